Context: an optimization exercise on an open-source flow, tuned for small area and a short achievable clock period. The choices shown serve that exercise and are no tape-out recipe.
At most, simulation tests tie the RTL to the original design; equivalence was not proved.
Order is by start time. A run may have started before the one above it ended, and the first run may already hold edits.
The series may have gaps, and a smaller design here may also do less where the tests do not look.
Only the layout flow was run in runs 7, 10, 11, 13, 16, 20, 22, 23, 25, 26, 30, 33, 34 and 50; the RTL was not checked for function there.
The clock cells of runs 28, 39, 42 and 44 to 55 come from the design's own scripts or RTL, not from TritonCTS.
The clock input has no modelled driver; a real chip could not lean on it and would need a root buffer or a full tree.

==> flow/run.sh <==
#!/bin/bash
# synth_recipe.tcl (not shown) runs the flow's synth.tcl, then flattens the netlist and writes it again
# the make line also repeats each setting of config.mk as NAME=value (left out here)
make -C /OpenROAD-flow-scripts/flow DESIGN_CONFIG=/design/flow/config.mk WORK_HOME=/design/flow/orfs CLKGATE_MAP_FILE= SYNTH_SCRIPT=/design/flow/synth_recipe.tcl finish
==> flow/config.mk <==
export PLATFORM = sky130hd
export DESIGN_NAME = scoreboard_ctrl
export DESIGN_NICKNAME = scoreboard_ctrl
export VERILOG_FILES = /design/flow/design.v
export SDC_FILE = /design/flow/constraint.sdc
export NUM_CORES = 4
export LEC_CHECK = 0
export CAP_MARGIN = 20
export CORE_MARGIN = 2
export CORE_UTILIZATION = 40
export SLEW_MARGIN = 20
==> flow/constraint.sdc <==
create_clock -name core_clock -period 4.5 [get_ports {clk}]
set_input_delay 0.9000 -clock core_clock [delete_from_list [all_inputs] [get_ports {clk}]]
set_output_delay 0.9000 -clock core_clock [all_outputs]
set_load 0.01 [all_outputs]
==> flow/design.v <==
package sb_pkg;
    typedef logic [31:0] inst_t;
    typedef logic [2:0]  fu_id_t;
    typedef logic [4:0]  reg_idx_t;
    typedef logic [4:0]  fu_op_t;
    localparam int num_fu = 4;
    localparam fu_id_t fu_none = 3'd0;
    localparam fu_id_t fu_alu  = 3'd1;
    localparam fu_id_t fu_mem  = 3'd2;
    localparam fu_id_t fu_mul  = 3'd3;
    localparam fu_id_t fu_div  = 3'd4;
    localparam fu_op_t alu_add   = 5'h01;
    localparam fu_op_t alu_sub   = 5'h02;
    localparam fu_op_t alu_and   = 5'h03;
    localparam fu_op_t alu_or    = 5'h04;
    localparam fu_op_t alu_xor   = 5'h05;
    localparam fu_op_t alu_sll   = 5'h06;
    localparam fu_op_t alu_srl   = 5'h07;
    localparam fu_op_t alu_slt   = 5'h08;
    localparam fu_op_t alu_sltu  = 5'h09;
    localparam fu_op_t alu_sra   = 5'h0a;
    localparam fu_op_t alu_imm   = 5'h10;
    localparam fu_op_t alu_lui   = 5'h1b;
    localparam fu_op_t alu_auipc = 5'h1c;
    localparam fu_op_t mem_lb  = 5'b0_000_0;
    localparam fu_op_t mem_lh  = 5'b0_001_0;
    localparam fu_op_t mem_lw  = 5'b0_010_0;
    localparam fu_op_t mem_lbu = 5'b0_100_0;
    localparam fu_op_t mem_lhu = 5'b0_101_0;
    localparam fu_op_t mem_sb  = 5'b0_000_1;
    localparam fu_op_t mem_sh  = 5'b0_001_1;
    localparam fu_op_t mem_sw  = 5'b0_010_1;
    localparam fu_op_t mul_mul    = 5'd0;
    localparam fu_op_t mul_mulh   = 5'd1;
    localparam fu_op_t mul_mulhsu = 5'd2;
    localparam fu_op_t mul_mulhu  = 5'd3;
    localparam fu_op_t div_div    = 5'd0;
    localparam fu_op_t div_divu   = 5'd1;
    localparam fu_op_t div_rem    = 5'd2;
    localparam fu_op_t div_remu   = 5'd3;
    localparam logic [6:0] opc_r     = 7'b0110011;
    localparam logic [6:0] opc_i     = 7'b0010011;
    localparam logic [6:0] opc_load  = 7'b0000011;
    localparam logic [6:0] opc_store = 7'b0100011;
    localparam logic [6:0] opc_lui   = 7'b0110111;
    localparam logic [6:0] opc_auipc = 7'b0010111;
    localparam logic [6:0] f7_base   = 7'h00;
    localparam logic [6:0] f7_muldiv = 7'h01;
    localparam logic [6:0] f7_alt    = 7'h20;
endpackage
module scoreboard_ctrl (
    input  logic                      clk,
    input  logic                      rst,
    input  sb_pkg::inst_t             inst,
    input  logic                      inst_valid,
    input  logic [sb_pkg::num_fu-1:0] fu_done,
    output logic                      issue_ack,
    output logic [sb_pkg::num_fu-1:0] ro_en,
    output sb_pkg::fu_op_t            ro_op,
    output sb_pkg::reg_idx_t          rs1_ctrl,
    output sb_pkg::reg_idx_t          rs2_ctrl,
    output logic                      reg_write,
    output sb_pkg::fu_id_t            wb_fu,
    output sb_pkg::reg_idx_t          rd_ctrl
);
    logic [4:1]      busy;     
    logic [4:1]      pre;      
    logic [4:1]      rdy1;     
    logic [4:1]      rdy2;
    logic [4:1]      done;     
    logic [4:1][4:0] dst;      
    logic [4:1][4:0] src1;
    logic [4:1][4:0] src2;
    logic [4:0]      op1;      
    logic [3:0]      op2;      
    logic [1:0]      op3;      
    logic [1:0]      op4;
    logic [6:0] opc;
    logic [2:0] f3;
    logic [6:0] f7;
    logic [4:0] rd, rs1, rs2;
    assign opc = inst[6:0];
    assign f3  = inst[14:12];
    assign f7  = inst[31:25];
    assign rd  = inst[11:7];
    assign rs1 = inst[19:15];
    assign rs2 = inst[24:20];
    logic is_r, is_i, is_ld, is_st, is_lui, is_auipc;
    assign is_r     = (opc == sb_pkg::opc_r);
    assign is_i     = (opc == sb_pkg::opc_i);
    assign is_ld    = (opc == sb_pkg::opc_load);
    assign is_st    = (opc == sb_pkg::opc_store);
    assign is_lui   = (opc == sb_pkg::opc_lui);
    assign is_auipc = (opc == sb_pkg::opc_auipc);
    logic f7_0, f7_20, f7_1;
    assign f7_0  = (f7 == sb_pkg::f7_base);
    assign f7_20 = (f7 == sb_pkg::f7_alt);
    assign f7_1  = (f7 == sb_pkg::f7_muldiv);
    logic [4:1] val;           
    assign val[1] = (is_r && (f7_0 || (f7_20 && (f3 == 3'h0 || f3 == 3'h5)))) ||
                    (is_i && (f3 == 3'h1 ? f7_0 : (f3 == 3'h5 ? (f7_0 || f7_20) : 1'b1))) ||
                    is_lui || is_auipc;
    assign val[2] = (is_ld && (f3 != 3'h3 && f3 != 3'h6 && f3 != 3'h7)) ||
                    (is_st && !f3[2] && f3 != 3'h3);
    assign val[3] = is_r && f7_1 && !f3[2];
    assign val[4] = is_r && f7_1 &&  f3[2];
    logic [4:0] alu_op;
    logic       alu_alt;
    assign alu_alt = inst[30] && (inst[5] || f3 == 3'h5);
    always_comb begin
        case (f3)
            3'h0:    alu_op = alu_alt ? sb_pkg::alu_sub : sb_pkg::alu_add;
            3'h1:    alu_op = sb_pkg::alu_sll;
            3'h2:    alu_op = sb_pkg::alu_slt;
            3'h3:    alu_op = sb_pkg::alu_sltu;
            3'h4:    alu_op = sb_pkg::alu_xor;
            3'h5:    alu_op = alu_alt ? sb_pkg::alu_sra : sb_pkg::alu_srl;
            3'h6:    alu_op = sb_pkg::alu_or;
            default: alu_op = sb_pkg::alu_and;
        endcase
        if (!inst[5]) alu_op = alu_op | sb_pkg::alu_imm;
        if (inst[2])  alu_op = inst[5] ? sb_pkg::alu_lui : sb_pkg::alu_auipc;
    end
    logic [4:1][4:0] n_dst, n_src1, n_src2;
    logic [4:1]      has_s1, has_s2, has_d;
    assign has_d  = {1'b1, 1'b1, !inst[5], 1'b1};
    assign has_s1 = {1'b1, 1'b1, 1'b1, !inst[2]};
    assign has_s2 = {1'b1, 1'b1, inst[5], inst[5] && !inst[2]};
    always_comb begin
        for (int u = 1; u <= 4; u++) begin
            n_dst[u]  = has_d[u]  ? rd  : 5'd0;
            n_src1[u] = has_s1[u] ? rs1 : 5'd0;
            n_src2[u] = has_s2[u] ? rs2 : 5'd0;
        end
    end
    logic [4:1][4:1] eq1, eq2;    
    logic [4:1]      war_ok, ro_req, wb_req, rog, wbg;
    always_comb begin
        for (int u = 1; u <= 4; u++)
            for (int v = 1; v <= 4; v++) begin
                eq1[u][v] = (src1[u] == dst[v]);
                eq2[u][v] = (src2[u] == dst[v]);
            end
        for (int v = 1; v <= 4; v++) begin
            war_ok[v] = 1'b1;
            for (int u = 1; u <= 4; u++)
                if (u != v && ((rdy1[u] && eq1[u][v]) || (rdy2[u] && eq2[u][v])))
                    war_ok[v] = 1'b0;
            if (dst[v] == 5'd0) war_ok[v] = 1'b1;
        end
    end
    assign ro_req = rdy1 & rdy2;
    assign wb_req = done & war_ok;
    assign rog = {ro_req[4] & ~|ro_req[3:1], ro_req[3] & ~|ro_req[2:1], ro_req[2] & ~ro_req[1], ro_req[1]};
    assign wbg = {wb_req[4] & ~|wb_req[3:1], wb_req[3] & ~|wb_req[2:1], wb_req[2] & ~wb_req[1], wb_req[1]};
    logic [4:1] dmatch, s1match, s2match;
    logic       waw, pend1, pend2, dec_valid, issue_en;
    logic [4:1] issue;
    always_comb begin
        for (int v = 1; v <= 4; v++) begin
            dmatch[v]  = busy[v] && (dst[v] == rd);
            s1match[v] = busy[v] && !wbg[v] && (dst[v] == rs1);
            s2match[v] = busy[v] && !wbg[v] && (dst[v] == rs2);
        end
    end
    assign waw   = (rd  != 5'd0) && (|dmatch);
    assign pend1 = (rs1 != 5'd0) && (|s1match);
    assign pend2 = (rs2 != 5'd0) && (|s2match);
    assign dec_valid = |val;
    always_comb begin
        for (int u = 1; u <= 4; u++)
            issue[u] = inst_valid && val[u] && !busy[u] && !(has_d[u] && waw);
    end
    assign issue_en = (inst_valid && !dec_valid) || (|issue);
    logic [4:1] wake1, wake2;
    always_comb begin
        for (int u = 1; u <= 4; u++) begin
            wake1[u] = 1'b0;
            wake2[u] = 1'b0;
            for (int v = 1; v <= 4; v++)
                if (v != u) begin
                    if (wbg[v] && eq1[u][v]) wake1[u] = 1'b1;
                    if (wbg[v] && eq2[u][v]) wake2[u] = 1'b1;
                end
            wake1[u] = wake1[u] && pre[u];
            wake2[u] = wake2[u] && pre[u];
        end
    end
    always_ff @(posedge clk or posedge rst) begin
        if (rst) begin
            busy      <= '0;
            pre       <= '0;
            rdy1      <= '0;
            rdy2      <= '0;
            done      <= '0;
            issue_ack <= 1'b0;
        end else begin
            issue_ack <= issue_en;
            for (int u = 1; u <= 4; u++) begin
                if (busy[u]) begin
                    busy[u] <= !wbg[u];
                    pre[u]  <= pre[u] && !rog[u] && !wbg[u];
                    rdy1[u] <= !rog[u] && !wbg[u] && (rdy1[u] || wake1[u]);
                    rdy2[u] <= !rog[u] && !wbg[u] && (rdy2[u] || wake2[u]);
                    done[u] <= !wbg[u] && (done[u] || fu_done[u-1]);
                end else begin
                    busy[u] <= issue[u];
                    pre[u]  <= issue[u];
                    rdy1[u] <= issue[u] && !(has_s1[u] && pend1);
                    rdy2[u] <= issue[u] && !(has_s2[u] && pend2);
                    done[u] <= 1'b0;
                end
            end
        end
    end
    always_ff @(posedge clk) begin
        for (int u = 1; u <= 4; u++) begin
            if (!busy[u]) begin
                dst[u]  <= n_dst[u];
                src1[u] <= n_src1[u];
                src2[u] <= n_src2[u];
            end
        end
        if (!busy[1]) op1 <= alu_op;
        if (!busy[2]) op2 <= {f3, inst[5]};
        if (!busy[3]) op3 <= f3[1:0];
        if (!busy[4]) op4 <= f3[1:0];
    end
    assign ro_en     = rog;
    assign ro_op     = ({5{rog[1]}} & op1) | ({5{rog[2]}} & {1'b0, op2}) |
                       ({5{rog[3]}} & {3'b0, op3}) | ({5{rog[4]}} & {3'b0, op4});
    assign rs1_ctrl  = ({5{rog[1]}} & src1[1]) | ({5{rog[2]}} & src1[2]) |
                       ({5{rog[3]}} & src1[3]) | ({5{rog[4]}} & src1[4]);
    assign rs2_ctrl  = ({5{rog[1]}} & src2[1]) | ({5{rog[2]}} & src2[2]) |
                       ({5{rog[3]}} & src2[3]) | ({5{rog[4]}} & src2[4]);
    assign reg_write = |wb_req;
    assign wb_fu     = {wbg[4], wbg[2] | wbg[3], wbg[1] | wbg[3]};
    assign rd_ctrl   = ({5{wbg[1]}} & dst[1]) | ({5{wbg[2]}} & dst[2]) |
                       ({5{wbg[3]}} & dst[3]) | ({5{wbg[4]}} & dst[4]);
endmodule
==> out/results.ini, run 1 <==
[routing]
dr.first_iter.drc_count=748
drtAntennaViolNets=0
drc=0
viasPerCell=5.87
routed_wl_um=24300
vias=5905
detail_route.wl_per_cell_um=24.2
drt_pass1_iterations=6

[floorplanning]
io_pins=68
die_x_um=133
fp.dieH_um=133
start_util_pct=40.4
core_sq_um=16400
rows=47
dieArea_sq_um=17600

[timing]
tightest_slew_ps=1020
rsz0062_at_grt=no
period_minus_slack_ps=4320
fmax_ghz=0.232
finClkSkew_ps=13.3
slew-limit-headroom_pct=31.8
finalCritPeriodShare_pct=95.9
setup_viol_count_final=0
fin_setup_tns_ps=0
hold_viol=0
slew_violations=0

[synthesis]
syn_area_sq_um=6630
synth_simple_gate_area_share_pct=17.9
syn-instance-count=681
synth.area.top_cells=edfxtp_1 33%, xnor2_1 14%, xor2_1 9.9%, dfrtp_1 7.9%, nand3_1 3.7%
avgSynthCellArea_sq_um=9.74
synth-async-reset-ratio_pct=22.3
synth_cell_types=62
synth_flop_cell=edfxtp_1
ys_seq_elements=94
yosysSeqAreaShare_pct=41.0
synth_xor_area_share_pct=23.8
synth-adder-area-share_pct=0
synthMuxAreaShare_pct=0
synth_top_cell_by_area=edfxtp_1
synth_compound_area_share_pct=12.1
yosysWarnings=1
syn_nets=720
synth_top_area_share_pct=33.1
synth_comb_area_leader=XOR/XNOR gates
synth-edff-count=73

[clock_tree]
clockBufferDepth=2
cts_root_buf=clkbuf_16
clk_latency_ps=350
hold_buffers=0
htreeDepth=3
cts_sinks=94
cts_tree=built
cts_made_buffers=9
clkTransAtPathRegs_ps=70

[finish]
postLayoutCellArea_sq_um=8250
areaGrowthSynthToFinish_pct=24.4
nets=820
diodes=0
layout-drive-gt1-share_pct=13.0
final_common_cell=xnor2_1
final_cell_mix=105 x xnor2_1, 75 x xor2_1, 73 x edfxtp_1

[global_routing]
use_met3_pct=4.71
overflow=0
grt_pass1_wl_um=36100
grt_use_met2_pct=44.6
antenna_found_initial=0
grt_util_all_layers_pct=27.6
first_global_vias=5787
top_usage_layer=met2
grt_start_max_net_pins=26
use_met1_pct=35.9

[placed_design]
gp_congestion=1.06
post_dp_cell_area_sq_um=7500
dpl.hpwl_um=17600
portBuffers=67

[worst_setup_path]
path_buf_inv=3
crit_chain=buf_4 > xor2_1 > nor3_1 > nand3_1 > o2111a_1 > a32oi_1 > or4b_1 > clkinv_4 > nand2_1 > o21ai_0 > clkdlybuf4s50_1
crit_arrival_ps=3420
critical_path_class=reg -> out
start_kind=flop
slowest_delay_ps=650
critPathTopFamily=buffers and inverters
slowest_stage=or4b_1
cp-end-kind=output pin
crit_fanout=9
cp.required_ps=3600

[worst_hold_path]
hp-class=reg -> reg

[flow_run]
cap_violations=0

[outcome]
outcome=timing/DRC/antenna clean

synthesized netlist by cell type, types with 6 or more instances:
library cell  number
and2_1            13
xor2_1            75
o21ai_0           12
nor2_1            41
edfxtp_1          73
o21ai_1            6
nor2b_1           13
clkbuf_1          26
buf_4             15
xnor2_1          105
nor3_1            27
dfrtp_1           21
nor4_1             8
inv_1             15
a21oi_1           12
a222oi_1          12
nand3_1           49
a221oi_1          10
nand2_1           58
through the flow:
step | instances | setup slack, ps | hold WS [ps] | util, %
detailed placement | 945 | 187 | 510 | 45.7
global placement | 945 | 188 | 500 | 45.7
CTS | 976 | 1.22 | 529 | 48.4
global route | 1006 | 4.40 | 571 | 50.3
finish | 1006 | 183 | 531 | 50.3
floorplan | 681 | 1400 | 457 | -
timing repair:
item | in CTS | in global routing
pin swaps | 0 | 0
cloned | 0 | 0
setup buffers | 15 | 30
resized for setup | 0 | 6
endpoints found under the setup margin | 5 | 5
worst register-to-register path, delay by kind of cell (launching register included):
kind	cells	cell delay [ps]
flip-flops	1	610
AND/OR/NAND/NOR	3	880
buffers and inverters	2	490
XOR/XNOR	1	180
AO/OA/AOI/OAI	5	880
layer usage:
metal | part of all wire, % | wire length [um]
met1 | 41 | 10000
met2 | 47 | 11500
met3 | 7.2 | 1740
met4 | 4.2 | 1030
met5 | 0 | 0
area by class of cell:
class	count	area, sq um
fill	1479	8160
tap	220	275
timing repair buffer	139	1300
inverter	16	65.1
clock inverter	4	48.8
clock buffer	12	246
multi-input combinational	521	3600
sequential	94	2720
path summary, 6_finish.rpt:
path	cells after the start	slack [ps]	startpoint	endpoint
setup / recovery	11	180	dst[19]$_DFFE_PN_	rd_ctrl[2]
hold / removal	2	530	pre[1]$_DFF_PP0_	pre[1]$_DFF_PP0_
setup reg to reg	11	1350	dst[19]$_DFFE_PN_	rdy2[3]$_DFF_PP0_
hold reg to reg	2	530	pre[1]$_DFF_PP0_	pre[1]$_DFF_PP0_
max in group asynchronous	2	2970	rst	busy[2]$_DFF_PP0_
min in group asynchronous	2	1010	rst	rdy2[3]$_DFF_PP0_
kinds of logic (layout without fill, tap and decap cells):
logic type	after synthesis	after routing
AOI/OAI and AO/OA	102	102
xor gates and xnor gates	180	180
and+or+nand+nor	239	239
DFF	94	94
buffers and inverters	66	171
flip-flops by register name, indices dropped and copies added (netlist names):
signal and count:
src2 20, rdy2 4, issue_ack 1, op4 2, op1 5, src1 20, pre 4, busy 4
op2 4, done 4, op3 2, dst 20, rdy1 4
Power of run 1 is not shown: the default activity estimate is doubtful for this run.
==> inputs of run 2 (changes only) <==
--- a/flow/config.mk
+++ b/flow/config.mk
@@ -8,4 +8,5 @@
 export CAP_MARGIN = 20
 export CORE_MARGIN = 2
 export CORE_UTILIZATION = 40
+export SETUP_SLACK_MARGIN = 1.5
 export SLEW_MARGIN = 20
==> out/results.ini, run 2 <==
[worst_setup_path]
start_kind=flop  ; unchanged
cp.required_ps=3600  ; about the same
slowest_stage=edfxtp_1  ; was or4b_1
critical_path_class=reg -> out  ; unchanged
worstSetupStartpoint=dst[9]$_SDFFCE_PP0N_  ; was dst[19]$_DFFE_PN_
crit_arrival_ps=2860  ; was 3420 ps
cp-end-kind=output pin  ; unchanged
slowest_delay_ps=410  ; was 650 ps
crit_fanout=8  ; was 9
crit_chain=buf_4 > xor2_1 > nor3_4 > a221o_1 > o21a_1 > and2_4 > a221oi_1 > buf_4 > o21ai_2 > buf_2  ; was buf_4 > xor2_1 > nor3_1 > nand3_1 > o2111a_1 > a32oi_1 > or4b_1 > clkinv_4 > nand2_1 > o21ai_0 > clkdlybuf4s50_1
path_buf_inv=3  ; unchanged

[routing]
drt_pass1_iterations=6  ; unchanged
drtAntennaViolNets=0  ; unchanged
dr.first_iter.drc_count=848  ; was 748
vias=6221  ; was 5,905
viasPerCell=5.91  ; was 5.87
detail_route.wl_per_cell_um=25.2  ; was 24.2 um
routed_wl_um=26500  ; was 24,300 um

[finish]
finish.utilization_pct=53.8  ; was 50.3%
finalNonFillerCells=1053  ; was 1,006
diodes=0  ; unchanged
layout-drive-gt1-share_pct=27.3  ; was 13.0%
areaGrowthSynthToFinish_pct=33.1  ; was 24.4%
num-fill-cells=1433  ; was 1,479
nets=867  ; was 820
final_common_cell=xnor2_1  ; unchanged

[clock_tree]
cts_root_buf=clkbuf_16  ; unchanged
hold_buffers=0  ; unchanged
htreeDepth=3  ; unchanged
clkTransAtPathRegs_ps=80  ; was 70 ps
clk_latency_ps=360  ; was 350 ps
cts_sinks=94  ; unchanged
cts_made_buffers=9  ; unchanged

[synthesis]
synth_xor_area_share_pct=23.8  ; unchanged
synthMuxAreaShare_pct=0  ; unchanged
synth_top_cell_by_area=edfxtp_1  ; unchanged
synth-async-reset-ratio_pct=22.3  ; unchanged
syn_nets=720  ; unchanged
synth_most_common_cell=xnor2_1  ; unchanged
yosysSeqAreaShare_pct=41.0  ; unchanged
synth_compound_area_share_pct=12.1  ; unchanged
synth-edff-count=73  ; unchanged
syn-instance-count=681  ; unchanged
synth.area.top_cells=edfxtp_1 33%, xnor2_1 14%, xor2_1 9.9%, dfrtp_1 7.9%, nand3_1 3.7%  ; unchanged
synth_simple_gate_area_share_pct=17.9  ; unchanged
yosysWarnings=1  ; unchanged
synthTopCellsByCount=105 x xnor2_1, 75 x xor2_1, 73 x edfxtp_1  ; unchanged
synth_comb_area_leader=XOR/XNOR gates  ; unchanged
synth-adder-area-share_pct=0  ; unchanged
synth_cell_types=62  ; unchanged
synth_flop_cell=edfxtp_1  ; unchanged

[timing]
period_minus_slack_ps=3760  ; was 4320 ps
rsz0062_at_grt=yes  ; was no
hold_viol=0  ; unchanged
slew-limit-headroom_pct=35.9  ; was 31.8%
fmax_ghz=0.266  ; was 0.232 GHz
tightest_slew_ps=960  ; was 1020 ps

[worst_hold_path]
min-delay-start=pre[1]$_DFF_PP0_  ; unchanged
hp-class=reg -> reg  ; unchanged

[placed_design]
dpl.hpwl_um=18500  ; was 17,600 um
portBuffers=67  ; unchanged

[floorplanning]
rows=47  ; unchanged
io_pins=68  ; unchanged
start_util_pct=40.4  ; unchanged
die_x_um=133  ; unchanged

[global_routing]
overflow=0  ; unchanged
grt_util_all_layers_pct=30.3  ; was 27.6%
antenna_found_initial=0  ; unchanged
first_global_vias=6175  ; was 5,787
grt_pass1_wl_um=39400  ; was 36,100 um

[outcome]
outcome=timing/DRC/antenna clean  ; unchanged

## run 2: changes by cell type in the layout (fill, tap and decap cells not counted), moves of 6 or more
cell,before,now
buf_6,0,20
clkdlybuf4s50_1,67,39
o21ai_2,1,7
xnor2_2,0,6
nor3_1,23,17
buf_2,0,10
xnor2_1,105,99
clkbuf_2,0,11
buf_4,65,97
## run 2: per-stage QoR
| stage | hold WS, ps | TNS (ps) | instance area (sq um) |
|---|---|---|---|
| 2_1_floorplan | 457 | 0 | 6710 |
| 3_3_place_gp | 508 | -110 | 7550 |
| 3_5_place_dp | 514 | 0 | 7550 |
| 4_1_cts | 530 | 0 | 8670 |
| 5_1_grt | 557 | 0 | 8820 |
| 6_report | 527 | 0 | 8820 |
## run 2: final timing paths
path	depth (start not counted)	slack (ps)	to
max in group asynchronous	2	2960	rdy2[2]$_DFF_PP0_
worst min register to register	2	530	pre[1]$_DFF_PP0_
min in group asynchronous	2	980	busy[3]$_DFF_PP0_
worst max register to register	13	1390	rdy1[3]$_DFF_PP0_
worst max-delay path	10	740	rd_ctrl[2]
worst min-delay path	2	530	pre[1]$_DFF_PP0_
## run 2: final cells by class
class | count | area [sq um] | share of cell area (%)
Clock buffer | 11 | 254 | 2.88
Clock inverter | 5 | 37.5 | 0.425
Inverter | 16 | 80.1 | 0.908
Multi-Input combinational cell | 521 | 3880 | 44.0
Sequential cell | 94 | 2720 | 30.9
Tap cell | 220 | 275 | 3.12
Timing Repair Buffer | 186 | 1570 | 17.8
## run 2: kinds of logic after synthesis
kind of cell | after synthesis
simple gates | 239
compound gates | 102
xor+xnor | 180
flops | 94
buf+inv | 66
## run 2: layer usage
metal	track usage, %	up-vias	part of all wire (%)
met5	0	-	0
met4	17.4	0	5.2
met1	39.8	3055	40
li1	-	2706	-
met2	47.0	371	46
met3	5.52	89	8.2
## run 2: what timing repair did
action / 4_1_cts / 5_1_grt
gates cloned: 1 / 0
setup endpoints to repair: 40 / 32
setup buffers: 82 / 10
pin swaps: 27 / 17
resized for setup: 121 / 49
## run 2: worst reg2reg max path, delay by kind of cell, from the launching register on
family | cells | cell delay [ps]
and+or+nand+nor | 3 | 660
xor gates and xnor gates | 1 | 150
AOI/OAI and AO/OA | 5 | 1270
DFF | 1 | 360
buffers and inverters | 4 | 560
Power of run 2 is not shown: the default activity estimate is doubtful for this run.
==> inputs of run 3 (changes only) <==
==> flow/flow/run.sh (new file) <==
#!/bin/bash
# Standard ORFS layout, with the port buffers made from plain buffers
# instead of the delay cells buffer_ports picks on its own.
set -euo pipefail
export BUFFER_PORTS_ARGS="-buffer_cell sky130_fd_sc_hd__buf_2"
bash standard.sh > make.log 2>&1
==> flow/standard.sh (new file) <==
#!/bin/bash
# synth_recipe.tcl (not shown) runs the flow's synth.tcl, then flattens the netlist and writes it again
# the make line also repeats each setting of config.mk as NAME=value (left out here)
make -C /OpenROAD-flow-scripts/flow DESIGN_CONFIG=/design/flow/config.mk WORK_HOME=/design/flow/orfs CLKGATE_MAP_FILE= SYNTH_SCRIPT=/design/flow/synth_recipe.tcl "${@:-finish}"
--- a/flow/config.mk
+++ b/flow/config.mk
@@ -8,5 +8,4 @@
 export CAP_MARGIN = 20
 export CORE_MARGIN = 2
 export CORE_UTILIZATION = 40
-export SETUP_SLACK_MARGIN = 1.5
 export SLEW_MARGIN = 20
removed: flow/run.sh
==> out/results.ini, run 3 <==
[outcome]
outcome=timing/DRC/antenna clean  ; unchanged

[placed_design]
gp_congestion=0.962  ; was 1.00
pre_cts_ws_ps=360  ; was 46.6 ps
portBuffers=67  ; unchanged
dpl.hpwl_um=17200  ; was 18,500 um

[finish]
final_cell_mix=105 x xnor2_1, 75 x xor2_1, 73 x edfxtp_1  ; was 99 x xnor2_1, 97 x buf_4, 73 x edfxtp_1
finish.utilization_pct=45.7  ; was 53.8%
diodes=0  ; unchanged
nets=776  ; was 867
layout-drive-gt1-share_pct=16.3  ; was 27.3%
top_regs=dst (20), src1 (20), src2 (20)  ; unchanged
areaGrowthSynthToFinish_pct=13.0  ; was 33.1%
final_common_cell=xnor2_1  ; unchanged

[floorplanning]
core_sq_um=16400  ; unchanged
die_x_um=133  ; unchanged
io_pins=68  ; unchanged
rows=47  ; unchanged
dieArea_sq_um=17600  ; unchanged
fp.dieH_um=133  ; unchanged
start_util_pct=40.4  ; unchanged

[worst_setup_path]
crit_fanout=11  ; was 8
r2r_setup_slack_ps=1030  ; was 1390 ps
start_kind=flop  ; unchanged
reg2reg_to=rdy1[3]$_DFF_PP0_  ; unchanged
rr_worst_depth=10  ; was 13
cp.required_ps=3600  ; about the same
cp-end-kind=output pin  ; unchanged
crit_arrival_ps=3490  ; was 2860 ps
critical_path_class=reg -> out  ; unchanged
worstReg2RegStart=dst[16]$_DFFE_PN_  ; was dst[15]$_DFFE_PN_

[synthesis]
syn_nets=720  ; unchanged
synth_cell_types=62  ; unchanged
synth_most_common_cell=xnor2_1  ; unchanged
synth-async-reset-ratio_pct=22.3  ; unchanged
ys_seq_elements=94  ; unchanged
syn_area_sq_um=6630  ; unchanged
synth_top_cell_by_area=edfxtp_1  ; unchanged
synth-edff-count=73  ; unchanged
synth.area.top_cells=edfxtp_1 33%, xnor2_1 14%, xor2_1 9.9%, dfrtp_1 7.9%, nand3_1 3.7%  ; unchanged
yosysSeqAreaShare_pct=41.0  ; unchanged
syn-instance-count=681  ; unchanged
synth_flop_cell=edfxtp_1  ; unchanged
avgSynthCellArea_sq_um=9.74  ; unchanged
yosysWarnings=1  ; unchanged
synthTopCellsByCount=105 x xnor2_1, 75 x xor2_1, 73 x edfxtp_1  ; unchanged
synth_top_area_share_pct=33.1  ; unchanged

[clock_tree]
clockBufferDepth=2  ; unchanged
cts_setup_buffers=6  ; was 82
htreeDepth=3  ; unchanged
clkTransAtPathRegs_ps=70  ; was 80 ps
cts_root_buf=clkbuf_16  ; unchanged
hold_buffers=0  ; unchanged
cts_tree=built  ; unchanged
clk_latency_ps=350  ; was 360 ps
post_cts_resized=0  ; was 121
cts_sinks=94  ; unchanged
cts_made_buffers=9  ; unchanged

[global_routing]
grt_util_all_layers_pct=27.7  ; was 30.3%
antenna_found_initial=0  ; unchanged
first_global_vias=5625  ; was 6,175
overflow=0  ; unchanged
grt_pass1_wl_um=36000  ; was 39,400 um
grt_start_max_net_pins=26  ; was 22

[worst_hold_path]
whs_endpoint=pre[1]$_DFF_PP0_  ; unchanged
hold_path_depth=2  ; unchanged
min-delay-start=pre[1]$_DFF_PP0_  ; unchanged
hp-class=reg -> reg  ; unchanged

[timing]
finClkSkew_ps=6.76  ; was 11.7 ps
hold_viol=0  ; unchanged
slew-limit-headroom_pct=29.7  ; was 35.9%
tightest_slew_ps=1050  ; was 960 ps
setup_ws_ps=111  ; was 742 ps
period_minus_slack_ps=4390  ; was 3760 ps
rsz0062_at_grt=no  ; was yes
slew_violations=0  ; unchanged
fin_setup_tns_ps=0  ; unchanged
whs_ps=554  ; was 527 ps
setup_viol_count_final=0  ; unchanged
fmax_ghz=0.228  ; was 0.266 GHz
finalCritPeriodShare_pct=97.5  ; was 83.5%

[flow_run]
cap_violations=0  ; unchanged

[routing]
routed_wl_um=24100  ; was 26,500 um
drtAntennaViolNets=0  ; unchanged
vias=5688  ; was 6,221
viasPerCell=5.91  ; about the same
dr.first_iter.drc_count=759  ; was 848
drc=0  ; unchanged
drt_pass1_iterations=6  ; unchanged
detail_route.wl_per_cell_um=25.0  ; was 25.2 um

[run 3: how the worst max path moves through the flow]
stage                      start    endpoint  cells after the start
6_report       dst[14]$_DFFE_PN_  rd_ctrl[1]                      9
5_1_grt        dst[14]$_DFFE_PN_  rd_ctrl[1]                      9
4_1_cts        dst[12]$_DFFE_PN_  rd_ctrl[3]                     10
3_5_place_dp   dst[13]$_DFFE_PN_  rd_ctrl[3]                     10
3_3_place_gp   dst[13]$_DFFE_PN_  rd_ctrl[3]                     10
2_1_floorplan   dst[3]$_DFFE_PN_  rd_ctrl[3]                     11
[run 3: metal layers]
metal	share of wire (%)	routed length [um]	track usage [%]
met1	42	10200	37.3
met2	45	10900	42.9
met3	6.9	1660	4.67
met4	5.5	1330	14.6
met5	0	0	0
[run 3: layout make-up]
class                           instances  area (sq um)
Clock inverter                          7          71.3
Inverter                               16          65.1
Timing Repair Buffer                   95           571
Tap cell                              220           275
Sequential cell                        94          2720
Multi-Input combinational cell        521          3570
Clock buffer                            9           225
Fill cell                            1570          8910
[run 3: cells by family after synthesis]
| group | count (synthesis) | synth area share (%) |
|---|---|---|
| xor+xnor | 180 | 23.8 |
| buf+inv | 66 | 5.19 |
| simple gates | 239 | 17.9 |
| flops | 94 | 41.0 |
| compound gates | 102 | 12.1 |
[run 3: critical path: stages, from the launching register on]
cell and delay (ps):
edfxtp_1 920, xor2_1 130, nor3_1 460, a211o_1 230, o21ai_1 160, or4b_1 690
clkinv_4 170, nand2_1 60, o21ai_0 130, buf_2 170
[run 3: metrics by stage]
step                cells  cell area (sq um)
floorplan             681               6630
global placement      926               7020
detailed placement    926               7020
CTS                   948               7380
global route          962               7490
finish                962               7490
Power of run 3 is not shown: the default activity estimate is doubtful for this run.
==> inputs of run 4 (changes only) <==
--- a/flow/design.v
+++ b/flow/design.v
@@ -133,39 +133,53 @@
             n_src2[u] = has_s2[u] ? rs2 : 5'd0;
         end
     end
-    logic [4:1][4:1] eq1, eq2;    
-    logic [4:1]      war_ok, ro_req, wb_req, rog, wbg;
-    always_comb begin
+    logic       rd_nz, rs1_nz, rs2_nz;
+    assign rd_nz  = (rd  != 5'd0);
+    assign rs1_nz = (rs1 != 5'd0);
+    assign rs2_nz = (rs2 != 5'd0);
+    logic [4:1] rs1_hit, rs2_hit, rd_hit;    
+    logic [4:1] rd_s1, rd_s2;                
+    always_comb begin
+        for (int v = 1; v <= 4; v++) begin
+            rs1_hit[v] = rs1_nz && (rs1 == dst[v]);
+            rs2_hit[v] = rs2_nz && (rs2 == dst[v]);
+            rd_hit[v]  = rd_nz  && (rd  == dst[v]);
+            rd_s1[v]   = rd_nz  && (rd  == src1[v]);
+            rd_s2[v]   = rd_nz  && (rd  == src2[v]);
+        end
+    end
+    logic [4:1][4:1] eq1, eq2;
+    always_ff @(posedge clk) begin
         for (int u = 1; u <= 4; u++)
-            for (int v = 1; v <= 4; v++) begin
-                eq1[u][v] = (src1[u] == dst[v]);
-                eq2[u][v] = (src2[u] == dst[v]);
-            end
+            for (int v = 1; v <= 4; v++)
+                if (u != v) begin
+                    if (!busy[u]) begin
+                        eq1[u][v] <= has_s1[u] && rs1_hit[v];
+                        eq2[u][v] <= has_s2[u] && rs2_hit[v];
+                    end else if (!busy[v]) begin
+                        eq1[u][v] <= has_d[v] && rd_s1[u];
+                        eq2[u][v] <= has_d[v] && rd_s2[u];
+                    end
+                end
+    end
+    logic [4:1] war_ok, ro_req, wb_req, rog, wbg;
+    always_comb begin
         for (int v = 1; v <= 4; v++) begin
             war_ok[v] = 1'b1;
             for (int u = 1; u <= 4; u++)
                 if (u != v && ((rdy1[u] && eq1[u][v]) || (rdy2[u] && eq2[u][v])))
                     war_ok[v] = 1'b0;
-            if (dst[v] == 5'd0) war_ok[v] = 1'b1;
         end
     end
     assign ro_req = rdy1 & rdy2;
     assign wb_req = done & war_ok;
     assign rog = {ro_req[4] & ~|ro_req[3:1], ro_req[3] & ~|ro_req[2:1], ro_req[2] & ~ro_req[1], ro_req[1]};
     assign wbg = {wb_req[4] & ~|wb_req[3:1], wb_req[3] & ~|wb_req[2:1], wb_req[2] & ~wb_req[1], wb_req[1]};
-    logic [4:1] dmatch, s1match, s2match;
     logic       waw, pend1, pend2, dec_valid, issue_en;
     logic [4:1] issue;
-    always_comb begin
-        for (int v = 1; v <= 4; v++) begin
-            dmatch[v]  = busy[v] && (dst[v] == rd);
-            s1match[v] = busy[v] && !wbg[v] && (dst[v] == rs1);
-            s2match[v] = busy[v] && !wbg[v] && (dst[v] == rs2);
-        end
-    end
-    assign waw   = (rd  != 5'd0) && (|dmatch);
-    assign pend1 = (rs1 != 5'd0) && (|s1match);
-    assign pend2 = (rs2 != 5'd0) && (|s2match);
+    assign waw   = |(busy & rd_hit);
+    assign pend1 = |(busy & ~wbg & rs1_hit);
+    assign pend2 = |(busy & ~wbg & rs2_hit);
     assign dec_valid = |val;
     always_comb begin
         for (int u = 1; u <= 4; u++)
--- a/flow/config.mk
+++ b/flow/config.mk
@@ -8,4 +8,5 @@
 export CAP_MARGIN = 20
 export CORE_MARGIN = 2
 export CORE_UTILIZATION = 40
+export SETUP_SLACK_MARGIN = 2.0
 export SLEW_MARGIN = 20
==> out/results.ini, run 4 <==
[outcome]
outcome=timing/DRC/antenna clean  ; unchanged

[clock_tree]
clk_latency_ps=430  ; was 350 ps
cts_root_buf=clkbuf_16  ; unchanged
hold_buffers=0  ; unchanged
clockBufferDepth=2  ; unchanged
htreeDepth=4  ; was 3
clkTransAtPathRegs_ps=60  ; was 70 ps
cts_sinks=118  ; was 94
cts_made_buffers=17  ; was 9
cts_tree=built  ; unchanged

[finish]
final_cell_mix=97 x edfxtp_1, 64 x xor2_1, 60 x nand2_1  ; was 105 x xnor2_1, 75 x xor2_1, 73 x edfxtp_1
finalNonFillerCells=894  ; was 962
multi_input_area_sq_um=2840  ; was 3570 sq um
postLayoutCellArea_sq_um=7910  ; was 7490 sq um
layout-drive-gt1-share_pct=24.9  ; was 16.3%
diodes=0  ; unchanged
num-fill-cells=1433  ; was 1,570
final_common_cell=edfxtp_1  ; was xnor2_1
areaGrowthSynthToFinish_pct=24.1  ; was 13.0%
seq_area_sq_um=3440  ; was 2720 sq um
top_regs=dst (20), src1 (20), src2 (20)  ; unchanged

[global_routing]
overflow=0  ; unchanged
grt_start_max_net_pins=27  ; was 26
first_global_vias=5249  ; was 5,625
grt_util_all_layers_pct=24.4  ; was 27.7%
antenna_found_initial=0  ; unchanged

[floorplanning]
start_util_pct=40.6  ; was 40.4%
rows=46  ; was 47
io_pins=68  ; unchanged
fp.dieH_um=130  ; was 133 um
die_x_um=130  ; was 133 um
dieArea_sq_um=17000  ; was 17,600 sq um

[worst_setup_path]
critical_path_class=reg -> out  ; unchanged
cp-end-kind=output pin  ; unchanged
r2r_setup_slack_ps=1840  ; was 1030 ps
cp.required_ps=3600  ; about the same
crit_fanout=7  ; was 11
rr_worst_depth=10  ; unchanged
slowest_delay_ps=520  ; was 920 ps
worstSetupStartpoint=rdy2[1]$_DFF_PP0_  ; was dst[14]$_DFFE_PN_
crit_end=rd_ctrl[0]  ; was rd_ctrl[1]
crit_chain=a222oi_1 > nand4_2 > nor4b_4 > buf_6 > a22oi_2 > o21ai_1 > buf_2  ; was xor2_1 > nor3_1 > a211o_1 > o21ai_1 > or4b_1 > clkinv_4 > nand2_1 > o21ai_0 > buf_2

[routing]
routed_wl_um=19700  ; was 24,100 um
vias=5123  ; was 5,688
detail_route.wl_per_cell_um=22.0  ; was 25.0 um
drtAntennaViolNets=0  ; unchanged
viasPerCell=5.73  ; was 5.91
drc=0  ; unchanged
drt_pass1_iterations=7  ; was 6

[placed_design]
gp_congestion=0.932  ; was 0.962
portBuffers=67  ; unchanged
post_dp_cell_area_sq_um=6850  ; was 7020 sq um
pre_cts_ws_ps=1500  ; was 360 ps

[timing]
tightest_slew_ps=1010  ; was 1050 ps
period_minus_slack_ps=3270  ; was 4390 ps
slew_violations=0  ; unchanged
fmax_ghz=0.305  ; was 0.228 GHz
finalCritPeriodShare_pct=72.8  ; was 97.5%
rsz0062_at_grt=yes  ; was no

[synthesis]
syn-instance-count=578  ; was 681
yosysWarnings=1  ; unchanged
synth_flop_cell=edfxtp_1  ; unchanged
synth-async-reset-ratio_pct=17.8  ; was 22.3%
synth_top_cell_by_area=edfxtp_1  ; unchanged
yosysSeqAreaShare_pct=53.9  ; was 41.0%
avgSynthCellArea_sq_um=11.0  ; was 9.74 sq um
synthTopCellsByCount=97 x edfxtp_1, 64 x xor2_1, 61 x nand2_1  ; was 105 x xnor2_1, 75 x xor2_1, 73 x edfxtp_1
synth.area.top_cells=edfxtp_1 46%, xor2_1 8.8%, dfrtp_1 8.2%, xnor2_1 4.9%, nand2_1 3.6%  ; was edfxtp_1 33%, xnor2_1 14%, xor2_1 9.9%, dfrtp_1 7.9%, nand3_1 3.7%
synth-edff-count=97  ; was 73

[worst_hold_path]
hp-class=reg -> reg  ; unchanged

[flow_run]
cap_violations=0  ; unchanged

run 4: cell type report:
| cell class | count | area share [%] |
|---|---|---|
| Clock buffer | 17 | 5.38 |
| Clock inverter | 13 | 1.71 |
| Inverter | 14 | 0.664 |
| Multi-Input combinational cell | 410 | 35.9 |
| Sequential cell | 118 | 43.5 |
| Tap cell | 216 | 3.42 |
| Timing Repair Buffer | 106 | 9.44 |
run 4: worst min-delay path by stage:
| stage | start | cells past startpoint | endpoint |
|---|---|---|---|
| final | done[1]$_DFF_PP0_ | 2 | done[1]$_DFF_PP0_ |
| after global routing | pre[3]$_DFF_PP0_ | 2 | pre[3]$_DFF_PP0_ |
| after CTS | done[1]$_DFF_PP0_ | 2 | done[1]$_DFF_PP0_ |
| after detailed placement | pre[3]$_DFF_PP0_ | 2 | pre[3]$_DFF_PP0_ |
| after global placement | pre[3]$_DFF_PP0_ | 2 | pre[3]$_DFF_PP0_ |
| after floorplan | pre[3]$_DFF_PP0_ | 2 | pre[3]$_DFF_PP0_ |
run 4: stage by stage:
step	utilization (%)	hold WS, ps
6_report	50.3	497
4_1_cts	49.3	501
2_1_floorplan	-	445
3_5_place_dp	43.6	483
5_1_grt	50.3	547
3_3_place_gp	43.6	475
run 4: cell families after synthesis:
family	after synthesis	share of synthesized area [%]
AO/OA/AOI/OAI	117	13.2
buffers and inverters	51	3.51
XOR/XNOR	100	13.7
AND/OR/NAND/NOR	192	15.6
flip-flops	118	53.9
run 4: what timing repair did:
item / 4_1_cts / 5_1_grt
gates cloned: 3 / 0
gates resized for setup: 28 / 27
setup buffers: 25 / 9
endpoints found under the setup margin: 31 / 44
pin swaps: 22 / 19
run 4: metal layers:
| metal | part of all wire (%) | wire length, um | GRT usage (%) |
|---|---|---|---|
| met5 | 0 | 0 | 0 |
| met4 | 3.8 | 744 | 11.2 |
| met3 | 7.3 | 1430 | 6.07 |
| met2 | 46 | 9050 | 38.1 |
| met1 | 43 | 8460 | 32.3 |
run 4: worst max-delay path, delay by kind of cell (launching register included):
family	cells	cell delay, ps
and+or+nand+nor	2	470
buffers and inverters	2	290
DFF	1	420
AOI/OAI and AO/OA	3	750
Power of run 4 is not shown: the default activity estimate is doubtful for this run.
==> inputs of run 5 (changes only) <==
--- a/flow/config.mk
+++ b/flow/config.mk
@@ -8,5 +8,5 @@
 export CAP_MARGIN = 20
 export CORE_MARGIN = 2
 export CORE_UTILIZATION = 40
-export SETUP_SLACK_MARGIN = 2.0
+export SETUP_SLACK_MARGIN = 1.5
 export SLEW_MARGIN = 20
==> out/results.ini, run 5 <==
[outcome]
outcome=timing/DRC/antenna clean  ; unchanged

[floorplanning]
dieArea_sq_um=17000  ; unchanged
io_pins=68  ; unchanged
start_util_pct=40.6  ; unchanged
rows=46  ; unchanged
core_sq_um=15700  ; unchanged
die_x_um=130  ; unchanged
fp.dieH_um=130  ; unchanged

[synthesis]
synth_most_common_cell=edfxtp_1  ; unchanged
syn-instance-count=578  ; unchanged
synth.area.top_cells=edfxtp_1 46%, xor2_1 8.8%, dfrtp_1 8.2%, xnor2_1 4.9%, nand2_1 3.6%  ; unchanged
synth_cell_types=56  ; unchanged
syn_nets=617  ; unchanged
syn_area_sq_um=6370  ; unchanged
synth_top_cell_by_area=edfxtp_1  ; unchanged
synth-async-reset-ratio_pct=17.8  ; unchanged
yosysWarnings=1  ; unchanged
ys_seq_elements=118  ; unchanged
synth_top_area_share_pct=45.7  ; unchanged
synth_flop_cell=edfxtp_1  ; unchanged
synthTopCellsByCount=97 x edfxtp_1, 64 x xor2_1, 61 x nand2_1  ; unchanged
avgSynthCellArea_sq_um=11.0  ; unchanged
yosysSeqAreaShare_pct=53.9  ; unchanged
synth-edff-count=97  ; unchanged

[clock_tree]
cts_tree=built  ; unchanged
cts_made_buffers=17  ; unchanged
htreeDepth=4  ; unchanged
cts_root_buf=clkbuf_16  ; unchanged
clkTransAtPathRegs_ps=50  ; was 60 ps
clk_latency_ps=420  ; was 430 ps
clockBufferDepth=2  ; unchanged
hold_buffers=0  ; unchanged
cts_sinks=118  ; unchanged

[worst_setup_path]
crit_chain=a222oi_1 > nand4_1 > nor4b_4 > buf_6 > a22oi_1 > o21ai_1 > buf_2  ; was a222oi_1 > nand4_2 > nor4b_4 > buf_6 > a22oi_2 > o21ai_1 > buf_2
critPathTopFamily=compound AO/OA/AOI/OAI gates  ; unchanged
crit_fanout=7  ; unchanged
slowest_stage=edfxtp_1  ; was a222oi_1
path_buf_inv=2  ; unchanged
start_kind=flop  ; unchanged
critical_path_class=reg -> out  ; unchanged
crit_arrival_ps=2360  ; was 2370 ps
cp.required_ps=3600  ; about the same
slowest_delay_ps=430  ; was 520 ps
worstSetupStartpoint=eq2[3]$_DFFE_PP_  ; was rdy2[1]$_DFF_PP0_
cp-end-kind=output pin  ; unchanged
worstReg2RegStart=rdy2[2]$_DFF_PP0_  ; was rdy2[1]$_DFF_PP0_

[routing]
dr.first_iter.drc_count=586  ; was 644
viasPerCell=5.75  ; was 5.73
routed_wl_um=18700  ; was 19,700 um
dr_wl_met2_um=8760  ; was 9050 um
vias=5029  ; was 5,123
drt_pass1_iterations=6  ; was 7
topRoutingLayerUsed=met4  ; unchanged
drtAntennaViolNets=0  ; unchanged
met3_length_um=1490  ; was 1430 um
wl_met1_um=8010  ; was 8460 um
drc=0  ; unchanged
detail_route.wl_per_cell_um=21.4  ; was 22.0 um

[timing]
slew-limit-headroom_pct=33.3  ; was 32.4%
setup_viol_count_final=0  ; unchanged
fin_setup_tns_ps=0  ; unchanged
whs_ps=499  ; was 497 ps
finalCritPeriodShare_pct=72.5  ; was 72.8%
finClkSkew_ps=12.1  ; was 17.1 ps
tightest_slew_ps=999  ; was 1010 ps
fmax_ghz=0.307  ; was 0.305 GHz
period_minus_slack_ps=3260  ; was 3270 ps
hold_viol=0  ; unchanged
slew_violations=0  ; unchanged
rsz0062_at_grt=yes  ; unchanged

[finish]
layout-drive-gt1-share_pct=21.1  ; was 24.9%
diodes=0  ; unchanged
final_common_cell=edfxtp_1  ; unchanged
num-fill-cells=1446  ; was 1,433
nets=685  ; was 706
areaGrowthSynthToFinish_pct=18.9  ; was 24.1%
finalNonFillerCells=874  ; was 894
final_cell_mix=97 x edfxtp_1, 66 x buf_2, 64 x xor2_1  ; was 97 x edfxtp_1, 64 x xor2_1, 60 x nand2_1
top_regs=dst (20), src1 (20), src2 (20)  ; unchanged

[global_routing]
first_global_vias=5004  ; was 5,249
grt_util_all_layers_pct=23.2  ; was 24.4%
grt_pass1_wl_um=28900  ; was 30,500 um
grt_start_max_net_pins=27  ; unchanged
antenna_found_initial=0  ; unchanged
overflow=0  ; unchanged

[placed_design]
gp_congestion=0.915  ; was 0.932
portBuffers=67  ; unchanged
dp.cells=826  ; was 827
dpl.hpwl_um=13200  ; was 13,500 um

[worst_hold_path]
hp-class=reg -> reg  ; unchanged
min-delay-start=done[1]$_DFF_PP0_  ; unchanged

[flow_run]
cap_violations=0  ; unchanged

run 5: changes by cell type in the layout (fill, tap and decap cells not counted), sizes merged:
| cell | change |
|---|---|
| clkbuf | -4 |
| bufinv | -1 |
| buf | -16 |
| clkinv | +1 |
run 5: cells by family after synthesis:
| logic type | after synthesis | share of synthesized area, % |
|---|---|---|
| AND/OR/NAND/NOR | 192 | 15.6 |
| AO/OA/AOI/OAI | 117 | 13.2 |
| buffers and inverters | 51 | 3.51 |
| flip-flops | 118 | 53.9 |
| XOR/XNOR | 100 | 13.7 |
run 5: routing by layer:
metal  up-vias  track usage, %
met3        37            5.13
met2       256            36.7
met1      2454            31.1
li1       2282               -
met4         0            9.17
met5         -               0
run 5: repair_timing:
item	in CTS	in global routing
gates resized for setup	14	9
setup buffers	12	4
cloned	1	0
setup endpoints to repair	20	9
pin swaps	12	5
run 5: path summary, 6_finish.rpt:
path                                     end  slack, ps  depth (start not counted)
min in group asynchronous   pre[4]$_DFF_PP0_        640                          2
hold reg to reg            done[1]$_DFF_PP0_        500                          2
setup / recovery                  rd_ctrl[0]       1240                          7
setup reg to reg           rdy2[1]$_DFF_PP0_       1840                         10
max in group asynchronous  rdy2[1]$_DFF_PP0_       3280                          2
hold / removal             done[1]$_DFF_PP0_        500                          2
run 5: metrics by stage:
step	setup slack, ps	cell area [sq um]	util [%]
final	1240	7580	48.2
after global routing	1090	7580	48.2
after CTS	1320	7520	47.9
after detailed placement	1340	6830	43.5
after global placement	1360	6830	43.5
after floorplan	1880	6370	-
run 5: area by class of cell:
type | instances | area, sq um | share of cell area (%)
Inverter | 14 | 52.6 | 0.693
Clock buffer | 18 | 429 | 5.66
Sequential cell | 118 | 3440 | 45.4
Multi-Input combinational cell | 410 | 2780 | 36.7
Timing Repair Buffer | 85 | 500 | 6.60
Clock inverter | 13 | 110 | 1.45
Tap cell | 216 | 270 | 3.56
run 5: worst min-delay path: cells and delay by family, from the launching register on:
kind	cells	cell delay (ps)
DFF	1	340
and+or+nand+nor	2	130
Power of run 5 is not shown: the default activity estimate is doubtful for this run.
==> inputs of run 6 (changes only) <==
--- a/flow/design.v
+++ b/flow/design.v
@@ -133,6 +133,7 @@
             n_src2[u] = has_s2[u] ? rs2 : 5'd0;
         end
     end
+    logic [4:1] wake1, wake2;
     logic       rd_nz, rs1_nz, rs2_nz;
     assign rd_nz  = (rd  != 5'd0);
     assign rs1_nz = (rs1 != 5'd0);
@@ -162,19 +163,34 @@
                     end
                 end
     end
-    logic [4:1] war_ok, ro_req, wb_req, rog, wbg;
-    always_comb begin
+    logic [4:1] ro_req, rog, wbg, done_n, rdy1_n, rdy2_n, war_n, wb_req_n, wbg_n;
+    logic [4:0] rd_n;
+    assign ro_req = rdy1 & rdy2;
+    assign rog = {ro_req[4] & ~|ro_req[3:1], ro_req[3] & ~|ro_req[2:1], ro_req[2] & ~ro_req[1], ro_req[1]};
+    always_comb begin
+        for (int u = 1; u <= 4; u++) begin
+            done_n[u] = busy[u] && !wbg[u] && (done[u] || fu_done[u-1]);
+            rdy1_n[u] = busy[u] && !rog[u] && !wbg[u] && (rdy1[u] || wake1[u]);
+            rdy2_n[u] = busy[u] && !rog[u] && !wbg[u] && (rdy2[u] || wake2[u]);
+        end
         for (int v = 1; v <= 4; v++) begin
-            war_ok[v] = 1'b1;
+            war_n[v] = 1'b0;
             for (int u = 1; u <= 4; u++)
-                if (u != v && ((rdy1[u] && eq1[u][v]) || (rdy2[u] && eq2[u][v])))
-                    war_ok[v] = 1'b0;
-        end
-    end
-    assign ro_req = rdy1 & rdy2;
-    assign wb_req = done & war_ok;
-    assign rog = {ro_req[4] & ~|ro_req[3:1], ro_req[3] & ~|ro_req[2:1], ro_req[2] & ~ro_req[1], ro_req[1]};
-    assign wbg = {wb_req[4] & ~|wb_req[3:1], wb_req[3] & ~|wb_req[2:1], wb_req[2] & ~wb_req[1], wb_req[1]};
+                if (u != v && ((rdy1_n[u] && eq1[u][v]) || (rdy2_n[u] && eq2[u][v])))
+                    war_n[v] = 1'b1;
+        end
+    end
+    assign wb_req_n = done_n & ~war_n;
+    assign wbg_n = {wb_req_n[4] & ~|wb_req_n[3:1], wb_req_n[3] & ~|wb_req_n[2:1],
+                    wb_req_n[2] & ~wb_req_n[1], wb_req_n[1]};
+    assign rd_n  = ({5{wbg_n[1]}} & dst[1]) | ({5{wbg_n[2]}} & dst[2]) |
+                   ({5{wbg_n[3]}} & dst[3]) | ({5{wbg_n[4]}} & dst[4]);
+    logic [4:0] rd_q;
+    always_ff @(posedge clk or posedge rst) begin
+        if (rst) wbg <= '0;
+        else     wbg <= wbg_n;
+    end
+    always_ff @(posedge clk) rd_q <= rd_n;
     logic       waw, pend1, pend2, dec_valid, issue_en;
     logic [4:1] issue;
     assign waw   = |(busy & rd_hit);
@@ -186,7 +202,6 @@
             issue[u] = inst_valid && val[u] && !busy[u] && !(has_d[u] && waw);
     end
     assign issue_en = (inst_valid && !dec_valid) || (|issue);
-    logic [4:1] wake1, wake2;
     always_comb begin
         for (int u = 1; u <= 4; u++) begin
             wake1[u] = 1'b0;
@@ -247,8 +262,7 @@
                        ({5{rog[3]}} & src1[3]) | ({5{rog[4]}} & src1[4]);
     assign rs2_ctrl  = ({5{rog[1]}} & src2[1]) | ({5{rog[2]}} & src2[2]) |
                        ({5{rog[3]}} & src2[3]) | ({5{rog[4]}} & src2[4]);
-    assign reg_write = |wb_req;
+    assign reg_write = |wbg;
     assign wb_fu     = {wbg[4], wbg[2] | wbg[3], wbg[1] | wbg[3]};
-    assign rd_ctrl   = ({5{wbg[1]}} & dst[1]) | ({5{wbg[2]}} & dst[2]) |
-                       ({5{wbg[3]}} & dst[3]) | ({5{wbg[4]}} & dst[4]);
+    assign rd_ctrl   = rd_q;
 endmodule
==> out/results.ini, run 6 <==
[routing]
drc=0  ; unchanged
routed_wl_um=20300  ; was 18,700 um
drt_pass1_iterations=7  ; was 6
dr.first_iter.drc_count=548  ; was 586
vias=5297  ; was 5,029
drtAntennaViolNets=0  ; unchanged
detail_route.wl_per_cell_um=22.6  ; was 21.4 um
viasPerCell=5.89  ; was 5.75

[floorplanning]
dieArea_sq_um=17800  ; was 17,000 sq um

[worst_hold_path]
hp-class=reg -> reg  ; unchanged
hold_path_depth=2  ; unchanged
min-delay-start=done[3]$_DFF_PP0_  ; was done[1]$_DFF_PP0_
whs_endpoint=done[3]$_DFF_PP0_  ; was done[1]$_DFF_PP0_

[worst_setup_path]
crit_fanout=16  ; was 7
worstReg2RegStart=rdy2[1]$_DFF_PP0_  ; was rdy2[2]$_DFF_PP0_
reg2reg_to=rd_q[2]$_DFF_P_  ; was rdy2[1]$_DFF_PP0_
slowest_stage=a222oi_1  ; was edfxtp_1
critical_path_class=reg -> reg  ; was reg -> out
cp-end-kind=flop  ; was output pin
crit_arrival_ps=3270  ; was 2360 ps
path_buf_inv=2  ; unchanged
rr_worst_depth=9  ; was 10
slowest_delay_ps=460  ; was 430 ps
start_kind=flop  ; unchanged
critPathTopFamily=simple AND/OR/NAND/NOR gates  ; was compound AO/OA/AOI/OAI gates
r2r_setup_slack_ps=1520  ; was 1840 ps

[synthesis]
synth_top_area_share_pct=43.5  ; was 45.7%
syn_area_sq_um=6700  ; was 6370 sq um
synth_top_cell_by_area=edfxtp_1  ; unchanged
ys_seq_elements=127  ; was 118
synth-edff-count=97  ; unchanged
yosysWarnings=1  ; unchanged
synth_most_common_cell=edfxtp_1  ; unchanged
synth_flop_cell=edfxtp_1  ; unchanged
syn-instance-count=616  ; was 578
syn_nets=655  ; was 617
synth-async-reset-ratio_pct=19.7  ; was 17.8%
synth.area.top_cells=edfxtp_1 43%, dfrtp_1 9.3%, xor2_1 8.4%, xnor2_1 4.7%, nand2_1 3.8%  ; was edfxtp_1 46%, xor2_1 8.8%, dfrtp_1 8.2%, xnor2_1 4.9%, nand2_1 3.6%
synth_cell_types=59  ; was 56

[finish]
nets=705  ; was 685
diodes=0  ; unchanged
final_cell_mix=97 x edfxtp_1, 67 x nand2_1, 67 x buf_2  ; was 97 x edfxtp_1, 66 x buf_2, 64 x xor2_1
finalNonFillerCells=899  ; was 874
num-fill-cells=1561  ; was 1,446
layout-drive-gt1-share_pct=17.5  ; was 21.1%
final_common_cell=edfxtp_1  ; unchanged

[outcome]
outcome=timing/DRC/antenna clean  ; unchanged

[timing]
slew_violations=0  ; unchanged
finClkSkew_ps=5.82  ; was 12.1 ps
rsz0062_at_grt=yes  ; unchanged
finalCritPeriodShare_pct=66.2  ; was 72.5%
tightest_slew_ps=1050  ; was 999 ps
setup_viol_count_final=0  ; unchanged
whs_ps=495  ; was 499 ps
period_minus_slack_ps=2980  ; was 3260 ps
hold_viol=0  ; unchanged

[global_routing]
overflow=0  ; unchanged
grt_start_max_net_pins=27  ; unchanged
grt_util_all_layers_pct=22.8  ; was 23.2%
antenna_found_initial=0  ; unchanged
grt_pass1_wl_um=30100  ; was 28,900 um

[clock_tree]
hold_buffers=0  ; unchanged
clockBufferDepth=2  ; unchanged
cts_tree=built  ; unchanged
cts_sinks=127  ; was 118
cts_made_buffers=17  ; unchanged
clkTransAtPathRegs_ps=60  ; was 50 ps

[placed_design]
dpl.hpwl_um=14100  ; was 13,200 um
portBuffers=67  ; unchanged
dp.cells=862  ; was 826

[flow_run]
cap_violations=0  ; unchanged

[run 6: changes by cell type in the layout (fill, tap and decap cells not counted), sizes merged, moves of 7 or more]
cell	before	now
a22oi	16	5
nor3	13	20
inv	15	25
o21ai	43	29
buf	85	75
[run 6: cell type report]
type	instances	area, sq um	share of cell area [%]
Sequential cell	127	3640	46.7
Tap cell	220	275	3.53
Clock buffer	19	464	5.95
Clock inverter	13	130	1.67
Multi-Input combinational cell	426	2810	36.0
Inverter	19	71.3	0.915
Timing Repair Buffer	75	408	5.23
[run 6: routing by layer]
metal	part of all wire, %	GRT usage [%]	vias to the layer above	wire (um)
met5	0	0	-	0
met4	1.9	8.10	0	392
met3	8.1	4.76	43	1650
met2	48	37.7	292	9840
met1	41	29.9	2610	8410
li1	-	-	2352	-
[run 6: cells by family (layout without fill, tap and decap cells)]
kind of cell	count (synthesis)	count (layout)	synth area share [%]
AO/OA/AOI/OAI	116	116	12.8
XOR/XNOR	100	100	13.1
buffers and inverters	64	126	3.98
flip-flops	127	127	54.3
multiplexers	1	1	0.149
AND/OR/NAND/NOR	208	209	15.6
[run 6: worst reg2reg max path: stages, from the launching register on]
cell	delay, ps
dfrtp_1	410
buf_4	150
a22oi_1	190
and4_1	210
buf_4	260
nor3_1	170
a222oi_1	460
and4b_2	450
and2b_4	260
a222oi_1	310
[run 6: per-stage QoR]
step / setup slack (ps) / utilization, %
final: 1520 / 47.3
after floorplan: 1810 / -
after global placement: 1480 / 43.4
after global routing: 1380 / 47.3
after detailed placement: 1340 / 43.4
after CTS: 1500 / 47.0
[run 6: how the worst max path moves through the flow]
stage,start,to,slack [ps],cells past startpoint
after global placement,inst[11],rdy2[2]$_DFF_PP0_,1480,8
after floorplan,inst[7],rdy2[2]$_DFF_PP0_,1810,7
after detailed placement,inst[11],issue_ack$_DFF_PP0_,1340,8
after CTS,rdy1[1]$_DFF_PP0_,rs2_ctrl[4],1500,7
after global routing,rdy2[1]$_DFF_PP0_,rd_q[2]$_DFF_P_,1380,9
final,rdy2[1]$_DFF_PP0_,rd_q[2]$_DFF_P_,1520,9
[run 6: what timing repair did]
item,in CTS,in global routing
hold endpoints to repair,0,0
resized for setup,1,4
cloned,0,1
setup buffers,0,4
pin swaps,0,3
endpoints found under the setup margin,11,16
Power of run 6 is not shown: the default activity estimate is doubtful for this run.
==> inputs of run 7 (changes only) <==
--- a/flow/design.v
+++ b/flow/design.v
@@ -163,10 +163,8 @@
                     end
                 end
     end
-    logic [4:1] ro_req, rog, wbg, done_n, rdy1_n, rdy2_n, war_n, wb_req_n, wbg_n;
+    logic [4:1] rog, wbg, done_n, rdy1_n, rdy2_n, war_n, wb_req_n, wbg_n;
     logic [4:0] rd_n;
-    assign ro_req = rdy1 & rdy2;
-    assign rog = {ro_req[4] & ~|ro_req[3:1], ro_req[3] & ~|ro_req[2:1], ro_req[2] & ~ro_req[1], ro_req[1]};
     always_comb begin
         for (int u = 1; u <= 4; u++) begin
             done_n[u] = busy[u] && !wbg[u] && (done[u] || fu_done[u-1]);
@@ -202,6 +200,42 @@
             issue[u] = inst_valid && val[u] && !busy[u] && !(has_d[u] && waw);
     end
     assign issue_en = (inst_valid && !dec_valid) || (|issue);
+    logic [4:1] req_n, rog_n;
+    logic [4:0] op_n, rs1_n, rs2_n, op_q, rs1_q, rs2_q;
+    logic [4:1][4:0] src1_d, src2_d;
+    logic [4:1][4:0] op_d;
+    always_comb begin
+        for (int u = 1; u <= 4; u++) begin
+            req_n[u]  = busy[u] ? (rdy1_n[u] && rdy2_n[u])
+                                : (issue[u] && !(has_s1[u] && pend1) && !(has_s2[u] && pend2));
+            src1_d[u] = busy[u] ? src1[u] : n_src1[u];
+            src2_d[u] = busy[u] ? src2[u] : n_src2[u];
+        end
+        op_d[1] = busy[1] ? op1 : alu_op;
+        op_d[2] = {1'b0, busy[2] ? op2 : {f3, inst[5]}};
+        op_d[3] = {3'b0, busy[3] ? op3 : f3[1:0]};
+        op_d[4] = {3'b0, busy[4] ? op4 : f3[1:0]};
+    end
+    assign rog_n = {req_n[4] & ~|req_n[3:1], req_n[3] & ~|req_n[2:1], req_n[2] & ~req_n[1], req_n[1]};
+    always_comb begin
+        op_n  = '0;
+        rs1_n = '0;
+        rs2_n = '0;
+        for (int u = 1; u <= 4; u++) begin
+            op_n  = op_n  | ({5{rog_n[u]}} & op_d[u]);
+            rs1_n = rs1_n | ({5{rog_n[u]}} & src1_d[u]);
+            rs2_n = rs2_n | ({5{rog_n[u]}} & src2_d[u]);
+        end
+    end
+    always_ff @(posedge clk or posedge rst) begin
+        if (rst) rog <= '0;
+        else     rog <= rog_n;
+    end
+    always_ff @(posedge clk) begin
+        op_q  <= op_n;
+        rs1_q <= rs1_n;
+        rs2_q <= rs2_n;
+    end
     always_comb begin
         for (int u = 1; u <= 4; u++) begin
             wake1[u] = 1'b0;
@@ -256,12 +290,9 @@
         if (!busy[4]) op4 <= f3[1:0];
     end
     assign ro_en     = rog;
-    assign ro_op     = ({5{rog[1]}} & op1) | ({5{rog[2]}} & {1'b0, op2}) |
-                       ({5{rog[3]}} & {3'b0, op3}) | ({5{rog[4]}} & {3'b0, op4});
-    assign rs1_ctrl  = ({5{rog[1]}} & src1[1]) | ({5{rog[2]}} & src1[2]) |
-                       ({5{rog[3]}} & src1[3]) | ({5{rog[4]}} & src1[4]);
-    assign rs2_ctrl  = ({5{rog[1]}} & src2[1]) | ({5{rog[2]}} & src2[2]) |
-                       ({5{rog[3]}} & src2[3]) | ({5{rog[4]}} & src2[4]);
+    assign ro_op     = op_q;
+    assign rs1_ctrl  = rs1_q;
+    assign rs2_ctrl  = rs2_q;
     assign reg_write = |wbg;
     assign wb_fu     = {wbg[4], wbg[2] | wbg[3], wbg[1] | wbg[3]};
     assign rd_ctrl   = rd_q;
==> out/results.ini, run 7 <==
[clock_tree]
cts_root_buf=clkbuf_16  ; unchanged
cts_made_buffers=17  ; unchanged
hold_buffers=0  ; unchanged
clk_latency_ps=430  ; was 420 ps
cts_tree=built  ; unchanged
clkTransAtPathRegs_ps=60  ; about the same
clockBufferDepth=2  ; unchanged
cts_sinks=146  ; was 127
htreeDepth=4  ; unchanged

[routing]
viasPerCell=5.93  ; was 5.89
detail_route.wl_per_cell_um=22.8  ; was 22.6 um
vias=6231  ; was 5,297
drtAntennaViolNets=0  ; unchanged
routed_wl_um=23900  ; was 20,300 um
drt_pass1_iterations=6  ; was 7
dr.first_iter.drc_count=863  ; was 548
drc=0  ; unchanged

[finish]
num-fill-cells=1638  ; was 1,561
nets=847  ; was 705
top_regs=dst (20), src1 (20), src2 (20)  ; unchanged
final_cell_mix=73 x dfxtp_1, 64 x xnor2_1, 61 x nand2_1  ; was 97 x edfxtp_1, 67 x nand2_1, 67 x buf_2
finalNonFillerCells=1050  ; was 899
multi_input_area_sq_um=3740  ; was 2810 sq um
finish.utilization_pct=49.2  ; was 47.3%
areaGrowthSynthToFinish_pct=19.6  ; was 16.4%
final_common_cell=dfxtp_1  ; was edfxtp_1
diodes=0  ; unchanged
postLayoutCellArea_sq_um=8900  ; was 7800 sq um
seq_area_sq_um=3510  ; was 3640 sq um
layout-drive-gt1-share_pct=22.9  ; was 17.5%

[synthesis]
synth_cell_types=60  ; was 59
syn_area_sq_um=7450  ; was 6700 sq um
synth_top_area_share_pct=19.6  ; was 43.5%
synth_top_cell_by_area=dfxtp_1  ; was edfxtp_1
synth_most_common_cell=dfxtp_1  ; was edfxtp_1
yosysSeqAreaShare_pct=47.1  ; was 54.3%
synthTopCellsByCount=73 x dfxtp_1, 64 x xnor2_1, 62 x nand2_1  ; was 97 x edfxtp_1, 67 x nand2_1, 64 x xor2_1
synth-async-reset-ratio_pct=19.9  ; was 19.7%
synth.area.top_cells=dfxtp_1 20%, edfxtp_1 18%, dfrtp_1 9.7%, xnor2_1 7.5%, xor2_1 4.4%  ; was edfxtp_1 43%, dfrtp_1 9.3%, xor2_1 8.4%, xnor2_1 4.7%, nand2_1 3.8%
avgSynthCellArea_sq_um=9.94  ; was 10.9 sq um
syn_nets=788  ; was 655
synth_flop_cell=dfxtp_1  ; was edfxtp_1
syn-instance-count=749  ; was 616
yosysWarnings=1  ; unchanged
synth-edff-count=44  ; was 97
ys_seq_elements=146  ; was 127

[floorplanning]
start_util_pct=41.2  ; was 40.7%
core_sq_um=18100  ; was 16,500 sq um
io_pins=68  ; unchanged
dieArea_sq_um=19700  ; was 17,800 sq um
rows=49  ; was 47
fp.dieH_um=140  ; was 133 um
die_x_um=140  ; was 133 um

[timing]
fmax_ghz=0.331  ; was 0.336 GHz
setup_ws_ps=1480  ; was 1520 ps
finClkSkew_ps=11.2  ; was 5.82 ps
setup_viol_count_final=0  ; unchanged
fin_setup_tns_ps=0  ; unchanged
whs_ps=453  ; was 495 ps
slew_violations=0  ; unchanged
tightest_slew_ps=674  ; was 1050 ps
finalCritPeriodShare_pct=67.1  ; was 66.2%
hold_viol=0  ; unchanged
slew-limit-headroom_pct=55.0  ; was 29.8%
rsz0062_at_grt=yes  ; unchanged
period_minus_slack_ps=3020  ; was 2980 ps

[global_routing]
grt_util_all_layers_pct=24.2  ; was 22.8%
overflow=0  ; unchanged
grt_start_max_net_pins=30  ; was 27
first_global_vias=6136  ; was 5,166
grt_pass1_wl_um=36100  ; was 30,100 um
antenna_found_initial=0  ; unchanged

[worst_setup_path]
start_kind=primary input  ; was flop
cp-end-kind=flop  ; unchanged
crit_fanout=9  ; was 16
crit_chain=buf_2 > or4_4 > nor2_4 > nor4b_4 > nor3_4 > or3b_4 > o21ai_4 > clkbuf_16 > a311oi_1 > o22ai_1  ; was buf_4 > a22oi_1 > and4_1 > buf_4 > nor3_1 > a222oi_1 > and4b_2 > and2b_4 > a222oi_1
slowest_delay_ps=520  ; was 460 ps
crit_arrival_ps=3370  ; was 3270 ps
cp.required_ps=4850  ; was 4790 ps
critical_path_class=in -> reg  ; was reg -> reg
slowest_stage=or4_4  ; was a222oi_1

[placed_design]
gp_congestion=0.955  ; was 0.937
portBuffers=67  ; unchanged
post_dp_cell_area_sq_um=7890  ; was 7150 sq um
pre_cts_ws_ps=148  ; was 1340 ps
dp.cells=1000  ; was 862
dpl.hpwl_um=17500  ; was 14,100 um

[outcome]
outcome=timing/DRC/antenna clean  ; unchanged

[flow_run]
cap_violations=0  ; unchanged

[worst_hold_path]
hp-class=reg -> reg  ; unchanged

==> run 7: cell count changes in the layout (fill, tap and decap cells not counted), moves of 10 or more <==
cell	delta
nor2_1	+25
dfxtp_1	+68
a311oi_1	+10
xor2_1	-27
buf_4	+25
edfxtp_1	-53
xnor2_1	+28
o22ai_1	+11
nand3_1	+22
nor3_1	-13
buf_2	-12
mux2_2	+28
==> run 7: path summary, 6_finish.rpt <==
path / to / depth (start not counted) / start / slack [ps]
max: rs1_q[0]$_DFF_P_ / 10 / inst[15] / 1480
min: op1[4]$_DFF_P_ / 1 / op1[4]$_DFF_P_ / 450
max reg2reg: rs1_q[4]$_DFF_P_ / 10 / busy[1]$_DFF_PP0_ / 1570
min reg2reg: op1[4]$_DFF_P_ / 1 / op1[4]$_DFF_P_ / 450
max in group asynchronous: busy[4]$_DFF_PP0_ / 2 / rst / 3470
min in group asynchronous: rdy1[3]$_DFF_PP0_ / 2 / rst / 560
==> run 7: what timing repair did <==
action	4_1_cts	5_1_grt
gates cloned	0	1
setup buffers	4	13
setup endpoints to repair	28	18
pin swaps	5	9
gates resized for setup	24	29
==> run 7: area by class of cell <==
cell class / count / area share, %
Clock buffer: 24 / 5.54
Clock inverter: 8 / 1.39
Inverter: 26 / 1.12
Multi-Input combinational cell: 522 / 42.0
Sequential cell: 146 / 39.4
Tap cell: 229 / 3.22
Timing Repair Buffer: 95 / 7.31
==> run 7: cells by family after synthesis <==
family / Yosys count / share of synthesized area [%]
XOR/XNOR: 101 / 11.9
multiplexers: 28 / 4.23
buffers and inverters: 81 / 5.06
flip-flops: 146 / 47.1
AND/OR/NAND/NOR: 239 / 16.5
AO/OA/AOI/OAI: 154 / 15.2
==> run 7: layer usage <==
layer	global-route usage (%)	routed length (um)	vias up
met4	9.36	805	0
met5	0	0	-
met1	32.1	10000	3039
met3	5.03	1810	62
met2	39.0	11300	321
li1	-	-	2809
==> run 7: critical path: cells and delay by family <==
family / cells / cell delay, ps
simple gates: 5 / 1550
compound gates: 3 / 530
buf+inv: 2 / 380
Power of run 7 is not shown: the default activity estimate is doubtful for this run.
==> inputs of run 8 (changes only) <==
==> flow/design.v: back to that of run 6 <==
==> flow/flow/run.sh (replaced) <==
#!/bin/bash
# Standard ORFS layout with two changes: the port buffers are plain buffers
# instead of the delay cells buffer_ports picks on its own, and the clock tree
# uses smaller clock buffers and no dummy balancing loads.
set -euo pipefail
export BUFFER_PORTS_ARGS="-buffer_cell sky130_fd_sc_hd__buf_2"
export CTS_ARGS="-sink_clustering_enable -repair_clock_nets -dont_use_dummy_load -buf_list sky130_fd_sc_hd__clkbuf_8 -sink_clustering_size 30"
bash standard.sh > make.log 2>&1
==> out/results.ini, run 8 <==
[routing]
dr.first_iter.drc_count=699  ; was 863
detail_route.wl_per_cell_um=22.8  ; about the same
drtAntennaViolNets=0  ; unchanged
routed_wl_um=20100  ; was 23,900 um
drt_pass1_iterations=6  ; unchanged
viasPerCell=5.87  ; was 5.93
vias=5185  ; was 6,231
drc=0  ; unchanged

[worst_setup_path]
cp-end-kind=flop  ; unchanged
critical_path_class=reg -> reg  ; was in -> reg
worstSetupStartpoint=rdy2[1]$_DFF_PP0_  ; was inst[15]
crit_arrival_ps=3230  ; was 3370 ps
slowest_delay_ps=460  ; was 520 ps
slowest_stage=and4b_2  ; was or4_4
crit_chain=buf_4 > a22oi_1 > and4_1 > buf_4 > nor3_1 > a222oi_1 > and4b_2 > and2b_4 > a222oi_1  ; was buf_2 > or4_4 > nor2_4 > nor4b_4 > nor3_4 > or3b_4 > o21ai_4 > clkbuf_16 > a311oi_1 > o22ai_1
cp.required_ps=4820  ; was 4850 ps
r2r_setup_slack_ps=1580  ; was 1570 ps
path_buf_inv=2  ; unchanged
worstReg2RegStart=rdy2[1]$_DFF_PP0_  ; was busy[1]$_DFF_PP0_
crit_fanout=16  ; was 9
start_kind=flop  ; was primary input
critPathTopFamily=simple AND/OR/NAND/NOR gates  ; unchanged

[global_routing]
grt_start_max_net_pins=27  ; was 30
grt_util_all_layers_pct=22.8  ; was 24.2%
overflow=0  ; unchanged
antenna_found_initial=0  ; unchanged
grt_pass1_wl_um=30000  ; was 36,100 um
first_global_vias=5122  ; was 6,136

[synthesis]
ys_seq_elements=127  ; was 146
syn_area_sq_um=6700  ; was 7450 sq um
synth_flop_cell=edfxtp_1  ; was dfxtp_1
synth-async-reset-ratio_pct=19.7  ; was 19.9%
syn-instance-count=616  ; was 749
synthTopCellsByCount=97 x edfxtp_1, 67 x nand2_1, 64 x xor2_1  ; was 73 x dfxtp_1, 64 x xnor2_1, 62 x nand2_1
synth_most_common_cell=edfxtp_1  ; was dfxtp_1
synth.area.top_cells=edfxtp_1 43%, dfrtp_1 9.3%, xor2_1 8.4%, xnor2_1 4.7%, nand2_1 3.8%  ; was dfxtp_1 20%, edfxtp_1 18%, dfrtp_1 9.7%, xnor2_1 7.5%, xor2_1 4.4%
synth_top_area_share_pct=43.5  ; was 19.6%
yosysWarnings=1  ; unchanged
synth-edff-count=97  ; was 44
synth_cell_types=59  ; was 60
synth_top_cell_by_area=edfxtp_1  ; was dfxtp_1
avgSynthCellArea_sq_um=10.9  ; was 9.94 sq um
yosysSeqAreaShare_pct=54.3  ; was 47.1%
syn_nets=655  ; was 788

[finish]
finish.utilization_pct=45.3  ; was 49.2%
top_regs=dst (20), src1 (20), src2 (20)  ; unchanged
diodes=0  ; unchanged
layout-drive-gt1-share_pct=15.5  ; was 22.9%
nets=704  ; was 847
final_common_cell=edfxtp_1  ; was dfxtp_1
areaGrowthSynthToFinish_pct=11.4  ; was 19.6%
final_cell_mix=97 x edfxtp_1, 67 x nand2_1, 67 x buf_2  ; was 73 x dfxtp_1, 64 x xnor2_1, 61 x nand2_1

[timing]
rsz0062_at_grt=no  ; was yes
fin_setup_tns_ps=0  ; unchanged
fmax_ghz=0.343  ; was 0.331 GHz
whs_ps=340  ; was 453 ps
hold_viol=0  ; unchanged
slew-limit-headroom_pct=31.7  ; was 55.0%
slew_violations=0  ; unchanged
setup_viol_count_final=0  ; unchanged
period_minus_slack_ps=2920  ; was 3020 ps
tightest_slew_ps=1020  ; was 674 ps
finClkSkew_ps=20.7  ; was 11.2 ps
finalCritPeriodShare_pct=64.8  ; was 67.1%

[floorplanning]
rows=47  ; was 49
io_pins=68  ; unchanged
fp.dieH_um=133  ; was 140 um
dieArea_sq_um=17800  ; was 19,700 sq um
core_sq_um=16500  ; was 18,100 sq um
start_util_pct=40.7  ; was 41.2%
die_x_um=133  ; was 140 um

[clock_tree]
htreeDepth=4  ; unchanged
cts_sinks=127  ; was 146
clockBufferDepth=2  ; unchanged
hold_buffers=0  ; unchanged
clk_latency_ps=450  ; was 430 ps
cts_tree=built  ; unchanged
cts_root_buf=clkbuf_8  ; was clkbuf_16
clkTransAtPathRegs_ps=70  ; was 60 ps
cts_made_buffers=17  ; unchanged

[worst_hold_path]
hp-class=in -> async  ; was reg -> reg

[placed_design]
gp_congestion=0.937  ; was 0.955
portBuffers=67  ; unchanged
dpl.hpwl_um=14100  ; was 17,500 um

[flow_run]
cap_violations=0  ; unchanged

[outcome]
outcome=timing/DRC/antenna clean  ; unchanged

==> run 8: cell count changes in the layout (fill, tap and decap cells not counted), moves of 17 or more <==
cell / before / now
mux2_2: 28 / 0
nor2_1: 51 / 26
buf_4: 32 / 4
xor2_1: 37 / 64
edfxtp_1: 44 / 97
clkbuf_16: 19 / 2
dfxtp_1: 73 / 5
xnor2_1: 64 / 36
nand3_1: 43 / 21
==> run 8: stage by stage <==
| step | setup WS [ps] | instances | cell area [sq um] |
|---|---|---|---|
| after floorplan | 1810 | 616 | 6700 |
| after global placement | 1480 | 862 | 7150 |
| after detailed placement | 1340 | 862 | 7150 |
| after CTS | 1550 | 881 | 7410 |
| after global routing | 1460 | 883 | 7460 |
| final | 1580 | 883 | 7460 |
==> run 8: cell families after synthesis <==
kind of cell | after synthesis | synth area share, %
buf+inv | 64 | 3.98
mux | 1 | 0.149
simple gates | 208 | 15.6
compound gates | 116 | 12.8
xor+xnor | 100 | 13.1
flops | 127 | 54.3
==> run 8: layer usage <==
metal  part of all wire (%)  vias to the layer above  global-route usage [%]
li1                       -                     2331                       -
met1                     43                     2578                    30.1
met2                     48                      238                    37.2
met3                    6.6                       38                    4.87
met4                    1.9                        0                    8.39
met5                      0                        -                       0
==> run 8: cell type report <==
class | instances | area, sq um
tap | 220 | 275
clock buffer | 17 | 234
inverter | 19 | 71.3
multi-input combinational | 425 | 2800
sequential | 127 | 3640
timing repair buffer | 75 | 447
fill | 1584 | 9000
==> run 8: repair_timing <==
| action | CTS | global route |
|---|---|---|
| pin swaps | 1 | 2 |
| setup buffers | 2 | 0 |
| resized for setup | 3 | 4 |
| cloned | 0 | 1 |
| setup endpoints to repair | 12 | 7 |
==> run 8: path summary, 6_finish.rpt <==
check / endpoint / cells after the start
min: wbg[4]$_DFF_PP0_ / 2
max reg2reg: rd_q[2]$_DFF_P_ / 9
min in group core_clock: done[3]$_DFF_PP0_ / 2
max in group asynchronous: rdy1[1]$_DFF_PP0_ / 3
max: rd_q[2]$_DFF_P_ / 9
min reg2reg: done[3]$_DFF_PP0_ / 2
Power of run 8 is not shown: the default activity estimate is doubtful for this run.
==> inputs of run 9 (changes only) <==
--- a/flow/flow/run.sh
+++ b/flow/flow/run.sh
@@ -5,4 +5,5 @@
 set -euo pipefail
 export BUFFER_PORTS_ARGS="-buffer_cell sky130_fd_sc_hd__buf_2"
 export CTS_ARGS="-sink_clustering_enable -repair_clock_nets -dont_use_dummy_load -buf_list sky130_fd_sc_hd__clkbuf_8 -sink_clustering_size 30"
+export RECOVER_POWER=100
 bash standard.sh > make.log 2>&1
--- a/flow/config.mk
+++ b/flow/config.mk
@@ -7,6 +7,6 @@
 export LEC_CHECK = 0
 export CAP_MARGIN = 20
 export CORE_MARGIN = 2
-export CORE_UTILIZATION = 40
+export CORE_UTILIZATION = 65
 export SETUP_SLACK_MARGIN = 1.5
 export SLEW_MARGIN = 20
==> out/results.ini, run 9 <==
[floorplanning]
rows=37  ; was 47
core_sq_um=10200  ; was 16,500 sq um
io_pins=68  ; unchanged
dieArea_sq_um=11100  ; was 17,800 sq um
start_util_pct=65.8  ; was 40.7%
fp.dieH_um=106  ; was 133 um
die_x_um=106  ; was 133 um

[finish]
num-fill-cells=803  ; was 1,584
top_regs=dst (20), src1 (20), src2 (20)  ; unchanged
final_common_cell=edfxtp_1  ; unchanged
areaGrowthSynthToFinish_pct=7.54  ; was 11.4%
final_cell_mix=97 x edfxtp_1, 67 x nand2_1, 64 x xor2_1  ; was 97 x edfxtp_1, 67 x nand2_1, 67 x buf_2
finish.utilization_pct=70.7  ; was 45.3%
nets=701  ; was 704
layout-drive-gt1-share_pct=7.27  ; was 15.5%
diodes=0  ; unchanged

[synthesis]
syn-instance-count=616  ; unchanged
syn_nets=655  ; unchanged
synth_cell_types=59  ; unchanged
syn_area_sq_um=6700  ; unchanged
avgSynthCellArea_sq_um=10.9  ; unchanged
synth_most_common_cell=edfxtp_1  ; unchanged
synth-edff-count=97  ; unchanged
synth_top_cell_by_area=edfxtp_1  ; unchanged
synth_top_area_share_pct=43.5  ; unchanged
synth.area.top_cells=edfxtp_1 43%, dfrtp_1 9.3%, xor2_1 8.4%, xnor2_1 4.7%, nand2_1 3.8%  ; unchanged
yosysSeqAreaShare_pct=54.3  ; unchanged
synthTopCellsByCount=97 x edfxtp_1, 67 x nand2_1, 64 x xor2_1  ; unchanged
yosysWarnings=1  ; unchanged
synth_flop_cell=edfxtp_1  ; unchanged
ys_seq_elements=127  ; unchanged
synth-async-reset-ratio_pct=19.7  ; unchanged

[clock_tree]
clockBufferDepth=2  ; unchanged
cts_made_buffers=17  ; unchanged
cts_sinks=127  ; unchanged
hold_buffers=0  ; unchanged
clk_latency_ps=450  ; about the same
htreeDepth=4  ; unchanged
clkTransAtPathRegs_ps=60  ; was 70 ps
cts_root_buf=clkbuf_8  ; unchanged
cts_tree=built  ; unchanged

[worst_setup_path]
cp-end-kind=output pin  ; was flop
start_kind=flop  ; unchanged
worstSetupStartpoint=rdy1[2]$_DFF_PP0_  ; was rdy2[1]$_DFF_PP0_
crit_arrival_ps=2520  ; was 3230 ps
worstReg2RegStart=rdy1[2]$_DFF_PP0_  ; was rdy2[1]$_DFF_PP0_
cp.required_ps=3600  ; was 4820 ps
crit_fanout=16  ; unchanged
critical_path_class=reg -> out  ; was reg -> reg

[routing]
routed_wl_um=17700  ; was 20,100 um
detail_route.wl_per_cell_um=22.2  ; was 22.8 um
drc=0  ; unchanged
viasPerCell=6.41  ; was 5.87
vias=5105  ; was 5,185
dr.first_iter.drc_count=418  ; was 699
drtAntennaViolNets=0  ; unchanged
drt_pass1_iterations=5  ; was 6

[timing]
slew-limit-headroom_pct=10.8  ; was 31.7%
finalCritPeriodShare_pct=76.1  ; was 64.8%
fmax_ghz=0.292  ; was 0.343 GHz
finClkSkew_ps=22.7  ; was 20.7 ps
slew_violations=0  ; unchanged
rsz0062_at_grt=no  ; unchanged
setup_viol_count_final=0  ; unchanged
hold_viol=0  ; unchanged
tightest_slew_ps=1340  ; was 1020 ps
fin_setup_tns_ps=0  ; unchanged
period_minus_slack_ps=3420  ; was 2920 ps

[global_routing]
grt_start_max_net_pins=27  ; unchanged
grt_pass1_wl_um=27600  ; was 30,000 um
overflow=0  ; unchanged
grt_util_all_layers_pct=33.3  ; was 22.8%
first_global_vias=5154  ; was 5,122
antenna_found_initial=0  ; unchanged

[placed_design]
portBuffers=67  ; unchanged
dpl.hpwl_um=12500  ; was 14,100 um
gp_congestion=0.998  ; was 0.937

[outcome]
outcome=timing/DRC/antenna clean  ; unchanged

[worst_hold_path]
hp-class=in -> async  ; unchanged

[flow_run]
cap_violations=0  ; unchanged

## run 9: layer usage
layer | GRT usage, % | up-vias | wire length [um]
met5 | 0 | - | 0
met2 | 56.3 | 248 | 8890
met3 | 7.73 | 43 | 1330
met1 | 41.8 | 2489 | 6940
li1 | - | 2325 | -
met4 | 13.2 | 0 | 537
## run 9: worst max-delay path, stage by stage, from the launching register on
cell and delay (ps):
dfrtp_1 410, a22oi_1 280, and4_1 220, clkbuf_1 740, nand2_1 140, nand2_1 130, clkbuf_1 160
## run 9: path summary, 6_finish.rpt
check	endpoint	slack [ps]	cells past startpoint
max in group asynchronous	busy[1]$_DFF_PP0_	2880	3
min reg2reg	done[3]$_DFF_PP0_	500	2
min	wbg[2]$_DFF_PP0_	370	2
max	rs2_ctrl[2]	1080	6
min in group core_clock	done[3]$_DFF_PP0_	500	2
max reg2reg	rd_q[4]$_DFF_P_	1080	8
## run 9: cells by family after synthesis
family	share of synthesized area (%)
buf+inv	3.98
mux	0.149
xor+xnor	13.1
simple gates	15.6
flops	54.3
compound gates	12.8
## run 9: repair_timing
item,CTS,global route
hold endpoints to repair,0,0
gates resized for setup,1,1
setup endpoints to repair,13,3
cloned,0,0
pin swaps,0,0
setup buffers,0,0
## run 9: cell type report
class	instances	area [sq um]	share of cell area [%]
repair buffers	72	299	4.15
multi-input cells	425	2790	38.8
clock buffers	17	234	3.25
well taps	136	170	2.36
flip-flops and latches	127	3640	50.5
inverters	19	71.3	0.990
## run 9: per-stage QoR
| stage | worst slack, ps | std cells | hold WS [ps] | instance area, sq um |
|---|---|---|---|---|
| 3_3_place_gp | 1470 | 778 | 495 | 7040 |
| 4_1_cts | 1560 | 795 | 506 | 7280 |
| 6_report | 1080 | 796 | 371 | 7210 |
| 5_1_grt | 857 | 796 | 375 | 7210 |
| 3_5_place_dp | 1320 | 778 | 494 | 7040 |
| 2_1_floorplan | 1810 | 616 | 447 | 6700 |
Power of run 9 is not shown: the default activity estimate is doubtful for this run.
==> inputs of run 10 (changes only) <==
--- a/flow/design.v
+++ b/flow/design.v
@@ -67,7 +67,10 @@
     logic [4:1]      pre;      
     logic [4:1]      rdy1;     
     logic [4:1]      rdy2;
+    logic [4:1]      rq;       
     logic [4:1]      done;     
+    logic [4:1]      wbg;      
+    logic [4:0]      rd_q;     
     logic [4:1][4:0] dst;      
     logic [4:1][4:0] src1;
     logic [4:1][4:0] src2;
@@ -75,6 +78,7 @@
     logic [3:0]      op2;      
     logic [1:0]      op3;      
     logic [1:0]      op4;
+    logic [4:1][4:1] eq1, eq2;    
     logic [6:0] opc;
     logic [2:0] f3;
     logic [6:0] f7;
@@ -133,7 +137,6 @@
             n_src2[u] = has_s2[u] ? rs2 : 5'd0;
         end
     end
-    logic [4:1] wake1, wake2;
     logic       rd_nz, rs1_nz, rs2_nz;
     assign rd_nz  = (rd  != 5'd0);
     assign rs1_nz = (rs1 != 5'd0);
@@ -149,7 +152,6 @@
             rd_s2[v]   = rd_nz  && (rd  == src2[v]);
         end
     end
-    logic [4:1][4:1] eq1, eq2;
     always_ff @(posedge clk) begin
         for (int u = 1; u <= 4; u++)
             for (int v = 1; v <= 4; v++)
@@ -163,45 +165,8 @@
                     end
                 end
     end
-    logic [4:1] ro_req, rog, wbg, done_n, rdy1_n, rdy2_n, war_n, wb_req_n, wbg_n;
-    logic [4:0] rd_n;
-    assign ro_req = rdy1 & rdy2;
-    assign rog = {ro_req[4] & ~|ro_req[3:1], ro_req[3] & ~|ro_req[2:1], ro_req[2] & ~ro_req[1], ro_req[1]};
-    always_comb begin
-        for (int u = 1; u <= 4; u++) begin
-            done_n[u] = busy[u] && !wbg[u] && (done[u] || fu_done[u-1]);
-            rdy1_n[u] = busy[u] && !rog[u] && !wbg[u] && (rdy1[u] || wake1[u]);
-            rdy2_n[u] = busy[u] && !rog[u] && !wbg[u] && (rdy2[u] || wake2[u]);
-        end
-        for (int v = 1; v <= 4; v++) begin
-            war_n[v] = 1'b0;
-            for (int u = 1; u <= 4; u++)
-                if (u != v && ((rdy1_n[u] && eq1[u][v]) || (rdy2_n[u] && eq2[u][v])))
-                    war_n[v] = 1'b1;
-        end
-    end
-    assign wb_req_n = done_n & ~war_n;
-    assign wbg_n = {wb_req_n[4] & ~|wb_req_n[3:1], wb_req_n[3] & ~|wb_req_n[2:1],
-                    wb_req_n[2] & ~wb_req_n[1], wb_req_n[1]};
-    assign rd_n  = ({5{wbg_n[1]}} & dst[1]) | ({5{wbg_n[2]}} & dst[2]) |
-                   ({5{wbg_n[3]}} & dst[3]) | ({5{wbg_n[4]}} & dst[4]);
-    logic [4:0] rd_q;
-    always_ff @(posedge clk or posedge rst) begin
-        if (rst) wbg <= '0;
-        else     wbg <= wbg_n;
-    end
-    always_ff @(posedge clk) rd_q <= rd_n;
-    logic       waw, pend1, pend2, dec_valid, issue_en;
-    logic [4:1] issue;
-    assign waw   = |(busy & rd_hit);
-    assign pend1 = |(busy & ~wbg & rs1_hit);
-    assign pend2 = |(busy & ~wbg & rs2_hit);
-    assign dec_valid = |val;
-    always_comb begin
-        for (int u = 1; u <= 4; u++)
-            issue[u] = inst_valid && val[u] && !busy[u] && !(has_d[u] && waw);
-    end
-    assign issue_en = (inst_valid && !dec_valid) || (|issue);
+    logic [4:1] rog, wake1, wake2;
+    assign rog = {rq[4] & ~|rq[3:1], rq[3] & ~|rq[2:1], rq[2] & ~rq[1], rq[1]};
     always_comb begin
         for (int u = 1; u <= 4; u++) begin
             wake1[u] = 1'b0;
@@ -215,34 +180,73 @@
             wake2[u] = wake2[u] && pre[u];
         end
     end
+    logic       waw, pend1, pend2, dec_valid, issue_en;
+    logic [4:1] issue;
+    assign waw   = |(busy & rd_hit);
+    assign pend1 = |(busy & ~wbg & rs1_hit);
+    assign pend2 = |(busy & ~wbg & rs2_hit);
+    assign dec_valid = |val;
+    always_comb begin
+        for (int u = 1; u <= 4; u++)
+            issue[u] = inst_valid && val[u] && !busy[u] && !(has_d[u] && waw);
+    end
+    assign issue_en = (inst_valid && !dec_valid) || (|issue);
+    logic [4:1] busy_n, pre_n, rdy1_n, rdy2_n, done_n;
+    always_comb begin
+        for (int u = 1; u <= 4; u++) begin
+            if (busy[u]) begin
+                busy_n[u] = !wbg[u];
+                pre_n[u]  = pre[u] && !rog[u];
+                rdy1_n[u] = !rog[u] && !wbg[u] && (rdy1[u] || wake1[u]);
+                rdy2_n[u] = !rog[u] && !wbg[u] && (rdy2[u] || wake2[u]);
+                done_n[u] = !wbg[u] && (done[u] || fu_done[u-1]);
+            end else begin
+                busy_n[u] = issue[u];
+                pre_n[u]  = 1'b1;
+                rdy1_n[u] = issue[u] && !(has_s1[u] && pend1);
+                rdy2_n[u] = issue[u] && !(has_s2[u] && pend2);
+                done_n[u] = 1'b0;
+            end
+        end
+    end
+    logic [4:1] st1_n, st2_n, war_n, wbr_n, wbg_n;
+    logic [4:0] rd_n;
+    always_comb begin
+        for (int u = 1; u <= 4; u++) begin
+            st1_n[u] = busy[u] && rdy1_n[u];
+            st2_n[u] = busy[u] && rdy2_n[u];
+        end
+        for (int v = 1; v <= 4; v++) begin
+            war_n[v] = 1'b0;
+            for (int u = 1; u <= 4; u++)
+                if (u != v && ((st1_n[u] && eq1[u][v]) || (st2_n[u] && eq2[u][v])))
+                    war_n[v] = 1'b1;
+        end
+    end
+    assign wbr_n = busy & done_n & ~war_n;
+    assign wbg_n = {wbr_n[4] & ~|wbr_n[3:1], wbr_n[3] & ~|wbr_n[2:1], wbr_n[2] & ~wbr_n[1], wbr_n[1]};
+    assign rd_n  = wbr_n[1] ? dst[1] : wbr_n[2] ? dst[2] : wbr_n[3] ? dst[3] : dst[4];
     always_ff @(posedge clk or posedge rst) begin
         if (rst) begin
             busy      <= '0;
-            pre       <= '0;
             rdy1      <= '0;
             rdy2      <= '0;
-            done      <= '0;
+            rq        <= '0;
+            wbg       <= '0;
             issue_ack <= 1'b0;
         end else begin
+            busy      <= busy_n;
+            rdy1      <= rdy1_n;
+            rdy2      <= rdy2_n;
+            rq        <= rdy1_n & rdy2_n;
+            wbg       <= wbg_n;
             issue_ack <= issue_en;
-            for (int u = 1; u <= 4; u++) begin
-                if (busy[u]) begin
-                    busy[u] <= !wbg[u];
-                    pre[u]  <= pre[u] && !rog[u] && !wbg[u];
-                    rdy1[u] <= !rog[u] && !wbg[u] && (rdy1[u] || wake1[u]);
-                    rdy2[u] <= !rog[u] && !wbg[u] && (rdy2[u] || wake2[u]);
-                    done[u] <= !wbg[u] && (done[u] || fu_done[u-1]);
-                end else begin
-                    busy[u] <= issue[u];
-                    pre[u]  <= issue[u];
-                    rdy1[u] <= issue[u] && !(has_s1[u] && pend1);
-                    rdy2[u] <= issue[u] && !(has_s2[u] && pend2);
-                    done[u] <= 1'b0;
-                end
-            end
         end
     end
     always_ff @(posedge clk) begin
+        pre  <= pre_n;
+        done <= done_n;
+        rd_q <= rd_n;
         for (int u = 1; u <= 4; u++) begin
             if (!busy[u]) begin
                 dst[u]  <= n_dst[u];
@@ -256,12 +260,9 @@
         if (!busy[4]) op4 <= f3[1:0];
     end
     assign ro_en     = rog;
-    assign ro_op     = ({5{rog[1]}} & op1) | ({5{rog[2]}} & {1'b0, op2}) |
-                       ({5{rog[3]}} & {3'b0, op3}) | ({5{rog[4]}} & {3'b0, op4});
-    assign rs1_ctrl  = ({5{rog[1]}} & src1[1]) | ({5{rog[2]}} & src1[2]) |
-                       ({5{rog[3]}} & src1[3]) | ({5{rog[4]}} & src1[4]);
-    assign rs2_ctrl  = ({5{rog[1]}} & src2[1]) | ({5{rog[2]}} & src2[2]) |
-                       ({5{rog[3]}} & src2[3]) | ({5{rog[4]}} & src2[4]);
+    assign ro_op     = rq[1] ? op1 : rq[2] ? {1'b0, op2} : rq[3] ? {3'b0, op3} : {3'b0, op4};
+    assign rs1_ctrl  = rq[1] ? src1[1] : rq[2] ? src1[2] : rq[3] ? src1[3] : src1[4];
+    assign rs2_ctrl  = rq[1] ? src2[1] : rq[2] ? src2[2] : rq[3] ? src2[3] : src2[4];
     assign reg_write = |wbg;
     assign wb_fu     = {wbg[4], wbg[2] | wbg[3], wbg[1] | wbg[3]};
     assign rd_ctrl   = rd_q;
--- a/flow/flow/run.sh
+++ b/flow/flow/run.sh
@@ -5,5 +5,4 @@
 set -euo pipefail
 export BUFFER_PORTS_ARGS="-buffer_cell sky130_fd_sc_hd__buf_2"
 export CTS_ARGS="-sink_clustering_enable -repair_clock_nets -dont_use_dummy_load -buf_list sky130_fd_sc_hd__clkbuf_8 -sink_clustering_size 30"
-export RECOVER_POWER=100
 bash standard.sh > make.log 2>&1
==> out/results.ini, run 10 <==
[timing]
hold_viol=0  ; unchanged
rsz0062_at_grt=no  ; unchanged
fin_setup_tns_ps=0  ; unchanged
finalCritPeriodShare_pct=61.8  ; was 76.1%
slew_violations=0  ; unchanged
setup_viol_count_final=0  ; unchanged
fmax_ghz=0.359  ; was 0.292 GHz
period_minus_slack_ps=2780  ; was 3420 ps
slew-limit-headroom_pct=36.1  ; was 10.8%
finClkSkew_ps=12.6  ; was 22.7 ps
tightest_slew_ps=958  ; was 1340 ps

[worst_setup_path]
worst-path-stages=5  ; was 6
crit_arrival_ps=1880  ; was 2520 ps
start_kind=flop  ; unchanged
r2r_setup_slack_ps=1730  ; was 1080 ps
cp.required_ps=3600  ; about the same
crit_fanout=14  ; was 16
critPathTopFamily=flip-flops  ; was buffers and inverters
reg2reg_to=rd_q[2]$_DFF_P_  ; was rd_q[4]$_DFF_P_
rr_worst_depth=7  ; was 8
cp-end-kind=output pin  ; unchanged
worstSetupStartpoint=rq[3]$_DFF_PP0_  ; was rdy1[2]$_DFF_PP0_
crit_end=ro_op[1]  ; was rs2_ctrl[2]
path_buf_inv=1  ; was 2
crit_chain=mux2i_1 > nor2_1 > a21oi_1 > o21ai_0 > buf_2  ; was a22oi_1 > and4_1 > clkbuf_1 > nand2_1 > nand2_1 > clkbuf_1
slowest_delay_ps=700  ; was 740 ps
worstReg2RegStart=rq[2]$_DFF_PP0_  ; was rdy1[2]$_DFF_PP0_
slowest_stage=dfrtp_2  ; was clkbuf_1
critical_path_class=reg -> out  ; unchanged

[finish]
layout-drive-gt1-share_pct=17.3  ; was 7.27%
top_regs=dst (20), src1 (20), src2 (20)  ; unchanged
final_cell_mix=97 x edfxtp_1, 67 x buf_2, 66 x xor2_1  ; was 97 x edfxtp_1, 67 x nand2_1, 64 x xor2_1
num-fill-cells=821  ; was 803
areaGrowthSynthToFinish_pct=7.76  ; was 7.54%
postLayoutCellArea_sq_um=7590  ; was 7210 sq um
nets=722  ; was 701
diodes=0  ; unchanged
final_common_cell=edfxtp_1  ; unchanged

[routing]
drt_pass1_iterations=7  ; was 5
drtAntennaViolNets=0  ; unchanged
viasPerCell=6.42  ; was 6.41
dr.first_iter.drc_count=415  ; was 418
detail_route.wl_per_cell_um=22.5  ; was 22.2 um
drc=0  ; unchanged
routed_wl_um=18400  ; was 17,700 um
vias=5274  ; was 5,105

[synthesis]
yosysSeqAreaShare_pct=52.5  ; was 54.3%
syn_nets=679  ; was 655
synth-async-reset-ratio_pct=16.0  ; was 19.7%
syn_area_sq_um=7040  ; was 6700 sq um
yosysWarnings=1  ; unchanged
synth_most_common_cell=edfxtp_1  ; unchanged
synth_cell_types=62  ; was 59
synth.area.top_cells=edfxtp_1 41%, xor2_1 8.2%, dfrtp_1 7.5%, xnor2_1 4.2%, dfxtp_1 3.7%  ; was edfxtp_1 43%, dfrtp_1 9.3%, xor2_1 8.4%, xnor2_1 4.7%, nand2_1 3.8%
synth_top_area_share_pct=41.4  ; was 43.5%
synth_top_cell_by_area=edfxtp_1  ; unchanged
synth_flop_cell=edfxtp_1  ; unchanged
syn-instance-count=640  ; was 616
ys_seq_elements=131  ; was 127
avgSynthCellArea_sq_um=11.0  ; was 10.9 sq um
synth-edff-count=97  ; unchanged
synthTopCellsByCount=97 x edfxtp_1, 66 x xor2_1, 47 x o21ai_0  ; was 97 x edfxtp_1, 67 x nand2_1, 64 x xor2_1

[global_routing]
first_global_vias=5223  ; was 5,154
antenna_found_initial=0  ; unchanged
grt_start_max_net_pins=34  ; was 27
grt_util_all_layers_pct=33.7  ; was 33.3%
overflow=0  ; unchanged
grt_pass1_wl_um=28600  ; was 27,600 um

[floorplanning]
dieArea_sq_um=11700  ; was 11,100 sq um
die_x_um=108  ; was 106 um
start_util_pct=65.8  ; about the same
io_pins=68  ; unchanged
rows=38  ; was 37
core_sq_um=10700  ; was 10,200 sq um
fp.dieH_um=108  ; was 106 um

[flow_run]
cap_violations=0  ; unchanged

[worst_hold_path]
hp-class=reg -> reg  ; was in -> async
hold_path_depth=2

[placed_design]
gp_congestion=0.929  ; was 0.998
dpl.hpwl_um=13000  ; was 12,500 um
portBuffers=67  ; unchanged
post_dp_cell_area_sq_um=7340  ; was 7040 sq um

[clock_tree]
hold_buffers=0  ; unchanged
cts_made_buffers=17  ; unchanged
cts_root_buf=clkbuf_8  ; unchanged
cts_sinks=131  ; was 127
clk_latency_ps=450  ; about the same
clockBufferDepth=2  ; unchanged
cts_tree=built  ; unchanged
clkTransAtPathRegs_ps=70  ; was 60 ps
htreeDepth=4  ; unchanged

[outcome]
outcome=timing/DRC/antenna clean  ; unchanged

==> run 10: cell types whose count changed after synthesis, sizes merged, moves of 7 or more <==
cell | before | now
mux2i | 1 | 18
a21oi | 9 | 24
a222oi | 18 | 7
nor2 | 26 | 36
o21ai | 29 | 47
buf | 13 | 23
dfxtp | 5 | 13
nand2 | 67 | 44
clkbuf | 32 | 23
nor3 | 20 | 13
==> run 10: logic make-up after synthesis <==
| family | Yosys count | share of synthesized area [%] |
|---|---|---|
| AO/OA/AOI/OAI | 133 | 13.5 |
| multiplexers | 18 | 2.56 |
| XOR/XNOR | 100 | 12.4 |
| buffers and inverters | 66 | 4.32 |
| flip-flops | 131 | 52.5 |
| AND/OR/NAND/NOR | 192 | 14.6 |
==> run 10: how the worst min path moves through the flow <==
stage	start	end	slack, ps
final	pre[1]$_SDFF_PN1_	pre[1]$_SDFF_PN1_	480
after global routing	done[3]$_DFF_P_	done[3]$_DFF_P_	530
after CTS	pre[1]$_SDFF_PN1_	pre[1]$_SDFF_PN1_	480
after detailed placement	pre[1]$_SDFF_PN1_	pre[1]$_SDFF_PN1_	470
after global placement	done[2]$_DFF_P_	done[2]$_DFF_P_	470
after floorplan	done[1]$_DFF_P_	done[1]$_DFF_P_	440
==> run 10: timing repair <==
item	4_1_cts	5_1_grt
cloned	0	1
setup buffers	0	0
resized for setup	3	3
pin swaps	0	0
setup endpoints to repair	21	11
==> run 10: cell type report <==
cell class	instances	area, sq um	share of cell area, %
Inverter	20	78.8	1.04
Multi-Input combinational cell	443	3040	40.1
Tap cell	140	175	2.31
Sequential cell	131	3700	48.8
Clock buffer	17	234	3.08
Timing Repair inverter	1	5.00	0.0660
Timing Repair Buffer	69	350	4.62
==> run 10: metal layers <==
metal	part of all wire (%)	up-vias	wire length (um)	track usage (%)
met5	0	-	0	0
met4	3.7	0	684	16.8
met3	8.1	52	1490	7.29
met2	48	268	8900	53.1
met1	40	2583	7360	44.5
li1	-	2371	-	-
==> run 10: per-stage QoR <==
step	util [%]	worst slack (ps)	hold WS [ps]	cells
finish	70.9	1720	476	821
global placement	68.6	1310	467	803
floorplan	-	1900	435	640
CTS	70.8	1550	482	820
global route	70.9	1560	526	821
detailed placement	68.6	1210	469	803
Power of run 10 is not shown: the default activity estimate is doubtful for this run.
==> inputs of run 11 (changes only) <==
==> flow/flow/run.sh (replaced) <==
#!/bin/bash
# Standard ORFS layout with two changes: the port buffers are plain buffers
# instead of the delay cells buffer_ports picks on its own, and the clock tree
# uses smaller clock buffers and no dummy balancing loads.
set -euo pipefail
export BUFFER_PORTS_ARGS="-buffer_cell sky130_fd_sc_hd__buf_2"
export CTS_ARGS="-sink_clustering_enable -repair_clock_nets -dont_use_dummy_load -buf_list sky130_fd_sc_hd__clkbuf_4 -sink_clustering_size 30"
bash standard.sh > make.log 2>&1
==> out/results.ini, run 11 <==
[outcome]
outcome=timing/DRC/antenna clean  ; unchanged

[synthesis]
synth_most_common_cell=edfxtp_1  ; unchanged
synth-edff-count=97  ; unchanged
syn-instance-count=640  ; unchanged
synth_cell_types=62  ; unchanged
synth-async-reset-ratio_pct=16.0  ; unchanged
synth_top_cell_by_area=edfxtp_1  ; unchanged
syn_area_sq_um=7040  ; unchanged
ys_seq_elements=131  ; unchanged
synth.area.top_cells=edfxtp_1 41%, xor2_1 8.2%, dfrtp_1 7.5%, xnor2_1 4.2%, dfxtp_1 3.7%  ; unchanged
avgSynthCellArea_sq_um=11.0  ; unchanged
yosysSeqAreaShare_pct=52.5  ; unchanged
syn_nets=679  ; unchanged
synth_flop_cell=edfxtp_1  ; unchanged
yosysWarnings=1  ; unchanged
synth_top_area_share_pct=41.4  ; unchanged
synthTopCellsByCount=97 x edfxtp_1, 66 x xor2_1, 47 x o21ai_0  ; unchanged

[floorplanning]
core_sq_um=10700  ; unchanged
io_pins=68  ; unchanged
dieArea_sq_um=11700  ; unchanged
start_util_pct=65.8  ; unchanged
rows=38  ; unchanged
die_x_um=108  ; unchanged
fp.dieH_um=108  ; unchanged

[finish]
top_regs=dst (20), src1 (20), src2 (20)  ; unchanged
areaGrowthSynthToFinish_pct=6.25  ; was 7.76%
nets=722  ; unchanged
final_common_cell=edfxtp_1  ; unchanged
finish.utilization_pct=69.9  ; was 70.9%
diodes=0  ; unchanged
final_cell_mix=97 x edfxtp_1, 67 x buf_2, 66 x xor2_1  ; unchanged
layout-drive-gt1-share_pct=17.2  ; was 17.3%

[clock_tree]
clk_latency_ps=560  ; was 450 ps
cts_setup_buffers=0  ; unchanged
cts_sinks=131  ; unchanged
clkTransAtPathRegs_ps=100  ; was 70 ps
clockBufferDepth=2  ; unchanged
cts_tree=built  ; unchanged
htreeDepth=4  ; unchanged
cts_made_buffers=17  ; unchanged
cts_root_buf=clkbuf_4  ; was clkbuf_8

[global_routing]
grt_util_all_layers_pct=33.6  ; was 33.7%
antenna_found_initial=0  ; unchanged
first_global_vias=5140  ; was 5,223
grt_start_max_net_pins=34  ; unchanged
overflow=0  ; unchanged
grt_pass1_wl_um=28400  ; was 28,600 um

[routing]
dr.first_iter.drc_count=507  ; was 415
detail_route.wl_per_cell_um=22.4  ; was 22.5 um
viasPerCell=6.39  ; was 6.42
drc=0  ; unchanged
routed_wl_um=18400  ; about the same
vias=5246  ; was 5,274
drt_pass1_iterations=6  ; was 7
drtAntennaViolNets=0  ; unchanged

[worst_setup_path]
cp.required_ps=3600  ; about the same
crit_arrival_ps=1910  ; was 1880 ps
worstSetupStartpoint=rq[2]$_DFF_PP0_  ; was rq[3]$_DFF_PP0_
cp-end-kind=output pin  ; unchanged
worstReg2RegStart=rq[2]$_DFF_PP0_  ; unchanged
start_kind=flop  ; unchanged
crit_fanout=27  ; was 14
critical_path_class=reg -> out  ; unchanged

[timing]
rsz0062_at_grt=no  ; unchanged
tightest_slew_ps=945  ; was 958 ps
finClkSkew_ps=21.2  ; was 12.6 ps
fmax_ghz=0.356  ; was 0.359 GHz
slew_violations=0  ; unchanged
setup_ws_ps=1690  ; was 1720 ps
period_minus_slack_ps=2810  ; was 2780 ps
fin_setup_tns_ps=0  ; unchanged
slew-limit-headroom_pct=36.9  ; was 36.1%
finalCritPeriodShare_pct=62.4  ; was 61.8%
setup_viol_count_final=0  ; unchanged
hold_viol=0  ; unchanged

[placed_design]
pre_cts_ws_ps=1210  ; unchanged
portBuffers=67  ; unchanged
gp_congestion=0.929  ; unchanged
dpl.hpwl_um=13000  ; unchanged

[worst_hold_path]
hp-class=in -> async  ; was reg -> reg

[flow_run]
cap_violations=0  ; unchanged

## run 11: repair_timing
action / in CTS / in global routing
cloned: 0 / 1
hold buffers: 0 / 0
resized for setup: 3 / 3
setup endpoints to repair: 23 / 12
## run 11: path summary, 6_finish.rpt
check	end	slack, ps	cells past startpoint
worst max-delay path	ro_op[3]	1690	3
worst min-delay path	rq[1]$_DFF_PP0_	490	2
max in group asynchronous	rq[3]$_DFF_PP0_	3370	2
worst max register to register	rd_q[2]$_DFF_P_	1730	7
worst min register to register	pre[1]$_SDFF_PN1_	490	2
min in group core_clock	pre[1]$_SDFF_PN1_	490	2
## run 11: cell type report
class	count	area [sq um]
flip-flops and latches	131	3700
fillers	835	3220
multi-input cells	443	3040
repair buffers	69	350
well taps	140	175
clock buffers	17	128
inverters	20	78.8
repair inverters	1	5.00
## run 11: cell families after synthesis
kind of cell              synth area share (%)
AOI/OAI and AO/OA                         13.5
buffers and inverters                     4.32
and+or+nand+nor                           14.6
xor gates and xnor gates                  12.4
DFF                                       52.5
muxes                                     2.56
## run 11: routing by layer
metal	vias up	track usage (%)	share of wire [%]
met3	52	7.11	7.9
li1	2375	-	-
met4	0	16.3	3.4
met1	2554	44.4	40
met2	265	53.1	48
met5	-	0	0
## run 11: worst max-delay path: stages (launching register included)
cell and delay (ps):
dfrtp_2 710, nor2b_2 350, a22o_1 170, buf_2 130
## run 11: stage by stage
step	area (sq um)	hold WS, ps	instances
after floorplan	7040	435	640
after global placement	7340	467	803
after detailed placement	7340	469	803
after CTS	7470	486	820
after global routing	7480	531	821
final	7480	488	821
Power of run 11 is not shown: the default activity estimate is doubtful for this run.
==> inputs of run 12 (changes only) <==
==> flow/design.v: back to that of run 6 <==
==> flow/flow/run.sh (replaced) <==
#!/bin/bash
# Standard ORFS layout with two changes: the port buffers are plain buffers
# instead of the delay cells buffer_ports picks on its own, and the clock tree
# uses smaller clock buffers and no dummy balancing loads.
set -euo pipefail
export BUFFER_PORTS_ARGS="-buffer_cell sky130_fd_sc_hd__buf_2"
export CTS_ARGS="-sink_clustering_enable -repair_clock_nets -dont_use_dummy_load -buf_list sky130_fd_sc_hd__clkbuf_8 -sink_clustering_size 30"
bash standard.sh > make.log 2>&1
--- a/flow/config.mk
+++ b/flow/config.mk
@@ -8,5 +8,5 @@
 export CAP_MARGIN = 20
 export CORE_MARGIN = 2
 export CORE_UTILIZATION = 65
-export SETUP_SLACK_MARGIN = 1.5
+export SETUP_SLACK_MARGIN = 2.0
 export SLEW_MARGIN = 20
==> out/results.ini, run 12 <==
[finish]
final_cell_mix=97 x edfxtp_1, 64 x xor2_1, 58 x buf_2  ; was 97 x edfxtp_1, 67 x buf_2, 66 x xor2_1
layout-drive-gt1-share_pct=23.3  ; was 17.2%
top_regs=dst (20), src1 (20), src2 (20)  ; unchanged
diodes=0  ; unchanged
final_common_cell=edfxtp_1  ; unchanged
nets=728  ; was 722
areaGrowthSynthToFinish_pct=16.1  ; was 6.25%

[flow_run]
cap_violations=0  ; unchanged

[clock_tree]
htreeDepth=4  ; unchanged
cts_tree=built  ; unchanged
cts_sinks=127  ; was 131
cts_root_buf=clkbuf_8  ; was clkbuf_4
hold_buffers=0  ; unchanged
clockBufferDepth=2  ; unchanged
cts_made_buffers=17  ; unchanged
clk_latency_ps=460  ; was 560 ps
clkTransAtPathRegs_ps=70  ; was 100 ps

[worst_setup_path]
crit_top_cell=nand2_1
reg2reg_to=rd_q[4]$_DFF_P_  ; was rd_q[2]$_DFF_P_
worstReg2RegStart=rdy1[2]$_DFF_PP0_  ; was rq[2]$_DFF_PP0_
slowest_delay_ps=430  ; was 710 ps
crit_arrival_ps=1940  ; was 1910 ps
cp-end-kind=output pin  ; unchanged
critical_path_class=reg -> out  ; unchanged
start_kind=flop  ; unchanged
r2r_setup_slack_ps=1710  ; was 1730 ps
crit_chain=a22oi_2 > and4_4 > buf_12 > nand2_1 > nand2_1 > buf_2  ; was nor2b_2 > a22o_1 > buf_2
rr_worst_depth=8  ; was 7
slowest_stage=dfrtp_1  ; was dfrtp_2
crit_fanout=5  ; was 27
cp.required_ps=3600  ; about the same

[routing]
dr.first_iter.drc_count=702  ; was 507
drt_pass1_iterations=5  ; was 6
viasPerCell=6.58  ; was 6.39
detail_route.wl_per_cell_um=23.5  ; was 22.4 um
drtAntennaViolNets=0  ; unchanged
routed_wl_um=19300  ; was 18,400 um
vias=5419  ; was 5,246
drc=0  ; unchanged

[timing]
period_minus_slack_ps=2840  ; was 2810 ps
tightest_slew_ps=984  ; was 945 ps
hold_viol=0  ; unchanged
rsz0062_at_grt=yes  ; was no
finalCritPeriodShare_pct=63.1  ; was 62.4%
finClkSkew_ps=15.7  ; was 21.2 ps
fin_setup_tns_ps=0  ; unchanged
fmax_ghz=0.352  ; was 0.356 GHz
slew-limit-headroom_pct=34.3  ; was 36.9%
setup_viol_count_final=0  ; unchanged
slew_violations=0  ; unchanged

[worst_hold_path]
hp-class=in -> async  ; unchanged

[synthesis]
ys_seq_elements=127  ; was 131
synth_comb_area_leader=simple AND/OR/NAND/NOR gates  ; unchanged
syn-instance-count=616  ; was 640
synth-adder-area-share_pct=0  ; unchanged
synth_top_area_share_pct=43.5  ; was 41.4%
syn_area_sq_um=6700  ; was 7040 sq um
yosysSeqAreaShare_pct=54.3  ; was 52.5%
synth_cell_types=59  ; was 62
syn_nets=655  ; was 679
synth-async-reset-ratio_pct=19.7  ; was 16.0%
synthMuxAreaShare_pct=0.149  ; was 2.56%
synth_xor_area_share_pct=13.1  ; was 12.4%
yosysWarnings=1  ; unchanged
synth-edff-count=97  ; unchanged
synth_compound_area_share_pct=12.8  ; was 13.5%
avgSynthCellArea_sq_um=10.9  ; was 11.0 sq um
synth_simple_gate_area_share_pct=15.6  ; was 14.6%
synth_most_common_cell=edfxtp_1  ; unchanged
synth_top_cell_by_area=edfxtp_1  ; unchanged
synthTopCellsByCount=97 x edfxtp_1, 67 x nand2_1, 64 x xor2_1  ; was 97 x edfxtp_1, 66 x xor2_1, 47 x o21ai_0
synth.area.top_cells=edfxtp_1 43%, dfrtp_1 9.3%, xor2_1 8.4%, xnor2_1 4.7%, nand2_1 3.8%  ; was edfxtp_1 41%, xor2_1 8.2%, dfrtp_1 7.5%, xnor2_1 4.2%, dfxtp_1 3.7%
synth_flop_cell=edfxtp_1  ; unchanged

[floorplanning]
io_pins=68  ; unchanged
rows=37  ; was 38
core_sq_um=10200  ; was 10,700 sq um
die_x_um=106  ; was 108 um
fp.dieH_um=106  ; was 108 um
dieArea_sq_um=11100  ; was 11,700 sq um
start_util_pct=65.8  ; about the same

[global_routing]
grt_start_max_net_pins=27  ; was 34
first_global_vias=5220  ; was 5,140
grt_pass1_wl_um=29000  ; was 28,400 um
grt_util_all_layers_pct=35.7  ; was 33.6%
overflow=0  ; unchanged
antenna_found_initial=0  ; unchanged

[placed_design]
dpl.hpwl_um=12300  ; was 13,000 um
gp_congestion=0.957  ; was 0.929
portBuffers=67  ; unchanged

[outcome]
outcome=timing/DRC/antenna clean  ; unchanged

run 12: area by class of cell:
type / count / area [sq um]
Timing Repair Buffer: 97 / 684
Multi-Input combinational cell: 427 / 2970
Inverter: 19 / 71.3
Clock buffer: 17 / 234
Fill cell: 705 / 2410
Tap cell: 136 / 170
Sequential cell: 127 / 3650
run 12: what timing repair did:
action,in CTS,in global routing
resized for setup,48,19
setup endpoints to repair,40,39
hold endpoints to repair,0,0
pin swaps,22,15
cloned,3,1
setup buffers,18,9
run 12: logic make-up after synthesis:
| logic type | after synthesis |
|---|---|
| AOI/OAI and AO/OA | 116 |
| xor gates and xnor gates | 100 |
| buffers and inverters | 64 |
| DFF | 127 |
| muxes | 1 |
| and+or+nand+nor | 208 |
run 12: worst max-delay path: cells and delay by family, from the launching register on:
family | cells | cell delay, ps
and+or+nand+nor | 3 | 490
AOI/OAI and AO/OA | 1 | 280
buffers and inverters | 2 | 280
DFF | 1 | 430
run 12: layer usage:
| metal | global-route usage, % | vias up | wire length [um] |
|---|---|---|---|
| met5 | 0 | - | 0 |
| met4 | 19.8 | 0 | 637 |
| met3 | 8.23 | 77 | 1930 |
| met2 | 57.9 | 373 | 9750 |
| met1 | 44.5 | 2587 | 7000 |
| li1 | - | 2382 | - |
run 12: metrics by stage:
step                utilization (%)  std cells  setup slack (ps)  cell area (sq um)  hold WS, ps
global route                   76.4        823              1610               7780          399
floorplan                         -        616              1980               6720          447
global placement               69.0        774              1060               7020          477
CTS                            74.6        812              1730               7590          494
finish                         76.4        823              1660               7780          384
detailed placement             69.0        774              1220               7030          483
run 12: worst max-delay path by stage:
stage                      start  slack (ps)                 to  cells after the start
5_1_grt        rdy1[2]$_DFF_PP0_        1610        rs2_ctrl[3]                      6
2_1_floorplan            inst[5]        1980  rdy1[4]$_DFF_PP0_                      8
3_5_place_dp             inst[5]        1220  rdy2[3]$_DFF_PP0_                      8
4_1_cts        rdy1[2]$_DFF_PP0_        1730        rs2_ctrl[2]                      6
3_3_place_gp   rdy2[1]$_DFF_PP0_        1060        rs2_ctrl[3]                      5
6_report       rdy1[2]$_DFF_PP0_        1660        rs2_ctrl[2]                      6
Power of run 12 is not shown: the default activity estimate is doubtful for this run.
==> inputs of run 13 (changes only) <==
==> flow/design.v: back to that of run 10 <==
==> out/results.ini, run 13 <==
[global_routing]
overflow=0  ; unchanged
grt_util_all_layers_pct=34.0  ; was 35.7%
antenna_found_initial=0  ; unchanged
grt_pass1_wl_um=28800  ; was 29,000 um
grt_start_max_net_pins=29  ; was 27
first_global_vias=5418  ; was 5,220

[floorplanning]
io_pins=68  ; unchanged
die_x_um=108  ; was 106 um
dieArea_sq_um=11700  ; was 11,100 sq um
rows=38  ; was 37
start_util_pct=65.8  ; about the same
fp.dieH_um=108  ; was 106 um
core_sq_um=10700  ; was 10,200 sq um

[worst_setup_path]
crit_arrival_ps=1750  ; was 1940 ps
start_kind=flop  ; unchanged
slowest_delay_ps=510  ; was 430 ps
critPathTopFamily=flip-flops  ; was simple AND/OR/NAND/NOR gates
rr_worst_depth=8  ; unchanged
reg2reg_to=rd_q[1]$_DFF_P_  ; was rd_q[4]$_DFF_P_
crit_fanout=6  ; was 5
slowest_stage=dfrtp_4  ; was dfrtp_1
worstReg2RegStart=rq[2]$_DFF_PP0_  ; was rdy1[2]$_DFF_PP0_
path_buf_inv=2  ; unchanged
crit_chain=clkbuf_4 > nor2b_2 > a22o_1 > buf_2  ; was a22oi_2 > and4_4 > buf_12 > nand2_1 > nand2_1 > buf_2
cp-end-kind=output pin  ; unchanged
r2r_setup_slack_ps=2010  ; was 1710 ps
critical_path_class=reg -> out  ; unchanged
cp.required_ps=3600  ; about the same

[synthesis]
synth_most_common_cell=edfxtp_1  ; unchanged
synth_cell_types=62  ; was 59
synthTopCellsByCount=97 x edfxtp_1, 66 x xor2_1, 47 x o21ai_0  ; was 97 x edfxtp_1, 67 x nand2_1, 64 x xor2_1
ys_seq_elements=131  ; was 127
synth.area.top_cells=edfxtp_1 41%, xor2_1 8.2%, dfrtp_1 7.5%, xnor2_1 4.2%, dfxtp_1 3.7%  ; was edfxtp_1 43%, dfrtp_1 9.3%, xor2_1 8.4%, xnor2_1 4.7%, nand2_1 3.8%
synth_top_cell_by_area=edfxtp_1  ; unchanged
syn_area_sq_um=7040  ; was 6700 sq um
yosysSeqAreaShare_pct=52.5  ; was 54.3%
syn-instance-count=640  ; was 616
synth-async-reset-ratio_pct=16.0  ; was 19.7%
synth_top_area_share_pct=41.4  ; was 43.5%
syn_nets=679  ; was 655
avgSynthCellArea_sq_um=11.0  ; was 10.9 sq um
synth_flop_cell=edfxtp_1  ; unchanged
synth-edff-count=97  ; unchanged
yosysWarnings=1  ; unchanged

[finish]
num-fill-cells=774  ; was 705
finish.utilization_pct=74.0  ; was 76.4%
final_common_cell=edfxtp_1  ; unchanged
final_cell_mix=97 x edfxtp_1, 66 x xor2_1, 61 x buf_2  ; was 97 x edfxtp_1, 64 x xor2_1, 58 x buf_2
top_regs=dst (20), src1 (20), src2 (20)  ; unchanged
layout-drive-gt1-share_pct=22.6  ; was 23.3%
diodes=0  ; unchanged
nets=740  ; was 728
areaGrowthSynthToFinish_pct=12.4  ; was 16.1%

[placed_design]
dpl.hpwl_um=13100  ; was 12,300 um
gp_congestion=0.926  ; was 0.957
pre_cts_ws_ps=1250  ; was 1220 ps
portBuffers=67  ; unchanged

[clock_tree]
clk_latency_ps=450  ; was 460 ps
cts_tree=built  ; unchanged
cts_root_buf=clkbuf_8  ; unchanged
htreeDepth=4  ; unchanged
clkTransAtPathRegs_ps=60  ; was 70 ps
clockBufferDepth=2  ; unchanged
cts_sinks=131  ; was 127
cts_made_buffers=17  ; unchanged

[worst_hold_path]
min-delay-start=done[2]$_DFF_P_
hp-class=reg -> reg  ; was in -> async
hold_path_depth=2
whs_endpoint=done[2]$_DFF_P_

[timing]
rsz0062_at_grt=yes  ; unchanged
finClkSkew_ps=17.5  ; was 15.7 ps
hold_viol=0  ; unchanged
slew_violations=0  ; unchanged
fmax_ghz=0.378  ; was 0.352 GHz
slew-limit-headroom_pct=37.6  ; was 34.3%
fin_setup_tns_ps=0  ; unchanged
period_minus_slack_ps=2650  ; was 2840 ps
setup_ws_ps=1850  ; was 1660 ps
finalCritPeriodShare_pct=58.8  ; was 63.1%
tightest_slew_ps=934  ; was 984 ps
whs_ps=496  ; was 384 ps
setup_viol_count_final=0  ; unchanged

[routing]
vias=5418  ; was 5,419
drtAntennaViolNets=0  ; unchanged
drc=0  ; unchanged
dr.first_iter.drc_count=503  ; was 702
viasPerCell=6.46  ; was 6.58
detail_route.wl_per_cell_um=23.3  ; was 23.5 um
drt_pass1_iterations=8  ; was 5
routed_wl_um=19500  ; was 19,300 um

[flow_run]
cap_violations=0  ; unchanged

[outcome]
outcome=timing/DRC/antenna clean  ; unchanged

## run 13: cell types whose count changed after synthesis, sizes merged, moves of 9 or more
cell / before / now
a222oi: 18 / 7
buf: 13 / 23
nand2: 67 / 44
a21oi: 9 / 24
nor2: 26 / 36
mux2i: 1 / 18
o21ai: 29 / 47
clkbuf: 32 / 23
## run 13: timing repair
item | in CTS | in global routing
gates resized for setup | 27 | 29
pin swaps | 3 | 13
gates cloned | 0 | 0
endpoints found under the hold margin | 0 | 0
endpoints found under the setup margin | 38 | 37
hold buffers | 0 | 0
setup buffers | 12 | 8
## run 13: cell families (layout without fill, tap and decap cells)
group | Yosys count | count (layout) | synth area share [%]
compound gates | 133 | 133 | 13.5
xor+xnor | 100 | 100 | 12.4
buf+inv | 66 | 125 | 4.32
flops | 131 | 131 | 52.5
mux | 18 | 18 | 2.56
simple gates | 192 | 192 | 14.6
## run 13: worst max path at each step
stage                         start                   to  slack (ps)  cells past startpoint
floorplan                  inst[11]  issue_ack$_DFF_PP0_        1970                      8
global placement            inst[5]      rq[4]$_DFF_PP0_        1330                      8
detailed placement  rq[2]$_DFF_PP0_      rd_q[3]$_DFF_P_        1250                      7
CTS                 rq[3]$_DFF_PP0_          rs2_ctrl[1]        1890                      6
global route        rq[3]$_DFF_PP0_          rs2_ctrl[1]        1790                      6
finish              rq[2]$_DFF_PP0_             ro_op[3]        1850                      4
## run 13: per-stage QoR
step                cell area (sq um)  std cells
finish                           7920        839
floorplan                        7080        640
global placement                 7360        802
detailed placement               7360        802
CTS                              7750        831
global route                     7920        839
## run 13: worst min-delay path, delay by kind of cell (launching register included)
family / cells / cell delay, ps
DFF: 1 / 310
and+or+nand+nor: 2 / 140
## run 13: area by class of cell
type                       instances  area (sq um)  area share (%)
clock buffer                      17           234            2.96
inverter                          20          75.1           0.948
multi-input combinational        443          3160            39.9
sequential                       131          3720            46.9
tap                              140           175            2.21
timing repair buffer              88           556            7.02
## run 13: layer usage
layer / wire length (um) / share of wire, % / global-route usage, %
met2: 9600 / 49 / 56.2
met5: 0 / 0 / 0
met4: 603 / 3.1 / 16.0
met1: 7820 / 40 / 41.3
met3: 1490 / 7.6 / 9.83
Power of run 13 is not shown: the default activity estimate is doubtful for this run.
==> inputs of run 14 (changes only) <==
==> flow/design.v: back to that of run 6 <==
==> flow/flow/run.sh (replaced) <==
#!/bin/bash
# Standard ORFS layout with two changes: the port buffers are plain buffers
# instead of the delay cells buffer_ports picks on its own, and the clock tree
# uses smaller clock buffers and no dummy balancing loads.
set -euo pipefail
export BUFFER_PORTS_ARGS="-buffer_cell sky130_fd_sc_hd__buf_1"
export CTS_ARGS="-sink_clustering_enable -repair_clock_nets -dont_use_dummy_load -buf_list sky130_fd_sc_hd__clkbuf_4 -sink_clustering_size 30"
bash standard.sh > make.log 2>&1
--- a/flow/config.mk
+++ b/flow/config.mk
@@ -8,5 +8,5 @@
 export CAP_MARGIN = 20
 export CORE_MARGIN = 2
 export CORE_UTILIZATION = 65
-export SETUP_SLACK_MARGIN = 2.0
+export SETUP_SLACK_MARGIN = 1.5
 export SLEW_MARGIN = 20
==> out/results.ini, run 14 <==
[routing]
drt_pass1_iterations=6  ; was 8
vias=5243  ; was 5,418
viasPerCell=6.51  ; was 6.46
routed_wl_um=17700  ; was 19,500 um
detail_route.wl_per_cell_um=22.0  ; was 23.3 um
drtAntennaViolNets=0  ; unchanged
dr.first_iter.drc_count=602  ; was 503
drc=0  ; unchanged

[worst_setup_path]
cp-end-kind=output pin  ; unchanged
crit_fanout=16  ; was 6
crit_arrival_ps=2060  ; was 1750 ps
worstReg2RegStart=wbg[1]$_DFF_PP0_  ; was rq[2]$_DFF_PP0_
critical_path_class=reg -> out  ; unchanged
r2r_setup_slack_ps=1710  ; was 2010 ps
rr_worst_depth=7  ; was 8
reg2reg_to=rd_q[3]$_DFF_P_  ; was rd_q[1]$_DFF_P_
start_kind=flop  ; unchanged
cp.required_ps=3600  ; about the same

[synthesis]
synthTopCellsByCount=97 x edfxtp_1, 67 x nand2_1, 64 x xor2_1  ; was 97 x edfxtp_1, 66 x xor2_1, 47 x o21ai_0
yosysWarnings=1  ; unchanged
synth-edff-count=97  ; unchanged
synth_top_area_share_pct=43.5  ; was 41.4%
ys_seq_elements=127  ; was 131
synth_top_cell_by_area=edfxtp_1  ; unchanged
synth_cell_types=59  ; was 62
synth_flop_cell=edfxtp_1  ; unchanged
syn_nets=655  ; was 679
syn_area_sq_um=6700  ; was 7040 sq um
synth.area.top_cells=edfxtp_1 43%, dfrtp_1 9.3%, xor2_1 8.4%, xnor2_1 4.7%, nand2_1 3.8%  ; was edfxtp_1 41%, xor2_1 8.2%, dfrtp_1 7.5%, xnor2_1 4.2%, dfxtp_1 3.7%
synth_most_common_cell=edfxtp_1  ; unchanged
synth-async-reset-ratio_pct=19.7  ; was 16.0%
yosysSeqAreaShare_pct=54.3  ; was 52.5%
avgSynthCellArea_sq_um=10.9  ; was 11.0 sq um
syn-instance-count=616  ; was 640

[timing]
fmax_ghz=0.338  ; was 0.378 GHz
setup_viol_count_final=0  ; unchanged
rsz0062_at_grt=yes  ; unchanged
whs_ps=398  ; was 496 ps
tightest_slew_ps=989  ; was 934 ps
fin_setup_tns_ps=0  ; unchanged
hold_viol=0  ; unchanged
finalCritPeriodShare_pct=65.8  ; was 58.8%
slew-limit-headroom_pct=34.0  ; was 37.6%
period_minus_slack_ps=2960  ; was 2650 ps
slew_violations=0  ; unchanged
finClkSkew_ps=29.4  ; was 17.5 ps

[clock_tree]
hold_buffers=0  ; unchanged
htreeDepth=4  ; unchanged
clk_latency_ps=550  ; was 450 ps
cts_tree=built  ; unchanged
clockBufferDepth=2  ; unchanged
cts_sinks=127  ; was 131
cts_made_buffers=17  ; unchanged
clkTransAtPathRegs_ps=110  ; was 60 ps
cts_root_buf=clkbuf_4  ; was clkbuf_8

[floorplanning]
core_sq_um=10200  ; was 10,700 sq um
dieArea_sq_um=11100  ; was 11,700 sq um
io_pins=68  ; unchanged
start_util_pct=65.8  ; about the same
die_x_um=106  ; was 108 um
rows=37  ; was 38
fp.dieH_um=106  ; was 108 um

[global_routing]
overflow=0  ; unchanged
grt_start_max_net_pins=27  ; was 29
grt_pass1_wl_um=27500  ; was 28,800 um
grt_util_all_layers_pct=33.3  ; was 34.0%
antenna_found_initial=1  ; was 0
first_global_vias=5155  ; was 5,418

[placed_design]
portBuffers=67  ; unchanged
dpl.hpwl_um=12700  ; was 13,100 um
post_dp_cell_area_sq_um=6990  ; was 7360 sq um
gp_congestion=0.921  ; was 0.926

[finish]
areaGrowthSynthToFinish_pct=7.21  ; was 12.4%
finish.utilization_pct=70.5  ; was 74.0%
nets=709  ; was 740
num-fill-cells=795  ; was 774
postLayoutCellArea_sq_um=7180  ; was 7920 sq um
top_regs=dst (20), src1 (20), src2 (20)  ; unchanged
final_cell_mix=97 x edfxtp_1, 67 x nand2_1, 67 x buf_1  ; was 97 x edfxtp_1, 66 x xor2_1, 61 x buf_2
layout-drive-gt1-share_pct=6.59  ; was 22.6%
final_common_cell=edfxtp_1  ; unchanged

[worst_hold_path]
hp-class=in -> async  ; was reg -> reg

[outcome]
outcome=timing/DRC/antenna clean  ; unchanged

[flow_run]
cap_violations=0  ; unchanged

## run 14: cell count changes in the layout (fill, tap and decap cells not counted), sizes merged, moves of 6 or more
cell,change
nand2,+23
o21ai,-18
mux2i,-17
a21oi,-15
a222oi,+11
nor2,-10
dfxtp,-8
nor3,+7
a22o,+6
clkbuf,-6
or4,-6
## run 14: worst max-delay path by stage
stage                            startpoint                   to  slack [ps]  cells after the start
after floorplan                     inst[7]    rdy2[2]$_DFF_PP0_        1810                      7
after global placement             inst[11]  issue_ack$_DFF_PP0_        1430                      9
after detailed placement  rdy1[2]$_DFF_PP0_      rd_q[3]$_DFF_P_        1380                      7
after CTS                 rdy2[1]$_DFF_PP0_          rs2_ctrl[2]        1550                      5
after global routing      rdy2[1]$_DFF_PP0_          rs2_ctrl[2]        1490                      5
final                     rdy2[1]$_DFF_PP0_          rs2_ctrl[2]        1540                      5
## run 14: kinds of logic after synthesis
kind of cell	synth area share (%)
buffers and inverters	3.98
and+or+nand+nor	15.6
DFF	54.3
AOI/OAI and AO/OA	12.8
muxes	0.149
xor gates and xnor gates	13.1
## run 14: timing repair
| item | in CTS | in global routing |
|---|---|---|
| gates resized for setup | 6 | 3 |
| setup buffers | 1 | 3 |
| cloned | 1 | 0 |
| pin swaps | 1 | 3 |
| endpoints found under the setup margin | 22 | 7 |
| hold endpoints to repair | 0 | 0 |
## run 14: layer usage
layer,up-vias,GRT usage (%),share of wire (%)
met2,305,53.4,48
met3,67,7.85,8.8
li1,2341,-,-
met4,0,17.0,4.5
met1,2530,42.5,38
met5,-,0,0
## run 14: stage by stage
stage               std cells  setup slack, ps
detailed placement        782             1380
global route              805             1490
finish                    805             1540
CTS                       801             1550
global placement          782             1430
floorplan                 616             1810
## run 14: area by class of cell
class	instances	area [sq um]	area share, %
flip-flops and latches	127	3640	50.7
diodes	1	2.50	0.0348
inverters	19	71.3	0.993
well taps	136	170	2.37
multi-input cells	426	2810	39.2
clock buffers	17	128	1.78
repair buffers	79	358	4.98
## run 14: critical path: stages, from the launching register on
cell and delay (ps):
dfrtp_1 450, a22oi_1 260, and4_4 440, nand2_1 80, nand2_1 110, buf_1 170
Power of run 14 is not shown: the default activity estimate is doubtful for this run.
==> inputs of run 15 (changes only) <==
--- a/flow/config.mk
+++ b/flow/config.mk
@@ -8,5 +8,5 @@
 export CAP_MARGIN = 20
 export CORE_MARGIN = 2
 export CORE_UTILIZATION = 65
-export SETUP_SLACK_MARGIN = 1.5
+export SETUP_SLACK_MARGIN = 1.8
 export SLEW_MARGIN = 20
==> out/results.ini, run 15 <==
[outcome]
outcome=timing/DRC/antenna clean  ; unchanged

[flow_run]
cap_violations=0  ; unchanged

[placed_design]
pre_cts_ws_ps=1380  ; unchanged
dpl.hpwl_um=12700  ; unchanged
portBuffers=67  ; unchanged
gp_congestion=0.921  ; unchanged

[worst_setup_path]
worstReg2RegStart=rdy2[1]$_DFF_PP0_  ; was wbg[1]$_DFF_PP0_
start_kind=flop  ; unchanged
reg2reg_to=rd_q[3]$_DFF_P_  ; unchanged
cp-end-kind=output pin  ; unchanged
crit_arrival_ps=1970  ; was 2060 ps
r2r_setup_slack_ps=1730  ; was 1710 ps
critical_path_class=reg -> out  ; unchanged
cp.required_ps=3600  ; about the same
rr_worst_depth=9  ; was 7
crit_fanout=7  ; was 16

[clock_tree]
cts_tree=built  ; unchanged
cts_sinks=127  ; unchanged
clk_latency_ps=550  ; about the same
clockBufferDepth=2  ; unchanged
clkTransAtPathRegs_ps=100  ; was 110 ps
cts_made_buffers=17  ; unchanged
htreeDepth=4  ; unchanged
cts_root_buf=clkbuf_4  ; unchanged

[timing]
slew_violations=0  ; unchanged
period_minus_slack_ps=2870  ; was 2960 ps
rsz0062_at_grt=yes  ; unchanged
slew-limit-headroom_pct=32.0  ; was 34.0%
finalCritPeriodShare_pct=63.7  ; was 65.8%
hold_viol=0  ; unchanged
fmax_ghz=0.349  ; was 0.338 GHz
tightest_slew_ps=1020  ; was 989 ps
finClkSkew_ps=25.5  ; was 29.4 ps
setup_viol_count_final=0  ; unchanged
setup_ws_ps=1630  ; was 1540 ps
fin_setup_tns_ps=0  ; unchanged

[finish]
areaGrowthSynthToFinish_pct=11.7  ; was 7.21%
top_regs=dst (20), src1 (20), src2 (20)  ; unchanged
layout-drive-gt1-share_pct=13.7  ; was 6.59%
num-fill-cells=741  ; was 795
finish.utilization_pct=73.5  ; was 70.5%
nets=729  ; was 709
final_common_cell=edfxtp_1  ; unchanged
final_cell_mix=97 x edfxtp_1, 66 x nand2_1, 64 x xor2_1  ; was 97 x edfxtp_1, 67 x nand2_1, 67 x buf_1

[synthesis]
yosysSeqAreaShare_pct=54.3  ; unchanged
synth-async-reset-ratio_pct=19.7  ; unchanged
ys_seq_elements=127  ; unchanged
syn_nets=655  ; unchanged
synth_top_area_share_pct=43.5  ; unchanged
synth.area.top_cells=edfxtp_1 43%, dfrtp_1 9.3%, xor2_1 8.4%, xnor2_1 4.7%, nand2_1 3.8%  ; unchanged
synth_flop_cell=edfxtp_1  ; unchanged
yosysWarnings=1  ; unchanged
avgSynthCellArea_sq_um=10.9  ; unchanged
synthTopCellsByCount=97 x edfxtp_1, 67 x nand2_1, 64 x xor2_1  ; unchanged
synth-edff-count=97  ; unchanged
syn_area_sq_um=6700  ; unchanged
synth_top_cell_by_area=edfxtp_1  ; unchanged
synth_most_common_cell=edfxtp_1  ; unchanged
syn-instance-count=616  ; unchanged
synth_cell_types=59  ; unchanged

[routing]
drt_pass1_iterations=8  ; was 6
viasPerCell=6.52  ; was 6.51
routed_wl_um=18800  ; was 17,700 um
vias=5381  ; was 5,243
detail_route.wl_per_cell_um=22.7  ; was 22.0 um
dr.first_iter.drc_count=564  ; was 602
drc=0  ; unchanged
drtAntennaViolNets=0  ; unchanged

[floorplanning]
die_x_um=106  ; unchanged
dieArea_sq_um=11100  ; unchanged
io_pins=68  ; unchanged
rows=37  ; unchanged
core_sq_um=10200  ; unchanged
start_util_pct=65.8  ; unchanged
fp.dieH_um=106  ; unchanged

[global_routing]
overflow=0  ; unchanged
grt_start_max_net_pins=27  ; unchanged
first_global_vias=5282  ; was 5,155
grt_pass1_wl_um=28900  ; was 27,500 um
grt_util_all_layers_pct=35.2  ; was 33.3%
antenna_found_initial=1  ; unchanged

[worst_hold_path]
hp-class=in -> async  ; unchanged

[run 15: area by class of cell]
class	count	area (sq um)	area share, %
multi-input combinational	428	2900	38.7
tap	136	170	2.27
inverter	19	71.3	0.953
clock buffer	17	128	1.70
sequential	127	3650	48.7
timing repair buffer	97	568	7.59
antenna	1	2.50	0.0334
[run 15: layer usage]
layer,global-route usage (%),vias to the layer above,routed length [um]
li1,-,2382,-
met1,44.2,2594,7060
met2,55.6,332,9090
met3,9.96,73,1810
met4,18.4,0,805
met5,0,-,0
[run 15: metrics by stage]
stage               area (sq um)  std cells  hold WS (ps)
finish                      7490        825           228
global route                7490        825           214
CTS                         7320        818           521
detailed placement          6990        782           503
global placement            6990        782           495
floorplan                   6700        616           447
[run 15: timing repair]
item,4_1_cts,5_1_grt
setup buffers,15,5
cloned,4,0
pin swaps,16,11
resized for setup,22,36
hold buffers,0,0
hold endpoints to repair,0,0
endpoints found under the setup margin,27,28
[run 15: how the worst max path moves through the flow]
stage,to,from,depth (start not counted)
CTS,rs2_ctrl[3],rdy2[1]$_DFF_PP0_,6
global placement,issue_ack$_DFF_PP0_,inst[11],9
floorplan,rdy2[2]$_DFF_PP0_,inst[7],7
detailed placement,rd_q[3]$_DFF_P_,rdy1[2]$_DFF_PP0_,7
global route,rs2_ctrl[1],rdy2[1]$_DFF_PP0_,6
finish,rs2_ctrl[3],rdy2[1]$_DFF_PP0_,6
[run 15: critical path, cell delays in order, from the launching register on]
cell      delay, ps
dfrtp_2         430
and2_4          200
nor2_4           60
buf_6           140
a222oi_1        310
nand2_1         130
buf_1           150
[run 15: kinds of logic (layout without fill, tap and decap cells)]
kind of cell,Yosys count,after routing,synth area share [%]
compound gates,116,116,12.8
xor+xnor,100,100,13.1
buf+inv,64,133,3.98
flops,127,127,54.3
mux,1,1,0.149
other cells,0,1,0
simple gates,208,211,15.6
Power of run 15 is not shown: the default activity estimate is doubtful for this run.
==> inputs of run 16 (changes only) <==
--- a/flow/design.v
+++ b/flow/design.v
@@ -67,7 +67,10 @@
     logic [4:1]      pre;      
     logic [4:1]      rdy1;     
     logic [4:1]      rdy2;
+    logic [4:1]      rog;      
     logic [4:1]      done;     
+    logic [4:1]      wbg;      
+    logic [4:0]      rd_q;     
     logic [4:1][4:0] dst;      
     logic [4:1][4:0] src1;
     logic [4:1][4:0] src2;
@@ -75,6 +78,7 @@
     logic [3:0]      op2;      
     logic [1:0]      op3;      
     logic [1:0]      op4;
+    logic [4:1][4:1] eq1, eq2;    
     logic [6:0] opc;
     logic [2:0] f3;
     logic [6:0] f7;
@@ -133,7 +137,6 @@
             n_src2[u] = has_s2[u] ? rs2 : 5'd0;
         end
     end
-    logic [4:1] wake1, wake2;
     logic       rd_nz, rs1_nz, rs2_nz;
     assign rd_nz  = (rd  != 5'd0);
     assign rs1_nz = (rs1 != 5'd0);
@@ -149,7 +152,6 @@
             rd_s2[v]   = rd_nz  && (rd  == src2[v]);
         end
     end
-    logic [4:1][4:1] eq1, eq2;
     always_ff @(posedge clk) begin
         for (int u = 1; u <= 4; u++)
             for (int v = 1; v <= 4; v++)
@@ -163,45 +165,7 @@
                     end
                 end
     end
-    logic [4:1] ro_req, rog, wbg, done_n, rdy1_n, rdy2_n, war_n, wb_req_n, wbg_n;
-    logic [4:0] rd_n;
-    assign ro_req = rdy1 & rdy2;
-    assign rog = {ro_req[4] & ~|ro_req[3:1], ro_req[3] & ~|ro_req[2:1], ro_req[2] & ~ro_req[1], ro_req[1]};
-    always_comb begin
-        for (int u = 1; u <= 4; u++) begin
-            done_n[u] = busy[u] && !wbg[u] && (done[u] || fu_done[u-1]);
-            rdy1_n[u] = busy[u] && !rog[u] && !wbg[u] && (rdy1[u] || wake1[u]);
-            rdy2_n[u] = busy[u] && !rog[u] && !wbg[u] && (rdy2[u] || wake2[u]);
-        end
-        for (int v = 1; v <= 4; v++) begin
-            war_n[v] = 1'b0;
-            for (int u = 1; u <= 4; u++)
-                if (u != v && ((rdy1_n[u] && eq1[u][v]) || (rdy2_n[u] && eq2[u][v])))
-                    war_n[v] = 1'b1;
-        end
-    end
-    assign wb_req_n = done_n & ~war_n;
-    assign wbg_n = {wb_req_n[4] & ~|wb_req_n[3:1], wb_req_n[3] & ~|wb_req_n[2:1],
-                    wb_req_n[2] & ~wb_req_n[1], wb_req_n[1]};
-    assign rd_n  = ({5{wbg_n[1]}} & dst[1]) | ({5{wbg_n[2]}} & dst[2]) |
-                   ({5{wbg_n[3]}} & dst[3]) | ({5{wbg_n[4]}} & dst[4]);
-    logic [4:0] rd_q;
-    always_ff @(posedge clk or posedge rst) begin
-        if (rst) wbg <= '0;
-        else     wbg <= wbg_n;
-    end
-    always_ff @(posedge clk) rd_q <= rd_n;
-    logic       waw, pend1, pend2, dec_valid, issue_en;
-    logic [4:1] issue;
-    assign waw   = |(busy & rd_hit);
-    assign pend1 = |(busy & ~wbg & rs1_hit);
-    assign pend2 = |(busy & ~wbg & rs2_hit);
-    assign dec_valid = |val;
-    always_comb begin
-        for (int u = 1; u <= 4; u++)
-            issue[u] = inst_valid && val[u] && !busy[u] && !(has_d[u] && waw);
-    end
-    assign issue_en = (inst_valid && !dec_valid) || (|issue);
+    logic [4:1] wake1, wake2;
     always_comb begin
         for (int u = 1; u <= 4; u++) begin
             wake1[u] = 1'b0;
@@ -215,34 +179,76 @@
             wake2[u] = wake2[u] && pre[u];
         end
     end
+    logic       waw, pend1, pend2, dec_valid, issue_en;
+    logic [4:1] issue;
+    assign waw   = |(busy & rd_hit);
+    assign pend1 = |(busy & ~wbg & rs1_hit);
+    assign pend2 = |(busy & ~wbg & rs2_hit);
+    assign dec_valid = |val;
+    always_comb begin
+        for (int u = 1; u <= 4; u++)
+            issue[u] = inst_valid && val[u] && !busy[u] && !(has_d[u] && waw);
+    end
+    assign issue_en = (inst_valid && !dec_valid) || (|issue);
+    logic [4:1] busy_n, pre_n, rdy1_n, rdy2_n, done_n;
+    always_comb begin
+        for (int u = 1; u <= 4; u++) begin
+            if (busy[u]) begin
+                busy_n[u] = !wbg[u];
+                pre_n[u]  = pre[u] && !rog[u];
+                rdy1_n[u] = !rog[u] && !wbg[u] && (rdy1[u] || wake1[u]);
+                rdy2_n[u] = !rog[u] && !wbg[u] && (rdy2[u] || wake2[u]);
+                done_n[u] = !wbg[u] && (done[u] || fu_done[u-1]);
+            end else begin
+                busy_n[u] = issue[u];
+                pre_n[u]  = 1'b1;
+                rdy1_n[u] = issue[u] && !(has_s1[u] && pend1);
+                rdy2_n[u] = issue[u] && !(has_s2[u] && pend2);
+                done_n[u] = 1'b0;
+            end
+        end
+    end
+    logic [4:1] st1_n, st2_n, war_n, wbr_n, wbg_n;
+    logic [4:0] rd_n;
+    always_comb begin
+        for (int u = 1; u <= 4; u++) begin
+            st1_n[u] = busy[u] && rdy1_n[u];
+            st2_n[u] = busy[u] && rdy2_n[u];
+        end
+        for (int v = 1; v <= 4; v++) begin
+            war_n[v] = 1'b0;
+            for (int u = 1; u <= 4; u++)
+                if (u != v && ((st1_n[u] && eq1[u][v]) || (st2_n[u] && eq2[u][v])))
+                    war_n[v] = 1'b1;
+        end
+    end
+    assign wbr_n = busy & done_n & ~war_n;
+    assign wbg_n = {wbr_n[4] & ~|wbr_n[3:1], wbr_n[3] & ~|wbr_n[2:1], wbr_n[2] & ~wbr_n[1], wbr_n[1]};
+    assign rd_n  = wbr_n[1] ? dst[1] : wbr_n[2] ? dst[2] : wbr_n[3] ? dst[3] : dst[4];
+    logic [4:1] rq_n, rog_n;
+    assign rq_n  = rdy1_n & rdy2_n;
+    assign rog_n = {rq_n[4] & ~|rq_n[3:1], rq_n[3] & ~|rq_n[2:1], rq_n[2] & ~rq_n[1], rq_n[1]};
     always_ff @(posedge clk or posedge rst) begin
         if (rst) begin
             busy      <= '0;
-            pre       <= '0;
             rdy1      <= '0;
             rdy2      <= '0;
-            done      <= '0;
+            rog       <= '0;
+            wbg       <= '0;
             issue_ack <= 1'b0;
         end else begin
+            busy      <= busy_n;
+            rdy1      <= rdy1_n;
+            rdy2      <= rdy2_n;
+            rog       <= rog_n;
+            wbg       <= wbg_n;
             issue_ack <= issue_en;
-            for (int u = 1; u <= 4; u++) begin
-                if (busy[u]) begin
-                    busy[u] <= !wbg[u];
-                    pre[u]  <= pre[u] && !rog[u] && !wbg[u];
-                    rdy1[u] <= !rog[u] && !wbg[u] && (rdy1[u] || wake1[u]);
-                    rdy2[u] <= !rog[u] && !wbg[u] && (rdy2[u] || wake2[u]);
-                    done[u] <= !wbg[u] && (done[u] || fu_done[u-1]);
-                end else begin
-                    busy[u] <= issue[u];
-                    pre[u]  <= issue[u];
-                    rdy1[u] <= issue[u] && !(has_s1[u] && pend1);
-                    rdy2[u] <= issue[u] && !(has_s2[u] && pend2);
-                    done[u] <= 1'b0;
-                end
-            end
         end
     end
     always_ff @(posedge clk) begin
+        pre  <= pre_n;
+        done <= done_n;
+        rd_q <= rd_n;
         for (int u = 1; u <= 4; u++) begin
             if (!busy[u]) begin
                 dst[u]  <= n_dst[u];
==> flow/flow/run.sh (replaced) <==
#!/bin/bash
# Standard ORFS layout with two changes: the port buffers are plain buffers
# instead of the delay cells buffer_ports picks on its own, and the clock tree
# uses smaller clock buffers and no dummy balancing loads.
set -euo pipefail
export BUFFER_PORTS_ARGS="-buffer_cell sky130_fd_sc_hd__buf_2"
export CTS_ARGS="-sink_clustering_enable -repair_clock_nets -dont_use_dummy_load -buf_list sky130_fd_sc_hd__clkbuf_8 -sink_clustering_size 30"
bash standard.sh > make.log 2>&1
--- a/flow/config.mk
+++ b/flow/config.mk
@@ -8,5 +8,5 @@
 export CAP_MARGIN = 20
 export CORE_MARGIN = 2
 export CORE_UTILIZATION = 65
-export SETUP_SLACK_MARGIN = 1.8
+export SETUP_SLACK_MARGIN = 1.5
 export SLEW_MARGIN = 20
==> out/results.ini, run 16 <==
[outcome]
outcome=timing/DRC/antenna clean  ; unchanged

[global_routing]
grt_pass1_wl_um=27800  ; was 28,900 um
top_usage_layer=met2  ; unchanged
overflow=0  ; unchanged
use_met1_pct=43.5  ; was 44.2%
grt_util_all_layers_pct=33.5  ; was 35.2%
grt_start_max_net_pins=30  ; was 27
antenna_found_initial=0  ; was 1
use_met3_pct=7.05  ; was 9.96%
first_global_vias=5140  ; was 5,282
grt_use_met2_pct=55.2  ; was 55.6%

[timing]
slew_violations=0  ; unchanged
fmax_ghz=0.350  ; was 0.349 GHz
period_minus_slack_ps=2860  ; was 2870 ps
whs_ps=476  ; was 228 ps
hold_viol=0  ; unchanged
tightest_slew_ps=919  ; was 1020 ps
slew-limit-headroom_pct=38.6  ; was 32.0%
setup_viol_count_final=0  ; unchanged
finClkSkew_ps=21.6  ; was 25.5 ps
finalCritPeriodShare_pct=63.5  ; was 63.7%
rsz0062_at_grt=no  ; was yes
fin_setup_tns_ps=0  ; unchanged

[routing]
detail_route.wl_per_cell_um=22.5  ; was 22.7 um
viasPerCell=6.52  ; about the same
drt_pass1_iterations=7  ; was 8
routed_wl_um=17900  ; was 18,800 um
drtAntennaViolNets=0  ; unchanged
dr.first_iter.drc_count=550  ; was 564
drc=0  ; unchanged
vias=5208  ; was 5,381

[synthesis]
synth-async-reset-ratio_pct=16.0  ; was 19.7%
synth-edff-count=97  ; unchanged
synth_most_common_cell=edfxtp_1  ; unchanged
syn_area_sq_um=6790  ; was 6700 sq um
synth_flop_cell=edfxtp_1  ; unchanged
syn_nets=660  ; was 655
synth.area.top_cells=edfxtp_1 43%, dfrtp_1 7.7%, xor2_1 7.6%, xnor2_1 5.3%, dfxtp_1 3.8%  ; was edfxtp_1 43%, dfrtp_1 9.3%, xor2_1 8.4%, xnor2_1 4.7%, nand2_1 3.8%
synth_cell_types=50  ; was 59
syn-instance-count=621  ; was 616
ys_seq_elements=131  ; was 127
synth_top_area_share_pct=42.9  ; was 43.5%
avgSynthCellArea_sq_um=10.9  ; about the same
yosysSeqAreaShare_pct=54.4  ; was 54.3%
synth_top_cell_by_area=edfxtp_1  ; unchanged
yosysWarnings=1  ; unchanged
synthTopCellsByCount=97 x edfxtp_1, 59 x xor2_1, 57 x nand2_1  ; was 97 x edfxtp_1, 67 x nand2_1, 64 x xor2_1

[worst_setup_path]
crit_arrival_ps=3180  ; was 1970 ps
start_kind=primary input  ; was flop
crit_top_cell=or4_4
critical_path_class=in -> reg  ; was reg -> out
path_buf_inv=1  ; was 2
crit_chain=buf_2 > or4_4 > nor2_1 > nor4_1 > or4_4 > o21bai_1 > a22oi_2 > and4_1  ; was and2_4 > nor2_4 > buf_6 > a222oi_1 > nand2_1 > buf_1
slowest_stage=or4_4  ; was dfrtp_2
critPathTopFamily=simple AND/OR/NAND/NOR gates  ; was flip-flops
cp.required_ps=4820  ; was 3600 ps
slowest_delay_ps=590  ; was 430 ps
crit_fanout=9  ; was 7
cp-end-kind=flop  ; was output pin

[clock_tree]
cts_sinks=131  ; was 127
cts_root_buf=clkbuf_8  ; was clkbuf_4
cts_tree=built  ; unchanged
htreeDepth=4  ; unchanged
clk_latency_ps=430  ; was 550 ps
clkTransAtPathRegs_ps=80  ; was 100 ps
clockBufferDepth=2  ; unchanged
cts_made_buffers=17  ; unchanged

[finish]
finish.utilization_pct=72.2  ; was 73.5%
areaGrowthSynthToFinish_pct=8.69  ; was 11.7%
finalNonFillerCells=799  ; was 825
final_common_cell=edfxtp_1  ; unchanged
nets=704  ; was 729
top_regs=dst (20), src1 (20), src2 (20)  ; unchanged
layout-drive-gt1-share_pct=16.0  ; was 13.7%
final_cell_mix=97 x edfxtp_1, 66 x buf_2, 59 x xor2_1  ; was 97 x edfxtp_1, 66 x nand2_1, 64 x xor2_1
diodes=0  ; was 1

[worst_hold_path]
hp-class=reg -> reg  ; was in -> async

[placed_design]
dpl.hpwl_um=12600  ; was 12,700 um
gp_congestion=1.05  ; was 0.921
portBuffers=67  ; unchanged
dp.cells=780  ; was 782

[floorplanning]
core_sq_um=10200  ; about the same
io_pins=68  ; unchanged
die_x_um=106  ; about the same
rows=37  ; unchanged
dieArea_sq_um=11300  ; was 11,100 sq um
fp.dieH_um=106  ; about the same
start_util_pct=66.4  ; was 65.8%

[flow_run]
cap_violations=0  ; unchanged

## run 16: kinds of logic (layout without fill, tap and decap cells)
| logic type | after synthesis | in the layout | share of synthesized area [%] |
|---|---|---|---|
| multiplexers | 12 | 12 | 1.86 |
| XOR/XNOR | 100 | 100 | 12.9 |
| AO/OA/AOI/OAI | 120 | 120 | 12.6 |
| AND/OR/NAND/NOR | 197 | 197 | 14.6 |
| buffers and inverters | 61 | 103 | 3.59 |
| flip-flops | 131 | 131 | 54.4 |
## run 16: final timing paths
| path | cells past startpoint | slack [ps] | start | endpoint |
|---|---|---|---|---|
| max | 8 | 1640 | inst[17] | rog[4]$_DFF_PP0_ |
| min | 2 | 480 | done[3]$_DFF_P_ | done[3]$_DFF_P_ |
| max reg2reg | 8 | 1660 | busy[1]$_DFF_PP0_ | rog[4]$_DFF_PP0_ |
| min reg2reg | 2 | 480 | done[3]$_DFF_P_ | done[3]$_DFF_P_ |
| max in group asynchronous | 2 | 3350 | rst | busy[1]$_DFF_PP0_ |
| min in group asynchronous | 2 | 620 | rst | rdy2[2]$_DFF_PP0_ |
## run 16: through the flow
stage / area [sq um] / worst slack, ps
2_1_floorplan: 6810 / 1490
3_3_place_gp: 7130 / 1230
3_5_place_dp: 7130 / 1090
4_1_cts: 7370 / 1530
5_1_grt: 7380 / 1490
6_report: 7380 / 1640
## run 16: repair_timing
| item | 4_1_cts | 5_1_grt |
|---|---|---|
| setup buffers | 0 | 1 |
| hold buffers | 0 | 0 |
| resized for setup | 0 | 2 |
| setup endpoints to repair | 0 | 6 |
## run 16: worst register-to-register path, stage by stage, from the launching register on
cell and delay [ps]:
dfrtp_1 700, clkinvlp_4 530, nor2_1 350, nand3_1 110, o2111a_1 200, nand2b_1 170
a41o_1 280, a22oi_2 220, and4_1 240
## run 16: area by class of cell
class	instances	area (sq um)
repair buffers	69	353
fillers	767	2850
flip-flops and latches	131	3700
clock buffers	17	234
multi-input cells	429	2860
well taps	136	170
inverters	16	63.8
repair inverters	1	5.00
## run 16: metal layers
metal	wire [um]	vias up
met3	1660	57
met5	0	-
li1	-	2324
met2	8690	324
met4	484	0
met1	7110	2503
Power of run 16 is not shown: the default activity estimate is doubtful for this run.
==> inputs of run 17 (changes only) <==
==> flow/design.v: back to that of run 6 <==
==> out/results.ini, run 17 <==
[synthesis]
syn_area_sq_um=6700  ; was 6790 sq um
synth_top_area_share_pct=43.5  ; was 42.9%
synth_most_common_cell=edfxtp_1  ; unchanged
synth_cell_types=59  ; was 50
synthTopCellsByCount=97 x edfxtp_1, 67 x nand2_1, 64 x xor2_1  ; was 97 x edfxtp_1, 59 x xor2_1, 57 x nand2_1
synth-edff-count=97  ; unchanged
syn-instance-count=616  ; was 621
yosysSeqAreaShare_pct=54.3  ; was 54.4%
synth.area.top_cells=edfxtp_1 43%, dfrtp_1 9.3%, xor2_1 8.4%, xnor2_1 4.7%, nand2_1 3.8%  ; was edfxtp_1 43%, dfrtp_1 7.7%, xor2_1 7.6%, xnor2_1 5.3%, dfxtp_1 3.8%
ys_seq_elements=127  ; was 131
yosysWarnings=1  ; unchanged
synth_top_cell_by_area=edfxtp_1  ; unchanged
synth-async-reset-ratio_pct=19.7  ; was 16.0%
synth_flop_cell=edfxtp_1  ; unchanged
avgSynthCellArea_sq_um=10.9  ; about the same
syn_nets=655  ; was 660

[finish]
top_regs=dst (20), src1 (20), src2 (20)  ; unchanged
diodes=0  ; unchanged
layout-drive-gt1-share_pct=15.0  ; was 16.0%
areaGrowthSynthToFinish_pct=9.06  ; was 8.69%
final_cell_mix=97 x edfxtp_1, 67 x nand2_1, 67 x buf_2  ; was 97 x edfxtp_1, 66 x buf_2, 59 x xor2_1
final_common_cell=edfxtp_1  ; unchanged
nets=701  ; was 704

[clock_tree]
htreeDepth=4  ; unchanged
cts_setup_buffers=0  ; unchanged
clkTransAtPathRegs_ps=60  ; was 80 ps
cts_sinks=127  ; was 131
hold_buffers=0  ; unchanged
cts_tree=built  ; unchanged
cts_root_buf=clkbuf_8  ; unchanged
clockBufferDepth=2  ; unchanged
clk_latency_ps=450  ; was 430 ps
cts_made_buffers=17  ; unchanged

[timing]
fin_setup_tns_ps=0  ; unchanged
slew_violations=0  ; unchanged
rsz0062_at_grt=no  ; unchanged
hold_viol=0  ; unchanged
period_minus_slack_ps=2860  ; about the same
setup_viol_count_final=0  ; unchanged
setup_ws_ps=1640  ; about the same
finClkSkew_ps=25.4  ; was 21.6 ps
fmax_ghz=0.350  ; about the same
slew-limit-headroom_pct=29.7  ; was 38.6%
tightest_slew_ps=1050  ; was 919 ps
finalCritPeriodShare_pct=63.5  ; about the same

[floorplanning]
start_util_pct=65.8  ; was 66.4%
rows=37  ; unchanged
io_pins=68  ; unchanged
core_sq_um=10200  ; about the same
die_x_um=106  ; about the same
dieArea_sq_um=11100  ; was 11,300 sq um
fp.dieH_um=106  ; about the same

[placed_design]
pre_cts_ws_ps=1320  ; was 1090 ps
gp_congestion=0.998  ; was 1.05
portBuffers=67  ; unchanged
dpl.hpwl_um=12500  ; was 12,600 um

[global_routing]
antenna_found_initial=0  ; unchanged
grt_start_max_net_pins=27  ; was 30
grt_pass1_wl_um=27600  ; was 27,800 um
grt_util_all_layers_pct=33.3  ; was 33.5%
first_global_vias=5154  ; was 5,140
overflow=0  ; unchanged

[routing]
dr.first_iter.drc_count=458  ; was 550
dr_wl_met2_um=8820  ; was 8690 um
drc=0  ; unchanged
vias=5119  ; was 5,208
met3_length_um=1340  ; was 1660 um
routed_wl_um=17600  ; was 17,900 um
detail_route.wl_per_cell_um=22.1  ; was 22.5 um
viasPerCell=6.43  ; was 6.52
topRoutingLayerUsed=met4  ; unchanged
wl_met1_um=6900  ; was 7110 um
drtAntennaViolNets=0  ; unchanged
drt_pass1_iterations=5  ; was 7

[worst_setup_path]
r2r_setup_slack_ps=1720  ; was 1660 ps
cp.required_ps=3600  ; was 4820 ps
crit_arrival_ps=1960  ; was 3180 ps
crit_fanout=20  ; was 9
start_kind=flop  ; was primary input
cp-end-kind=output pin  ; was flop
critical_path_class=reg -> out  ; was in -> reg

[worst_hold_path]
hp-class=in -> async  ; was reg -> reg

[flow_run]
cap_violations=0  ; unchanged

[outcome]
outcome=timing/DRC/antenna clean  ; unchanged

[run 17: through the flow]
stage          util, %  hold slack [ps]  std cells  area (sq um)
6_report          71.7              421        796          7310
5_1_grt           71.7              416        796          7310
4_1_cts           71.4              506        795          7280
3_5_place_dp      69.1              494        778          7040
3_3_place_gp      69.1              495        778          7040
2_1_floorplan        -              447        616          6700
[run 17: layer usage]
layer / GRT usage (%) / vias up
li1: - / 2328
met1: 41.8 / 2477
met2: 56.3 / 262
met3: 7.73 / 52
met4: 13.2 / 0
met5: 0 / -
[run 17: logic make-up after synthesis]
group	after synthesis	synth area share, %
and+or+nand+nor	208	15.6
DFF	127	54.3
buffers and inverters	64	3.98
xor gates and xnor gates	100	13.1
AOI/OAI and AO/OA	116	12.8
muxes	1	0.149
[run 17: path summary, 6_finish.rpt]
path | from | to | depth (start not counted)
max | rdy2[1]$_DFF_PP0_ | rs2_ctrl[3] | 5
min in group core_clock | done[3]$_DFF_PP0_ | done[3]$_DFF_PP0_ | 2
max reg2reg | rdy1[2]$_DFF_PP0_ | rd_q[3]$_DFF_P_ | 8
max in group asynchronous | rst | busy[1]$_DFF_PP0_ | 3
min | rst | wbg[2]$_DFF_PP0_ | 2
min reg2reg | done[3]$_DFF_PP0_ | done[3]$_DFF_PP0_ | 2
[run 17: critical path, stage by stage, from the launching register on]
cell and delay, ps:
dfrtp_1 420, and2_1 190, buf_4 220, a222oi_1 400
nand2_1 130, buf_2 160
[run 17: timing repair]
action	in CTS	in global routing
cloned	0	0
endpoints found under the setup margin	13	3
hold endpoints to repair	0	0
gates resized for setup	1	1
[run 17: cell type report]
type,instances,area (sq um)
repair buffers,72,393
multi-input cells,425,2800
inverters,19,71.3
fillers,774,2880
clock buffers,17,234
flip-flops and latches,127,3640
well taps,136,170
Power of run 17 is not shown: the default activity estimate is doubtful for this run.
==> inputs of run 18 (changes only) <==
--- a/flow/config.mk
+++ b/flow/config.mk
@@ -8,5 +8,6 @@
 export CAP_MARGIN = 20
 export CORE_MARGIN = 2
 export CORE_UTILIZATION = 65
+export PLACE_DENSITY = 0.75
 export SETUP_SLACK_MARGIN = 1.5
 export SLEW_MARGIN = 20
==> out/results.ini, run 18 <==
[timing]
finClkSkew_ps=16.8  ; was 25.4 ps
rsz0062_at_grt=no  ; unchanged
finalCritPeriodShare_pct=64.2  ; was 63.5%
period_minus_slack_ps=2890  ; was 2860 ps
setup_ws_ps=1610  ; was 1640 ps
tightest_slew_ps=990  ; was 1050 ps
setup_viol_count_final=0  ; unchanged
fin_setup_tns_ps=0  ; unchanged
hold_viol=0  ; unchanged
slew-limit-headroom_pct=33.9  ; was 29.7%
slew_violations=0  ; unchanged
fmax_ghz=0.346  ; was 0.350 GHz

[clock_tree]
clkTransAtPathRegs_ps=60  ; about the same
cts_root_buf=clkbuf_8  ; unchanged
hold_buffers=0  ; unchanged
cts_setup_buffers=0  ; unchanged
clk_latency_ps=450  ; about the same
cts_sinks=127  ; unchanged
cts_made_buffers=17  ; unchanged
cts_tree=built  ; unchanged
clockBufferDepth=2  ; unchanged
htreeDepth=4  ; unchanged

[global_routing]
overflow=0  ; unchanged
grt_util_all_layers_pct=33.1  ; was 33.3%
first_global_vias=4995  ; was 5,154
antenna_found_initial=0  ; unchanged
grt_start_max_net_pins=27  ; unchanged
grt_pass1_wl_um=27400  ; was 27,600 um

[worst_setup_path]
cp-end-kind=output pin  ; unchanged
crit_fanout=16  ; was 20
cp.required_ps=3600  ; about the same
r2r_setup_slack_ps=1780  ; was 1720 ps
crit_arrival_ps=1990  ; was 1960 ps
start_kind=flop  ; unchanged
critical_path_class=reg -> out  ; unchanged

[routing]
drc=0  ; unchanged
viasPerCell=6.49  ; was 6.43
drt_pass1_iterations=9  ; was 5
dr_wl_met2_um=8550  ; was 8820 um
topRoutingLayerUsed=met4  ; unchanged
routed_wl_um=17500  ; was 17,600 um
drtAntennaViolNets=0  ; unchanged
detail_route.wl_per_cell_um=22.0  ; was 22.1 um
met3_length_um=1750  ; was 1340 um
wl_met1_um=6730  ; was 6900 um
dr.first_iter.drc_count=704  ; was 458
vias=5156  ; was 5,119

[synthesis]
synth_top_area_share_pct=43.5  ; unchanged
synth_cell_types=59  ; unchanged
synth.area.top_cells=edfxtp_1 43%, dfrtp_1 9.3%, xor2_1 8.4%, xnor2_1 4.7%, nand2_1 3.8%  ; unchanged
synth_most_common_cell=edfxtp_1  ; unchanged
synth_top_cell_by_area=edfxtp_1  ; unchanged
avgSynthCellArea_sq_um=10.9  ; unchanged
synth_flop_cell=edfxtp_1  ; unchanged
syn_area_sq_um=6700  ; unchanged
synth-async-reset-ratio_pct=19.7  ; unchanged
synth-edff-count=97  ; unchanged
ys_seq_elements=127  ; unchanged
synthTopCellsByCount=97 x edfxtp_1, 67 x nand2_1, 64 x xor2_1  ; unchanged
syn-instance-count=616  ; unchanged
yosysWarnings=1  ; unchanged
yosysSeqAreaShare_pct=54.3  ; unchanged
syn_nets=655  ; unchanged

[floorplanning]
die_x_um=106  ; unchanged
start_util_pct=65.8  ; unchanged
rows=37  ; unchanged
core_sq_um=10200  ; unchanged
io_pins=68  ; unchanged
fp.dieH_um=106  ; unchanged
dieArea_sq_um=11100  ; unchanged

[finish]
diodes=0  ; unchanged
finish.utilization_pct=71.5  ; was 71.7%
areaGrowthSynthToFinish_pct=8.66  ; was 9.06%
nets=700  ; was 701
postLayoutCellArea_sq_um=7280  ; was 7310 sq um
layout-drive-gt1-share_pct=15.0  ; about the same
seq_area_sq_um=3640  ; unchanged
final_common_cell=edfxtp_1  ; unchanged
multi_input_area_sq_um=2800  ; about the same
num-fill-cells=781  ; was 774
final_cell_mix=97 x edfxtp_1, 67 x nand2_1, 67 x buf_2  ; unchanged
top_regs=dst (20), src1 (20), src2 (20)  ; unchanged

[placed_design]
pre_cts_ws_ps=1430  ; was 1320 ps
post_dp_cell_area_sq_um=7040  ; unchanged
gp_congestion=0.972  ; was 0.998
portBuffers=67  ; unchanged
dpl.hpwl_um=12500  ; about the same

[worst_hold_path]
hp-class=reg -> reg  ; was in -> async

[outcome]
outcome=timing/DRC/antenna clean  ; unchanged

[flow_run]
cap_violations=0  ; unchanged

[run 18: cell types whose count changed in the layout (fill, tap and decap cells not counted)]
cell	delta
and4b_1	-1
and4b_2	+1
buf_16	-1
[run 18: path summary, 6_finish.rpt]
| check | start | to | cells after the start |
|---|---|---|---|
| setup / recovery | rdy1[2]$_DFF_PP0_ | rs2_ctrl[2] | 6 |
| hold / removal | done[3]$_DFF_PP0_ | done[3]$_DFF_PP0_ | 2 |
| setup reg to reg | rdy1[2]$_DFF_PP0_ | rd_q[4]$_DFF_P_ | 8 |
| hold reg to reg | done[3]$_DFF_PP0_ | done[3]$_DFF_PP0_ | 2 |
| max in group asynchronous | rst | rdy1[1]$_DFF_PP0_ | 2 |
| min in group asynchronous | rst | wbg[3]$_DFF_PP0_ | 2 |
[run 18: through the flow]
step | hold WS, ps | instances
2_1_floorplan | 447 | 616
3_3_place_gp | 492 | 778
3_5_place_dp | 491 | 778
4_1_cts | 509 | 795
5_1_grt | 563 | 795
6_report | 509 | 795
[run 18: logic make-up (layout without fill, tap and decap cells)]
kind of cell | count (synthesis) | in the layout | share of synthesized area, %
muxes | 1 | 1 | 0.149
AOI/OAI and AO/OA | 116 | 116 | 12.8
buffers and inverters | 64 | 107 | 3.98
xor gates and xnor gates | 100 | 100 | 13.1
DFF | 127 | 127 | 54.3
and+or+nand+nor | 208 | 208 | 15.6
[run 18: per-layer routing]
| metal | global-route usage [%] | up-vias |
|---|---|---|
| met1 | 42.2 | 2471 |
| li1 | - | 2315 |
| met3 | 8.04 | 40 |
| met4 | 13.2 | 0 |
| met2 | 54.7 | 330 |
| met5 | 0 | - |
[run 18: final cells by class]
class | count | area share [%]
Timing Repair Buffer | 71 | 5.02
Tap cell | 136 | 2.34
Inverter | 19 | 0.980
Sequential cell | 127 | 50.0
Clock buffer | 17 | 3.21
Multi-Input combinational cell | 425 | 38.5
[run 18: what timing repair did]
item	4_1_cts	5_1_grt
setup endpoints to repair	12	9
resized for setup	1	2
hold endpoints to repair	0	0
pin swaps	0	0
[run 18: critical path, cell delays in order (launching register included)]
cell	delay, ps
dfrtp_1	410
a22oi_1	290
and4_1	250
buf_4	270
nand2_1	100
nand2_1	90
buf_2	130
Power of run 18 is not shown: the default activity estimate is doubtful for this run.
==> inputs of run 19 (changes only) <==
--- a/flow/config.mk
+++ b/flow/config.mk
@@ -7,7 +7,6 @@
 export LEC_CHECK = 0
 export CAP_MARGIN = 20
 export CORE_MARGIN = 2
-export CORE_UTILIZATION = 65
-export PLACE_DENSITY = 0.75
+export CORE_UTILIZATION = 73
 export SETUP_SLACK_MARGIN = 1.5
 export SLEW_MARGIN = 20
==> out/results.ini, run 19 <==
[clock_tree]
cts_root_buf=clkbuf_8  ; unchanged
htreeDepth=4  ; unchanged
cts_tree=built  ; unchanged
cts_sinks=127  ; unchanged
cts_made_buffers=17  ; unchanged
clkTransAtPathRegs_ps=50  ; was 60 ps
hold_buffers=0  ; unchanged
clk_latency_ps=440  ; was 450 ps
clockBufferDepth=2  ; unchanged

[finish]
final_common_cell=edfxtp_1  ; unchanged
diodes=0  ; unchanged
areaGrowthSynthToFinish_pct=8.83  ; was 8.66%
final_cell_mix=97 x edfxtp_1, 67 x nand2_1, 67 x buf_2  ; unchanged
postLayoutCellArea_sq_um=7290  ; was 7280 sq um
nets=702  ; was 700
top_regs=dst (20), src1 (20), src2 (20)  ; unchanged
layout-drive-gt1-share_pct=15.7  ; was 15.0%

[synthesis]
yosysWarnings=1  ; unchanged
synth_cell_types=59  ; unchanged
syn_nets=655  ; unchanged
synth-adder-area-share_pct=0  ; unchanged
synth.area.top_cells=edfxtp_1 43%, dfrtp_1 9.3%, xor2_1 8.4%, xnor2_1 4.7%, nand2_1 3.8%  ; unchanged
syn_area_sq_um=6700  ; unchanged
synth_compound_area_share_pct=12.8  ; unchanged
ys_seq_elements=127  ; unchanged
avgSynthCellArea_sq_um=10.9  ; unchanged
synth-edff-count=97  ; unchanged
yosysSeqAreaShare_pct=54.3  ; unchanged
synth_top_area_share_pct=43.5  ; unchanged
synth_xor_area_share_pct=13.1  ; unchanged
synthMuxAreaShare_pct=0.149  ; unchanged
synth-async-reset-ratio_pct=19.7  ; unchanged
synth_top_cell_by_area=edfxtp_1  ; unchanged
synth_flop_cell=edfxtp_1  ; unchanged
syn-instance-count=616  ; unchanged
synthTopCellsByCount=97 x edfxtp_1, 67 x nand2_1, 64 x xor2_1  ; unchanged
synth_comb_area_leader=simple AND/OR/NAND/NOR gates  ; unchanged
synth_simple_gate_area_share_pct=15.6  ; unchanged
synth_most_common_cell=edfxtp_1  ; unchanged

[global_routing]
first_global_vias=5441  ; was 4,995
overflow=0  ; unchanged
grt_pass1_wl_um=27800  ; was 27,400 um
grt_start_max_net_pins=27  ; unchanged
antenna_found_initial=0  ; unchanged
grt_util_all_layers_pct=37.3  ; was 33.1%

[worst_setup_path]
critPathTopFamily=buffers and inverters  ; was simple AND/OR/NAND/NOR gates
r2r_setup_slack_ps=1740  ; was 1780 ps
worstReg2RegStart=rdy2[1]$_DFF_PP0_  ; was rdy1[2]$_DFF_PP0_
cp.required_ps=3600  ; about the same
cp-end-kind=output pin  ; unchanged
start_kind=flop  ; unchanged
crit_chain=and2_4 > buf_12 > nor2_1 > buf_4 > a222oi_1 > nand2_1 > buf_2  ; was a22oi_1 > and4_1 > buf_4 > nand2_1 > nand2_1 > buf_2
reg2reg_to=rd_q[2]$_DFF_P_  ; was rd_q[4]$_DFF_P_
rr_worst_depth=7  ; was 8
slowest_delay_ps=420  ; was 410 ps
crit_fanout=15  ; was 16
path_buf_inv=3  ; was 2
critical_path_class=reg -> out  ; unchanged
crit_arrival_ps=2120  ; was 1990 ps
slowest_stage=dfrtp_1  ; unchanged

[timing]
rsz0062_at_grt=no  ; unchanged
slew_violations=0  ; unchanged
period_minus_slack_ps=3020  ; was 2890 ps
fin_setup_tns_ps=0  ; unchanged
finalCritPeriodShare_pct=67.0  ; was 64.2%
slew-limit-headroom_pct=34.9  ; was 33.9%
tightest_slew_ps=976  ; was 990 ps
fmax_ghz=0.332  ; was 0.346 GHz
finClkSkew_ps=35.0  ; was 16.8 ps
hold_viol=0  ; unchanged
setup_viol_count_final=0  ; unchanged

[floorplanning]
start_util_pct=76.1  ; was 65.8%
rows=34  ; was 37
fp.dieH_um=99.8  ; was 106 um
dieArea_sq_um=9960  ; was 11,100 sq um
core_sq_um=8810  ; was 10,200 sq um
io_pins=68  ; unchanged
die_x_um=99.8  ; was 106 um

[outcome]
outcome=timing/DRC/antenna clean  ; unchanged

[routing]
drt_pass1_iterations=7  ; was 9
drc=0  ; unchanged
routed_wl_um=18100  ; was 17,500 um
vias=5420  ; was 5,156
viasPerCell=7.05  ; was 6.49
dr.first_iter.drc_count=688  ; was 704
drtAntennaViolNets=0  ; unchanged
detail_route.wl_per_cell_um=23.6  ; was 22.0 um

[flow_run]
cap_violations=0  ; unchanged

[worst_hold_path]
min-delay-start=done[2]$_DFF_PP0_  ; was done[3]$_DFF_PP0_
whs_endpoint=done[2]$_DFF_PP0_  ; was done[3]$_DFF_PP0_
hp-class=reg -> reg  ; unchanged
hold_path_depth=2  ; unchanged

[placed_design]
portBuffers=67  ; unchanged
post_dp_cell_area_sq_um=7000  ; was 7040 sq um
dpl.hpwl_um=12300  ; was 12,500 um
gp_congestion=0.974  ; was 0.972

==> run 19: metal layers <==
layer	up-vias	part of all wire [%]	global-route usage (%)
met4	0	5.1	23.0
met2	453	48	59.5
met5	-	0	0
met1	2548	35	47.5
li1	2323	-	-
met3	96	13	7.52
==> run 19: worst min-delay path, cell delays in order, from the launching register on <==
cell and delay, ps:
dfrtp_1 320, nor2_1 40, nor2_1 110
==> run 19: layout make-up <==
cell class | instances | area, sq um
Fill cell | 512 | 1510
Sequential cell | 127 | 3640
Clock buffer | 17 | 234
Multi-Input combinational cell | 425 | 2800
Timing Repair Buffer | 73 | 410
Inverter | 19 | 71.3
Tap cell | 108 | 135
==> run 19: through the flow <==
stage | setup slack (ps) | utilization, % | std cells | hold slack, ps
final | 1480 | 82.8 | 769 | 516
after detailed placement | 1340 | 79.5 | 749 | 506
after global placement | 1480 | 79.5 | 749 | 492
after global routing | 1470 | 82.8 | 769 | 535
after floorplan | 1810 | - | 616 | 447
after CTS | 1470 | 82.2 | 766 | 521
==> run 19: timing repair <==
item / CTS / global route
resized for setup: 3 / 6
gates cloned: 0 / 1
pin swaps: 0 / 4
endpoints found under the hold margin: 0 / 0
setup endpoints to repair: 14 / 16
setup buffers: 0 / 2
==> run 19: worst max-delay path by stage <==
stage | startpoint | end | slack (ps) | cells past startpoint
6_report | rdy2[1]$_DFF_PP0_ | rs2_ctrl[3] | 1480 | 7
3_3_place_gp | inst[11] | rdy2[2]$_DFF_PP0_ | 1480 | 8
4_1_cts | rdy1[1]$_DFF_PP0_ | rs2_ctrl[3] | 1470 | 7
2_1_floorplan | inst[7] | rdy2[2]$_DFF_PP0_ | 1810 | 7
5_1_grt | rdy2[1]$_DFF_PP0_ | rs2_ctrl[2] | 1470 | 7
3_5_place_dp | inst[11] | issue_ack$_DFF_PP0_ | 1340 | 8
==> run 19: cells by family (layout without fill, tap and decap cells) <==
group / Yosys count / in the layout
xor gates and xnor gates: 100 / 100
AOI/OAI and AO/OA: 116 / 116
DFF: 127 / 127
buffers and inverters: 64 / 109
and+or+nand+nor: 208 / 208
muxes: 1 / 1
Power of run 19 is not shown: the default activity estimate is doubtful for this run.
==> inputs of run 20 (changes only) <==
==> flow/design.v: back to that of run 16 <==
--- a/flow/config.mk
+++ b/flow/config.mk
@@ -7,6 +7,6 @@
 export LEC_CHECK = 0
 export CAP_MARGIN = 20
 export CORE_MARGIN = 2
-export CORE_UTILIZATION = 73
+export CORE_UTILIZATION = 70
 export SETUP_SLACK_MARGIN = 1.5
 export SLEW_MARGIN = 20
==> out/results.ini, run 20 <==
[outcome]
outcome=timing/DRC/antenna clean  ; unchanged

[timing]
fin_setup_tns_ps=0  ; unchanged
setup_viol_count_final=0  ; unchanged
slew-limit-headroom_pct=41.6  ; was 34.9%
finalCritPeriodShare_pct=62.6  ; was 67.0%
tightest_slew_ps=875  ; was 976 ps
fmax_ghz=0.355  ; was 0.332 GHz
period_minus_slack_ps=2820  ; was 3020 ps
finClkSkew_ps=21.8  ; was 35.0 ps
hold_viol=0  ; unchanged
rsz0062_at_grt=no  ; unchanged
slew_violations=0  ; unchanged

[routing]
drt_pass1_iterations=8  ; was 7
routed_wl_um=18500  ; was 18,100 um
dr.first_iter.drc_count=561  ; was 688
vias=5340  ; was 5,420
drc=0  ; unchanged
drtAntennaViolNets=0  ; unchanged
detail_route.wl_per_cell_um=23.4  ; was 23.6 um
viasPerCell=6.74  ; was 7.05

[worst_setup_path]
worstSetupStartpoint=inst[17]  ; was rdy2[1]$_DFF_PP0_
path_buf_inv=1  ; was 3
slowest_stage=or4_4  ; was dfrtp_1
start_kind=primary input  ; was flop
crit_fanout=9  ; was 15
cp.required_ps=4840  ; was 3600 ps
slowest_delay_ps=580  ; was 420 ps
crit_arrival_ps=3160  ; was 2120 ps
cp-end-kind=flop  ; was output pin
crit_chain=buf_2 > or4_4 > nor2_1 > nor4_1 > or4_4 > nand2_1 > a41o_2 > a22oi_2 > and4_1  ; was and2_4 > buf_12 > nor2_1 > buf_4 > a222oi_1 > nand2_1 > buf_2
worstReg2RegStart=wbg[1]$_DFF_PP0_  ; was rdy2[1]$_DFF_PP0_
critical_path_class=in -> reg  ; was reg -> out
critPathTopFamily=simple AND/OR/NAND/NOR gates  ; was buffers and inverters
crit_top_cell=or4_4

[floorplanning]
die_x_um=103  ; was 99.8 um
fp.dieH_um=103  ; was 99.8 um
io_pins=68  ; unchanged
start_util_pct=72.8  ; was 76.1%
dieArea_sq_um=10500  ; was 9960 sq um
rows=35  ; was 34
core_sq_um=9330  ; was 8810 sq um

[synthesis]
syn_nets=660  ; was 655
synth_xor_area_share_pct=12.9  ; was 13.1%
synth_simple_gate_area_share_pct=14.6  ; was 15.6%
synth_comb_area_leader=simple AND/OR/NAND/NOR gates  ; unchanged
synth-edff-count=97  ; unchanged
yosysWarnings=1  ; unchanged
synth_flop_cell=edfxtp_1  ; unchanged
synthTopCellsByCount=97 x edfxtp_1, 59 x xor2_1, 57 x nand2_1  ; was 97 x edfxtp_1, 67 x nand2_1, 64 x xor2_1
synthMuxAreaShare_pct=1.86  ; was 0.149%
yosysSeqAreaShare_pct=54.4  ; was 54.3%
synth.area.top_cells=edfxtp_1 43%, dfrtp_1 7.7%, xor2_1 7.6%, xnor2_1 5.3%, dfxtp_1 3.8%  ; was edfxtp_1 43%, dfrtp_1 9.3%, xor2_1 8.4%, xnor2_1 4.7%, nand2_1 3.8%
syn-instance-count=621  ; was 616
synth-async-reset-ratio_pct=16.0  ; was 19.7%
ys_seq_elements=131  ; was 127
syn_area_sq_um=6790  ; was 6700 sq um
synth_top_cell_by_area=edfxtp_1  ; unchanged
synth-adder-area-share_pct=0  ; unchanged
synth_cell_types=50  ; was 59
avgSynthCellArea_sq_um=10.9  ; about the same
synth_compound_area_share_pct=12.6  ; was 12.8%
synth_top_area_share_pct=42.9  ; was 43.5%
synth_most_common_cell=edfxtp_1  ; unchanged

[clock_tree]
clockBufferDepth=2  ; unchanged
htreeDepth=4  ; unchanged
clkTransAtPathRegs_ps=70  ; was 50 ps
hold_buffers=0  ; unchanged
clk_latency_ps=450  ; was 440 ps
cts_root_buf=clkbuf_8  ; unchanged
cts_sinks=131  ; was 127
cts_tree=built  ; unchanged
cts_made_buffers=17  ; unchanged

[finish]
seq_area_sq_um=3700  ; was 3640 sq um
multi_input_area_sq_um=2860  ; was 2800 sq um
num-fill-cells=609  ; was 512
layout-drive-gt1-share_pct=15.8  ; was 15.7%
nets=704  ; was 702
final_common_cell=edfxtp_1  ; unchanged
top_regs=dst (20), src1 (20), src2 (20)  ; unchanged
final_cell_mix=97 x edfxtp_1, 66 x buf_2, 59 x xor2_1  ; was 97 x edfxtp_1, 67 x nand2_1, 67 x buf_2
areaGrowthSynthToFinish_pct=8.55  ; was 8.83%
diodes=0  ; unchanged

[placed_design]
dpl.hpwl_um=13100  ; was 12,300 um
portBuffers=67  ; unchanged
gp_congestion=1.02  ; was 0.974

[flow_run]
cap_violations=0  ; unchanged

[global_routing]
grt_start_max_net_pins=30  ; was 27
antenna_found_initial=0  ; unchanged
grt_util_all_layers_pct=36.9  ; was 37.3%
overflow=0  ; unchanged
first_global_vias=5171  ; was 5,441
grt_pass1_wl_um=27800  ; unchanged

[worst_hold_path]
min-delay-start=done[1]$_DFF_P_  ; was done[2]$_DFF_PP0_
hp-class=reg -> reg  ; unchanged

-- run 20: per-stage QoR --
step,instance area [sq um],hold WS (ps),setup WS (ps),instances,util [%]
finish,7370,476,1680,792,79.1
global route,7370,509,1580,792,79.1
global placement,7130,468,1210,774,76.4
detailed placement,7130,467,1100,774,76.4
floorplan,6810,437,1490,621,-
CTS,7360,476,1560,791,79.0
-- run 20: kinds of logic after synthesis --
group / Yosys count
simple gates: 197
buf+inv: 61
flops: 131
mux: 12
compound gates: 120
xor+xnor: 100
-- run 20: path summary, 6_finish.rpt --
check / endpoint / slack [ps] / depth (start not counted)
worst max-delay path: rog[4]$_DFF_PP0_ / 1680 / 9
worst min register to register: done[1]$_DFF_P_ / 480 / 2
worst max register to register: rd_q[1]$_DFF_P_ / 1740 / 8
max in group asynchronous: rdy1[1]$_DFF_PP0_ / 3380 / 2
worst min-delay path: done[1]$_DFF_P_ / 480 / 2
min in group asynchronous: rdy2[3]$_DFF_PP0_ / 600 / 2
-- run 20: timing repair --
| item | in CTS | in global routing |
|---|---|---|
| setup buffers | 0 | 1 |
| endpoints found under the setup margin | 0 | 2 |
| gates resized for setup | 0 | 1 |
-- run 20: layout make-up --
cell class	instances	area share, %
clock buffer	17	3.17
inverter	16	0.814
timing repair buffer	70	4.89
multi-input combinational	429	38.8
sequential	131	50.2
tap	129	2.19
-- run 20: metal layers --
layer  track usage [%]  vias up  part of all wire, %
li1                  -     2324                    -
met1              46.1     2567                   37
met2              59.8      363                   48
met3              8.47       86                  9.4
met4              20.3        0                  4.8
met5                 0        -                    0
-- run 20: worst register-to-register path: stages (launching register included) --
cell and delay [ps]:
dfrtp_1 520, a222oi_1 470, nor2_1 80, o21a_1 240
a22oi_1 150, and4_1 470, mux2_2 400, mux2i_1 170
o21ai_0 130
Power of run 20 is not shown: the default activity estimate is doubtful for this run.
==> inputs of run 21 (changes only) <==
==> flow/design.v: back to that of run 6 <==
==> out/results.ini, run 21 <==
[synthesis]
syn_nets=655  ; was 660
synth_flop_cell=edfxtp_1  ; unchanged
ys_seq_elements=127  ; was 131
syn_area_sq_um=6700  ; was 6790 sq um
avgSynthCellArea_sq_um=10.9  ; about the same
synth-edff-count=97  ; unchanged
synthTopCellsByCount=97 x edfxtp_1, 67 x nand2_1, 64 x xor2_1  ; was 97 x edfxtp_1, 59 x xor2_1, 57 x nand2_1
synth-adder-area-share_pct=0  ; unchanged
synth_cell_types=59  ; was 50
syn-instance-count=616  ; was 621
synthMuxAreaShare_pct=0.149  ; was 1.86%
yosysWarnings=1  ; unchanged
synth.area.top_cells=edfxtp_1 43%, dfrtp_1 9.3%, xor2_1 8.4%, xnor2_1 4.7%, nand2_1 3.8%  ; was edfxtp_1 43%, dfrtp_1 7.7%, xor2_1 7.6%, xnor2_1 5.3%, dfxtp_1 3.8%
synth_compound_area_share_pct=12.8  ; was 12.6%
synth_comb_area_leader=simple AND/OR/NAND/NOR gates  ; unchanged
synth_simple_gate_area_share_pct=15.6  ; was 14.6%
synth-async-reset-ratio_pct=19.7  ; was 16.0%
synth_xor_area_share_pct=13.1  ; was 12.9%
yosysSeqAreaShare_pct=54.3  ; was 54.4%
synth_top_area_share_pct=43.5  ; was 42.9%
synth_most_common_cell=edfxtp_1  ; unchanged
synth_top_cell_by_area=edfxtp_1  ; unchanged

[global_routing]
use_met1_pct=46.5  ; was 46.1%
use_met3_pct=7.32  ; was 8.47%
grt_pass1_wl_um=27000  ; was 27,800 um
top_usage_layer=met2  ; unchanged
grt_use_met2_pct=58.4  ; was 59.8%
overflow=0  ; unchanged
grt_start_max_net_pins=27  ; was 30
grt_util_all_layers_pct=35.5  ; was 36.9%
antenna_found_initial=0  ; unchanged
first_global_vias=4979  ; was 5,171

[timing]
period_minus_slack_ps=2820  ; about the same
tightest_slew_ps=1020  ; was 875 ps
setup_viol_count_final=0  ; unchanged
rsz0062_at_grt=no  ; unchanged
slew_violations=0  ; unchanged
fmax_ghz=0.355  ; about the same
slew-limit-headroom_pct=31.9  ; was 41.6%
fin_setup_tns_ps=0  ; unchanged
finalCritPeriodShare_pct=62.6  ; about the same
finClkSkew_ps=27.1  ; was 21.8 ps
hold_viol=0  ; unchanged

[worst_setup_path]
critical_path_class=reg -> out  ; was in -> reg
crit_arrival_ps=1920  ; was 3160 ps
cp-end-kind=output pin  ; was flop
crit_fanout=20  ; was 9
cp.required_ps=3600  ; was 4840 ps
rr_worst_depth=7  ; was 8
start_kind=flop  ; was primary input

[clock_tree]
cts_tree=built  ; unchanged
clk_latency_ps=450  ; about the same
cts_sinks=127  ; was 131
clkTransAtPathRegs_ps=60  ; was 70 ps
cts_made_buffers=17  ; unchanged
clockBufferDepth=2  ; unchanged
cts_setup_buffers=0  ; unchanged
cts_root_buf=clkbuf_8  ; unchanged
htreeDepth=4  ; unchanged

[flow_run]
cap_violations=0  ; unchanged

[floorplanning]
dieArea_sq_um=10400  ; was 10,500 sq um
die_x_um=102  ; was 103 um
start_util_pct=72.2  ; was 72.8%
rows=35  ; unchanged
io_pins=68  ; unchanged
fp.dieH_um=102  ; was 103 um
core_sq_um=9280  ; was 9330 sq um

[finish]
finalNonFillerCells=787  ; was 792
num-fill-cells=650  ; was 609
layout-drive-gt1-share_pct=14.9  ; was 15.8%
seq_area_sq_um=3640  ; was 3700 sq um
final_common_cell=edfxtp_1  ; unchanged
areaGrowthSynthToFinish_pct=8.44  ; was 8.55%
nets=699  ; was 704
top_regs=dst (20), src1 (20), src2 (20)  ; unchanged
multi_input_area_sq_um=2800  ; was 2860 sq um
final_cell_mix=97 x edfxtp_1, 67 x nand2_1, 67 x buf_2  ; was 97 x edfxtp_1, 66 x buf_2, 59 x xor2_1
diodes=0  ; unchanged

[worst_hold_path]
hp-class=reg -> reg  ; unchanged
hold_path_depth=2  ; unchanged

[routing]
drc=0  ; unchanged
detail_route.wl_per_cell_um=21.8  ; was 23.4 um
drtAntennaViolNets=0  ; unchanged
viasPerCell=6.62  ; was 6.74
routed_wl_um=17200  ; was 18,500 um
drt_pass1_iterations=6  ; was 8
vias=5212  ; was 5,340
dr.first_iter.drc_count=569  ; was 561

[outcome]
outcome=timing/DRC/antenna clean  ; unchanged

[placed_design]
dpl.hpwl_um=12100  ; was 13,100 um
portBuffers=67  ; unchanged
gp_congestion=0.961  ; was 1.02
dp.cells=770  ; was 774

-- run 21: changes by cell type in the layout (fill, tap and decap cells not counted), sizes merged, moves of 5 or more --
| cell | previous run | this run |
|---|---|---|
| dfxtp | 13 | 5 |
| and2 | 8 | 16 |
| o21a | 7 | 2 |
| mux2i | 7 | 1 |
| xor2 | 59 | 64 |
| nor2 | 37 | 26 |
| a22o | 2 | 8 |
| xnor2 | 41 | 36 |
| a222oi | 11 | 18 |
| a22oi | 29 | 5 |
| o21ai | 34 | 29 |
| nand2 | 57 | 67 |
| nor3 | 12 | 20 |
| mux2 | 5 | 0 |
-- run 21: final timing paths --
check	slack, ps	from	endpoint
setup / recovery	1680	rdy2[1]$_DFF_PP0_	rs2_ctrl[2]
setup reg to reg	1750	rdy1[2]$_DFF_PP0_	rd_q[4]$_DFF_P_
min in group asynchronous	670	rst	wbg[2]$_DFF_PP0_
hold reg to reg	510	done[4]$_DFF_PP0_	done[4]$_DFF_PP0_
max in group asynchronous	3230	rst	done[1]$_DFF_PP0_
hold / removal	510	done[4]$_DFF_PP0_	done[4]$_DFF_PP0_
-- run 21: final cells by class --
type | instances | area share [%]
clock buffer | 17 | 3.22
inverter | 19 | 0.982
multi-input combinational | 425 | 38.6
sequential | 127 | 50.1
tap | 129 | 2.22
timing repair buffer | 70 | 4.93
-- run 21: layer usage --
layer | routed length, um | up-vias | share of wire (%)
met3 | 1950 | 54 | 11
met4 | 551 | 0 | 3.2
li1 | - | 2318 | -
met5 | 0 | - | 0
met1 | 6450 | 2481 | 38
met2 | 8210 | 359 | 48
-- run 21: timing repair --
item                       in CTS  in global routing
setup endpoints to repair      16                  2
gates resized for setup         2                  2
hold buffers                    0                  0
hold endpoints to repair        0                  0
-- run 21: critical path, stage by stage (launching register included) --
cell	delay (ps)
dfrtp_1	420
and2_1	190
buf_4	220
a222oi_1	360
nand2_1	130
buf_2	160
-- run 21: through the flow --
| step | setup WS, ps | hold slack, ps | utilization, % | instance area [sq um] |
|---|---|---|---|---|
| floorplan | 1810 | 447 | - | 6700 |
| global placement | 1500 | 492 | 75.7 | 7020 |
| detailed placement | 1440 | 496 | 75.7 | 7020 |
| CTS | 1590 | 510 | 78.2 | 7260 |
| global route | 1590 | 536 | 78.3 | 7270 |
| finish | 1680 | 506 | 78.3 | 7270 |
Power of run 21 is not shown: the default activity estimate is doubtful for this run.
==> inputs of run 22 (changes only) <==
--- a/flow/design.v
+++ b/flow/design.v
@@ -67,7 +67,10 @@
     logic [4:1]      pre;      
     logic [4:1]      rdy1;     
     logic [4:1]      rdy2;
+    logic [4:1]      rog;      
     logic [4:1]      done;     
+    logic [4:1]      wbg;      
+    logic [4:0]      rd_q;     
     logic [4:1][4:0] dst;      
     logic [4:1][4:0] src1;
     logic [4:1][4:0] src2;
@@ -75,6 +78,7 @@
     logic [3:0]      op2;      
     logic [1:0]      op3;      
     logic [1:0]      op4;
+    logic [4:1][4:1] eq1, eq2;    
     logic [6:0] opc;
     logic [2:0] f3;
     logic [6:0] f7;
@@ -133,75 +137,37 @@
             n_src2[u] = has_s2[u] ? rs2 : 5'd0;
         end
     end
-    logic [4:1] wake1, wake2;
-    logic       rd_nz, rs1_nz, rs2_nz;
-    assign rd_nz  = (rd  != 5'd0);
-    assign rs1_nz = (rs1 != 5'd0);
-    assign rs2_nz = (rs2 != 5'd0);
-    logic [4:1] rs1_hit, rs2_hit, rd_hit;    
-    logic [4:1] rd_s1, rd_s2;                
+    logic [4:1] dnz, bz, bzw;       
+    logic [4:1] m_rd, m_rs1, m_rs2;  
+    logic [4:1] rd_s1, rd_s2;        
+    logic       rd_nz;
+    assign rd_nz = (rd != 5'd0);
     always_comb begin
         for (int v = 1; v <= 4; v++) begin
-            rs1_hit[v] = rs1_nz && (rs1 == dst[v]);
-            rs2_hit[v] = rs2_nz && (rs2 == dst[v]);
-            rd_hit[v]  = rd_nz  && (rd  == dst[v]);
-            rd_s1[v]   = rd_nz  && (rd  == src1[v]);
-            rd_s2[v]   = rd_nz  && (rd  == src2[v]);
-        end
-    end
-    logic [4:1][4:1] eq1, eq2;
+            dnz[v]   = (dst[v] != 5'd0);
+            m_rd[v]  = (rd  == dst[v]);
+            m_rs1[v] = (rs1 == dst[v]);
+            m_rs2[v] = (rs2 == dst[v]);
+            rd_s1[v] = rd_nz && (rd == src1[v]);
+            rd_s2[v] = rd_nz && (rd == src2[v]);
+        end
+    end
+    assign bz  = busy & dnz;
+    assign bzw = bz & ~wbg;
     always_ff @(posedge clk) begin
         for (int u = 1; u <= 4; u++)
             for (int v = 1; v <= 4; v++)
                 if (u != v) begin
                     if (!busy[u]) begin
-                        eq1[u][v] <= has_s1[u] && rs1_hit[v];
-                        eq2[u][v] <= has_s2[u] && rs2_hit[v];
+                        eq1[u][v] <= has_s1[u] && dnz[v] && m_rs1[v];
+                        eq2[u][v] <= has_s2[u] && dnz[v] && m_rs2[v];
                     end else if (!busy[v]) begin
                         eq1[u][v] <= has_d[v] && rd_s1[u];
                         eq2[u][v] <= has_d[v] && rd_s2[u];
                     end
                 end
     end
-    logic [4:1] ro_req, rog, wbg, done_n, rdy1_n, rdy2_n, war_n, wb_req_n, wbg_n;
-    logic [4:0] rd_n;
-    assign ro_req = rdy1 & rdy2;
-    assign rog = {ro_req[4] & ~|ro_req[3:1], ro_req[3] & ~|ro_req[2:1], ro_req[2] & ~ro_req[1], ro_req[1]};
-    always_comb begin
-        for (int u = 1; u <= 4; u++) begin
-            done_n[u] = busy[u] && !wbg[u] && (done[u] || fu_done[u-1]);
-            rdy1_n[u] = busy[u] && !rog[u] && !wbg[u] && (rdy1[u] || wake1[u]);
-            rdy2_n[u] = busy[u] && !rog[u] && !wbg[u] && (rdy2[u] || wake2[u]);
-        end
-        for (int v = 1; v <= 4; v++) begin
-            war_n[v] = 1'b0;
-            for (int u = 1; u <= 4; u++)
-                if (u != v && ((rdy1_n[u] && eq1[u][v]) || (rdy2_n[u] && eq2[u][v])))
-                    war_n[v] = 1'b1;
-        end
-    end
-    assign wb_req_n = done_n & ~war_n;
-    assign wbg_n = {wb_req_n[4] & ~|wb_req_n[3:1], wb_req_n[3] & ~|wb_req_n[2:1],
-                    wb_req_n[2] & ~wb_req_n[1], wb_req_n[1]};
-    assign rd_n  = ({5{wbg_n[1]}} & dst[1]) | ({5{wbg_n[2]}} & dst[2]) |
-                   ({5{wbg_n[3]}} & dst[3]) | ({5{wbg_n[4]}} & dst[4]);
-    logic [4:0] rd_q;
-    always_ff @(posedge clk or posedge rst) begin
-        if (rst) wbg <= '0;
-        else     wbg <= wbg_n;
-    end
-    always_ff @(posedge clk) rd_q <= rd_n;
-    logic       waw, pend1, pend2, dec_valid, issue_en;
-    logic [4:1] issue;
-    assign waw   = |(busy & rd_hit);
-    assign pend1 = |(busy & ~wbg & rs1_hit);
-    assign pend2 = |(busy & ~wbg & rs2_hit);
-    assign dec_valid = |val;
-    always_comb begin
-        for (int u = 1; u <= 4; u++)
-            issue[u] = inst_valid && val[u] && !busy[u] && !(has_d[u] && waw);
-    end
-    assign issue_en = (inst_valid && !dec_valid) || (|issue);
+    logic [4:1] wake1, wake2;
     always_comb begin
         for (int u = 1; u <= 4; u++) begin
             wake1[u] = 1'b0;
@@ -215,34 +181,87 @@
             wake2[u] = wake2[u] && pre[u];
         end
     end
+    logic       waw, pend1, pend2, dec_valid, issue_en;
+    logic [4:1] issue;
+    assign waw   = |(bz  & m_rd);
+    assign pend1 = |(bzw & m_rs1);
+    assign pend2 = |(bzw & m_rs2);
+    assign dec_valid = |val;
+    always_comb begin
+        for (int u = 1; u <= 4; u++)
+            issue[u] = inst_valid && val[u] && !busy[u] && !(has_d[u] && waw);
+    end
+    assign issue_en = (inst_valid && !dec_valid) || (|issue);
+    logic [4:1] busy_n, pre_n, rdy1_n, rdy2_n, done_n;
+    always_comb begin
+        for (int u = 1; u <= 4; u++) begin
+            if (busy[u]) begin
+                busy_n[u] = !wbg[u];
+                pre_n[u]  = pre[u] && !rog[u];
+                rdy1_n[u] = !rog[u] && !wbg[u] && (rdy1[u] || wake1[u]);
+                rdy2_n[u] = !rog[u] && !wbg[u] && (rdy2[u] || wake2[u]);
+                done_n[u] = !wbg[u] && (done[u] || fu_done[u-1]);
+            end else begin
+                busy_n[u] = issue[u];
+                pre_n[u]  = 1'b1;
+                rdy1_n[u] = issue[u] && !(has_s1[u] && pend1);
+                rdy2_n[u] = issue[u] && !(has_s2[u] && pend2);
+                done_n[u] = 1'b0;
+            end
+        end
+    end
+    logic [4:1] st1_n, st2_n, war_n, wbr_n, wbg_n;
+    logic [4:0] rd_n;
+    always_comb begin
+        for (int u = 1; u <= 4; u++) begin
+            st1_n[u] = busy[u] && rdy1_n[u];
+            st2_n[u] = busy[u] && rdy2_n[u];
+        end
+        for (int v = 1; v <= 4; v++) begin
+            war_n[v] = 1'b0;
+            for (int u = 1; u <= 4; u++)
+                if (u != v && ((st1_n[u] && eq1[u][v]) || (st2_n[u] && eq2[u][v])))
+                    war_n[v] = 1'b1;
+        end
+    end
+    assign wbr_n = busy & done_n & ~war_n;
+    assign wbg_n = {wbr_n[4] & ~|wbr_n[3:1], wbr_n[3] & ~|wbr_n[2:1], wbr_n[2] & ~wbr_n[1], wbr_n[1]};
+    assign rd_n  = wbr_n[1] ? dst[1] : wbr_n[2] ? dst[2] : wbr_n[3] ? dst[3] : dst[4];
+    logic [4:1] st_rq, iv, go, rog_n;
+    logic [4:1] st_low, iv_low;
+    always_comb begin
+        for (int u = 1; u <= 4; u++) begin
+            st_rq[u] = busy[u] && rdy1_n[u] && rdy2_n[u];
+            iv[u]    = inst_valid && val[u] && !busy[u];
+            go[u]    = !((has_d[u] && waw) || (has_s1[u] && pend1) || (has_s2[u] && pend2));
+        end
+        st_low = {|st_rq[3:1], |st_rq[2:1], st_rq[1], 1'b0};
+        iv_low = {|(iv[3:1] & go[3:1]), |(iv[2:1] & go[2:1]), iv[1] & go[1], 1'b0};
+        for (int u = 1; u <= 4; u++)
+            rog_n[u] = busy[u] ? (st_rq[u] && !st_low[u] && !iv_low[u])
+                               : (iv[u] && go[u] && !st_low[u]);
+    end
     always_ff @(posedge clk or posedge rst) begin
         if (rst) begin
             busy      <= '0;
-            pre       <= '0;
             rdy1      <= '0;
             rdy2      <= '0;
-            done      <= '0;
+            rog       <= '0;
+            wbg       <= '0;
             issue_ack <= 1'b0;
         end else begin
+            busy      <= busy_n;
+            rdy1      <= rdy1_n;
+            rdy2      <= rdy2_n;
+            rog       <= rog_n;
+            wbg       <= wbg_n;
             issue_ack <= issue_en;
-            for (int u = 1; u <= 4; u++) begin
-                if (busy[u]) begin
-                    busy[u] <= !wbg[u];
-                    pre[u]  <= pre[u] && !rog[u] && !wbg[u];
-                    rdy1[u] <= !rog[u] && !wbg[u] && (rdy1[u] || wake1[u]);
-                    rdy2[u] <= !rog[u] && !wbg[u] && (rdy2[u] || wake2[u]);
-                    done[u] <= !wbg[u] && (done[u] || fu_done[u-1]);
-                end else begin
-                    busy[u] <= issue[u];
-                    pre[u]  <= issue[u];
-                    rdy1[u] <= issue[u] && !(has_s1[u] && pend1);
-                    rdy2[u] <= issue[u] && !(has_s2[u] && pend2);
-                    done[u] <= 1'b0;
-                end
-            end
         end
     end
     always_ff @(posedge clk) begin
+        pre  <= pre_n;
+        done <= done_n;
+        rd_q <= rd_n;
         for (int u = 1; u <= 4; u++) begin
             if (!busy[u]) begin
                 dst[u]  <= n_dst[u];
==> out/results.ini, run 22 <==
[placed_design]
portBuffers=67  ; unchanged
gp_congestion=0.996  ; was 0.961
post_dp_cell_area_sq_um=7160  ; was 7020 sq um
dpl.hpwl_um=13100  ; was 12,100 um

[finish]
areaGrowthSynthToFinish_pct=11.6  ; was 8.44%
nets=722  ; was 699
top_regs=dst (20), src1 (20), src2 (20)  ; unchanged
postLayoutCellArea_sq_um=7600  ; was 7270 sq um
finish.utilization_pct=81.5  ; was 78.3%
layout-drive-gt1-share_pct=18.8  ; was 14.9%
diodes=0  ; unchanged
final_cell_mix=97 x edfxtp_1, 67 x buf_2, 60 x xnor2_1  ; was 97 x edfxtp_1, 67 x nand2_1, 67 x buf_2
final_common_cell=edfxtp_1  ; unchanged

[outcome]
outcome=timing/DRC/antenna clean  ; unchanged

[timing]
hold_viol=0  ; unchanged
period_minus_slack_ps=2980  ; was 2820 ps
fin_setup_tns_ps=0  ; unchanged
rsz0062_at_grt=yes  ; was no
finClkSkew_ps=27.6  ; was 27.1 ps
slew-limit-headroom_pct=45.7  ; was 31.9%
slew_violations=0  ; unchanged
finalCritPeriodShare_pct=66.3  ; was 62.6%
fmax_ghz=0.335  ; was 0.355 GHz
setup_viol_count_final=0  ; unchanged
tightest_slew_ps=814  ; was 1020 ps

[clock_tree]
cts_sinks=131  ; was 127
clockBufferDepth=2  ; unchanged
clkTransAtPathRegs_ps=60  ; about the same
htreeDepth=4  ; unchanged
cts_root_buf=clkbuf_8  ; unchanged
clk_latency_ps=450  ; about the same
hold_buffers=0  ; unchanged
cts_made_buffers=17  ; unchanged
cts_tree=built  ; unchanged

[synthesis]
yosysWarnings=1  ; unchanged
synth.area.top_cells=edfxtp_1 43%, dfrtp_1 7.7%, xnor2_1 7.7%, xor2_1 5.3%, dfxtp_1 3.8%  ; was edfxtp_1 43%, dfrtp_1 9.3%, xor2_1 8.4%, xnor2_1 4.7%, nand2_1 3.8%
syn_area_sq_um=6810  ; was 6700 sq um
yosysSeqAreaShare_pct=54.3  ; about the same
synthTopCellsByCount=97 x edfxtp_1, 60 x xnor2_1, 47 x nand2_1  ; was 97 x edfxtp_1, 67 x nand2_1, 64 x xor2_1
synth_flop_cell=edfxtp_1  ; unchanged
avgSynthCellArea_sq_um=10.9  ; about the same
syn-instance-count=622  ; was 616
ys_seq_elements=131  ; was 127
synth_top_cell_by_area=edfxtp_1  ; unchanged
synth_cell_types=50  ; was 59
syn_nets=661  ; was 655
synth-edff-count=97  ; unchanged
synth-async-reset-ratio_pct=16.0  ; was 19.7%
synth_most_common_cell=edfxtp_1  ; unchanged
synth_top_area_share_pct=42.8  ; was 43.5%

[worst_setup_path]
critical_path_class=reg -> reg  ; was reg -> out
r2r_setup_slack_ps=1520  ; was 1750 ps
crit_arrival_ps=3350  ; was 1920 ps
crit_fanout=5  ; was 20
start_kind=flop  ; unchanged
cp-end-kind=flop  ; was output pin
cp.required_ps=4870  ; was 3600 ps

[routing]
drc=0  ; unchanged
detail_route.wl_per_cell_um=23.9  ; was 21.8 um
routed_wl_um=19400  ; was 17,200 um
viasPerCell=6.93  ; was 6.62
drtAntennaViolNets=0  ; unchanged
vias=5615  ; was 5,212
drt_pass1_iterations=7  ; was 6
dr.first_iter.drc_count=681  ; was 569

[global_routing]
grt_util_all_layers_pct=38.2  ; was 35.5%
overflow=0  ; unchanged
first_global_vias=5409  ; was 4,979
antenna_found_initial=0  ; unchanged
grt_start_max_net_pins=29  ; was 27
grt_pass1_wl_um=29100  ; was 27,000 um

[floorplanning]
core_sq_um=9330  ; was 9280 sq um
fp.dieH_um=103  ; was 102 um
dieArea_sq_um=10500  ; was 10,400 sq um
rows=35  ; unchanged
die_x_um=103  ; was 102 um
io_pins=68  ; unchanged
start_util_pct=73.0  ; was 72.2%

[flow_run]
cap_violations=0  ; unchanged

[worst_hold_path]
hp-class=reg -> reg  ; unchanged

-- run 22: changes by cell type in the layout (fill, tap and decap cells not counted), sizes merged, moves of 7 or more --
cell	delta
xor2	-23
dfxtp	+8
or4	+11
nor3	-11
a22oi	+24
buf	+19
xnor2	+24
nand2	-20
o22ai	+7
-- run 22: repair_timing --
| action | CTS | global route |
|---|---|---|
| setup buffers | 11 | 7 |
| endpoints found under the setup margin | 4 | 3 |
| gates resized for setup | 2 | 14 |
| pin swaps | 0 | 2 |
-- run 22: per-layer routing --
metal	wire, um	part of all wire [%]	GRT usage (%)	up-vias
met3	2380	12	9.63	109
met1	6760	35	47.2	2623
met2	9310	48	63.6	494
li1	-	-	-	2389
met5	0	0	0	-
met4	903	4.7	17.3	0
-- run 22: cells by family (layout without fill, tap and decap cells) --
family                    Yosys count  count (layout)  share of synthesized area, %
muxes                               7               7                          1.03
xor gates and xnor gates          101             101                          13.0
DFF                               131             131                          54.3
AOI/OAI and AO/OA                 128             128                          13.1
and+or+nand+nor                   191             191                          15.0
buffers and inverters              64             123                          3.58
-- run 22: final cells by class --
cell class / instances / area, sq um
multi-input cells: 427 / 2940
flip-flops and latches: 131 / 3700
well taps: 129 / 161
inverters: 17 / 67.6
clock buffers: 17 / 234
repair buffers: 89 / 500
fillers: 587 / 1730
-- run 22: path summary, 6_finish.rpt --
path / cells after the start / end / startpoint
setup / recovery: 8 / rog[4]$_DFF_PP0_ / dst[3]$_DFFE_PN_
hold / removal: 2 / done[3]$_DFF_P_ / done[3]$_DFF_P_
setup reg to reg: 8 / rog[4]$_DFF_PP0_ / dst[3]$_DFFE_PN_
hold reg to reg: 2 / done[3]$_DFF_P_ / done[3]$_DFF_P_
max in group asynchronous: 2 / busy[3]$_DFF_PP0_ / rst
min in group asynchronous: 2 / wbg[3]$_DFF_PP0_ / rst
-- run 22: through the flow --
step	std cells	worst slack [ps]	hold slack, ps
5_1_grt	810	1470	486
6_report	810	1520	473
3_5_place_dp	775	1050	462
4_1_cts	803	1500	474
2_1_floorplan	622	1500	437
3_3_place_gp	775	1230	458
-- run 22: critical path, cell delays in order (launching register included) --
cell and delay [ps]:
edfxtp_1 480, or4_4 530, nor2_4 160, nor4_2 90, or3_4 420, or4_4 550
or3_4 370, nor3_2 140, o2111a_1 190
Power of run 22 is not shown: the default activity estimate is doubtful for this run.
==> inputs of run 23 (changes only) <==
--- a/flow/design.v
+++ b/flow/design.v
@@ -67,10 +67,7 @@
     logic [4:1]      pre;      
     logic [4:1]      rdy1;     
     logic [4:1]      rdy2;
-    logic [4:1]      rog;      
     logic [4:1]      done;     
-    logic [4:1]      wbg;      
-    logic [4:0]      rd_q;     
     logic [4:1][4:0] dst;      
     logic [4:1][4:0] src1;
     logic [4:1][4:0] src2;
@@ -78,7 +75,6 @@
     logic [3:0]      op2;      
     logic [1:0]      op3;      
     logic [1:0]      op4;
-    logic [4:1][4:1] eq1, eq2;    
     logic [6:0] opc;
     logic [2:0] f3;
     logic [6:0] f7;
@@ -137,37 +133,70 @@
             n_src2[u] = has_s2[u] ? rs2 : 5'd0;
         end
     end
-    logic [4:1] dnz, bz, bzw;       
-    logic [4:1] m_rd, m_rs1, m_rs2;  
-    logic [4:1] rd_s1, rd_s2;        
-    logic       rd_nz;
-    assign rd_nz = (rd != 5'd0);
+    logic [4:1] wake1, wake2;
+    logic       rd_nz, rs1_nz, rs2_nz;
+    assign rd_nz  = (rd  != 5'd0);
+    assign rs1_nz = (rs1 != 5'd0);
+    assign rs2_nz = (rs2 != 5'd0);
+    logic [4:1] rs1_hit, rs2_hit, rd_hit;    
+    logic [4:1] rd_s1, rd_s2;                
     always_comb begin
         for (int v = 1; v <= 4; v++) begin
-            dnz[v]   = (dst[v] != 5'd0);
-            m_rd[v]  = (rd  == dst[v]);
-            m_rs1[v] = (rs1 == dst[v]);
-            m_rs2[v] = (rs2 == dst[v]);
-            rd_s1[v] = rd_nz && (rd == src1[v]);
-            rd_s2[v] = rd_nz && (rd == src2[v]);
-        end
-    end
-    assign bz  = busy & dnz;
-    assign bzw = bz & ~wbg;
+            rs1_hit[v] = rs1_nz && (rs1 == dst[v]);
+            rs2_hit[v] = rs2_nz && (rs2 == dst[v]);
+            rd_hit[v]  = rd_nz  && (rd  == dst[v]);
+            rd_s1[v]   = rd_nz  && (rd  == src1[v]);
+            rd_s2[v]   = rd_nz  && (rd  == src2[v]);
+        end
+    end
+    logic [4:1][4:1] eq1, eq2;
     always_ff @(posedge clk) begin
         for (int u = 1; u <= 4; u++)
             for (int v = 1; v <= 4; v++)
                 if (u != v) begin
                     if (!busy[u]) begin
-                        eq1[u][v] <= has_s1[u] && dnz[v] && m_rs1[v];
-                        eq2[u][v] <= has_s2[u] && dnz[v] && m_rs2[v];
+                        eq1[u][v] <= has_s1[u] && rs1_hit[v];
+                        eq2[u][v] <= has_s2[u] && rs2_hit[v];
                     end else if (!busy[v]) begin
                         eq1[u][v] <= has_d[v] && rd_s1[u];
                         eq2[u][v] <= has_d[v] && rd_s2[u];
                     end
                 end
     end
-    logic [4:1] wake1, wake2;
+    logic [4:1] ro_req, rog, wbg, done_n, rdy1_n, rdy2_n, war_n, wb_req_n, wbg_n;
+    assign ro_req = rdy1 & rdy2;
+    assign rog = {ro_req[4] & ~|ro_req[3:1], ro_req[3] & ~|ro_req[2:1], ro_req[2] & ~ro_req[1], ro_req[1]};
+    always_comb begin
+        for (int u = 1; u <= 4; u++) begin
+            done_n[u] = busy[u] && !wbg[u] && (done[u] || fu_done[u-1]);
+            rdy1_n[u] = busy[u] && !rog[u] && !wbg[u] && (rdy1[u] || wake1[u]);
+            rdy2_n[u] = busy[u] && !rog[u] && !wbg[u] && (rdy2[u] || wake2[u]);
+        end
+        for (int v = 1; v <= 4; v++) begin
+            war_n[v] = 1'b0;
+            for (int u = 1; u <= 4; u++)
+                if (u != v && ((rdy1_n[u] && eq1[u][v]) || (rdy2_n[u] && eq2[u][v])))
+                    war_n[v] = 1'b1;
+        end
+    end
+    assign wb_req_n = done_n & ~war_n;
+    assign wbg_n = {wb_req_n[4] & ~|wb_req_n[3:1], wb_req_n[3] & ~|wb_req_n[2:1],
+                    wb_req_n[2] & ~wb_req_n[1], wb_req_n[1]};
+    always_ff @(posedge clk or posedge rst) begin
+        if (rst) wbg <= '0;
+        else     wbg <= wbg_n;
+    end
+    logic       waw, pend1, pend2, dec_valid, issue_en;
+    logic [4:1] issue;
+    assign waw   = |(busy & rd_hit);
+    assign pend1 = |(busy & ~wbg & rs1_hit);
+    assign pend2 = |(busy & ~wbg & rs2_hit);
+    assign dec_valid = |val;
+    always_comb begin
+        for (int u = 1; u <= 4; u++)
+            issue[u] = inst_valid && val[u] && !busy[u] && !(has_d[u] && waw);
+    end
+    assign issue_en = (inst_valid && !dec_valid) || (|issue);
     always_comb begin
         for (int u = 1; u <= 4; u++) begin
             wake1[u] = 1'b0;
@@ -181,87 +210,34 @@
             wake2[u] = wake2[u] && pre[u];
         end
     end
-    logic       waw, pend1, pend2, dec_valid, issue_en;
-    logic [4:1] issue;
-    assign waw   = |(bz  & m_rd);
-    assign pend1 = |(bzw & m_rs1);
-    assign pend2 = |(bzw & m_rs2);
-    assign dec_valid = |val;
-    always_comb begin
-        for (int u = 1; u <= 4; u++)
-            issue[u] = inst_valid && val[u] && !busy[u] && !(has_d[u] && waw);
-    end
-    assign issue_en = (inst_valid && !dec_valid) || (|issue);
-    logic [4:1] busy_n, pre_n, rdy1_n, rdy2_n, done_n;
-    always_comb begin
-        for (int u = 1; u <= 4; u++) begin
-            if (busy[u]) begin
-                busy_n[u] = !wbg[u];
-                pre_n[u]  = pre[u] && !rog[u];
-                rdy1_n[u] = !rog[u] && !wbg[u] && (rdy1[u] || wake1[u]);
-                rdy2_n[u] = !rog[u] && !wbg[u] && (rdy2[u] || wake2[u]);
-                done_n[u] = !wbg[u] && (done[u] || fu_done[u-1]);
-            end else begin
-                busy_n[u] = issue[u];
-                pre_n[u]  = 1'b1;
-                rdy1_n[u] = issue[u] && !(has_s1[u] && pend1);
-                rdy2_n[u] = issue[u] && !(has_s2[u] && pend2);
-                done_n[u] = 1'b0;
-            end
-        end
-    end
-    logic [4:1] st1_n, st2_n, war_n, wbr_n, wbg_n;
-    logic [4:0] rd_n;
-    always_comb begin
-        for (int u = 1; u <= 4; u++) begin
-            st1_n[u] = busy[u] && rdy1_n[u];
-            st2_n[u] = busy[u] && rdy2_n[u];
-        end
-        for (int v = 1; v <= 4; v++) begin
-            war_n[v] = 1'b0;
-            for (int u = 1; u <= 4; u++)
-                if (u != v && ((st1_n[u] && eq1[u][v]) || (st2_n[u] && eq2[u][v])))
-                    war_n[v] = 1'b1;
-        end
-    end
-    assign wbr_n = busy & done_n & ~war_n;
-    assign wbg_n = {wbr_n[4] & ~|wbr_n[3:1], wbr_n[3] & ~|wbr_n[2:1], wbr_n[2] & ~wbr_n[1], wbr_n[1]};
-    assign rd_n  = wbr_n[1] ? dst[1] : wbr_n[2] ? dst[2] : wbr_n[3] ? dst[3] : dst[4];
-    logic [4:1] st_rq, iv, go, rog_n;
-    logic [4:1] st_low, iv_low;
-    always_comb begin
-        for (int u = 1; u <= 4; u++) begin
-            st_rq[u] = busy[u] && rdy1_n[u] && rdy2_n[u];
-            iv[u]    = inst_valid && val[u] && !busy[u];
-            go[u]    = !((has_d[u] && waw) || (has_s1[u] && pend1) || (has_s2[u] && pend2));
-        end
-        st_low = {|st_rq[3:1], |st_rq[2:1], st_rq[1], 1'b0};
-        iv_low = {|(iv[3:1] & go[3:1]), |(iv[2:1] & go[2:1]), iv[1] & go[1], 1'b0};
-        for (int u = 1; u <= 4; u++)
-            rog_n[u] = busy[u] ? (st_rq[u] && !st_low[u] && !iv_low[u])
-                               : (iv[u] && go[u] && !st_low[u]);
-    end
     always_ff @(posedge clk or posedge rst) begin
         if (rst) begin
             busy      <= '0;
+            pre       <= '0;
             rdy1      <= '0;
             rdy2      <= '0;
-            rog       <= '0;
-            wbg       <= '0;
+            done      <= '0;
             issue_ack <= 1'b0;
         end else begin
-            busy      <= busy_n;
-            rdy1      <= rdy1_n;
-            rdy2      <= rdy2_n;
-            rog       <= rog_n;
-            wbg       <= wbg_n;
             issue_ack <= issue_en;
+            for (int u = 1; u <= 4; u++) begin
+                if (busy[u]) begin
+                    busy[u] <= !wbg[u];
+                    pre[u]  <= pre[u] && !rog[u] && !wbg[u];
+                    rdy1[u] <= !rog[u] && !wbg[u] && (rdy1[u] || wake1[u]);
+                    rdy2[u] <= !rog[u] && !wbg[u] && (rdy2[u] || wake2[u]);
+                    done[u] <= !wbg[u] && (done[u] || fu_done[u-1]);
+                end else begin
+                    busy[u] <= issue[u];
+                    pre[u]  <= issue[u];
+                    rdy1[u] <= issue[u] && !(has_s1[u] && pend1);
+                    rdy2[u] <= issue[u] && !(has_s2[u] && pend2);
+                    done[u] <= 1'b0;
+                end
+            end
         end
     end
     always_ff @(posedge clk) begin
-        pre  <= pre_n;
-        done <= done_n;
-        rd_q <= rd_n;
         for (int u = 1; u <= 4; u++) begin
             if (!busy[u]) begin
                 dst[u]  <= n_dst[u];
@@ -283,5 +259,6 @@
                        ({5{rog[3]}} & src2[3]) | ({5{rog[4]}} & src2[4]);
     assign reg_write = |wbg;
     assign wb_fu     = {wbg[4], wbg[2] | wbg[3], wbg[1] | wbg[3]};
-    assign rd_ctrl   = rd_q;
+    assign rd_ctrl   = ({5{wbg[1]}} & dst[1]) | ({5{wbg[2]}} & dst[2]) |
+                       ({5{wbg[3]}} & dst[3]) | ({5{wbg[4]}} & dst[4]);
 endmodule
==> out/results.ini, run 23 <==
[worst_setup_path]
crit_fanout=14  ; was 5
start_kind=flop  ; unchanged
path_buf_inv=1  ; was 0
crit_chain=a22oi_1 > and2_4 > a222oi_1 > nand2_1 > buf_2  ; was or4_4 > nor2_4 > nor4_2 > or3_4 > or4_4 > or3_4 > nor3_2 > o2111a_1
crit_arrival_ps=1950  ; was 3350 ps
slowest_delay_ps=410  ; was 550 ps
slowest_stage=dfrtp_1  ; was or4_4
critPathTopFamily=compound AO/OA/AOI/OAI gates  ; was simple AND/OR/NAND/NOR gates
critical_path_class=reg -> out  ; was reg -> reg
cp-end-kind=output pin  ; was flop
cp.required_ps=3600  ; was 4870 ps

[timing]
hold_viol=0  ; unchanged
tightest_slew_ps=943  ; was 814 ps
slew_violations=0  ; unchanged
fin_setup_tns_ps=0  ; unchanged
period_minus_slack_ps=2850  ; was 2980 ps
setup_viol_count_final=0  ; unchanged
finClkSkew_ps=24.2  ; was 27.6 ps
fmax_ghz=0.351  ; was 0.335 GHz
slew-limit-headroom_pct=37.1  ; was 45.7%
finalCritPeriodShare_pct=63.3  ; was 66.3%
rsz0062_at_grt=no  ; was yes

[routing]
drtAntennaViolNets=0  ; unchanged
routed_wl_um=17100  ; was 19,400 um
dr.first_iter.drc_count=452  ; was 681
vias=5090  ; was 5,615
drt_pass1_iterations=8  ; was 7
drc=0  ; unchanged
detail_route.wl_per_cell_um=22.2  ; was 23.9 um
viasPerCell=6.59  ; was 6.93

[global_routing]
antenna_found_initial=0  ; unchanged
grt_util_all_layers_pct=34.9  ; was 38.2%
first_global_vias=5022  ; was 5,409
grt_start_max_net_pins=29  ; unchanged
top_usage_layer=met2  ; unchanged
grt_pass1_wl_um=26600  ; was 29,100 um
use_met1_pct=43.4  ; was 47.2%
use_met3_pct=8.76  ; was 9.63%
overflow=0  ; unchanged
grt_use_met2_pct=58.4  ; was 63.6%

[synthesis]
synth_most_common_cell=edfxtp_1  ; unchanged
syn_area_sq_um=6720  ; was 6810 sq um
synth-async-reset-ratio_pct=20.5  ; was 16.0%
yosysWarnings=1  ; unchanged
avgSynthCellArea_sq_um=11.2  ; was 10.9 sq um
syn_nets=638  ; was 661
synth_top_cell_by_area=edfxtp_1  ; unchanged
ys_seq_elements=122  ; was 131
synthTopCellsByCount=97 x edfxtp_1, 60 x nand2_1, 50 x xnor2_1, 50 x xor2_1, 28 x o21ai_0  ; was 97 x edfxtp_1, 60 x xnor2_1, 47 x nand2_1
synth-edff-count=97  ; unchanged
synth_flop_cell=edfxtp_1  ; unchanged
syn-instance-count=599  ; was 622
synth.area.top_cells=edfxtp_1 43%, dfrtp_1 9.3%, xnor2_1 6.5%, xor2_1 6.5%, nand2_1 3.3%  ; was edfxtp_1 43%, dfrtp_1 7.7%, xnor2_1 7.7%, xor2_1 5.3%, dfxtp_1 3.8%
synth_cell_types=63  ; was 50
yosysSeqAreaShare_pct=52.6  ; was 54.3%
synth_top_area_share_pct=43.3  ; was 42.8%

[floorplanning]
fp.dieH_um=102  ; was 103 um
io_pins=68  ; unchanged
dieArea_sq_um=10400  ; was 10,500 sq um
die_x_um=102  ; was 103 um
start_util_pct=72.4  ; was 73.0%
core_sq_um=9280  ; was 9330 sq um
rows=35  ; unchanged

[finish]
final_cell_mix=97 x edfxtp_1, 67 x buf_2, 60 x nand2_1  ; was 97 x edfxtp_1, 67 x buf_2, 60 x xnor2_1
final_common_cell=edfxtp_1  ; unchanged
diodes=0  ; unchanged
nets=684  ; was 722
top_regs=dst (20), src1 (20), src2 (20)  ; unchanged
layout-drive-gt1-share_pct=17.6  ; was 18.8%
finalNonFillerCells=772  ; was 810
areaGrowthSynthToFinish_pct=7.70  ; was 11.6%

[outcome]
outcome=timing/DRC/antenna clean  ; unchanged

[worst_hold_path]
hp-class=reg -> reg  ; unchanged

[clock_tree]
cts_sinks=122  ; was 131
cts_made_buffers=17  ; unchanged
clkTransAtPathRegs_ps=60  ; about the same
cts_tree=built  ; unchanged
clk_latency_ps=430  ; was 450 ps
clockBufferDepth=2  ; unchanged
htreeDepth=4  ; unchanged
cts_root_buf=clkbuf_8  ; unchanged

[flow_run]
cap_violations=0  ; unchanged

[placed_design]
portBuffers=67  ; unchanged
gp_congestion=0.958  ; was 0.996
dp.cells=754  ; was 775
dpl.hpwl_um=12100  ; was 13,100 um

run 23: worst paths after layout:
kind	endpoint	from	slack, ps	cells after the start
worst max-delay path	rs2_ctrl[2]	rdy2[2]$_DFF_PP0_	1650	5
worst min-delay path	done[1]$_DFF_PP0_	done[1]$_DFF_PP0_	480	2
worst max register to register	rdy2[2]$_DFF_PP0_	busy[3]$_DFF_PP0_	2010	5
worst min register to register	done[1]$_DFF_PP0_	done[1]$_DFF_PP0_	480	2
max in group asynchronous	done[3]$_DFF_PP0_	rst	3250	2
min in group asynchronous	wbg[2]$_DFF_PP0_	rst	660	2
run 23: tightest hold or removal path: stages, from the launching register on:
cell	delay, ps
dfrtp_1	320
nor2_1	50
nor2_1	70
run 23: repair_timing:
action                     CTS  global route
setup buffers                1             0
hold buffers                 0             0
setup endpoints to repair   16            12
resized for setup            5             2
pin swaps                    1             0
run 23: final cells by class:
class,instances,area [sq um]
multi-input combinational,419,2890
sequential,122,3540
tap,129,161
fill,635,2040
timing repair buffer,68,355
inverter,17,63.8
clock buffer,17,234
run 23: per-stage QoR:
stage               area, sq um  util (%)  setup WS [ps]  hold WS, ps
global placement           6980      75.1           1460          468
global route               7240      78.0           1560          551
detailed placement         6980      75.1           1320          469
CTS                        7240      78.0           1540          484
floorplan                  6720         -           2020          446
finish                     7240      78.0           1650          476
run 23: kinds of logic after synthesis:
kind of cell              synth area share [%]
buffers and inverters                     4.60
AOI/OAI and AO/OA                         13.7
xor gates and xnor gates                  13.0
muxes                                    0.149
DFF                                       52.6
and+or+nand+nor                           15.9
run 23: per-layer routing:
metal,share of wire (%),vias to the layer above
met4,2.9,0
met2,50,333
met5,0,-
met3,9.2,45
met1,38,2418
li1,-,2294
Power of run 23 is not shown: the default activity estimate is doubtful for this run.
==> inputs of run 24 (changes only) <==
--- a/flow/design.v
+++ b/flow/design.v
@@ -164,6 +164,7 @@
                 end
     end
     logic [4:1] ro_req, rog, wbg, done_n, rdy1_n, rdy2_n, war_n, wb_req_n, wbg_n;
+    logic [4:0] rd_n;
     assign ro_req = rdy1 & rdy2;
     assign rog = {ro_req[4] & ~|ro_req[3:1], ro_req[3] & ~|ro_req[2:1], ro_req[2] & ~ro_req[1], ro_req[1]};
     always_comb begin
@@ -182,10 +183,14 @@
     assign wb_req_n = done_n & ~war_n;
     assign wbg_n = {wb_req_n[4] & ~|wb_req_n[3:1], wb_req_n[3] & ~|wb_req_n[2:1],
                     wb_req_n[2] & ~wb_req_n[1], wb_req_n[1]};
+    assign rd_n  = ({5{wbg_n[1]}} & dst[1]) | ({5{wbg_n[2]}} & dst[2]) |
+                   ({5{wbg_n[3]}} & dst[3]) | ({5{wbg_n[4]}} & dst[4]);
+    logic [4:0] rd_q;
     always_ff @(posedge clk or posedge rst) begin
         if (rst) wbg <= '0;
         else     wbg <= wbg_n;
     end
+    always_ff @(posedge clk) rd_q <= rd_n;
     logic       waw, pend1, pend2, dec_valid, issue_en;
     logic [4:1] issue;
     assign waw   = |(busy & rd_hit);
@@ -259,6 +264,5 @@
                        ({5{rog[3]}} & src2[3]) | ({5{rog[4]}} & src2[4]);
     assign reg_write = |wbg;
     assign wb_fu     = {wbg[4], wbg[2] | wbg[3], wbg[1] | wbg[3]};
-    assign rd_ctrl   = ({5{wbg[1]}} & dst[1]) | ({5{wbg[2]}} & dst[2]) |
-                       ({5{wbg[3]}} & dst[3]) | ({5{wbg[4]}} & dst[4]);
+    assign rd_ctrl   = rd_q;
 endmodule
==> flow/flow/run.sh (replaced) <==
#!/bin/bash
# Standard ORFS layout with these changes:
#  - synthesis is the standard flow's own script, except that ABC maps with the ORFS speed
#    script minus its final buffering and gate sizing (flow/abc_map.script);
#    the resizer in the later steps sizes the gates against the real timing;
#  - the port buffers are plain buffers instead of the delay cells buffer_ports
#    picks on its own;
#  - the clock tree uses smaller clock buffers and no dummy balancing loads.
set -euo pipefail
here=$(pwd)
{
  echo 'proc abc {args} {'
  echo '  set i [lsearch $args -script]'
  echo "  if {\$i >= 0} { lset args [expr {\$i+1}] $here/flow/abc_map.script }"
  echo '  yosys abc {*}$args'
  echo '}'
  cat synth_recipe.tcl
} > flow/synth_abc.tcl
export BUFFER_PORTS_ARGS="-buffer_cell sky130_fd_sc_hd__buf_2"
export CTS_ARGS="-sink_clustering_enable -repair_clock_nets -dont_use_dummy_load -buf_list sky130_fd_sc_hd__clkbuf_8 -sink_clustering_size 30"
bash standard.sh SYNTH_SCRIPT="$here/flow/synth_abc.tcl" finish > make.log 2>&1
==> flow/flow/abc_map.script (new file) <==
&get -n
&st
&dch
&nf
&st
&syn2
&if -g -K 6
&synch2
&nf
&st
&syn2
&if -g -K 6
&synch2
&nf
&st
&syn2
&if -g -K 6
&synch2
&nf
&st
&syn2
&if -g -K 6
&synch2
&nf
&st
&syn2
&if -g -K 6
&synch2
&nf
&put
==> flow/flow/synth_abc.tcl (new file) <==
proc abc {args} {
  set i [lsearch $args -script]
  if {$i >= 0} { lset args [expr {$i+1}] /design/flow/flow/abc_map.script }
  yosys abc {*}$args
}
proc synth {args} { yosys synth -nofsm -noshare {*}$args }
source $::env(SCRIPTS_DIR)/synth.tcl
# left out here: clear keep_hierarchy, flatten, clean up, hide names made inside functions, write 1_2_yosys.v
==> out/results.ini, run 24 <==
[outcome]
outcome=timing/DRC/antenna clean  ; unchanged

[floorplanning]
rows=35  ; unchanged
core_sq_um=9110  ; was 9280 sq um
dieArea_sq_um=10000  ; was 10,400 sq um
start_util_pct=71.2  ; was 72.4%
io_pins=68  ; unchanged
fp.dieH_um=100  ; was 102 um
die_x_um=100  ; was 102 um

[routing]
vias=5277  ; was 5,090
drt_pass1_iterations=6  ; was 8
dr.first_iter.drc_count=645  ; was 452
drc=0  ; unchanged
routed_wl_um=17900  ; was 17,100 um
drtAntennaViolNets=0  ; unchanged
viasPerCell=6.85  ; was 6.59
detail_route.wl_per_cell_um=23.2  ; was 22.2 um

[placed_design]
dpl.hpwl_um=12400  ; was 12,100 um
portBuffers=67  ; unchanged
gp_congestion=0.969  ; was 0.958

[timing]
slew-limit-headroom_pct=36.4  ; was 37.1%
hold_viol=0  ; unchanged
tightest_slew_ps=948  ; was 943 ps
period_minus_slack_ps=2890  ; was 2850 ps
slew_violations=0  ; unchanged
fmax_ghz=0.346  ; was 0.351 GHz
rsz0062_at_grt=yes  ; was no
fin_setup_tns_ps=0  ; unchanged
setup_viol_count_final=0  ; unchanged
finClkSkew_ps=29.7  ; was 24.2 ps
finalCritPeriodShare_pct=64.3  ; was 63.3%

[clock_tree]
hold_buffers=0  ; unchanged
clockBufferDepth=2  ; unchanged
cts_sinks=127  ; was 122
post_cts_resized=3  ; was 5
cts_made_buffers=17  ; unchanged
cts_setup_buffers=0  ; was 1
clkTransAtPathRegs_ps=50  ; was 60 ps
cts_tree=built  ; unchanged
cts_root_buf=clkbuf_8  ; unchanged
htreeDepth=4  ; unchanged
clk_latency_ps=440  ; was 430 ps

[global_routing]
grt_util_all_layers_pct=37.1  ; was 34.9%
grt_start_max_net_pins=26  ; was 29
overflow=0  ; unchanged
first_global_vias=5176  ; was 5,022
antenna_found_initial=0  ; unchanged
grt_pass1_wl_um=27700  ; was 26,600 um

[synthesis]
synth-async-reset-ratio_pct=19.7  ; was 20.5%
ys_seq_elements=127  ; was 122
syn_nets=611  ; was 638
syn_area_sq_um=6480  ; was 6720 sq um
syn-instance-count=572  ; was 599
synth_most_common_cell=edfxtp_1  ; unchanged
synth.area.top_cells=edfxtp_1 45%, dfrtp_1 9.6%, xor2_1 8.6%, xnor2_1 4.9%, nand2_1 3.9%  ; was edfxtp_1 43%, dfrtp_1 9.3%, xnor2_1 6.5%, xor2_1 6.5%, nand2_1 3.3%
synth_cell_types=49  ; was 63
yosysWarnings=1  ; unchanged
synth_flop_cell=edfxtp_1  ; unchanged
synth_top_area_share_pct=44.9  ; was 43.3%
yosysSeqAreaShare_pct=56.1  ; was 52.6%
avgSynthCellArea_sq_um=11.3  ; was 11.2 sq um
synth-edff-count=97  ; unchanged
synth_top_cell_by_area=edfxtp_1  ; unchanged
synthTopCellsByCount=97 x edfxtp_1, 67 x nand2_1, 64 x xor2_1  ; was 97 x edfxtp_1, 60 x nand2_1, 50 x xnor2_1, 50 x xor2_1, 28 x o21ai_0

[finish]
areaGrowthSynthToFinish_pct=11.4  ; was 7.70%
top_regs=dst (20), src1 (20), src2 (20)  ; unchanged
final_common_cell=edfxtp_1  ; unchanged
layout-drive-gt1-share_pct=14.0  ; was 17.6%
nets=700  ; was 684
diodes=0  ; unchanged
final_cell_mix=97 x edfxtp_1, 67 x nand2_1, 67 x buf_2  ; was 97 x edfxtp_1, 67 x buf_2, 60 x nand2_1
finish.utilization_pct=79.3  ; was 78.0%

[worst_setup_path]
crit_fanout=16  ; was 14
crit_arrival_ps=1990  ; was 1950 ps
cp-end-kind=output pin  ; unchanged
start_kind=flop  ; unchanged
cp.required_ps=3600  ; about the same
critical_path_class=reg -> out  ; unchanged

[worst_hold_path]
hp-class=reg -> reg  ; unchanged

[flow_run]
cap_violations=0  ; unchanged

[run 24: changes by cell type after synthesis, moves of 7 or more]
cell      delta
xnor2_1     -14
and2_0      +14
inv_1       -17
buf_2       -16
nor3_1      +16
and2_1      -15
nand2_1      +7
clkinv_1    +19
o21ba_2      -7
xor2_1      +14
clkbuf_1    -13
a22oi_1      -8
[run 24: per-stage QoR]
stage | area, sq um | hold slack, ps | setup WS (ps) | instances
4_1_cts | 7220 | 507 | 1470 | 770
3_5_place_dp | 6980 | 493 | 1440 | 753
6_report | 7230 | 506 | 1610 | 770
5_1_grt | 7230 | 568 | 1480 | 770
2_1_floorplan | 6480 | 447 | 1690 | 572
3_3_place_gp | 6980 | 487 | 1500 | 753
[run 24: routing by layer]
layer  vias to the layer above  share of wire (%)  global-route usage, %
met2                       397                 48                   60.3
li1                       2321                  -                      -
met3                        54                 12                   6.75
met4                         0                3.1                   15.8
met1                      2505                 37                   49.6
met5                         -                  0                      0
[run 24: worst paths after layout]
kind / endpoint / from / slack, ps / cells past startpoint
worst max-delay path: rs1_ctrl[3] / rdy1[2]$_DFF_PP0_ / 1610 / 5
worst min-delay path: done[4]$_DFF_PP0_ / done[4]$_DFF_PP0_ / 510 / 2
worst max register to register: rd_q[3]$_DFF_P_ / rdy1[2]$_DFF_PP0_ / 1670 / 7
worst min register to register: done[4]$_DFF_PP0_ / done[4]$_DFF_PP0_ / 510 / 2
max in group asynchronous: pre[4]$_DFF_PP0_ / rst / 3470 / 2
min in group asynchronous: pre[2]$_DFF_PP0_ / rst / 580 / 2
[run 24: area by class of cell]
class | instances | area (sq um)
clock buffers | 17 | 234
fillers | 573 | 1880
inverters | 19 | 71.3
multi-input cells | 425 | 2780
flip-flops and latches | 127 | 3640
well taps | 111 | 139
repair buffers | 71 | 365
[run 24: cell families (layout without fill, tap and decap cells)]
family | count (synthesis) | after routing | synth area share (%)
xor+xnor | 100 | 100 | 13.5
buf+inv | 20 | 107 | 1.22
simple gates | 208 | 208 | 15.9
mux | 1 | 1 | 0.154
compound gates | 116 | 116 | 13.1
flops | 127 | 127 | 56.1
[run 24: critical path, stage by stage (launching register included)]
cell and delay [ps]:
dfrtp_1 410, a22oi_1 220, and4_2 570, nand2_1 140, nand2_1 110, buf_2 130
Power of run 24 is not shown: the default activity estimate is doubtful for this run.
==> inputs of run 25 (changes only) <==
--- a/flow/design.v
+++ b/flow/design.v
@@ -67,7 +67,10 @@
     logic [4:1]      pre;      
     logic [4:1]      rdy1;     
     logic [4:1]      rdy2;
+    logic [4:1]      rq;       
     logic [4:1]      done;     
+    logic [4:1]      wbg;      
+    logic [4:0]      rd_q;     
     logic [4:1][4:0] dst;      
     logic [4:1][4:0] src1;
     logic [4:1][4:0] src2;
@@ -75,6 +78,7 @@
     logic [3:0]      op2;      
     logic [1:0]      op3;      
     logic [1:0]      op4;
+    logic [4:1][4:1] eq1, eq2;    
     logic [6:0] opc;
     logic [2:0] f3;
     logic [6:0] f7;
@@ -133,7 +137,6 @@
             n_src2[u] = has_s2[u] ? rs2 : 5'd0;
         end
     end
-    logic [4:1] wake1, wake2;
     logic       rd_nz, rs1_nz, rs2_nz;
     assign rd_nz  = (rd  != 5'd0);
     assign rs1_nz = (rs1 != 5'd0);
@@ -149,7 +152,6 @@
             rd_s2[v]   = rd_nz  && (rd  == src2[v]);
         end
     end
-    logic [4:1][4:1] eq1, eq2;
     always_ff @(posedge clk) begin
         for (int u = 1; u <= 4; u++)
             for (int v = 1; v <= 4; v++)
@@ -163,45 +165,8 @@
                     end
                 end
     end
-    logic [4:1] ro_req, rog, wbg, done_n, rdy1_n, rdy2_n, war_n, wb_req_n, wbg_n;
-    logic [4:0] rd_n;
-    assign ro_req = rdy1 & rdy2;
-    assign rog = {ro_req[4] & ~|ro_req[3:1], ro_req[3] & ~|ro_req[2:1], ro_req[2] & ~ro_req[1], ro_req[1]};
-    always_comb begin
-        for (int u = 1; u <= 4; u++) begin
-            done_n[u] = busy[u] && !wbg[u] && (done[u] || fu_done[u-1]);
-            rdy1_n[u] = busy[u] && !rog[u] && !wbg[u] && (rdy1[u] || wake1[u]);
-            rdy2_n[u] = busy[u] && !rog[u] && !wbg[u] && (rdy2[u] || wake2[u]);
-        end
-        for (int v = 1; v <= 4; v++) begin
-            war_n[v] = 1'b0;
-            for (int u = 1; u <= 4; u++)
-                if (u != v && ((rdy1_n[u] && eq1[u][v]) || (rdy2_n[u] && eq2[u][v])))
-                    war_n[v] = 1'b1;
-        end
-    end
-    assign wb_req_n = done_n & ~war_n;
-    assign wbg_n = {wb_req_n[4] & ~|wb_req_n[3:1], wb_req_n[3] & ~|wb_req_n[2:1],
-                    wb_req_n[2] & ~wb_req_n[1], wb_req_n[1]};
-    assign rd_n  = ({5{wbg_n[1]}} & dst[1]) | ({5{wbg_n[2]}} & dst[2]) |
-                   ({5{wbg_n[3]}} & dst[3]) | ({5{wbg_n[4]}} & dst[4]);
-    logic [4:0] rd_q;
-    always_ff @(posedge clk or posedge rst) begin
-        if (rst) wbg <= '0;
-        else     wbg <= wbg_n;
-    end
-    always_ff @(posedge clk) rd_q <= rd_n;
-    logic       waw, pend1, pend2, dec_valid, issue_en;
-    logic [4:1] issue;
-    assign waw   = |(busy & rd_hit);
-    assign pend1 = |(busy & ~wbg & rs1_hit);
-    assign pend2 = |(busy & ~wbg & rs2_hit);
-    assign dec_valid = |val;
-    always_comb begin
-        for (int u = 1; u <= 4; u++)
-            issue[u] = inst_valid && val[u] && !busy[u] && !(has_d[u] && waw);
-    end
-    assign issue_en = (inst_valid && !dec_valid) || (|issue);
+    logic [4:1] rog, wake1, wake2;
+    assign rog = {rq[4] & ~|rq[3:1], rq[3] & ~|rq[2:1], rq[2] & ~rq[1], rq[1]};
     always_comb begin
         for (int u = 1; u <= 4; u++) begin
             wake1[u] = 1'b0;
@@ -215,34 +180,73 @@
             wake2[u] = wake2[u] && pre[u];
         end
     end
+    logic       waw, pend1, pend2, dec_valid, issue_en;
+    logic [4:1] issue;
+    assign waw   = |(busy & rd_hit);
+    assign pend1 = |(busy & ~wbg & rs1_hit);
+    assign pend2 = |(busy & ~wbg & rs2_hit);
+    assign dec_valid = |val;
+    always_comb begin
+        for (int u = 1; u <= 4; u++)
+            issue[u] = inst_valid && val[u] && !busy[u] && !(has_d[u] && waw);
+    end
+    assign issue_en = (inst_valid && !dec_valid) || (|issue);
+    logic [4:1] busy_n, pre_n, rdy1_n, rdy2_n, done_n;
+    always_comb begin
+        for (int u = 1; u <= 4; u++) begin
+            if (busy[u]) begin
+                busy_n[u] = !wbg[u];
+                pre_n[u]  = pre[u] && !rog[u];
+                rdy1_n[u] = !rog[u] && !wbg[u] && (rdy1[u] || wake1[u]);
+                rdy2_n[u] = !rog[u] && !wbg[u] && (rdy2[u] || wake2[u]);
+                done_n[u] = !wbg[u] && (done[u] || fu_done[u-1]);
+            end else begin
+                busy_n[u] = issue[u];
+                pre_n[u]  = 1'b1;
+                rdy1_n[u] = issue[u] && !(has_s1[u] && pend1);
+                rdy2_n[u] = issue[u] && !(has_s2[u] && pend2);
+                done_n[u] = 1'b0;
+            end
+        end
+    end
+    logic [4:1] st1_n, st2_n, war_n, wbr_n, wbg_n;
+    logic [4:0] rd_n;
+    always_comb begin
+        for (int u = 1; u <= 4; u++) begin
+            st1_n[u] = busy[u] && rdy1_n[u];
+            st2_n[u] = busy[u] && rdy2_n[u];
+        end
+        for (int v = 1; v <= 4; v++) begin
+            war_n[v] = 1'b0;
+            for (int u = 1; u <= 4; u++)
+                if (u != v && ((st1_n[u] && eq1[u][v]) || (st2_n[u] && eq2[u][v])))
+                    war_n[v] = 1'b1;
+        end
+    end
+    assign wbr_n = busy & done_n & ~war_n;
+    assign wbg_n = {wbr_n[4] & ~|wbr_n[3:1], wbr_n[3] & ~|wbr_n[2:1], wbr_n[2] & ~wbr_n[1], wbr_n[1]};
+    assign rd_n  = ({5{wbg_n[1]}} & dst[1]) | ({5{wbg_n[2]}} & dst[2]) | ({5{wbg_n[3]}} & dst[3]) | ({5{wbg_n[4]}} & dst[4]);
     always_ff @(posedge clk or posedge rst) begin
         if (rst) begin
             busy      <= '0;
-            pre       <= '0;
             rdy1      <= '0;
             rdy2      <= '0;
-            done      <= '0;
+            rq        <= '0;
+            wbg       <= '0;
             issue_ack <= 1'b0;
         end else begin
+            busy      <= busy_n;
+            rdy1      <= rdy1_n;
+            rdy2      <= rdy2_n;
+            rq        <= rdy1_n & rdy2_n;
+            wbg       <= wbg_n;
             issue_ack <= issue_en;
-            for (int u = 1; u <= 4; u++) begin
-                if (busy[u]) begin
-                    busy[u] <= !wbg[u];
-                    pre[u]  <= pre[u] && !rog[u] && !wbg[u];
-                    rdy1[u] <= !rog[u] && !wbg[u] && (rdy1[u] || wake1[u]);
-                    rdy2[u] <= !rog[u] && !wbg[u] && (rdy2[u] || wake2[u]);
-                    done[u] <= !wbg[u] && (done[u] || fu_done[u-1]);
-                end else begin
-                    busy[u] <= issue[u];
-                    pre[u]  <= issue[u];
-                    rdy1[u] <= issue[u] && !(has_s1[u] && pend1);
-                    rdy2[u] <= issue[u] && !(has_s2[u] && pend2);
-                    done[u] <= 1'b0;
-                end
-            end
         end
     end
     always_ff @(posedge clk) begin
+        pre  <= pre_n;
+        done <= done_n;
+        rd_q <= rd_n;
         for (int u = 1; u <= 4; u++) begin
             if (!busy[u]) begin
                 dst[u]  <= n_dst[u];
==> flow/flow/run.sh (replaced) <==
#!/bin/bash
# Standard ORFS layout with two changes: the port buffers are plain buffers
# instead of the delay cells buffer_ports picks on its own, and the clock tree
# uses smaller clock buffers and no dummy balancing loads.
set -euo pipefail
export BUFFER_PORTS_ARGS="-buffer_cell sky130_fd_sc_hd__buf_2"
export CTS_ARGS="-sink_clustering_enable -repair_clock_nets -dont_use_dummy_load -buf_list sky130_fd_sc_hd__clkbuf_8 -sink_clustering_size 30"
bash standard.sh > make.log 2>&1
--- a/flow/config.mk
+++ b/flow/config.mk
@@ -8,5 +8,5 @@
 export CAP_MARGIN = 20
 export CORE_MARGIN = 2
 export CORE_UTILIZATION = 70
-export SETUP_SLACK_MARGIN = 1.5
+export SETUP_SLACK_MARGIN = 1.8
 export SLEW_MARGIN = 20
removed: flow/flow/abc_map.script
removed: flow/flow/synth_abc.tcl
==> out/results.ini, run 25 <==
[timing]
slew_violations=0  ; unchanged
fmax_ghz=0.336  ; was 0.346 GHz
finClkSkew_ps=21.0  ; was 29.7 ps
setup_viol_count_final=0  ; unchanged
tightest_slew_ps=1020  ; was 948 ps
setup_ws_ps=1520  ; was 1610 ps
hold_viol=0  ; unchanged
fin_setup_tns_ps=0  ; unchanged
slew-limit-headroom_pct=32.1  ; was 36.4%
finalCritPeriodShare_pct=66.2  ; was 64.3%
period_minus_slack_ps=2980  ; was 2890 ps
rsz0062_at_grt=yes  ; unchanged

[clock_tree]
cts_made_buffers=17  ; unchanged
clockBufferDepth=2  ; unchanged
cts_root_buf=clkbuf_8  ; unchanged
cts_sinks=131  ; was 127
clkTransAtPathRegs_ps=60  ; was 50 ps
hold_buffers=0  ; unchanged
htreeDepth=4  ; unchanged
clk_latency_ps=460  ; was 440 ps
cts_tree=built  ; unchanged

[placed_design]
portBuffers=67  ; unchanged
dpl.hpwl_um=13000  ; was 12,400 um
gp_congestion=0.934  ; was 0.969
pre_cts_ws_ps=990  ; was 1440 ps

[synthesis]
synth_cell_types=64  ; was 49
syn_area_sq_um=6960  ; was 6480 sq um
synth.area.top_cells=edfxtp_1 42%, xor2_1 8.3%, dfrtp_1 7.5%, xnor2_1 4.3%, dfxtp_1 3.7%  ; was edfxtp_1 45%, dfrtp_1 9.6%, xor2_1 8.6%, xnor2_1 4.9%, nand2_1 3.9%
synth_most_common_cell=edfxtp_1  ; unchanged
synth_flop_cell=edfxtp_1  ; unchanged
synth-edff-count=97  ; unchanged
synthTopCellsByCount=97 x edfxtp_1, 66 x xor2_1, 42 x o21ai_0  ; was 97 x edfxtp_1, 67 x nand2_1, 64 x xor2_1
syn-instance-count=645  ; was 572
syn_nets=684  ; was 611
synth-async-reset-ratio_pct=16.0  ; was 19.7%
yosysSeqAreaShare_pct=53.1  ; was 56.1%
ys_seq_elements=131  ; was 127
synth_top_cell_by_area=edfxtp_1  ; unchanged
yosysWarnings=1  ; unchanged
synth_top_area_share_pct=41.8  ; was 44.9%
avgSynthCellArea_sq_um=10.8  ; was 11.3 sq um

[worst_setup_path]
start_kind=flop  ; unchanged
crit_arrival_ps=2080  ; was 1990 ps
worstSetupStartpoint=rq[2]$_DFF_PP0_  ; was rdy1[2]$_DFF_PP0_
cp.required_ps=3600  ; about the same
worstReg2RegStart=wbg[2]$_DFF_PP0_  ; was rdy1[2]$_DFF_PP0_
cp-end-kind=output pin  ; unchanged
critical_path_class=reg -> out  ; unchanged
crit_fanout=14  ; was 16

[routing]
detail_route.wl_per_cell_um=22.6  ; was 23.2 um
routed_wl_um=18700  ; was 17,900 um
drc=0  ; unchanged
drt_pass1_iterations=7  ; was 6
dr.first_iter.drc_count=604  ; was 645
drtAntennaViolNets=0  ; unchanged
viasPerCell=6.73  ; was 6.85
vias=5563  ; was 5,277

[global_routing]
antenna_found_initial=0  ; unchanged
grt_start_max_net_pins=32  ; was 26
grt_pass1_wl_um=29000  ; was 27,700 um
first_global_vias=5361  ; was 5,176
grt_util_all_layers_pct=35.9  ; was 37.1%
overflow=0  ; unchanged

[finish]
top_regs=dst (20), src1 (20), src2 (20)  ; unchanged
multi_input_area_sq_um=3010  ; was 2780 sq um
final_common_cell=edfxtp_1  ; unchanged
final_cell_mix=97 x edfxtp_1, 66 x xor2_1, 61 x buf_2  ; was 97 x edfxtp_1, 67 x nand2_1, 67 x buf_2
diodes=0  ; unchanged
seq_area_sq_um=3710  ; was 3640 sq um
num-fill-cells=643  ; was 573
nets=735  ; was 700
areaGrowthSynthToFinish_pct=10.3  ; was 11.4%
layout-drive-gt1-share_pct=17.7  ; was 14.0%

[floorplanning]
core_sq_um=9730  ; was 9110 sq um
dieArea_sq_um=10800  ; was 10,000 sq um
io_pins=68  ; unchanged
die_x_um=104  ; was 100 um
start_util_pct=71.6  ; was 71.2%
rows=36  ; was 35
fp.dieH_um=104  ; was 100 um

[outcome]
outcome=timing/DRC/antenna clean  ; unchanged

[flow_run]
cap_violations=0  ; unchanged

[worst_hold_path]
hp-class=reg -> reg  ; unchanged
min-delay-start=done[1]$_DFF_P_  ; was done[4]$_DFF_PP0_

run 25: cell types whose count changed after synthesis, sizes merged, moves of 17 or more:
cell / change
inv: +30
nand2: -28
clkbuf: +27
a22oi: +22
clkinv: -19
a222oi: -17
run 25: final cells by class:
| class | count | share of cell area, % |
|---|---|---|
| timing repair buffer | 75 | 5.83 |
| multi-input combinational | 441 | 39.1 |
| inverter | 30 | 1.55 |
| sequential | 131 | 48.3 |
| tap | 133 | 2.17 |
| clock buffer | 17 | 3.05 |
run 25: kinds of logic after synthesis:
family,count (synthesis),synth area share (%)
DFF,131,53.1
and+or+nand+nor,198,15.4
AOI/OAI and AO/OA,143,14.6
xor gates and xnor gates,100,12.6
buffers and inverters,73,4.37
run 25: worst max-delay path, stage by stage, from the launching register on:
cell        delay (ps)
dfrtp_4            490
or4b_4             520
clkinvlp_4         120
buf_12             150
a22oi_1             70
o21ai_0            110
buf_2              180
run 25: worst paths after layout:
path	end	slack, ps	cells after the start
min	done[1]$_DFF_P_	470	2
min in group asynchronous	busy[3]$_DFF_PP0_	610	2
max in group asynchronous	rq[2]$_DFF_PP0_	3270	2
max reg2reg	rd_q[3]$_DFF_P_	1870	7
max	rs1_ctrl[1]	1520	6
min reg2reg	done[1]$_DFF_P_	470	2
run 25: what timing repair did:
item                                    in CTS  in global routing
pin swaps                                    3                  0
gates cloned                                 0                  0
endpoints found under the setup margin      34                 26
setup buffers                                6                  0
endpoints found under the hold margin        0                  0
gates resized for setup                     10                 19
run 25: per-stage QoR:
| stage | hold WS (ps) | std cells | util [%] | cell area, sq um |
|---|---|---|---|---|
| 2_1_floorplan | 435 | 645 | - | 6970 |
| 3_3_place_gp | 462 | 804 | 74.9 | 7290 |
| 3_5_place_dp | 462 | 804 | 74.9 | 7290 |
| 4_1_cts | 473 | 827 | 78.3 | 7620 |
| 5_1_grt | 504 | 827 | 78.9 | 7680 |
| 6_report | 470 | 827 | 78.9 | 7680 |
run 25: per-layer routing:
layer | vias up | wire length, um | share of wire (%) | GRT usage (%)
met4 | 0 | 852 | 4.6 | 17.1
met1 | 2649 | 6890 | 37 | 45.5
met2 | 403 | 9050 | 48 | 57.9
met3 | 73 | 1910 | 10 | 9.63
li1 | 2438 | - | - | -
met5 | - | 0 | 0 | 0
Power of run 25 is not shown: the default activity estimate is doubtful for this run.
==> inputs of run 26 (changes only) <==
--- a/flow/design.v
+++ b/flow/design.v
@@ -67,7 +67,7 @@
     logic [4:1]      pre;      
     logic [4:1]      rdy1;     
     logic [4:1]      rdy2;
-    logic [4:1]      rq;       
+    logic [4:1]      rog;      
     logic [4:1]      done;     
     logic [4:1]      wbg;      
     logic [4:0]      rd_q;     
@@ -165,8 +165,7 @@
                     end
                 end
     end
-    logic [4:1] rog, wake1, wake2;
-    assign rog = {rq[4] & ~|rq[3:1], rq[3] & ~|rq[2:1], rq[2] & ~rq[1], rq[1]};
+    logic [4:1] wake1, wake2;
     always_comb begin
         for (int u = 1; u <= 4; u++) begin
             wake1[u] = 1'b0;
@@ -225,20 +224,23 @@
     end
     assign wbr_n = busy & done_n & ~war_n;
     assign wbg_n = {wbr_n[4] & ~|wbr_n[3:1], wbr_n[3] & ~|wbr_n[2:1], wbr_n[2] & ~wbr_n[1], wbr_n[1]};
-    assign rd_n  = ({5{wbg_n[1]}} & dst[1]) | ({5{wbg_n[2]}} & dst[2]) | ({5{wbg_n[3]}} & dst[3]) | ({5{wbg_n[4]}} & dst[4]);
+    assign rd_n  = wbr_n[1] ? dst[1] : wbr_n[2] ? dst[2] : wbr_n[3] ? dst[3] : dst[4];
+    logic [4:1] rq_n, rog_n;
+    assign rq_n  = rdy1_n & rdy2_n;
+    assign rog_n = {rq_n[4] & ~|rq_n[3:1], rq_n[3] & ~|rq_n[2:1], rq_n[2] & ~rq_n[1], rq_n[1]};
     always_ff @(posedge clk or posedge rst) begin
         if (rst) begin
             busy      <= '0;
             rdy1      <= '0;
             rdy2      <= '0;
-            rq        <= '0;
+            rog       <= '0;
             wbg       <= '0;
             issue_ack <= 1'b0;
         end else begin
             busy      <= busy_n;
             rdy1      <= rdy1_n;
             rdy2      <= rdy2_n;
-            rq        <= rdy1_n & rdy2_n;
+            rog       <= rog_n;
             wbg       <= wbg_n;
             issue_ack <= issue_en;
         end
==> out/results.ini, run 26 <==
[synthesis]
syn_nets=660  ; was 684
synth_top_cell_by_area=edfxtp_1  ; unchanged
syn-instance-count=621  ; was 645
synth_flop_cell=edfxtp_1  ; unchanged
yosysWarnings=1  ; unchanged
avgSynthCellArea_sq_um=10.9  ; was 10.8 sq um
synth_most_common_cell=edfxtp_1  ; unchanged
synth_top_area_share_pct=42.9  ; was 41.8%
synthTopCellsByCount=97 x edfxtp_1, 59 x xor2_1, 57 x nand2_1  ; was 97 x edfxtp_1, 66 x xor2_1, 42 x o21ai_0
yosysSeqAreaShare_pct=54.4  ; was 53.1%
syn_area_sq_um=6790  ; was 6960 sq um
synth-async-reset-ratio_pct=16.0  ; unchanged
synth.area.top_cells=edfxtp_1 43%, dfrtp_1 7.7%, xor2_1 7.6%, xnor2_1 5.3%, dfxtp_1 3.8%  ; was edfxtp_1 42%, xor2_1 8.3%, dfrtp_1 7.5%, xnor2_1 4.3%, dfxtp_1 3.7%
synth_cell_types=50  ; was 64
synth-edff-count=97  ; unchanged
ys_seq_elements=131  ; unchanged

[timing]
hold_viol=0  ; unchanged
whs_ps=474  ; was 470 ps
finClkSkew_ps=35.1  ; was 21.0 ps
rsz0062_at_grt=yes  ; unchanged
fin_setup_tns_ps=0  ; unchanged
slew_violations=0  ; unchanged
finalCritPeriodShare_pct=60.7  ; was 66.2%
tightest_slew_ps=903  ; was 1020 ps
setup_viol_count_final=0  ; unchanged
slew-limit-headroom_pct=39.8  ; was 32.1%
fmax_ghz=0.366  ; was 0.336 GHz
period_minus_slack_ps=2730  ; was 2980 ps

[routing]
drtAntennaViolNets=0  ; unchanged
vias=5402  ; was 5,563
routed_wl_um=18600  ; was 18,700 um
dr.first_iter.drc_count=668  ; was 604
drc=0  ; unchanged
drt_pass1_iterations=7  ; unchanged
viasPerCell=6.79  ; was 6.73
detail_route.wl_per_cell_um=23.4  ; was 22.6 um

[clock_tree]
cts_tree=built  ; unchanged
clockBufferDepth=2  ; unchanged
hold_buffers=0  ; unchanged
cts_sinks=131  ; unchanged
cts_root_buf=clkbuf_8  ; unchanged
htreeDepth=4  ; unchanged
clk_latency_ps=440  ; was 460 ps
clkTransAtPathRegs_ps=60  ; about the same
cts_made_buffers=17  ; unchanged

[global_routing]
first_global_vias=5240  ; was 5,361
grt_pass1_wl_um=28300  ; was 29,000 um
grt_util_all_layers_pct=36.9  ; was 35.9%
antenna_found_initial=0  ; unchanged
overflow=0  ; unchanged
grt_start_max_net_pins=30  ; was 32

[finish]
nets=708  ; was 735
layout-drive-gt1-share_pct=18.3  ; was 17.7%
finish.utilization_pct=80.4  ; was 78.9%
top_regs=dst (20), src1 (20), src2 (20)  ; unchanged
areaGrowthSynthToFinish_pct=10.3  ; about the same
final_cell_mix=97 x edfxtp_1, 59 x xor2_1, 57 x buf_2  ; was 97 x edfxtp_1, 66 x xor2_1, 61 x buf_2
final_common_cell=edfxtp_1  ; unchanged
diodes=0  ; unchanged

[placed_design]
portBuffers=67  ; unchanged
dpl.hpwl_um=12900  ; was 13,000 um
gp_congestion=1.04  ; was 0.934

[worst_setup_path]
path_buf_inv=1  ; was 3
critical_path_class=in -> reg  ; was reg -> out
crit_fanout=4  ; was 14
slowest_delay_ps=610  ; was 520 ps
crit_chain=buf_12 > or4_4 > o211ai_1 > nor3_1 > or4_4 > nand2_2 > a41o_2 > a22oi_2 > and4_1  ; was or4b_4 > clkinvlp_4 > buf_12 > a22oi_1 > o21ai_0 > buf_2
start_kind=primary input  ; was flop
critPathTopFamily=simple AND/OR/NAND/NOR gates  ; unchanged
crit_top_cell=or4_4
crit_arrival_ps=3040  ; was 2080 ps
slowest_stage=or4_4  ; was or4b_4
cp.required_ps=4810  ; was 3600 ps
cp-end-kind=flop  ; was output pin

[floorplanning]
io_pins=68  ; unchanged
core_sq_um=9330  ; was 9730 sq um
start_util_pct=72.8  ; was 71.6%
fp.dieH_um=103  ; was 104 um
die_x_um=103  ; was 104 um
dieArea_sq_um=10500  ; was 10,800 sq um
rows=35  ; was 36

[outcome]
outcome=timing/DRC/antenna clean  ; unchanged

[flow_run]
cap_violations=0  ; unchanged

[worst_hold_path]
hp-class=reg -> reg  ; unchanged

[run 26: kinds of logic (layout without fill, tap and decap cells)]
logic type,Yosys count,count (layout),share of synthesized area [%]
AND/OR/NAND/NOR,197,197,14.6
AO/OA/AOI/OAI,120,120,12.6
buffers and inverters,61,107,3.59
multiplexers,12,12,1.86
XOR/XNOR,100,100,12.9
flip-flops,131,131,54.4
[run 26: cell type report]
cell class / count / area, sq um
Sequential cell: 131 / 3700
Multi-Input combinational cell: 429 / 2900
Fill cell: 576 / 1830
Timing Repair Buffer: 74 / 442
Clock buffer: 17 / 234
Tap cell: 129 / 161
Inverter: 16 / 60.1
[run 26: metal layers]
layer / global-route usage [%] / wire [um] / vias to the layer above
met3: 8.54 / 2090 / 91
met1: 48.2 / 6770 / 2538
met5: 0 / 0 / -
met4: 18.1 / 913 / 0
li1: - / - / 2334
met2: 58.7 / 8850 / 439
[run 26: worst min-delay path, cell delays in order (launching register included)]
cell     delay (ps)
dfxtp_1         300
nor2_1           40
nor2_1           90
[run 26: worst paths after layout]
path,slack [ps],to,cells after the start,startpoint
setup / recovery,1770,rog[4]$_DFF_PP0_,9,inst[16]
hold / removal,470,done[1]$_DFF_P_,2,done[1]$_DFF_P_
setup reg to reg,1960,rog[4]$_DFF_PP0_,8,busy[2]$_DFF_PP0_
hold reg to reg,470,done[1]$_DFF_P_,2,done[1]$_DFF_P_
max in group asynchronous,3320,busy[4]$_DFF_PP0_,2,rst
min in group asynchronous,610,wbg[4]$_DFF_PP0_,2,rst
[run 26: repair_timing]
action,CTS,global route
pin swaps,8,9
gates resized for setup,15,20
setup buffers,4,2
endpoints found under the setup margin,7,13
[run 26: metrics by stage]
step,setup WS (ps),instances,cell area (sq um)
global route,1700,796,7500
CTS,1780,794,7440
finish,1770,796,7500
floorplan,1490,621,6810
detailed placement,1170,773,7120
global placement,1260,773,7120
Power of run 26 is not shown: the default activity estimate is doubtful for this run.
==> inputs of run 27 (changes only) <==
==> flow/design.v: back to that of run 6 <==
==> out/results.ini, run 27 <==
[synthesis]
synthTopCellsByCount=97 x edfxtp_1, 67 x nand2_1, 64 x xor2_1  ; was 97 x edfxtp_1, 59 x xor2_1, 57 x nand2_1
synth_top_cell_by_area=edfxtp_1  ; unchanged
synth_xor_area_share_pct=13.1  ; was 12.9%
synth-async-reset-ratio_pct=19.7  ; was 16.0%
synth_flop_cell=edfxtp_1  ; unchanged
synth_simple_gate_area_share_pct=15.6  ; was 14.6%
yosysWarnings=1  ; unchanged
synth-edff-count=97  ; unchanged
synth-adder-area-share_pct=0  ; unchanged
synth_cell_types=59  ; was 50
synth_compound_area_share_pct=12.8  ; was 12.6%
synthMuxAreaShare_pct=0.149  ; was 1.86%
syn-instance-count=616  ; was 621
synth.area.top_cells=edfxtp_1 43%, dfrtp_1 9.3%, xor2_1 8.4%, xnor2_1 4.7%, nand2_1 3.8%  ; was edfxtp_1 43%, dfrtp_1 7.7%, xor2_1 7.6%, xnor2_1 5.3%, dfxtp_1 3.8%
synth_top_area_share_pct=43.5  ; was 42.9%
avgSynthCellArea_sq_um=10.9  ; about the same
synth_most_common_cell=edfxtp_1  ; unchanged
syn_nets=655  ; was 660
ys_seq_elements=127  ; was 131
synth_comb_area_leader=simple AND/OR/NAND/NOR gates  ; unchanged
yosysSeqAreaShare_pct=54.3  ; was 54.4%
syn_area_sq_um=6700  ; was 6790 sq um

[timing]
slew_violations=0  ; unchanged
fmax_ghz=0.366  ; about the same
fin_setup_tns_ps=0  ; unchanged
rsz0062_at_grt=yes  ; unchanged
tightest_slew_ps=1000  ; was 903 ps
hold_viol=0  ; unchanged
slew-limit-headroom_pct=33.1  ; was 39.8%
setup_viol_count_final=0  ; unchanged
finClkSkew_ps=28.7  ; was 35.1 ps
finalCritPeriodShare_pct=60.7  ; about the same
period_minus_slack_ps=2730  ; about the same

[finish]
num-fill-cells=629  ; was 576
diodes=0  ; unchanged
top_regs=dst (20), src1 (20), src2 (20)  ; unchanged
layout-drive-gt1-share_pct=18.1  ; was 18.3%
final_common_cell=edfxtp_1  ; unchanged
final_cell_mix=97 x edfxtp_1, 67 x buf_2, 64 x nand2_1, 64 x xor2_1, 36 x xnor2_1  ; was 97 x edfxtp_1, 59 x xor2_1, 57 x buf_2
areaGrowthSynthToFinish_pct=10.9  ; was 10.3%
nets=710  ; was 708

[worst_setup_path]
start_kind=flop  ; was primary input
critical_path_class=reg -> out  ; was in -> reg
worstSetupStartpoint=rdy2[1]$_DFF_PP0_  ; was inst[16]
cp.required_ps=3600  ; was 4810 ps
crit_arrival_ps=1830  ; was 3040 ps
worstReg2RegStart=wbg[2]$_DFF_PP0_  ; was busy[2]$_DFF_PP0_
crit_fanout=20  ; was 4
cp-end-kind=output pin  ; was flop

[routing]
dr_wl_met2_um=8570  ; was 8850 um
drtAntennaViolNets=0  ; unchanged
drc=0  ; unchanged
drt_pass1_iterations=6  ; was 7
met3_length_um=2090  ; unchanged
wl_met1_um=6670  ; was 6770 um
routed_wl_um=18000  ; was 18,600 um
vias=5286  ; was 5,402
detail_route.wl_per_cell_um=22.5  ; was 23.4 um
topRoutingLayerUsed=met4  ; unchanged
dr.first_iter.drc_count=595  ; was 668
viasPerCell=6.62  ; was 6.79

[placed_design]
gp_congestion=0.961  ; was 1.04
portBuffers=67  ; unchanged
dpl.hpwl_um=12100  ; was 12,900 um

[clock_tree]
cts_made_buffers=17  ; unchanged
htreeDepth=4  ; unchanged
clockBufferDepth=2  ; unchanged
cts_sinks=127  ; was 131
clk_latency_ps=440  ; about the same
cts_tree=built  ; unchanged
cts_root_buf=clkbuf_8  ; unchanged
clkTransAtPathRegs_ps=60  ; about the same
hold_buffers=0  ; unchanged

[flow_run]
cap_violations=0  ; unchanged

[global_routing]
grt_pass1_wl_um=27800  ; was 28,300 um
grt_util_all_layers_pct=36.6  ; was 36.9%
first_global_vias=5079  ; was 5,240
overflow=0  ; unchanged
antenna_found_initial=0  ; unchanged
grt_start_max_net_pins=27  ; was 30

[floorplanning]
rows=35  ; unchanged
dieArea_sq_um=10400  ; was 10,500 sq um
core_sq_um=9280  ; was 9330 sq um
fp.dieH_um=102  ; was 103 um
start_util_pct=72.2  ; was 72.8%
die_x_um=102  ; was 103 um
io_pins=68  ; unchanged

[worst_hold_path]
hp-class=reg -> reg  ; unchanged
min-delay-start=done[4]$_DFF_PP0_  ; was done[1]$_DFF_P_

[outcome]
outcome=timing/DRC/antenna clean  ; unchanged

==> run 27: cell types whose count changed after synthesis, moves of 8 or more <==
cell     before  now
a22oi_1      29    5
nor2_1       37   26
dfxtp_1      13    5
and2_1        8   16
nand2_1      57   67
==> run 27: critical path, stage by stage (launching register included) <==
cell	delay [ps]
dfrtp_1	420
and2_4	200
buf_12	160
a222oi_1	330
nand2_1	120
buf_2	160
==> run 27: layout make-up <==
type                    count  area (sq um)  share of cell area, %
flip-flops and latches    127          3640                   49.0
inverters                  19          71.3                  0.960
multi-input cells         426          2850                   38.4
clock buffers              17           234                   3.15
repair buffers             80           469                   6.32
well taps                 129           161                   2.17
==> run 27: final timing paths <==
check | endpoint | slack [ps] | depth (start not counted)
max | rs2_ctrl[2] | 1770 | 5
min | done[4]$_DFF_PP0_ | 510 | 2
max reg2reg | rd_q[4]$_DFF_P_ | 1820 | 7
min reg2reg | done[4]$_DFF_PP0_ | 510 | 2
max in group asynchronous | busy[4]$_DFF_PP0_ | 3150 | 2
min in group asynchronous | wbg[2]$_DFF_PP0_ | 680 | 2
==> run 27: timing repair <==
action | in CTS | in global routing
endpoints found under the setup margin | 22 | 20
pin swaps | 7 | 8
gates cloned | 1 | 1
endpoints found under the hold margin | 0 | 0
resized for setup | 11 | 13
setup buffers | 8 | 1
==> run 27: cells by family after synthesis <==
group                     after synthesis
AOI/OAI and AO/OA                     116
xor gates and xnor gates              100
buffers and inverters                  64
DFF                                   127
muxes                                   1
and+or+nand+nor                       208
==> run 27: layer usage <==
metal	global-route usage, %	vias up
met4	13.9	0
met1	47.5	2492
met3	8.48	64
li1	-	2344
met5	0	-
met2	60.5	386
==> run 27: through the flow <==
step           area [sq um]  setup slack (ps)  std cells  hold WS [ps]  util (%)
5_1_grt                7430              1700        798           536      80.0
2_1_floorplan          6700              1810        616           447         -
3_5_place_dp           7020              1440        770           496      75.7
4_1_cts                7370              1800        796           510      79.4
6_report               7430              1770        798           509      80.0
3_3_place_gp           7020              1500        770           492      75.7
Power of run 27 is not shown: the default activity estimate is doubtful for this run.
==> inputs of run 28 (changes only) <==
==> flow/flow/run.sh (replaced) <==
#!/bin/bash
# Standard ORFS layout with these changes:
#  - the port buffers are plain buffers instead of the delay cells
#    buffer_ports picks on its own;
#  - the clock tree is a balanced two-level tree built by flow/manual_cts.tcl
#    (one root buffer, one leaf buffer per group of nearby flops), in place of
#    TritonCTS's H-tree; the rest of the CTS step (legalisation, timing
#    repair) runs unchanged.
set -euo pipefail
here=$(pwd)
export BUFFER_PORTS_ARGS="-buffer_cell sky130_fd_sc_hd__buf_2"
export PRE_CTS_TCL="$here/flow/manual_cts.tcl"
export MCTS_CLK=clk
export MCTS_ROOT=sky130_fd_sc_hd__clkbuf_8
export MCTS_LEAF=sky130_fd_sc_hd__clkbuf_8
export MCTS_NLEAF=8
bash standard.sh > make.log 2>&1
==> flow/flow/manual_cts.tcl (new file) <==
# Replaces clock_tree_synthesis with a small two-level clock tree: one root
# buffer next to the clock's loads, driving one leaf buffer per group of flops;
# the flops are grouped by position so each leaf drives a compact cluster.
proc clock_tree_synthesis {args} {
  set block [ord::get_db_block]
  set db [ord::get_db]
  set leaf_master [$db findMaster $::env(MCTS_LEAF)]
  set root_master [$db findMaster $::env(MCTS_ROOT)]
  set nleaf $::env(MCTS_NLEAF)
  set clk [$block findNet $::env(MCTS_CLK)]
  set sinks {}
  foreach it [$clk getITerms] {
    if {[$it isInputSignal]} { lappend sinks $it }
  }
  # group the sinks: sort by x into columns, each column by y into cells
  set pts {}
  foreach it $sinks {
    set inst [$it getInst]
    set loc [$inst getLocation]
    lappend pts [list [lindex $loc 0] [lindex $loc 1] $it]
  }
  set n [llength $pts]
  set ncol [expr {int(ceil(sqrt($nleaf)))}]
  set nrow [expr {int(ceil(double($nleaf) / $ncol))}]
  set pts [lsort -integer -index 0 $pts]
  set groups {}
  set per_col [expr {int(ceil(double($n) / $ncol))}]
  for {set c 0} {$c < $ncol} {incr c} {
    set col [lsort -integer -index 1 [lrange $pts [expr {$c*$per_col}] [expr {($c+1)*$per_col-1}]]]
    set m [llength $col]
    if {$m == 0} continue
    set per_row [expr {int(ceil(double($m) / $nrow))}]
    for {set r 0} {$r < $nrow} {incr r} {
      set g [lrange $col [expr {$r*$per_row}] [expr {($r+1)*$per_row-1}]]
      if {[llength $g]} { lappend groups $g }
    }
  }
  # root buffer at the centroid of all sinks
  set sx 0; set sy 0
  foreach p $pts { incr sx [lindex $p 0]; incr sy [lindex $p 1] }
  set rx [expr {$sx / $n}]; set ry [expr {$sy / $n}]
  set root [odb::dbInst_create $block $root_master clkbuf_root]
  $root setLocation $rx $ry
  $root setPlacementStatus PLACED
  set rnet [odb::dbNet_create $block clknet_root]
  $rnet setSigType CLOCK
  [$root findITerm A] connect $clk
  [$root findITerm X] connect $rnet
  set i 0
  foreach g $groups {
    set gx 0; set gy 0
    foreach p $g { incr gx [lindex $p 0]; incr gy [lindex $p 1] }
    set gx [expr {$gx / [llength $g]}]; set gy [expr {$gy / [llength $g]}]
    set leaf [odb::dbInst_create $block $leaf_master clkbuf_leaf_$i]
    $leaf setLocation $gx $gy
    $leaf setPlacementStatus PLACED
    set lnet [odb::dbNet_create $block clknet_leaf_$i]
    $lnet setSigType CLOCK
    [$leaf findITerm A] connect $rnet
    [$leaf findITerm X] connect $lnet
    foreach p $g {
      set it [lindex $p 2]
      $it disconnect
      $it connect $lnet
    }
    puts "manual cts: leaf $i drives [llength $g] sinks"
    incr i
  }
  puts "manual cts: $n sinks, $i leaf buffers"
  detailed_placement
  set_propagated_clock [all_clocks]
}
==> out/results.ini, run 28 <==
[floorplanning]
io_pins=68  ; unchanged
fp.dieH_um=102  ; unchanged
start_util_pct=72.2  ; unchanged
dieArea_sq_um=10400  ; unchanged
rows=35  ; unchanged
die_x_um=102  ; unchanged
core_sq_um=9280  ; unchanged

[placed_design]
portBuffers=67  ; unchanged
dp.cells=770  ; unchanged
dpl.hpwl_um=12100  ; unchanged
pre_cts_ws_ps=1440  ; unchanged
gp_congestion=0.961  ; unchanged

[synthesis]
synth.area.top_cells=edfxtp_1 43%, dfrtp_1 9.3%, xor2_1 8.4%, xnor2_1 4.7%, nand2_1 3.8%  ; unchanged
syn-instance-count=616  ; unchanged
synth_top_area_share_pct=43.5  ; unchanged
synth_most_common_cell=edfxtp_1  ; unchanged
synthTopCellsByCount=97 x edfxtp_1, 67 x nand2_1, 64 x xor2_1  ; unchanged
yosysWarnings=1  ; unchanged
yosysSeqAreaShare_pct=54.3  ; unchanged
syn_area_sq_um=6700  ; unchanged
avgSynthCellArea_sq_um=10.9  ; unchanged
synth-async-reset-ratio_pct=19.7  ; unchanged
ys_seq_elements=127  ; unchanged
synth_cell_types=59  ; unchanged
synth-edff-count=97  ; unchanged
syn_nets=655  ; unchanged
synth_flop_cell=edfxtp_1  ; unchanged
synth_top_cell_by_area=edfxtp_1  ; unchanged

[global_routing]
antenna_found_initial=0  ; unchanged
first_global_vias=4976  ; was 5,079
grt_util_all_layers_pct=33.6  ; was 36.6%
overflow=0  ; unchanged
grt_pass1_wl_um=26700  ; was 27,800 um
grt_start_max_net_pins=27  ; unchanged

[finish]
layout-drive-gt1-share_pct=17.3  ; was 18.1%
diodes=0  ; unchanged
areaGrowthSynthToFinish_pct=9.86  ; was 10.9%
nets=707  ; was 710
top_regs=dst (20), src1 (20), src2 (20)  ; unchanged
final_cell_mix=97 x edfxtp_1, 68 x buf_2, 65 x nand2_1  ; was 97 x edfxtp_1, 67 x buf_2, 64 x nand2_1, 64 x xor2_1, 36 x xnor2_1
finish.utilization_pct=79.3  ; was 80.0%
finalNonFillerCells=795  ; was 798
final_common_cell=edfxtp_1  ; unchanged

[flow_run]
cap_violations=0  ; unchanged

[worst_setup_path]
crit_arrival_ps=1880  ; was 1830 ps
rr_worst_depth=8  ; was 7
start_kind=flop  ; unchanged
cp-end-kind=output pin  ; unchanged
cp.required_ps=3600  ; about the same
crit_fanout=7  ; was 20
critical_path_class=reg -> out  ; unchanged

[timing]
period_minus_slack_ps=2780  ; was 2730 ps
hold_viol=0  ; unchanged
slew_violations=0  ; unchanged
setup_viol_count_final=0  ; unchanged
fin_setup_tns_ps=0  ; unchanged
setup_ws_ps=1720  ; was 1770 ps
fmax_ghz=0.360  ; was 0.366 GHz
tightest_slew_ps=1020  ; was 1000 ps
rsz0062_at_grt=yes  ; unchanged
finalCritPeriodShare_pct=61.7  ; was 60.7%
slew-limit-headroom_pct=32.1  ; was 33.1%
finClkSkew_ps=17.8  ; was 28.7 ps

[clock_tree]
clk_latency_ps=410  ; was 440 ps
clkTransAtPathRegs_ps=90  ; was 60 ps

[routing]
vias=5238  ; was 5,286
drc=0  ; unchanged
routed_wl_um=17800  ; was 18,000 um
drt_pass1_iterations=9  ; was 6
dr.first_iter.drc_count=544  ; was 595
detail_route.wl_per_cell_um=22.4  ; was 22.5 um
viasPerCell=6.59  ; was 6.62
drtAntennaViolNets=0  ; unchanged

[worst_hold_path]
hp-class=in -> async  ; was reg -> reg

[outcome]
outcome=timing/DRC/antenna clean  ; unchanged

run 28: worst max-delay path, cell delays in order (launching register included):
cell and delay, ps:
dfrtp_1 430, and2_4 200, nor2_4 50, buf_6 150
a222oi_1 360, nand2_1 120, buf_2 160
run 28: path summary, 6_finish.rpt:
path	startpoint	end	slack, ps
min reg2reg	done[3]$_DFF_PP0_	done[3]$_DFF_PP0_	530
min in group core_clock	done[3]$_DFF_PP0_	done[3]$_DFF_PP0_	530
max in group asynchronous	rst	busy[4]$_DFF_PP0_	3630
max reg2reg	rdy2[2]$_DFF_PP0_	rd_q[4]$_DFF_P_	1810
max	rdy2[1]$_DFF_PP0_	rs2_ctrl[3]	1720
min	rst	wbg[2]$_DFF_PP0_	450
run 28: per-layer routing:
layer  track usage, %  share of wire, %
met4             9.13               2.4
met1             46.8                37
met3             2.60                11
met5                0                 0
met2             57.7                49
run 28: through the flow:
stage / area [sq um] / hold WS (ps)
CTS: 7200 / 520
global route: 7360 / 473
detailed placement: 7020 / 496
finish: 7360 / 454
global placement: 7020 / 492
floorplan: 6700 / 447
run 28: cells by family (layout without fill, tap and decap cells):
group                     after synthesis  after routing  synth area share (%)
and+or+nand+nor                       208            209                  15.6
DFF                                   127            127                  54.3
AOI/OAI and AO/OA                     116            116                  12.8
xor gates and xnor gates              100            100                  13.1
buffers and inverters                  64            113                  3.98
muxes                                   1              1                 0.149
run 28: cell type report:
cell class | instances | area (sq um)
sequential | 127 | 3640
multi-input combinational | 426 | 2840
fill | 639 | 1920
timing repair buffer | 84 | 508
tap | 129 | 161
buffer | 10 | 138
inverter | 19 | 71.3
run 28: timing repair:
action | CTS | global route
pin swaps | 3 | 19
setup endpoints to repair | 22 | 21
hold buffers | 0 | 0
gates resized for setup | 5 | 14
gates cloned | 0 | 2
setup buffers | 3 | 9
Power of run 28 is not shown: the default activity estimate is doubtful for this run.
==> inputs of run 29 (changes only) <==
--- a/flow/design.v
+++ b/flow/design.v
@@ -149,21 +149,20 @@
             rd_s2[v]   = rd_nz  && (rd  == src2[v]);
         end
     end
-    logic [4:1][4:1] eq1, eq2;
+    logic [4:1] rog;
+    logic [4:1][4:1] war;
     always_ff @(posedge clk) begin
-        for (int u = 1; u <= 4; u++)
-            for (int v = 1; v <= 4; v++)
+        for (int v = 1; v <= 4; v++)
+            for (int u = 1; u <= 4; u++)
                 if (u != v) begin
-                    if (!busy[u]) begin
-                        eq1[u][v] <= has_s1[u] && rs1_hit[v];
-                        eq2[u][v] <= has_s2[u] && rs2_hit[v];
-                    end else if (!busy[v]) begin
-                        eq1[u][v] <= has_d[v] && rd_s1[u];
-                        eq2[u][v] <= has_d[v] && rd_s2[u];
-                    end
+                    if (!busy[v])
+                        war[v][u] <= has_d[v] && !rog[u] &&
+                                     ((rdy1[u] && rd_s1[u]) || (rdy2[u] && rd_s2[u]));
+                    else
+                        war[v][u] <= war[v][u] && !rog[u];
                 end
     end
-    logic [4:1] ro_req, rog, wbg, done_n, rdy1_n, rdy2_n, war_n, wb_req_n, wbg_n;
+    logic [4:1] ro_req, wbg, done_n, rdy1_n, rdy2_n, war_n, wb_req_n, wbg_n;
     logic [4:0] rd_n;
     assign ro_req = rdy1 & rdy2;
     assign rog = {ro_req[4] & ~|ro_req[3:1], ro_req[3] & ~|ro_req[2:1], ro_req[2] & ~ro_req[1], ro_req[1]};
@@ -176,7 +175,7 @@
         for (int v = 1; v <= 4; v++) begin
             war_n[v] = 1'b0;
             for (int u = 1; u <= 4; u++)
-                if (u != v && ((rdy1_n[u] && eq1[u][v]) || (rdy2_n[u] && eq2[u][v])))
+                if (u != v && war[v][u] && !rog[u])
                     war_n[v] = 1'b1;
         end
     end
@@ -204,15 +203,8 @@
     assign issue_en = (inst_valid && !dec_valid) || (|issue);
     always_comb begin
         for (int u = 1; u <= 4; u++) begin
-            wake1[u] = 1'b0;
-            wake2[u] = 1'b0;
-            for (int v = 1; v <= 4; v++)
-                if (v != u) begin
-                    if (wbg[v] && eq1[u][v]) wake1[u] = 1'b1;
-                    if (wbg[v] && eq2[u][v]) wake2[u] = 1'b1;
-                end
-            wake1[u] = wake1[u] && pre[u];
-            wake2[u] = wake2[u] && pre[u];
+            wake1[u] = pre[u] && (|wbg) && (rd_q == src1[u]);
+            wake2[u] = pre[u] && (|wbg) && (rd_q == src2[u]);
         end
     end
     always_ff @(posedge clk or posedge rst) begin
==> flow/flow/run.sh (replaced) <==
#!/bin/bash
# Standard ORFS layout with two changes: the port buffers are plain buffers
# instead of the delay cells buffer_ports picks on its own, and the clock tree
# uses smaller clock buffers and no dummy balancing loads.
set -euo pipefail
export BUFFER_PORTS_ARGS="-buffer_cell sky130_fd_sc_hd__buf_2"
export CTS_ARGS="-sink_clustering_enable -repair_clock_nets -dont_use_dummy_load -buf_list sky130_fd_sc_hd__clkbuf_8 -sink_clustering_size 30"
bash standard.sh > make.log 2>&1
--- a/flow/config.mk
+++ b/flow/config.mk
@@ -8,5 +8,5 @@
 export CAP_MARGIN = 20
 export CORE_MARGIN = 2
 export CORE_UTILIZATION = 70
-export SETUP_SLACK_MARGIN = 1.8
+export SETUP_SLACK_MARGIN = 1.5
 export SLEW_MARGIN = 20
removed: flow/flow/manual_cts.tcl
==> out/results.ini, run 29 <==
[routing]
vias=5341  ; was 5,238
drtAntennaViolNets=0  ; unchanged
detail_route.wl_per_cell_um=24.7  ; was 22.4 um
routed_wl_um=18800  ; was 17,800 um
drt_pass1_iterations=6  ; was 9
dr.first_iter.drc_count=826  ; was 544
viasPerCell=7.03  ; was 6.59
drc=0  ; unchanged

[timing]
tightest_slew_ps=957  ; was 1020 ps
rsz0062_at_grt=no  ; was yes
hold_viol=0  ; unchanged
fmax_ghz=0.344  ; was 0.360 GHz
finalCritPeriodShare_pct=64.6  ; was 61.7%
fin_setup_tns_ps=0  ; unchanged
setup_viol_count_final=0  ; unchanged
slew-limit-headroom_pct=35.8  ; was 32.1%
finClkSkew_ps=30.5  ; was 17.8 ps
slew_violations=0  ; unchanged
period_minus_slack_ps=2900  ; was 2780 ps

[synthesis]
avgSynthCellArea_sq_um=10.5  ; was 10.9 sq um
yosysWarnings=1  ; unchanged
syn-instance-count=608  ; was 616
synth_top_cell_by_area=edfxtp_1  ; unchanged
synth-edff-count=73  ; was 97
synth_top_area_share_pct=34.4  ; was 43.5%
synthTopCellsByCount=79 x xor2_1, 73 x edfxtp_1, 57 x xnor2_1  ; was 97 x edfxtp_1, 67 x nand2_1, 64 x xor2_1
yosysSeqAreaShare_pct=49.5  ; was 54.3%
synth.area.top_cells=edfxtp_1 34%, xor2_1 11%, dfrtp_1 9.8%, xnor2_1 7.8%, dfxtp_1 5.3%  ; was edfxtp_1 43%, dfrtp_1 9.3%, xor2_1 8.4%, xnor2_1 4.7%, nand2_1 3.8%
ys_seq_elements=115  ; was 127
syn_area_sq_um=6380  ; was 6700 sq um
synth-async-reset-ratio_pct=21.7  ; was 19.7%
syn_nets=647  ; was 655
synth_most_common_cell=xor2_1  ; was edfxtp_1
synth_cell_types=58  ; was 59
synth_flop_cell=edfxtp_1  ; unchanged

[floorplanning]
core_sq_um=8760  ; was 9280 sq um
rows=34  ; was 35
io_pins=68  ; unchanged
dieArea_sq_um=9890  ; was 10,400 sq um
die_x_um=99.5  ; was 102 um
fp.dieH_um=99.5  ; was 102 um
start_util_pct=72.8  ; was 72.2%

[clock_tree]
cts_sinks=115
clockBufferDepth=2
hold_buffers=0  ; unchanged
cts_tree=built
cts_made_buffers=17
clk_latency_ps=420  ; was 410 ps
htreeDepth=4
clkTransAtPathRegs_ps=60  ; was 90 ps
cts_root_buf=clkbuf_8

[worst_hold_path]
whs_endpoint=pre[3]$_DFF_PP0_
min-delay-start=pre[3]$_DFF_PP0_
hold_path_depth=2
hp-class=reg -> reg  ; was in -> async

[finish]
diodes=0  ; unchanged
layout-drive-gt1-share_pct=17.6  ; was 17.3%
finish.utilization_pct=79.6  ; was 79.3%
top_regs=dst (20), src1 (20), src2 (20)  ; unchanged
nets=693  ; was 707
final_common_cell=xor2_1  ; was edfxtp_1
num-fill-cells=585  ; was 639
multi_input_area_sq_um=2980  ; was 2840 sq um
final_cell_mix=79 x xor2_1, 73 x edfxtp_1, 67 x buf_2  ; was 97 x edfxtp_1, 68 x buf_2, 65 x nand2_1
areaGrowthSynthToFinish_pct=9.44  ; was 9.86%
seq_area_sq_um=3160  ; was 3640 sq um

[worst_setup_path]
worstReg2RegStart=rdy1[2]$_DFF_PP0_  ; was rdy2[2]$_DFF_PP0_
slowest_delay_ps=460  ; was 430 ps
reg2reg_to=rd_q[3]$_DFF_P_  ; was rd_q[4]$_DFF_P_
crit_fanout=16  ; was 7
r2r_setup_slack_ps=2020  ; was 1810 ps
cp-end-kind=output pin  ; unchanged
worstSetupStartpoint=rdy1[2]$_DFF_PP0_  ; was rdy2[1]$_DFF_PP0_
start_kind=flop  ; unchanged
crit_arrival_ps=2000  ; was 1880 ps
slowest_stage=dfrtp_2  ; was dfrtp_1
crit_end=rs1_ctrl[3]  ; was rs2_ctrl[3]
critical_path_class=reg -> out  ; unchanged
rr_worst_depth=7  ; was 8
cp.required_ps=3600  ; about the same
crit_chain=a22oi_2 > nand4_2 > inv_6 > a222oi_1 > nand2_1 > buf_2  ; was and2_4 > nor2_4 > buf_6 > a222oi_1 > nand2_1 > buf_2

[outcome]
outcome=timing/DRC/antenna clean  ; unchanged

[placed_design]
portBuffers=67  ; unchanged
gp_congestion=1.02  ; was 0.961
dpl.hpwl_um=13200  ; was 12,100 um

[global_routing]
overflow=0  ; unchanged
grt_start_max_net_pins=26  ; was 27
grt_util_all_layers_pct=39.2  ; was 33.6%
antenna_found_initial=0  ; unchanged
grt_pass1_wl_um=28800  ; was 26,700 um
first_global_vias=5321  ; was 4,976

[flow_run]
cap_violations=0  ; unchanged

run 29: cell count changes in the layout (fill, tap and decap cells not counted), sizes merged, moves of 10 or more:
cell | previous run | this run
xnor2 | 36 | 57
dfxtp | 5 | 17
nand2 | 67 | 53
edfxtp | 97 | 73
nor4 | 13 | 23
xor2 | 64 | 79
nand3 | 21 | 31
buf | 84 | 70
run 29: routing by layer:
layer / up-vias / global-route usage, % / share of wire [%]
met4: 0 / 20.0 / 5.4
li1: 2256 / - / -
met2: 458 / 61.0 / 46
met1: 2522 / 52.1 / 36
met5: - / 0 / 0
met3: 105 / 8.85 / 13
run 29: final cells by class:
class                      instances  share of cell area, %
clock buffer                      17                   3.35
tap                              108                   1.94
multi-input combinational        430                   42.7
timing repair inverter             1                  0.108
inverter                          19                   1.27
sequential                       115                   45.3
timing repair buffer              70                   5.31
run 29: per-stage QoR:
| stage | setup slack, ps | hold slack (ps) | instance area (sq um) | instances |
|---|---|---|---|---|
| global route | 1510 | 518 | 6980 | 760 |
| global placement | 1550 | 466 | 6670 | 740 |
| floorplan | 1850 | 446 | 6380 | 608 |
| finish | 1600 | 477 | 6980 | 760 |
| CTS | 1500 | 476 | 6920 | 757 |
| detailed placement | 1450 | 464 | 6670 | 740 |
run 29: logic make-up (layout without fill, tap and decap cells):
group | Yosys count | count (layout) | share of synthesized area (%)
simple gates | 200 | 200 | 16.6
buf+inv | 63 | 107 | 3.96
xor+xnor | 136 | 136 | 18.7
flops | 115 | 115 | 49.5
compound gates | 92 | 92 | 11.0
mux | 2 | 2 | 0.314
run 29: what timing repair did:
| item | CTS | global route |
|---|---|---|
| pin swaps | 0 | 0 |
| gates cloned | 0 | 1 |
| setup buffers | 0 | 2 |
| gates resized for setup | 4 | 10 |
| setup endpoints to repair | 15 | 12 |
run 29: worst max-delay path: cells and delay by family (launching register included):
family,cells,cell delay [ps]
buf+inv,2,360
flops,1,460
compound gates,2,400
simple gates,2,360
Power of run 29 is not shown: the default activity estimate is doubtful for this run.
==> inputs of run 30 (changes only) <==
--- a/flow/design.v
+++ b/flow/design.v
@@ -162,9 +162,9 @@
                         war[v][u] <= war[v][u] && !rog[u];
                 end
     end
-    logic [4:1] ro_req, wbg, done_n, rdy1_n, rdy2_n, war_n, wb_req_n, wbg_n;
+    logic [4:1] wbg, done_n, rdy1_n, rdy2_n, war_n, wb_req_n, wbg_n;
     logic [4:0] rd_n;
-    assign ro_req = rdy1 & rdy2;
+    logic [4:1] ro_req;
     assign rog = {ro_req[4] & ~|ro_req[3:1], ro_req[3] & ~|ro_req[2:1], ro_req[2] & ~ro_req[1], ro_req[1]};
     always_comb begin
         for (int u = 1; u <= 4; u++) begin
@@ -213,6 +213,7 @@
             pre       <= '0;
             rdy1      <= '0;
             rdy2      <= '0;
+            ro_req    <= '0;
             done      <= '0;
             issue_ack <= 1'b0;
         end else begin
@@ -223,12 +224,14 @@
                     pre[u]  <= pre[u] && !rog[u] && !wbg[u];
                     rdy1[u] <= !rog[u] && !wbg[u] && (rdy1[u] || wake1[u]);
                     rdy2[u] <= !rog[u] && !wbg[u] && (rdy2[u] || wake2[u]);
+                    ro_req[u] <= !rog[u] && !wbg[u] && (rdy1[u] || wake1[u]) && (rdy2[u] || wake2[u]);
                     done[u] <= !wbg[u] && (done[u] || fu_done[u-1]);
                 end else begin
                     busy[u] <= issue[u];
                     pre[u]  <= issue[u];
                     rdy1[u] <= issue[u] && !(has_s1[u] && pend1);
                     rdy2[u] <= issue[u] && !(has_s2[u] && pend2);
+                    ro_req[u] <= issue[u] && !(has_s1[u] && pend1) && !(has_s2[u] && pend2);
                     done[u] <= 1'b0;
                 end
             end
--- a/flow/config.mk
+++ b/flow/config.mk
@@ -8,5 +8,5 @@
 export CAP_MARGIN = 20
 export CORE_MARGIN = 2
 export CORE_UTILIZATION = 70
-export SETUP_SLACK_MARGIN = 1.5
+export SETUP_SLACK_MARGIN = 1.8
 export SLEW_MARGIN = 20
==> out/results.ini, run 30 <==
[worst_setup_path]
crit_chain=or4b_4 > clkinvlp_4 > a22oi_1 > nand2_1 > buf_2  ; was a22oi_2 > nand4_2 > inv_6 > a222oi_1 > nand2_1 > buf_2
slowest_delay_ps=560  ; was 460 ps
r2r_setup_slack_ps=1890  ; was 2020 ps
path_buf_inv=2  ; unchanged
critical_path_class=reg -> out  ; unchanged
cp-end-kind=output pin  ; unchanged
critPathTopFamily=simple AND/OR/NAND/NOR gates  ; was flip-flops
rr_worst_depth=7  ; unchanged
start_kind=flop  ; unchanged
cp.required_ps=3600  ; about the same
worstReg2RegStart=ro_req[1]$_DFF_PP0_  ; was rdy1[2]$_DFF_PP0_
crit_arrival_ps=1990  ; was 2000 ps

[synthesis]
synth_flop_cell=edfxtp_1  ; unchanged
syn_area_sq_um=6540  ; was 6380 sq um
synth.area.top_cells=edfxtp_1 33%, xor2_1 11%, dfrtp_1 11%, xnor2_1 7.6%, dfxtp_1 5.2%  ; was edfxtp_1 34%, xor2_1 11%, dfrtp_1 9.8%, xnor2_1 7.8%, dfxtp_1 5.3%
yosysWarnings=1  ; unchanged
synth-async-reset-ratio_pct=24.4  ; was 21.7%
synth_cell_types=54  ; was 58
synthTopCellsByCount=83 x xor2_1, 73 x edfxtp_1, 57 x xnor2_1  ; was 79 x xor2_1, 73 x edfxtp_1, 57 x xnor2_1
synth_top_cell_by_area=edfxtp_1  ; unchanged
ys_seq_elements=119  ; was 115
synth_top_area_share_pct=33.5  ; was 34.4%
synth_most_common_cell=xor2_1  ; unchanged
yosysSeqAreaShare_pct=49.8  ; was 49.5%

[finish]
final_cell_mix=83 x xor2_1, 73 x edfxtp_1, 66 x buf_2  ; was 79 x xor2_1, 73 x edfxtp_1, 67 x buf_2
top_regs=dst (20), src1 (20), src2 (20)  ; unchanged
num-fill-cells=615  ; was 585
final_common_cell=xor2_1  ; unchanged
diodes=0  ; unchanged
areaGrowthSynthToFinish_pct=11.1  ; was 9.44%

[floorplanning]
start_util_pct=71.5  ; was 72.8%
die_x_um=101  ; was 99.5 um
fp.dieH_um=101  ; was 99.5 um
core_sq_um=9150  ; was 8760 sq um
dieArea_sq_um=10100  ; was 9890 sq um

[timing]
period_minus_slack_ps=2890  ; was 2900 ps
tightest_slew_ps=940  ; was 957 ps
hold_viol=0  ; unchanged
fin_setup_tns_ps=0  ; unchanged
fmax_ghz=0.346  ; was 0.344 GHz
setup_viol_count_final=0  ; unchanged
rsz0062_at_grt=yes  ; was no
slew_violations=0  ; unchanged

[global_routing]
grt_util_all_layers_pct=39.1  ; was 39.2%
use_met3_pct=9.85  ; was 8.85%
grt_start_max_net_pins=30  ; was 26
grt_pass1_wl_um=28900  ; was 28,800 um
use_met1_pct=54.2  ; was 52.1%
antenna_found_initial=0  ; unchanged
top_usage_layer=met2  ; unchanged
overflow=0  ; unchanged

[worst_hold_path]
whs_endpoint=pre[4]$_DFF_PP0_  ; was pre[3]$_DFF_PP0_
hold_path_depth=2  ; unchanged
min-delay-start=pre[4]$_DFF_PP0_  ; was pre[3]$_DFF_PP0_

[clock_tree]
htreeDepth=4  ; unchanged
clockBufferDepth=2  ; unchanged
cts_sinks=119  ; was 115
cts_made_buffers=17  ; unchanged
hold_buffers=0  ; unchanged

[routing]
topRoutingLayerUsed=met4  ; unchanged
dr_wl_met2_um=8810  ; was 8620 um
routed_wl_um=19300  ; was 18,800 um
detail_route.wl_per_cell_um=24.7  ; about the same
met3_length_um=2600  ; was 2420 um
drt_pass1_iterations=6  ; unchanged
viasPerCell=6.99  ; was 7.03
drc=0  ; unchanged
wl_met1_um=7040  ; was 6750 um

[placed_design]
dpl.hpwl_um=12800  ; was 13,200 um
gp_congestion=0.960  ; was 1.02

[outcome]
outcome=timing/DRC/antenna clean  ; unchanged

==> run 30: cell count changes in the layout (fill, tap and decap cells not counted), moves of 7 or more <==
cell / before / now
a222oi_1: 12 / 0
a22oi_1: 0 / 18
a22oi_2: 1 / 13
buf_4: 2 / 9
nand2_1: 52 / 40
nand3_1: 29 / 22
nor4_1: 23 / 16
o21ai_0: 23 / 14
o21ai_1: 4 / 14
==> run 30: worst min-delay path, cell delays in order, from the launching register on <==
cell and delay [ps]:
dfrtp_1 340, nand2_1 50, nand2_1 50
==> run 30: worst max-delay path by stage <==
stage	startpoint	to	slack, ps	cells past startpoint
global route	ro_req[1]$_DFF_PP0_	rs1_ctrl[1]	1560	5
global placement	ro_req[1]$_DFF_PP0_	rs2_ctrl[2]	1320	5
detailed placement	ro_req[1]$_DFF_PP0_	rs1_ctrl[1]	1270	5
finish	ro_req[1]$_DFF_PP0_	rs2_ctrl[2]	1610	5
CTS	ro_req[1]$_DFF_PP0_	rs2_ctrl[2]	1660	5
floorplan	ro_req[1]$_DFF_PP0_	ro_op[0]	1800	6
==> run 30: per-stage QoR <==
stage               util (%)  cell area, sq um  setup WS, ps  hold slack (ps)  instances
floorplan                  -              6540          1800              439        619
global placement        74.6              6830          1320              461        752
detailed placement      74.6              6830          1270              462        752
CTS                     78.1              7150          1660              474        777
global route            79.4              7270          1560              508        781
finish                  79.4              7270          1610              471        781
==> run 30: logic make-up after synthesis <==
group,after synthesis,share of synthesized area (%)
AO/OA/AOI/OAI,100,11.2
XOR/XNOR,140,18.7
buffers and inverters,55,3.50
flip-flops,119,49.8
multiplexers,1,0.153
AND/OR/NAND/NOR,204,16.7
==> run 30: area by class of cell <==
| class | instances | area, sq um | area share, % |
|---|---|---|---|
| well taps | 111 | 139 | 1.91 |
| flip-flops and latches | 119 | 3260 | 44.9 |
| inverters | 10 | 52.6 | 0.723 |
| clock buffers | 17 | 234 | 3.22 |
| multi-input cells | 445 | 3150 | 43.4 |
| repair inverters | 3 | 21.3 | 0.293 |
| repair buffers | 76 | 409 | 5.63 |
==> run 30: repair_timing <==
item                       4_1_cts  5_1_grt
gates resized for setup         12       22
setup endpoints to repair       24       30
cloned                           2        1
pin swaps                        7        1
setup buffers                    6        3
Power of run 30 is not shown: the default activity estimate is doubtful for this run.
==> inputs of run 31 (changes only) <==
--- a/flow/design.v
+++ b/flow/design.v
@@ -162,9 +162,9 @@
                         war[v][u] <= war[v][u] && !rog[u];
                 end
     end
-    logic [4:1] wbg, done_n, rdy1_n, rdy2_n, war_n, wb_req_n, wbg_n;
+    logic [4:1] ro_req, wbg, done_n, rdy1_n, rdy2_n, war_n, wb_req_n, wbg_n;
     logic [4:0] rd_n;
-    logic [4:1] ro_req;
+    assign ro_req = rdy1 & rdy2;
     assign rog = {ro_req[4] & ~|ro_req[3:1], ro_req[3] & ~|ro_req[2:1], ro_req[2] & ~ro_req[1], ro_req[1]};
     always_comb begin
         for (int u = 1; u <= 4; u++) begin
@@ -213,7 +213,6 @@
             pre       <= '0;
             rdy1      <= '0;
             rdy2      <= '0;
-            ro_req    <= '0;
             done      <= '0;
             issue_ack <= 1'b0;
         end else begin
@@ -224,14 +223,12 @@
                     pre[u]  <= pre[u] && !rog[u] && !wbg[u];
                     rdy1[u] <= !rog[u] && !wbg[u] && (rdy1[u] || wake1[u]);
                     rdy2[u] <= !rog[u] && !wbg[u] && (rdy2[u] || wake2[u]);
-                    ro_req[u] <= !rog[u] && !wbg[u] && (rdy1[u] || wake1[u]) && (rdy2[u] || wake2[u]);
                     done[u] <= !wbg[u] && (done[u] || fu_done[u-1]);
                 end else begin
                     busy[u] <= issue[u];
                     pre[u]  <= issue[u];
                     rdy1[u] <= issue[u] && !(has_s1[u] && pend1);
                     rdy2[u] <= issue[u] && !(has_s2[u] && pend2);
-                    ro_req[u] <= issue[u] && !(has_s1[u] && pend1) && !(has_s2[u] && pend2);
                     done[u] <= 1'b0;
                 end
             end
==> out/results.ini, run 31 <==
[outcome]
outcome=timing/DRC/antenna clean  ; unchanged

[synthesis]
synthTopCellsByCount=79 x xor2_1, 73 x edfxtp_1, 57 x xnor2_1  ; was 83 x xor2_1, 73 x edfxtp_1, 57 x xnor2_1
synth_most_common_cell=xor2_1  ; unchanged
synth-adder-area-share_pct=0  ; unchanged
synth_cell_types=58  ; was 54
synth_flop_cell=edfxtp_1  ; unchanged
yosysWarnings=1  ; unchanged
synth_compound_area_share_pct=11.0  ; was 11.2%
ys_seq_elements=115  ; was 119
yosysSeqAreaShare_pct=49.5  ; was 49.8%
syn-instance-count=608  ; was 619
synth-async-reset-ratio_pct=21.7  ; was 24.4%
synth.area.top_cells=edfxtp_1 34%, xor2_1 11%, dfrtp_1 9.8%, xnor2_1 7.8%, dfxtp_1 5.3%  ; was edfxtp_1 33%, xor2_1 11%, dfrtp_1 11%, xnor2_1 7.6%, dfxtp_1 5.2%
synth_top_area_share_pct=34.4  ; was 33.5%
synth-edff-count=73  ; unchanged
synth_xor_area_share_pct=18.7  ; about the same
synth_simple_gate_area_share_pct=16.6  ; was 16.7%
syn_area_sq_um=6380  ; was 6540 sq um
synth_top_cell_by_area=edfxtp_1  ; unchanged
synthMuxAreaShare_pct=0.314  ; was 0.153%
syn_nets=647  ; was 658
synth_comb_area_leader=XOR/XNOR gates  ; unchanged
avgSynthCellArea_sq_um=10.5  ; was 10.6 sq um

[worst_setup_path]
slowest_delay_ps=450  ; was 560 ps
reg2reg_to=rd_q[3]$_DFF_P_  ; was rd_q[4]$_DFF_P_
start_kind=flop  ; unchanged
slowest_stage=dfrtp_2  ; was or4b_4
rr_worst_depth=9  ; was 7
crit_fanout=7  ; was 8
crit_top_cell=nand2_1
cp.required_ps=3600  ; about the same
critical_path_class=reg -> out  ; unchanged
crit_chain=a22oi_2 > nand3_4 > clkinvlp_4 > nand2_1 > nand2_1 > buf_2  ; was or4b_4 > clkinvlp_4 > a22oi_1 > nand2_1 > buf_2
worstReg2RegStart=rdy1[2]$_DFF_PP0_  ; was ro_req[1]$_DFF_PP0_
crit_arrival_ps=1890  ; was 1990 ps
cp-end-kind=output pin  ; unchanged
r2r_setup_slack_ps=1920  ; was 1890 ps

[timing]
setup_viol_count_final=0  ; unchanged
fmax_ghz=0.358  ; was 0.346 GHz
rsz0062_at_grt=yes  ; unchanged
period_minus_slack_ps=2790  ; was 2890 ps
finClkSkew_ps=34.7  ; was 21.8 ps
fin_setup_tns_ps=0  ; unchanged
slew_violations=0  ; unchanged
tightest_slew_ps=942  ; was 940 ps
hold_viol=0  ; unchanged
slew-limit-headroom_pct=37.1  ; was 37.3%
whs_ps=437  ; was 471 ps
finalCritPeriodShare_pct=62.0  ; was 64.2%

[placed_design]
dp.cells=740  ; was 752
dpl.hpwl_um=13200  ; was 12,800 um
post_dp_cell_area_sq_um=6670  ; was 6830 sq um
gp_congestion=1.02  ; was 0.960
portBuffers=67  ; unchanged

[finish]
postLayoutCellArea_sq_um=7200  ; was 7270 sq um
nets=713  ; was 711
layout-drive-gt1-share_pct=20.7  ; was 19.7%
areaGrowthSynthToFinish_pct=12.9  ; was 11.1%
diodes=0  ; unchanged
final_cell_mix=79 x xor2_1, 73 x edfxtp_1, 62 x buf_2  ; was 83 x xor2_1, 73 x edfxtp_1, 66 x buf_2
finalNonFillerCells=780  ; was 781
final_common_cell=xor2_1  ; unchanged
top_regs=dst (20), src1 (20), src2 (20)  ; unchanged

[floorplanning]
io_pins=68  ; unchanged
fp.dieH_um=99.5  ; was 101 um
dieArea_sq_um=9890  ; was 10,100 sq um
core_sq_um=8760  ; was 9150 sq um
die_x_um=99.5  ; was 101 um
rows=34  ; was 35
start_util_pct=72.8  ; was 71.5%

[clock_tree]
cts_tree=built  ; unchanged
cts_sinks=115  ; was 119
clk_latency_ps=430  ; about the same
clkTransAtPathRegs_ps=80  ; was 60 ps
cts_made_buffers=17  ; unchanged
clockBufferDepth=2  ; unchanged
cts_root_buf=clkbuf_8  ; unchanged
hold_buffers=0  ; unchanged
htreeDepth=4  ; unchanged

[global_routing]
grt_pass1_wl_um=29800  ; was 28,900 um
antenna_found_initial=0  ; unchanged
grt_util_all_layers_pct=40.5  ; was 39.1%
first_global_vias=5450  ; was 5,244
overflow=0  ; unchanged
grt_start_max_net_pins=26  ; was 30

[routing]
detail_route.wl_per_cell_um=24.6  ; was 24.7 um
dr.first_iter.drc_count=757  ; unchanged
drtAntennaViolNets=0  ; unchanged
routed_wl_um=19200  ; was 19,300 um
vias=5471  ; was 5,459
drc=0  ; unchanged
viasPerCell=7.01  ; was 6.99
drt_pass1_iterations=8  ; was 6

[flow_run]
cap_violations=0  ; unchanged

[worst_hold_path]
hp-class=in -> async  ; was reg -> reg

[run 31: worst max path at each step]
stage / from / to / slack, ps / depth (start not counted)
detailed placement: inst[5] / rdy2[4]$_DFF_PP0_ / 1450 / 8
finish: rdy1[2]$_DFF_PP0_ / rs1_ctrl[1] / 1710 / 6
floorplan: inst[28] / issue_ack$_DFF_PP0_ / 1850 / 5
global route: rdy1[2]$_DFF_PP0_ / rs2_ctrl[2] / 1640 / 6
global placement: inst[5] / rdy1[3]$_DFF_PP0_ / 1550 / 9
CTS: rdy2[2]$_DFF_PP0_ / rs2_ctrl[0] / 1760 / 6
[run 31: per-stage QoR]
| step | setup WS [ps] | utilization, % |
|---|---|---|
| after floorplan | 1850 | - |
| after global placement | 1550 | 76.2 |
| after detailed placement | 1450 | 76.2 |
| after CTS | 1760 | 81.1 |
| after global routing | 1640 | 82.1 |
| final | 1710 | 82.1 |
[run 31: worst max-delay path, delay by kind of cell (launching register included)]
kind	cells	cell delay (ps)
buf+inv	2	350
simple gates	3	320
compound gates	1	350
flops	1	450
[run 31: timing repair]
| item | in CTS | in global routing |
|---|---|---|
| endpoints found under the setup margin | 17 | 24 |
| resized for setup | 17 | 9 |
| cloned | 1 | 0 |
| setup buffers | 16 | 5 |
| pin swaps | 12 | 7 |
[run 31: layout make-up]
cell class / instances / area (sq um)
Sequential cell: 115 / 3160
Multi-Input combinational cell: 430 / 3010
Fill cell: 542 / 1570
Timing Repair Buffer: 90 / 561
Clock buffer: 17 / 234
Tap cell: 108 / 135
Inverter: 19 / 91.3
Timing Repair inverter: 1 / 7.51
[run 31: logic make-up after synthesis]
logic type	after synthesis
buffers and inverters	63
XOR/XNOR	136
AND/OR/NAND/NOR	200
AO/OA/AOI/OAI	92
flip-flops	115
multiplexers	2
[run 31: per-layer routing]
metal	wire, um	track usage, %	vias to the layer above	share of wire (%)
met5	0	0	-	0
met4	964	19.4	0	5.0
met3	2520	10.1	95	13
met2	8820	63.9	483	46
met1	6910	53.0	2593	36
li1	-	-	2300	-
Power of run 31 is not shown: the default activity estimate is doubtful for this run.
==> inputs of run 32 (changes only) <==
--- a/flow/config.mk
+++ b/flow/config.mk
@@ -8,5 +8,5 @@
 export CAP_MARGIN = 20
 export CORE_MARGIN = 2
 export CORE_UTILIZATION = 70
-export SETUP_SLACK_MARGIN = 1.8
+export SETUP_SLACK_MARGIN = 2.0
 export SLEW_MARGIN = 20
==> out/results.ini, run 32 <==
[timing]
setup_ws_ps=1730  ; was 1710 ps
slew-limit-headroom_pct=37.7  ; was 37.1%
rsz0062_at_grt=yes  ; unchanged
slew_violations=0  ; unchanged
tightest_slew_ps=929  ; was 942 ps
setup_viol_count_final=0  ; unchanged
finClkSkew_ps=30.6  ; was 34.7 ps
hold_viol=0  ; unchanged
fmax_ghz=0.361  ; was 0.358 GHz
finalCritPeriodShare_pct=61.5  ; was 62.0%
period_minus_slack_ps=2770  ; was 2790 ps
fin_setup_tns_ps=0  ; unchanged

[clock_tree]
clkTransAtPathRegs_ps=50  ; was 80 ps
hold_buffers=0  ; unchanged
cts_sinks=115  ; unchanged
cts_tree=built  ; unchanged
cts_made_buffers=17  ; unchanged
htreeDepth=4  ; unchanged
cts_root_buf=clkbuf_8  ; unchanged
clk_latency_ps=430  ; about the same
clockBufferDepth=2  ; unchanged

[worst_setup_path]
start_kind=flop  ; unchanged
crit_fanout=16  ; was 7
path_buf_inv=3  ; was 2
slowest_stage=dfrtp_2  ; unchanged
crit_chain=nand2_4 > clkinvlp_4 > buf_12 > a222oi_1 > nand2_1 > buf_2  ; was a22oi_2 > nand3_4 > clkinvlp_4 > nand2_1 > nand2_1 > buf_2
critical_path_class=reg -> out  ; unchanged
cp.required_ps=3600  ; about the same
cp-end-kind=output pin  ; unchanged
critPathTopFamily=buffers and inverters  ; was flip-flops
crit_arrival_ps=1870  ; was 1890 ps
slowest_delay_ps=430  ; was 450 ps

[finish]
multi_input_area_sq_um=3040  ; was 3010 sq um
diodes=0  ; unchanged
num-fill-cells=542  ; unchanged
top_regs=dst (20), src1 (20), src2 (20)  ; unchanged
postLayoutCellArea_sq_um=7330  ; was 7200 sq um
layout-drive-gt1-share_pct=22.3  ; was 20.7%
final_cell_mix=79 x xor2_1, 73 x edfxtp_1, 59 x buf_2  ; was 79 x xor2_1, 73 x edfxtp_1, 62 x buf_2
nets=722  ; was 713
seq_area_sq_um=3170  ; was 3160 sq um
final_common_cell=xor2_1  ; unchanged
areaGrowthSynthToFinish_pct=15.0  ; was 12.9%

[synthesis]
synth_cell_types=58  ; unchanged
synth-async-reset-ratio_pct=21.7  ; unchanged
yosysSeqAreaShare_pct=49.5  ; unchanged
syn_nets=647  ; unchanged
synth_top_cell_by_area=edfxtp_1  ; unchanged
synth_most_common_cell=xor2_1  ; unchanged
synthTopCellsByCount=79 x xor2_1, 73 x edfxtp_1, 57 x xnor2_1  ; unchanged
ys_seq_elements=115  ; unchanged
synth-edff-count=73  ; unchanged
syn-instance-count=608  ; unchanged
avgSynthCellArea_sq_um=10.5  ; unchanged
syn_area_sq_um=6380  ; unchanged
yosysWarnings=1  ; unchanged
synth_top_area_share_pct=34.4  ; unchanged
synth.area.top_cells=edfxtp_1 34%, xor2_1 11%, dfrtp_1 9.8%, xnor2_1 7.8%, dfxtp_1 5.3%  ; unchanged
synth_flop_cell=edfxtp_1  ; unchanged

[global_routing]
first_global_vias=5302  ; was 5,450
overflow=0  ; unchanged
grt_pass1_wl_um=29600  ; was 29,800 um
grt_util_all_layers_pct=40.4  ; was 40.5%
antenna_found_initial=0  ; unchanged
grt_start_max_net_pins=26  ; unchanged

[floorplanning]
dieArea_sq_um=9890  ; unchanged
fp.dieH_um=99.5  ; unchanged
core_sq_um=8760  ; unchanged
rows=34  ; unchanged
io_pins=68  ; unchanged
start_util_pct=72.8  ; unchanged
die_x_um=99.5  ; unchanged

[outcome]
outcome=timing/DRC/antenna clean  ; unchanged

[placed_design]
portBuffers=67  ; unchanged
pre_cts_ws_ps=1400  ; was 1450 ps
post_dp_cell_area_sq_um=6670  ; unchanged
gp_congestion=0.975  ; was 1.02
dpl.hpwl_um=13200  ; about the same

[flow_run]
cap_violations=0  ; unchanged

[routing]
viasPerCell=7.00  ; was 7.01
drc=0  ; unchanged
drt_pass1_iterations=10  ; was 8
vias=5525  ; was 5,471
routed_wl_um=19700  ; was 19,200 um
drtAntennaViolNets=0  ; unchanged
detail_route.wl_per_cell_um=24.9  ; was 24.6 um
dr.first_iter.drc_count=807  ; was 757

[worst_hold_path]
hp-class=reg -> reg  ; was in -> async

[run 32: kinds of logic (layout without fill, tap and decap cells)]
| group | after synthesis | in the layout | share of synthesized area, % |
|---|---|---|---|
| buffers and inverters | 63 | 136 | 3.96 |
| xor gates and xnor gates | 136 | 136 | 18.7 |
| AOI/OAI and AO/OA | 92 | 92 | 11.0 |
| DFF | 115 | 115 | 49.5 |
| and+or+nand+nor | 200 | 200 | 16.6 |
| muxes | 2 | 2 | 0.314 |
[run 32: through the flow]
step | hold WS [ps] | utilization [%] | std cells
finish | 483 | 83.7 | 789
global route | 520 | 83.7 | 789
CTS | 490 | 82.0 | 777
detailed placement | 474 | 76.2 | 740
global placement | 464 | 76.2 | 740
floorplan | 446 | - | 608
[run 32: final timing paths]
check | from | cells past startpoint | slack [ps] | to
setup / recovery | rdy1[1]$_DFF_PP0_ | 6 | 1730 | ro_op[1]
hold / removal | pre[4]$_DFF_PP0_ | 2 | 480 | pre[4]$_DFF_PP0_
setup reg to reg | busy[3]$_DFF_PP0_ | 6 | 1990 | rdy2[1]$_DFF_PP0_
hold reg to reg | pre[4]$_DFF_PP0_ | 2 | 480 | pre[4]$_DFF_PP0_
max in group asynchronous | rst | 2 | 3440 | rdy2[1]$_DFF_PP0_
min in group asynchronous | rst | 2 | 550 | done[3]$_DFF_PP0_
[run 32: repair_timing]
action	CTS	global route
setup buffers	19	11
endpoints found under the setup margin	30	37
pin swaps	7	12
gates resized for setup	25	17
cloned	1	1
[run 32: cell type report]
cell class | count | share of cell area, %
Timing Repair inverter | 2 | 0.341
Sequential cell | 115 | 43.2
Multi-Input combinational cell | 430 | 41.4
Inverter | 19 | 1.25
Timing Repair Buffer | 98 | 8.84
Tap cell | 108 | 1.84
Clock buffer | 17 | 3.19
[run 32: metal layers]
layer / wire length [um] / share of wire (%) / global-route usage, % / vias up
met3: 2660 / 13 / 10.6 / 104
li1: - / - / - / 2319
met4: 979 / 5.0 / 21.2 / 0
met2: 9120 / 46 / 62.2 / 483
met5: 0 / 0 / 0 / -
met1: 6920 / 35 / 52.9 / 2619
[run 32: worst register-to-register path, stage by stage, from the launching register on]
cell	delay [ps]
dfrtp_1	630
nand2b_1	300
a221o_1	340
nor4_1	460
nor4_1	180
nor3_1	320
o22ai_1	130
Power of run 32 is not shown: the default activity estimate is doubtful for this run.
==> inputs of run 33 (changes only) <==
--- a/flow/design.v
+++ b/flow/design.v
@@ -162,15 +162,13 @@
                         war[v][u] <= war[v][u] && !rog[u];
                 end
     end
-    logic [4:1] ro_req, wbg, done_n, rdy1_n, rdy2_n, war_n, wb_req_n, wbg_n;
+    logic [4:1] ro_req, wbg, done_n, war_n, wb_req_n, wbg_n;
     logic [4:0] rd_n;
     assign ro_req = rdy1 & rdy2;
     assign rog = {ro_req[4] & ~|ro_req[3:1], ro_req[3] & ~|ro_req[2:1], ro_req[2] & ~ro_req[1], ro_req[1]};
     always_comb begin
         for (int u = 1; u <= 4; u++) begin
             done_n[u] = busy[u] && !wbg[u] && (done[u] || fu_done[u-1]);
-            rdy1_n[u] = busy[u] && !rog[u] && !wbg[u] && (rdy1[u] || wake1[u]);
-            rdy2_n[u] = busy[u] && !rog[u] && !wbg[u] && (rdy2[u] || wake2[u]);
         end
         for (int v = 1; v <= 4; v++) begin
             war_n[v] = 1'b0;
@@ -210,27 +208,32 @@
     always_ff @(posedge clk or posedge rst) begin
         if (rst) begin
             busy      <= '0;
-            pre       <= '0;
             rdy1      <= '0;
             rdy2      <= '0;
-            done      <= '0;
             issue_ack <= 1'b0;
         end else begin
             issue_ack <= issue_en;
             for (int u = 1; u <= 4; u++) begin
                 if (busy[u]) begin
                     busy[u] <= !wbg[u];
-                    pre[u]  <= pre[u] && !rog[u] && !wbg[u];
                     rdy1[u] <= !rog[u] && !wbg[u] && (rdy1[u] || wake1[u]);
                     rdy2[u] <= !rog[u] && !wbg[u] && (rdy2[u] || wake2[u]);
-                    done[u] <= !wbg[u] && (done[u] || fu_done[u-1]);
                 end else begin
                     busy[u] <= issue[u];
-                    pre[u]  <= issue[u];
                     rdy1[u] <= issue[u] && !(has_s1[u] && pend1);
                     rdy2[u] <= issue[u] && !(has_s2[u] && pend2);
-                    done[u] <= 1'b0;
                 end
+            end
+        end
+    end
+    always_ff @(posedge clk) begin
+        for (int u = 1; u <= 4; u++) begin
+            if (busy[u]) begin
+                pre[u]  <= pre[u] && !rog[u] && !wbg[u];
+                done[u] <= !wbg[u] && (done[u] || fu_done[u-1]);
+            end else begin
+                pre[u]  <= 1'b1;
+                done[u] <= 1'b0;
             end
         end
     end
--- a/flow/config.mk
+++ b/flow/config.mk
@@ -8,5 +8,5 @@
 export CAP_MARGIN = 20
 export CORE_MARGIN = 2
 export CORE_UTILIZATION = 70
-export SETUP_SLACK_MARGIN = 2.0
+export SETUP_SLACK_MARGIN = 1.8
 export SLEW_MARGIN = 20
==> out/results.ini, run 33 <==
[placed_design]
dp.cells=734  ; was 740
pre_cts_ws_ps=1330  ; was 1400 ps
post_dp_cell_area_sq_um=6630  ; was 6670 sq um
portBuffers=67  ; unchanged
gp_congestion=1.01  ; was 0.975
dpl.hpwl_um=13000  ; was 13,200 um

[global_routing]
grt_pass1_wl_um=29300  ; was 29,600 um
overflow=0  ; unchanged
antenna_found_initial=0  ; unchanged
first_global_vias=5347  ; was 5,302
grt_util_all_layers_pct=40.0  ; was 40.4%
grt_start_max_net_pins=27  ; was 26

[finish]
num-fill-cells=540  ; was 542
final_common_cell=xor2_1  ; unchanged
top_regs=dst (20), src1 (20), src2 (20)  ; unchanged
diodes=0  ; unchanged
layout-drive-gt1-share_pct=18.9  ; was 22.3%
finish.utilization_pct=81.4  ; was 83.7%
finalNonFillerCells=770  ; was 789
nets=703  ; was 722
areaGrowthSynthToFinish_pct=12.5  ; was 15.0%
final_cell_mix=80 x xor2_1, 73 x edfxtp_1, 67 x buf_2  ; was 79 x xor2_1, 73 x edfxtp_1, 59 x buf_2
postLayoutCellArea_sq_um=7130  ; was 7330 sq um

[synthesis]
synth_top_cell_by_area=edfxtp_1  ; unchanged
yosysWarnings=1  ; unchanged
syn_nets=638  ; was 647
synth_most_common_cell=xor2_1  ; unchanged
syn-instance-count=599  ; was 608
yosysSeqAreaShare_pct=49.2  ; was 49.5%
syn_area_sq_um=6340  ; was 6380 sq um
ys_seq_elements=115  ; unchanged
synth-async-reset-ratio_pct=14.8  ; was 21.7%
synth.area.top_cells=edfxtp_1 35%, xor2_1 11%, xnor2_1 8.3%, dfxtp_1 7.9%, dfrtp_1 6.7%  ; was edfxtp_1 34%, xor2_1 11%, dfrtp_1 9.8%, xnor2_1 7.8%, dfxtp_1 5.3%
avgSynthCellArea_sq_um=10.6  ; was 10.5 sq um
synthTopCellsByCount=80 x xor2_1, 73 x edfxtp_1, 60 x xnor2_1  ; was 79 x xor2_1, 73 x edfxtp_1, 57 x xnor2_1
synth-edff-count=73  ; unchanged
synth_top_area_share_pct=34.6  ; was 34.4%
synth_flop_cell=edfxtp_1  ; unchanged
synth_cell_types=50  ; was 58

[clock_tree]
hold_buffers=0  ; unchanged
cts_made_buffers=17  ; unchanged
clkTransAtPathRegs_ps=50  ; about the same
htreeDepth=4  ; unchanged
clk_latency_ps=440  ; was 430 ps
cts_sinks=115  ; unchanged
cts_root_buf=clkbuf_8  ; unchanged
clockBufferDepth=2  ; unchanged
cts_tree=built  ; unchanged

[timing]
rsz0062_at_grt=yes  ; unchanged
period_minus_slack_ps=2950  ; was 2770 ps
hold_viol=0  ; unchanged
fin_setup_tns_ps=0  ; unchanged
finClkSkew_ps=27.1  ; was 30.6 ps
finalCritPeriodShare_pct=65.6  ; was 61.5%
setup_viol_count_final=0  ; unchanged
setup_ws_ps=1550  ; was 1730 ps
slew_violations=0  ; unchanged
tightest_slew_ps=1120  ; was 929 ps
whs_ps=478  ; was 483 ps
slew-limit-headroom_pct=24.9  ; was 37.7%
fmax_ghz=0.339  ; was 0.361 GHz

[floorplanning]
start_util_pct=72.3  ; was 72.8%
io_pins=68  ; unchanged
core_sq_um=8760  ; unchanged
dieArea_sq_um=9830  ; was 9890 sq um
die_x_um=99.2  ; was 99.5 um
fp.dieH_um=99.2  ; was 99.5 um
rows=34  ; unchanged

[worst_setup_path]
crit_fanout=13  ; was 16
start_kind=flop  ; unchanged
path_buf_inv=3  ; unchanged
critPathTopFamily=simple AND/OR/NAND/NOR gates  ; was buffers and inverters
crit_chain=a22o_4 > or3_4 > clkinvlp_4 > buf_12 > nand2_1 > nand2_1 > buf_2  ; was nand2_4 > clkinvlp_4 > buf_12 > a222oi_1 > nand2_1 > buf_2
crit_top_cell=nand2_1
crit_arrival_ps=2050  ; was 1870 ps
cp.required_ps=3600  ; about the same
critical_path_class=reg -> out  ; unchanged
slowest_delay_ps=450  ; was 430 ps
cp-end-kind=output pin  ; unchanged
slowest_stage=dfrtp_2  ; unchanged

[routing]
vias=5454  ; was 5,525
detail_route.wl_per_cell_um=25.0  ; was 24.9 um
viasPerCell=7.08  ; was 7.00
routed_wl_um=19200  ; was 19,700 um
drc=0  ; unchanged
drtAntennaViolNets=0  ; unchanged
dr.first_iter.drc_count=734  ; was 807
drt_pass1_iterations=6  ; was 10

[worst_hold_path]
hp-class=reg -> reg  ; unchanged

[outcome]
outcome=timing/DRC/antenna clean  ; unchanged

[flow_run]
cap_violations=0  ; unchanged

[run 33: cells by family after synthesis]
family | count (synthesis) | synth area share [%]
and+or+nand+nor | 197 | 16.1
muxes | 5 | 0.790
AOI/OAI and AO/OA | 90 | 11.0
buffers and inverters | 52 | 3.61
xor gates and xnor gates | 140 | 19.3
DFF | 115 | 49.2
[run 33: path summary, 6_finish.rpt]
kind,slack [ps],endpoint,start,depth (start not counted)
worst max-delay path,1550,rs2_ctrl[2],rdy2[2]$_DFF_PP0_,7
max in group asynchronous,3430,rdy2[1]$_DFF_PP0_,rst,2
worst min register to register,480,done[1]$_SDFF_PN0_,done[1]$_SDFF_PN0_,2
worst min-delay path,480,done[1]$_SDFF_PN0_,done[1]$_SDFF_PN0_,2
min in group asynchronous,570,wbg[4]$_DFF_PP0_,rst,2
worst max register to register,2070,rd_q[0]$_DFF_P_,rdy1[1]$_DFF_PP0_,8
[run 33: cell type report]
| type | count | area, sq um | area share (%) |
|---|---|---|---|
| clock buffer | 17 | 234 | 3.28 |
| inverter | 11 | 52.6 | 0.737 |
| multi-input combinational | 432 | 3060 | 42.9 |
| sequential | 115 | 3120 | 43.8 |
| tap | 108 | 135 | 1.89 |
| timing repair buffer | 86 | 523 | 7.33 |
| timing repair inverter | 1 | 7.51 | 0.105 |
[run 33: what timing repair did]
action / 4_1_cts / 5_1_grt
pin swaps: 3 / 5
resized for setup: 15 / 10
setup endpoints to repair: 22 / 17
setup buffers: 12 / 5
gates cloned: 1 / 1
[run 33: per-layer routing]
layer | share of wire [%] | vias to the layer above | GRT usage (%)
met2 | 45 | 496 | 62.1
met4 | 5.3 | 0 | 21.1
met5 | 0 | - | 0
met1 | 36 | 2574 | 53.4
met3 | 14 | 101 | 8.64
li1 | - | 2283 | -
[run 33: worst register-to-register path, cell delays in order, from the launching register on]
cell        delay (ps)
dfrtp_2            460
nand2_8            120
buf_12             110
clkinvlp_4         220
o21ai_0            350
nand4_1            210
nor2_1             340
a221oi_1           140
o31ai_1            360
Power of run 33 is not shown: the default activity estimate is doubtful for this run.
==> inputs of run 34 (changes only) <==
--- a/flow/config.mk
+++ b/flow/config.mk
@@ -7,6 +7,6 @@
 export LEC_CHECK = 0
 export CAP_MARGIN = 20
 export CORE_MARGIN = 2
-export CORE_UTILIZATION = 70
+export CORE_UTILIZATION = 65
 export SETUP_SLACK_MARGIN = 1.8
 export SLEW_MARGIN = 20
==> out/results.ini, run 34 <==
[clock_tree]
cts_root_buf=clkbuf_8  ; unchanged
htreeDepth=4  ; unchanged
clk_latency_ps=440  ; about the same
cts_made_buffers=17  ; unchanged
clockBufferDepth=2  ; unchanged
cts_tree=built  ; unchanged
hold_buffers=0  ; unchanged
cts_sinks=115  ; unchanged
clkTransAtPathRegs_ps=60  ; was 50 ps

[outcome]
outcome=timing/DRC/antenna clean  ; unchanged

[global_routing]
overflow=0  ; unchanged
grt_pass1_wl_um=28200  ; was 29,300 um
first_global_vias=5160  ; was 5,347
grt_util_all_layers_pct=37.0  ; was 40.0%
grt_start_max_net_pins=27  ; unchanged
antenna_found_initial=0  ; unchanged

[placed_design]
dpl.hpwl_um=12900  ; was 13,000 um
dp.cells=759  ; was 734
portBuffers=67  ; unchanged
gp_congestion=0.997  ; was 1.01

[floorplanning]
fp.dieH_um=103  ; was 99.2 um
start_util_pct=65.8  ; was 72.3%
dieArea_sq_um=10600  ; was 9830 sq um
die_x_um=103  ; was 99.2 um
rows=36  ; was 34
core_sq_um=9640  ; was 8760 sq um
io_pins=68  ; unchanged

[finish]
layout-drive-gt1-share_pct=18.4  ; was 18.9%
top_regs=dst (20), src1 (20), src2 (20)  ; unchanged
final_cell_mix=80 x xor2_1, 73 x edfxtp_1, 66 x buf_2  ; was 80 x xor2_1, 73 x edfxtp_1, 67 x buf_2
diodes=0  ; unchanged
num-fill-cells=716  ; was 540
nets=704  ; was 703
areaGrowthSynthToFinish_pct=13.0  ; was 12.5%
final_common_cell=xor2_1  ; unchanged
finalNonFillerCells=796  ; was 770

[timing]
rsz0062_at_grt=yes  ; unchanged
tightest_slew_ps=1090  ; was 1120 ps
slew_violations=0  ; unchanged
slew-limit-headroom_pct=27.5  ; was 24.9%
period_minus_slack_ps=2860  ; was 2950 ps
setup_viol_count_final=0  ; unchanged
finClkSkew_ps=20.9  ; was 27.1 ps
hold_viol=0  ; unchanged
fin_setup_tns_ps=0  ; unchanged
finalCritPeriodShare_pct=63.5  ; was 65.6%
fmax_ghz=0.350  ; was 0.339 GHz

[synthesis]
synth.area.top_cells=edfxtp_1 35%, xor2_1 11%, xnor2_1 8.3%, dfxtp_1 7.9%, dfrtp_1 6.7%  ; unchanged
synth_most_common_cell=xor2_1  ; unchanged
avgSynthCellArea_sq_um=10.6  ; unchanged
synth_top_area_share_pct=34.6  ; unchanged
ys_seq_elements=115  ; unchanged
syn-instance-count=599  ; unchanged
synth_flop_cell=edfxtp_1  ; unchanged
syn_nets=638  ; unchanged
synth_cell_types=50  ; unchanged
syn_area_sq_um=6340  ; unchanged
synth_top_cell_by_area=edfxtp_1  ; unchanged
synthTopCellsByCount=80 x xor2_1, 73 x edfxtp_1, 60 x xnor2_1  ; unchanged
yosysSeqAreaShare_pct=49.2  ; unchanged
yosysWarnings=1  ; unchanged
synth-async-reset-ratio_pct=14.8  ; unchanged
synth-edff-count=73  ; unchanged

[worst_setup_path]
crit_fanout=12  ; was 13
r2r_setup_slack_ps=2090  ; was 2070 ps
slowest_delay_ps=450  ; about the same
cp.required_ps=3600  ; about the same
cp-end-kind=output pin  ; unchanged
crit_chain=a22o_1 > or3_4 > clkinvlp_4 > buf_12 > nand2_1 > nand2_1 > buf_2  ; was a22o_4 > or3_4 > clkinvlp_4 > buf_12 > nand2_1 > nand2_1 > buf_2
critical_path_class=reg -> out  ; unchanged
slowest_stage=dfrtp_2  ; unchanged
start_kind=flop  ; unchanged
crit_top_cell=nand2_1  ; unchanged
rr_worst_depth=7  ; was 8
crit_arrival_ps=1960  ; was 2050 ps

[flow_run]
cap_violations=0  ; unchanged

[routing]
dr.first_iter.drc_count=608  ; was 734
drc=0  ; unchanged
drtAntennaViolNets=0  ; unchanged
routed_wl_um=18400  ; was 19,200 um
drt_pass1_iterations=8  ; was 6
detail_route.wl_per_cell_um=23.1  ; was 25.0 um
viasPerCell=6.61  ; was 7.08
vias=5260  ; was 5,454

[worst_hold_path]
hp-class=reg -> reg  ; unchanged
hold_path_depth=2  ; unchanged

-- run 34: cell counts after synthesis --
Identical to the previous run, type by type.
-- run 34: critical path: cells and delay by family (launching register included) --
kind	cells	cell delay, ps
buffers and inverters	3	360
AOI/OAI and AO/OA	1	230
and+or+nand+nor	3	480
DFF	1	450
-- run 34: final timing paths --
| check | from | end |
|---|---|---|
| min in group asynchronous | rst | busy[1]$_DFF_PP0_ |
| setup reg to reg | rdy2[1]$_DFF_PP0_ | rd_q[0]$_DFF_P_ |
| max in group asynchronous | rst | rdy2[1]$_DFF_PP0_ |
| setup / recovery | rdy1[1]$_DFF_PP0_ | rs2_ctrl[2] |
| hold reg to reg | done[3]$_SDFF_PN0_ | done[3]$_SDFF_PN0_ |
| hold / removal | done[3]$_SDFF_PN0_ | done[3]$_SDFF_PN0_ |
-- run 34: layout make-up --
type                       count  area [sq um]  share of cell area [%]
clock buffer                  17           234                    3.27
multi-input combinational    432          3040                    42.4
timing repair inverter         1          7.51                   0.105
timing repair buffer          87           548                    7.65
sequential                   115          3120                    43.6
tap                          133           166                    2.32
inverter                      11          52.6                   0.733
-- run 34: timing repair --
item	CTS	global route
endpoints found under the setup margin	22	19
setup buffers	17	1
resized for setup	16	3
gates cloned	1	0
pin swaps	7	3
-- run 34: layer usage --
layer  global-route usage, %  routed length, um
met3                    11.3               1930
met4                    16.9                656
met5                       0                  0
met1                    49.1               7230
met2                    56.1               8580
-- run 34: kinds of logic after synthesis --
family | synth area share, %
compound gates | 11.0
xor+xnor | 19.3
buf+inv | 3.61
flops | 49.2
mux | 0.790
simple gates | 16.1
-- run 34: metrics by stage --
stage	hold WS, ps	utilization (%)	instance area [sq um]	worst slack, ps
6_report	480	74.3	7160	1640
5_1_grt	492	74.3	7160	1560
3_5_place_dp	468	69.1	6660	1430
4_1_cts	479	73.8	7110	1650
2_1_floorplan	437	-	6340	1820
3_3_place_gp	462	69.1	6660	1360
Power of run 34 is not shown: the default activity estimate is doubtful for this run.
==> inputs of run 35 (changes only) <==
--- a/flow/design.v
+++ b/flow/design.v
@@ -162,10 +162,8 @@
                         war[v][u] <= war[v][u] && !rog[u];
                 end
     end
-    logic [4:1] ro_req, wbg, done_n, war_n, wb_req_n, wbg_n;
+    logic [4:1] wbg, done_n, war_n, wb_req_n, wbg_n;
     logic [4:0] rd_n;
-    assign ro_req = rdy1 & rdy2;
-    assign rog = {ro_req[4] & ~|ro_req[3:1], ro_req[3] & ~|ro_req[2:1], ro_req[2] & ~ro_req[1], ro_req[1]};
     always_comb begin
         for (int u = 1; u <= 4; u++) begin
             done_n[u] = busy[u] && !wbg[u] && (done[u] || fu_done[u-1]);
@@ -205,25 +203,35 @@
             wake2[u] = pre[u] && (|wbg) && (rd_q == src2[u]);
         end
     end
+    logic [4:1] busy_n, rdy1_n, rdy2_n, rq_n, rog_n;
+    always_comb begin
+        for (int u = 1; u <= 4; u++) begin
+            if (busy[u]) begin
+                busy_n[u] = !wbg[u];
+                rdy1_n[u] = !rog[u] && !wbg[u] && (rdy1[u] || wake1[u]);
+                rdy2_n[u] = !rog[u] && !wbg[u] && (rdy2[u] || wake2[u]);
+            end else begin
+                busy_n[u] = issue[u];
+                rdy1_n[u] = issue[u] && !(has_s1[u] && pend1);
+                rdy2_n[u] = issue[u] && !(has_s2[u] && pend2);
+            end
+        end
+    end
+    assign rq_n  = rdy1_n & rdy2_n;
+    assign rog_n = {rq_n[4] & ~|rq_n[3:1], rq_n[3] & ~|rq_n[2:1], rq_n[2] & ~rq_n[1], rq_n[1]};
     always_ff @(posedge clk or posedge rst) begin
         if (rst) begin
             busy      <= '0;
             rdy1      <= '0;
             rdy2      <= '0;
+            rog       <= '0;
             issue_ack <= 1'b0;
         end else begin
+            busy      <= busy_n;
+            rdy1      <= rdy1_n;
+            rdy2      <= rdy2_n;
+            rog       <= rog_n;
             issue_ack <= issue_en;
-            for (int u = 1; u <= 4; u++) begin
-                if (busy[u]) begin
-                    busy[u] <= !wbg[u];
-                    rdy1[u] <= !rog[u] && !wbg[u] && (rdy1[u] || wake1[u]);
-                    rdy2[u] <= !rog[u] && !wbg[u] && (rdy2[u] || wake2[u]);
-                end else begin
-                    busy[u] <= issue[u];
-                    rdy1[u] <= issue[u] && !(has_s1[u] && pend1);
-                    rdy2[u] <= issue[u] && !(has_s2[u] && pend2);
-                end
-            end
         end
     end
     always_ff @(posedge clk) begin
==> out/results.ini, run 35 <==
[floorplanning]
core_sq_um=9860  ; was 9640 sq um
io_pins=68  ; unchanged
rows=36  ; unchanged
die_x_um=105  ; was 103 um
fp.dieH_um=105  ; was 103 um
start_util_pct=67.4  ; was 65.8%
dieArea_sq_um=11100  ; was 10,600 sq um

[timing]
slew-limit-headroom_pct=44.8  ; was 27.5%
fmax_ghz=0.385  ; was 0.350 GHz
hold_viol=0  ; unchanged
tightest_slew_ps=827  ; was 1090 ps
finalCritPeriodShare_pct=57.8  ; was 63.5%
period_minus_slack_ps=2600  ; was 2860 ps
fin_setup_tns_ps=0  ; unchanged
rsz0062_at_grt=yes  ; unchanged
setup_viol_count_final=0  ; unchanged
slew_violations=0  ; unchanged
finClkSkew_ps=32.3  ; was 20.9 ps

[synthesis]
yosysSeqAreaShare_pct=48.4  ; was 49.2%
synth_cell_types=61  ; was 50
avgSynthCellArea_sq_um=10.9  ; was 10.6 sq um
synth_flop_cell=edfxtp_1  ; unchanged
synth-async-reset-ratio_pct=17.6  ; was 14.8%
synth_most_common_cell=xnor2_1  ; was xor2_1
syn_nets=651  ; was 638
synth_top_cell_by_area=edfxtp_1  ; unchanged
synth-edff-count=73  ; unchanged
synth_top_area_share_pct=33.0  ; was 34.6%
synthTopCellsByCount=76 x xnor2_1, 73 x edfxtp_1, 64 x xor2_1  ; was 80 x xor2_1, 73 x edfxtp_1, 60 x xnor2_1
syn_area_sq_um=6650  ; was 6340 sq um
yosysWarnings=1  ; unchanged
ys_seq_elements=119  ; was 115
syn-instance-count=612  ; was 599
synth.area.top_cells=edfxtp_1 33%, xnor2_1 10%, xor2_1 8.4%, dfrtp_1 7.9%, dfxtp_1 7.5%  ; was edfxtp_1 35%, xor2_1 11%, xnor2_1 8.3%, dfxtp_1 7.9%, dfrtp_1 6.7%

[finish]
final_common_cell=xnor2_1  ; was xor2_1
final_cell_mix=76 x xnor2_1, 73 x edfxtp_1, 64 x xor2_1  ; was 80 x xor2_1, 73 x edfxtp_1, 66 x buf_2
nets=704  ; unchanged
top_regs=dst (20), src1 (20), src2 (20)  ; unchanged
areaGrowthSynthToFinish_pct=9.04  ; was 13.0%
diodes=0  ; unchanged
layout-drive-gt1-share_pct=17.5  ; was 18.4%

[clock_tree]
clkTransAtPathRegs_ps=80  ; was 60 ps
cts_root_buf=clkbuf_8  ; unchanged
hold_buffers=0  ; unchanged
cts_tree=built  ; unchanged
clk_latency_ps=450  ; was 440 ps
cts_made_buffers=17  ; unchanged
clockBufferDepth=2  ; unchanged
cts_sinks=119  ; was 115
htreeDepth=4  ; unchanged

[global_routing]
grt_util_all_layers_pct=34.9  ; was 37.0%
grt_start_max_net_pins=25  ; was 27
grt_pass1_wl_um=28500  ; was 28,200 um
antenna_found_initial=0  ; unchanged
first_global_vias=5017  ; was 5,160
overflow=0  ; unchanged

[worst_setup_path]
worstReg2RegStart=busy[2]$_DFF_PP0_  ; was rdy2[1]$_DFF_PP0_
crit_fanout=9  ; was 12
worstSetupStartpoint=inst[24]  ; was rdy1[1]$_DFF_PP0_
start_kind=primary input  ; was flop
cp-end-kind=flop  ; was output pin
crit_arrival_ps=2920  ; was 1960 ps
cp.required_ps=4820  ; was 3600 ps
critical_path_class=in -> reg  ; was reg -> out

[worst_hold_path]
min-delay-start=pre[2]$_SDFF_PN1_  ; was done[3]$_SDFF_PN0_
hp-class=reg -> reg  ; unchanged

[routing]
drt_pass1_iterations=5  ; was 8
drc=0  ; unchanged
vias=5183  ; was 5,260
dr.first_iter.drc_count=482  ; was 608
detail_route.wl_per_cell_um=23.2  ; was 23.1 um
routed_wl_um=18500  ; was 18,400 um
viasPerCell=6.51  ; was 6.61
drtAntennaViolNets=0  ; unchanged

[flow_run]
cap_violations=0  ; unchanged

[outcome]
outcome=timing/DRC/antenna clean  ; unchanged

[placed_design]
portBuffers=67  ; unchanged
gp_congestion=0.984  ; was 0.997
dpl.hpwl_um=13100  ; was 12,900 um

run 35: changes by cell type after synthesis, sizes merged, moves of 10 or more:
cell and change:
nor4 -10, a222oi -12, xor2 -16, o21ai -10, a22oi +29, o31ai -14, xnor2 +16, nor2 +10
nand3 -13, nor3 +14
run 35: timing repair:
item,CTS,global route
setup endpoints to repair,9,11
setup buffers,0,2
pin swaps,0,0
resized for setup,4,9
hold endpoints to repair,0,0
run 35: kinds of logic after synthesis:
family	Yosys count	share of synthesized area (%)
flip-flops	119	48.4
XOR/XNOR	140	18.4
multiplexers	8	1.20
AO/OA/AOI/OAI	86	10.3
AND/OR/NAND/NOR	210	17.6
buffers and inverters	49	3.99
run 35: path summary, 6_finish.rpt:
path,endpoint,slack [ps],cells past startpoint
max reg2reg,rog[4]$_DFF_PP0_,1920,6
max in group asynchronous,rog[3]$_DFF_PP0_,3310,2
min in group asynchronous,rdy2[4]$_DFF_PP0_,590,2
max,rog[4]$_DFF_PP0_,1900,8
min,pre[2]$_SDFF_PN1_,450,2
min reg2reg,pre[2]$_SDFF_PN1_,450,2
run 35: routing by layer:
layer | up-vias | share of wire [%] | track usage, %
li1 | 2288 | - | -
met1 | 2538 | 39 | 45.7
met2 | 303 | 48 | 55.3
met3 | 54 | 9.4 | 8.73
met4 | 0 | 3.3 | 14.8
met5 | - | 0 | 0
run 35: cell type report:
cell class / count / area (sq um)
clock buffer: 17 / 234
fill: 688 / 2620
inverter: 9 / 33.8
multi-input combinational: 444 / 3190
sequential: 119 / 3220
timing repair buffer: 74 / 403
tap: 133 / 166
run 35: worst max-delay path: stages:
cell and delay (ps):
buf_2 240, xnor2_1 120, nand4_1 100, nor3_1 60, nor4_1 640, o221ai_1 300, a22o_1 270, a2111oi_2 280
run 35: metrics by stage:
stage | util (%) | cell area [sq um] | hold WS [ps] | setup WS, ps | std cells
after floorplan | - | 6650 | 416 | 1810 | 612
after global placement | 70.5 | 6950 | 425 | 1420 | 777
after detailed placement | 70.5 | 6950 | 429 | 1340 | 777
after CTS | 73.0 | 7200 | 441 | 1840 | 794
after global routing | 73.5 | 7250 | 463 | 1800 | 796
final | 73.5 | 7250 | 445 | 1900 | 796
Power of run 35 is not shown: the default activity estimate is doubtful for this run.
==> inputs of run 36 (changes only) <==
==> flow/design.v: back to that of run 29 <==
==> out/results.ini, run 36 <==
[outcome]
outcome=timing/DRC/antenna clean  ; unchanged

[synthesis]
syn-instance-count=608  ; was 612
synth_flop_cell=edfxtp_1  ; unchanged
synth_compound_area_share_pct=11.0  ; was 10.3%
ys_seq_elements=115  ; was 119
synthMuxAreaShare_pct=0.314  ; was 1.20%
synth_top_area_share_pct=34.4  ; was 33.0%
synth.area.top_cells=edfxtp_1 34%, xor2_1 11%, dfrtp_1 9.8%, xnor2_1 7.8%, dfxtp_1 5.3%  ; was edfxtp_1 33%, xnor2_1 10%, xor2_1 8.4%, dfrtp_1 7.9%, dfxtp_1 7.5%
synth_comb_area_leader=XOR/XNOR gates  ; unchanged
yosysWarnings=1  ; unchanged
synth-edff-count=73  ; unchanged
avgSynthCellArea_sq_um=10.5  ; was 10.9 sq um
synth_cell_types=58  ; was 61
synth_top_cell_by_area=edfxtp_1  ; unchanged
synth-async-reset-ratio_pct=21.7  ; was 17.6%
synth-adder-area-share_pct=0  ; unchanged
yosysSeqAreaShare_pct=49.5  ; was 48.4%
synth_xor_area_share_pct=18.7  ; was 18.4%
synthTopCellsByCount=79 x xor2_1, 73 x edfxtp_1, 57 x xnor2_1  ; was 76 x xnor2_1, 73 x edfxtp_1, 64 x xor2_1
synth_most_common_cell=xor2_1  ; was xnor2_1
synth_simple_gate_area_share_pct=16.6  ; was 17.6%
syn_area_sq_um=6380  ; was 6650 sq um
syn_nets=647  ; was 651

[clock_tree]
cts_root_buf=clkbuf_8  ; unchanged
clkTransAtPathRegs_ps=60  ; was 80 ps
cts_tree=built  ; unchanged
htreeDepth=4  ; unchanged
clk_latency_ps=440  ; was 450 ps
clockBufferDepth=2  ; unchanged
cts_sinks=115  ; was 119
cts_made_buffers=17  ; unchanged

[floorplanning]
fp.dieH_um=103  ; was 105 um
io_pins=68  ; unchanged
dieArea_sq_um=10600  ; was 11,100 sq um
start_util_pct=66.2  ; was 67.4%
die_x_um=103  ; was 105 um
rows=36  ; unchanged
core_sq_um=9640  ; was 9860 sq um

[global_routing]
grt_pass1_wl_um=28900  ; was 28,500 um
grt_util_all_layers_pct=38.1  ; was 34.9%
top_usage_layer=met2  ; unchanged
first_global_vias=5249  ; was 5,017
grt_start_max_net_pins=26  ; was 25
use_met3_pct=11.5  ; was 8.73%
overflow=0  ; unchanged
antenna_found_initial=0  ; unchanged
use_met1_pct=48.8  ; was 45.7%
grt_use_met2_pct=59.0  ; was 55.3%

[worst_hold_path]
hp-class=reg -> reg  ; unchanged

[timing]
finClkSkew_ps=15.0  ; was 32.3 ps
setup_viol_count_final=0  ; unchanged
period_minus_slack_ps=2760  ; was 2600 ps
tightest_slew_ps=973  ; was 827 ps
finalCritPeriodShare_pct=61.4  ; was 57.8%
slew_violations=0  ; unchanged
slew-limit-headroom_pct=35.0  ; was 44.8%
fmax_ghz=0.362  ; was 0.385 GHz
hold_viol=0  ; unchanged
fin_setup_tns_ps=0  ; unchanged
rsz0062_at_grt=yes  ; unchanged

[finish]
final_cell_mix=79 x xor2_1, 73 x edfxtp_1, 62 x buf_2  ; was 76 x xnor2_1, 73 x edfxtp_1, 64 x xor2_1
nets=711  ; was 704
top_regs=dst (20), src1 (20), src2 (20)  ; unchanged
layout-drive-gt1-share_pct=20.3  ; was 17.5%
multi_input_area_sq_um=3000  ; was 3190 sq um
num-fill-cells=701  ; was 688
areaGrowthSynthToFinish_pct=13.0  ; was 9.04%
seq_area_sq_um=3160  ; was 3220 sq um
final_common_cell=xor2_1  ; was xnor2_1
diodes=0  ; unchanged

[routing]
drc=0  ; unchanged
routed_wl_um=18900  ; was 18,500 um
wl_met1_um=7090  ; was 7230 um
drtAntennaViolNets=0  ; unchanged
dr.first_iter.drc_count=612  ; was 482
detail_route.wl_per_cell_um=23.5  ; was 23.2 um
viasPerCell=6.61  ; was 6.51
vias=5304  ; was 5,183
topRoutingLayerUsed=met4  ; unchanged
drt_pass1_iterations=8  ; was 5
met3_length_um=2210  ; was 1740 um
dr_wl_met2_um=8800  ; was 8890 um

[worst_setup_path]
crit_fanout=14  ; was 9
cp.required_ps=3600  ; was 4820 ps
start_kind=flop  ; was primary input
critical_path_class=reg -> out  ; was in -> reg
crit_arrival_ps=1860  ; was 2920 ps
cp-end-kind=output pin  ; was flop

[flow_run]
cap_violations=0  ; unchanged

[placed_design]
portBuffers=67  ; unchanged
dpl.hpwl_um=13100  ; about the same
gp_congestion=0.984  ; about the same

-- run 36: changes by cell type in the layout (fill, tap and decap cells not counted), sizes merged, moves of 8 or more --
| cell | delta |
|---|---|
| xor2 | +15 |
| buf | +15 |
| dfxtp | -8 |
| xnor2 | -19 |
| nor2 | -11 |
| nand2 | +10 |
| a22oi | -28 |
| nor3 | -12 |
| a222oi | +12 |
| nand3 | +20 |
| nor2b | -10 |
| nand4 | -12 |
| o21ai | +11 |
| nor4 | +9 |
-- run 36: final cells by class --
cell class | count | area share (%)
flip-flops and latches | 115 | 43.9
multi-input cells | 430 | 41.7
repair buffers | 89 | 7.64
clock buffers | 17 | 3.25
well taps | 133 | 2.31
inverters | 19 | 1.27
-- run 36: path summary, 6_finish.rpt --
kind	startpoint	endpoint	slack [ps]	cells after the start
worst min register to register	pre[2]$_DFF_PP0_	pre[2]$_DFF_PP0_	480	2
worst max register to register	busy[2]$_DFF_PP0_	rd_q[2]$_DFF_P_	1950	6
worst max-delay path	rdy1[2]$_DFF_PP0_	rs2_ctrl[0]	1740	6
min in group asynchronous	rst	wbg[4]$_DFF_PP0_	680	2
max in group asynchronous	rst	rdy2[1]$_DFF_PP0_	3150	2
worst min-delay path	pre[2]$_DFF_PP0_	pre[2]$_DFF_PP0_	480	2
-- run 36: worst max-delay path, stage by stage, from the launching register on --
cell	delay [ps]
dfrtp_2	430
a22oi_2	130
nand4_4	130
inv_8	70
a222oi_1	410
nand2_1	100
buf_2	160
-- run 36: stage by stage --
stage	cells	utilization [%]	area, sq um	hold WS [ps]	setup slack (ps)
4_1_cts	802	74.5	7180	477	1750
6_report	803	74.8	7210	481	1740
3_3_place_gp	765	69.6	6710	465	1510
5_1_grt	803	74.8	7210	490	1650
2_1_floorplan	608	-	6380	446	1850
3_5_place_dp	765	69.6	6710	463	1390
-- run 36: cell families (layout without fill, tap and decap cells) --
| group | after synthesis | in the layout |
|---|---|---|
| simple gates | 200 | 200 |
| buf+inv | 63 | 125 |
| compound gates | 92 | 92 |
| mux | 2 | 2 |
| flops | 115 | 115 |
| xor+xnor | 136 | 136 |
-- run 36: what timing repair did --
item | CTS | global route
pin swaps | 9 | 7
hold endpoints to repair | 0 | 0
hold buffers | 0 | 0
setup buffers | 20 | 1
setup endpoints to repair | 18 | 32
gates resized for setup | 16 | 7
Power of run 36 is not shown: the default activity estimate is doubtful for this run.
==> inputs of run 37 (changes only) <==
==> flow/design.v: back to that of run 35 <==
--- a/flow/config.mk
+++ b/flow/config.mk
@@ -8,5 +8,5 @@
 export CAP_MARGIN = 20
 export CORE_MARGIN = 2
 export CORE_UTILIZATION = 65
-export SETUP_SLACK_MARGIN = 1.8
+export SETUP_SLACK_MARGIN = 2.2
 export SLEW_MARGIN = 20
==> out/results.ini, run 37 <==
[finish]
postLayoutCellArea_sq_um=8130  ; was 7210 sq um
final_common_cell=edfxtp_1  ; was xor2_1
nets=747  ; was 711
top_regs=dst (20), src1 (20), src2 (20)  ; unchanged
areaGrowthSynthToFinish_pct=22.3  ; was 13.0%
layout-drive-gt1-share_pct=32.2  ; was 20.3%
final_cell_mix=73 x edfxtp_1, 71 x xnor2_1, 63 x xor2_1  ; was 79 x xor2_1, 73 x edfxtp_1, 62 x buf_2
diodes=0  ; unchanged

[global_routing]
overflow=0  ; unchanged
grt_pass1_wl_um=30100  ; was 28,900 um
antenna_found_initial=0  ; unchanged
grt_util_all_layers_pct=37.0  ; was 38.1%
grt_start_max_net_pins=25  ; was 26
first_global_vias=5380  ; was 5,249

[synthesis]
synth_most_common_cell=xnor2_1  ; was xor2_1
avgSynthCellArea_sq_um=10.9  ; was 10.5 sq um
synth_top_cell_by_area=edfxtp_1  ; unchanged
yosysWarnings=1  ; unchanged
syn_nets=651  ; was 647
ys_seq_elements=119  ; was 115
yosysSeqAreaShare_pct=48.4  ; was 49.5%
synth-async-reset-ratio_pct=17.6  ; was 21.7%
synthTopCellsByCount=76 x xnor2_1, 73 x edfxtp_1, 64 x xor2_1  ; was 79 x xor2_1, 73 x edfxtp_1, 57 x xnor2_1
synth.area.top_cells=edfxtp_1 33%, xnor2_1 10%, xor2_1 8.4%, dfrtp_1 7.9%, dfxtp_1 7.5%  ; was edfxtp_1 34%, xor2_1 11%, dfrtp_1 9.8%, xnor2_1 7.8%, dfxtp_1 5.3%
synth-edff-count=73  ; unchanged
synth_cell_types=61  ; was 58
synth_flop_cell=edfxtp_1  ; unchanged
synth_top_area_share_pct=33.0  ; was 34.4%
syn-instance-count=612  ; was 608
syn_area_sq_um=6650  ; was 6380 sq um

[clock_tree]
cts_root_buf=clkbuf_8  ; unchanged
htreeDepth=4  ; unchanged
clkTransAtPathRegs_ps=70  ; was 60 ps
cts_made_buffers=17  ; unchanged
cts_tree=built  ; unchanged
clk_latency_ps=450  ; was 440 ps
cts_sinks=119  ; was 115
clockBufferDepth=2  ; unchanged

[timing]
tightest_slew_ps=806  ; was 973 ps
hold_viol=0  ; unchanged
finClkSkew_ps=17.4  ; was 15.0 ps
rsz0062_at_grt=yes  ; unchanged
fin_setup_tns_ps=0  ; unchanged
setup_viol_count_final=0  ; unchanged
fmax_ghz=0.408  ; was 0.362 GHz
finalCritPeriodShare_pct=54.4  ; was 61.4%
period_minus_slack_ps=2450  ; was 2760 ps
slew_violations=0  ; unchanged
slew-limit-headroom_pct=46.2  ; was 35.0%

[flow_run]
cap_violations=0  ; unchanged

[outcome]
outcome=timing/DRC/antenna clean  ; unchanged

[worst_setup_path]
slowest_delay_ps=510  ; was 430 ps
start_kind=flop  ; unchanged
crit_fanout=10  ; was 14
slowest_stage=dfrtp_4  ; was dfrtp_2
crit_arrival_ps=1550  ; was 1860 ps
cp.required_ps=3600  ; about the same
crit_chain=buf_12 > a22oi_2 > nand2_1 > buf_2  ; was a22oi_2 > nand4_4 > inv_8 > a222oi_1 > nand2_1 > buf_2
cp-end-kind=output pin  ; unchanged
critical_path_class=reg -> out  ; unchanged

[placed_design]
gp_congestion=1.06  ; was 0.984
portBuffers=67  ; unchanged
dpl.hpwl_um=13100  ; about the same
post_dp_cell_area_sq_um=6970  ; was 6710 sq um

[floorplanning]
start_util_pct=67.4  ; was 66.2%
fp.dieH_um=105  ; was 103 um
io_pins=68  ; unchanged
dieArea_sq_um=11100  ; was 10,600 sq um
die_x_um=105  ; was 103 um
rows=36  ; unchanged
core_sq_um=9860  ; was 9640 sq um

[routing]
routed_wl_um=20400  ; was 18,900 um
vias=5470  ; was 5,304
drtAntennaViolNets=0  ; unchanged
viasPerCell=6.52  ; was 6.61
detail_route.wl_per_cell_um=24.4  ; was 23.5 um
drt_pass1_iterations=5  ; was 8
dr.first_iter.drc_count=522  ; was 612
drc=0  ; unchanged

[worst_hold_path]
hp-class=reg -> reg  ; unchanged

[run 37: cell types whose count changed after synthesis, sizes merged, moves of 15 or more]
| cell | change |
|---|---|
| a22oi | +28 |
| buf | +17 |
| clkbuf | -21 |
| nand3 | -20 |
| xnor2 | +19 |
| xor2 | -15 |
[run 37: area by class of cell]
class | count | area, sq um
Timing Repair Buffer | 117 | 921
Sequential cell | 119 | 3240
Tap cell | 133 | 166
Fill cell | 581 | 1730
Clock buffer | 17 | 234
Multi-Input combinational cell | 444 | 3530
Inverter | 9 | 38.8
[run 37: repair_timing]
action	4_1_cts	5_1_grt
hold buffers	0	0
setup buffers	24	21
gates cloned	0	0
endpoints found under the setup margin	39	25
pin swaps	23	21
resized for setup	80	47
[run 37: worst max-delay path: cells and delay by family, from the launching register on]
family / cells / cell delay, ps
and+or+nand+nor: 1 / 80
AOI/OAI and AO/OA: 1 / 210
buffers and inverters: 2 / 300
DFF: 1 / 510
[run 37: through the flow]
step           utilization [%]  instances  setup WS, ps  hold WS, ps
2_1_floorplan                -        612          1810          416
3_3_place_gp              70.7        777          1430          427
3_5_place_dp              70.7        777          1290          442
4_1_cts                   78.4        818          2070          452
5_1_grt                   82.4        839          2020          469
6_report                  82.4        839          2050          454
[run 37: path summary, 6_finish.rpt]
path | depth (start not counted) | to | slack, ps | from
max | 4 | rs2_ctrl[3] | 2050 | rog[1]$_DFF_PP0_
min | 2 | pre[4]$_SDFF_PN1_ | 450 | pre[4]$_SDFF_PN1_
max reg2reg | 7 | rog[3]$_DFF_PP0_ | 2140 | src2[1]$_SDFFCE_PN0N_
min reg2reg | 2 | pre[4]$_SDFF_PN1_ | 450 | pre[4]$_SDFF_PN1_
max in group asynchronous | 2 | rog[2]$_DFF_PP0_ | 3280 | rst
min in group asynchronous | 2 | wbg[2]$_DFF_PP0_ | 620 | rst
[run 37: cells by family after synthesis]
group           Yosys count  share of synthesized area [%]
flops                   119                           48.4
buf+inv                  49                           3.99
simple gates            210                           17.6
compound gates           86                           10.3
mux                       8                           1.20
xor+xnor                140                           18.4
[run 37: per-layer routing]
layer	share of wire, %	wire length, um	GRT usage [%]
met4	4.9	1010	19.7
met1	37	7550	46.7
met5	0	0	0
met2	48	9720	58.3
met3	11	2160	9.79
Power of run 37 is not shown: the default activity estimate is doubtful for this run.
==> inputs of run 38 (changes only) <==
--- a/flow/config.mk
+++ b/flow/config.mk
@@ -8,5 +8,5 @@
 export CAP_MARGIN = 20
 export CORE_MARGIN = 2
 export CORE_UTILIZATION = 65
-export SETUP_SLACK_MARGIN = 2.2
+export SETUP_SLACK_MARGIN = 2.0
 export SLEW_MARGIN = 20
==> out/results.ini, run 38 <==
[floorplanning]
rows=36  ; unchanged
start_util_pct=67.4  ; unchanged
io_pins=68  ; unchanged
die_x_um=105  ; unchanged
core_sq_um=9860  ; unchanged
fp.dieH_um=105  ; unchanged
dieArea_sq_um=11100  ; unchanged

[worst_setup_path]
crit_fanout=13  ; was 10
cp-end-kind=output pin  ; unchanged
r2r_setup_slack_ps=2100  ; was 2140 ps
crit_arrival_ps=1610  ; was 1550 ps
critical_path_class=reg -> out  ; unchanged
cp.required_ps=3600  ; about the same
worstReg2RegStart=busy[2]$_DFF_PP0_  ; was src2[1]$_SDFFCE_PN0N_
reg2reg_to=rd_q[1]$_DFF_P_  ; was rog[3]$_DFF_PP0_
start_kind=flop  ; unchanged
rr_worst_depth=7  ; unchanged

[worst_hold_path]
min-delay-start=pre[2]$_SDFF_PN1_  ; was pre[4]$_SDFF_PN1_
hold_path_depth=2  ; unchanged
whs_endpoint=pre[2]$_SDFF_PN1_  ; was pre[4]$_SDFF_PN1_
hp-class=reg -> reg  ; unchanged

[clock_tree]
clockBufferDepth=2  ; unchanged
clkTransAtPathRegs_ps=80  ; was 70 ps
cts_tree=built  ; unchanged
cts_root_buf=clkbuf_8  ; unchanged
cts_sinks=119  ; unchanged
cts_made_buffers=17  ; unchanged
clk_latency_ps=450  ; about the same
htreeDepth=4  ; unchanged
hold_buffers=0  ; unchanged

[flow_run]
cap_violations=0  ; unchanged

[finish]
postLayoutCellArea_sq_um=7330  ; was 8130 sq um
layout-drive-gt1-share_pct=20.0  ; was 32.2%
final_cell_mix=76 x xnor2_1, 73 x edfxtp_1, 64 x xor2_1  ; was 73 x edfxtp_1, 71 x xnor2_1, 63 x xor2_1
diodes=0  ; unchanged
areaGrowthSynthToFinish_pct=10.3  ; was 22.3%
final_common_cell=xnor2_1  ; was edfxtp_1
top_regs=dst (20), src1 (20), src2 (20)  ; unchanged
nets=706  ; was 747

[timing]
fin_setup_tns_ps=0  ; unchanged
setup_viol_count_final=0  ; unchanged
finalCritPeriodShare_pct=55.8  ; was 54.4%
period_minus_slack_ps=2510  ; was 2450 ps
finClkSkew_ps=32.2  ; was 17.4 ps
fmax_ghz=0.398  ; was 0.408 GHz
setup_ws_ps=1990  ; was 2050 ps
slew-limit-headroom_pct=47.7  ; was 46.2%
tightest_slew_ps=783  ; was 806 ps
hold_viol=0  ; unchanged
rsz0062_at_grt=yes  ; unchanged
slew_violations=0  ; unchanged

[routing]
drtAntennaViolNets=0  ; unchanged
drc=0  ; unchanged
detail_route.wl_per_cell_um=23.8  ; was 24.4 um
dr.first_iter.drc_count=465  ; was 522
vias=5170  ; was 5,470
drt_pass1_iterations=5  ; unchanged
viasPerCell=6.48  ; was 6.52
routed_wl_um=19000  ; was 20,400 um

[synthesis]
ys_seq_elements=119  ; unchanged
synth_top_area_share_pct=33.0  ; unchanged
synth-edff-count=73  ; unchanged
synth_most_common_cell=xnor2_1  ; unchanged
synthTopCellsByCount=76 x xnor2_1, 73 x edfxtp_1, 64 x xor2_1  ; unchanged
yosysSeqAreaShare_pct=48.4  ; unchanged
synth-async-reset-ratio_pct=17.6  ; unchanged
synth_flop_cell=edfxtp_1  ; unchanged
syn_nets=651  ; unchanged
synth_cell_types=61  ; unchanged
syn-instance-count=612  ; unchanged
synth_top_cell_by_area=edfxtp_1  ; unchanged
syn_area_sq_um=6650  ; unchanged
synth.area.top_cells=edfxtp_1 33%, xnor2_1 10%, xor2_1 8.4%, dfrtp_1 7.9%, dfxtp_1 7.5%  ; unchanged
avgSynthCellArea_sq_um=10.9  ; unchanged
yosysWarnings=1  ; unchanged

[placed_design]
gp_congestion=0.985  ; was 1.06
post_dp_cell_area_sq_um=6970  ; unchanged
dpl.hpwl_um=13300  ; was 13,100 um
pre_cts_ws_ps=1320  ; was 1290 ps
portBuffers=67  ; unchanged

[global_routing]
antenna_found_initial=0  ; unchanged
grt_util_all_layers_pct=35.5  ; was 37.0%
grt_start_max_net_pins=25  ; unchanged
first_global_vias=5136  ; was 5,380
overflow=0  ; unchanged
grt_pass1_wl_um=29000  ; was 30,100 um

[outcome]
outcome=timing/DRC/antenna clean  ; unchanged

## run 38: final cells by class
class / instances / area [sq um]
Inverter: 9 / 33.8
Tap cell: 133 / 166
Timing Repair Buffer: 76 / 437
Clock buffer: 17 / 234
Sequential cell: 119 / 3240
Fill cell: 720 / 2530
Multi-Input combinational cell: 444 / 3230
## run 38: repair_timing
action,4_1_cts,5_1_grt
resized for setup,14,17
endpoints found under the setup margin,27,13
setup buffers,2,2
pin swaps,1,2
## run 38: logic make-up after synthesis
group,share of synthesized area [%]
simple gates,17.6
xor+xnor,18.4
flops,48.4
compound gates,10.3
buf+inv,3.99
mux,1.20
## run 38: critical path, stage by stage, from the launching register on
cell and delay (ps):
dfrtp_4 590, buf_6 200, a22o_1 220, buf_2 140
## run 38: worst max path at each step
stage,start,slack [ps],end
final,rog[1]$_DFF_PP0_,1990,ro_op[2]
after floorplan,inst[7],1810,rog[3]$_DFF_PP0_
after global routing,rog[1]$_DFF_PP0_,1950,ro_op[2]
after global placement,inst[11],1380,rog[3]$_DFF_PP0_
after detailed placement,inst[11],1320,rog[3]$_DFF_PP0_
after CTS,rog[1]$_DFF_PP0_,1990,rs1_ctrl[4]
## run 38: metal layers
layer,GRT usage [%],routed length [um],up-vias
met3,7.49,1880,72
li1,-,-,2276
met5,0,0,-
met2,55.7,8950,305
met4,18.5,929,0
met1,46.6,7220,2517
## run 38: metrics by stage
step	std cells	utilization (%)	hold WS [ps]
final	798	74.3	438
after global routing	798	74.3	482
after CTS	796	73.6	440
after detailed placement	777	70.7	430
after global placement	777	70.7	426
after floorplan	612	-	416
Power of run 38 is not shown: the default activity estimate is doubtful for this run.
==> inputs of run 39 (changes only) <==
==> flow/flow/run.sh (replaced) <==
#!/bin/bash
# Standard ORFS layout with these changes:
#  - the port buffers are plain buffers instead of the delay cells
#    buffer_ports picks on its own;
#  - the clock tree is a balanced two-level tree built by flow/manual_cts.tcl
#    (one root buffer, one leaf buffer per group of nearby flops), in place of
#    TritonCTS's H-tree; the rest of the CTS step (legalisation, timing
#    repair) runs unchanged.
set -euo pipefail
here=$(pwd)
export BUFFER_PORTS_ARGS="-buffer_cell sky130_fd_sc_hd__buf_2"
export PRE_CTS_TCL="$here/flow/manual_cts.tcl"
export MCTS_CLK=clk
export MCTS_ROOT=sky130_fd_sc_hd__clkbuf_8
export MCTS_LEAF=sky130_fd_sc_hd__clkbuf_8
export MCTS_NLEAF=8
bash standard.sh > make.log 2>&1
==> flow/flow/manual_cts.tcl: back to that of run 28 <==
==> out/results.ini, run 39 <==
[outcome]
outcome=timing/DRC/antenna clean  ; unchanged

[finish]
postLayoutCellArea_sq_um=7260  ; was 7330 sq um
top_regs=dst (20), src1 (20), src2 (20)  ; unchanged
diodes=0  ; unchanged
layout-drive-gt1-share_pct=19.6  ; was 20.0%
num-fill-cells=721  ; was 720
nets=700  ; was 706
final_common_cell=xnor2_1  ; unchanged
areaGrowthSynthToFinish_pct=9.26  ; was 10.3%
final_cell_mix=76 x xnor2_1, 73 x edfxtp_1, 64 x xor2_1  ; unchanged

[clock_tree]
clk_latency_ps=410  ; was 450 ps
clkTransAtPathRegs_ps=80  ; about the same
hold_buffers=0  ; unchanged

[placed_design]
portBuffers=67  ; unchanged
pre_cts_ws_ps=1320  ; unchanged
dpl.hpwl_um=13300  ; unchanged
gp_congestion=0.985  ; unchanged
post_dp_cell_area_sq_um=6970  ; unchanged

[worst_setup_path]
critPathTopFamily=compound AO/OA/AOI/OAI gates  ; was flip-flops
slowest_stage=a211oi_4  ; was dfrtp_4
critical_path_class=in -> reg  ; was reg -> out
crit_fanout=19  ; was 13
crit_arrival_ps=2780  ; was 1610 ps
r2r_setup_slack_ps=2060  ; was 2100 ps
cp-end-kind=flop  ; was output pin
start_kind=primary input  ; was flop
path_buf_inv=2  ; unchanged
slowest_delay_ps=390  ; was 590 ps
cp.required_ps=4800  ; was 3600 ps
crit_chain=buf_4 > inv_1 > o21ai_1 > a311o_1 > a21oi_2 > o2111ai_4 > a211oi_4 > and4b_1  ; was buf_6 > a22o_1 > buf_2

[timing]
fin_setup_tns_ps=0  ; unchanged
finalCritPeriodShare_pct=55.1  ; was 55.8%
slew_violations=0  ; unchanged
whs_ps=443  ; was 438 ps
finClkSkew_ps=9.29  ; was 32.2 ps
tightest_slew_ps=792  ; was 783 ps
setup_ws_ps=2020  ; was 1990 ps
period_minus_slack_ps=2480  ; was 2510 ps
hold_viol=0  ; unchanged
fmax_ghz=0.403  ; was 0.398 GHz
rsz0062_at_grt=yes  ; unchanged
slew-limit-headroom_pct=47.1  ; was 47.7%
setup_viol_count_final=0  ; unchanged

[worst_hold_path]
hp-class=reg -> reg  ; unchanged

[synthesis]
yosysWarnings=1  ; unchanged
synth_most_common_cell=xnor2_1  ; unchanged
yosysSeqAreaShare_pct=48.4  ; unchanged
synth_flop_cell=edfxtp_1  ; unchanged
synth-edff-count=73  ; unchanged
syn-instance-count=612  ; unchanged
synthTopCellsByCount=76 x xnor2_1, 73 x edfxtp_1, 64 x xor2_1  ; unchanged
synth-async-reset-ratio_pct=17.6  ; unchanged
synth_cell_types=61  ; unchanged
avgSynthCellArea_sq_um=10.9  ; unchanged
synth_top_cell_by_area=edfxtp_1  ; unchanged
ys_seq_elements=119  ; unchanged
syn_area_sq_um=6650  ; unchanged
synth.area.top_cells=edfxtp_1 33%, xnor2_1 10%, xor2_1 8.4%, dfrtp_1 7.9%, dfxtp_1 7.5%  ; unchanged
synth_top_area_share_pct=33.0  ; unchanged
syn_nets=651  ; unchanged

[floorplanning]
die_x_um=105  ; unchanged
dieArea_sq_um=11100  ; unchanged
io_pins=68  ; unchanged
start_util_pct=67.4  ; unchanged
rows=36  ; unchanged
core_sq_um=9860  ; unchanged
fp.dieH_um=105  ; unchanged

[routing]
drtAntennaViolNets=0  ; unchanged
vias=5071  ; was 5,170
dr.first_iter.drc_count=480  ; was 465
detail_route.wl_per_cell_um=23.8  ; about the same
drt_pass1_iterations=5  ; unchanged
routed_wl_um=18800  ; was 19,000 um
drc=0  ; unchanged
viasPerCell=6.40  ; was 6.48

[global_routing]
overflow=0  ; unchanged
grt_util_all_layers_pct=34.0  ; was 35.5%
first_global_vias=5039  ; was 5,136
antenna_found_initial=0  ; unchanged
grt_pass1_wl_um=28800  ; was 29,000 um
grt_start_max_net_pins=25  ; unchanged

[flow_run]
cap_violations=0  ; unchanged

-- run 39: changes by cell type in the layout (fill, tap and decap cells not counted), sizes merged --
cell	change
clkbuf	-6
-- run 39: cell families after synthesis --
logic type	share of synthesized area, %
buf+inv	3.99
xor+xnor	18.4
compound gates	10.3
mux	1.20
simple gates	17.6
flops	48.4
-- run 39: repair_timing --
action	CTS	global route
pin swaps	1	2
endpoints found under the setup margin	24	11
resized for setup	16	18
cloned	0	0
setup buffers	2	3
-- run 39: worst paths after layout --
path | start | end | depth (start not counted)
worst max-delay path | inst[5] | rog[3]$_DFF_PP0_ | 8
worst min-delay path | pre[1]$_SDFF_PN1_ | pre[1]$_SDFF_PN1_ | 2
worst max register to register | busy[1]$_DFF_PP0_ | rog[3]$_DFF_PP0_ | 7
worst min register to register | pre[1]$_SDFF_PN1_ | pre[1]$_SDFF_PN1_ | 2
max in group asynchronous | rst | rog[1]$_DFF_PP0_ | 2
min in group asynchronous | rst | rog[2]$_DFF_PP0_ | 2
-- run 39: worst min-delay path, cell delays in order (launching register included) --
cell and delay [ps]:
dfxtp_1 310, nand2_1 50, nand2_1 40
-- run 39: cell type report --
cell class / instances / area, sq um / share of cell area (%)
inverter: 9 / 33.8 / 0.465
buffer: 10 / 138 / 1.90
multi-input combinational: 444 / 3240 / 44.7
sequential: 119 / 3230 / 44.5
timing repair buffer: 77 / 447 / 6.15
tap: 133 / 166 / 2.29
-- run 39: through the flow --
step	instances	util, %
after floorplan	612	-
after global placement	777	70.7
after detailed placement	777	70.7
after CTS	789	72.7
after global routing	792	73.6
final	792	73.6
-- run 39: layer usage --
layer / wire (um) / track usage, %
met5: 0 / 0
met2: 8910 / 55.8
met1: 7290 / 46.5
met4: 767 / 12.0
met3: 1880 / 4.49
Power of run 39 is not shown: the default activity estimate is doubtful for this run.
==> inputs of run 40 (changes only) <==
==> flow/flow/run.sh (replaced) <==
#!/bin/bash
# Standard ORFS layout with two changes: the port buffers are plain buffers
# instead of the delay cells buffer_ports picks on its own, and the clock tree
# uses smaller clock buffers and no dummy balancing loads.
set -euo pipefail
export BUFFER_PORTS_ARGS="-buffer_cell sky130_fd_sc_hd__buf_2"
export CTS_ARGS="-sink_clustering_enable -repair_clock_nets -dont_use_dummy_load -buf_list sky130_fd_sc_hd__clkbuf_8 -sink_clustering_size 30"
bash standard.sh > make.log 2>&1
--- a/flow/config.mk
+++ b/flow/config.mk
@@ -8,5 +8,5 @@
 export CAP_MARGIN = 20
 export CORE_MARGIN = 2
 export CORE_UTILIZATION = 65
-export SETUP_SLACK_MARGIN = 2.0
+export SETUP_SLACK_MARGIN = 2.1
 export SLEW_MARGIN = 20
removed: flow/flow/manual_cts.tcl
==> out/results.ini, run 40 <==
[synthesis]
synth-async-reset-ratio_pct=17.6  ; unchanged
synth_top_area_share_pct=33.0  ; unchanged
synth.area.top_cells=edfxtp_1 33%, xnor2_1 10%, xor2_1 8.4%, dfrtp_1 7.9%, dfxtp_1 7.5%  ; unchanged
syn-instance-count=612  ; unchanged
yosysSeqAreaShare_pct=48.4  ; unchanged
synthTopCellsByCount=76 x xnor2_1, 73 x edfxtp_1, 64 x xor2_1  ; unchanged
ys_seq_elements=119  ; unchanged
avgSynthCellArea_sq_um=10.9  ; unchanged
synth_flop_cell=edfxtp_1  ; unchanged
synth-edff-count=73  ; unchanged
synth_cell_types=61  ; unchanged
syn_area_sq_um=6650  ; unchanged
synth_top_cell_by_area=edfxtp_1  ; unchanged
yosysWarnings=1  ; unchanged
syn_nets=651  ; unchanged
synth_most_common_cell=xnor2_1  ; unchanged

[worst_setup_path]
slowest_stage=nor3_1  ; was a211oi_4
worstSetupStartpoint=rd_q[1]$_DFF_P_  ; was inst[5]
worstReg2RegStart=rd_q[1]$_DFF_P_  ; was busy[1]$_DFF_PP0_
slowest_delay_ps=550  ; was 390 ps
cp-end-kind=flop  ; unchanged
crit_chain=xor2_1 > nor3_1 > a41oi_1 > nor3_1 > nand2_1 > a211oi_4 > and4b_1  ; was buf_4 > inv_1 > o21ai_1 > a311o_1 > a21oi_2 > o2111ai_4 > a211oi_4 > and4b_1
critPathTopFamily=simple AND/OR/NAND/NOR gates  ; was compound AO/OA/AOI/OAI gates
critical_path_class=reg -> reg  ; was in -> reg
crit_top_cell=nor3_1
r2r_setup_slack_ps=1990  ; was 2060 ps
cp.required_ps=4860  ; was 4800 ps
crit_fanout=9  ; was 19
path_buf_inv=0  ; was 2
crit_arrival_ps=2870  ; was 2780 ps
start_kind=flop  ; was primary input

[placed_design]
portBuffers=67  ; unchanged
gp_congestion=0.969  ; was 0.985
dp.cells=777  ; unchanged
dpl.hpwl_um=13100  ; was 13,300 um

[worst_hold_path]
min-delay-start=pre[2]$_SDFF_PN1_  ; was pre[1]$_SDFF_PN1_
hp-class=reg -> reg  ; unchanged

[timing]
slew-limit-headroom_pct=43.5  ; was 47.1%
finClkSkew_ps=20.1  ; was 9.29 ps
period_minus_slack_ps=2510  ; was 2480 ps
fmax_ghz=0.398  ; was 0.403 GHz
hold_viol=0  ; unchanged
setup_viol_count_final=0  ; unchanged
slew_violations=0  ; unchanged
rsz0062_at_grt=yes  ; unchanged
fin_setup_tns_ps=0  ; unchanged
finalCritPeriodShare_pct=55.9  ; was 55.1%
tightest_slew_ps=847  ; was 792 ps

[finish]
finalNonFillerCells=813  ; was 792
top_regs=dst (20), src1 (20), src2 (20)  ; unchanged
layout-drive-gt1-share_pct=26.2  ; was 19.6%
diodes=0  ; unchanged
nets=721  ; was 700
final_common_cell=xnor2_1  ; unchanged
final_cell_mix=76 x xnor2_1, 73 x edfxtp_1, 64 x xor2_1  ; unchanged
areaGrowthSynthToFinish_pct=16.5  ; was 9.26%
finish.utilization_pct=78.5  ; was 73.6%

[routing]
drt_pass1_iterations=8  ; was 5
vias=5346  ; was 5,071
routed_wl_um=19800  ; was 18,800 um
viasPerCell=6.58  ; was 6.40
drc=0  ; unchanged
dr.first_iter.drc_count=463  ; was 480
detail_route.wl_per_cell_um=24.4  ; was 23.8 um
drtAntennaViolNets=0  ; unchanged

[clock_tree]
cts_tree=built
clkTransAtPathRegs_ps=70  ; was 80 ps
clk_latency_ps=470  ; was 410 ps
clockBufferDepth=2
hold_buffers=0  ; unchanged
cts_made_buffers=17
cts_sinks=119
cts_root_buf=clkbuf_8
htreeDepth=4

[global_routing]
grt_util_all_layers_pct=35.8  ; was 34.0%
grt_pass1_wl_um=28900  ; was 28,800 um
antenna_found_initial=0  ; unchanged
overflow=0  ; unchanged
first_global_vias=5201  ; was 5,039
grt_start_max_net_pins=25  ; unchanged

[floorplanning]
rows=36  ; unchanged
dieArea_sq_um=11100  ; unchanged
die_x_um=105  ; unchanged
fp.dieH_um=105  ; unchanged
core_sq_um=9860  ; unchanged
io_pins=68  ; unchanged
start_util_pct=67.4  ; unchanged

[outcome]
outcome=timing/DRC/antenna clean  ; unchanged

[flow_run]
cap_violations=0  ; unchanged

-- run 40: cell counts after synthesis --
No cell type changed its count.
-- run 40: cells by family after synthesis --
logic type	Yosys count	synth area share (%)
xor gates and xnor gates	140	18.4
buffers and inverters	49	3.99
DFF	119	48.4
and+or+nand+nor	210	17.6
AOI/OAI and AO/OA	86	10.3
muxes	8	1.20
-- run 40: layer usage --
layer | wire length (um) | up-vias | global-route usage (%)
met5 | 0 | - | 0
met4 | 902 | 0 | 17.4
met3 | 1860 | 81 | 9.86
met2 | 9510 | 387 | 56.5
met1 | 7550 | 2570 | 45.5
li1 | - | 2308 | -
-- run 40: worst paths after layout --
| kind | to | cells past startpoint |
|---|---|---|
| max in group asynchronous | rog[1]$_DFF_PP0_ | 2 |
| max reg2reg | rog[3]$_DFF_PP0_ | 7 |
| min in group asynchronous | wbg[1]$_DFF_PP0_ | 2 |
| min | pre[2]$_SDFF_PN1_ | 2 |
| max | rog[3]$_DFF_PP0_ | 7 |
| min reg2reg | pre[2]$_SDFF_PN1_ | 2 |
-- run 40: stage by stage --
step	area (sq um)	hold WS (ps)	setup slack [ps]
3_3_place_gp	6970	425	1410
6_report	7740	451	1990
4_1_cts	7460	447	2070
5_1_grt	7740	466	1920
3_5_place_dp	6970	438	1330
2_1_floorplan	6670	416	1810
-- run 40: layout make-up --
type	instances	area (sq um)
Timing Repair Buffer	91	661
Multi-Input combinational cell	444	3400
Sequential cell	119	3240
Inverter	9	36.3
Fill cell	641	2120
Clock buffer	17	234
Tap cell	133	166
-- run 40: worst register-to-register path: stages, from the launching register on --
cell      delay [ps]
dfxtp_2          520
xor2_1           150
nor3_1           260
a41oi_1          180
nor3_1           550
nand2_1          200
a211oi_4         330
and4b_1          220
-- run 40: what timing repair did --
action                                  4_1_cts  5_1_grt
cloned                                        0        1
gates resized for setup                      42       38
setup buffers                                 9        9
pin swaps                                     4        6
endpoints found under the setup margin       29       23
endpoints found under the hold margin         0        0
Power of run 40 is not shown: the default activity estimate is doubtful for this run.
==> inputs of run 41 (changes only) <==
--- a/flow/config.mk
+++ b/flow/config.mk
@@ -7,6 +7,6 @@
 export LEC_CHECK = 0
 export CAP_MARGIN = 20
 export CORE_MARGIN = 2
-export CORE_UTILIZATION = 65
-export SETUP_SLACK_MARGIN = 2.1
+export CORE_UTILIZATION = 70
+export SETUP_SLACK_MARGIN = 2.0
 export SLEW_MARGIN = 20
==> out/results.ini, run 41 <==
[finish]
seq_area_sq_um=3230  ; was 3240 sq um
finish.utilization_pct=79.5  ; was 78.5%
nets=705  ; was 721
final_common_cell=xnor2_1  ; unchanged
multi_input_area_sq_um=3240  ; was 3400 sq um
diodes=0  ; unchanged
areaGrowthSynthToFinish_pct=10.5  ; was 16.5%
final_cell_mix=76 x xnor2_1, 73 x edfxtp_1, 64 x xor2_1  ; unchanged
layout-drive-gt1-share_pct=20.5  ; was 26.2%
top_regs=dst (20), src1 (20), src2 (20)  ; unchanged
num-fill-cells=602  ; was 641

[worst_setup_path]
critPathTopFamily=flip-flops  ; was simple AND/OR/NAND/NOR gates
rr_worst_depth=7  ; unchanged
cp-end-kind=output pin  ; was flop
worstReg2RegStart=busy[2]$_DFF_PP0_  ; was rd_q[1]$_DFF_P_
critical_path_class=reg -> out  ; was reg -> reg
cp.required_ps=3600  ; was 4860 ps
slowest_stage=dfrtp_4  ; was nor3_1
slowest_delay_ps=580  ; was 550 ps
path_buf_inv=2  ; was 0
crit_fanout=13  ; was 9
crit_arrival_ps=1580  ; was 2870 ps
worst-path-stages=3  ; was 7
reg2reg_to=rd_q[1]$_DFF_P_  ; was rog[3]$_DFF_PP0_
start_kind=flop  ; unchanged
r2r_setup_slack_ps=2040  ; was 1990 ps
crit_chain=clkbuf_8 > a22o_1 > buf_2  ; was xor2_1 > nor3_1 > a41oi_1 > nor3_1 > nand2_1 > a211oi_4 > and4b_1

[timing]
period_minus_slack_ps=2480  ; was 2510 ps
fin_setup_tns_ps=0  ; unchanged
slew_violations=0  ; unchanged
fmax_ghz=0.402  ; was 0.398 GHz
finClkSkew_ps=28.8  ; was 20.1 ps
hold_viol=0  ; unchanged
tightest_slew_ps=786  ; was 847 ps
rsz0062_at_grt=yes  ; unchanged
setup_viol_count_final=0  ; unchanged
slew-limit-headroom_pct=47.5  ; was 43.5%
finalCritPeriodShare_pct=55.2  ; was 55.9%

[synthesis]
synth_xor_area_share_pct=18.4  ; unchanged
synth-async-reset-ratio_pct=17.6  ; unchanged
syn_nets=651  ; unchanged
synth_flop_cell=edfxtp_1  ; unchanged
synth_compound_area_share_pct=10.3  ; unchanged
synth_top_cell_by_area=edfxtp_1  ; unchanged
synth_most_common_cell=xnor2_1  ; unchanged
synth.area.top_cells=edfxtp_1 33%, xnor2_1 10%, xor2_1 8.4%, dfrtp_1 7.9%, dfxtp_1 7.5%  ; unchanged
synth_cell_types=61  ; unchanged
synth_simple_gate_area_share_pct=17.6  ; unchanged
yosysSeqAreaShare_pct=48.4  ; unchanged
synth_comb_area_leader=XOR/XNOR gates  ; unchanged
yosysWarnings=1  ; unchanged
synth-adder-area-share_pct=0  ; unchanged
ys_seq_elements=119  ; unchanged
synthMuxAreaShare_pct=1.20  ; unchanged
synth_top_area_share_pct=33.0  ; unchanged
synth-edff-count=73  ; unchanged
syn_area_sq_um=6650  ; unchanged
synthTopCellsByCount=76 x xnor2_1, 73 x edfxtp_1, 64 x xor2_1  ; unchanged
syn-instance-count=612  ; unchanged
avgSynthCellArea_sq_um=10.9  ; unchanged

[floorplanning]
rows=35  ; was 36
core_sq_um=9240  ; was 9860 sq um
dieArea_sq_um=10300  ; was 11,100 sq um
start_util_pct=71.9  ; was 67.4%
io_pins=68  ; unchanged
fp.dieH_um=101  ; was 105 um
die_x_um=101  ; was 105 um

[global_routing]
grt_start_max_net_pins=25  ; unchanged
grt_util_all_layers_pct=38.2  ; was 35.8%
grt_pass1_wl_um=28600  ; was 28,900 um
first_global_vias=5190  ; was 5,201
overflow=0  ; unchanged
antenna_found_initial=0  ; unchanged

[worst_hold_path]
min-delay-start=pre[1]$_SDFF_PN1_  ; was pre[2]$_SDFF_PN1_
hp-class=reg -> reg  ; unchanged
hold_path_depth=2  ; unchanged
whs_endpoint=pre[1]$_SDFF_PN1_  ; was pre[2]$_SDFF_PN1_

[routing]
drtAntennaViolNets=0  ; unchanged
drt_pass1_iterations=5  ; was 8
dr.first_iter.drc_count=405  ; was 463
vias=5144  ; was 5,346
viasPerCell=6.49  ; was 6.58
routed_wl_um=18700  ; was 19,800 um
detail_route.wl_per_cell_um=23.5  ; was 24.4 um
drc=0  ; unchanged

[outcome]
outcome=timing/DRC/antenna clean  ; unchanged

[placed_design]
dpl.hpwl_um=13000  ; was 13,100 um
portBuffers=67  ; unchanged
gp_congestion=0.995  ; was 0.969

[clock_tree]
clkTransAtPathRegs_ps=60  ; was 70 ps
hold_buffers=0  ; unchanged
cts_root_buf=clkbuf_8  ; unchanged
clockBufferDepth=2  ; unchanged
clk_latency_ps=440  ; was 470 ps
cts_sinks=119  ; unchanged
htreeDepth=4  ; unchanged
cts_made_buffers=17  ; unchanged
cts_tree=built  ; unchanged

[flow_run]
cap_violations=0  ; unchanged

==> run 41: per-stage QoR <==
step                worst slack, ps  hold WS (ps)  std cells  cell area, sq um
floorplan                      1810           416        612              6670
global placement               1390           425        773              6970
detailed placement             1330           435        773              6970
CTS                            2020           450        791              7260
global route                   1980           473        793              7340
finish                         2020           453        793              7340
==> run 41: logic make-up after synthesis <==
| family | after synthesis |
|---|---|
| compound gates | 86 |
| xor+xnor | 140 |
| buf+inv | 49 |
| flops | 119 |
| mux | 8 |
| simple gates | 210 |
==> run 41: final cells by class <==
class                   count  area share, %
well taps                 129           2.20
flip-flops and latches    119           44.0
multi-input cells         444           44.2
repair buffers             75           5.93
inverters                   9          0.460
clock buffers              17           3.19
==> run 41: timing repair <==
action / CTS / global route
pin swaps: 1 / 3
setup endpoints to repair: 22 / 14
setup buffers: 1 / 2
resized for setup: 17 / 19
==> run 41: tightest hold or removal path, stage by stage, from the launching register on <==
cell and delay [ps]:
dfxtp_1 310, nand2_1 60, nand2_1 40
==> run 41: routing by layer <==
layer  track usage [%]  vias to the layer above  part of all wire, %
met5                 0                        -                    0
met4              20.0                        0                  4.8
met3              8.83                       72                   10
met2              59.6                      346                   48
met1              50.2                     2450                   37
li1                  -                     2276                    -
==> run 41: worst max-delay path by stage <==
stage                startpoint               end  slack, ps
2_1_floorplan           inst[7]  rog[3]$_DFF_PP0_       1810
3_3_place_gp           inst[11]  rog[3]$_DFF_PP0_       1390
3_5_place_dp           inst[11]  rog[3]$_DFF_PP0_       1330
4_1_cts         rd_q[3]$_DFF_P_  rog[3]$_DFF_PP0_       2020
5_1_grt        rog[1]$_DFF_PP0_          ro_op[3]       1980
6_report       rog[1]$_DFF_PP0_          ro_op[3]       2020
Power of run 41 is not shown: the default activity estimate is doubtful for this run.
==> inputs of run 42 (changes only) <==
==> flow/flow/run.sh (replaced) <==
#!/bin/bash
# Standard ORFS layout with these changes:
#  - the port buffers are plain buffers instead of the delay cells
#    buffer_ports picks on its own;
#  - the clock tree is a balanced two-level tree built by flow/manual_cts.tcl
#    (one root buffer, one leaf buffer per group of nearby flops), in place of
#    TritonCTS's H-tree; the rest of the CTS step (legalisation, timing
#    repair) runs unchanged.
set -euo pipefail
here=$(pwd)
export BUFFER_PORTS_ARGS="-buffer_cell sky130_fd_sc_hd__buf_1"
export PRE_CTS_TCL="$here/flow/manual_cts.tcl"
export MCTS_CLK=clk
export MCTS_ROOT=sky130_fd_sc_hd__clkbuf_8
export MCTS_LEAF=sky130_fd_sc_hd__clkbuf_8
export MCTS_NLEAF=8
bash standard.sh > make.log 2>&1
==> flow/flow/manual_cts.tcl: back to that of run 28 <==
--- a/flow/config.mk
+++ b/flow/config.mk
@@ -7,6 +7,6 @@
 export LEC_CHECK = 0
 export CAP_MARGIN = 20
 export CORE_MARGIN = 2
-export CORE_UTILIZATION = 70
+export CORE_UTILIZATION = 65
 export SETUP_SLACK_MARGIN = 2.0
 export SLEW_MARGIN = 20
==> out/results.ini, run 42 <==
[timing]
fmax_ghz=0.399  ; was 0.402 GHz
finClkSkew_ps=15.2  ; was 28.8 ps
slew-limit-headroom_pct=46.5  ; was 47.5%
fin_setup_tns_ps=0  ; unchanged
tightest_slew_ps=802  ; was 786 ps
slew_violations=0  ; unchanged
setup_viol_count_final=0  ; unchanged
finalCritPeriodShare_pct=55.7  ; was 55.2%
rsz0062_at_grt=yes  ; unchanged
period_minus_slack_ps=2510  ; was 2480 ps
hold_viol=0  ; unchanged

[placed_design]
gp_congestion=1.01  ; was 0.995
dpl.hpwl_um=13300  ; was 13,000 um
portBuffers=67  ; unchanged
post_dp_cell_area_sq_um=6930  ; was 6970 sq um

[worst_setup_path]
critical_path_class=in -> reg  ; was reg -> out
cp-end-kind=flop  ; was output pin
crit_fanout=15  ; was 13
crit_arrival_ps=2790  ; was 1580 ps
cp.required_ps=4790  ; was 3600 ps
start_kind=primary input  ; was flop

[synthesis]
synth-edff-count=73  ; unchanged
synth_cell_types=61  ; unchanged
synth_most_common_cell=xnor2_1  ; unchanged
synth_flop_cell=edfxtp_1  ; unchanged
synth-async-reset-ratio_pct=17.6  ; unchanged
synth_top_cell_by_area=edfxtp_1  ; unchanged
avgSynthCellArea_sq_um=10.9  ; unchanged
syn-instance-count=612  ; unchanged
synth.area.top_cells=edfxtp_1 33%, xnor2_1 10%, xor2_1 8.4%, dfrtp_1 7.9%, dfxtp_1 7.5%  ; unchanged
ys_seq_elements=119  ; unchanged
syn_nets=651  ; unchanged
synth_top_area_share_pct=33.0  ; unchanged
syn_area_sq_um=6650  ; unchanged
yosysWarnings=1  ; unchanged
yosysSeqAreaShare_pct=48.4  ; unchanged
synthTopCellsByCount=76 x xnor2_1, 73 x edfxtp_1, 64 x xor2_1  ; unchanged

[finish]
areaGrowthSynthToFinish_pct=12.2  ; was 10.5%
nets=718  ; was 705
top_regs=dst (20), src1 (20), src2 (20)  ; unchanged
num-fill-cells=682  ; was 602
final_common_cell=xnor2_1  ; unchanged
finish.utilization_pct=75.6  ; was 79.5%
postLayoutCellArea_sq_um=7450  ; was 7340 sq um
layout-drive-gt1-share_pct=15.5  ; was 20.5%
diodes=0  ; unchanged
final_cell_mix=75 x xnor2_1, 73 x edfxtp_1, 64 x xor2_1  ; was 76 x xnor2_1, 73 x edfxtp_1, 64 x xor2_1

[routing]
drt_pass1_iterations=7  ; was 5
detail_route.wl_per_cell_um=23.8  ; was 23.5 um
routed_wl_um=19300  ; was 18,700 um
viasPerCell=6.45  ; was 6.49
drtAntennaViolNets=0  ; unchanged
dr.first_iter.drc_count=449  ; was 405
drc=0  ; unchanged
vias=5222  ; was 5,144

[floorplanning]
rows=36  ; was 35
core_sq_um=9860  ; was 9240 sq um
dieArea_sq_um=11100  ; was 10,300 sq um
fp.dieH_um=105  ; was 101 um
start_util_pct=67.4  ; was 71.9%
io_pins=68  ; unchanged
die_x_um=105  ; was 101 um

[flow_run]
cap_violations=0  ; unchanged

[global_routing]
grt_pass1_wl_um=29200  ; was 28,600 um
overflow=0  ; unchanged
grt_util_all_layers_pct=34.3  ; was 38.2%
antenna_found_initial=0  ; unchanged
first_global_vias=5090  ; was 5,190
grt_start_max_net_pins=25  ; unchanged

[outcome]
outcome=timing/DRC/antenna clean  ; unchanged

[clock_tree]
clk_latency_ps=410  ; was 440 ps
clkTransAtPathRegs_ps=80  ; was 60 ps

[worst_hold_path]
hp-class=reg -> reg  ; unchanged

==> run 42: worst paths after layout <==
path                                     end  depth (start not counted)               from  slack, ps
max in group asynchronous   rog[1]$_DFF_PP0_                          2                rst       3310
min                        pre[1]$_SDFF_PN1_                          2  pre[1]$_SDFF_PN1_        440
min in group asynchronous  rdy1[4]$_DFF_PP0_                          2                rst        600
max reg2reg                 rog[4]$_DFF_PP0_                          6   wbg[4]$_DFF_PP0_       2100
max                         rog[4]$_DFF_PP0_                          8            inst[2]       1990
min reg2reg                pre[1]$_SDFF_PN1_                          2  pre[1]$_SDFF_PN1_        440
==> run 42: through the flow <==
stage	cells	setup WS, ps	hold slack [ps]
2_1_floorplan	612	1810	416
3_3_place_gp	782	1220	428
3_5_place_dp	782	1160	431
4_1_cts	797	1920	443
5_1_grt	810	1940	470
6_report	810	1990	443
==> run 42: area by class of cell <==
cell class	instances	area [sq um]	area share (%)
Buffer	10	138	1.85
Sequential cell	119	3230	43.4
Multi-Input combinational cell	444	3300	44.3
Timing Repair Buffer	95	581	7.79
Tap cell	133	166	2.23
Inverter	9	36.3	0.487
==> run 42: logic make-up after synthesis <==
family	after synthesis	share of synthesized area, %
simple gates	210	17.6
buf+inv	49	3.99
mux	8	1.20
xor+xnor	140	18.4
compound gates	86	10.3
flops	119	48.4
==> run 42: critical path, stage by stage <==
cell and delay (ps):
clkbuf_4 210, and2b_4 290, nand3b_1 100, nor3_2 250, and4_2 300, o221ai_2 140
a22o_1 260, a2111oi_2 330
==> run 42: what timing repair did <==
action	4_1_cts	5_1_grt
gates resized for setup	28	45
setup buffers	5	13
hold endpoints to repair	0	0
pin swaps	3	18
hold buffers	0	0
setup endpoints to repair	34	17
==> run 42: layer usage <==
metal  vias up  share of wire [%]  global-route usage (%)
li1       2300                  -                       -
met1      2529                 39                    47.4
met2       335                 47                    54.9
met3        58                9.4                    5.43
met4         0                4.0                    12.9
met5         -                  0                       0
Power of run 42 is not shown: the default activity estimate is doubtful for this run.
==> inputs of run 43 (changes only) <==
==> flow/flow/run.sh (replaced) <==
#!/bin/bash
# Standard ORFS layout with two changes: the port buffers are plain buffers
# instead of the delay cells buffer_ports picks on its own, and the clock tree
# uses smaller clock buffers and no dummy balancing loads.
set -euo pipefail
export BUFFER_PORTS_ARGS="-buffer_cell sky130_fd_sc_hd__buf_2"
export CTS_ARGS="-sink_clustering_enable -repair_clock_nets -dont_use_dummy_load -buf_list sky130_fd_sc_hd__clkbuf_8 -sink_clustering_size 30"
bash standard.sh > make.log 2>&1
--- a/flow/config.mk
+++ b/flow/config.mk
@@ -7,6 +7,6 @@
 export LEC_CHECK = 0
 export CAP_MARGIN = 20
 export CORE_MARGIN = 2
-export CORE_UTILIZATION = 65
+export CORE_UTILIZATION = 75
 export SETUP_SLACK_MARGIN = 2.0
 export SLEW_MARGIN = 20
removed: flow/flow/manual_cts.tcl
==> out/results.ini, run 43 <==
[outcome]
outcome=timing/DRC/antenna clean  ; unchanged

[global_routing]
grt_start_max_net_pins=25  ; unchanged
grt_util_all_layers_pct=40.3  ; was 34.3%
overflow=0  ; unchanged
top_usage_layer=met2  ; unchanged
use_met3_pct=9.38  ; was 5.43%
grt_use_met2_pct=66.3  ; was 54.9%
antenna_found_initial=0  ; unchanged
grt_pass1_wl_um=29300  ; was 29,200 um
use_met1_pct=51.3  ; was 47.4%
first_global_vias=5383  ; was 5,090

[placed_design]
pre_cts_ws_ps=1290  ; was 1160 ps
portBuffers=67  ; unchanged
post_dp_cell_area_sq_um=6940  ; was 6930 sq um
gp_congestion=0.997  ; was 1.01
dpl.hpwl_um=13300  ; about the same

[timing]
setup_viol_count_final=0  ; unchanged
whs_ps=458  ; was 443 ps
rsz0062_at_grt=yes  ; unchanged
slew-limit-headroom_pct=47.8  ; was 46.5%
finalCritPeriodShare_pct=57.8  ; was 55.7%
hold_viol=0  ; unchanged
finClkSkew_ps=30.9  ; was 15.2 ps
tightest_slew_ps=783  ; was 802 ps
fin_setup_tns_ps=0  ; unchanged
fmax_ghz=0.384  ; was 0.399 GHz
slew_violations=0  ; unchanged
period_minus_slack_ps=2600  ; was 2510 ps
setup_ws_ps=1900  ; was 1990 ps

[worst_setup_path]
cp.required_ps=4800  ; was 4790 ps
reg2reg_to=rog[4]$_DFF_PP0_  ; unchanged
critical_path_class=reg -> reg  ; was in -> reg
slowest_delay_ps=590  ; was 330 ps
slowest_stage=nor4_1  ; was a2111oi_2
rr_worst_depth=7  ; was 6
r2r_setup_slack_ps=1900  ; was 2100 ps
critPathTopFamily=simple AND/OR/NAND/NOR gates  ; unchanged
start_kind=flop  ; was primary input
crit_chain=nor4_4 > nor2b_1 > a41oi_1 > nor3_1 > nor4_1 > a211oi_4 > a2111oi_2  ; was clkbuf_4 > and2b_4 > nand3b_1 > nor3_2 > and4_2 > o221ai_2 > a22o_1 > a2111oi_2
path_buf_inv=0  ; was 1
crit_arrival_ps=2910  ; was 2790 ps
worstReg2RegStart=wbg[1]$_DFF_PP0_  ; was wbg[4]$_DFF_PP0_
crit_fanout=5  ; was 15
cp-end-kind=flop  ; unchanged

[synthesis]
synth_top_area_share_pct=33.0  ; unchanged
synth-async-reset-ratio_pct=17.6  ; unchanged
synth_flop_cell=edfxtp_1  ; unchanged
synth_most_common_cell=xnor2_1  ; unchanged
ys_seq_elements=119  ; unchanged
syn_area_sq_um=6650  ; unchanged
synth-edff-count=73  ; unchanged
synth.area.top_cells=edfxtp_1 33%, xnor2_1 10%, xor2_1 8.4%, dfrtp_1 7.9%, dfxtp_1 7.5%  ; unchanged
yosysSeqAreaShare_pct=48.4  ; unchanged
yosysWarnings=1  ; unchanged
syn-instance-count=612  ; unchanged
synthTopCellsByCount=76 x xnor2_1, 73 x edfxtp_1, 64 x xor2_1  ; unchanged
synth_cell_types=61  ; unchanged
syn_nets=651  ; unchanged
avgSynthCellArea_sq_um=10.9  ; unchanged
synth_top_cell_by_area=edfxtp_1  ; unchanged

[finish]
layout-drive-gt1-share_pct=20.9  ; was 15.5%
postLayoutCellArea_sq_um=7380  ; was 7450 sq um
top_regs=dst (20), src1 (20), src2 (20)  ; unchanged
num-fill-cells=456  ; was 682
areaGrowthSynthToFinish_pct=11.0  ; was 12.2%
final_cell_mix=73 x xnor2_1, 73 x edfxtp_1, 64 x xor2_1  ; was 75 x xnor2_1, 73 x edfxtp_1, 64 x xor2_1
diodes=0  ; unchanged
nets=707  ; was 718

[flow_run]
cap_violations=0  ; unchanged

[clock_tree]
clk_latency_ps=430  ; was 410 ps
cts_sinks=119
cts_root_buf=clkbuf_8
cts_tree=built
clkTransAtPathRegs_ps=70  ; was 80 ps
cts_made_buffers=17
clockBufferDepth=2
htreeDepth=4

[floorplanning]
dieArea_sq_um=9630  ; was 11,100 sq um
io_pins=68  ; unchanged
die_x_um=98.1  ; was 105 um
rows=34  ; was 36
start_util_pct=77.0  ; was 67.4%
core_sq_um=8640  ; was 9860 sq um
fp.dieH_um=98.1  ; was 105 um

[routing]
detail_route.wl_per_cell_um=24.8  ; was 23.8 um
vias=5323  ; was 5,222
dr.first_iter.drc_count=561  ; was 449
routed_wl_um=19200  ; was 19,300 um
drt_pass1_iterations=5  ; was 7
drtAntennaViolNets=0  ; unchanged
drc=0  ; unchanged
viasPerCell=6.88  ; was 6.45

[worst_hold_path]
min-delay-start=pre[1]$_SDFF_PN1_  ; unchanged
hp-class=reg -> reg  ; unchanged
whs_endpoint=pre[1]$_SDFF_PN1_  ; unchanged
hold_path_depth=2  ; unchanged

==> run 43: worst max-delay path by stage <==
stage	depth (start not counted)	slack, ps	end	startpoint
6_report	7	1900	rog[4]$_DFF_PP0_	wbg[1]$_DFF_PP0_
5_1_grt	7	1790	rog[4]$_DFF_PP0_	wbg[1]$_DFF_PP0_
4_1_cts	7	1960	rog[3]$_DFF_PP0_	rd_q[1]$_DFF_P_
3_5_place_dp	8	1290	rog[3]$_DFF_PP0_	inst[7]
3_3_place_gp	8	1420	rog[3]$_DFF_PP0_	inst[11]
2_1_floorplan	7	1810	rog[3]$_DFF_PP0_	inst[7]
==> run 43: layout make-up <==
cell class	instances	area, sq um	share of cell area, %
Sequential cell	119	3230	43.7
Clock buffer	17	234	3.17
Multi-Input combinational cell	444	3290	44.6
Tap cell	108	135	1.83
Timing Repair Buffer	77	454	6.16
Inverter	9	37.5	0.509
==> run 43: stage by stage <==
| stage | utilization [%] | instances |
|---|---|---|
| final | 85.4 | 774 |
| after global routing | 85.4 | 774 |
| after CTS | 84.2 | 771 |
| after detailed placement | 80.4 | 752 |
| after global placement | 80.4 | 752 |
| after floorplan | - | 612 |
==> run 43: kinds of logic after synthesis <==
kind of cell,share of synthesized area [%]
DFF,48.4
xor gates and xnor gates,18.4
buffers and inverters,3.99
AOI/OAI and AO/OA,10.3
muxes,1.20
and+or+nand+nor,17.6
==> run 43: worst reg2reg max path, delay by kind of cell, from the launching register on <==
kind               cells  cell delay, ps
and+or+nand+nor        4            1380
AOI/OAI and AO/OA      3             680
DFF                    1             420
==> run 43: repair_timing <==
action,4_1_cts,5_1_grt
hold buffers,0,0
setup buffers,2,3
resized for setup,22,18
setup endpoints to repair,22,10
pin swaps,1,5
==> run 43: routing by layer <==
layer | routed length, um | vias to the layer above
met5 | 0 | -
met4 | 971 | 0
met3 | 2070 | 98
met2 | 9360 | 419
met1 | 6760 | 2522
li1 | - | 2284
Power of run 43 is not shown: the default activity estimate is doubtful for this run.
==> inputs of run 44 (changes only) <==
==> flow/flow/run.sh (replaced) <==
#!/bin/bash
# Standard ORFS layout with these changes:
#  - the port buffers are plain buffers instead of the delay cells
#    buffer_ports picks on its own;
#  - the clock tree is a balanced two-level tree built by flow/manual_cts.tcl
#    (one root buffer, one leaf buffer per group of nearby flops), in place of
#    TritonCTS's H-tree; the rest of the CTS step (legalisation, timing
#    repair) runs unchanged.
set -euo pipefail
here=$(pwd)
export BUFFER_PORTS_ARGS="-buffer_cell sky130_fd_sc_hd__buf_2"
export PRE_CTS_TCL="$here/flow/manual_cts.tcl"
export MCTS_CLK=clk
export MCTS_ROOT=sky130_fd_sc_hd__clkbuf_8
export MCTS_LEAF=sky130_fd_sc_hd__clkbuf_8
export MCTS_NLEAF=8
bash standard.sh > make.log 2>&1
==> flow/flow/manual_cts.tcl: back to that of run 28 <==
--- a/flow/config.mk
+++ b/flow/config.mk
@@ -7,6 +7,6 @@
 export LEC_CHECK = 0
 export CAP_MARGIN = 20
 export CORE_MARGIN = 2
-export CORE_UTILIZATION = 75
+export CORE_UTILIZATION = 70
 export SETUP_SLACK_MARGIN = 2.0
 export SLEW_MARGIN = 20
==> out/results.ini, run 44 <==
[outcome]
outcome=timing/DRC/antenna clean  ; unchanged

[finish]
final_common_cell=xnor2_1
layout-drive-gt1-share_pct=19.2  ; was 20.9%
diodes=0  ; unchanged
nets=696  ; was 707
top_regs=dst (20), src1 (20), src2 (20)  ; unchanged
final_cell_mix=76 x xnor2_1, 73 x edfxtp_1, 64 x xor2_1  ; was 73 x xnor2_1, 73 x edfxtp_1, 64 x xor2_1
seq_area_sq_um=3230  ; about the same
multi_input_area_sq_um=3260  ; was 3290 sq um
num-fill-cells=615  ; was 456
areaGrowthSynthToFinish_pct=8.87  ; was 11.0%

[worst_setup_path]
crit_arrival_ps=2730  ; was 2910 ps
cp-end-kind=flop  ; unchanged
slowest_delay_ps=530  ; was 590 ps
worstReg2RegStart=busy[2]$_DFF_PP0_  ; was wbg[1]$_DFF_PP0_
path_buf_inv=1  ; was 0
slowest_stage=nor4_2  ; was nor4_1
worstSetupStartpoint=inst[24]  ; was wbg[1]$_DFF_PP0_
critical_path_class=in -> reg  ; was reg -> reg
critPathTopFamily=simple AND/OR/NAND/NOR gates  ; unchanged
crit_end=rog[3]$_DFF_PP0_  ; was rog[4]$_DFF_PP0_
crit_fanout=9  ; was 5
crit_chain=buf_2 > xnor2_1 > nand4_1 > nor3_1 > nor4_2 > o211ai_1 > a32o_1 > and4b_1  ; was nor4_4 > nor2b_1 > a41oi_1 > nor3_1 > nor4_1 > a211oi_4 > a2111oi_2
worst-path-stages=8  ; was 7
r2r_setup_slack_ps=2080  ; was 1900 ps
rr_worst_depth=7  ; unchanged
cp.required_ps=4780  ; was 4800 ps
start_kind=primary input  ; was flop
reg2reg_to=rd_q[1]$_DFF_P_  ; was rog[4]$_DFF_PP0_

[timing]
period_minus_slack_ps=2450  ; was 2600 ps
hold_viol=0  ; unchanged
fin_setup_tns_ps=0  ; unchanged
slew_violations=0  ; unchanged
slew-limit-headroom_pct=47.7  ; was 47.8%
setup_viol_count_final=0  ; unchanged
finalCritPeriodShare_pct=54.5  ; was 57.8%
finClkSkew_ps=7.00  ; was 30.9 ps
tightest_slew_ps=784  ; was 783 ps
rsz0062_at_grt=yes  ; unchanged
fmax_ghz=0.408  ; was 0.384 GHz

[synthesis]
syn-instance-count=612  ; unchanged
ys_seq_elements=119  ; unchanged
synth.area.top_cells=edfxtp_1 33%, xnor2_1 10%, xor2_1 8.4%, dfrtp_1 7.9%, dfxtp_1 7.5%  ; unchanged
synth_flop_cell=edfxtp_1  ; unchanged
synth-edff-count=73  ; unchanged
synth_comb_area_leader=XOR/XNOR gates  ; unchanged
synth-async-reset-ratio_pct=17.6  ; unchanged
yosysWarnings=1  ; unchanged
synth_most_common_cell=xnor2_1  ; unchanged
synthMuxAreaShare_pct=1.20  ; unchanged
avgSynthCellArea_sq_um=10.9  ; unchanged
synth_xor_area_share_pct=18.4  ; unchanged
synth-adder-area-share_pct=0  ; unchanged
yosysSeqAreaShare_pct=48.4  ; unchanged
synth_compound_area_share_pct=10.3  ; unchanged
synth_top_area_share_pct=33.0  ; unchanged
synth_simple_gate_area_share_pct=17.6  ; unchanged
syn_area_sq_um=6650  ; unchanged
synth_cell_types=61  ; unchanged
syn_nets=651  ; unchanged
synthTopCellsByCount=76 x xnor2_1, 73 x edfxtp_1, 64 x xor2_1  ; unchanged
synth_top_cell_by_area=edfxtp_1  ; unchanged

[floorplanning]
fp.dieH_um=101  ; was 98.1 um
start_util_pct=71.9  ; was 77.0%
rows=35  ; was 34
core_sq_um=9240  ; was 8640 sq um
dieArea_sq_um=10300  ; was 9630 sq um
die_x_um=101  ; was 98.1 um
io_pins=68  ; unchanged

[global_routing]
overflow=0  ; unchanged
first_global_vias=5013  ; was 5,383
grt_start_max_net_pins=25  ; unchanged
antenna_found_initial=0  ; unchanged
grt_util_all_layers_pct=35.9  ; was 40.3%
grt_pass1_wl_um=27800  ; was 29,300 um

[routing]
topRoutingLayerUsed=met4  ; unchanged
viasPerCell=6.35  ; was 6.88
routed_wl_um=18100  ; was 19,200 um
drtAntennaViolNets=0  ; unchanged
drt_pass1_iterations=5  ; unchanged
met3_length_um=1650  ; was 2070 um
dr_wl_met2_um=8510  ; was 9360 um
dr.first_iter.drc_count=383  ; was 561
drc=0  ; unchanged
detail_route.wl_per_cell_um=23.1  ; was 24.8 um
vias=4977  ; was 5,323
wl_met1_um=7060  ; was 6760 um

[clock_tree]
clkTransAtPathRegs_ps=90  ; was 70 ps
clk_latency_ps=390  ; was 430 ps
hold_buffers=0  ; unchanged

[placed_design]
gp_congestion=0.995  ; was 0.997
dpl.hpwl_um=13000  ; was 13,300 um
portBuffers=67  ; unchanged

[flow_run]
cap_violations=0  ; unchanged

[worst_hold_path]
hp-class=reg -> reg  ; unchanged

-- run 44: cell counts after synthesis --
No cell type changed its count.
-- run 44: through the flow --
stage	util [%]	setup slack [ps]	cell area [sq um]	hold slack, ps	cells
2_1_floorplan	-	1810	6670	416	612
3_3_place_gp	75.4	1390	6970	425	773
3_5_place_dp	75.4	1330	6970	435	773
4_1_cts	77.5	2010	7160	449	784
5_1_grt	78.3	1970	7240	481	784
6_report	78.3	2050	7240	449	784
-- run 44: cells by family after synthesis --
kind of cell / after synthesis
muxes: 8
DFF: 119
buffers and inverters: 49
xor gates and xnor gates: 140
AOI/OAI and AO/OA: 86
and+or+nand+nor: 210
-- run 44: tightest hold or removal path, cell delays in order, from the launching register on --
cell and delay (ps):
dfxtp_1 320, nand2_1 50, nand2_1 40
-- run 44: routing by layer --
metal,global-route usage (%),vias up
met1,49.7,2359
li1,-,2257
met2,57.4,294
met3,4.42,67
met5,0,-
met4,16.3,0
-- run 44: layout make-up --
| cell class | count | area share (%) |
|---|---|---|
| Sequential cell | 119 | 44.6 |
| Inverter | 9 | 0.501 |
| Tap cell | 129 | 2.23 |
| Multi-Input combinational cell | 444 | 45.0 |
| Buffer | 10 | 1.90 |
| Timing Repair Buffer | 73 | 5.72 |
-- run 44: worst min-delay path by stage --
stage | from | endpoint | slack, ps | cells after the start
finish | pre[2]$_SDFF_PN1_ | pre[2]$_SDFF_PN1_ | 450 | 2
global route | pre[3]$_SDFF_PN1_ | pre[3]$_SDFF_PN1_ | 480 | 2
CTS | pre[2]$_SDFF_PN1_ | pre[2]$_SDFF_PN1_ | 450 | 2
detailed placement | pre[2]$_SDFF_PN1_ | pre[2]$_SDFF_PN1_ | 440 | 2
global placement | pre[2]$_SDFF_PN1_ | pre[2]$_SDFF_PN1_ | 430 | 2
floorplan | pre[3]$_SDFF_PN1_ | pre[3]$_SDFF_PN1_ | 420 | 2
-- run 44: what timing repair did --
item                                    in CTS  in global routing
setup buffers                                1                  0
resized for setup                           17                 20
pin swaps                                    1                  1
endpoints found under the setup margin      22                 10
Power of run 44 is not shown: the default activity estimate is doubtful for this run.
==> inputs of run 45 (changes only) <==
--- a/flow/config.mk
+++ b/flow/config.mk
@@ -8,5 +8,6 @@
 export CAP_MARGIN = 20
 export CORE_MARGIN = 2
 export CORE_UTILIZATION = 70
+export GPL_ROUTABILITY_DRIVEN = 0
 export SETUP_SLACK_MARGIN = 2.0
 export SLEW_MARGIN = 20
==> out/results.ini, run 45 <==
[global_routing]
antenna_found_initial=0  ; unchanged
grt_pass1_wl_um=28100  ; was 27,800 um
grt_util_all_layers_pct=36.1  ; was 35.9%
overflow=0  ; unchanged
grt_start_max_net_pins=25  ; unchanged
first_global_vias=5155  ; was 5,013

[timing]
tightest_slew_ps=771  ; was 784 ps
period_minus_slack_ps=2510  ; was 2450 ps
setup_viol_count_final=0  ; unchanged
slew-limit-headroom_pct=48.6  ; was 47.7%
finalCritPeriodShare_pct=55.7  ; was 54.5%
fin_setup_tns_ps=0  ; unchanged
hold_viol=0  ; unchanged
slew_violations=0  ; unchanged
finClkSkew_ps=9.98  ; was 7.00 ps
fmax_ghz=0.399  ; was 0.408 GHz
rsz0062_at_grt=yes  ; unchanged

[worst_hold_path]
hp-class=reg -> reg  ; unchanged
whs_endpoint=pre[2]$_SDFF_PN1_  ; unchanged
hold_path_depth=2  ; unchanged
min-delay-start=pre[2]$_SDFF_PN1_  ; unchanged

[finish]
nets=702  ; was 696
num-fill-cells=589  ; was 615
postLayoutCellArea_sq_um=7370  ; was 7240 sq um
finalNonFillerCells=790  ; was 784
final_common_cell=xnor2_1  ; unchanged
top_regs=dst (20), src1 (20), src2 (20)  ; unchanged
final_cell_mix=76 x xnor2_1, 73 x edfxtp_1, 64 x xor2_1  ; unchanged
finish.utilization_pct=79.7  ; was 78.3%
areaGrowthSynthToFinish_pct=10.8  ; was 8.87%
layout-drive-gt1-share_pct=21.2  ; was 19.2%
diodes=0  ; unchanged

[floorplanning]
fp.dieH_um=101  ; unchanged
die_x_um=101  ; unchanged
rows=35  ; unchanged
dieArea_sq_um=10300  ; unchanged
core_sq_um=9240  ; unchanged
io_pins=68  ; unchanged
start_util_pct=71.9  ; unchanged

[worst_setup_path]
cp-end-kind=flop  ; unchanged
start_kind=primary input  ; unchanged
critical_path_class=in -> reg  ; unchanged
crit_arrival_ps=2780  ; was 2730 ps
worstReg2RegStart=wbg[3]$_DFF_PP0_  ; was busy[2]$_DFF_PP0_
cp.required_ps=4780  ; about the same
r2r_setup_slack_ps=2070  ; was 2080 ps
crit_fanout=17  ; was 9
rr_worst_depth=6  ; was 7
reg2reg_to=rog[3]$_DFF_PP0_  ; was rd_q[1]$_DFF_P_

[synthesis]
syn_nets=651  ; unchanged
synth_top_cell_by_area=edfxtp_1  ; unchanged
synthTopCellsByCount=76 x xnor2_1, 73 x edfxtp_1, 64 x xor2_1  ; unchanged
ys_seq_elements=119  ; unchanged
synth.area.top_cells=edfxtp_1 33%, xnor2_1 10%, xor2_1 8.4%, dfrtp_1 7.9%, dfxtp_1 7.5%  ; unchanged
avgSynthCellArea_sq_um=10.9  ; unchanged
yosysWarnings=1  ; unchanged
synth-edff-count=73  ; unchanged
synth_most_common_cell=xnor2_1  ; unchanged
syn_area_sq_um=6650  ; unchanged
synth-async-reset-ratio_pct=17.6  ; unchanged
yosysSeqAreaShare_pct=48.4  ; unchanged
synth_flop_cell=edfxtp_1  ; unchanged
synth_top_area_share_pct=33.0  ; unchanged
synth_cell_types=61  ; unchanged
syn-instance-count=612  ; unchanged

[clock_tree]
clkTransAtPathRegs_ps=80  ; was 90 ps
clk_latency_ps=410  ; was 390 ps

[routing]
drtAntennaViolNets=0  ; unchanged
dr.first_iter.drc_count=423  ; was 383
viasPerCell=6.66  ; was 6.35
drt_pass1_iterations=5  ; unchanged
vias=5262  ; was 4,977
drc=0  ; unchanged
detail_route.wl_per_cell_um=23.6  ; was 23.1 um
routed_wl_um=18600  ; was 18,100 um

[outcome]
outcome=timing/DRC/antenna clean  ; unchanged

[flow_run]
cap_violations=0  ; unchanged

[placed_design]
post_dp_cell_area_sq_um=6970  ; unchanged
portBuffers=67  ; unchanged
dp.cells=773  ; unchanged
dpl.hpwl_um=13000  ; about the same

run 45: metal layers:
| metal | wire (um) | track usage, % | vias to the layer above |
|---|---|---|---|
| li1 | - | - | 2280 |
| met1 | 7130 | 48.8 | 2521 |
| met2 | 8510 | 57.2 | 361 |
| met3 | 1930 | 6.21 | 100 |
| met4 | 1060 | 16.8 | 0 |
| met5 | 0 | 0 | - |
run 45: how the worst max path moves through the flow:
stage,startpoint,to,slack (ps),cells past startpoint
2_1_floorplan,inst[7],rog[3]$_DFF_PP0_,1810,7
3_3_place_gp,inst[11],rog[3]$_DFF_PP0_,1410,8
3_5_place_dp,inst[11],rog[3]$_DFF_PP0_,1310,8
4_1_cts,inst[15],rog[4]$_DFF_PP0_,1970,9
5_1_grt,inst[10],rog[4]$_DFF_PP0_,1920,9
6_report,inst[8],rog[4]$_DFF_PP0_,1990,9
run 45: kinds of logic (layout without fill, tap and decap cells):
group           count (synthesis)  in the layout  synth area share, %
compound gates                 86             86                 10.3
xor+xnor                      140            140                 18.4
buf+inv                        49             98                 3.99
flops                         119            119                 48.4
mux                             8              8                 1.20
simple gates                  210            210                 17.6
run 45: layout make-up:
class / count / area (sq um) / area share, %
multi-input combinational: 444 / 3340 / 45.3
sequential: 119 / 3230 / 43.8
timing repair buffer: 79 / 467 / 6.34
tap: 129 / 161 / 2.19
buffer: 10 / 138 / 1.87
inverter: 9 / 36.3 / 0.493
run 45: worst max-delay path, stage by stage:
cell and delay [ps]:
buf_6 150, xnor2_1 220, nand4_1 130, nor3_2 230, nor4_4 70, buf_4 180, o211ai_1 300, a32oi_1 170
a2111oi_2 410
run 45: timing repair:
action	CTS	global route
endpoints found under the setup margin	21	17
setup buffers	2	5
cloned	0	0
hold endpoints to repair	0	0
pin swaps	2	8
gates resized for setup	21	28
hold buffers	0	0
run 45: metrics by stage:
| step | hold slack, ps | setup slack, ps |
|---|---|---|
| detailed placement | 431 | 1310 |
| finish | 441 | 1990 |
| floorplan | 416 | 1810 |
| global route | 464 | 1920 |
| global placement | 426 | 1410 |
| CTS | 442 | 1970 |
Power of run 45 is not shown: the default activity estimate is doubtful for this run.
==> inputs of run 46 (changes only) <==
--- a/flow/config.mk
+++ b/flow/config.mk
@@ -7,7 +7,6 @@
 export LEC_CHECK = 0
 export CAP_MARGIN = 20
 export CORE_MARGIN = 2
-export CORE_UTILIZATION = 70
-export GPL_ROUTABILITY_DRIVEN = 0
+export CORE_UTILIZATION = 68
 export SETUP_SLACK_MARGIN = 2.0
 export SLEW_MARGIN = 20
==> out/results.ini, run 46 <==
[worst_setup_path]
critical_path_class=in -> reg  ; unchanged
cp-end-kind=flop  ; unchanged
start_kind=primary input  ; unchanged
r2r_setup_slack_ps=1990  ; was 2070 ps
worstSetupStartpoint=inst[10]  ; was inst[8]
reg2reg_to=rog[4]$_DFF_PP0_  ; was rog[3]$_DFF_PP0_
worstReg2RegStart=dst[9]$_SDFFCE_PP0N_  ; was wbg[3]$_DFF_PP0_
crit_end=rog[4]$_DFF_PP0_  ; unchanged
crit_fanout=17  ; unchanged
cp.required_ps=4770  ; was 4780 ps
crit_arrival_ps=2820  ; was 2780 ps
rr_worst_depth=9  ; was 6

[placed_design]
dp.cells=777  ; was 773
portBuffers=67  ; unchanged
pre_cts_ws_ps=1370  ; was 1310 ps
gp_congestion=0.955
dpl.hpwl_um=12900  ; was 13,000 um

[routing]
drtAntennaViolNets=0  ; unchanged
routed_wl_um=18800  ; was 18,600 um
dr.first_iter.drc_count=459  ; was 423
drc=0  ; unchanged
detail_route.wl_per_cell_um=23.7  ; was 23.6 um
viasPerCell=6.43  ; was 6.66
drt_pass1_iterations=5  ; unchanged
vias=5100  ; was 5,262

[global_routing]
overflow=0  ; unchanged
first_global_vias=4858  ; was 5,155
grt_pass1_wl_um=27600  ; was 28,100 um
grt_start_max_net_pins=25  ; unchanged
grt_util_all_layers_pct=35.1  ; was 36.1%
antenna_found_initial=0  ; unchanged

[timing]
tightest_slew_ps=810  ; was 771 ps
fin_setup_tns_ps=0  ; unchanged
finClkSkew_ps=11.9  ; was 9.98 ps
slew-limit-headroom_pct=46.0  ; was 48.6%
hold_viol=0  ; unchanged
period_minus_slack_ps=2550  ; was 2510 ps
finalCritPeriodShare_pct=56.7  ; was 55.7%
slew_violations=0  ; unchanged
setup_ws_ps=1950  ; was 1990 ps
setup_viol_count_final=0  ; unchanged
rsz0062_at_grt=yes  ; unchanged
fmax_ghz=0.392  ; was 0.399 GHz

[finish]
top_regs=dst (20), src1 (20), src2 (20)  ; unchanged
final_common_cell=edfxtp_1  ; was xnor2_1
nets=701  ; was 702
layout-drive-gt1-share_pct=21.4  ; was 21.2%
num-fill-cells=683  ; was 589
finish.utilization_pct=76.8  ; was 79.7%
areaGrowthSynthToFinish_pct=11.4  ; was 10.8%
diodes=0  ; unchanged
final_cell_mix=73 x edfxtp_1, 72 x xnor2_1, 64 x xor2_1  ; was 76 x xnor2_1, 73 x edfxtp_1, 64 x xor2_1
finalNonFillerCells=793  ; was 790

[floorplanning]
core_sq_um=9640  ; was 9240 sq um
die_x_um=103  ; was 101 um
fp.dieH_um=103  ; was 101 um
rows=36  ; was 35
io_pins=68  ; unchanged
start_util_pct=69.0  ; was 71.9%
dieArea_sq_um=10600  ; was 10,300 sq um

[synthesis]
synth-edff-count=73  ; unchanged
synth_top_area_share_pct=33.0  ; unchanged
synth_flop_cell=edfxtp_1  ; unchanged
syn_area_sq_um=6650  ; unchanged
synth_top_cell_by_area=edfxtp_1  ; unchanged
yosysSeqAreaShare_pct=48.4  ; unchanged
synth_cell_types=61  ; unchanged
ys_seq_elements=119  ; unchanged
synth.area.top_cells=edfxtp_1 33%, xnor2_1 10%, xor2_1 8.4%, dfrtp_1 7.9%, dfxtp_1 7.5%  ; unchanged
synthTopCellsByCount=76 x xnor2_1, 73 x edfxtp_1, 64 x xor2_1  ; unchanged
synth-async-reset-ratio_pct=17.6  ; unchanged
syn-instance-count=612  ; unchanged
syn_nets=651  ; unchanged
synth_most_common_cell=xnor2_1  ; unchanged
yosysWarnings=1  ; unchanged
avgSynthCellArea_sq_um=10.9  ; unchanged

[outcome]
outcome=timing/DRC/antenna clean  ; unchanged

[worst_hold_path]
hp-class=reg -> reg  ; unchanged

[clock_tree]
clkTransAtPathRegs_ps=90  ; was 80 ps
clk_latency_ps=410  ; about the same

[flow_run]
cap_violations=0  ; unchanged

-- run 46: cell counts after synthesis --
No cell type changed its count.
-- run 46: worst min path at each step --
stage                                  from                 to  slack, ps  cells past startpoint
after detailed placement  pre[3]$_SDFF_PN1_  pre[3]$_SDFF_PN1_        430                      2
after global routing      pre[1]$_SDFF_PN1_  pre[1]$_SDFF_PN1_        480                      2
after global placement    pre[2]$_SDFF_PN1_  pre[2]$_SDFF_PN1_        430                      2
final                     pre[4]$_SDFF_PN1_  pre[4]$_SDFF_PN1_        450                      2
after CTS                 pre[3]$_SDFF_PN1_  pre[3]$_SDFF_PN1_        440                      2
after floorplan           pre[3]$_SDFF_PN1_  pre[3]$_SDFF_PN1_        420                      2
-- run 46: layout make-up --
cell class	count	area, sq um	share of cell area [%]
Tap cell	133	166	2.25
Multi-Input combinational cell	444	3340	45.1
Buffer	10	138	1.86
Sequential cell	119	3230	43.6
Timing Repair Buffer	78	489	6.61
Inverter	9	40.0	0.541
-- run 46: repair_timing --
action                     4_1_cts  5_1_grt
setup buffers                    1        5
hold buffers                     0        0
gates cloned                     0        0
pin swaps                        1       14
resized for setup               16       42
setup endpoints to repair       20       15
-- run 46: logic make-up (layout without fill, tap and decap cells) --
| group | count (synthesis) | after routing | synth area share (%) |
|---|---|---|---|
| buffers and inverters | 49 | 97 | 3.99 |
| multiplexers | 8 | 8 | 1.20 |
| AO/OA/AOI/OAI | 86 | 86 | 10.3 |
| XOR/XNOR | 140 | 140 | 18.4 |
| flip-flops | 119 | 119 | 48.4 |
| AND/OR/NAND/NOR | 210 | 210 | 17.6 |
-- run 46: stage by stage --
stage               instance area (sq um)  hold WS, ps
global placement                     6970          426
finish                               7400          445
global route                         7400          476
floorplan                            6670          416
CTS                                  7170          443
detailed placement                   6970          430
-- run 46: per-layer routing --
layer / share of wire [%] / up-vias / wire [um] / global-route usage [%]
li1: - / 2270 / - / -
met5: 0 / - / 0 / 0
met3: 8.5 / 62 / 1610 / 4.41
met1: 40 / 2450 / 7550 / 48.3
met2: 47 / 318 / 8880 / 57.6
met4: 4.2 / 0 / 785 / 13.2
-- run 46: critical path, stage by stage --
cell       delay (ps)
buf_8             180
xnor2_1           140
nand4_1           120
nor3_2            280
nor4_4             80
buf_6             150
buf_4             140
o2111ai_4         260
o32ai_4           130
a2111oi_2         440
Power of run 46 is not shown: the default activity estimate is doubtful for this run.
==> inputs of run 47 (changes only) <==
--- a/flow/config.mk
+++ b/flow/config.mk
@@ -7,6 +7,6 @@
 export LEC_CHECK = 0
 export CAP_MARGIN = 20
 export CORE_MARGIN = 2
-export CORE_UTILIZATION = 68
+export CORE_UTILIZATION = 72
 export SETUP_SLACK_MARGIN = 2.0
 export SLEW_MARGIN = 20
==> out/results.ini, run 47 <==
[outcome]
outcome=timing/DRC/antenna clean  ; unchanged

[synthesis]
yosysSeqAreaShare_pct=48.4  ; unchanged
yosysWarnings=1  ; unchanged
synth_cell_types=61  ; unchanged
syn-instance-count=612  ; unchanged
ys_seq_elements=119  ; unchanged
synth_most_common_cell=xnor2_1  ; unchanged
synth-async-reset-ratio_pct=17.6  ; unchanged
synth-edff-count=73  ; unchanged
synth.area.top_cells=edfxtp_1 33%, xnor2_1 10%, xor2_1 8.4%, dfrtp_1 7.9%, dfxtp_1 7.5%  ; unchanged
synth_flop_cell=edfxtp_1  ; unchanged
synth_top_area_share_pct=33.0  ; unchanged
synth_top_cell_by_area=edfxtp_1  ; unchanged
synthTopCellsByCount=76 x xnor2_1, 73 x edfxtp_1, 64 x xor2_1  ; unchanged
syn_nets=651  ; unchanged
syn_area_sq_um=6650  ; unchanged
avgSynthCellArea_sq_um=10.9  ; unchanged

[timing]
whs_ps=449  ; was 445 ps
hold_viol=0  ; unchanged
tightest_slew_ps=778  ; was 810 ps
slew_violations=0  ; unchanged
fin_setup_tns_ps=0  ; unchanged
fmax_ghz=0.407  ; was 0.392 GHz
rsz0062_at_grt=yes  ; unchanged
period_minus_slack_ps=2460  ; was 2550 ps
finClkSkew_ps=9.72  ; was 11.9 ps
setup_viol_count_final=0  ; unchanged
finalCritPeriodShare_pct=54.7  ; was 56.7%
slew-limit-headroom_pct=48.1  ; was 46.0%

[global_routing]
grt_start_max_net_pins=25  ; unchanged
grt_util_all_layers_pct=37.5  ; was 35.1%
first_global_vias=5093  ; was 4,858
antenna_found_initial=0  ; unchanged
grt_pass1_wl_um=28600  ; was 27,600 um
overflow=0  ; unchanged

[worst_setup_path]
critical_path_class=in -> reg  ; unchanged
r2r_setup_slack_ps=2070  ; was 1990 ps
reg2reg_to=rd_q[1]$_DFF_P_  ; was rog[4]$_DFF_PP0_
cp.required_ps=4780  ; was 4770 ps
path_buf_inv=2  ; was 3
rr_worst_depth=7  ; was 9
critPathTopFamily=simple AND/OR/NAND/NOR gates  ; was compound AO/OA/AOI/OAI gates
crit_fanout=9  ; was 17
worst-path-stages=9  ; was 10
worstReg2RegStart=busy[2]$_DFF_PP0_  ; was dst[9]$_SDFFCE_PP0N_
slowest_stage=nor3_1  ; was a2111oi_2
slowest_delay_ps=340  ; was 440 ps
crit_arrival_ps=2740  ; was 2820 ps
crit_chain=buf_2 > xnor2_1 > nand4_1 > nor3_1 > nor4_4 > buf_4 > nor2_1 > o32ai_2 > a2111oi_2  ; was buf_8 > xnor2_1 > nand4_1 > nor3_2 > nor4_4 > buf_6 > buf_4 > o2111ai_4 > o32ai_4 > a2111oi_2
cp-end-kind=flop  ; unchanged
start_kind=primary input  ; unchanged

[routing]
drc=0  ; unchanged
dr.first_iter.drc_count=449  ; was 459
viasPerCell=6.86  ; was 6.43
vias=5265  ; was 5,100
drt_pass1_iterations=5  ; unchanged
detail_route.wl_per_cell_um=24.5  ; was 23.7 um
routed_wl_um=18800  ; about the same
drtAntennaViolNets=0  ; unchanged

[finish]
num-fill-cells=594  ; was 683
multi_input_area_sq_um=3300  ; was 3340 sq um
final_cell_mix=73 x xnor2_1, 73 x edfxtp_1, 64 x xor2_1  ; was 73 x edfxtp_1, 72 x xnor2_1, 64 x xor2_1
finish.utilization_pct=80.0  ; was 76.8%
postLayoutCellArea_sq_um=7290  ; was 7400 sq um
nets=698  ; was 701
areaGrowthSynthToFinish_pct=9.70  ; was 11.4%
diodes=0  ; unchanged
layout-drive-gt1-share_pct=19.8  ; was 21.4%
top_regs=dst (20), src1 (20), src2 (20)  ; unchanged
seq_area_sq_um=3230  ; unchanged

[placed_design]
gp_congestion=0.993  ; was 0.955
dpl.hpwl_um=13200  ; was 12,900 um
post_dp_cell_area_sq_um=6950  ; was 6970 sq um
portBuffers=67  ; unchanged

[floorplanning]
rows=35  ; was 36
die_x_um=100  ; was 103 um
io_pins=68  ; unchanged
dieArea_sq_um=10000  ; was 10,600 sq um
core_sq_um=9110  ; was 9640 sq um
fp.dieH_um=100  ; was 103 um
start_util_pct=73.0  ; was 69.0%

[clock_tree]
hold_buffers=0  ; unchanged
clk_latency_ps=400  ; was 410 ps
clkTransAtPathRegs_ps=80  ; was 90 ps

[worst_hold_path]
min-delay-start=pre[2]$_SDFF_PN1_  ; was pre[4]$_SDFF_PN1_
whs_endpoint=pre[2]$_SDFF_PN1_  ; was pre[4]$_SDFF_PN1_
hp-class=reg -> reg  ; unchanged
hold_path_depth=2  ; unchanged

[flow_run]
cap_violations=0  ; unchanged

-- run 47: cell types whose count changed in the layout (fill, tap and decap cells not counted), moves of 2 or more --
| cell | previous run | this run |
|---|---|---|
| buf_4 | 8 | 10 |
| buf_6 | 5 | 1 |
| nor3_2 | 9 | 6 |
| a22oi_1 | 27 | 29 |
| nor3_1 | 17 | 20 |
| a22oi_2 | 2 | 0 |
-- run 47: final cells by class --
class                   count  share of cell area, %
flip-flops and latches    119                   44.3
inverters                   9                  0.498
multi-input cells         444                   45.2
repair buffers             75                   6.20
well taps                 111                   1.90
plain buffers              10                   1.89
-- run 47: per-stage QoR --
stage,worst slack (ps),instances
2_1_floorplan,1810,612
3_3_place_gp,1400,755
3_5_place_dp,1300,755
4_1_cts,1930,766
5_1_grt,1940,768
6_report,2040,768
-- run 47: worst register-to-register path: cells and delay by family, from the launching register on --
family / cells / cell delay (ps)
simple gates: 5 / 1410
compound gates: 1 / 260
flops: 1 / 510
buf+inv: 1 / 190
-- run 47: logic make-up after synthesis --
kind of cell | after synthesis | share of synthesized area (%)
buffers and inverters | 49 | 3.99
AND/OR/NAND/NOR | 210 | 17.6
flip-flops | 119 | 48.4
AO/OA/AOI/OAI | 86 | 10.3
multiplexers | 8 | 1.20
XOR/XNOR | 140 | 18.4
-- run 47: worst max path at each step --
stage | slack [ps] | startpoint | to
floorplan | 1810 | inst[7] | rog[3]$_DFF_PP0_
global placement | 1400 | inst[11] | rog[3]$_DFF_PP0_
detailed placement | 1300 | inst[11] | rog[3]$_DFF_PP0_
CTS | 1930 | inst[24] | rog[3]$_DFF_PP0_
global route | 1940 | inst[3] | rog[4]$_DFF_PP0_
finish | 2040 | inst[15] | rog[4]$_DFF_PP0_
-- run 47: metal layers --
layer	vias to the layer above	wire [um]	share of wire, %	GRT usage (%)
met5	-	0	0	0
met4	0	952	5.1	15.1
met3	83	1990	11	5.43
met2	364	8880	47	61.5
met1	2553	6950	37	51.0
li1	2265	-	-	-
-- run 47: repair_timing --
item | 4_1_cts | 5_1_grt
setup endpoints to repair | 24 | 9
gates resized for setup | 17 | 32
pin swaps | 1 | 8
setup buffers | 1 | 2
hold endpoints to repair | 0 | 0
Power of run 47 is not shown: the default activity estimate is doubtful for this run.
==> inputs of run 48 (changes only) <==
--- a/flow/config.mk
+++ b/flow/config.mk
@@ -7,6 +7,6 @@
 export LEC_CHECK = 0
 export CAP_MARGIN = 20
 export CORE_MARGIN = 2
-export CORE_UTILIZATION = 72
-export SETUP_SLACK_MARGIN = 2.0
+export CORE_UTILIZATION = 70
+export SETUP_SLACK_MARGIN = 2.05
 export SLEW_MARGIN = 20
==> out/results.ini, run 48 <==
[worst_hold_path]
hp-class=reg -> reg  ; unchanged
hold_path_depth=2  ; unchanged
min-delay-start=pre[2]$_SDFF_PN1_  ; unchanged
whs_endpoint=pre[2]$_SDFF_PN1_  ; unchanged

[placed_design]
pre_cts_ws_ps=1330  ; was 1300 ps
portBuffers=67  ; unchanged
dpl.hpwl_um=13000  ; was 13,200 um
gp_congestion=0.995  ; was 0.993

[synthesis]
synth_top_cell_by_area=edfxtp_1  ; unchanged
syn_nets=651  ; unchanged
syn_area_sq_um=6650  ; unchanged
ys_seq_elements=119  ; unchanged
synth_cell_types=61  ; unchanged
synthMuxAreaShare_pct=1.20  ; unchanged
syn-instance-count=612  ; unchanged
synth-adder-area-share_pct=0  ; unchanged
synth_xor_area_share_pct=18.4  ; unchanged
synth_top_area_share_pct=33.0  ; unchanged
yosysSeqAreaShare_pct=48.4  ; unchanged
yosysWarnings=1  ; unchanged
synth_simple_gate_area_share_pct=17.6  ; unchanged
synth_comb_area_leader=XOR/XNOR gates  ; unchanged
synthTopCellsByCount=76 x xnor2_1, 73 x edfxtp_1, 64 x xor2_1  ; unchanged
synth.area.top_cells=edfxtp_1 33%, xnor2_1 10%, xor2_1 8.4%, dfrtp_1 7.9%, dfxtp_1 7.5%  ; unchanged
synth_compound_area_share_pct=10.3  ; unchanged
synth_flop_cell=edfxtp_1  ; unchanged
avgSynthCellArea_sq_um=10.9  ; unchanged
synth-edff-count=73  ; unchanged
synth-async-reset-ratio_pct=17.6  ; unchanged
synth_most_common_cell=xnor2_1  ; unchanged

[flow_run]
cap_violations=0  ; unchanged

[worst_setup_path]
rr_worst_depth=7  ; unchanged
critPathTopFamily=compound AO/OA/AOI/OAI gates  ; was simple AND/OR/NAND/NOR gates
crit_fanout=9  ; unchanged
crit_arrival_ps=2760  ; was 2740 ps
cp.required_ps=4780  ; about the same
critical_path_class=in -> reg  ; unchanged
cp-end-kind=flop  ; unchanged
worst-path-stages=8  ; was 9
slowest_stage=nor4_2  ; was nor3_1
worstReg2RegStart=busy[2]$_DFF_PP0_  ; unchanged
crit_chain=clkbuf_4 > xnor2_1 > nand4_1 > nor3_1 > nor4_2 > o221ai_2 > a22o_1 > a2111oi_2  ; was buf_2 > xnor2_1 > nand4_1 > nor3_1 > nor4_4 > buf_4 > nor2_1 > o32ai_2 > a2111oi_2
r2r_setup_slack_ps=2030  ; was 2070 ps
path_buf_inv=1  ; was 2
reg2reg_to=rd_q[1]$_DFF_P_  ; unchanged
start_kind=primary input  ; unchanged
slowest_delay_ps=530  ; was 340 ps

[finish]
multi_input_area_sq_um=3330  ; was 3300 sq um
num-fill-cells=567  ; was 594
final_common_cell=xnor2_1
final_cell_mix=75 x xnor2_1, 73 x edfxtp_1, 64 x xor2_1  ; was 73 x xnor2_1, 73 x edfxtp_1, 64 x xor2_1
diodes=0  ; unchanged
top_regs=dst (20), src1 (20), src2 (20)  ; unchanged
areaGrowthSynthToFinish_pct=12.2  ; was 9.70%
seq_area_sq_um=3230  ; about the same
nets=707  ; was 698
layout-drive-gt1-share_pct=21.5  ; was 19.8%

[clock_tree]
clk_latency_ps=400  ; about the same
clkTransAtPathRegs_ps=90  ; was 80 ps
hold_buffers=0  ; unchanged

[floorplanning]
dieArea_sq_um=10300  ; was 10,000 sq um
rows=35  ; unchanged
core_sq_um=9240  ; was 9110 sq um
die_x_um=101  ; was 100 um
fp.dieH_um=101  ; was 100 um
io_pins=68  ; unchanged
start_util_pct=71.9  ; was 73.0%

[global_routing]
grt_pass1_wl_um=27800  ; was 28,600 um
antenna_found_initial=0  ; unchanged
first_global_vias=4997  ; was 5,093
grt_util_all_layers_pct=36.0  ; was 37.5%
grt_start_max_net_pins=25  ; unchanged
overflow=0  ; unchanged

[routing]
drc=0  ; unchanged
routed_wl_um=19000  ; was 18,800 um
vias=5161  ; was 5,265
dr.first_iter.drc_count=438  ; was 449
drtAntennaViolNets=0  ; unchanged
drt_pass1_iterations=5  ; unchanged
detail_route.wl_per_cell_um=23.8  ; was 24.5 um
viasPerCell=6.49  ; was 6.86

[timing]
slew_violations=0  ; unchanged
finClkSkew_ps=10.2  ; was 9.72 ps
hold_viol=0  ; unchanged
fmax_ghz=0.404  ; was 0.407 GHz
fin_setup_tns_ps=0  ; unchanged
rsz0062_at_grt=yes  ; unchanged
tightest_slew_ps=798  ; was 778 ps
period_minus_slack_ps=2470  ; was 2460 ps
finalCritPeriodShare_pct=55.0  ; was 54.7%
setup_viol_count_final=0  ; unchanged
whs_ps=446  ; was 449 ps
setup_ws_ps=2030  ; was 2040 ps
slew-limit-headroom_pct=46.8  ; was 48.1%

[outcome]
outcome=timing/DRC/antenna clean  ; unchanged

-- run 48: cell counts after synthesis --
Identical to the previous run, type by type.
-- run 48: worst max-delay path by stage --
stage | startpoint | end | slack (ps)
2_1_floorplan | inst[7] | rog[3]$_DFF_PP0_ | 1810
3_3_place_gp | inst[11] | rog[3]$_DFF_PP0_ | 1390
3_5_place_dp | inst[11] | rog[3]$_DFF_PP0_ | 1330
4_1_cts | inst[12] | rog[3]$_DFF_PP0_ | 2020
5_1_grt | inst[8] | rog[4]$_DFF_PP0_ | 2010
6_report | inst[24] | rog[4]$_DFF_PP0_ | 2030
-- run 48: routing by layer --
| metal | routed length [um] | vias to the layer above | track usage [%] |
|---|---|---|---|
| li1 | - | 2283 | - |
| met5 | 0 | - | 0 |
| met3 | 1730 | 82 | 4.42 |
| met4 | 903 | 0 | 16.3 |
| met2 | 9050 | 310 | 57.4 |
| met1 | 7280 | 2486 | 49.8 |
-- run 48: kinds of logic after synthesis --
kind of cell,count (synthesis)
compound gates,86
xor+xnor,140
buf+inv,49
flops,119
mux,8
simple gates,210
-- run 48: cell type report --
class	instances	share of cell area (%)
Buffer	10	1.85
Inverter	9	0.487
Multi-Input combinational cell	444	44.7
Sequential cell	119	43.4
Tap cell	129	2.16
Timing Repair Buffer	84	7.45
-- run 48: worst reg2reg max path: cells and delay by family (launching register included) --
family,cells,cell delay (ps)
and+or+nand+nor,5,1480
DFF,1,500
AOI/OAI and AO/OA,1,250
buffers and inverters,1,190
-- run 48: what timing repair did --
| action | 4_1_cts | 5_1_grt |
|---|---|---|
| gates resized for setup | 24 | 44 |
| pin swaps | 1 | 19 |
| setup buffers | 1 | 11 |
| setup endpoints to repair | 25 | 15 |
-- run 48: stage by stage --
step           utilization, %  instances  area, sq um
6_report                 80.7        795         7460
5_1_grt                  80.7        795         7460
4_1_cts                  77.8        784         7190
3_5_place_dp             75.4        773         6970
3_3_place_gp             75.4        773         6970
2_1_floorplan               -        612         6670
Power of run 48 is not shown: the default activity estimate is doubtful for this run.
==> inputs of run 49 (changes only) <==
--- a/flow/config.mk
+++ b/flow/config.mk
@@ -8,5 +8,5 @@
 export CAP_MARGIN = 20
 export CORE_MARGIN = 2
 export CORE_UTILIZATION = 70
-export SETUP_SLACK_MARGIN = 2.05
+export SETUP_SLACK_MARGIN = 1.9
 export SLEW_MARGIN = 20
==> out/results.ini, run 49 <==
[worst_setup_path]
start_kind=primary input  ; unchanged
slowest_stage=nor4bb_2  ; was nor4_2
cp-end-kind=flop  ; unchanged
crit_arrival_ps=2820  ; was 2760 ps
crit_fanout=3  ; was 9
slowest_delay_ps=370  ; was 530 ps
crit_chain=buf_2 > nor4bb_2 > nand2_1 > nor3_2 > and4_1 > o221ai_1 > a22o_1 > a2111oi_2  ; was clkbuf_4 > xnor2_1 > nand4_1 > nor3_1 > nor4_2 > o221ai_2 > a22o_1 > a2111oi_2
cp.required_ps=4800  ; was 4780 ps
r2r_setup_slack_ps=2070  ; was 2030 ps
critical_path_class=in -> reg  ; unchanged

[global_routing]
grt_start_max_net_pins=25  ; unchanged
antenna_found_initial=0  ; unchanged
overflow=0  ; unchanged
first_global_vias=4962  ; was 4,997
grt_util_all_layers_pct=35.6  ; was 36.0%
grt_pass1_wl_um=27500  ; was 27,800 um

[synthesis]
synth.area.top_cells=edfxtp_1 33%, xnor2_1 10%, xor2_1 8.4%, dfrtp_1 7.9%, dfxtp_1 7.5%  ; unchanged
synth_top_area_share_pct=33.0  ; unchanged
synth-edff-count=73  ; unchanged
synth-async-reset-ratio_pct=17.6  ; unchanged
synth_most_common_cell=xnor2_1  ; unchanged
syn-instance-count=612  ; unchanged
syn_area_sq_um=6650  ; unchanged
avgSynthCellArea_sq_um=10.9  ; unchanged
ys_seq_elements=119  ; unchanged
yosysWarnings=1  ; unchanged
synth_flop_cell=edfxtp_1  ; unchanged
synth_top_cell_by_area=edfxtp_1  ; unchanged
synth_cell_types=61  ; unchanged
syn_nets=651  ; unchanged
yosysSeqAreaShare_pct=48.4  ; unchanged
synthTopCellsByCount=76 x xnor2_1, 73 x edfxtp_1, 64 x xor2_1  ; unchanged

[finish]
diodes=0  ; unchanged
final_cell_mix=76 x xnor2_1, 73 x edfxtp_1, 64 x xor2_1  ; was 75 x xnor2_1, 73 x edfxtp_1, 64 x xor2_1
layout-drive-gt1-share_pct=18.0  ; was 21.5%
multi_input_area_sq_um=3210  ; was 3330 sq um
final_common_cell=xnor2_1  ; unchanged
top_regs=dst (20), src1 (20), src2 (20)  ; unchanged
areaGrowthSynthToFinish_pct=7.91  ; was 12.2%
nets=695  ; was 707
num-fill-cells=610  ; was 567
seq_area_sq_um=3230  ; about the same

[timing]
period_minus_slack_ps=2530  ; was 2470 ps
hold_viol=0  ; unchanged
slew_violations=0  ; unchanged
fin_setup_tns_ps=0  ; unchanged
setup_viol_count_final=0  ; unchanged
fmax_ghz=0.396  ; was 0.404 GHz
tightest_slew_ps=797  ; was 798 ps
finClkSkew_ps=13.2  ; was 10.2 ps
finalCritPeriodShare_pct=56.2  ; was 55.0%
rsz0062_at_grt=yes  ; unchanged
slew-limit-headroom_pct=46.8  ; about the same

[routing]
dr.first_iter.drc_count=462  ; was 438
drc=0  ; unchanged
drtAntennaViolNets=0  ; unchanged
routed_wl_um=18300  ; was 19,000 um
drt_pass1_iterations=5  ; unchanged
detail_route.wl_per_cell_um=23.4  ; was 23.8 um
viasPerCell=6.46  ; was 6.49
vias=5060  ; was 5,161

[placed_design]
portBuffers=67  ; unchanged
dpl.hpwl_um=13100  ; was 13,000 um
gp_congestion=0.993  ; was 0.995

[floorplanning]
start_util_pct=71.9  ; unchanged
dieArea_sq_um=10300  ; unchanged
core_sq_um=9240  ; unchanged
fp.dieH_um=101  ; unchanged
die_x_um=101  ; unchanged
io_pins=68  ; unchanged
rows=35  ; unchanged

[clock_tree]
cts_setup_buffers=0  ; was 1
hold_buffers=0  ; unchanged
clk_latency_ps=410  ; was 400 ps
clkTransAtPathRegs_ps=90  ; about the same

[flow_run]
cap_violations=0  ; unchanged

[outcome]
outcome=timing/DRC/antenna clean  ; unchanged

[worst_hold_path]
hp-class=reg -> reg  ; unchanged

[run 49: cell counts after synthesis]
Identical to the previous run, type by type.
[run 49: final cells by class]
type,instances,area share (%)
repair buffers,72,5.62
inverters,9,0.471
flip-flops and latches,119,45.0
well taps,129,2.25
plain buffers,10,1.92
multi-input cells,444,44.7
[run 49: worst paths after layout]
| check | from | endpoint | depth (start not counted) |
|---|---|---|---|
| max reg2reg | rd_q[3]$_DFF_P_ | rog[3]$_DFF_PP0_ | 7 |
| max in group asynchronous | rst | rog[3]$_DFF_PP0_ | 2 |
| max | inst[3] | rog[4]$_DFF_PP0_ | 8 |
| min in group asynchronous | rst | busy[3]$_DFF_PP0_ | 2 |
| min | pre[3]$_SDFF_PN1_ | pre[3]$_SDFF_PN1_ | 2 |
| min reg2reg | pre[3]$_SDFF_PN1_ | pre[3]$_SDFF_PN1_ | 2 |
[run 49: logic make-up (layout without fill, tap and decap cells)]
group | Yosys count | in the layout | synth area share, %
and+or+nand+nor | 210 | 210 | 17.6
muxes | 8 | 8 | 1.20
AOI/OAI and AO/OA | 86 | 86 | 10.3
DFF | 119 | 119 | 48.4
buffers and inverters | 49 | 91 | 3.99
xor gates and xnor gates | 140 | 140 | 18.4
[run 49: routing by layer]
layer	wire (um)	vias to the layer above	global-route usage, %
met5	0	-	0
met4	849	0	14.1
met3	1760	73	5.24
met2	8730	297	58.2
met1	6980	2437	48.4
li1	-	2253	-
[run 49: what timing repair did]
| action | CTS | global route |
|---|---|---|
| pin swaps | 0 | 1 |
| resized for setup | 10 | 16 |
| setup endpoints to repair | 17 | 3 |
[run 49: through the flow]
step                      utilization, %  worst slack (ps)  instance area [sq um]  hold WS, ps  instances
after floorplan                        -              1810                   6650          416        612
after CTS                           76.9              1910                   7110          443        783
final                               77.6              1970                   7170          443        783
after global placement              75.2              1480                   6950          427        773
after global routing                77.6              1840                   7170          458        783
after detailed placement            75.2              1380                   6950          430        773
[run 49: critical path, delay by kind of cell]
kind,cells,cell delay [ps]
buffers and inverters,1,110
AND/OR/NAND/NOR,4,1140
AO/OA/AOI/OAI,3,690
Power of run 49 is not shown: the default activity estimate is doubtful for this run.
==> inputs of run 50 (changes only) <==
--- a/flow/design.v
+++ b/flow/design.v
@@ -134,17 +134,22 @@
         end
     end
     logic [4:1] wake1, wake2;
-    logic       rd_nz, rs1_nz, rs2_nz;
-    assign rd_nz  = (rd  != 5'd0);
-    assign rs1_nz = (rs1 != 5'd0);
-    assign rs2_nz = (rs2 != 5'd0);
+    logic       rd_nz;
+    assign rd_nz = (rd != 5'd0);
+    logic [4:1] bz, bzw;
+    always_comb begin
+        for (int v = 1; v <= 4; v++) begin
+            bz[v]  = busy[v] && (dst[v] != 5'd0);
+            bzw[v] = bz[v] && !wbg[v];
+        end
+    end
     logic [4:1] rs1_hit, rs2_hit, rd_hit;    
     logic [4:1] rd_s1, rd_s2;                
     always_comb begin
         for (int v = 1; v <= 4; v++) begin
-            rs1_hit[v] = rs1_nz && (rs1 == dst[v]);
-            rs2_hit[v] = rs2_nz && (rs2 == dst[v]);
-            rd_hit[v]  = rd_nz  && (rd  == dst[v]);
+            rs1_hit[v] = bzw[v] && (rs1 == dst[v]);
+            rs2_hit[v] = bzw[v] && (rs2 == dst[v]);
+            rd_hit[v]  = bz[v]  && (rd  == dst[v]);
             rd_s1[v]   = rd_nz  && (rd  == src1[v]);
             rd_s2[v]   = rd_nz  && (rd  == src2[v]);
         end
@@ -178,8 +183,7 @@
     assign wb_req_n = done_n & ~war_n;
     assign wbg_n = {wb_req_n[4] & ~|wb_req_n[3:1], wb_req_n[3] & ~|wb_req_n[2:1],
                     wb_req_n[2] & ~wb_req_n[1], wb_req_n[1]};
-    assign rd_n  = ({5{wbg_n[1]}} & dst[1]) | ({5{wbg_n[2]}} & dst[2]) |
-                   ({5{wbg_n[3]}} & dst[3]) | ({5{wbg_n[4]}} & dst[4]);
+    assign rd_n  = wb_req_n[1] ? dst[1] : wb_req_n[2] ? dst[2] : wb_req_n[3] ? dst[3] : dst[4];
     logic [4:0] rd_q;
     always_ff @(posedge clk or posedge rst) begin
         if (rst) wbg <= '0;
@@ -188,9 +192,9 @@
     always_ff @(posedge clk) rd_q <= rd_n;
     logic       waw, pend1, pend2, dec_valid, issue_en;
     logic [4:1] issue;
-    assign waw   = |(busy & rd_hit);
-    assign pend1 = |(busy & ~wbg & rs1_hit);
-    assign pend2 = |(busy & ~wbg & rs2_hit);
+    assign waw   = |rd_hit;
+    assign pend1 = |rs1_hit;
+    assign pend2 = |rs2_hit;
     assign dec_valid = |val;
     always_comb begin
         for (int u = 1; u <= 4; u++)
--- a/flow/config.mk
+++ b/flow/config.mk
@@ -8,5 +8,5 @@
 export CAP_MARGIN = 20
 export CORE_MARGIN = 2
 export CORE_UTILIZATION = 70
-export SETUP_SLACK_MARGIN = 1.9
+export SETUP_SLACK_MARGIN = 2.0
 export SLEW_MARGIN = 20
==> out/results.ini, run 50 <==
[outcome]
outcome=timing/DRC/antenna clean  ; unchanged

[synthesis]
synth_cell_types=56  ; was 61
syn_area_sq_um=6630  ; was 6650 sq um
synth_top_cell_by_area=edfxtp_1  ; unchanged
yosysSeqAreaShare_pct=48.6  ; was 48.4%
yosysWarnings=1  ; unchanged
synth-edff-count=73  ; unchanged
synth_most_common_cell=edfxtp_1  ; was xnor2_1
synth_compound_area_share_pct=10.1  ; was 10.3%
synth.area.top_cells=edfxtp_1 33%, xnor2_1 9.3%, xor2_1 9.3%, dfrtp_1 7.9%, dfxtp_1 7.6%  ; was edfxtp_1 33%, xnor2_1 10%, xor2_1 8.4%, dfrtp_1 7.9%, dfxtp_1 7.5%
syn_nets=674  ; was 651
synth_comb_area_leader=XOR/XNOR gates  ; unchanged
synth_top_area_share_pct=33.1  ; was 33.0%
syn-instance-count=635  ; was 612
ys_seq_elements=119  ; unchanged
synthMuxAreaShare_pct=1.96  ; was 1.20%
synth_simple_gate_area_share_pct=17.6  ; about the same
synth-async-reset-ratio_pct=17.6  ; unchanged
synth_flop_cell=edfxtp_1  ; unchanged
synth-adder-area-share_pct=0  ; unchanged
synthTopCellsByCount=73 x edfxtp_1, 70 x xnor2_1, 70 x xor2_1  ; was 76 x xnor2_1, 73 x edfxtp_1, 64 x xor2_1
avgSynthCellArea_sq_um=10.4  ; was 10.9 sq um
synth_xor_area_share_pct=18.5  ; was 18.4%

[timing]
finalCritPeriodShare_pct=55.2  ; was 56.2%
period_minus_slack_ps=2490  ; was 2530 ps
slew_violations=0  ; unchanged
rsz0062_at_grt=yes  ; unchanged
tightest_slew_ps=1020  ; was 797 ps
fmax_ghz=0.402  ; was 0.396 GHz
slew-limit-headroom_pct=31.4  ; was 46.8%
setup_viol_count_final=0  ; unchanged
finClkSkew_ps=12.6  ; was 13.2 ps
fin_setup_tns_ps=0  ; unchanged
hold_viol=0  ; unchanged

[clock_tree]
clk_latency_ps=410  ; about the same
hold_buffers=0  ; unchanged
clkTransAtPathRegs_ps=80  ; was 90 ps

[floorplanning]
io_pins=68  ; unchanged
dieArea_sq_um=10300  ; about the same
fp.dieH_um=101  ; about the same
core_sq_um=9200  ; was 9240 sq um
start_util_pct=72.1  ; was 71.9%
die_x_um=101  ; about the same
rows=35  ; unchanged

[placed_design]
portBuffers=67  ; unchanged
gp_congestion=1.06  ; was 0.993
dpl.hpwl_um=13400  ; was 13,100 um

[flow_run]
cap_violations=0  ; unchanged

[worst_setup_path]
cp-end-kind=output pin  ; was flop
critical_path_class=reg -> out  ; was in -> reg
crit_fanout=5  ; was 3
start_kind=flop  ; was primary input
crit_arrival_ps=1590  ; was 2820 ps
cp.required_ps=3600  ; was 4800 ps

[global_routing]
first_global_vias=5270  ; was 4,962
grt_pass1_wl_um=29000  ; was 27,500 um
antenna_found_initial=0  ; unchanged
grt_start_max_net_pins=25  ; unchanged
grt_util_all_layers_pct=37.7  ; was 35.6%
overflow=0  ; unchanged

[routing]
viasPerCell=6.74  ; was 6.46
dr_wl_met2_um=9160  ; was 8730 um
vias=5425  ; was 5,060
dr.first_iter.drc_count=467  ; was 462
detail_route.wl_per_cell_um=24.4  ; was 23.4 um
routed_wl_um=19600  ; was 18,300 um
topRoutingLayerUsed=met4  ; unchanged
drtAntennaViolNets=0  ; unchanged
drt_pass1_iterations=5  ; unchanged
met3_length_um=1900  ; was 1760 um
wl_met1_um=7330  ; was 6980 um
drc=0  ; unchanged

[finish]
areaGrowthSynthToFinish_pct=12.1  ; was 7.91%
final_common_cell=edfxtp_1  ; was xnor2_1
final_cell_mix=73 x edfxtp_1, 70 x xnor2_1, 70 x xor2_1  ; was 76 x xnor2_1, 73 x edfxtp_1, 64 x xor2_1
nets=735  ; was 695
diodes=0  ; unchanged
layout-drive-gt1-share_pct=21.6  ; was 18.0%
top_regs=dst (20), src1 (20), src2 (20)  ; unchanged

[worst_hold_path]
hp-class=reg -> reg  ; unchanged

[run 50: cell types whose count changed after synthesis, sizes merged, moves of 6 or more]
| cell | delta |
|---|---|
| nand3 | +11 |
| nor4 | +8 |
| nor3 | -17 |
| nor2 | -7 |
| or4 | +7 |
| xnor2 | -6 |
| nor2b | -6 |
| o21ai | +8 |
| xor2 | +6 |
| buf | -18 |
| clkbuf | +25 |
[run 50: final cells by class]
type | instances | area [sq um]
Tap cell | 111 | 139
Fill cell | 587 | 1770
Inverter | 10 | 38.8
Sequential cell | 119 | 3230
Timing Repair Buffer | 96 | 572
Multi-Input combinational cell | 459 | 3320
Buffer | 10 | 138
[run 50: worst paths after layout]
check                                    from            endpoint  slack, ps  depth (start not counted)
setup reg to reg            busy[1]$_DFF_PP0_    rog[4]$_DFF_PP0_       2020                          7
max in group asynchronous                 rst    rog[1]$_DFF_PP0_       3270                          2
setup / recovery             wbg[2]$_DFF_PP0_           reg_write       2010                          2
hold reg to reg            done[4]$_SDFF_PN0_  done[4]$_SDFF_PN0_        460                          1
hold / removal             done[4]$_SDFF_PN0_  done[4]$_SDFF_PN0_        460                          1
min in group asynchronous                 rst    wbg[1]$_DFF_PP0_        640                          2
[run 50: critical path, stage by stage, from the launching register on]
cell     delay [ps]
dfrtp_2         470
or4_4           560
buf_2           160
[run 50: through the flow]
stage	setup slack [ps]	cells	hold WS, ps	cell area (sq um)	utilization [%]
floorplan	1880	635	415	6670	-
global placement	1520	767	427	6950	75.6
detailed placement	1450	767	437	6950	75.6
CTS	1950	778	448	7120	77.5
global route	1930	805	482	7430	80.8
finish	2010	805	457	7430	80.8
[run 50: cell families after synthesis]
| logic type | after synthesis |
|---|---|
| simple gates | 212 |
| xor+xnor | 140 |
| flops | 119 |
| compound gates | 94 |
| buf+inv | 57 |
| mux | 13 |
[run 50: layer usage]
layer	track usage, %	up-vias
met5	0	-
met1	50.4	2592
met2	60.9	377
li1	-	2360
met4	18.8	0
met3	4.97	96
[run 50: timing repair]
item	CTS	global route
setup buffers	1	27
gates resized for setup	11	21
gates cloned	0	0
pin swaps	2	11
setup endpoints to repair	23	8
Power of run 50 is not shown: the default activity estimate is doubtful for this run.
==> inputs of run 51 (changes only) <==
--- a/flow/design.v
+++ b/flow/design.v
@@ -134,22 +134,17 @@
         end
     end
     logic [4:1] wake1, wake2;
-    logic       rd_nz;
-    assign rd_nz = (rd != 5'd0);
-    logic [4:1] bz, bzw;
-    always_comb begin
-        for (int v = 1; v <= 4; v++) begin
-            bz[v]  = busy[v] && (dst[v] != 5'd0);
-            bzw[v] = bz[v] && !wbg[v];
-        end
-    end
+    logic       rd_nz, rs1_nz, rs2_nz;
+    assign rd_nz  = (rd  != 5'd0);
+    assign rs1_nz = (rs1 != 5'd0);
+    assign rs2_nz = (rs2 != 5'd0);
     logic [4:1] rs1_hit, rs2_hit, rd_hit;    
     logic [4:1] rd_s1, rd_s2;                
     always_comb begin
         for (int v = 1; v <= 4; v++) begin
-            rs1_hit[v] = bzw[v] && (rs1 == dst[v]);
-            rs2_hit[v] = bzw[v] && (rs2 == dst[v]);
-            rd_hit[v]  = bz[v]  && (rd  == dst[v]);
+            rs1_hit[v] = rs1_nz && (rs1 == dst[v]);
+            rs2_hit[v] = rs2_nz && (rs2 == dst[v]);
+            rd_hit[v]  = rd_nz  && (rd  == dst[v]);
             rd_s1[v]   = rd_nz  && (rd  == src1[v]);
             rd_s2[v]   = rd_nz  && (rd  == src2[v]);
         end
@@ -183,7 +178,8 @@
     assign wb_req_n = done_n & ~war_n;
     assign wbg_n = {wb_req_n[4] & ~|wb_req_n[3:1], wb_req_n[3] & ~|wb_req_n[2:1],
                     wb_req_n[2] & ~wb_req_n[1], wb_req_n[1]};
-    assign rd_n  = wb_req_n[1] ? dst[1] : wb_req_n[2] ? dst[2] : wb_req_n[3] ? dst[3] : dst[4];
+    assign rd_n  = ({5{wbg_n[1]}} & dst[1]) | ({5{wbg_n[2]}} & dst[2]) |
+                   ({5{wbg_n[3]}} & dst[3]) | ({5{wbg_n[4]}} & dst[4]);
     logic [4:0] rd_q;
     always_ff @(posedge clk or posedge rst) begin
         if (rst) wbg <= '0;
@@ -192,9 +188,9 @@
     always_ff @(posedge clk) rd_q <= rd_n;
     logic       waw, pend1, pend2, dec_valid, issue_en;
     logic [4:1] issue;
-    assign waw   = |rd_hit;
-    assign pend1 = |rs1_hit;
-    assign pend2 = |rs2_hit;
+    assign waw   = |(busy & rd_hit);
+    assign pend1 = |(busy & ~wbg & rs1_hit);
+    assign pend2 = |(busy & ~wbg & rs2_hit);
     assign dec_valid = |val;
     always_comb begin
         for (int u = 1; u <= 4; u++)
--- a/flow/config.mk
+++ b/flow/config.mk
@@ -8,5 +8,6 @@
 export CAP_MARGIN = 20
 export CORE_MARGIN = 2
 export CORE_UTILIZATION = 70
+export PLACE_DENSITY = 0.7
 export SETUP_SLACK_MARGIN = 2.0
 export SLEW_MARGIN = 20
==> out/results.ini, run 51 <==
[global_routing]
antenna_found_initial=0  ; unchanged
grt_util_all_layers_pct=35.9  ; was 37.7%
grt_pass1_wl_um=27800  ; was 29,000 um
first_global_vias=5013  ; was 5,270
grt_start_max_net_pins=25  ; unchanged
overflow=0  ; unchanged

[worst_hold_path]
min-delay-start=pre[2]$_SDFF_PN1_  ; was done[4]$_SDFF_PN0_
whs_endpoint=pre[2]$_SDFF_PN1_  ; was done[4]$_SDFF_PN0_
hold_path_depth=2  ; was 1
hp-class=reg -> reg  ; unchanged

[floorplanning]
io_pins=68  ; unchanged
core_sq_um=9240  ; was 9200 sq um
dieArea_sq_um=10300  ; about the same
fp.dieH_um=101  ; about the same
rows=35  ; unchanged
start_util_pct=71.9  ; was 72.1%
die_x_um=101  ; about the same

[worst_setup_path]
reg2reg_to=rd_q[1]$_DFF_P_  ; was rog[4]$_DFF_PP0_
slowest_delay_ps=530  ; was 560 ps
cp-end-kind=flop  ; was output pin
r2r_setup_slack_ps=2080  ; was 2020 ps
worstReg2RegStart=busy[2]$_DFF_PP0_  ; was busy[1]$_DFF_PP0_
critical_path_class=in -> reg  ; was reg -> out
cp.required_ps=4780  ; was 3600 ps
slowest_stage=nor4_2  ; was or4_4
crit_fanout=9  ; was 5
start_kind=primary input  ; was flop
crit_arrival_ps=2730  ; was 1590 ps
critPathTopFamily=simple AND/OR/NAND/NOR gates  ; unchanged
crit_chain=buf_2 > xnor2_1 > nand4_1 > nor3_1 > nor4_2 > o211ai_1 > a32o_1 > and4b_1  ; was or4_4 > buf_2
rr_worst_depth=7  ; unchanged
path_buf_inv=1  ; unchanged

[routing]
drtAntennaViolNets=0  ; unchanged
detail_route.wl_per_cell_um=23.1  ; was 24.4 um
drt_pass1_iterations=5  ; unchanged
dr.first_iter.drc_count=383  ; was 467
drc=0  ; unchanged
routed_wl_um=18100  ; was 19,600 um
wl_met1_um=7060  ; was 7330 um
met3_length_um=1650  ; was 1900 um
viasPerCell=6.35  ; was 6.74
vias=4977  ; was 5,425
dr_wl_met2_um=8510  ; was 9160 um
topRoutingLayerUsed=met4  ; unchanged

[timing]
setup_viol_count_final=0  ; unchanged
fmax_ghz=0.408  ; was 0.402 GHz
hold_viol=0  ; unchanged
rsz0062_at_grt=yes  ; unchanged
finalCritPeriodShare_pct=54.5  ; was 55.2%
tightest_slew_ps=784  ; was 1020 ps
period_minus_slack_ps=2450  ; was 2490 ps
slew-limit-headroom_pct=47.7  ; was 31.4%
fin_setup_tns_ps=0  ; unchanged
slew_violations=0  ; unchanged
finClkSkew_ps=7.00  ; was 12.6 ps

[flow_run]
cap_violations=0  ; unchanged

[placed_design]
dpl.hpwl_um=13000  ; was 13,400 um
portBuffers=67  ; unchanged
gp_congestion=0.995  ; was 1.06

[finish]
top_regs=dst (20), src1 (20), src2 (20)  ; unchanged
areaGrowthSynthToFinish_pct=8.87  ; was 12.1%
layout-drive-gt1-share_pct=19.2  ; was 21.6%
final_cell_mix=76 x xnor2_1, 73 x edfxtp_1, 64 x xor2_1  ; was 73 x edfxtp_1, 70 x xnor2_1, 70 x xor2_1
nets=696  ; was 735
num-fill-cells=615  ; was 587
seq_area_sq_um=3230  ; about the same
multi_input_area_sq_um=3260  ; was 3320 sq um
diodes=0  ; unchanged
final_common_cell=xnor2_1  ; was edfxtp_1

[synthesis]
syn_area_sq_um=6650  ; was 6630 sq um
yosysSeqAreaShare_pct=48.4  ; was 48.6%
synth-edff-count=73  ; unchanged
synth-async-reset-ratio_pct=17.6  ; unchanged
synthTopCellsByCount=76 x xnor2_1, 73 x edfxtp_1, 64 x xor2_1  ; was 73 x edfxtp_1, 70 x xnor2_1, 70 x xor2_1
synth_top_cell_by_area=edfxtp_1  ; unchanged
synth_cell_types=61  ; was 56
syn-instance-count=612  ; was 635
synth_top_area_share_pct=33.0  ; was 33.1%
ys_seq_elements=119  ; unchanged
syn_nets=651  ; was 674
synth_flop_cell=edfxtp_1  ; unchanged
synth.area.top_cells=edfxtp_1 33%, xnor2_1 10%, xor2_1 8.4%, dfrtp_1 7.9%, dfxtp_1 7.5%  ; was edfxtp_1 33%, xnor2_1 9.3%, xor2_1 9.3%, dfrtp_1 7.9%, dfxtp_1 7.6%
yosysWarnings=1  ; unchanged
synth_most_common_cell=xnor2_1  ; was edfxtp_1
avgSynthCellArea_sq_um=10.9  ; was 10.4 sq um

[clock_tree]
clkTransAtPathRegs_ps=90  ; was 80 ps
hold_buffers=0  ; unchanged
clk_latency_ps=390  ; was 410 ps

[outcome]
outcome=timing/DRC/antenna clean  ; unchanged

==> run 51: logic make-up (layout without fill, tap and decap cells) <==
family                    Yosys count  after routing  synth area share, %
and+or+nand+nor                   210            210                 17.6
xor gates and xnor gates          140            140                 18.4
DFF                               119            119                 48.4
AOI/OAI and AO/OA                  86             86                 10.3
buffers and inverters              49             92                 3.99
muxes                               8              8                 1.20
==> run 51: timing repair <==
| item | in CTS | in global routing |
|---|---|---|
| setup endpoints to repair | 22 | 10 |
| setup buffers | 1 | 0 |
| pin swaps | 1 | 1 |
| resized for setup | 17 | 20 |
==> run 51: worst max path at each step <==
stage               startpoint               end  slack, ps  depth (start not counted)
floorplan              inst[7]  rog[3]$_DFF_PP0_       1810                          7
global placement      inst[11]  rog[3]$_DFF_PP0_       1390                          8
detailed placement    inst[11]  rog[3]$_DFF_PP0_       1330                          8
CTS                   inst[11]  rog[4]$_DFF_PP0_       2010                          9
global route          inst[11]  rog[4]$_DFF_PP0_       1970                          9
finish                inst[24]  rog[3]$_DFF_PP0_       2050                          8
==> run 51: per-layer routing <==
layer	track usage, %	vias up
met2	57.4	294
met1	49.7	2359
met4	16.3	0
met3	4.42	67
met5	0	-
li1	-	2257
==> run 51: stage by stage <==
step | instance area (sq um) | utilization [%] | hold slack (ps) | std cells | worst slack [ps]
6_report | 7240 | 78.3 | 449 | 784 | 2050
3_3_place_gp | 6970 | 75.4 | 425 | 773 | 1390
5_1_grt | 7240 | 78.3 | 481 | 784 | 1970
2_1_floorplan | 6670 | - | 416 | 612 | 1810
4_1_cts | 7160 | 77.5 | 449 | 784 | 2010
3_5_place_dp | 6970 | 75.4 | 435 | 773 | 1330
==> run 51: worst register-to-register path, cell delays in order (launching register included) <==
cell and delay (ps):
dfrtp_1 500, nand2b_1 390, nor2_1 120, nor4b_2 180
buf_4 190, or2_2 300, nor2_1 470, a221o_1 240
==> run 51: cell type report <==
class | instances | area share [%]
Timing Repair Buffer | 73 | 5.72
Buffer | 10 | 1.90
Tap cell | 129 | 2.23
Multi-Input combinational cell | 444 | 45.0
Sequential cell | 119 | 44.6
Inverter | 9 | 0.501
Power of run 51 is not shown: the default activity estimate is doubtful for this run.
==> inputs of run 52 (changes only) <==
--- a/flow/flow/run.sh
+++ b/flow/flow/run.sh
@@ -13,5 +13,5 @@
 export MCTS_CLK=clk
 export MCTS_ROOT=sky130_fd_sc_hd__clkbuf_8
 export MCTS_LEAF=sky130_fd_sc_hd__clkbuf_8
-export MCTS_NLEAF=8
+export MCTS_NLEAF=6
 bash standard.sh > make.log 2>&1
--- a/flow/config.mk
+++ b/flow/config.mk
@@ -8,6 +8,5 @@
 export CAP_MARGIN = 20
 export CORE_MARGIN = 2
 export CORE_UTILIZATION = 70
-export PLACE_DENSITY = 0.7
 export SETUP_SLACK_MARGIN = 2.0
 export SLEW_MARGIN = 20
==> out/results.ini, run 52 <==
[timing]
finClkSkew_ps=10.9  ; was 7.00 ps
finalCritPeriodShare_pct=54.8  ; was 54.5%
rsz0062_at_grt=yes  ; unchanged
fmax_ghz=0.406  ; was 0.408 GHz
fin_setup_tns_ps=0  ; unchanged
slew-limit-headroom_pct=46.6  ; was 47.7%
period_minus_slack_ps=2470  ; was 2450 ps
hold_viol=0  ; unchanged
slew_violations=0  ; unchanged
setup_viol_count_final=0  ; unchanged
tightest_slew_ps=800  ; was 784 ps

[floorplanning]
core_sq_um=9240  ; unchanged
rows=35  ; unchanged
dieArea_sq_um=10300  ; unchanged
die_x_um=101  ; unchanged
start_util_pct=71.9  ; unchanged
io_pins=68  ; unchanged
fp.dieH_um=101  ; unchanged

[synthesis]
synth_top_cell_by_area=edfxtp_1  ; unchanged
synth-async-reset-ratio_pct=17.6  ; unchanged
yosysWarnings=1  ; unchanged
avgSynthCellArea_sq_um=10.9  ; unchanged
synth_flop_cell=edfxtp_1  ; unchanged
synth_cell_types=61  ; unchanged
synth-edff-count=73  ; unchanged
syn-instance-count=612  ; unchanged
synth_most_common_cell=xnor2_1  ; unchanged
synthTopCellsByCount=76 x xnor2_1, 73 x edfxtp_1, 64 x xor2_1  ; unchanged
synth_top_area_share_pct=33.0  ; unchanged
yosysSeqAreaShare_pct=48.4  ; unchanged
syn_nets=651  ; unchanged
ys_seq_elements=119  ; unchanged
syn_area_sq_um=6650  ; unchanged
synth.area.top_cells=edfxtp_1 33%, xnor2_1 10%, xor2_1 8.4%, dfrtp_1 7.9%, dfxtp_1 7.5%  ; unchanged

[routing]
detail_route.wl_per_cell_um=23.1  ; about the same
vias=4974  ; was 4,977
dr.first_iter.drc_count=457  ; was 383
viasPerCell=6.35  ; about the same
routed_wl_um=18100  ; about the same
drc=0  ; unchanged
drtAntennaViolNets=0  ; unchanged
drt_pass1_iterations=5  ; unchanged

[finish]
nets=695  ; was 696
top_regs=dst (20), src1 (20), src2 (20)  ; unchanged
finalNonFillerCells=783  ; was 784
areaGrowthSynthToFinish_pct=8.96  ; was 8.87%
diodes=0  ; unchanged
final_common_cell=xnor2_1  ; unchanged
postLayoutCellArea_sq_um=7240  ; about the same
final_cell_mix=76 x xnor2_1, 73 x edfxtp_1, 64 x xor2_1  ; unchanged
layout-drive-gt1-share_pct=19.3  ; was 19.2%

[worst_setup_path]
worstReg2RegStart=busy[2]$_DFF_PP0_  ; unchanged
cp.required_ps=3600  ; was 4780 ps
crit_fanout=13  ; was 9
critical_path_class=reg -> out  ; was in -> reg
r2r_setup_slack_ps=2060  ; was 2080 ps
start_kind=flop  ; was primary input
rr_worst_depth=7  ; unchanged
reg2reg_to=rd_q[1]$_DFF_P_  ; unchanged
cp-end-kind=output pin  ; was flop
crit_arrival_ps=1570  ; was 2730 ps

[global_routing]
grt_start_max_net_pins=25  ; unchanged
grt_util_all_layers_pct=35.8  ; was 35.9%
first_global_vias=5009  ; was 5,013
overflow=0  ; unchanged
use_met1_pct=49.4  ; was 49.7%
grt_use_met2_pct=58.1  ; was 57.4%
grt_pass1_wl_um=27800  ; about the same
top_usage_layer=met2  ; unchanged
antenna_found_initial=0  ; unchanged
use_met3_pct=4.35  ; was 4.42%

[placed_design]
gp_congestion=0.995  ; unchanged
dp.cells=773  ; unchanged
dpl.hpwl_um=13000  ; unchanged
post_dp_cell_area_sq_um=6970  ; unchanged
portBuffers=67  ; unchanged

[worst_hold_path]
whs_endpoint=pre[2]$_SDFF_PN1_  ; unchanged
hold_path_depth=2  ; unchanged
hp-class=reg -> reg  ; unchanged
min-delay-start=pre[2]$_SDFF_PN1_  ; unchanged

[flow_run]
cap_violations=0  ; unchanged

[clock_tree]
clk_latency_ps=390  ; about the same
hold_buffers=0  ; unchanged
clkTransAtPathRegs_ps=120  ; was 90 ps

[outcome]
outcome=timing/DRC/antenna clean  ; unchanged

-- run 52: cell families after synthesis --
| group | count (synthesis) | share of synthesized area, % |
|---|---|---|
| buffers and inverters | 49 | 3.99 |
| XOR/XNOR | 140 | 18.4 |
| AO/OA/AOI/OAI | 86 | 10.3 |
| flip-flops | 119 | 48.4 |
| multiplexers | 8 | 1.20 |
| AND/OR/NAND/NOR | 210 | 17.6 |
-- run 52: cell type report --
| type | instances | area, sq um |
|---|---|---|
| multi-input combinational | 444 | 3270 |
| fill | 618 | 2000 |
| inverter | 9 | 36.3 |
| tap | 129 | 161 |
| buffer | 7 | 96.3 |
| sequential | 119 | 3230 |
| timing repair buffer | 75 | 450 |
-- run 52: critical path, cell delays in order, from the launching register on --
cell and delay (ps):
dfrtp_4 600, clkbuf_8 220, a22o_1 210, buf_2 140
-- run 52: how the worst max path moves through the flow --
stage                     start          endpoint  slack (ps)  depth (start not counted)
2_1_floorplan           inst[7]  rog[3]$_DFF_PP0_        1810                          7
3_3_place_gp           inst[11]  rog[3]$_DFF_PP0_        1390                          8
3_5_place_dp           inst[11]  rog[3]$_DFF_PP0_        1330                          8
4_1_cts                inst[11]  rog[4]$_DFF_PP0_        2010                          9
5_1_grt                 inst[2]  rog[4]$_DFF_PP0_        1990                          8
6_report       rog[1]$_DFF_PP0_          ro_op[3]        2030                          3
-- run 52: routing by layer --
metal  part of all wire (%)  vias up
li1                       -     2262
met1                     40     2394
met2                     47      253
met3                    7.8       65
met4                    4.6        0
met5                      0        -
-- run 52: timing repair --
item	4_1_cts	5_1_grt
setup endpoints to repair	22	14
gates resized for setup	17	26
setup buffers	1	2
pin swaps	1	4
gates cloned	0	0
-- run 52: stage by stage --
step | utilization [%] | setup slack, ps | hold slack, ps
final | 78.4 | 2030 | 452
after global routing | 78.4 | 1990 | 486
after CTS | 77.0 | 2010 | 452
after detailed placement | 75.4 | 1330 | 435
after global placement | 75.4 | 1390 | 425
after floorplan | - | 1810 | 416
Power of run 52 is not shown: the default activity estimate is doubtful for this run.
==> inputs of run 53 (changes only) <==
--- a/flow/flow/run.sh
+++ b/flow/flow/run.sh
@@ -13,5 +13,5 @@
 export MCTS_CLK=clk
 export MCTS_ROOT=sky130_fd_sc_hd__clkbuf_8
 export MCTS_LEAF=sky130_fd_sc_hd__clkbuf_8
-export MCTS_NLEAF=6
+export MCTS_NLEAF=8
 bash standard.sh > make.log 2>&1
--- a/flow/config.mk
+++ b/flow/config.mk
@@ -5,8 +5,8 @@
 export SDC_FILE = /design/flow/constraint.sdc
 export NUM_CORES = 4
 export LEC_CHECK = 0
-export CAP_MARGIN = 20
+export CAP_MARGIN = 5
 export CORE_MARGIN = 2
 export CORE_UTILIZATION = 70
 export SETUP_SLACK_MARGIN = 2.0
-export SLEW_MARGIN = 20
+export SLEW_MARGIN = 5
==> out/results.ini, run 53 <==
[outcome]
outcome=timing/DRC/antenna clean  ; unchanged

[routing]
detail_route.wl_per_cell_um=23.1  ; about the same
dr.first_iter.drc_count=383  ; was 457
routed_wl_um=18100  ; about the same
vias=4977  ; was 4,974
viasPerCell=6.35  ; about the same
drc=0  ; unchanged
drtAntennaViolNets=0  ; unchanged
drt_pass1_iterations=5  ; unchanged

[floorplanning]
dieArea_sq_um=10300  ; unchanged
io_pins=68  ; unchanged
core_sq_um=9240  ; unchanged
die_x_um=101  ; unchanged
start_util_pct=71.9  ; unchanged
rows=35  ; unchanged
fp.dieH_um=101  ; unchanged

[synthesis]
yosysSeqAreaShare_pct=48.4  ; unchanged
syn_nets=651  ; unchanged
syn_area_sq_um=6650  ; unchanged
avgSynthCellArea_sq_um=10.9  ; unchanged
synthTopCellsByCount=76 x xnor2_1, 73 x edfxtp_1, 64 x xor2_1  ; unchanged
synth-edff-count=73  ; unchanged
syn-instance-count=612  ; unchanged
synth_flop_cell=edfxtp_1  ; unchanged
yosysWarnings=1  ; unchanged
synth-async-reset-ratio_pct=17.6  ; unchanged
ys_seq_elements=119  ; unchanged
synth_top_area_share_pct=33.0  ; unchanged
synth_top_cell_by_area=edfxtp_1  ; unchanged
synth_most_common_cell=xnor2_1  ; unchanged
synth.area.top_cells=edfxtp_1 33%, xnor2_1 10%, xor2_1 8.4%, dfrtp_1 7.9%, dfxtp_1 7.5%  ; unchanged
synth_cell_types=61  ; unchanged

[worst_setup_path]
crit_chain=buf_2 > xnor2_1 > nand4_1 > nor3_1 > nor4_2 > o211ai_1 > a32o_1 > and4b_1  ; was clkbuf_8 > a22o_1 > buf_2
slowest_stage=nor4_2  ; was dfrtp_4
cp.required_ps=4780  ; was 3600 ps
start_kind=primary input  ; was flop
crit_fanout=9  ; was 13
worstReg2RegStart=busy[2]$_DFF_PP0_  ; unchanged
worstSetupStartpoint=inst[24]  ; was rog[1]$_DFF_PP0_
cp-end-kind=flop  ; was output pin
crit_arrival_ps=2730  ; was 1570 ps
critPathTopFamily=simple AND/OR/NAND/NOR gates  ; was flip-flops
path_buf_inv=1  ; was 2
slowest_delay_ps=530  ; was 600 ps
critical_path_class=in -> reg  ; was reg -> out

[clock_tree]
clk_latency_ps=390  ; about the same
clkTransAtPathRegs_ps=90  ; was 120 ps

[global_routing]
grt_util_all_layers_pct=35.9  ; was 35.8%
antenna_found_initial=0  ; unchanged
overflow=0  ; unchanged
grt_start_max_net_pins=25  ; unchanged
first_global_vias=5013  ; was 5,009
grt_pass1_wl_um=27800  ; about the same

[timing]
rsz0062_at_grt=yes  ; unchanged
hold_viol=0  ; unchanged
slew_violations=0  ; unchanged
fmax_ghz=0.408  ; was 0.406 GHz
slew-limit-headroom_pct=47.7  ; was 46.6%
finalCritPeriodShare_pct=54.5  ; was 54.8%
finClkSkew_ps=7.00  ; was 10.9 ps
period_minus_slack_ps=2450  ; was 2470 ps
tightest_slew_ps=784  ; was 800 ps
setup_viol_count_final=0  ; unchanged
fin_setup_tns_ps=0  ; unchanged

[finish]
diodes=0  ; unchanged
nets=696  ; was 695
top_regs=dst (20), src1 (20), src2 (20)  ; unchanged
final_common_cell=xnor2_1  ; unchanged
areaGrowthSynthToFinish_pct=8.87  ; was 8.96%
layout-drive-gt1-share_pct=19.2  ; was 19.3%
final_cell_mix=76 x xnor2_1, 73 x edfxtp_1, 64 x xor2_1  ; unchanged

[flow_run]
cap_violations=0  ; unchanged

[placed_design]
portBuffers=67  ; unchanged
dpl.hpwl_um=13000  ; unchanged
gp_congestion=0.995  ; unchanged

[worst_hold_path]
hp-class=reg -> reg  ; unchanged
min-delay-start=pre[2]$_SDFF_PN1_  ; unchanged

==> run 53: cell counts after synthesis <==
No cell type changed its count.
==> run 53: tightest hold or removal path: cells and delay by family (launching register included) <==
| family | cells | cell delay, ps |
|---|---|---|
| DFF | 1 | 320 |
| and+or+nand+nor | 2 | 90 |
==> run 53: kinds of logic after synthesis <==
logic type / Yosys count / share of synthesized area [%]
AND/OR/NAND/NOR: 210 / 17.6
XOR/XNOR: 140 / 18.4
flip-flops: 119 / 48.4
AO/OA/AOI/OAI: 86 / 10.3
buffers and inverters: 49 / 3.99
multiplexers: 8 / 1.20
==> run 53: cell type report <==
class                           count  area [sq um]
Multi-Input combinational cell    444          3260
Buffer                             10           138
Sequential cell                   119          3230
Inverter                            9          36.3
Tap cell                          129           161
Timing Repair Buffer               73           414
Fill cell                         615          2000
==> run 53: path summary, 6_finish.rpt <==
path | endpoint | slack (ps) | depth (start not counted)
min in group asynchronous | busy[2]$_DFF_PP0_ | 660 | 2
worst max-delay path | rog[3]$_DFF_PP0_ | 2050 | 8
max in group asynchronous | rog[1]$_DFF_PP0_ | 3260 | 2
worst max register to register | rd_q[1]$_DFF_P_ | 2080 | 7
worst min register to register | pre[2]$_SDFF_PN1_ | 450 | 2
worst min-delay path | pre[2]$_SDFF_PN1_ | 450 | 2
==> run 53: per-stage QoR <==
step	worst slack [ps]	cells	hold slack (ps)	util (%)	instance area, sq um
2_1_floorplan	1810	612	416	-	6670
3_3_place_gp	1390	773	425	75.4	6970
3_5_place_dp	1330	773	435	75.4	6970
4_1_cts	2010	784	449	77.5	7160
5_1_grt	1970	784	481	78.3	7240
6_report	2050	784	449	78.3	7240
==> run 53: per-layer routing <==
metal | wire length (um) | global-route usage [%] | vias to the layer above
li1 | - | - | 2257
met1 | 7060 | 49.7 | 2359
met2 | 8510 | 57.4 | 294
met3 | 1650 | 4.42 | 67
met4 | 847 | 16.3 | 0
met5 | 0 | 0 | -
==> run 53: repair_timing <==
item	in CTS	in global routing
setup buffers	1	0
gates resized for setup	17	20
hold buffers	0	0
pin swaps	1	1
endpoints found under the setup margin	22	10
Power of run 53 is not shown: the default activity estimate is doubtful for this run.
==> inputs of run 54 (changes only) <==
--- a/flow/config.mk
+++ b/flow/config.mk
@@ -5,8 +5,9 @@
 export SDC_FILE = /design/flow/constraint.sdc
 export NUM_CORES = 4
 export LEC_CHECK = 0
-export CAP_MARGIN = 5
+export CAP_MARGIN = 20
+export CORE_ASPECT_RATIO = 0.7
 export CORE_MARGIN = 2
 export CORE_UTILIZATION = 70
 export SETUP_SLACK_MARGIN = 2.0
-export SLEW_MARGIN = 5
+export SLEW_MARGIN = 20
==> out/results.ini, run 54 <==
[synthesis]
synth_xor_area_share_pct=18.4  ; unchanged
synth-async-reset-ratio_pct=17.6  ; unchanged
synth-adder-area-share_pct=0  ; unchanged
synth_most_common_cell=xnor2_1  ; unchanged
synth_simple_gate_area_share_pct=17.6  ; unchanged
yosysWarnings=1  ; unchanged
synth_flop_cell=edfxtp_1  ; unchanged
synth_top_area_share_pct=33.0  ; unchanged
synth_cell_types=61  ; unchanged
synth.area.top_cells=edfxtp_1 33%, xnor2_1 10%, xor2_1 8.4%, dfrtp_1 7.9%, dfxtp_1 7.5%  ; unchanged
syn_nets=651  ; unchanged
synth_top_cell_by_area=edfxtp_1  ; unchanged
synth_compound_area_share_pct=10.3  ; unchanged
avgSynthCellArea_sq_um=10.9  ; unchanged
synthTopCellsByCount=76 x xnor2_1, 73 x edfxtp_1, 64 x xor2_1  ; unchanged
yosysSeqAreaShare_pct=48.4  ; unchanged

[worst_setup_path]
slowest_stage=a2111oi_2  ; was nor4_2
worstReg2RegStart=wbg[1]$_DFF_PP0_  ; was busy[2]$_DFF_PP0_
rr_worst_depth=7  ; unchanged
reg2reg_to=rog[4]$_DFF_PP0_  ; was rd_q[1]$_DFF_P_
crit_fanout=17  ; was 9
critical_path_class=in -> reg  ; unchanged
slowest_delay_ps=380  ; was 530 ps
cp-end-kind=flop  ; unchanged
crit_chain=buf_4 > xnor2_1 > nand4_1 > nor3_2 > nor4_4 > buf_4 > o2111ai_2 > o32ai_2 > a2111oi_2  ; was buf_2 > xnor2_1 > nand4_1 > nor3_1 > nor4_2 > o211ai_1 > a32o_1 > and4b_1

[finish]
layout-drive-gt1-share_pct=18.9  ; was 19.2%
top_regs=dst (20), src1 (20), src2 (20)  ; unchanged
num-fill-cells=581  ; was 615
diodes=0  ; unchanged
areaGrowthSynthToFinish_pct=8.96  ; was 8.87%
seq_area_sq_um=3220  ; was 3230 sq um
finalNonFillerCells=786  ; was 784

[floorplanning]
rows=29  ; was 35
fp.dieH_um=85.5  ; was 101 um
start_util_pct=72.7  ; was 71.9%
io_pins=68  ; unchanged
dieArea_sq_um=10300  ; about the same

[routing]
drt_pass1_iterations=5  ; unchanged
routed_wl_um=18900  ; was 18,100 um
topRoutingLayerUsed=met4  ; unchanged
drc=0  ; unchanged
wl_met1_um=7430  ; was 7060 um
vias=5240  ; was 4,977
drtAntennaViolNets=0  ; unchanged
dr_wl_met2_um=8440  ; was 8510 um
viasPerCell=6.67  ; was 6.35
detail_route.wl_per_cell_um=24.0  ; was 23.1 um
met3_length_um=2440  ; was 1650 um
dr.first_iter.drc_count=716  ; was 383

[placed_design]
dpl.hpwl_um=13700  ; was 13,000 um
dp.cells=769  ; was 773
gp_congestion=1.01  ; was 0.995
portBuffers=67  ; unchanged

[clock_tree]
clkTransAtPathRegs_ps=90  ; about the same
hold_buffers=0  ; unchanged

[global_routing]
grt_util_all_layers_pct=36.9  ; was 35.9%
first_global_vias=4946  ; was 5,013
grt_pass1_wl_um=28500  ; was 27,800 um
antenna_found_initial=0  ; unchanged

[timing]
fmax_ghz=0.397  ; was 0.408 GHz
finalCritPeriodShare_pct=55.9  ; was 54.5%
slew_violations=0  ; unchanged
hold_viol=0  ; unchanged
tightest_slew_ps=801  ; was 784 ps
fin_setup_tns_ps=0  ; unchanged
period_minus_slack_ps=2520  ; was 2450 ps
slew-limit-headroom_pct=46.6  ; was 47.7%
rsz0062_at_grt=yes  ; unchanged

[worst_hold_path]
hold_path_depth=2  ; unchanged
min-delay-start=pre[4]$_SDFF_PN1_  ; was pre[2]$_SDFF_PN1_

[outcome]
outcome=timing/DRC/antenna clean  ; unchanged

## run 54: cell count changes in the layout (fill, tap and decap cells not counted), moves of 2 or more
cell,change
buf_4,+10
buf_6,-3
dfrtp_1,+2
nor3_1,+2
nor3_2,-2
## run 54: worst max path at each step
stage                            from               end  slack, ps  cells after the start
floorplan                     inst[7]  rog[3]$_DFF_PP0_       1810                      7
global placement             inst[11]  rog[3]$_DFF_PP0_       1410                      8
detailed placement           inst[11]  rog[3]$_DFF_PP0_       1300                      8
CTS                 busy[2]$_DFF_PP0_   rd_q[3]$_DFF_P_       2000                      7
global route                  inst[8]  rog[4]$_DFF_PP0_       1880                      9
finish                        inst[8]  rog[4]$_DFF_PP0_       1980                      9
## run 54: layout make-up
class                   count  share of cell area [%]
plain buffers              10                    1.90
inverters                   9                   0.466
multi-input cells         444                    44.6
flip-flops and latches    119                    44.5
well taps                 124                    2.14
repair buffers             80                    6.32
## run 54: timing repair
| item | in CTS | in global routing |
|---|---|---|
| resized for setup | 16 | 7 |
| setup buffers | 2 | 5 |
| endpoints found under the setup margin | 27 | 8 |
| pin swaps | 1 | 2 |
## run 54: metal layers
metal | vias up | track usage (%)
met3 | 60 | 7.38
met2 | 397 | 57.1
met5 | - | 0
met4 | 0 | 11.3
li1 | 2274 | -
met1 | 2509 | 53.4
## run 54: worst reg2reg max path: cells and delay by family (launching register included)
kind | cells | cell delay (ps)
compound gates | 3 | 620
flops | 1 | 440
simple gates | 4 | 1340
## run 54: per-stage QoR
| step | setup slack (ps) | hold WS (ps) | cell area (sq um) | util (%) |
|---|---|---|---|---|
| floorplan | 1810 | 416 | 6670 | - |
| global placement | 1410 | 427 | 6970 | 76.2 |
| detailed placement | 1300 | 432 | 6970 | 76.2 |
| CTS | 2000 | 448 | 7180 | 78.5 |
| global route | 1880 | 476 | 7240 | 79.2 |
| finish | 1980 | 447 | 7240 | 79.2 |
## run 54: cells by family after synthesis
| kind of cell | Yosys count |
|---|---|
| AO/OA/AOI/OAI | 86 |
| buffers and inverters | 49 |
| multiplexers | 8 |
| AND/OR/NAND/NOR | 210 |
| XOR/XNOR | 140 |
| flip-flops | 119 |
Power of run 54 is not shown: the default activity estimate is doubtful for this run.
==> inputs of run 55 (changes only) <==
--- a/flow/config.mk
+++ b/flow/config.mk
@@ -6,8 +6,8 @@
 export NUM_CORES = 4
 export LEC_CHECK = 0
 export CAP_MARGIN = 20
-export CORE_ASPECT_RATIO = 0.7
 export CORE_MARGIN = 2
 export CORE_UTILIZATION = 70
+export GPL_TIMING_DRIVEN = 0
 export SETUP_SLACK_MARGIN = 2.0
 export SLEW_MARGIN = 20
==> out/results.ini, run 55 <==
[outcome]
outcome=timing/DRC/antenna clean  ; unchanged

[worst_setup_path]
rr_worst_depth=9  ; was 7
cp.required_ps=4780  ; was 4790 ps
worstReg2RegStart=busy[3]$_DFF_PP0_  ; was wbg[1]$_DFF_PP0_
critical_path_class=in -> reg  ; unchanged
cp-end-kind=flop  ; unchanged
crit_fanout=9  ; was 17
r2r_setup_slack_ps=1910  ; was 2010 ps
crit_arrival_ps=3070  ; was 2800 ps
reg2reg_to=rog[4]$_DFF_PP0_  ; unchanged
start_kind=primary input  ; unchanged

[floorplanning]
io_pins=68  ; unchanged
die_x_um=101  ; was 120 um
rows=35  ; was 29
core_sq_um=9240  ; was 9140 sq um
fp.dieH_um=101  ; was 85.5 um
dieArea_sq_um=10300  ; about the same
start_util_pct=71.9  ; was 72.7%

[placed_design]
portBuffers=67  ; unchanged
gp_congestion=1.02  ; was 1.01
pre_cts_ws_ps=1290  ; was 1300 ps
post_dp_cell_area_sq_um=7170  ; was 6970 sq um
dpl.hpwl_um=13200  ; was 13,700 um

[synthesis]
synth.area.top_cells=edfxtp_1 33%, xnor2_1 10%, xor2_1 8.4%, dfrtp_1 7.9%, dfxtp_1 7.5%  ; unchanged
ys_seq_elements=119  ; unchanged
synth_top_cell_by_area=edfxtp_1  ; unchanged
syn_nets=651  ; unchanged
synth_top_area_share_pct=33.0  ; unchanged
syn_area_sq_um=6650  ; unchanged
yosysWarnings=1  ; unchanged
synth_cell_types=61  ; unchanged
yosysSeqAreaShare_pct=48.4  ; unchanged
synth-edff-count=73  ; unchanged
synth_most_common_cell=xnor2_1  ; unchanged
synth-async-reset-ratio_pct=17.6  ; unchanged
synth_flop_cell=edfxtp_1  ; unchanged
synthTopCellsByCount=76 x xnor2_1, 73 x edfxtp_1, 64 x xor2_1  ; unchanged
avgSynthCellArea_sq_um=10.9  ; unchanged
syn-instance-count=612  ; unchanged

[routing]
drc=0  ; unchanged
viasPerCell=7.05  ; was 6.67
vias=6029  ; was 5,240
routed_wl_um=23700  ; was 18,900 um
drt_pass1_iterations=5  ; unchanged
detail_route.wl_per_cell_um=27.7  ; was 24.0 um
dr.first_iter.drc_count=801  ; was 716
drtAntennaViolNets=0  ; unchanged

[timing]
fin_setup_tns_ps=0  ; unchanged
slew_violations=0  ; unchanged
setup_viol_count_final=0  ; unchanged
slew-limit-headroom_pct=44.9  ; was 46.6%
hold_viol=0  ; unchanged
finalCritPeriodShare_pct=62.0  ; was 55.9%
tightest_slew_ps=826  ; was 801 ps
fmax_ghz=0.359  ; was 0.397 GHz
finClkSkew_ps=13.8  ; was 17.0 ps
rsz0062_at_grt=yes  ; unchanged
period_minus_slack_ps=2790  ; was 2520 ps
setup_ws_ps=1710  ; was 1980 ps

[finish]
areaGrowthSynthToFinish_pct=25.9  ; was 8.96%
nets=766  ; was 703
final_cell_mix=73 x edfxtp_1, 69 x buf_2, 62 x xor2_1  ; was 76 x xnor2_1, 73 x edfxtp_1, 64 x xor2_1
finish.utilization_pct=90.5  ; was 79.2%
multi_input_area_sq_um=3730  ; was 3230 sq um
top_regs=dst (20), src1 (20), src2 (20)  ; unchanged
final_common_cell=edfxtp_1  ; was xnor2_1
num-fill-cells=370  ; was 581
seq_area_sq_um=3220  ; about the same
layout-drive-gt1-share_pct=34.2  ; was 18.9%
postLayoutCellArea_sq_um=8370  ; was 7240 sq um

[global_routing]
grt_start_max_net_pins=25  ; unchanged
overflow=0  ; unchanged
first_global_vias=5359  ; was 4,946
grt_util_all_layers_pct=39.6  ; was 36.9%
antenna_found_initial=1  ; was 0
grt_pass1_wl_um=30100  ; was 28,500 um

[worst_hold_path]
whs_endpoint=pre[4]$_SDFF_PN1_  ; unchanged
min-delay-start=pre[4]$_SDFF_PN1_  ; unchanged
hold_path_depth=2  ; unchanged
hp-class=reg -> reg  ; unchanged

[clock_tree]
clk_latency_ps=410  ; was 400 ps
hold_buffers=0  ; unchanged
clkTransAtPathRegs_ps=90  ; about the same

[flow_run]
cap_violations=0  ; unchanged

run 55: changes by cell type in the layout (fill, tap and decap cells not counted), moves of 10 or more:
cell / change
buf_6: +10
xnor2_2: +23
xnor2_1: -25
buf_4: +22
a22oi_1: -14
a22oi_2: +14
run 55: logic make-up after synthesis:
logic type                after synthesis  share of synthesized area, %
DFF                                   119                          48.4
xor gates and xnor gates              140                          18.4
AOI/OAI and AO/OA                      86                          10.3
and+or+nand+nor                       210                          17.6
buffers and inverters                  49                          3.99
muxes                                   8                          1.20
run 55: worst max-delay path by stage:
stage / start / cells after the start / endpoint / slack, ps
3_3_place_gp: inst[24] / 9 / rog[3]$_DFF_PP0_ / 1340
2_1_floorplan: inst[7] / 7 / rog[3]$_DFF_PP0_ / 1810
6_report: inst[13] / 10 / rog[4]$_DFF_PP0_ / 1710
4_1_cts: inst[19] / 9 / rog[3]$_DFF_PP0_ / 1930
5_1_grt: inst[13] / 10 / rog[4]$_DFF_PP0_ / 1740
3_5_place_dp: inst[24] / 9 / rog[3]$_DFF_PP0_ / 1290
run 55: layer usage:
| layer | wire, um | part of all wire [%] | GRT usage, % |
|---|---|---|---|
| met3 | 3060 | 13 | 7.18 |
| met1 | 7880 | 33 | 53.2 |
| met2 | 10900 | 46 | 62.6 |
| met4 | 1900 | 8.0 | 19.4 |
| met5 | 0 | 0 | 0 |
run 55: what timing repair did:
item	4_1_cts	5_1_grt
hold endpoints to repair	0	0
setup buffers	20	12
cloned	3	1
pin swaps	22	40
gates resized for setup	81	91
setup endpoints to repair	44	23
run 55: worst max-delay path, stage by stage:
cell and delay, ps:
buf_2 120, clkbuf_2 190, nor2b_1 280, o21ai_1 170, a311o_1 420, a21oi_2 240, o2111ai_4 200, a211oi_4 320
buf_4 180, a2111oi_4 40
run 55: per-stage QoR:
stage | hold slack (ps) | instances
finish | 448 | 855
detailed placement | 436 | 808
global route | 468 | 854
CTS | 448 | 841
floorplan | 416 | 612
global placement | 426 | 808
run 55: final cells by class:
class / count / share of cell area (%)
tap: 129 / 1.93
multi-input combinational: 444 / 44.6
timing repair inverter: 3 / 0.179
buffer: 50 / 6.46
timing repair buffer: 100 / 7.72
antenna: 1 / 0.0299
inverter: 9 / 0.568
sequential: 119 / 38.5
Power of run 55 is not shown: the default activity estimate is doubtful for this run.

[static timing again, ports no longer ideal]
No port has a modelled driver above. Below, the same layouts with a new extraction and two added sets of constraints. Step 1 assumes that a clkbuf_16 drives the clock port and a buf_2 every other input. Step 2, shift: input delay + t, output delay - t, t = (earliest + latest rising clock arrival at the registers) / 2. This alone moves slack from input paths to output paths. Slacks: ideal ports / drivers / drivers and shift; pairs: ideal ports / drivers.
| run | t, ns | setup slack, ns | worst setup path after step 2 | pins driven straight from the clock port |
|---|---|---|---|---|
| run 1 | 0.392 | 0.183 / 0.139 / 0.530 | register to output | 1 |
| run 2 | 0.400 | 0.742 / 0.701 / 1.101 | register to output | 1 |
| run 3 | 0.390 | 0.111 / 0.068 / 0.458 | register to output | 1 |
| run 4 | 0.462 | 1.225 / 1.183 / 1.645 | register to output | 1 |
| run 5 | 0.458 | 1.238 / 1.192 / 1.352 | input to register | 1 |
| run 6 | 0.457 | 1.521 / 1.521 / 1.296 | input to register | 1 |
| run 7 | 0.470 | 1.481 / 1.500 / 1.030 | input to register | 1 |
| run 8 | 0.477 | 1.584 / 1.584 / 1.263 | input to register | 1 |
| run 9 | 0.475 | 1.077 / 1.042 / 0.735 | input to register | 1 |
| run 10 | 0.477 | 1.718 / 1.682 / 1.347 | input to register | 1 |
| run 11 | 0.584 | 1.691 / 1.658 / 1.170 | input to register | 1 |
| run 12 | 0.486 | 1.661 / 1.623 / 1.569 | input to register | 1 |
| run 13 | 0.477 | 1.854 / 1.817 / 1.571 | input to register | 1 |
| run 14 | 0.574 | 1.538 / 1.498 / 1.276 | input to register | 1 |
| run 15 | 0.574 | 1.632 / 1.595 / 1.347 | input to register | 1 |
| run 16 | 0.456 | 1.644 / 1.658 / 1.204 | input to register | 1 |
| run 17 | 0.468 | 1.643 / 1.610 / 1.254 | input to register | 1 |
| run 18 | 0.481 | 1.611 / 1.576 / 1.378 | input to register | 1 |
| run 19 | 0.466 | 1.484 / 1.446 / 1.165 | input to register | 1 |
| run 20 | 0.471 | 1.683 / 1.697 / 1.226 | input to register | 1 |
| run 21 | 0.469 | 1.684 / 1.648 / 1.389 | input to register | 1 |
| run 22 | 0.472 | 1.518 / 1.518 / 1.131 | input to register | 1 |
| run 23 | 0.457 | 1.651 / 1.614 / 1.465 | input to register | 1 |
| run 24 | 0.456 | 1.607 / 1.572 / 1.370 | input to register | 1 |
| run 25 | 0.482 | 1.520 / 1.484 / 1.393 | input to register | 1 |
| run 26 | 0.456 | 1.770 / 1.760 / 1.305 | input to register | 1 |
| run 27 | 0.463 | 1.768 / 1.731 / 1.521 | input to register | 1 |
| run 28 | 0.436 | 1.723 / 1.690 / 1.543 | input to register | 1 |
| run 29 | 0.445 | 1.595 / 1.558 / 1.383 | input to register | 1 |
| run 30 | 0.459 | 1.609 / 1.573 / 1.317 | input to register | 1 |
| run 31 | 0.449 | 1.710 / 1.674 / 1.504 | input to register | 1 |
| run 32 | 0.453 | 1.732 / 1.697 / 1.616 | input to register | 1 |
| run 33 | 0.460 | 1.546 / 1.511 / 1.608 | input to register | 1 |
| run 34 | 0.462 | 1.641 / 1.606 / 1.622 | input to register | 1 |
| run 35 | 0.475 | 1.901 / 1.913 / 1.438 | input to register | 1 |
| run 36 | 0.467 | 1.738 / 1.703 / 1.530 | input to register | 1 |
| run 37 | 0.477 | 2.050 / 2.011 / 1.674 | input to register | 1 |
| run 38 | 0.469 | 1.990 / 1.957 / 1.599 | input to register | 1 |
| run 39 | 0.441 | 2.018 / 1.999 / 1.589 | input to register | 1 |
| run 40 | 0.490 | 1.985 / 1.985 / 1.588 | input to register | 1 |
| run 41 | 0.466 | 2.015 / 1.980 / 1.615 | input to register | 1 |
| run 42 | 0.436 | 1.994 / 1.994 / 1.560 | input to register | 1 |
| run 43 | 0.451 | 1.897 / 1.897 / 1.552 | input to register | 1 |
| run 44 | 0.421 | 2.049 / 2.019 / 1.624 | input to register | 1 |
| run 45 | 0.442 | 1.994 / 1.970 / 1.556 | input to register | 1 |
| run 46 | 0.437 | 1.950 / 1.929 / 1.492 | input to register | 1 |
| run 47 | 0.434 | 2.041 / 2.013 / 1.619 | input to register | 1 |
| run 48 | 0.427 | 2.026 / 2.030 / 1.605 | input to register | 1 |
| run 49 | 0.430 | 1.972 / 1.986 / 1.555 | input to register | 1 |
| run 50 | 0.440 | 2.014 / 1.981 / 1.632 | input to register | 1 |
| run 51 | 0.421 | 2.049 / 2.019 / 1.624 | input to register | 1 |
| run 52 | 0.423 | 2.035 / 2.000 / 1.627 | input to register | 1 |
| run 53 | 0.421 | 2.049 / 2.019 / 1.624 | input to register | 1 |
| run 54 | 0.425 | 1.983 / 1.996 / 1.570 | input to register | 1 |
| run 55 | 0.442 | 1.711 / 1.715 / 1.273 | input to register | 1 |
After both steps setup and hold are still met in every run listed. For run 11, which loses most, drivers alone change the setup slack by -0.033 ns; drivers and shift together by -0.521 ns.
